What follows belongs to an exercise in optimizing a design on an open flow for small area, a short achievable clock period and few clock cycles per item; a production flow would make more cautious choices. The RTL was checked by simulation tests, not by an equivalence proof against the original design. Order is by start time. A run may have started before the one above it ended, and the first run may already hold edits. Some runs may be left out. An edit can pass the tests and still lose a function that they never use.

`flow/run.sh`:
```
#!/bin/bash
# synth_recipe.tcl (not shown) runs the flow's synth.tcl, then flattens the netlist and writes it again
# the make line also repeats each setting of config.mk as NAME=value (left out here)
make -C /OpenROAD-flow-scripts/flow DESIGN_CONFIG=/design/flow/config.mk WORK_HOME=/design/flow/orfs CLKGATE_MAP_FILE= SYNTH_SCRIPT=/design/flow/synth_recipe.tcl finish
```
`flow/design.v`:
```
package tddm_pkg;
  localparam int CORDIC_STEPS  = 16;
  localparam int SCREEN_WIDTH  = 128;
  localparam int SCREEN_HEIGHT = 64;
  localparam int TAB_LEN   = 24;
  localparam int TAB_IDX_W = $clog2(TAB_LEN);
  localparam int IN_W   = 16;
  localparam int FRAC_W = 16;
  localparam int CW     = 36;
  localparam int ZW     = 24;
  localparam int ANG_W  = 16;
  localparam int RAD_W      = 32;
  localparam int REM_W      = RAD_W + 2;
  localparam int ROOT_ITERS = RAD_W;
  localparam int CNT_W      = $clog2(ROOT_ITERS);
  localparam int MUL_W  = 17;
  localparam int PROD_W = 2 * MUL_W;
  localparam int COL_W   = 7;
  localparam int ROW_W   = 6;
  localparam int ROLL_W  = 15;
  localparam int PITCH_W = 14;
  localparam logic signed [ZW-1:0]    DEG90     = 24'sd1474560;
  localparam int                      Z_ROUND   = 128;
  localparam int                      Z_SHIFT   = 8;
  localparam logic signed [ANG_W-1:0] ANG_180   = 16'sd11520;
  localparam logic signed [ANG_W-1:0] ANG_90    = 16'sd5760;
  localparam logic signed [ANG_W-1:0] ROLL_LIM  = 16'sd11520;
  localparam logic signed [ANG_W-1:0] PITCH_LIM = 16'sd5760;
  localparam int PITCH_REF  = 55;
  localparam int PITCH_TOP  = 43;
  localparam int BAR_SHIFT  = 15;
  localparam int GAIN_SHIFT = 14;
  localparam int SQ_LAST    = 2;
  localparam int NUM_REGS = 5;
  localparam int PADDR_W  = $clog2(NUM_REGS * 4);
  localparam int PDATA_W  = 32;
  localparam int GDB_W  = 16;
  localparam int TDB_W  = 14;
  localparam int GAIN_W = 10;
  localparam int BHW_W  = 7;
  localparam logic [GDB_W-1:0]  GDB_RST  = 16'd100;
  localparam logic [TDB_W-1:0]  TDB_RST  = 14'd64;
  localparam logic [GAIN_W-1:0] GAIN_RST = 10'd205;
  localparam logic [BHW_W-1:0]  BHW_RST  = 7'd54;
  typedef enum logic [PADDR_W-3:0] {
    REG_GYRO_DB    = 3'd0,
    REG_TILT_DB    = 3'd1,
    REG_ROLL_GAIN  = 3'd2,
    REG_PITCH_GAIN = 3'd3,
    REG_BAR_HALF   = 3'd4
  } reg_idx_t;
  localparam int NUM_MAP = 5;
  typedef enum logic [2:0] {
    MAP_GX    = 3'd0,
    MAP_GY    = 3'd1,
    MAP_GZ    = 3'd2,
    MAP_ROLL  = 3'd3,
    MAP_PITCH = 3'd4
  } map_item_t;
  typedef enum logic [7:0] {
    S_IDLE   = 8'b0000_0001,
    S_SQUARE = 8'b0000_0010,
    S_ROOT   = 8'b0000_0100,
    S_CSETUP = 8'b0000_1000,
    S_CITER  = 8'b0001_0000,
    S_DECIDE = 8'b0010_0000,
    S_MAP    = 8'b0100_0000,
    S_PUSH   = 8'b1000_0000
  } state_t;
  function automatic logic signed [ZW-1:0] atan_entry(input logic [TAB_IDX_W-1:0] idx);
    logic signed [ZW-1:0] v;
    case (idx)
      5'd0:    v = 24'sd737280;
      5'd1:    v = 24'sd435242;
      5'd2:    v = 24'sd229970;
      5'd3:    v = 24'sd116736;
      5'd4:    v = 24'sd58595;
      5'd5:    v = 24'sd29326;
      5'd6:    v = 24'sd14667;
      5'd7:    v = 24'sd7334;
      5'd8:    v = 24'sd3667;
      5'd9:    v = 24'sd1833;
      5'd10:   v = 24'sd917;
      5'd11:   v = 24'sd458;
      5'd12:   v = 24'sd229;
      5'd13:   v = 24'sd115;
      5'd14:   v = 24'sd57;
      5'd15:   v = 24'sd29;
      5'd16:   v = 24'sd14;
      5'd17:   v = 24'sd7;
      5'd18:   v = 24'sd4;
      5'd19:   v = 24'sd2;
      5'd20:   v = 24'sd1;
      default: v = '0;
    endcase
    atan_entry = v;
  endfunction
endpackage
module tilt_deadband_display_mapper_unit (
  input  logic                             clk,
  input  logic                             rst,
  input  logic                             sample_valid,
  output logic                             sample_ready,
  input  logic signed [tddm_pkg::IN_W-1:0] sample_accel_x,
  input  logic signed [tddm_pkg::IN_W-1:0] sample_accel_y,
  input  logic signed [tddm_pkg::IN_W-1:0] sample_accel_z,
  input  logic signed [tddm_pkg::IN_W-1:0] sample_gyro_x,
  input  logic signed [tddm_pkg::IN_W-1:0] sample_gyro_y,
  input  logic signed [tddm_pkg::IN_W-1:0] sample_gyro_z,
  output logic                             result_valid,
  input  logic                             result_ready,
  output logic                             result_update,
  output logic [tddm_pkg::COL_W-1:0]       result_bar_end_x,
  output logic [tddm_pkg::COL_W-1:0]       result_bar_end_y,
  output logic [tddm_pkg::COL_W-1:0]       result_bar_end_z,
  output logic [tddm_pkg::COL_W-1:0]       result_roll_marker_col,
  output logic [tddm_pkg::ROW_W-1:0]       result_pitch_marker_row,
  output logic signed [tddm_pkg::ROLL_W-1:0]  result_roll_angle,
  output logic signed [tddm_pkg::PITCH_W-1:0] result_pitch_angle,
  input  logic                             psel,
  input  logic                             penable,
  input  logic                             pwrite,
  input  logic [tddm_pkg::PADDR_W-1:0]     paddr,
  input  logic [tddm_pkg::PDATA_W-1:0]     pwdata,
  output logic [tddm_pkg::PDATA_W-1:0]     prdata,
  output logic                             pready
);
  logic [15:0] gyro_deadband;
  logic [13:0] tilt_deadband;
  logic [9:0]  roll_gain;
  logic [9:0]  pitch_gain;
  logic [6:0]  bar_half_width;
  logic adv;
  logic signed [15:0] in_ax, in_ay, in_az, in_gx, in_gy, in_gz;
  logic [19:0] v;
  logic v_d, upd_d, res_valid;
  logic signed [15:0] prev_gyro_x, prev_gyro_y, prev_gyro_z;
  logic signed [14:0] prev_roll;
  logic signed [13:0] prev_pitch;
  logic out_update;
  logic [6:0] out_bar_x, out_bar_y, out_bar_z, out_col;
  logic [5:0] out_row;
  logic signed [14:0] out_roll;
  logic signed [13:0] out_pitch;
  logic upd;
  logic [0:0] rspec_1;
  logic [1:0] rspc_2;
  logic signed [16:0] rx17_3;
  logic signed [16:0] ry17_4;
  logic [1:0] rzc_5;
  logic signed [33:0] rx_6;
  logic signed [33:0] ry_7;
  logic [0:0] rd0_8;
  logic signed [33:0] rx_9;
  logic signed [33:0] ry_10;
  logic [0:0] rd1_11;
  logic signed [33:0] rx_12;
  logic signed [33:0] ry_13;
  logic [31:0] R_14;
  logic [0:0] pzero_15;
  logic signed [15:0] ax_q1;
  logic signed [15:0] gx_q1;
  logic signed [15:0] gy_q1;
  logic signed [15:0] gz_q1;
  logic [0:0] rspec_q1;
  logic [1:0] rspc_q1;
  logic [1:0] rzc_q1;
  logic signed [33:0] rx_q1;
  logic signed [33:0] ry_q1;
  logic [0:0] rd0_q1;
  logic [0:0] rd1_q1;
  logic [31:0] R_q1;
  logic [0:0] pzero_q1;
  logic [0:0] rd2_16;
  logic signed [33:0] rx_17;
  logic signed [33:0] ry_18;
  logic [0:0] rd3_19;
  logic signed [33:0] rx_20;
  logic signed [33:0] ry_21;
  logic [2:0] remsh_22;
  logic [3:0] diff_23;
  logic [0:0] q_24;
  logic [1:0] rem_25;
  logic [0:0] root_26;
  logic [29:0] R_27;
  logic [3:0] remsh_28;
  logic [4:0] diff_29;
  logic [0:0] q_30;
  logic [2:0] rem_31;
  logic [1:0] root_32;
  logic [27:0] R_33;
  logic [4:0] remsh_34;
  logic [5:0] diff_35;
  logic [0:0] q_36;
  logic [3:0] rem_37;
  logic [2:0] root_38;
  logic [25:0] R_39;
  logic [5:0] remsh_40;
  logic [6:0] diff_41;
  logic [0:0] q_42;
  logic [4:0] rem_43;
  logic [3:0] root_44;
  logic [23:0] R_45;
  logic [6:0] remsh_46;
  logic [7:0] diff_47;
  logic [0:0] q_48;
  logic [5:0] rem_49;
  logic [4:0] root_50;
  logic [21:0] R_51;
  logic signed [15:0] ax_q2;
  logic signed [15:0] gx_q2;
  logic signed [15:0] gy_q2;
  logic signed [15:0] gz_q2;
  logic [0:0] rspec_q2;
  logic [1:0] rspc_q2;
  logic [1:0] rzc_q2;
  logic signed [33:0] rx_q2;
  logic signed [33:0] ry_q2;
  logic [0:0] rd0_q2;
  logic [0:0] rd1_q2;
  logic [21:0] R_q2;
  logic [0:0] pzero_q2;
  logic [0:0] rd2_q2;
  logic [0:0] rd3_q2;
  logic [5:0] rem_q2;
  logic [4:0] root_q2;
  logic [0:0] rd4_52;
  logic signed [33:0] rx_53;
  logic signed [33:0] ry_54;
  logic [0:0] rd5_55;
  logic signed [33:0] rx_56;
  logic signed [33:0] ry_57;
  logic [7:0] remsh_58;
  logic [8:0] diff_59;
  logic [0:0] q_60;
  logic [6:0] rem_61;
  logic [5:0] root_62;
  logic [19:0] R_63;
  logic [8:0] remsh_64;
  logic [9:0] diff_65;
  logic [0:0] q_66;
  logic [7:0] rem_67;
  logic [6:0] root_68;
  logic [17:0] R_69;
  logic [9:0] remsh_70;
  logic [10:0] diff_71;
  logic [0:0] q_72;
  logic [8:0] rem_73;
  logic [7:0] root_74;
  logic [15:0] R_75;
  logic signed [15:0] ax_q3;
  logic signed [15:0] gx_q3;
  logic signed [15:0] gy_q3;
  logic signed [15:0] gz_q3;
  logic [0:0] rspec_q3;
  logic [1:0] rspc_q3;
  logic [1:0] rzc_q3;
  logic signed [33:0] rx_q3;
  logic signed [33:0] ry_q3;
  logic [0:0] rd0_q3;
  logic [0:0] rd1_q3;
  logic [15:0] R_q3;
  logic [0:0] pzero_q3;
  logic [0:0] rd2_q3;
  logic [0:0] rd3_q3;
  logic [8:0] rem_q3;
  logic [7:0] root_q3;
  logic [0:0] rd4_q3;
  logic [0:0] rd5_q3;
  logic [0:0] rd6_76;
  logic signed [33:0] rx_77;
  logic signed [33:0] ry_78;
  logic [0:0] rd7_79;
  logic signed [33:0] rx_80;
  logic signed [33:0] ry_81;
  logic [10:0] remsh_82;
  logic [11:0] diff_83;
  logic [0:0] q_84;
  logic [9:0] rem_85;
  logic [8:0] root_86;
  logic [13:0] R_87;
  logic [11:0] remsh_88;
  logic [12:0] diff_89;
  logic [0:0] q_90;
  logic [10:0] rem_91;
  logic [9:0] root_92;
  logic [11:0] R_93;
  logic [12:0] remsh_94;
  logic [13:0] diff_95;
  logic [0:0] q_96;
  logic [11:0] rem_97;
  logic [10:0] root_98;
  logic [9:0] R_99;
  logic signed [15:0] ax_q4;
  logic signed [15:0] gx_q4;
  logic signed [15:0] gy_q4;
  logic signed [15:0] gz_q4;
  logic [0:0] rspec_q4;
  logic [1:0] rspc_q4;
  logic [1:0] rzc_q4;
  logic signed [33:0] rx_q4;
  logic signed [33:0] ry_q4;
  logic [0:0] rd0_q4;
  logic [0:0] rd1_q4;
  logic [9:0] R_q4;
  logic [0:0] pzero_q4;
  logic [0:0] rd2_q4;
  logic [0:0] rd3_q4;
  logic [11:0] rem_q4;
  logic [10:0] root_q4;
  logic [0:0] rd4_q4;
  logic [0:0] rd5_q4;
  logic [0:0] rd6_q4;
  logic [0:0] rd7_q4;
  logic [0:0] rd8_100;
  logic signed [33:0] rx_101;
  logic signed [33:0] ry_102;
  logic [0:0] rd9_103;
  logic signed [33:0] rx_104;
  logic signed [33:0] ry_105;
  logic [13:0] remsh_106;
  logic [14:0] diff_107;
  logic [0:0] q_108;
  logic [12:0] rem_109;
  logic [11:0] root_110;
  logic [7:0] R_111;
  logic [14:0] remsh_112;
  logic [15:0] diff_113;
  logic [0:0] q_114;
  logic [13:0] rem_115;
  logic [12:0] root_116;
  logic [5:0] R_117;
  logic [15:0] remsh_118;
  logic [16:0] diff_119;
  logic [0:0] q_120;
  logic [14:0] rem_121;
  logic [13:0] root_122;
  logic [3:0] R_123;
  logic signed [15:0] ax_q5;
  logic signed [15:0] gx_q5;
  logic signed [15:0] gy_q5;
  logic signed [15:0] gz_q5;
  logic [0:0] rspec_q5;
  logic [1:0] rspc_q5;
  logic [1:0] rzc_q5;
  logic signed [33:0] rx_q5;
  logic signed [33:0] ry_q5;
  logic [0:0] rd0_q5;
  logic [0:0] rd1_q5;
  logic [3:0] R_q5;
  logic [0:0] pzero_q5;
  logic [0:0] rd2_q5;
  logic [0:0] rd3_q5;
  logic [14:0] rem_q5;
  logic [13:0] root_q5;
  logic [0:0] rd4_q5;
  logic [0:0] rd5_q5;
  logic [0:0] rd6_q5;
  logic [0:0] rd7_q5;
  logic [0:0] rd8_q5;
  logic [0:0] rd9_q5;
  logic [0:0] rd10_124;
  logic signed [33:0] rx_125;
  logic signed [33:0] ry_126;
  logic [0:0] rd11_127;
  logic signed [33:0] rx_128;
  logic signed [33:0] ry_129;
  logic [16:0] remsh_130;
  logic [17:0] diff_131;
  logic [0:0] q_132;
  logic [15:0] rem_133;
  logic [14:0] root_134;
  logic [1:0] R_135;
  logic [17:0] remsh_136;
  logic [18:0] diff_137;
  logic [0:0] q_138;
  logic [16:0] rem_139;
  logic [15:0] root_140;
  logic [18:0] remsh_141;
  logic [19:0] diff_142;
  logic [0:0] q_143;
  logic [17:0] rem_144;
  logic [16:0] root_145;
  logic signed [15:0] ax_q6;
  logic signed [15:0] gx_q6;
  logic signed [15:0] gy_q6;
  logic signed [15:0] gz_q6;
  logic [0:0] rspec_q6;
  logic [1:0] rspc_q6;
  logic [1:0] rzc_q6;
  logic signed [33:0] rx_q6;
  logic signed [33:0] ry_q6;
  logic [0:0] rd0_q6;
  logic [0:0] rd1_q6;
  logic [0:0] pzero_q6;
  logic [0:0] rd2_q6;
  logic [0:0] rd3_q6;
  logic [17:0] rem_q6;
  logic [16:0] root_q6;
  logic [0:0] rd4_q6;
  logic [0:0] rd5_q6;
  logic [0:0] rd6_q6;
  logic [0:0] rd7_q6;
  logic [0:0] rd8_q6;
  logic [0:0] rd9_q6;
  logic [0:0] rd10_q6;
  logic [0:0] rd11_q6;
  logic [0:0] rd12_146;
  logic signed [33:0] rx_147;
  logic signed [33:0] ry_148;
  logic [0:0] rd13_149;
  logic signed [33:0] rx_150;
  logic signed [33:0] ry_151;
  logic [19:0] remsh_152;
  logic [20:0] diff_153;
  logic [0:0] q_154;
  logic [18:0] rem_155;
  logic [17:0] root_156;
  logic [20:0] remsh_157;
  logic [21:0] diff_158;
  logic [0:0] q_159;
  logic [19:0] rem_160;
  logic [18:0] root_161;
  logic [21:0] remsh_162;
  logic [22:0] diff_163;
  logic [0:0] q_164;
  logic [20:0] rem_165;
  logic [19:0] root_166;
  logic signed [15:0] ax_q7;
  logic signed [15:0] gx_q7;
  logic signed [15:0] gy_q7;
  logic signed [15:0] gz_q7;
  logic [0:0] rspec_q7;
  logic [1:0] rspc_q7;
  logic [1:0] rzc_q7;
  logic signed [33:0] rx_q7;
  logic signed [33:0] ry_q7;
  logic [0:0] rd0_q7;
  logic [0:0] rd1_q7;
  logic [0:0] pzero_q7;
  logic [0:0] rd2_q7;
  logic [0:0] rd3_q7;
  logic [20:0] rem_q7;
  logic [19:0] root_q7;
  logic [0:0] rd4_q7;
  logic [0:0] rd5_q7;
  logic [0:0] rd6_q7;
  logic [0:0] rd7_q7;
  logic [0:0] rd8_q7;
  logic [0:0] rd9_q7;
  logic [0:0] rd10_q7;
  logic [0:0] rd11_q7;
  logic [0:0] rd12_q7;
  logic [0:0] rd13_q7;
  logic [0:0] rd14_167;
  logic signed [33:0] rx_168;
  logic signed [33:0] ry_169;
  logic [0:0] rd15_170;
  logic signed [33:0] rx_171;
  logic signed [33:0] ry_172;
  logic [22:0] remsh_173;
  logic [23:0] diff_174;
  logic [0:0] q_175;
  logic [21:0] rem_176;
  logic [20:0] root_177;
  logic [23:0] remsh_178;
  logic [24:0] diff_179;
  logic [0:0] q_180;
  logic [22:0] rem_181;
  logic [21:0] root_182;
  logic [24:0] remsh_183;
  logic [25:0] diff_184;
  logic [0:0] q_185;
  logic [23:0] rem_186;
  logic [22:0] root_187;
  logic signed [15:0] ax_q8;
  logic signed [15:0] gx_q8;
  logic signed [15:0] gy_q8;
  logic signed [15:0] gz_q8;
  logic [0:0] rspec_q8;
  logic [1:0] rspc_q8;
  logic [1:0] rzc_q8;
  logic [0:0] rd0_q8;
  logic [0:0] rd1_q8;
  logic [0:0] pzero_q8;
  logic [0:0] rd2_q8;
  logic [0:0] rd3_q8;
  logic [23:0] rem_q8;
  logic [22:0] root_q8;
  logic [0:0] rd4_q8;
  logic [0:0] rd5_q8;
  logic [0:0] rd6_q8;
  logic [0:0] rd7_q8;
  logic [0:0] rd8_q8;
  logic [0:0] rd9_q8;
  logic [0:0] rd10_q8;
  logic [0:0] rd11_q8;
  logic [0:0] rd12_q8;
  logic [0:0] rd13_q8;
  logic [0:0] rd14_q8;
  logic [0:0] rd15_q8;
  logic signed [23:0] rz_188;
  logic signed [15:0] ra_189;
  logic signed [15:0] rcl_190;
  logic signed [14:0] rnew_191;
  logic [25:0] remsh_192;
  logic [26:0] diff_193;
  logic [0:0] q_194;
  logic [24:0] rem_195;
  logic [23:0] root_196;
  logic [26:0] remsh_197;
  logic [27:0] diff_198;
  logic [0:0] q_199;
  logic [25:0] rem_200;
  logic [24:0] root_201;
  logic [27:0] remsh_202;
  logic [28:0] diff_203;
  logic [0:0] q_204;
  logic [26:0] rem_205;
  logic [25:0] root_206;
  logic signed [15:0] ax_q9;
  logic signed [15:0] gx_q9;
  logic signed [15:0] gy_q9;
  logic signed [15:0] gz_q9;
  logic [0:0] pzero_q9;
  logic [26:0] rem_q9;
  logic [25:0] root_q9;
  logic signed [14:0] rnew_q9;
  logic [28:0] remsh_207;
  logic [29:0] diff_208;
  logic [0:0] q_209;
  logic [27:0] rem_210;
  logic [26:0] root_211;
  logic [29:0] remsh_212;
  logic [30:0] diff_213;
  logic [0:0] q_214;
  logic [28:0] rem_215;
  logic [27:0] root_216;
  logic [30:0] remsh_217;
  logic [31:0] diff_218;
  logic [0:0] q_219;
  logic [29:0] rem_220;
  logic [28:0] root_221;
  logic signed [15:0] ax_q10;
  logic signed [15:0] gx_q10;
  logic signed [15:0] gy_q10;
  logic signed [15:0] gz_q10;
  logic [0:0] pzero_q10;
  logic [29:0] rem_q10;
  logic [28:0] root_q10;
  logic signed [14:0] rnew_q10;
  logic [31:0] remsh_222;
  logic [32:0] diff_223;
  logic [0:0] q_224;
  logic [30:0] rem_225;
  logic [29:0] root_226;
  logic [32:0] remsh_227;
  logic [33:0] diff_228;
  logic [0:0] q_229;
  logic [31:0] rem_230;
  logic [30:0] root_231;
  logic [33:0] remsh_232;
  logic [34:0] diff_233;
  logic [0:0] q_234;
  logic [31:0] root_235;
  logic signed [15:0] ax_q11;
  logic signed [15:0] gx_q11;
  logic signed [15:0] gy_q11;
  logic signed [15:0] gz_q11;
  logic [0:0] pzero_q11;
  logic [31:0] root_q11;
  logic signed [14:0] rnew_q11;
  logic signed [33:0] px_236;
  logic signed [33:0] py_237;
  logic [0:0] pspec_238;
  logic [1:0] pspc_239;
  logic [0:0] pd0_240;
  logic signed [33:0] px_241;
  logic signed [33:0] py_242;
  logic [0:0] pd1_243;
  logic signed [33:0] px_244;
  logic signed [33:0] py_245;
  logic signed [15:0] gx_q12;
  logic signed [15:0] gy_q12;
  logic signed [15:0] gz_q12;
  logic signed [14:0] rnew_q12;
  logic signed [33:0] px_q12;
  logic signed [33:0] py_q12;
  logic [0:0] pspec_q12;
  logic [1:0] pspc_q12;
  logic [0:0] pd0_q12;
  logic [0:0] pd1_q12;
  logic [0:0] pd2_246;
  logic signed [33:0] px_247;
  logic signed [33:0] py_248;
  logic [0:0] pd3_249;
  logic signed [33:0] px_250;
  logic signed [33:0] py_251;
  logic signed [15:0] gx_q13;
  logic signed [15:0] gy_q13;
  logic signed [15:0] gz_q13;
  logic signed [14:0] rnew_q13;
  logic signed [33:0] px_q13;
  logic signed [33:0] py_q13;
  logic [0:0] pspec_q13;
  logic [1:0] pspc_q13;
  logic [0:0] pd0_q13;
  logic [0:0] pd1_q13;
  logic [0:0] pd2_q13;
  logic [0:0] pd3_q13;
  logic [0:0] pd4_252;
  logic signed [33:0] px_253;
  logic signed [33:0] py_254;
  logic [0:0] pd5_255;
  logic signed [33:0] px_256;
  logic signed [33:0] py_257;
  logic signed [15:0] gx_q14;
  logic signed [15:0] gy_q14;
  logic signed [15:0] gz_q14;
  logic signed [14:0] rnew_q14;
  logic signed [33:0] px_q14;
  logic signed [33:0] py_q14;
  logic [0:0] pspec_q14;
  logic [1:0] pspc_q14;
  logic [0:0] pd0_q14;
  logic [0:0] pd1_q14;
  logic [0:0] pd2_q14;
  logic [0:0] pd3_q14;
  logic [0:0] pd4_q14;
  logic [0:0] pd5_q14;
  logic [0:0] pd6_258;
  logic signed [33:0] px_259;
  logic signed [33:0] py_260;
  logic [0:0] pd7_261;
  logic signed [33:0] px_262;
  logic signed [33:0] py_263;
  logic signed [15:0] gx_q15;
  logic signed [15:0] gy_q15;
  logic signed [15:0] gz_q15;
  logic signed [14:0] rnew_q15;
  logic signed [33:0] px_q15;
  logic signed [33:0] py_q15;
  logic [0:0] pspec_q15;
  logic [1:0] pspc_q15;
  logic [0:0] pd0_q15;
  logic [0:0] pd1_q15;
  logic [0:0] pd2_q15;
  logic [0:0] pd3_q15;
  logic [0:0] pd4_q15;
  logic [0:0] pd5_q15;
  logic [0:0] pd6_q15;
  logic [0:0] pd7_q15;
  logic [0:0] pd8_264;
  logic signed [33:0] px_265;
  logic signed [33:0] py_266;
  logic [0:0] pd9_267;
  logic signed [33:0] px_268;
  logic signed [33:0] py_269;
  logic signed [15:0] gx_q16;
  logic signed [15:0] gy_q16;
  logic signed [15:0] gz_q16;
  logic signed [14:0] rnew_q16;
  logic signed [33:0] px_q16;
  logic signed [33:0] py_q16;
  logic [0:0] pspec_q16;
  logic [1:0] pspc_q16;
  logic [0:0] pd0_q16;
  logic [0:0] pd1_q16;
  logic [0:0] pd2_q16;
  logic [0:0] pd3_q16;
  logic [0:0] pd4_q16;
  logic [0:0] pd5_q16;
  logic [0:0] pd6_q16;
  logic [0:0] pd7_q16;
  logic [0:0] pd8_q16;
  logic [0:0] pd9_q16;
  logic [0:0] pd10_270;
  logic signed [33:0] px_271;
  logic signed [33:0] py_272;
  logic [0:0] pd11_273;
  logic signed [33:0] px_274;
  logic signed [33:0] py_275;
  logic signed [15:0] gx_q17;
  logic signed [15:0] gy_q17;
  logic signed [15:0] gz_q17;
  logic signed [14:0] rnew_q17;
  logic signed [33:0] px_q17;
  logic signed [33:0] py_q17;
  logic [0:0] pspec_q17;
  logic [1:0] pspc_q17;
  logic [0:0] pd0_q17;
  logic [0:0] pd1_q17;
  logic [0:0] pd2_q17;
  logic [0:0] pd3_q17;
  logic [0:0] pd4_q17;
  logic [0:0] pd5_q17;
  logic [0:0] pd6_q17;
  logic [0:0] pd7_q17;
  logic [0:0] pd8_q17;
  logic [0:0] pd9_q17;
  logic [0:0] pd10_q17;
  logic [0:0] pd11_q17;
  logic [0:0] pd12_276;
  logic signed [33:0] px_277;
  logic signed [33:0] py_278;
  logic [0:0] pd13_279;
  logic signed [33:0] px_280;
  logic signed [33:0] py_281;
  logic signed [15:0] gx_q18;
  logic signed [15:0] gy_q18;
  logic signed [15:0] gz_q18;
  logic signed [14:0] rnew_q18;
  logic signed [33:0] px_q18;
  logic signed [33:0] py_q18;
  logic [0:0] pspec_q18;
  logic [1:0] pspc_q18;
  logic [0:0] pd0_q18;
  logic [0:0] pd1_q18;
  logic [0:0] pd2_q18;
  logic [0:0] pd3_q18;
  logic [0:0] pd4_q18;
  logic [0:0] pd5_q18;
  logic [0:0] pd6_q18;
  logic [0:0] pd7_q18;
  logic [0:0] pd8_q18;
  logic [0:0] pd9_q18;
  logic [0:0] pd10_q18;
  logic [0:0] pd11_q18;
  logic [0:0] pd12_q18;
  logic [0:0] pd13_q18;
  logic [0:0] pd14_282;
  logic signed [33:0] px_283;
  logic signed [33:0] py_284;
  logic [0:0] pd15_285;
  logic signed [33:0] px_286;
  logic signed [33:0] py_287;
  logic signed [15:0] gx_q19;
  logic signed [15:0] gy_q19;
  logic signed [15:0] gz_q19;
  logic signed [14:0] rnew_q19;
  logic [0:0] pspec_q19;
  logic [1:0] pspc_q19;
  logic [0:0] pd0_q19;
  logic [0:0] pd1_q19;
  logic [0:0] pd2_q19;
  logic [0:0] pd3_q19;
  logic [0:0] pd4_q19;
  logic [0:0] pd5_q19;
  logic [0:0] pd6_q19;
  logic [0:0] pd7_q19;
  logic [0:0] pd8_q19;
  logic [0:0] pd9_q19;
  logic [0:0] pd10_q19;
  logic [0:0] pd11_q19;
  logic [0:0] pd12_q19;
  logic [0:0] pd13_q19;
  logic [0:0] pd14_q19;
  logic [0:0] pd15_q19;
  logic signed [23:0] pz_288;
  logic signed [15:0] pa_289;
  logic signed [15:0] pcl_290;
  logic signed [13:0] pnew_291;
  function automatic logic beyond(input logic signed [15:0] a, input logic signed [15:0] b,
                                  input logic [15:0] db);
    logic signed [17:0] s1, s2;
    s1 = 18'(a) - 18'(b) - $signed({2'b00, db}) - 18'sd1;
    s2 = 18'(b) - 18'(a) - $signed({2'b00, db}) - 18'sd1;
    beyond = !s1[17] || !s2[17];
  endfunction
  function automatic logic [6:0] map_pos(input logic signed [25:0] p, input int sh,
                                         input int ctr, input int lo, input int hi);
    logic signed [25:0] q, vv;
    q = (p + ((p < 0) ? ((26'sd1 <<< sh) - 26'sd1) : 26'sd0)) >>> sh;
    vv = 26'(ctr) + q;
    if (vv < 26'(lo)) vv = 26'(lo);
    else if (vv > 26'(hi)) vv = 26'(hi);
    map_pos = vv[6:0];
  endfunction
  assign pready = 1'b1;
  assign adv = !res_valid || result_ready;
  assign sample_ready = adv;
  always_comb begin
    case (paddr[4:2])
      3'd0: prdata = 32'(gyro_deadband);
      3'd1: prdata = 32'(tilt_deadband);
      3'd2: prdata = 32'(roll_gain);
      3'd3: prdata = 32'(pitch_gain);
      3'd4: prdata = 32'(bar_half_width);
      default: prdata = '0;
    endcase
  end
  assign rspec_1 = (in_ay == 16'd0) || (in_az == 16'd0);
  assign rspc_2 = {(in_ay == 16'd0), ((in_ay == 16'd0) ? in_az[15] : in_ay[15])};
  always_comb begin
    if (in_az[15]) begin
      if (!in_ay[15] && (in_ay != 16'd0)) begin
        rx17_3 = 17'(in_ay); ry17_4 = 17'sd0 - 17'(in_az); rzc_5 = 2'b10;
      end else begin
        rx17_3 = 17'sd0 - 17'(in_ay); ry17_4 = 17'(in_az); rzc_5 = 2'b11;
      end
    end else begin
      rx17_3 = 17'(in_az); ry17_4 = 17'(in_ay); rzc_5 = 2'b00;
    end
  end
  assign rx_6 = 34'($signed({rx17_3, 16'd0}));
  assign ry_7 = 34'($signed({ry17_4, 16'd0}));
  assign rd0_8 = ~ry_7[33];
  assign rx_9 = rx_6 + ((ry_7) ^ {34{~rd0_8}}) + {33'd0, ~rd0_8};
  assign ry_10 = ry_7 + ((rx_6) ^ {34{rd0_8}}) + {33'd0, rd0_8};
  assign rd1_11 = ~ry_10[33];
  assign rx_12 = rx_9 + (($signed(ry_10 >>> 1)) ^ {34{~rd1_11}}) + {33'd0, ~rd1_11};
  assign ry_13 = ry_10 + (($signed(rx_9 >>> 1)) ^ {34{rd1_11}}) + {33'd0, rd1_11};
  assign R_14 = 32'($signed(in_ay) * $signed(in_ay)) + 32'($signed(in_az) * $signed(in_az));
  assign pzero_15 = (in_ay == 16'd0) && (in_az == 16'd0);
  assign rd2_16 = ~ry_q1[33];
  assign rx_17 = rx_q1 + (($signed(ry_q1 >>> 2)) ^ {34{~rd2_16}}) + {33'd0, ~rd2_16};
  assign ry_18 = ry_q1 + (($signed(rx_q1 >>> 2)) ^ {34{rd2_16}}) + {33'd0, rd2_16};
  assign rd3_19 = ~ry_18[33];
  assign rx_20 = rx_17 + (($signed(ry_18 >>> 3)) ^ {34{~rd3_19}}) + {33'd0, ~rd3_19};
  assign ry_21 = ry_18 + (($signed(rx_17 >>> 3)) ^ {34{rd3_19}}) + {33'd0, rd3_19};
  assign remsh_22 = {1'b0, R_q1[31:30]};
  assign diff_23 = {1'b0, remsh_22} - {2'b00, 2'b01};
  assign q_24 = ~diff_23[3];
  assign rem_25 = q_24 ? diff_23[1:0] : remsh_22[1:0];
  assign root_26 = q_24;
  assign R_27 = R_q1[29:0];
  assign remsh_28 = {rem_25, R_27[29:28]};
  assign diff_29 = {1'b0, remsh_28} - {2'b00, {root_26, 2'b01}};
  assign q_30 = ~diff_29[4];
  assign rem_31 = q_30 ? diff_29[2:0] : remsh_28[2:0];
  assign root_32 = {root_26, q_30};
  assign R_33 = R_27[27:0];
  assign remsh_34 = {rem_31, R_33[27:26]};
  assign diff_35 = {1'b0, remsh_34} - {2'b00, {root_32, 2'b01}};
  assign q_36 = ~diff_35[5];
  assign rem_37 = q_36 ? diff_35[3:0] : remsh_34[3:0];
  assign root_38 = {root_32, q_36};
  assign R_39 = R_33[25:0];
  assign remsh_40 = {rem_37, R_39[25:24]};
  assign diff_41 = {1'b0, remsh_40} - {2'b00, {root_38, 2'b01}};
  assign q_42 = ~diff_41[6];
  assign rem_43 = q_42 ? diff_41[4:0] : remsh_40[4:0];
  assign root_44 = {root_38, q_42};
  assign R_45 = R_39[23:0];
  assign remsh_46 = {rem_43, R_45[23:22]};
  assign diff_47 = {1'b0, remsh_46} - {2'b00, {root_44, 2'b01}};
  assign q_48 = ~diff_47[7];
  assign rem_49 = q_48 ? diff_47[5:0] : remsh_46[5:0];
  assign root_50 = {root_44, q_48};
  assign R_51 = R_45[21:0];
  assign rd4_52 = ~ry_q2[33];
  assign rx_53 = rx_q2 + (($signed(ry_q2 >>> 4)) ^ {34{~rd4_52}}) + {33'd0, ~rd4_52};
  assign ry_54 = ry_q2 + (($signed(rx_q2 >>> 4)) ^ {34{rd4_52}}) + {33'd0, rd4_52};
  assign rd5_55 = ~ry_54[33];
  assign rx_56 = rx_53 + (($signed(ry_54 >>> 5)) ^ {34{~rd5_55}}) + {33'd0, ~rd5_55};
  assign ry_57 = ry_54 + (($signed(rx_53 >>> 5)) ^ {34{rd5_55}}) + {33'd0, rd5_55};
  assign remsh_58 = {rem_q2, R_q2[21:20]};
  assign diff_59 = {1'b0, remsh_58} - {2'b00, {root_q2, 2'b01}};
  assign q_60 = ~diff_59[8];
  assign rem_61 = q_60 ? diff_59[6:0] : remsh_58[6:0];
  assign root_62 = {root_q2, q_60};
  assign R_63 = R_q2[19:0];
  assign remsh_64 = {rem_61, R_63[19:18]};
  assign diff_65 = {1'b0, remsh_64} - {2'b00, {root_62, 2'b01}};
  assign q_66 = ~diff_65[9];
  assign rem_67 = q_66 ? diff_65[7:0] : remsh_64[7:0];
  assign root_68 = {root_62, q_66};
  assign R_69 = R_63[17:0];
  assign remsh_70 = {rem_67, R_69[17:16]};
  assign diff_71 = {1'b0, remsh_70} - {2'b00, {root_68, 2'b01}};
  assign q_72 = ~diff_71[10];
  assign rem_73 = q_72 ? diff_71[8:0] : remsh_70[8:0];
  assign root_74 = {root_68, q_72};
  assign R_75 = R_69[15:0];
  assign rd6_76 = ~ry_q3[33];
  assign rx_77 = rx_q3 + (($signed(ry_q3 >>> 6)) ^ {34{~rd6_76}}) + {33'd0, ~rd6_76};
  assign ry_78 = ry_q3 + (($signed(rx_q3 >>> 6)) ^ {34{rd6_76}}) + {33'd0, rd6_76};
  assign rd7_79 = ~ry_78[33];
  assign rx_80 = rx_77 + (($signed(ry_78 >>> 7)) ^ {34{~rd7_79}}) + {33'd0, ~rd7_79};
  assign ry_81 = ry_78 + (($signed(rx_77 >>> 7)) ^ {34{rd7_79}}) + {33'd0, rd7_79};
  assign remsh_82 = {rem_q3, R_q3[15:14]};
  assign diff_83 = {1'b0, remsh_82} - {2'b00, {root_q3, 2'b01}};
  assign q_84 = ~diff_83[11];
  assign rem_85 = q_84 ? diff_83[9:0] : remsh_82[9:0];
  assign root_86 = {root_q3, q_84};
  assign R_87 = R_q3[13:0];
  assign remsh_88 = {rem_85, R_87[13:12]};
  assign diff_89 = {1'b0, remsh_88} - {2'b00, {root_86, 2'b01}};
  assign q_90 = ~diff_89[12];
  assign rem_91 = q_90 ? diff_89[10:0] : remsh_88[10:0];
  assign root_92 = {root_86, q_90};
  assign R_93 = R_87[11:0];
  assign remsh_94 = {rem_91, R_93[11:10]};
  assign diff_95 = {1'b0, remsh_94} - {2'b00, {root_92, 2'b01}};
  assign q_96 = ~diff_95[13];
  assign rem_97 = q_96 ? diff_95[11:0] : remsh_94[11:0];
  assign root_98 = {root_92, q_96};
  assign R_99 = R_93[9:0];
  assign rd8_100 = ~ry_q4[33];
  assign rx_101 = rx_q4 + (($signed(ry_q4 >>> 8)) ^ {34{~rd8_100}}) + {33'd0, ~rd8_100};
  assign ry_102 = ry_q4 + (($signed(rx_q4 >>> 8)) ^ {34{rd8_100}}) + {33'd0, rd8_100};
  assign rd9_103 = ~ry_102[33];
  assign rx_104 = rx_101 + (($signed(ry_102 >>> 9)) ^ {34{~rd9_103}}) + {33'd0, ~rd9_103};
  assign ry_105 = ry_102 + (($signed(rx_101 >>> 9)) ^ {34{rd9_103}}) + {33'd0, rd9_103};
  assign remsh_106 = {rem_q4, R_q4[9:8]};
  assign diff_107 = {1'b0, remsh_106} - {2'b00, {root_q4, 2'b01}};
  assign q_108 = ~diff_107[14];
  assign rem_109 = q_108 ? diff_107[12:0] : remsh_106[12:0];
  assign root_110 = {root_q4, q_108};
  assign R_111 = R_q4[7:0];
  assign remsh_112 = {rem_109, R_111[7:6]};
  assign diff_113 = {1'b0, remsh_112} - {2'b00, {root_110, 2'b01}};
  assign q_114 = ~diff_113[15];
  assign rem_115 = q_114 ? diff_113[13:0] : remsh_112[13:0];
  assign root_116 = {root_110, q_114};
  assign R_117 = R_111[5:0];
  assign remsh_118 = {rem_115, R_117[5:4]};
  assign diff_119 = {1'b0, remsh_118} - {2'b00, {root_116, 2'b01}};
  assign q_120 = ~diff_119[16];
  assign rem_121 = q_120 ? diff_119[14:0] : remsh_118[14:0];
  assign root_122 = {root_116, q_120};
  assign R_123 = R_117[3:0];
  assign rd10_124 = ~ry_q5[33];
  assign rx_125 = rx_q5 + (($signed(ry_q5 >>> 10)) ^ {34{~rd10_124}}) + {33'd0, ~rd10_124};
  assign ry_126 = ry_q5 + (($signed(rx_q5 >>> 10)) ^ {34{rd10_124}}) + {33'd0, rd10_124};
  assign rd11_127 = ~ry_126[33];
  assign rx_128 = rx_125 + (($signed(ry_126 >>> 11)) ^ {34{~rd11_127}}) + {33'd0, ~rd11_127};
  assign ry_129 = ry_126 + (($signed(rx_125 >>> 11)) ^ {34{rd11_127}}) + {33'd0, rd11_127};
  assign remsh_130 = {rem_q5, R_q5[3:2]};
  assign diff_131 = {1'b0, remsh_130} - {2'b00, {root_q5, 2'b01}};
  assign q_132 = ~diff_131[17];
  assign rem_133 = q_132 ? diff_131[15:0] : remsh_130[15:0];
  assign root_134 = {root_q5, q_132};
  assign R_135 = R_q5[1:0];
  assign remsh_136 = {rem_133, R_135[1:0]};
  assign diff_137 = {1'b0, remsh_136} - {2'b00, {root_134, 2'b01}};
  assign q_138 = ~diff_137[18];
  assign rem_139 = q_138 ? diff_137[16:0] : remsh_136[16:0];
  assign root_140 = {root_134, q_138};
  assign remsh_141 = {rem_139, 2'b00};
  assign diff_142 = {1'b0, remsh_141} - {2'b00, {root_140, 2'b01}};
  assign q_143 = ~diff_142[19];
  assign rem_144 = q_143 ? diff_142[17:0] : remsh_141[17:0];
  assign root_145 = {root_140, q_143};
  assign rd12_146 = ~ry_q6[33];
  assign rx_147 = rx_q6 + (($signed(ry_q6 >>> 12)) ^ {34{~rd12_146}}) + {33'd0, ~rd12_146};
  assign ry_148 = ry_q6 + (($signed(rx_q6 >>> 12)) ^ {34{rd12_146}}) + {33'd0, rd12_146};
  assign rd13_149 = ~ry_148[33];
  assign rx_150 = rx_147 + (($signed(ry_148 >>> 13)) ^ {34{~rd13_149}}) + {33'd0, ~rd13_149};
  assign ry_151 = ry_148 + (($signed(rx_147 >>> 13)) ^ {34{rd13_149}}) + {33'd0, rd13_149};
  assign remsh_152 = {rem_q6, 2'b00};
  assign diff_153 = {1'b0, remsh_152} - {2'b00, {root_q6, 2'b01}};
  assign q_154 = ~diff_153[20];
  assign rem_155 = q_154 ? diff_153[18:0] : remsh_152[18:0];
  assign root_156 = {root_q6, q_154};
  assign remsh_157 = {rem_155, 2'b00};
  assign diff_158 = {1'b0, remsh_157} - {2'b00, {root_156, 2'b01}};
  assign q_159 = ~diff_158[21];
  assign rem_160 = q_159 ? diff_158[19:0] : remsh_157[19:0];
  assign root_161 = {root_156, q_159};
  assign remsh_162 = {rem_160, 2'b00};
  assign diff_163 = {1'b0, remsh_162} - {2'b00, {root_161, 2'b01}};
  assign q_164 = ~diff_163[22];
  assign rem_165 = q_164 ? diff_163[20:0] : remsh_162[20:0];
  assign root_166 = {root_161, q_164};
  assign rd14_167 = ~ry_q7[33];
  assign rx_168 = rx_q7 + (($signed(ry_q7 >>> 14)) ^ {34{~rd14_167}}) + {33'd0, ~rd14_167};
  assign ry_169 = ry_q7 + (($signed(rx_q7 >>> 14)) ^ {34{rd14_167}}) + {33'd0, rd14_167};
  assign rd15_170 = ~ry_169[33];
  assign rx_171 = rx_168 + (($signed(ry_169 >>> 15)) ^ {34{~rd15_170}}) + {33'd0, ~rd15_170};
  assign ry_172 = ry_169 + (($signed(rx_168 >>> 15)) ^ {34{rd15_170}}) + {33'd0, rd15_170};
  assign remsh_173 = {rem_q7, 2'b00};
  assign diff_174 = {1'b0, remsh_173} - {2'b00, {root_q7, 2'b01}};
  assign q_175 = ~diff_174[23];
  assign rem_176 = q_175 ? diff_174[21:0] : remsh_173[21:0];
  assign root_177 = {root_q7, q_175};
  assign remsh_178 = {rem_176, 2'b00};
  assign diff_179 = {1'b0, remsh_178} - {2'b00, {root_177, 2'b01}};
  assign q_180 = ~diff_179[24];
  assign rem_181 = q_180 ? diff_179[22:0] : remsh_178[22:0];
  assign root_182 = {root_177, q_180};
  assign remsh_183 = {rem_181, 2'b00};
  assign diff_184 = {1'b0, remsh_183} - {2'b00, {root_182, 2'b01}};
  assign q_185 = ~diff_184[25];
  assign rem_186 = q_185 ? diff_184[23:0] : remsh_183[23:0];
  assign root_187 = {root_182, q_185};
  assign rz_188 = (rzc_q8[1] ? (rzc_q8[0] ? -24'sd3110887 : -24'sd161767) : -24'sd1636327) + (rd0_q8 ? 24'sd1474560 : 24'sd0) + (rd1_q8 ? 24'sd870484 : 24'sd0) + (rd2_q8 ? 24'sd459940 : 24'sd0) + (rd3_q8 ? 24'sd233472 : 24'sd0) + (rd4_q8 ? 24'sd117190 : 24'sd0) + (rd5_q8 ? 24'sd58652 : 24'sd0) + (rd6_q8 ? 24'sd29334 : 24'sd0) + (rd7_q8 ? 24'sd14668 : 24'sd0) + (rd8_q8 ? 24'sd7334 : 24'sd0) + (rd9_q8 ? 24'sd3666 : 24'sd0) + (rd10_q8 ? 24'sd1834 : 24'sd0) + (rd11_q8 ? 24'sd916 : 24'sd0) + (rd12_q8 ? 24'sd458 : 24'sd0) + (rd13_q8 ? 24'sd230 : 24'sd0) + (rd14_q8 ? 24'sd114 : 24'sd0) + (rd15_q8 ? 24'sd58 : 24'sd0);
  assign ra_189 = rz_188[23:8];
  assign rcl_190 = (ra_189 > 16'sd11520) ? 16'sd11520 : ((ra_189 < -16'sd11520) ? -16'sd11520 : ra_189);
  assign rnew_191 = rspec_q8 ? 15'((rspc_q8[1] ? (rspc_q8[0] ? 16'sd11520 : 16'sd0) : (rspc_q8[0] ? -16'sd5760 : 16'sd5760))) : rcl_190[14:0];
  assign remsh_192 = {rem_q8, 2'b00};
  assign diff_193 = {1'b0, remsh_192} - {2'b00, {root_q8, 2'b01}};
  assign q_194 = ~diff_193[26];
  assign rem_195 = q_194 ? diff_193[24:0] : remsh_192[24:0];
  assign root_196 = {root_q8, q_194};
  assign remsh_197 = {rem_195, 2'b00};
  assign diff_198 = {1'b0, remsh_197} - {2'b00, {root_196, 2'b01}};
  assign q_199 = ~diff_198[27];
  assign rem_200 = q_199 ? diff_198[25:0] : remsh_197[25:0];
  assign root_201 = {root_196, q_199};
  assign remsh_202 = {rem_200, 2'b00};
  assign diff_203 = {1'b0, remsh_202} - {2'b00, {root_201, 2'b01}};
  assign q_204 = ~diff_203[28];
  assign rem_205 = q_204 ? diff_203[26:0] : remsh_202[26:0];
  assign root_206 = {root_201, q_204};
  assign remsh_207 = {rem_q9, 2'b00};
  assign diff_208 = {1'b0, remsh_207} - {2'b00, {root_q9, 2'b01}};
  assign q_209 = ~diff_208[29];
  assign rem_210 = q_209 ? diff_208[27:0] : remsh_207[27:0];
  assign root_211 = {root_q9, q_209};
  assign remsh_212 = {rem_210, 2'b00};
  assign diff_213 = {1'b0, remsh_212} - {2'b00, {root_211, 2'b01}};
  assign q_214 = ~diff_213[30];
  assign rem_215 = q_214 ? diff_213[28:0] : remsh_212[28:0];
  assign root_216 = {root_211, q_214};
  assign remsh_217 = {rem_215, 2'b00};
  assign diff_218 = {1'b0, remsh_217} - {2'b00, {root_216, 2'b01}};
  assign q_219 = ~diff_218[31];
  assign rem_220 = q_219 ? diff_218[29:0] : remsh_217[29:0];
  assign root_221 = {root_216, q_219};
  assign remsh_222 = {rem_q10, 2'b00};
  assign diff_223 = {1'b0, remsh_222} - {2'b00, {root_q10, 2'b01}};
  assign q_224 = ~diff_223[32];
  assign rem_225 = q_224 ? diff_223[30:0] : remsh_222[30:0];
  assign root_226 = {root_q10, q_224};
  assign remsh_227 = {rem_225, 2'b00};
  assign diff_228 = {1'b0, remsh_227} - {2'b00, {root_226, 2'b01}};
  assign q_229 = ~diff_228[33];
  assign rem_230 = q_229 ? diff_228[31:0] : remsh_227[31:0];
  assign root_231 = {root_226, q_229};
  assign remsh_232 = {rem_230, 2'b00};
  assign diff_233 = {1'b0, remsh_232} - {2'b00, {root_231, 2'b01}};
  assign q_234 = ~diff_233[34];
  assign root_235 = {root_231, q_234};
  assign px_236 = $signed({2'b00, root_q11});
  assign py_237 = -$signed({{2{ax_q11[15]}}, ax_q11, 16'd0});
  assign pspec_238 = (ax_q11 == 16'd0) || pzero_q11;
  assign pspc_239 = {(ax_q11 == 16'd0), ax_q11[15]};
  assign pd0_240 = ~py_237[33];
  assign px_241 = px_236 + ((py_237) ^ {34{~pd0_240}}) + {33'd0, ~pd0_240};
  assign py_242 = py_237 + ((px_236) ^ {34{pd0_240}}) + {33'd0, pd0_240};
  assign pd1_243 = ~py_242[33];
  assign px_244 = px_241 + (($signed(py_242 >>> 1)) ^ {34{~pd1_243}}) + {33'd0, ~pd1_243};
  assign py_245 = py_242 + (($signed(px_241 >>> 1)) ^ {34{pd1_243}}) + {33'd0, pd1_243};
  assign pd2_246 = ~py_q12[33];
  assign px_247 = px_q12 + (($signed(py_q12 >>> 2)) ^ {34{~pd2_246}}) + {33'd0, ~pd2_246};
  assign py_248 = py_q12 + (($signed(px_q12 >>> 2)) ^ {34{pd2_246}}) + {33'd0, pd2_246};
  assign pd3_249 = ~py_248[33];
  assign px_250 = px_247 + (($signed(py_248 >>> 3)) ^ {34{~pd3_249}}) + {33'd0, ~pd3_249};
  assign py_251 = py_248 + (($signed(px_247 >>> 3)) ^ {34{pd3_249}}) + {33'd0, pd3_249};
  assign pd4_252 = ~py_q13[33];
  assign px_253 = px_q13 + (($signed(py_q13 >>> 4)) ^ {34{~pd4_252}}) + {33'd0, ~pd4_252};
  assign py_254 = py_q13 + (($signed(px_q13 >>> 4)) ^ {34{pd4_252}}) + {33'd0, pd4_252};
  assign pd5_255 = ~py_254[33];
  assign px_256 = px_253 + (($signed(py_254 >>> 5)) ^ {34{~pd5_255}}) + {33'd0, ~pd5_255};
  assign py_257 = py_254 + (($signed(px_253 >>> 5)) ^ {34{pd5_255}}) + {33'd0, pd5_255};
  assign pd6_258 = ~py_q14[33];
  assign px_259 = px_q14 + (($signed(py_q14 >>> 6)) ^ {34{~pd6_258}}) + {33'd0, ~pd6_258};
  assign py_260 = py_q14 + (($signed(px_q14 >>> 6)) ^ {34{pd6_258}}) + {33'd0, pd6_258};
  assign pd7_261 = ~py_260[33];
  assign px_262 = px_259 + (($signed(py_260 >>> 7)) ^ {34{~pd7_261}}) + {33'd0, ~pd7_261};
  assign py_263 = py_260 + (($signed(px_259 >>> 7)) ^ {34{pd7_261}}) + {33'd0, pd7_261};
  assign pd8_264 = ~py_q15[33];
  assign px_265 = px_q15 + (($signed(py_q15 >>> 8)) ^ {34{~pd8_264}}) + {33'd0, ~pd8_264};
  assign py_266 = py_q15 + (($signed(px_q15 >>> 8)) ^ {34{pd8_264}}) + {33'd0, pd8_264};
  assign pd9_267 = ~py_266[33];
  assign px_268 = px_265 + (($signed(py_266 >>> 9)) ^ {34{~pd9_267}}) + {33'd0, ~pd9_267};
  assign py_269 = py_266 + (($signed(px_265 >>> 9)) ^ {34{pd9_267}}) + {33'd0, pd9_267};
  assign pd10_270 = ~py_q16[33];
  assign px_271 = px_q16 + (($signed(py_q16 >>> 10)) ^ {34{~pd10_270}}) + {33'd0, ~pd10_270};
  assign py_272 = py_q16 + (($signed(px_q16 >>> 10)) ^ {34{pd10_270}}) + {33'd0, pd10_270};
  assign pd11_273 = ~py_272[33];
  assign px_274 = px_271 + (($signed(py_272 >>> 11)) ^ {34{~pd11_273}}) + {33'd0, ~pd11_273};
  assign py_275 = py_272 + (($signed(px_271 >>> 11)) ^ {34{pd11_273}}) + {33'd0, pd11_273};
  assign pd12_276 = ~py_q17[33];
  assign px_277 = px_q17 + (($signed(py_q17 >>> 12)) ^ {34{~pd12_276}}) + {33'd0, ~pd12_276};
  assign py_278 = py_q17 + (($signed(px_q17 >>> 12)) ^ {34{pd12_276}}) + {33'd0, pd12_276};
  assign pd13_279 = ~py_278[33];
  assign px_280 = px_277 + (($signed(py_278 >>> 13)) ^ {34{~pd13_279}}) + {33'd0, ~pd13_279};
  assign py_281 = py_278 + (($signed(px_277 >>> 13)) ^ {34{pd13_279}}) + {33'd0, pd13_279};
  assign pd14_282 = ~py_q18[33];
  assign px_283 = px_q18 + (($signed(py_q18 >>> 14)) ^ {34{~pd14_282}}) + {33'd0, ~pd14_282};
  assign py_284 = py_q18 + (($signed(px_q18 >>> 14)) ^ {34{pd14_282}}) + {33'd0, pd14_282};
  assign pd15_285 = ~py_284[33];
  assign px_286 = px_283 + (($signed(py_284 >>> 15)) ^ {34{~pd15_285}}) + {33'd0, ~pd15_285};
  assign py_287 = py_284 + (($signed(px_283 >>> 15)) ^ {34{pd15_285}}) + {33'd0, pd15_285};
  assign pz_288 = -24'sd1636327 + (pd0_q19 ? 24'sd1474560 : 24'sd0) + (pd1_q19 ? 24'sd870484 : 24'sd0) + (pd2_q19 ? 24'sd459940 : 24'sd0) + (pd3_q19 ? 24'sd233472 : 24'sd0) + (pd4_q19 ? 24'sd117190 : 24'sd0) + (pd5_q19 ? 24'sd58652 : 24'sd0) + (pd6_q19 ? 24'sd29334 : 24'sd0) + (pd7_q19 ? 24'sd14668 : 24'sd0) + (pd8_q19 ? 24'sd7334 : 24'sd0) + (pd9_q19 ? 24'sd3666 : 24'sd0) + (pd10_q19 ? 24'sd1834 : 24'sd0) + (pd11_q19 ? 24'sd916 : 24'sd0) + (pd12_q19 ? 24'sd458 : 24'sd0) + (pd13_q19 ? 24'sd230 : 24'sd0) + (pd14_q19 ? 24'sd114 : 24'sd0) + (pd15_q19 ? 24'sd58 : 24'sd0);
  assign pa_289 = pz_288[23:8];
  assign pcl_290 = (pa_289 > 16'sd5760) ? 16'sd5760 : ((pa_289 < -16'sd5760) ? -16'sd5760 : pa_289);
  assign pnew_291 = pspec_q19 ? 14'((pspc_q19[1] ? 16'sd0 : (pspc_q19[0] ? 16'sd5760 : -16'sd5760))) : pcl_290[13:0];
  assign upd = beyond(gx_q19, prev_gyro_x, gyro_deadband) ||
               beyond(gy_q19, prev_gyro_y, gyro_deadband) ||
               beyond(gz_q19, prev_gyro_z, gyro_deadband) ||
               beyond(16'(rnew_q19), 16'(prev_roll), 16'(tilt_deadband)) ||
               beyond(16'(pnew_291), 16'(prev_pitch), 16'(tilt_deadband));
  always_ff @(posedge clk) begin
    if (rst) begin
      v              <= '0;
      v_d            <= 1'b0;
      res_valid      <= 1'b0;
      gyro_deadband  <= 16'd100;
      tilt_deadband  <= 14'd64;
      roll_gain      <= 10'd205;
      pitch_gain     <= 10'd205;
      bar_half_width <= 7'd54;
      prev_gyro_x    <= '0;
      prev_gyro_y    <= '0;
      prev_gyro_z    <= '0;
      prev_roll      <= '0;
      prev_pitch     <= '0;
    end else begin
      if (psel && penable && pwrite) begin
        case (paddr[4:2])
          3'd0: gyro_deadband  <= pwdata[15:0];
          3'd1: tilt_deadband  <= pwdata[13:0];
          3'd2: roll_gain      <= pwdata[9:0];
          3'd3: pitch_gain     <= pwdata[9:0];
          3'd4: bar_half_width <= pwdata[6:0];
          default: ;
        endcase
      end
      if (adv) begin
        v         <= {v[18:0], sample_valid};
        v_d       <= v[19];
        res_valid <= v_d;
        if (v[19] && upd) begin
          prev_gyro_x <= gx_q19;
          prev_gyro_y <= gy_q19;
          prev_gyro_z <= gz_q19;
          prev_roll   <= rnew_q19;
          prev_pitch  <= pnew_291;
        end
      end
    end
  end
  always_ff @(posedge clk) begin
    if (adv) begin
      in_ax <= sample_accel_x;
      in_ay <= sample_accel_y;
      in_az <= sample_accel_z;
      in_gx <= sample_gyro_x;
      in_gy <= sample_gyro_y;
      in_gz <= sample_gyro_z;
      ax_q1 <= in_ax;
      gx_q1 <= in_gx;
      gy_q1 <= in_gy;
      gz_q1 <= in_gz;
      rspec_q1 <= rspec_1;
      rspc_q1 <= rspc_2;
      rzc_q1 <= rzc_5;
      rx_q1 <= rx_12;
      ry_q1 <= ry_13;
      rd0_q1 <= rd0_8;
      rd1_q1 <= rd1_11;
      R_q1 <= R_14;
      pzero_q1 <= pzero_15;
      ax_q2 <= ax_q1;
      gx_q2 <= gx_q1;
      gy_q2 <= gy_q1;
      gz_q2 <= gz_q1;
      rspec_q2 <= rspec_q1;
      rspc_q2 <= rspc_q1;
      rzc_q2 <= rzc_q1;
      rx_q2 <= rx_20;
      ry_q2 <= ry_21;
      rd0_q2 <= rd0_q1;
      rd1_q2 <= rd1_q1;
      R_q2 <= R_51;
      pzero_q2 <= pzero_q1;
      rd2_q2 <= rd2_16;
      rd3_q2 <= rd3_19;
      rem_q2 <= rem_49;
      root_q2 <= root_50;
      ax_q3 <= ax_q2;
      gx_q3 <= gx_q2;
      gy_q3 <= gy_q2;
      gz_q3 <= gz_q2;
      rspec_q3 <= rspec_q2;
      rspc_q3 <= rspc_q2;
      rzc_q3 <= rzc_q2;
      rx_q3 <= rx_56;
      ry_q3 <= ry_57;
      rd0_q3 <= rd0_q2;
      rd1_q3 <= rd1_q2;
      R_q3 <= R_75;
      pzero_q3 <= pzero_q2;
      rd2_q3 <= rd2_q2;
      rd3_q3 <= rd3_q2;
      rem_q3 <= rem_73;
      root_q3 <= root_74;
      rd4_q3 <= rd4_52;
      rd5_q3 <= rd5_55;
      ax_q4 <= ax_q3;
      gx_q4 <= gx_q3;
      gy_q4 <= gy_q3;
      gz_q4 <= gz_q3;
      rspec_q4 <= rspec_q3;
      rspc_q4 <= rspc_q3;
      rzc_q4 <= rzc_q3;
      rx_q4 <= rx_80;
      ry_q4 <= ry_81;
      rd0_q4 <= rd0_q3;
      rd1_q4 <= rd1_q3;
      R_q4 <= R_99;
      pzero_q4 <= pzero_q3;
      rd2_q4 <= rd2_q3;
      rd3_q4 <= rd3_q3;
      rem_q4 <= rem_97;
      root_q4 <= root_98;
      rd4_q4 <= rd4_q3;
      rd5_q4 <= rd5_q3;
      rd6_q4 <= rd6_76;
      rd7_q4 <= rd7_79;
      ax_q5 <= ax_q4;
      gx_q5 <= gx_q4;
      gy_q5 <= gy_q4;
      gz_q5 <= gz_q4;
      rspec_q5 <= rspec_q4;
      rspc_q5 <= rspc_q4;
      rzc_q5 <= rzc_q4;
      rx_q5 <= rx_104;
      ry_q5 <= ry_105;
      rd0_q5 <= rd0_q4;
      rd1_q5 <= rd1_q4;
      R_q5 <= R_123;
      pzero_q5 <= pzero_q4;
      rd2_q5 <= rd2_q4;
      rd3_q5 <= rd3_q4;
      rem_q5 <= rem_121;
      root_q5 <= root_122;
      rd4_q5 <= rd4_q4;
      rd5_q5 <= rd5_q4;
      rd6_q5 <= rd6_q4;
      rd7_q5 <= rd7_q4;
      rd8_q5 <= rd8_100;
      rd9_q5 <= rd9_103;
      ax_q6 <= ax_q5;
      gx_q6 <= gx_q5;
      gy_q6 <= gy_q5;
      gz_q6 <= gz_q5;
      rspec_q6 <= rspec_q5;
      rspc_q6 <= rspc_q5;
      rzc_q6 <= rzc_q5;
      rx_q6 <= rx_128;
      ry_q6 <= ry_129;
      rd0_q6 <= rd0_q5;
      rd1_q6 <= rd1_q5;
      pzero_q6 <= pzero_q5;
      rd2_q6 <= rd2_q5;
      rd3_q6 <= rd3_q5;
      rem_q6 <= rem_144;
      root_q6 <= root_145;
      rd4_q6 <= rd4_q5;
      rd5_q6 <= rd5_q5;
      rd6_q6 <= rd6_q5;
      rd7_q6 <= rd7_q5;
      rd8_q6 <= rd8_q5;
      rd9_q6 <= rd9_q5;
      rd10_q6 <= rd10_124;
      rd11_q6 <= rd11_127;
      ax_q7 <= ax_q6;
      gx_q7 <= gx_q6;
      gy_q7 <= gy_q6;
      gz_q7 <= gz_q6;
      rspec_q7 <= rspec_q6;
      rspc_q7 <= rspc_q6;
      rzc_q7 <= rzc_q6;
      rx_q7 <= rx_150;
      ry_q7 <= ry_151;
      rd0_q7 <= rd0_q6;
      rd1_q7 <= rd1_q6;
      pzero_q7 <= pzero_q6;
      rd2_q7 <= rd2_q6;
      rd3_q7 <= rd3_q6;
      rem_q7 <= rem_165;
      root_q7 <= root_166;
      rd4_q7 <= rd4_q6;
      rd5_q7 <= rd5_q6;
      rd6_q7 <= rd6_q6;
      rd7_q7 <= rd7_q6;
      rd8_q7 <= rd8_q6;
      rd9_q7 <= rd9_q6;
      rd10_q7 <= rd10_q6;
      rd11_q7 <= rd11_q6;
      rd12_q7 <= rd12_146;
      rd13_q7 <= rd13_149;
      ax_q8 <= ax_q7;
      gx_q8 <= gx_q7;
      gy_q8 <= gy_q7;
      gz_q8 <= gz_q7;
      rspec_q8 <= rspec_q7;
      rspc_q8 <= rspc_q7;
      rzc_q8 <= rzc_q7;
      rd0_q8 <= rd0_q7;
      rd1_q8 <= rd1_q7;
      pzero_q8 <= pzero_q7;
      rd2_q8 <= rd2_q7;
      rd3_q8 <= rd3_q7;
      rem_q8 <= rem_186;
      root_q8 <= root_187;
      rd4_q8 <= rd4_q7;
      rd5_q8 <= rd5_q7;
      rd6_q8 <= rd6_q7;
      rd7_q8 <= rd7_q7;
      rd8_q8 <= rd8_q7;
      rd9_q8 <= rd9_q7;
      rd10_q8 <= rd10_q7;
      rd11_q8 <= rd11_q7;
      rd12_q8 <= rd12_q7;
      rd13_q8 <= rd13_q7;
      rd14_q8 <= rd14_167;
      rd15_q8 <= rd15_170;
      ax_q9 <= ax_q8;
      gx_q9 <= gx_q8;
      gy_q9 <= gy_q8;
      gz_q9 <= gz_q8;
      pzero_q9 <= pzero_q8;
      rem_q9 <= rem_205;
      root_q9 <= root_206;
      rnew_q9 <= rnew_191;
      ax_q10 <= ax_q9;
      gx_q10 <= gx_q9;
      gy_q10 <= gy_q9;
      gz_q10 <= gz_q9;
      pzero_q10 <= pzero_q9;
      rem_q10 <= rem_220;
      root_q10 <= root_221;
      rnew_q10 <= rnew_q9;
      ax_q11 <= ax_q10;
      gx_q11 <= gx_q10;
      gy_q11 <= gy_q10;
      gz_q11 <= gz_q10;
      pzero_q11 <= pzero_q10;
      root_q11 <= root_235;
      rnew_q11 <= rnew_q10;
      gx_q12 <= gx_q11;
      gy_q12 <= gy_q11;
      gz_q12 <= gz_q11;
      rnew_q12 <= rnew_q11;
      px_q12 <= px_244;
      py_q12 <= py_245;
      pspec_q12 <= pspec_238;
      pspc_q12 <= pspc_239;
      pd0_q12 <= pd0_240;
      pd1_q12 <= pd1_243;
      gx_q13 <= gx_q12;
      gy_q13 <= gy_q12;
      gz_q13 <= gz_q12;
      rnew_q13 <= rnew_q12;
      px_q13 <= px_250;
      py_q13 <= py_251;
      pspec_q13 <= pspec_q12;
      pspc_q13 <= pspc_q12;
      pd0_q13 <= pd0_q12;
      pd1_q13 <= pd1_q12;
      pd2_q13 <= pd2_246;
      pd3_q13 <= pd3_249;
      gx_q14 <= gx_q13;
      gy_q14 <= gy_q13;
      gz_q14 <= gz_q13;
      rnew_q14 <= rnew_q13;
      px_q14 <= px_256;
      py_q14 <= py_257;
      pspec_q14 <= pspec_q13;
      pspc_q14 <= pspc_q13;
      pd0_q14 <= pd0_q13;
      pd1_q14 <= pd1_q13;
      pd2_q14 <= pd2_q13;
      pd3_q14 <= pd3_q13;
      pd4_q14 <= pd4_252;
      pd5_q14 <= pd5_255;
      gx_q15 <= gx_q14;
      gy_q15 <= gy_q14;
      gz_q15 <= gz_q14;
      rnew_q15 <= rnew_q14;
      px_q15 <= px_262;
      py_q15 <= py_263;
      pspec_q15 <= pspec_q14;
      pspc_q15 <= pspc_q14;
      pd0_q15 <= pd0_q14;
      pd1_q15 <= pd1_q14;
      pd2_q15 <= pd2_q14;
      pd3_q15 <= pd3_q14;
      pd4_q15 <= pd4_q14;
      pd5_q15 <= pd5_q14;
      pd6_q15 <= pd6_258;
      pd7_q15 <= pd7_261;
      gx_q16 <= gx_q15;
      gy_q16 <= gy_q15;
      gz_q16 <= gz_q15;
      rnew_q16 <= rnew_q15;
      px_q16 <= px_268;
      py_q16 <= py_269;
      pspec_q16 <= pspec_q15;
      pspc_q16 <= pspc_q15;
      pd0_q16 <= pd0_q15;
      pd1_q16 <= pd1_q15;
      pd2_q16 <= pd2_q15;
      pd3_q16 <= pd3_q15;
      pd4_q16 <= pd4_q15;
      pd5_q16 <= pd5_q15;
      pd6_q16 <= pd6_q15;
      pd7_q16 <= pd7_q15;
      pd8_q16 <= pd8_264;
      pd9_q16 <= pd9_267;
      gx_q17 <= gx_q16;
      gy_q17 <= gy_q16;
      gz_q17 <= gz_q16;
      rnew_q17 <= rnew_q16;
      px_q17 <= px_274;
      py_q17 <= py_275;
      pspec_q17 <= pspec_q16;
      pspc_q17 <= pspc_q16;
      pd0_q17 <= pd0_q16;
      pd1_q17 <= pd1_q16;
      pd2_q17 <= pd2_q16;
      pd3_q17 <= pd3_q16;
      pd4_q17 <= pd4_q16;
      pd5_q17 <= pd5_q16;
      pd6_q17 <= pd6_q16;
      pd7_q17 <= pd7_q16;
      pd8_q17 <= pd8_q16;
      pd9_q17 <= pd9_q16;
      pd10_q17 <= pd10_270;
      pd11_q17 <= pd11_273;
      gx_q18 <= gx_q17;
      gy_q18 <= gy_q17;
      gz_q18 <= gz_q17;
      rnew_q18 <= rnew_q17;
      px_q18 <= px_280;
      py_q18 <= py_281;
      pspec_q18 <= pspec_q17;
      pspc_q18 <= pspc_q17;
      pd0_q18 <= pd0_q17;
      pd1_q18 <= pd1_q17;
      pd2_q18 <= pd2_q17;
      pd3_q18 <= pd3_q17;
      pd4_q18 <= pd4_q17;
      pd5_q18 <= pd5_q17;
      pd6_q18 <= pd6_q17;
      pd7_q18 <= pd7_q17;
      pd8_q18 <= pd8_q17;
      pd9_q18 <= pd9_q17;
      pd10_q18 <= pd10_q17;
      pd11_q18 <= pd11_q17;
      pd12_q18 <= pd12_276;
      pd13_q18 <= pd13_279;
      gx_q19 <= gx_q18;
      gy_q19 <= gy_q18;
      gz_q19 <= gz_q18;
      rnew_q19 <= rnew_q18;
      pspec_q19 <= pspec_q18;
      pspc_q19 <= pspc_q18;
      pd0_q19 <= pd0_q18;
      pd1_q19 <= pd1_q18;
      pd2_q19 <= pd2_q18;
      pd3_q19 <= pd3_q18;
      pd4_q19 <= pd4_q18;
      pd5_q19 <= pd5_q18;
      pd6_q19 <= pd6_q18;
      pd7_q19 <= pd7_q18;
      pd8_q19 <= pd8_q18;
      pd9_q19 <= pd9_q18;
      pd10_q19 <= pd10_q18;
      pd11_q19 <= pd11_q18;
      pd12_q19 <= pd12_q18;
      pd13_q19 <= pd13_q18;
      pd14_q19 <= pd14_282;
      pd15_q19 <= pd15_285;
      upd_d      <= upd;
      out_update <= upd_d;
      out_bar_x  <= map_pos(26'($signed(prev_gyro_x) * $signed({1'b0, bar_half_width})), 15, 64, 0, 127);
      out_bar_y  <= map_pos(26'($signed(prev_gyro_y) * $signed({1'b0, bar_half_width})), 15, 64, 0, 127);
      out_bar_z  <= map_pos(26'($signed(prev_gyro_z) * $signed({1'b0, bar_half_width})), 15, 64, 0, 127);
      out_col    <= map_pos(26'($signed(prev_roll) * $signed({1'b0, roll_gain})), 14, 64, 0, 127);
      out_row    <= 6'(map_pos(26'($signed(prev_pitch) * $signed({1'b0, pitch_gain})), 14, 55, 43, 63));
      out_roll   <= prev_roll;
      out_pitch  <= prev_pitch;
    end
  end
  assign result_valid            = res_valid;
  assign result_update           = out_update;
  assign result_bar_end_x        = out_bar_x;
  assign result_bar_end_y        = out_bar_y;
  assign result_bar_end_z        = out_bar_z;
  assign result_roll_marker_col  = out_col;
  assign result_pitch_marker_row = out_row;
  assign result_roll_angle       = out_roll;
  assign result_pitch_angle      = out_pitch;
endmodule
```
`flow/config.mk`:
```
export PLATFORM = sky130hd
export DESIGN_NAME = tilt_deadband_display_mapper_unit
export DESIGN_NICKNAME = tilt_deadband_display_mapper_unit
export VERILOG_FILES = /design/flow/design.v
export SDC_FILE = /design/flow/constraint.sdc
export NUM_CORES = 4
export LEC_CHECK = 0
export CAP_MARGIN = 20
export CORE_MARGIN = 2
export CORE_UTILIZATION = 40
export SLEW_MARGIN = 20
```
`flow/constraint.sdc`:
```
create_clock -name core_clock -period 11.0 [get_ports {clk}]
set_input_delay 2.2000 -clock core_clock [delete_from_list [all_inputs] [get_ports {clk}]]
set_output_delay 2.2000 -clock core_clock [all_outputs]
set_load 0.01 [all_outputs]
```
==> impl_metrics.py, run 1 <==
metrics = {
    "status": {
        "status": "no timing/DRC/antenna violations",
    },
    "final_layout": {
        "design_area_sq_mm": 0.288,
        "layout-drive-gt1-share": 0.0471,
        "fillers": 61600,
        "area_growth_pct": 9.57,
        "finalNetCount": 30200,
        "instances_no_fill": 34800,
        "utilization": 0.440,
    },
    "synth": {
        "yosysSeqAreaShare": 0.346,
        "synth.top_cell.area_share": 0.335,
        "synth.area.top_cells": "edfxtp_1 (33%), ha_1 (13%), fa_1 (10%), xnor2_1 (8.2%), inv_1 (3.7%)",
        "syn_area_per_cell_sq_um": 10.3,
        "ys_types": 122,
        "yosys-top-cells-count": "edfxtp_1 (2929), ha_1 (2821), inv_1 (2573), xnor2_1 (2463), a21oi_1 (1836)",
        "synth_area_sq_mm": 0.263,
        "yosys_warnings": 1,
        "yosys.cell_count.top_type": "edfxtp_1",
        "syn-instance-count": 25500,
        "ys_ff_latch": 3085,
        "synth_top_cell_by_area": "edfxtp_1",
        "synth-main-ff-cell": "edfxtp_1",
        "async_flop_share": 0,
        "synth_edf_count": 2929,
    },
    "cts": {
        "cts_buffers": 352,
        "clk_latency_ns": 1.00,
        "cts_max_path_buffers": 4,
        "cts-root-buf": "clkbuf_16",
        "clk_pin_slew_ns": 0.06,
        "htreeDepth": 5,
        "cts_sinks": 3085,
        "cts_tree": "done",
    },
    "floorplan": {
        "start_util": 0.402,
        "die_x_um": 815,
        "num_rows": 297,
        "die-area_sq_mm": 0.664,
        "io_pins": 239,
        "die_h_um": 815,
        "core_region_area_sq_mm": 0.654,
    },
    "sta": {
        "fin_skew_ns": 0.0901,
        "hold_viol_final": 0,
        "fmax_ghz": 0.0961,
        "tightest_slew_ns": 1.11,
        "setup_ws_ns": 0.592,
        "maxSlewViolCount": 0,
        "timing.slew.headroom": 0.262,
        "fin_crit_sh": 0.946,
        "timing.final.crit_period_ns": 10.41,
        "finalSetupViolCount": 0,
        "rsz0062_at_grt": "no",
    },
    "worst_setup_path": {
        "cp_data_arrival_time_ns": 11.09,
        "critPathLaunchType": "flop",
        "crit_type": "flop to flop",
        "endpoint_kind": "flop",
        "startpoint": "root_q9[1]",
        "path_common_cell": "a21oi_1",
        "cp_max_fo": 15,
        "crit_required_ns": 11.68,
        "regToRegStartpoint": "root_q9[1]",
        "cpPeakStageDelay_ns": 0.69,
        "crit_slowest_cell": "o41ai_1",
    },
    "placement": {
        "gp_congestion": 0.915,
        "dp_worst_setup_slack_ns": 0.553,
        "dp_hpwl_um": 501000,
        "placed_cells": 34200,
        "port_buffers": 203,
        "place_area_sq_mm": 0.276,
    },
    "global_route": {
        "antenna_found_initial": 18,
        "grt_overflow": 0,
        "grt_pass1_wl_um": 992000,
        "grt_max_degree": 168,
        "grt_use_total": 0.183,
        "grt_pass1_vias": 182000,
    },
    "hold_path": {
        "worstHoldStart": "ax_q8[15]",
        "min_path_type": "flop to flop",
    },
    "route": {
        "firstDrtPassIters": 8,
        "wire_per_inst_um": 17.9,
        "drc_errors": 0,
        "vias_per_cell": 5.22,
        "antenna_left": 0,
        "drtIter0Drc": 10500,
        "vias": 182000,
        "routed_wl_um": 625000,
    },
    "flow_run": {
        "max-cap-violations": 0,
    },
}
## cell usage in the layout (no fill, tap or decap), drive strengths merged, types with 333 or more instances in the layout
cell type | Yosys | routed
clkbuf | 390 | 409
a21o | 771 | 771
xnor2 | 2464 | 2464
a21oi | 1839 | 1839
o21ai | 996 | 996
nor3 | 385 | 385
inv | 2588 | 2624
and2 | 562 | 562
ha | 2821 | 2821
o21a | 342 | 342
xor2 | 1012 | 1012
nor2 | 1517 | 1517
nand2b | 333 | 333
nand3 | 361 | 361
nand2 | 1548 | 1548
fa | 1356 | 1356
edfxtp | 2929 | 2929
## repair_timing
item                       CTS  global route
gates resized for setup      0             9
setup endpoints to repair    0            21
hold buffers                 0             0
setup buffers                0             0
## layer usage
metal,vias up,track usage,part of all wire
li1,90200,-,-
met4,8,0.0527,0.032
met2,3160,0.317,0.48
met1,87600,0.243,0.45
met5,-,0,0.00010
met3,915,0.0181,0.037
## kinds of logic after synthesis
family / synth area share
AND/OR/NAND/NOR: 0.108
AO/OA/AOI/OAI: 0.136
adder cells (fa/ha/maj): 0.238
XOR/XNOR: 0.116
buffers and inverters: 0.0450
flip-flops: 0.346
multiplexers: 0.0116
other: 0.0000286
## worst paths after layout
| path | to | slack (ns) | cells after the start |
|---|---|---|---|
| worst max-delay path | rem_q10[26] | 0.59 | 41 |
| worst min register to register | ax_q9[15] | 0.39 | 0 |
| worst min-delay path | ax_q9[15] | 0.39 | 0 |
| worst max register to register | rem_q10[26] | 0.59 | 41 |
## per-stage QoR
step | hold WS, ns | setup TNS [ns]
2_1_floorplan | 0.400 | -0.404
3_3_place_gp | 0.400 | 0
3_5_place_dp | 0.405 | 0
4_1_cts | 0.391 | 0
5_1_grt | 0.396 | 0
6_report | 0.388 | 0
## final cells by class
| cell class | instances | area, sq um | area share |
|---|---|---|---|
| multi-input cells | 19300 | 160000 | 0.556 |
| flip-flops and latches | 3085 | 91100 | 0.316 |
| well taps | 8671 | 10800 | 0.0377 |
| inverters | 2602 | 9780 | 0.0339 |
| clock buffers | 409 | 9140 | 0.0317 |
| repair buffers | 468 | 4210 | 0.0146 |
| clock inverters | 233 | 2780 | 0.00963 |
| diodes | 6 | 15.0 | 0.0000521 |
## worst max-delay path: cells and delay by family (launching register included)
family,cells,cell delay (ns)
buf+inv,4,0.75
flops,1,0.47
fa+ha+maj,4,1.16
compound gates,28,6.95
xor+xnor,1,0.15
simple gates,4,0.68
Testbench counts, summed over its fixed seeds: cycles 2,096, items 1,920.
Power of run 1 is not shown: default switching activity piles up to over one toggle a cycle in this logic, so the estimate is an artifact.
==> run 2: changes to the inputs <==
==> flow/design.v (replaced) <==
package tddm_pkg;
  localparam int CORDIC_STEPS  = 16;
  localparam int SCREEN_WIDTH  = 128;
  localparam int SCREEN_HEIGHT = 64;
  localparam int TAB_LEN   = 24;
  localparam int TAB_IDX_W = $clog2(TAB_LEN);
  localparam int IN_W   = 16;
  localparam int FRAC_W = 16;
  localparam int CW     = 36;
  localparam int ZW     = 24;
  localparam int ANG_W  = 16;
  localparam int RAD_W      = 32;
  localparam int REM_W      = RAD_W + 2;
  localparam int ROOT_ITERS = RAD_W;
  localparam int CNT_W      = $clog2(ROOT_ITERS);
  localparam int MUL_W  = 17;
  localparam int PROD_W = 2 * MUL_W;
  localparam int COL_W   = 7;
  localparam int ROW_W   = 6;
  localparam int ROLL_W  = 15;
  localparam int PITCH_W = 14;
  localparam logic signed [ZW-1:0]    DEG90     = 24'sd1474560;
  localparam int                      Z_ROUND   = 128;
  localparam int                      Z_SHIFT   = 8;
  localparam logic signed [ANG_W-1:0] ANG_180   = 16'sd11520;
  localparam logic signed [ANG_W-1:0] ANG_90    = 16'sd5760;
  localparam logic signed [ANG_W-1:0] ROLL_LIM  = 16'sd11520;
  localparam logic signed [ANG_W-1:0] PITCH_LIM = 16'sd5760;
  localparam int PITCH_REF  = 55;
  localparam int PITCH_TOP  = 43;
  localparam int BAR_SHIFT  = 15;
  localparam int GAIN_SHIFT = 14;
  localparam int SQ_LAST    = 2;
  localparam int NUM_REGS = 5;
  localparam int PADDR_W  = $clog2(NUM_REGS * 4);
  localparam int PDATA_W  = 32;
  localparam int GDB_W  = 16;
  localparam int TDB_W  = 14;
  localparam int GAIN_W = 10;
  localparam int BHW_W  = 7;
  localparam logic [GDB_W-1:0]  GDB_RST  = 16'd100;
  localparam logic [TDB_W-1:0]  TDB_RST  = 14'd64;
  localparam logic [GAIN_W-1:0] GAIN_RST = 10'd205;
  localparam logic [BHW_W-1:0]  BHW_RST  = 7'd54;
  typedef enum logic [PADDR_W-3:0] {
    REG_GYRO_DB    = 3'd0,
    REG_TILT_DB    = 3'd1,
    REG_ROLL_GAIN  = 3'd2,
    REG_PITCH_GAIN = 3'd3,
    REG_BAR_HALF   = 3'd4
  } reg_idx_t;
  localparam int NUM_MAP = 5;
  typedef enum logic [2:0] {
    MAP_GX    = 3'd0,
    MAP_GY    = 3'd1,
    MAP_GZ    = 3'd2,
    MAP_ROLL  = 3'd3,
    MAP_PITCH = 3'd4
  } map_item_t;
  typedef enum logic [7:0] {
    S_IDLE   = 8'b0000_0001,
    S_SQUARE = 8'b0000_0010,
    S_ROOT   = 8'b0000_0100,
    S_CSETUP = 8'b0000_1000,
    S_CITER  = 8'b0001_0000,
    S_DECIDE = 8'b0010_0000,
    S_MAP    = 8'b0100_0000,
    S_PUSH   = 8'b1000_0000
  } state_t;
  function automatic logic signed [ZW-1:0] atan_entry(input logic [TAB_IDX_W-1:0] idx);
    logic signed [ZW-1:0] v;
    case (idx)
      5'd0:    v = 24'sd737280;
      5'd1:    v = 24'sd435242;
      5'd2:    v = 24'sd229970;
      5'd3:    v = 24'sd116736;
      5'd4:    v = 24'sd58595;
      5'd5:    v = 24'sd29326;
      5'd6:    v = 24'sd14667;
      5'd7:    v = 24'sd7334;
      5'd8:    v = 24'sd3667;
      5'd9:    v = 24'sd1833;
      5'd10:   v = 24'sd917;
      5'd11:   v = 24'sd458;
      5'd12:   v = 24'sd229;
      5'd13:   v = 24'sd115;
      5'd14:   v = 24'sd57;
      5'd15:   v = 24'sd29;
      5'd16:   v = 24'sd14;
      5'd17:   v = 24'sd7;
      5'd18:   v = 24'sd4;
      5'd19:   v = 24'sd2;
      5'd20:   v = 24'sd1;
      default: v = '0;
    endcase
    atan_entry = v;
  endfunction
endpackage
module tilt_deadband_display_mapper_unit (
  input  logic                             clk,
  input  logic                             rst,
  input  logic                             sample_valid,
  output logic                             sample_ready,
  input  logic signed [tddm_pkg::IN_W-1:0] sample_accel_x,
  input  logic signed [tddm_pkg::IN_W-1:0] sample_accel_y,
  input  logic signed [tddm_pkg::IN_W-1:0] sample_accel_z,
  input  logic signed [tddm_pkg::IN_W-1:0] sample_gyro_x,
  input  logic signed [tddm_pkg::IN_W-1:0] sample_gyro_y,
  input  logic signed [tddm_pkg::IN_W-1:0] sample_gyro_z,
  output logic                             result_valid,
  input  logic                             result_ready,
  output logic                             result_update,
  output logic [tddm_pkg::COL_W-1:0]       result_bar_end_x,
  output logic [tddm_pkg::COL_W-1:0]       result_bar_end_y,
  output logic [tddm_pkg::COL_W-1:0]       result_bar_end_z,
  output logic [tddm_pkg::COL_W-1:0]       result_roll_marker_col,
  output logic [tddm_pkg::ROW_W-1:0]       result_pitch_marker_row,
  output logic signed [tddm_pkg::ROLL_W-1:0]  result_roll_angle,
  output logic signed [tddm_pkg::PITCH_W-1:0] result_pitch_angle,
  input  logic                             psel,
  input  logic                             penable,
  input  logic                             pwrite,
  input  logic [tddm_pkg::PADDR_W-1:0]     paddr,
  input  logic [tddm_pkg::PDATA_W-1:0]     pwdata,
  output logic [tddm_pkg::PDATA_W-1:0]     prdata,
  output logic                             pready
);
  logic [15:0] gyro_deadband;
  logic [13:0] tilt_deadband;
  logic [9:0]  roll_gain;
  logic [9:0]  pitch_gain;
  logic [6:0]  bar_half_width;
  logic adv;
  logic signed [15:0] in_ax, in_ay, in_az, in_gx, in_gy, in_gz;
  logic [19:0] v;
  logic v_d, upd_d, res_valid;
  logic signed [15:0] prev_gyro_x, prev_gyro_y, prev_gyro_z;
  logic signed [14:0] prev_roll;
  logic signed [13:0] prev_pitch;
  logic out_update;
  logic [6:0] out_bar_x, out_bar_y, out_bar_z, out_col;
  logic [5:0] out_row;
  logic signed [14:0] out_roll;
  logic signed [13:0] out_pitch;
  logic upd;
  logic [0:0] rspec_1;
  logic [1:0] rspc_2;
  logic signed [16:0] rx17_3;
  logic signed [16:0] ry17_4;
  logic [1:0] rzc_5;
  logic signed [33:0] rx_6;
  logic signed [33:0] ry_7;
  logic [0:0] rd0_8;
  logic signed [33:0] ysx_9;
  logic [33:0] xsn_10;
  logic signed [33:0] rx_11;
  logic signed [33:0] ry_12;
  logic [0:0] rd1_13;
  logic signed [33:0] ysx_14;
  logic [32:0] xsn_15;
  logic signed [33:0] rx_16;
  logic signed [32:0] ry_17;
  logic [31:0] R_18;
  logic [0:0] pzero_19;
  logic signed [15:0] ax_q1;
  logic signed [15:0] gx_q1;
  logic signed [15:0] gy_q1;
  logic signed [15:0] gz_q1;
  logic [0:0] rspec_q1;
  logic [1:0] rspc_q1;
  logic [1:0] rzc_q1;
  logic signed [33:0] rx_q1;
  logic signed [32:0] ry_q1;
  logic [0:0] rd0_q1;
  logic [0:0] rd1_q1;
  logic [31:0] R_q1;
  logic [0:0] pzero_q1;
  logic [0:0] rd2_20;
  logic signed [33:0] ysx_21;
  logic [31:0] xsn_22;
  logic signed [33:0] rx_23;
  logic signed [31:0] ry_24;
  logic [0:0] rd3_25;
  logic signed [33:0] ysx_26;
  logic [30:0] xsn_27;
  logic signed [33:0] rx_28;
  logic signed [30:0] ry_29;
  logic [2:0] remsh_30;
  logic [3:0] diff_31;
  logic [0:0] q_32;
  logic [1:0] rem_33;
  logic [0:0] root_34;
  logic [29:0] R_35;
  logic [3:0] remsh_36;
  logic [4:0] diff_37;
  logic [0:0] q_38;
  logic [2:0] rem_39;
  logic [1:0] root_40;
  logic [27:0] R_41;
  logic [4:0] remsh_42;
  logic [5:0] diff_43;
  logic [0:0] q_44;
  logic [3:0] rem_45;
  logic [2:0] root_46;
  logic [25:0] R_47;
  logic [5:0] remsh_48;
  logic [6:0] diff_49;
  logic [0:0] q_50;
  logic [4:0] rem_51;
  logic [3:0] root_52;
  logic [23:0] R_53;
  logic [6:0] remsh_54;
  logic [7:0] diff_55;
  logic [0:0] q_56;
  logic [5:0] rem_57;
  logic [4:0] root_58;
  logic [21:0] R_59;
  logic signed [15:0] ax_q2;
  logic signed [15:0] gx_q2;
  logic signed [15:0] gy_q2;
  logic signed [15:0] gz_q2;
  logic [0:0] rspec_q2;
  logic [1:0] rspc_q2;
  logic [1:0] rzc_q2;
  logic signed [33:0] rx_q2;
  logic signed [30:0] ry_q2;
  logic [0:0] rd0_q2;
  logic [0:0] rd1_q2;
  logic [21:0] R_q2;
  logic [0:0] pzero_q2;
  logic [0:0] rd2_q2;
  logic [0:0] rd3_q2;
  logic [5:0] rem_q2;
  logic [4:0] root_q2;
  logic [0:0] rd4_60;
  logic signed [33:0] ysx_61;
  logic [29:0] xsn_62;
  logic signed [33:0] rx_63;
  logic signed [29:0] ry_64;
  logic [0:0] rd5_65;
  logic signed [33:0] ysx_66;
  logic [28:0] xsn_67;
  logic signed [33:0] rx_68;
  logic signed [28:0] ry_69;
  logic [7:0] remsh_70;
  logic [8:0] diff_71;
  logic [0:0] q_72;
  logic [6:0] rem_73;
  logic [5:0] root_74;
  logic [19:0] R_75;
  logic [8:0] remsh_76;
  logic [9:0] diff_77;
  logic [0:0] q_78;
  logic [7:0] rem_79;
  logic [6:0] root_80;
  logic [17:0] R_81;
  logic [9:0] remsh_82;
  logic [10:0] diff_83;
  logic [0:0] q_84;
  logic [8:0] rem_85;
  logic [7:0] root_86;
  logic [15:0] R_87;
  logic signed [15:0] ax_q3;
  logic signed [15:0] gx_q3;
  logic signed [15:0] gy_q3;
  logic signed [15:0] gz_q3;
  logic [0:0] rspec_q3;
  logic [1:0] rspc_q3;
  logic [1:0] rzc_q3;
  logic signed [33:0] rx_q3;
  logic signed [28:0] ry_q3;
  logic [0:0] rd0_q3;
  logic [0:0] rd1_q3;
  logic [15:0] R_q3;
  logic [0:0] pzero_q3;
  logic [0:0] rd2_q3;
  logic [0:0] rd3_q3;
  logic [8:0] rem_q3;
  logic [7:0] root_q3;
  logic [0:0] rd4_q3;
  logic [0:0] rd5_q3;
  logic [0:0] rd6_88;
  logic signed [33:0] ysx_89;
  logic [27:0] xsn_90;
  logic signed [33:0] rx_91;
  logic signed [27:0] ry_92;
  logic [0:0] rd7_93;
  logic signed [33:0] ysx_94;
  logic [26:0] xsn_95;
  logic signed [33:0] rx_96;
  logic signed [26:0] ry_97;
  logic [10:0] remsh_98;
  logic [11:0] diff_99;
  logic [0:0] q_100;
  logic [9:0] rem_101;
  logic [8:0] root_102;
  logic [13:0] R_103;
  logic [11:0] remsh_104;
  logic [12:0] diff_105;
  logic [0:0] q_106;
  logic [10:0] rem_107;
  logic [9:0] root_108;
  logic [11:0] R_109;
  logic [12:0] remsh_110;
  logic [13:0] diff_111;
  logic [0:0] q_112;
  logic [11:0] rem_113;
  logic [10:0] root_114;
  logic [9:0] R_115;
  logic signed [15:0] ax_q4;
  logic signed [15:0] gx_q4;
  logic signed [15:0] gy_q4;
  logic signed [15:0] gz_q4;
  logic [0:0] rspec_q4;
  logic [1:0] rspc_q4;
  logic [1:0] rzc_q4;
  logic signed [33:0] rx_q4;
  logic signed [26:0] ry_q4;
  logic [0:0] rd0_q4;
  logic [0:0] rd1_q4;
  logic [9:0] R_q4;
  logic [0:0] pzero_q4;
  logic [0:0] rd2_q4;
  logic [0:0] rd3_q4;
  logic [11:0] rem_q4;
  logic [10:0] root_q4;
  logic [0:0] rd4_q4;
  logic [0:0] rd5_q4;
  logic [0:0] rd6_q4;
  logic [0:0] rd7_q4;
  logic [0:0] rd8_116;
  logic signed [33:0] ysx_117;
  logic [25:0] xsn_118;
  logic signed [33:0] rx_119;
  logic signed [25:0] ry_120;
  logic [0:0] rd9_121;
  logic signed [33:0] ysx_122;
  logic [24:0] xsn_123;
  logic signed [33:0] rx_124;
  logic signed [24:0] ry_125;
  logic [13:0] remsh_126;
  logic [14:0] diff_127;
  logic [0:0] q_128;
  logic [12:0] rem_129;
  logic [11:0] root_130;
  logic [7:0] R_131;
  logic [14:0] remsh_132;
  logic [15:0] diff_133;
  logic [0:0] q_134;
  logic [13:0] rem_135;
  logic [12:0] root_136;
  logic [5:0] R_137;
  logic [15:0] remsh_138;
  logic [16:0] diff_139;
  logic [0:0] q_140;
  logic [14:0] rem_141;
  logic [13:0] root_142;
  logic [3:0] R_143;
  logic signed [15:0] ax_q5;
  logic signed [15:0] gx_q5;
  logic signed [15:0] gy_q5;
  logic signed [15:0] gz_q5;
  logic [0:0] rspec_q5;
  logic [1:0] rspc_q5;
  logic [1:0] rzc_q5;
  logic signed [33:0] rx_q5;
  logic signed [24:0] ry_q5;
  logic [0:0] rd0_q5;
  logic [0:0] rd1_q5;
  logic [3:0] R_q5;
  logic [0:0] pzero_q5;
  logic [0:0] rd2_q5;
  logic [0:0] rd3_q5;
  logic [14:0] rem_q5;
  logic [13:0] root_q5;
  logic [0:0] rd4_q5;
  logic [0:0] rd5_q5;
  logic [0:0] rd6_q5;
  logic [0:0] rd7_q5;
  logic [0:0] rd8_q5;
  logic [0:0] rd9_q5;
  logic [0:0] rd10_144;
  logic signed [33:0] ysx_145;
  logic [23:0] xsn_146;
  logic signed [33:0] rx_147;
  logic signed [23:0] ry_148;
  logic [0:0] rd11_149;
  logic signed [33:0] ysx_150;
  logic [22:0] xsn_151;
  logic signed [33:0] rx_152;
  logic signed [22:0] ry_153;
  logic [16:0] remsh_154;
  logic [17:0] diff_155;
  logic [0:0] q_156;
  logic [15:0] rem_157;
  logic [14:0] root_158;
  logic [1:0] R_159;
  logic [17:0] remsh_160;
  logic [18:0] diff_161;
  logic [0:0] q_162;
  logic [16:0] rem_163;
  logic [15:0] root_164;
  logic [18:0] remsh_165;
  logic [19:0] diff_166;
  logic [0:0] q_167;
  logic [17:0] rem_168;
  logic [16:0] root_169;
  logic signed [15:0] ax_q6;
  logic signed [15:0] gx_q6;
  logic signed [15:0] gy_q6;
  logic signed [15:0] gz_q6;
  logic [0:0] rspec_q6;
  logic [1:0] rspc_q6;
  logic [1:0] rzc_q6;
  logic signed [33:0] rx_q6;
  logic signed [22:0] ry_q6;
  logic [0:0] rd0_q6;
  logic [0:0] rd1_q6;
  logic [0:0] pzero_q6;
  logic [0:0] rd2_q6;
  logic [0:0] rd3_q6;
  logic [17:0] rem_q6;
  logic [16:0] root_q6;
  logic [0:0] rd4_q6;
  logic [0:0] rd5_q6;
  logic [0:0] rd6_q6;
  logic [0:0] rd7_q6;
  logic [0:0] rd8_q6;
  logic [0:0] rd9_q6;
  logic [0:0] rd10_q6;
  logic [0:0] rd11_q6;
  logic [0:0] rd12_170;
  logic signed [33:0] ysx_171;
  logic [21:0] xsn_172;
  logic signed [33:0] rx_173;
  logic signed [21:0] ry_174;
  logic [0:0] rd13_175;
  logic signed [33:0] ysx_176;
  logic [20:0] xsn_177;
  logic signed [33:0] rx_178;
  logic signed [20:0] ry_179;
  logic [19:0] remsh_180;
  logic [20:0] diff_181;
  logic [0:0] q_182;
  logic [18:0] rem_183;
  logic [17:0] root_184;
  logic [20:0] remsh_185;
  logic [21:0] diff_186;
  logic [0:0] q_187;
  logic [19:0] rem_188;
  logic [18:0] root_189;
  logic [21:0] remsh_190;
  logic [22:0] diff_191;
  logic [0:0] q_192;
  logic [20:0] rem_193;
  logic [19:0] root_194;
  logic signed [15:0] ax_q7;
  logic signed [15:0] gx_q7;
  logic signed [15:0] gy_q7;
  logic signed [15:0] gz_q7;
  logic [0:0] rspec_q7;
  logic [1:0] rspc_q7;
  logic [1:0] rzc_q7;
  logic signed [33:0] rx_q7;
  logic signed [20:0] ry_q7;
  logic [0:0] rd0_q7;
  logic [0:0] rd1_q7;
  logic [0:0] pzero_q7;
  logic [0:0] rd2_q7;
  logic [0:0] rd3_q7;
  logic [20:0] rem_q7;
  logic [19:0] root_q7;
  logic [0:0] rd4_q7;
  logic [0:0] rd5_q7;
  logic [0:0] rd6_q7;
  logic [0:0] rd7_q7;
  logic [0:0] rd8_q7;
  logic [0:0] rd9_q7;
  logic [0:0] rd10_q7;
  logic [0:0] rd11_q7;
  logic [0:0] rd12_q7;
  logic [0:0] rd13_q7;
  logic [0:0] rd14_195;
  logic signed [33:0] ysx_196;
  logic [19:0] xsn_197;
  logic signed [33:0] rx_198;
  logic signed [19:0] ry_199;
  logic [0:0] rd15_200;
  logic signed [33:0] ysx_201;
  logic [18:0] xsn_202;
  logic signed [33:0] rx_203;
  logic signed [18:0] ry_204;
  logic [22:0] remsh_205;
  logic [23:0] diff_206;
  logic [0:0] q_207;
  logic [21:0] rem_208;
  logic [20:0] root_209;
  logic [23:0] remsh_210;
  logic [24:0] diff_211;
  logic [0:0] q_212;
  logic [22:0] rem_213;
  logic [21:0] root_214;
  logic [24:0] remsh_215;
  logic [25:0] diff_216;
  logic [0:0] q_217;
  logic [23:0] rem_218;
  logic [22:0] root_219;
  logic signed [15:0] ax_q8;
  logic signed [15:0] gx_q8;
  logic signed [15:0] gy_q8;
  logic signed [15:0] gz_q8;
  logic [0:0] rspec_q8;
  logic [1:0] rspc_q8;
  logic [1:0] rzc_q8;
  logic [0:0] rd0_q8;
  logic [0:0] rd1_q8;
  logic [0:0] pzero_q8;
  logic [0:0] rd2_q8;
  logic [0:0] rd3_q8;
  logic [23:0] rem_q8;
  logic [22:0] root_q8;
  logic [0:0] rd4_q8;
  logic [0:0] rd5_q8;
  logic [0:0] rd6_q8;
  logic [0:0] rd7_q8;
  logic [0:0] rd8_q8;
  logic [0:0] rd9_q8;
  logic [0:0] rd10_q8;
  logic [0:0] rd11_q8;
  logic [0:0] rd12_q8;
  logic [0:0] rd13_q8;
  logic [0:0] rd14_q8;
  logic [0:0] rd15_q8;
  logic signed [23:0] rz_220;
  logic signed [15:0] ra_221;
  logic signed [15:0] rcl_222;
  logic signed [14:0] rnew_223;
  logic [25:0] remsh_224;
  logic [26:0] diff_225;
  logic [0:0] q_226;
  logic [24:0] rem_227;
  logic [23:0] root_228;
  logic [26:0] remsh_229;
  logic [27:0] diff_230;
  logic [0:0] q_231;
  logic [25:0] rem_232;
  logic [24:0] root_233;
  logic [27:0] remsh_234;
  logic [28:0] diff_235;
  logic [0:0] q_236;
  logic [26:0] rem_237;
  logic [25:0] root_238;
  logic signed [15:0] ax_q9;
  logic signed [15:0] gx_q9;
  logic signed [15:0] gy_q9;
  logic signed [15:0] gz_q9;
  logic [0:0] pzero_q9;
  logic [26:0] rem_q9;
  logic [25:0] root_q9;
  logic signed [14:0] rnew_q9;
  logic [28:0] remsh_239;
  logic [29:0] diff_240;
  logic [0:0] q_241;
  logic [27:0] rem_242;
  logic [26:0] root_243;
  logic [29:0] remsh_244;
  logic [30:0] diff_245;
  logic [0:0] q_246;
  logic [28:0] rem_247;
  logic [27:0] root_248;
  logic [30:0] remsh_249;
  logic [31:0] diff_250;
  logic [0:0] q_251;
  logic [29:0] rem_252;
  logic [28:0] root_253;
  logic signed [15:0] ax_q10;
  logic signed [15:0] gx_q10;
  logic signed [15:0] gy_q10;
  logic signed [15:0] gz_q10;
  logic [0:0] pzero_q10;
  logic [29:0] rem_q10;
  logic [28:0] root_q10;
  logic signed [14:0] rnew_q10;
  logic [31:0] remsh_254;
  logic [32:0] diff_255;
  logic [0:0] q_256;
  logic [30:0] rem_257;
  logic [29:0] root_258;
  logic [32:0] remsh_259;
  logic [33:0] diff_260;
  logic [0:0] q_261;
  logic [31:0] rem_262;
  logic [30:0] root_263;
  logic [33:0] remsh_264;
  logic [34:0] diff_265;
  logic [0:0] q_266;
  logic [31:0] root_267;
  logic signed [15:0] ax_q11;
  logic signed [15:0] gx_q11;
  logic signed [15:0] gy_q11;
  logic signed [15:0] gz_q11;
  logic [0:0] pzero_q11;
  logic [31:0] root_q11;
  logic signed [14:0] rnew_q11;
  logic signed [33:0] px_268;
  logic signed [33:0] py_269;
  logic [0:0] pspec_270;
  logic [1:0] pspc_271;
  logic [0:0] pd0_272;
  logic signed [33:0] ysx_273;
  logic [33:0] xsn_274;
  logic signed [33:0] px_275;
  logic signed [33:0] py_276;
  logic [0:0] pd1_277;
  logic signed [33:0] ysx_278;
  logic [32:0] xsn_279;
  logic signed [33:0] px_280;
  logic signed [32:0] py_281;
  logic signed [15:0] gx_q12;
  logic signed [15:0] gy_q12;
  logic signed [15:0] gz_q12;
  logic signed [14:0] rnew_q12;
  logic signed [33:0] px_q12;
  logic signed [32:0] py_q12;
  logic [0:0] pspec_q12;
  logic [1:0] pspc_q12;
  logic [0:0] pd0_q12;
  logic [0:0] pd1_q12;
  logic [0:0] pd2_282;
  logic signed [33:0] ysx_283;
  logic [31:0] xsn_284;
  logic signed [33:0] px_285;
  logic signed [31:0] py_286;
  logic [0:0] pd3_287;
  logic signed [33:0] ysx_288;
  logic [30:0] xsn_289;
  logic signed [33:0] px_290;
  logic signed [30:0] py_291;
  logic signed [15:0] gx_q13;
  logic signed [15:0] gy_q13;
  logic signed [15:0] gz_q13;
  logic signed [14:0] rnew_q13;
  logic signed [33:0] px_q13;
  logic signed [30:0] py_q13;
  logic [0:0] pspec_q13;
  logic [1:0] pspc_q13;
  logic [0:0] pd0_q13;
  logic [0:0] pd1_q13;
  logic [0:0] pd2_q13;
  logic [0:0] pd3_q13;
  logic [0:0] pd4_292;
  logic signed [33:0] ysx_293;
  logic [29:0] xsn_294;
  logic signed [33:0] px_295;
  logic signed [29:0] py_296;
  logic [0:0] pd5_297;
  logic signed [33:0] ysx_298;
  logic [28:0] xsn_299;
  logic signed [33:0] px_300;
  logic signed [28:0] py_301;
  logic signed [15:0] gx_q14;
  logic signed [15:0] gy_q14;
  logic signed [15:0] gz_q14;
  logic signed [14:0] rnew_q14;
  logic signed [33:0] px_q14;
  logic signed [28:0] py_q14;
  logic [0:0] pspec_q14;
  logic [1:0] pspc_q14;
  logic [0:0] pd0_q14;
  logic [0:0] pd1_q14;
  logic [0:0] pd2_q14;
  logic [0:0] pd3_q14;
  logic [0:0] pd4_q14;
  logic [0:0] pd5_q14;
  logic [0:0] pd6_302;
  logic signed [33:0] ysx_303;
  logic [27:0] xsn_304;
  logic signed [33:0] px_305;
  logic signed [27:0] py_306;
  logic [0:0] pd7_307;
  logic signed [33:0] ysx_308;
  logic [26:0] xsn_309;
  logic signed [33:0] px_310;
  logic signed [26:0] py_311;
  logic signed [15:0] gx_q15;
  logic signed [15:0] gy_q15;
  logic signed [15:0] gz_q15;
  logic signed [14:0] rnew_q15;
  logic signed [33:0] px_q15;
  logic signed [26:0] py_q15;
  logic [0:0] pspec_q15;
  logic [1:0] pspc_q15;
  logic [0:0] pd0_q15;
  logic [0:0] pd1_q15;
  logic [0:0] pd2_q15;
  logic [0:0] pd3_q15;
  logic [0:0] pd4_q15;
  logic [0:0] pd5_q15;
  logic [0:0] pd6_q15;
  logic [0:0] pd7_q15;
  logic [0:0] pd8_312;
  logic signed [33:0] ysx_313;
  logic [25:0] xsn_314;
  logic signed [33:0] px_315;
  logic signed [25:0] py_316;
  logic [0:0] pd9_317;
  logic signed [33:0] ysx_318;
  logic [24:0] xsn_319;
  logic signed [33:0] px_320;
  logic signed [24:0] py_321;
  logic signed [15:0] gx_q16;
  logic signed [15:0] gy_q16;
  logic signed [15:0] gz_q16;
  logic signed [14:0] rnew_q16;
  logic signed [33:0] px_q16;
  logic signed [24:0] py_q16;
  logic [0:0] pspec_q16;
  logic [1:0] pspc_q16;
  logic [0:0] pd0_q16;
  logic [0:0] pd1_q16;
  logic [0:0] pd2_q16;
  logic [0:0] pd3_q16;
  logic [0:0] pd4_q16;
  logic [0:0] pd5_q16;
  logic [0:0] pd6_q16;
  logic [0:0] pd7_q16;
  logic [0:0] pd8_q16;
  logic [0:0] pd9_q16;
  logic [0:0] pd10_322;
  logic signed [33:0] ysx_323;
  logic [23:0] xsn_324;
  logic signed [33:0] px_325;
  logic signed [23:0] py_326;
  logic [0:0] pd11_327;
  logic signed [33:0] ysx_328;
  logic [22:0] xsn_329;
  logic signed [33:0] px_330;
  logic signed [22:0] py_331;
  logic signed [15:0] gx_q17;
  logic signed [15:0] gy_q17;
  logic signed [15:0] gz_q17;
  logic signed [14:0] rnew_q17;
  logic signed [33:0] px_q17;
  logic signed [22:0] py_q17;
  logic [0:0] pspec_q17;
  logic [1:0] pspc_q17;
  logic [0:0] pd0_q17;
  logic [0:0] pd1_q17;
  logic [0:0] pd2_q17;
  logic [0:0] pd3_q17;
  logic [0:0] pd4_q17;
  logic [0:0] pd5_q17;
  logic [0:0] pd6_q17;
  logic [0:0] pd7_q17;
  logic [0:0] pd8_q17;
  logic [0:0] pd9_q17;
  logic [0:0] pd10_q17;
  logic [0:0] pd11_q17;
  logic [0:0] pd12_332;
  logic signed [33:0] ysx_333;
  logic [21:0] xsn_334;
  logic signed [33:0] px_335;
  logic signed [21:0] py_336;
  logic [0:0] pd13_337;
  logic signed [33:0] ysx_338;
  logic [20:0] xsn_339;
  logic signed [33:0] px_340;
  logic signed [20:0] py_341;
  logic signed [15:0] gx_q18;
  logic signed [15:0] gy_q18;
  logic signed [15:0] gz_q18;
  logic signed [14:0] rnew_q18;
  logic signed [33:0] px_q18;
  logic signed [20:0] py_q18;
  logic [0:0] pspec_q18;
  logic [1:0] pspc_q18;
  logic [0:0] pd0_q18;
  logic [0:0] pd1_q18;
  logic [0:0] pd2_q18;
  logic [0:0] pd3_q18;
  logic [0:0] pd4_q18;
  logic [0:0] pd5_q18;
  logic [0:0] pd6_q18;
  logic [0:0] pd7_q18;
  logic [0:0] pd8_q18;
  logic [0:0] pd9_q18;
  logic [0:0] pd10_q18;
  logic [0:0] pd11_q18;
  logic [0:0] pd12_q18;
  logic [0:0] pd13_q18;
  logic [0:0] pd14_342;
  logic signed [33:0] ysx_343;
  logic [19:0] xsn_344;
  logic signed [33:0] px_345;
  logic signed [19:0] py_346;
  logic [0:0] pd15_347;
  logic signed [33:0] ysx_348;
  logic [18:0] xsn_349;
  logic signed [33:0] px_350;
  logic signed [18:0] py_351;
  logic signed [23:0] pzacc_352;
  logic signed [15:0] gx_q19;
  logic signed [15:0] gy_q19;
  logic signed [15:0] gz_q19;
  logic signed [14:0] rnew_q19;
  logic [0:0] pspec_q19;
  logic [1:0] pspc_q19;
  logic [0:0] pd15_q19;
  logic signed [23:0] pzacc_q19;
  logic signed [23:0] pz_353;
  logic signed [15:0] pa_354;
  logic signed [15:0] pcl_355;
  logic signed [13:0] pnew_356;
  function automatic logic beyond(input logic signed [15:0] a, input logic signed [15:0] b,
                                  input logic [15:0] db);
    logic signed [17:0] s1, s2;
    s1 = 18'(a) - 18'(b) - $signed({2'b00, db}) - 18'sd1;
    s2 = 18'(b) - 18'(a) - $signed({2'b00, db}) - 18'sd1;
    beyond = !s1[17] || !s2[17];
  endfunction
  function automatic logic [6:0] map_pos(input logic signed [25:0] p, input int sh,
                                         input int ctr, input int lo, input int hi);
    logic signed [25:0] q, vv;
    q = (p + ((p < 0) ? ((26'sd1 <<< sh) - 26'sd1) : 26'sd0)) >>> sh;
    vv = 26'(ctr) + q;
    if (vv < 26'(lo)) vv = 26'(lo);
    else if (vv > 26'(hi)) vv = 26'(hi);
    map_pos = vv[6:0];
  endfunction
  assign pready = 1'b1;
  assign adv = !res_valid || result_ready;
  assign sample_ready = adv;
  always_comb begin
    case (paddr[4:2])
      3'd0: prdata = 32'(gyro_deadband);
      3'd1: prdata = 32'(tilt_deadband);
      3'd2: prdata = 32'(roll_gain);
      3'd3: prdata = 32'(pitch_gain);
      3'd4: prdata = 32'(bar_half_width);
      default: prdata = '0;
    endcase
  end
  assign rspec_1 = (in_ay == 16'd0) || (in_az == 16'd0);
  assign rspc_2 = {(in_ay == 16'd0), ((in_ay == 16'd0) ? in_az[15] : in_ay[15])};
  always_comb begin
    if (in_az[15]) begin
      if (!in_ay[15] && (in_ay != 16'd0)) begin
        rx17_3 = 17'(in_ay); ry17_4 = 17'sd0 - 17'(in_az); rzc_5 = 2'b10;
      end else begin
        rx17_3 = 17'sd0 - 17'(in_ay); ry17_4 = 17'(in_az); rzc_5 = 2'b11;
      end
    end else begin
      rx17_3 = 17'(in_az); ry17_4 = 17'(in_ay); rzc_5 = 2'b00;
    end
  end
  assign rx_6 = 34'($signed({rx17_3, 16'd0}));
  assign ry_7 = 34'($signed({ry17_4, 16'd0}));
  assign rd0_8 = ~ry_7[33];
  assign ysx_9 = 34'($signed(ry_7) >>> 0);
  assign xsn_10 = 34'(rx_6 >>> 0);
  bkadd #(.N(34)) u_rx_11 (.a(rx_6), .b(ysx_9 ^ {34{~rd0_8}}), .ci(~rd0_8), .s(rx_11));
  bkadd #(.N(34)) u_ry_12 (.a(ry_7[33:0]), .b(xsn_10 ^ {34{rd0_8}}), .ci(rd0_8), .s(ry_12));
  assign rd1_13 = ~ry_12[33];
  assign ysx_14 = 34'($signed(ry_12) >>> 1);
  assign xsn_15 = 33'(rx_11 >>> 1);
  bkadd #(.N(34)) u_rx_16 (.a(rx_11), .b(ysx_14 ^ {34{~rd1_13}}), .ci(~rd1_13), .s(rx_16));
  bkadd #(.N(33)) u_ry_17 (.a(ry_12[32:0]), .b(xsn_15 ^ {33{rd1_13}}), .ci(rd1_13), .s(ry_17));
  assign R_18 = 32'($signed(in_ay) * $signed(in_ay)) + 32'($signed(in_az) * $signed(in_az));
  assign pzero_19 = (in_ay == 16'd0) && (in_az == 16'd0);
  assign rd2_20 = ~ry_q1[32];
  assign ysx_21 = 34'($signed(ry_q1) >>> 2);
  assign xsn_22 = 32'(rx_q1 >>> 2);
  bkadd #(.N(34)) u_rx_23 (.a(rx_q1), .b(ysx_21 ^ {34{~rd2_20}}), .ci(~rd2_20), .s(rx_23));
  bkadd #(.N(32)) u_ry_24 (.a(ry_q1[31:0]), .b(xsn_22 ^ {32{rd2_20}}), .ci(rd2_20), .s(ry_24));
  assign rd3_25 = ~ry_24[31];
  assign ysx_26 = 34'($signed(ry_24) >>> 3);
  assign xsn_27 = 31'(rx_23 >>> 3);
  bkadd #(.N(34)) u_rx_28 (.a(rx_23), .b(ysx_26 ^ {34{~rd3_25}}), .ci(~rd3_25), .s(rx_28));
  bkadd #(.N(31)) u_ry_29 (.a(ry_24[30:0]), .b(xsn_27 ^ {31{rd3_25}}), .ci(rd3_25), .s(ry_29));
  assign remsh_30 = {1'b0, R_q1[31:30]};
  assign diff_31 = {1'b0, remsh_30} - {2'b00, 2'b01};
  assign q_32 = ~diff_31[3];
  assign rem_33 = q_32 ? diff_31[1:0] : remsh_30[1:0];
  assign root_34 = q_32;
  assign R_35 = R_q1[29:0];
  assign remsh_36 = {rem_33, R_35[29:28]};
  assign diff_37 = {1'b0, remsh_36} - {2'b00, {root_34, 2'b01}};
  assign q_38 = ~diff_37[4];
  assign rem_39 = q_38 ? diff_37[2:0] : remsh_36[2:0];
  assign root_40 = {root_34, q_38};
  assign R_41 = R_35[27:0];
  assign remsh_42 = {rem_39, R_41[27:26]};
  assign diff_43 = {1'b0, remsh_42} - {2'b00, {root_40, 2'b01}};
  assign q_44 = ~diff_43[5];
  assign rem_45 = q_44 ? diff_43[3:0] : remsh_42[3:0];
  assign root_46 = {root_40, q_44};
  assign R_47 = R_41[25:0];
  assign remsh_48 = {rem_45, R_47[25:24]};
  assign diff_49 = {1'b0, remsh_48} - {2'b00, {root_46, 2'b01}};
  assign q_50 = ~diff_49[6];
  assign rem_51 = q_50 ? diff_49[4:0] : remsh_48[4:0];
  assign root_52 = {root_46, q_50};
  assign R_53 = R_47[23:0];
  assign remsh_54 = {rem_51, R_53[23:22]};
  assign diff_55 = {1'b0, remsh_54} - {2'b00, {root_52, 2'b01}};
  assign q_56 = ~diff_55[7];
  assign rem_57 = q_56 ? diff_55[5:0] : remsh_54[5:0];
  assign root_58 = {root_52, q_56};
  assign R_59 = R_53[21:0];
  assign rd4_60 = ~ry_q2[30];
  assign ysx_61 = 34'($signed(ry_q2) >>> 4);
  assign xsn_62 = 30'(rx_q2 >>> 4);
  bkadd #(.N(34)) u_rx_63 (.a(rx_q2), .b(ysx_61 ^ {34{~rd4_60}}), .ci(~rd4_60), .s(rx_63));
  bkadd #(.N(30)) u_ry_64 (.a(ry_q2[29:0]), .b(xsn_62 ^ {30{rd4_60}}), .ci(rd4_60), .s(ry_64));
  assign rd5_65 = ~ry_64[29];
  assign ysx_66 = 34'($signed(ry_64) >>> 5);
  assign xsn_67 = 29'(rx_63 >>> 5);
  bkadd #(.N(34)) u_rx_68 (.a(rx_63), .b(ysx_66 ^ {34{~rd5_65}}), .ci(~rd5_65), .s(rx_68));
  bkadd #(.N(29)) u_ry_69 (.a(ry_64[28:0]), .b(xsn_67 ^ {29{rd5_65}}), .ci(rd5_65), .s(ry_69));
  assign remsh_70 = {rem_q2, R_q2[21:20]};
  assign diff_71 = {1'b0, remsh_70} - {2'b00, {root_q2, 2'b01}};
  assign q_72 = ~diff_71[8];
  assign rem_73 = q_72 ? diff_71[6:0] : remsh_70[6:0];
  assign root_74 = {root_q2, q_72};
  assign R_75 = R_q2[19:0];
  assign remsh_76 = {rem_73, R_75[19:18]};
  assign diff_77 = {1'b0, remsh_76} - {2'b00, {root_74, 2'b01}};
  assign q_78 = ~diff_77[9];
  assign rem_79 = q_78 ? diff_77[7:0] : remsh_76[7:0];
  assign root_80 = {root_74, q_78};
  assign R_81 = R_75[17:0];
  assign remsh_82 = {rem_79, R_81[17:16]};
  assign diff_83 = {1'b0, remsh_82} - {2'b00, {root_80, 2'b01}};
  assign q_84 = ~diff_83[10];
  assign rem_85 = q_84 ? diff_83[8:0] : remsh_82[8:0];
  assign root_86 = {root_80, q_84};
  assign R_87 = R_81[15:0];
  assign rd6_88 = ~ry_q3[28];
  assign ysx_89 = 34'($signed(ry_q3) >>> 6);
  assign xsn_90 = 28'(rx_q3 >>> 6);
  bkadd #(.N(34)) u_rx_91 (.a(rx_q3), .b(ysx_89 ^ {34{~rd6_88}}), .ci(~rd6_88), .s(rx_91));
  bkadd #(.N(28)) u_ry_92 (.a(ry_q3[27:0]), .b(xsn_90 ^ {28{rd6_88}}), .ci(rd6_88), .s(ry_92));
  assign rd7_93 = ~ry_92[27];
  assign ysx_94 = 34'($signed(ry_92) >>> 7);
  assign xsn_95 = 27'(rx_91 >>> 7);
  bkadd #(.N(34)) u_rx_96 (.a(rx_91), .b(ysx_94 ^ {34{~rd7_93}}), .ci(~rd7_93), .s(rx_96));
  bkadd #(.N(27)) u_ry_97 (.a(ry_92[26:0]), .b(xsn_95 ^ {27{rd7_93}}), .ci(rd7_93), .s(ry_97));
  assign remsh_98 = {rem_q3, R_q3[15:14]};
  assign diff_99 = {1'b0, remsh_98} - {2'b00, {root_q3, 2'b01}};
  assign q_100 = ~diff_99[11];
  assign rem_101 = q_100 ? diff_99[9:0] : remsh_98[9:0];
  assign root_102 = {root_q3, q_100};
  assign R_103 = R_q3[13:0];
  assign remsh_104 = {rem_101, R_103[13:12]};
  assign diff_105 = {1'b0, remsh_104} - {2'b00, {root_102, 2'b01}};
  assign q_106 = ~diff_105[12];
  assign rem_107 = q_106 ? diff_105[10:0] : remsh_104[10:0];
  assign root_108 = {root_102, q_106};
  assign R_109 = R_103[11:0];
  assign remsh_110 = {rem_107, R_109[11:10]};
  assign diff_111 = {1'b0, remsh_110} - {2'b00, {root_108, 2'b01}};
  assign q_112 = ~diff_111[13];
  assign rem_113 = q_112 ? diff_111[11:0] : remsh_110[11:0];
  assign root_114 = {root_108, q_112};
  assign R_115 = R_109[9:0];
  assign rd8_116 = ~ry_q4[26];
  assign ysx_117 = 34'($signed(ry_q4) >>> 8);
  assign xsn_118 = 26'(rx_q4 >>> 8);
  bkadd #(.N(34)) u_rx_119 (.a(rx_q4), .b(ysx_117 ^ {34{~rd8_116}}), .ci(~rd8_116), .s(rx_119));
  bkadd #(.N(26)) u_ry_120 (.a(ry_q4[25:0]), .b(xsn_118 ^ {26{rd8_116}}), .ci(rd8_116), .s(ry_120));
  assign rd9_121 = ~ry_120[25];
  assign ysx_122 = 34'($signed(ry_120) >>> 9);
  assign xsn_123 = 25'(rx_119 >>> 9);
  bkadd #(.N(34)) u_rx_124 (.a(rx_119), .b(ysx_122 ^ {34{~rd9_121}}), .ci(~rd9_121), .s(rx_124));
  bkadd #(.N(25)) u_ry_125 (.a(ry_120[24:0]), .b(xsn_123 ^ {25{rd9_121}}), .ci(rd9_121), .s(ry_125));
  assign remsh_126 = {rem_q4, R_q4[9:8]};
  assign diff_127 = {1'b0, remsh_126} - {2'b00, {root_q4, 2'b01}};
  assign q_128 = ~diff_127[14];
  assign rem_129 = q_128 ? diff_127[12:0] : remsh_126[12:0];
  assign root_130 = {root_q4, q_128};
  assign R_131 = R_q4[7:0];
  assign remsh_132 = {rem_129, R_131[7:6]};
  assign diff_133 = {1'b0, remsh_132} - {2'b00, {root_130, 2'b01}};
  assign q_134 = ~diff_133[15];
  assign rem_135 = q_134 ? diff_133[13:0] : remsh_132[13:0];
  assign root_136 = {root_130, q_134};
  assign R_137 = R_131[5:0];
  assign remsh_138 = {rem_135, R_137[5:4]};
  assign diff_139 = {1'b0, remsh_138} - {2'b00, {root_136, 2'b01}};
  assign q_140 = ~diff_139[16];
  assign rem_141 = q_140 ? diff_139[14:0] : remsh_138[14:0];
  assign root_142 = {root_136, q_140};
  assign R_143 = R_137[3:0];
  assign rd10_144 = ~ry_q5[24];
  assign ysx_145 = 34'($signed(ry_q5) >>> 10);
  assign xsn_146 = 24'(rx_q5 >>> 10);
  bkadd #(.N(34)) u_rx_147 (.a(rx_q5), .b(ysx_145 ^ {34{~rd10_144}}), .ci(~rd10_144), .s(rx_147));
  bkadd #(.N(24)) u_ry_148 (.a(ry_q5[23:0]), .b(xsn_146 ^ {24{rd10_144}}), .ci(rd10_144), .s(ry_148));
  assign rd11_149 = ~ry_148[23];
  assign ysx_150 = 34'($signed(ry_148) >>> 11);
  assign xsn_151 = 23'(rx_147 >>> 11);
  bkadd #(.N(34)) u_rx_152 (.a(rx_147), .b(ysx_150 ^ {34{~rd11_149}}), .ci(~rd11_149), .s(rx_152));
  bkadd #(.N(23)) u_ry_153 (.a(ry_148[22:0]), .b(xsn_151 ^ {23{rd11_149}}), .ci(rd11_149), .s(ry_153));
  assign remsh_154 = {rem_q5, R_q5[3:2]};
  assign diff_155 = {1'b0, remsh_154} - {2'b00, {root_q5, 2'b01}};
  assign q_156 = ~diff_155[17];
  assign rem_157 = q_156 ? diff_155[15:0] : remsh_154[15:0];
  assign root_158 = {root_q5, q_156};
  assign R_159 = R_q5[1:0];
  assign remsh_160 = {rem_157, R_159[1:0]};
  assign diff_161 = {1'b0, remsh_160} - {2'b00, {root_158, 2'b01}};
  assign q_162 = ~diff_161[18];
  assign rem_163 = q_162 ? diff_161[16:0] : remsh_160[16:0];
  assign root_164 = {root_158, q_162};
  assign remsh_165 = {rem_163, 2'b00};
  assign diff_166 = {1'b0, remsh_165} - {2'b00, {root_164, 2'b01}};
  assign q_167 = ~diff_166[19];
  assign rem_168 = q_167 ? diff_166[17:0] : remsh_165[17:0];
  assign root_169 = {root_164, q_167};
  assign rd12_170 = ~ry_q6[22];
  assign ysx_171 = 34'($signed(ry_q6) >>> 12);
  assign xsn_172 = 22'(rx_q6 >>> 12);
  bkadd #(.N(34)) u_rx_173 (.a(rx_q6), .b(ysx_171 ^ {34{~rd12_170}}), .ci(~rd12_170), .s(rx_173));
  bkadd #(.N(22)) u_ry_174 (.a(ry_q6[21:0]), .b(xsn_172 ^ {22{rd12_170}}), .ci(rd12_170), .s(ry_174));
  assign rd13_175 = ~ry_174[21];
  assign ysx_176 = 34'($signed(ry_174) >>> 13);
  assign xsn_177 = 21'(rx_173 >>> 13);
  bkadd #(.N(34)) u_rx_178 (.a(rx_173), .b(ysx_176 ^ {34{~rd13_175}}), .ci(~rd13_175), .s(rx_178));
  bkadd #(.N(21)) u_ry_179 (.a(ry_174[20:0]), .b(xsn_177 ^ {21{rd13_175}}), .ci(rd13_175), .s(ry_179));
  assign remsh_180 = {rem_q6, 2'b00};
  assign diff_181 = {1'b0, remsh_180} - {2'b00, {root_q6, 2'b01}};
  assign q_182 = ~diff_181[20];
  assign rem_183 = q_182 ? diff_181[18:0] : remsh_180[18:0];
  assign root_184 = {root_q6, q_182};
  assign remsh_185 = {rem_183, 2'b00};
  assign diff_186 = {1'b0, remsh_185} - {2'b00, {root_184, 2'b01}};
  assign q_187 = ~diff_186[21];
  assign rem_188 = q_187 ? diff_186[19:0] : remsh_185[19:0];
  assign root_189 = {root_184, q_187};
  assign remsh_190 = {rem_188, 2'b00};
  assign diff_191 = {1'b0, remsh_190} - {2'b00, {root_189, 2'b01}};
  assign q_192 = ~diff_191[22];
  assign rem_193 = q_192 ? diff_191[20:0] : remsh_190[20:0];
  assign root_194 = {root_189, q_192};
  assign rd14_195 = ~ry_q7[20];
  assign ysx_196 = 34'($signed(ry_q7) >>> 14);
  assign xsn_197 = 20'(rx_q7 >>> 14);
  bkadd #(.N(34)) u_rx_198 (.a(rx_q7), .b(ysx_196 ^ {34{~rd14_195}}), .ci(~rd14_195), .s(rx_198));
  bkadd #(.N(20)) u_ry_199 (.a(ry_q7[19:0]), .b(xsn_197 ^ {20{rd14_195}}), .ci(rd14_195), .s(ry_199));
  assign rd15_200 = ~ry_199[19];
  assign ysx_201 = 34'($signed(ry_199) >>> 15);
  assign xsn_202 = 19'(rx_198 >>> 15);
  bkadd #(.N(34)) u_rx_203 (.a(rx_198), .b(ysx_201 ^ {34{~rd15_200}}), .ci(~rd15_200), .s(rx_203));
  bkadd #(.N(19)) u_ry_204 (.a(ry_199[18:0]), .b(xsn_202 ^ {19{rd15_200}}), .ci(rd15_200), .s(ry_204));
  assign remsh_205 = {rem_q7, 2'b00};
  assign diff_206 = {1'b0, remsh_205} - {2'b00, {root_q7, 2'b01}};
  assign q_207 = ~diff_206[23];
  assign rem_208 = q_207 ? diff_206[21:0] : remsh_205[21:0];
  assign root_209 = {root_q7, q_207};
  assign remsh_210 = {rem_208, 2'b00};
  assign diff_211 = {1'b0, remsh_210} - {2'b00, {root_209, 2'b01}};
  assign q_212 = ~diff_211[24];
  assign rem_213 = q_212 ? diff_211[22:0] : remsh_210[22:0];
  assign root_214 = {root_209, q_212};
  assign remsh_215 = {rem_213, 2'b00};
  assign diff_216 = {1'b0, remsh_215} - {2'b00, {root_214, 2'b01}};
  assign q_217 = ~diff_216[25];
  assign rem_218 = q_217 ? diff_216[23:0] : remsh_215[23:0];
  assign root_219 = {root_214, q_217};
  assign rz_220 = (rzc_q8[1] ? (rzc_q8[0] ? -24'sd3110887 : -24'sd161767) : -24'sd1636327) + (rd0_q8 ? 24'sd1474560 : 24'sd0) + (rd1_q8 ? 24'sd870484 : 24'sd0) + (rd2_q8 ? 24'sd459940 : 24'sd0) + (rd3_q8 ? 24'sd233472 : 24'sd0) + (rd4_q8 ? 24'sd117190 : 24'sd0) + (rd5_q8 ? 24'sd58652 : 24'sd0) + (rd6_q8 ? 24'sd29334 : 24'sd0) + (rd7_q8 ? 24'sd14668 : 24'sd0) + (rd8_q8 ? 24'sd7334 : 24'sd0) + (rd9_q8 ? 24'sd3666 : 24'sd0) + (rd10_q8 ? 24'sd1834 : 24'sd0) + (rd11_q8 ? 24'sd916 : 24'sd0) + (rd12_q8 ? 24'sd458 : 24'sd0) + (rd13_q8 ? 24'sd230 : 24'sd0) + (rd14_q8 ? 24'sd114 : 24'sd0) + (rd15_q8 ? 24'sd58 : 24'sd0);
  assign ra_221 = rz_220[23:8];
  assign rcl_222 = (ra_221 > 16'sd11520) ? 16'sd11520 : ((ra_221 < -16'sd11520) ? -16'sd11520 : ra_221);
  assign rnew_223 = rspec_q8 ? 15'((rspc_q8[1] ? (rspc_q8[0] ? 16'sd11520 : 16'sd0) : (rspc_q8[0] ? -16'sd5760 : 16'sd5760))) : rcl_222[14:0];
  assign remsh_224 = {rem_q8, 2'b00};
  assign diff_225 = {1'b0, remsh_224} - {2'b00, {root_q8, 2'b01}};
  assign q_226 = ~diff_225[26];
  assign rem_227 = q_226 ? diff_225[24:0] : remsh_224[24:0];
  assign root_228 = {root_q8, q_226};
  assign remsh_229 = {rem_227, 2'b00};
  assign diff_230 = {1'b0, remsh_229} - {2'b00, {root_228, 2'b01}};
  assign q_231 = ~diff_230[27];
  assign rem_232 = q_231 ? diff_230[25:0] : remsh_229[25:0];
  assign root_233 = {root_228, q_231};
  assign remsh_234 = {rem_232, 2'b00};
  assign diff_235 = {1'b0, remsh_234} - {2'b00, {root_233, 2'b01}};
  assign q_236 = ~diff_235[28];
  assign rem_237 = q_236 ? diff_235[26:0] : remsh_234[26:0];
  assign root_238 = {root_233, q_236};
  assign remsh_239 = {rem_q9, 2'b00};
  assign diff_240 = {1'b0, remsh_239} - {2'b00, {root_q9, 2'b01}};
  assign q_241 = ~diff_240[29];
  assign rem_242 = q_241 ? diff_240[27:0] : remsh_239[27:0];
  assign root_243 = {root_q9, q_241};
  assign remsh_244 = {rem_242, 2'b00};
  assign diff_245 = {1'b0, remsh_244} - {2'b00, {root_243, 2'b01}};
  assign q_246 = ~diff_245[30];
  assign rem_247 = q_246 ? diff_245[28:0] : remsh_244[28:0];
  assign root_248 = {root_243, q_246};
  assign remsh_249 = {rem_247, 2'b00};
  assign diff_250 = {1'b0, remsh_249} - {2'b00, {root_248, 2'b01}};
  assign q_251 = ~diff_250[31];
  assign rem_252 = q_251 ? diff_250[29:0] : remsh_249[29:0];
  assign root_253 = {root_248, q_251};
  assign remsh_254 = {rem_q10, 2'b00};
  assign diff_255 = {1'b0, remsh_254} - {2'b00, {root_q10, 2'b01}};
  assign q_256 = ~diff_255[32];
  assign rem_257 = q_256 ? diff_255[30:0] : remsh_254[30:0];
  assign root_258 = {root_q10, q_256};
  assign remsh_259 = {rem_257, 2'b00};
  assign diff_260 = {1'b0, remsh_259} - {2'b00, {root_258, 2'b01}};
  assign q_261 = ~diff_260[33];
  assign rem_262 = q_261 ? diff_260[31:0] : remsh_259[31:0];
  assign root_263 = {root_258, q_261};
  assign remsh_264 = {rem_262, 2'b00};
  assign diff_265 = {1'b0, remsh_264} - {2'b00, {root_263, 2'b01}};
  assign q_266 = ~diff_265[34];
  assign root_267 = {root_263, q_266};
  assign px_268 = $signed({2'b00, root_q11});
  assign py_269 = -$signed({{2{ax_q11[15]}}, ax_q11, 16'd0});
  assign pspec_270 = (ax_q11 == 16'd0) || pzero_q11;
  assign pspc_271 = {(ax_q11 == 16'd0), ax_q11[15]};
  assign pd0_272 = ~py_269[33];
  assign ysx_273 = 34'($signed(py_269) >>> 0);
  assign xsn_274 = 34'(px_268 >>> 0);
  bkadd #(.N(34)) u_px_275 (.a(px_268), .b(ysx_273 ^ {34{~pd0_272}}), .ci(~pd0_272), .s(px_275));
  bkadd #(.N(34)) u_py_276 (.a(py_269[33:0]), .b(xsn_274 ^ {34{pd0_272}}), .ci(pd0_272), .s(py_276));
  assign pd1_277 = ~py_276[33];
  assign ysx_278 = 34'($signed(py_276) >>> 1);
  assign xsn_279 = 33'(px_275 >>> 1);
  bkadd #(.N(34)) u_px_280 (.a(px_275), .b(ysx_278 ^ {34{~pd1_277}}), .ci(~pd1_277), .s(px_280));
  bkadd #(.N(33)) u_py_281 (.a(py_276[32:0]), .b(xsn_279 ^ {33{pd1_277}}), .ci(pd1_277), .s(py_281));
  assign pd2_282 = ~py_q12[32];
  assign ysx_283 = 34'($signed(py_q12) >>> 2);
  assign xsn_284 = 32'(px_q12 >>> 2);
  bkadd #(.N(34)) u_px_285 (.a(px_q12), .b(ysx_283 ^ {34{~pd2_282}}), .ci(~pd2_282), .s(px_285));
  bkadd #(.N(32)) u_py_286 (.a(py_q12[31:0]), .b(xsn_284 ^ {32{pd2_282}}), .ci(pd2_282), .s(py_286));
  assign pd3_287 = ~py_286[31];
  assign ysx_288 = 34'($signed(py_286) >>> 3);
  assign xsn_289 = 31'(px_285 >>> 3);
  bkadd #(.N(34)) u_px_290 (.a(px_285), .b(ysx_288 ^ {34{~pd3_287}}), .ci(~pd3_287), .s(px_290));
  bkadd #(.N(31)) u_py_291 (.a(py_286[30:0]), .b(xsn_289 ^ {31{pd3_287}}), .ci(pd3_287), .s(py_291));
  assign pd4_292 = ~py_q13[30];
  assign ysx_293 = 34'($signed(py_q13) >>> 4);
  assign xsn_294 = 30'(px_q13 >>> 4);
  bkadd #(.N(34)) u_px_295 (.a(px_q13), .b(ysx_293 ^ {34{~pd4_292}}), .ci(~pd4_292), .s(px_295));
  bkadd #(.N(30)) u_py_296 (.a(py_q13[29:0]), .b(xsn_294 ^ {30{pd4_292}}), .ci(pd4_292), .s(py_296));
  assign pd5_297 = ~py_296[29];
  assign ysx_298 = 34'($signed(py_296) >>> 5);
  assign xsn_299 = 29'(px_295 >>> 5);
  bkadd #(.N(34)) u_px_300 (.a(px_295), .b(ysx_298 ^ {34{~pd5_297}}), .ci(~pd5_297), .s(px_300));
  bkadd #(.N(29)) u_py_301 (.a(py_296[28:0]), .b(xsn_299 ^ {29{pd5_297}}), .ci(pd5_297), .s(py_301));
  assign pd6_302 = ~py_q14[28];
  assign ysx_303 = 34'($signed(py_q14) >>> 6);
  assign xsn_304 = 28'(px_q14 >>> 6);
  bkadd #(.N(34)) u_px_305 (.a(px_q14), .b(ysx_303 ^ {34{~pd6_302}}), .ci(~pd6_302), .s(px_305));
  bkadd #(.N(28)) u_py_306 (.a(py_q14[27:0]), .b(xsn_304 ^ {28{pd6_302}}), .ci(pd6_302), .s(py_306));
  assign pd7_307 = ~py_306[27];
  assign ysx_308 = 34'($signed(py_306) >>> 7);
  assign xsn_309 = 27'(px_305 >>> 7);
  bkadd #(.N(34)) u_px_310 (.a(px_305), .b(ysx_308 ^ {34{~pd7_307}}), .ci(~pd7_307), .s(px_310));
  bkadd #(.N(27)) u_py_311 (.a(py_306[26:0]), .b(xsn_309 ^ {27{pd7_307}}), .ci(pd7_307), .s(py_311));
  assign pd8_312 = ~py_q15[26];
  assign ysx_313 = 34'($signed(py_q15) >>> 8);
  assign xsn_314 = 26'(px_q15 >>> 8);
  bkadd #(.N(34)) u_px_315 (.a(px_q15), .b(ysx_313 ^ {34{~pd8_312}}), .ci(~pd8_312), .s(px_315));
  bkadd #(.N(26)) u_py_316 (.a(py_q15[25:0]), .b(xsn_314 ^ {26{pd8_312}}), .ci(pd8_312), .s(py_316));
  assign pd9_317 = ~py_316[25];
  assign ysx_318 = 34'($signed(py_316) >>> 9);
  assign xsn_319 = 25'(px_315 >>> 9);
  bkadd #(.N(34)) u_px_320 (.a(px_315), .b(ysx_318 ^ {34{~pd9_317}}), .ci(~pd9_317), .s(px_320));
  bkadd #(.N(25)) u_py_321 (.a(py_316[24:0]), .b(xsn_319 ^ {25{pd9_317}}), .ci(pd9_317), .s(py_321));
  assign pd10_322 = ~py_q16[24];
  assign ysx_323 = 34'($signed(py_q16) >>> 10);
  assign xsn_324 = 24'(px_q16 >>> 10);
  bkadd #(.N(34)) u_px_325 (.a(px_q16), .b(ysx_323 ^ {34{~pd10_322}}), .ci(~pd10_322), .s(px_325));
  bkadd #(.N(24)) u_py_326 (.a(py_q16[23:0]), .b(xsn_324 ^ {24{pd10_322}}), .ci(pd10_322), .s(py_326));
  assign pd11_327 = ~py_326[23];
  assign ysx_328 = 34'($signed(py_326) >>> 11);
  assign xsn_329 = 23'(px_325 >>> 11);
  bkadd #(.N(34)) u_px_330 (.a(px_325), .b(ysx_328 ^ {34{~pd11_327}}), .ci(~pd11_327), .s(px_330));
  bkadd #(.N(23)) u_py_331 (.a(py_326[22:0]), .b(xsn_329 ^ {23{pd11_327}}), .ci(pd11_327), .s(py_331));
  assign pd12_332 = ~py_q17[22];
  assign ysx_333 = 34'($signed(py_q17) >>> 12);
  assign xsn_334 = 22'(px_q17 >>> 12);
  bkadd #(.N(34)) u_px_335 (.a(px_q17), .b(ysx_333 ^ {34{~pd12_332}}), .ci(~pd12_332), .s(px_335));
  bkadd #(.N(22)) u_py_336 (.a(py_q17[21:0]), .b(xsn_334 ^ {22{pd12_332}}), .ci(pd12_332), .s(py_336));
  assign pd13_337 = ~py_336[21];
  assign ysx_338 = 34'($signed(py_336) >>> 13);
  assign xsn_339 = 21'(px_335 >>> 13);
  bkadd #(.N(34)) u_px_340 (.a(px_335), .b(ysx_338 ^ {34{~pd13_337}}), .ci(~pd13_337), .s(px_340));
  bkadd #(.N(21)) u_py_341 (.a(py_336[20:0]), .b(xsn_339 ^ {21{pd13_337}}), .ci(pd13_337), .s(py_341));
  assign pd14_342 = ~py_q18[20];
  assign ysx_343 = 34'($signed(py_q18) >>> 14);
  assign xsn_344 = 20'(px_q18 >>> 14);
  bkadd #(.N(34)) u_px_345 (.a(px_q18), .b(ysx_343 ^ {34{~pd14_342}}), .ci(~pd14_342), .s(px_345));
  bkadd #(.N(20)) u_py_346 (.a(py_q18[19:0]), .b(xsn_344 ^ {20{pd14_342}}), .ci(pd14_342), .s(py_346));
  assign pd15_347 = ~py_346[19];
  assign ysx_348 = 34'($signed(py_346) >>> 15);
  assign xsn_349 = 19'(px_345 >>> 15);
  bkadd #(.N(34)) u_px_350 (.a(px_345), .b(ysx_348 ^ {34{~pd15_347}}), .ci(~pd15_347), .s(px_350));
  bkadd #(.N(19)) u_py_351 (.a(py_346[18:0]), .b(xsn_349 ^ {19{pd15_347}}), .ci(pd15_347), .s(py_351));
  assign pzacc_352 = -24'sd1636327 + (pd0_q18 ? 24'sd1474560 : 24'sd0) + (pd1_q18 ? 24'sd870484 : 24'sd0) + (pd2_q18 ? 24'sd459940 : 24'sd0) + (pd3_q18 ? 24'sd233472 : 24'sd0) + (pd4_q18 ? 24'sd117190 : 24'sd0) + (pd5_q18 ? 24'sd58652 : 24'sd0) + (pd6_q18 ? 24'sd29334 : 24'sd0) + (pd7_q18 ? 24'sd14668 : 24'sd0) + (pd8_q18 ? 24'sd7334 : 24'sd0) + (pd9_q18 ? 24'sd3666 : 24'sd0) + (pd10_q18 ? 24'sd1834 : 24'sd0) + (pd11_q18 ? 24'sd916 : 24'sd0) + (pd12_q18 ? 24'sd458 : 24'sd0) + (pd13_q18 ? 24'sd230 : 24'sd0) + (pd14_342 ? 24'sd114 : 24'sd0);
  assign pz_353 = pzacc_q19 + (pd15_q19 ? 24'sd58 : 24'sd0);
  assign pa_354 = pz_353[23:8];
  assign pcl_355 = (pa_354 > 16'sd5760) ? 16'sd5760 : ((pa_354 < -16'sd5760) ? -16'sd5760 : pa_354);
  assign pnew_356 = pspec_q19 ? 14'((pspc_q19[1] ? 16'sd0 : (pspc_q19[0] ? 16'sd5760 : -16'sd5760))) : pcl_355[13:0];
  assign upd = beyond(gx_q19, prev_gyro_x, gyro_deadband) ||
               beyond(gy_q19, prev_gyro_y, gyro_deadband) ||
               beyond(gz_q19, prev_gyro_z, gyro_deadband) ||
               beyond(16'(rnew_q19), 16'(prev_roll), 16'(tilt_deadband)) ||
               beyond(16'(pnew_356), 16'(prev_pitch), 16'(tilt_deadband));
  always_ff @(posedge clk) begin
    if (rst) begin
      v              <= '0;
      v_d            <= 1'b0;
      res_valid      <= 1'b0;
      gyro_deadband  <= 16'd100;
      tilt_deadband  <= 14'd64;
      roll_gain      <= 10'd205;
      pitch_gain     <= 10'd205;
      bar_half_width <= 7'd54;
      prev_gyro_x    <= '0;
      prev_gyro_y    <= '0;
      prev_gyro_z    <= '0;
      prev_roll      <= '0;
      prev_pitch     <= '0;
    end else begin
      if (psel && penable && pwrite) begin
        case (paddr[4:2])
          3'd0: gyro_deadband  <= pwdata[15:0];
          3'd1: tilt_deadband  <= pwdata[13:0];
          3'd2: roll_gain      <= pwdata[9:0];
          3'd3: pitch_gain     <= pwdata[9:0];
          3'd4: bar_half_width <= pwdata[6:0];
          default: ;
        endcase
      end
      if (adv) begin
        v         <= {v[18:0], sample_valid};
        v_d       <= v[19];
        res_valid <= v_d;
        if (v[19] && upd) begin
          prev_gyro_x <= gx_q19;
          prev_gyro_y <= gy_q19;
          prev_gyro_z <= gz_q19;
          prev_roll   <= rnew_q19;
          prev_pitch  <= pnew_356;
        end
      end
    end
  end
  always_ff @(posedge clk) begin
    if (adv) begin
      in_ax <= sample_accel_x;
      in_ay <= sample_accel_y;
      in_az <= sample_accel_z;
      in_gx <= sample_gyro_x;
      in_gy <= sample_gyro_y;
      in_gz <= sample_gyro_z;
      ax_q1 <= in_ax;
      gx_q1 <= in_gx;
      gy_q1 <= in_gy;
      gz_q1 <= in_gz;
      rspec_q1 <= rspec_1;
      rspc_q1 <= rspc_2;
      rzc_q1 <= rzc_5;
      rx_q1 <= rx_16;
      ry_q1 <= ry_17;
      rd0_q1 <= rd0_8;
      rd1_q1 <= rd1_13;
      R_q1 <= R_18;
      pzero_q1 <= pzero_19;
      ax_q2 <= ax_q1;
      gx_q2 <= gx_q1;
      gy_q2 <= gy_q1;
      gz_q2 <= gz_q1;
      rspec_q2 <= rspec_q1;
      rspc_q2 <= rspc_q1;
      rzc_q2 <= rzc_q1;
      rx_q2 <= rx_28;
      ry_q2 <= ry_29;
      rd0_q2 <= rd0_q1;
      rd1_q2 <= rd1_q1;
      R_q2 <= R_59;
      pzero_q2 <= pzero_q1;
      rd2_q2 <= rd2_20;
      rd3_q2 <= rd3_25;
      rem_q2 <= rem_57;
      root_q2 <= root_58;
      ax_q3 <= ax_q2;
      gx_q3 <= gx_q2;
      gy_q3 <= gy_q2;
      gz_q3 <= gz_q2;
      rspec_q3 <= rspec_q2;
      rspc_q3 <= rspc_q2;
      rzc_q3 <= rzc_q2;
      rx_q3 <= rx_68;
      ry_q3 <= ry_69;
      rd0_q3 <= rd0_q2;
      rd1_q3 <= rd1_q2;
      R_q3 <= R_87;
      pzero_q3 <= pzero_q2;
      rd2_q3 <= rd2_q2;
      rd3_q3 <= rd3_q2;
      rem_q3 <= rem_85;
      root_q3 <= root_86;
      rd4_q3 <= rd4_60;
      rd5_q3 <= rd5_65;
      ax_q4 <= ax_q3;
      gx_q4 <= gx_q3;
      gy_q4 <= gy_q3;
      gz_q4 <= gz_q3;
      rspec_q4 <= rspec_q3;
      rspc_q4 <= rspc_q3;
      rzc_q4 <= rzc_q3;
      rx_q4 <= rx_96;
      ry_q4 <= ry_97;
      rd0_q4 <= rd0_q3;
      rd1_q4 <= rd1_q3;
      R_q4 <= R_115;
      pzero_q4 <= pzero_q3;
      rd2_q4 <= rd2_q3;
      rd3_q4 <= rd3_q3;
      rem_q4 <= rem_113;
      root_q4 <= root_114;
      rd4_q4 <= rd4_q3;
      rd5_q4 <= rd5_q3;
      rd6_q4 <= rd6_88;
      rd7_q4 <= rd7_93;
      ax_q5 <= ax_q4;
      gx_q5 <= gx_q4;
      gy_q5 <= gy_q4;
      gz_q5 <= gz_q4;
      rspec_q5 <= rspec_q4;
      rspc_q5 <= rspc_q4;
      rzc_q5 <= rzc_q4;
      rx_q5 <= rx_124;
      ry_q5 <= ry_125;
      rd0_q5 <= rd0_q4;
      rd1_q5 <= rd1_q4;
      R_q5 <= R_143;
      pzero_q5 <= pzero_q4;
      rd2_q5 <= rd2_q4;
      rd3_q5 <= rd3_q4;
      rem_q5 <= rem_141;
      root_q5 <= root_142;
      rd4_q5 <= rd4_q4;
      rd5_q5 <= rd5_q4;
      rd6_q5 <= rd6_q4;
      rd7_q5 <= rd7_q4;
      rd8_q5 <= rd8_116;
      rd9_q5 <= rd9_121;
      ax_q6 <= ax_q5;
      gx_q6 <= gx_q5;
      gy_q6 <= gy_q5;
      gz_q6 <= gz_q5;
      rspec_q6 <= rspec_q5;
      rspc_q6 <= rspc_q5;
      rzc_q6 <= rzc_q5;
      rx_q6 <= rx_152;
      ry_q6 <= ry_153;
      rd0_q6 <= rd0_q5;
      rd1_q6 <= rd1_q5;
      pzero_q6 <= pzero_q5;
      rd2_q6 <= rd2_q5;
      rd3_q6 <= rd3_q5;
      rem_q6 <= rem_168;
      root_q6 <= root_169;
      rd4_q6 <= rd4_q5;
      rd5_q6 <= rd5_q5;
      rd6_q6 <= rd6_q5;
      rd7_q6 <= rd7_q5;
      rd8_q6 <= rd8_q5;
      rd9_q6 <= rd9_q5;
      rd10_q6 <= rd10_144;
      rd11_q6 <= rd11_149;
      ax_q7 <= ax_q6;
      gx_q7 <= gx_q6;
      gy_q7 <= gy_q6;
      gz_q7 <= gz_q6;
      rspec_q7 <= rspec_q6;
      rspc_q7 <= rspc_q6;
      rzc_q7 <= rzc_q6;
      rx_q7 <= rx_178;
      ry_q7 <= ry_179;
      rd0_q7 <= rd0_q6;
      rd1_q7 <= rd1_q6;
      pzero_q7 <= pzero_q6;
      rd2_q7 <= rd2_q6;
      rd3_q7 <= rd3_q6;
      rem_q7 <= rem_193;
      root_q7 <= root_194;
      rd4_q7 <= rd4_q6;
      rd5_q7 <= rd5_q6;
      rd6_q7 <= rd6_q6;
      rd7_q7 <= rd7_q6;
      rd8_q7 <= rd8_q6;
      rd9_q7 <= rd9_q6;
      rd10_q7 <= rd10_q6;
      rd11_q7 <= rd11_q6;
      rd12_q7 <= rd12_170;
      rd13_q7 <= rd13_175;
      ax_q8 <= ax_q7;
      gx_q8 <= gx_q7;
      gy_q8 <= gy_q7;
      gz_q8 <= gz_q7;
      rspec_q8 <= rspec_q7;
      rspc_q8 <= rspc_q7;
      rzc_q8 <= rzc_q7;
      rd0_q8 <= rd0_q7;
      rd1_q8 <= rd1_q7;
      pzero_q8 <= pzero_q7;
      rd2_q8 <= rd2_q7;
      rd3_q8 <= rd3_q7;
      rem_q8 <= rem_218;
      root_q8 <= root_219;
      rd4_q8 <= rd4_q7;
      rd5_q8 <= rd5_q7;
      rd6_q8 <= rd6_q7;
      rd7_q8 <= rd7_q7;
      rd8_q8 <= rd8_q7;
      rd9_q8 <= rd9_q7;
      rd10_q8 <= rd10_q7;
      rd11_q8 <= rd11_q7;
      rd12_q8 <= rd12_q7;
      rd13_q8 <= rd13_q7;
      rd14_q8 <= rd14_195;
      rd15_q8 <= rd15_200;
      ax_q9 <= ax_q8;
      gx_q9 <= gx_q8;
      gy_q9 <= gy_q8;
      gz_q9 <= gz_q8;
      pzero_q9 <= pzero_q8;
      rem_q9 <= rem_237;
      root_q9 <= root_238;
      rnew_q9 <= rnew_223;
      ax_q10 <= ax_q9;
      gx_q10 <= gx_q9;
      gy_q10 <= gy_q9;
      gz_q10 <= gz_q9;
      pzero_q10 <= pzero_q9;
      rem_q10 <= rem_252;
      root_q10 <= root_253;
      rnew_q10 <= rnew_q9;
      ax_q11 <= ax_q10;
      gx_q11 <= gx_q10;
      gy_q11 <= gy_q10;
      gz_q11 <= gz_q10;
      pzero_q11 <= pzero_q10;
      root_q11 <= root_267;
      rnew_q11 <= rnew_q10;
      gx_q12 <= gx_q11;
      gy_q12 <= gy_q11;
      gz_q12 <= gz_q11;
      rnew_q12 <= rnew_q11;
      px_q12 <= px_280;
      py_q12 <= py_281;
      pspec_q12 <= pspec_270;
      pspc_q12 <= pspc_271;
      pd0_q12 <= pd0_272;
      pd1_q12 <= pd1_277;
      gx_q13 <= gx_q12;
      gy_q13 <= gy_q12;
      gz_q13 <= gz_q12;
      rnew_q13 <= rnew_q12;
      px_q13 <= px_290;
      py_q13 <= py_291;
      pspec_q13 <= pspec_q12;
      pspc_q13 <= pspc_q12;
      pd0_q13 <= pd0_q12;
      pd1_q13 <= pd1_q12;
      pd2_q13 <= pd2_282;
      pd3_q13 <= pd3_287;
      gx_q14 <= gx_q13;
      gy_q14 <= gy_q13;
      gz_q14 <= gz_q13;
      rnew_q14 <= rnew_q13;
      px_q14 <= px_300;
      py_q14 <= py_301;
      pspec_q14 <= pspec_q13;
      pspc_q14 <= pspc_q13;
      pd0_q14 <= pd0_q13;
      pd1_q14 <= pd1_q13;
      pd2_q14 <= pd2_q13;
      pd3_q14 <= pd3_q13;
      pd4_q14 <= pd4_292;
      pd5_q14 <= pd5_297;
      gx_q15 <= gx_q14;
      gy_q15 <= gy_q14;
      gz_q15 <= gz_q14;
      rnew_q15 <= rnew_q14;
      px_q15 <= px_310;
      py_q15 <= py_311;
      pspec_q15 <= pspec_q14;
      pspc_q15 <= pspc_q14;
      pd0_q15 <= pd0_q14;
      pd1_q15 <= pd1_q14;
      pd2_q15 <= pd2_q14;
      pd3_q15 <= pd3_q14;
      pd4_q15 <= pd4_q14;
      pd5_q15 <= pd5_q14;
      pd6_q15 <= pd6_302;
      pd7_q15 <= pd7_307;
      gx_q16 <= gx_q15;
      gy_q16 <= gy_q15;
      gz_q16 <= gz_q15;
      rnew_q16 <= rnew_q15;
      px_q16 <= px_320;
      py_q16 <= py_321;
      pspec_q16 <= pspec_q15;
      pspc_q16 <= pspc_q15;
      pd0_q16 <= pd0_q15;
      pd1_q16 <= pd1_q15;
      pd2_q16 <= pd2_q15;
      pd3_q16 <= pd3_q15;
      pd4_q16 <= pd4_q15;
      pd5_q16 <= pd5_q15;
      pd6_q16 <= pd6_q15;
      pd7_q16 <= pd7_q15;
      pd8_q16 <= pd8_312;
      pd9_q16 <= pd9_317;
      gx_q17 <= gx_q16;
      gy_q17 <= gy_q16;
      gz_q17 <= gz_q16;
      rnew_q17 <= rnew_q16;
      px_q17 <= px_330;
      py_q17 <= py_331;
      pspec_q17 <= pspec_q16;
      pspc_q17 <= pspc_q16;
      pd0_q17 <= pd0_q16;
      pd1_q17 <= pd1_q16;
      pd2_q17 <= pd2_q16;
      pd3_q17 <= pd3_q16;
      pd4_q17 <= pd4_q16;
      pd5_q17 <= pd5_q16;
      pd6_q17 <= pd6_q16;
      pd7_q17 <= pd7_q16;
      pd8_q17 <= pd8_q16;
      pd9_q17 <= pd9_q16;
      pd10_q17 <= pd10_322;
      pd11_q17 <= pd11_327;
      gx_q18 <= gx_q17;
      gy_q18 <= gy_q17;
      gz_q18 <= gz_q17;
      rnew_q18 <= rnew_q17;
      px_q18 <= px_340;
      py_q18 <= py_341;
      pspec_q18 <= pspec_q17;
      pspc_q18 <= pspc_q17;
      pd0_q18 <= pd0_q17;
      pd1_q18 <= pd1_q17;
      pd2_q18 <= pd2_q17;
      pd3_q18 <= pd3_q17;
      pd4_q18 <= pd4_q17;
      pd5_q18 <= pd5_q17;
      pd6_q18 <= pd6_q17;
      pd7_q18 <= pd7_q17;
      pd8_q18 <= pd8_q17;
      pd9_q18 <= pd9_q17;
      pd10_q18 <= pd10_q17;
      pd11_q18 <= pd11_q17;
      pd12_q18 <= pd12_332;
      pd13_q18 <= pd13_337;
      gx_q19 <= gx_q18;
      gy_q19 <= gy_q18;
      gz_q19 <= gz_q18;
      rnew_q19 <= rnew_q18;
      pspec_q19 <= pspec_q18;
      pspc_q19 <= pspc_q18;
      pd15_q19 <= pd15_347;
      pzacc_q19 <= pzacc_352;
      upd_d      <= upd;
      out_update <= upd_d;
      out_bar_x  <= map_pos(26'($signed(prev_gyro_x) * $signed({1'b0, bar_half_width})), 15, 64, 0, 127);
      out_bar_y  <= map_pos(26'($signed(prev_gyro_y) * $signed({1'b0, bar_half_width})), 15, 64, 0, 127);
      out_bar_z  <= map_pos(26'($signed(prev_gyro_z) * $signed({1'b0, bar_half_width})), 15, 64, 0, 127);
      out_col    <= map_pos(26'($signed(prev_roll) * $signed({1'b0, roll_gain})), 14, 64, 0, 127);
      out_row    <= 6'(map_pos(26'($signed(prev_pitch) * $signed({1'b0, pitch_gain})), 14, 55, 43, 63));
      out_roll   <= prev_roll;
      out_pitch  <= prev_pitch;
    end
  end
  assign result_valid            = res_valid;
  assign result_update           = out_update;
  assign result_bar_end_x        = out_bar_x;
  assign result_bar_end_y        = out_bar_y;
  assign result_bar_end_z        = out_bar_z;
  assign result_roll_marker_col  = out_col;
  assign result_pitch_marker_row = out_row;
  assign result_roll_angle       = out_roll;
  assign result_pitch_angle      = out_pitch;
endmodule
module bkadd #(parameter int N = 34) (input logic [N-1:0] a, b, input logic ci, output logic [N-1:0] s);
  logic [N:0] g0, p0;
  logic [N:0] G [0:2*$clog2(N+1)];
  logic [N:0] P [0:2*$clog2(N+1)];
  localparam int L = $clog2(N+1);
  always_comb begin
    g0[0] = ci; p0[0] = 1'b0;
    for (int i = 0; i < N; i++) begin g0[i+1] = a[i] & b[i]; p0[i+1] = a[i] ^ b[i]; end
    G[0] = g0; P[0] = p0;
    for (int l = 0; l < L; l++) begin
      G[l+1] = G[l]; P[l+1] = P[l];
      for (int i = 0; i <= N; i++)
        if (((i + 1) % (1 << (l + 1))) == 0 && i - (1 << l) >= 0) begin
          G[l+1][i] = G[l][i] | (P[l][i] & G[l][i - (1 << l)]);
          P[l+1][i] = P[l][i] & P[l][i - (1 << l)];
        end
    end
    for (int l = L - 1; l >= 1; l--) begin
      G[2*L-l] = G[2*L-l-1]; P[2*L-l] = P[2*L-l-1];
      for (int i = 0; i <= N; i++)
        if (((i + 1) % (1 << l)) == (1 << (l - 1)) && i - (1 << (l - 1)) >= 0 && i >= (1 << l)) begin
          G[2*L-l][i] = G[2*L-l-1][i] | (P[2*L-l-1][i] & G[2*L-l-1][i - (1 << (l - 1))]);
          P[2*L-l][i] = P[2*L-l-1][i] & P[2*L-l-1][i - (1 << (l - 1))];
        end
    end
    for (int i = 0; i < N; i++) s[i] = p0[i+1] ^ G[2*L-1][i];
  end
endmodule
--- a/flow/config.mk
+++ b/flow/config.mk
@@ -5,6 +5,7 @@
 export SDC_FILE = /design/flow/constraint.sdc
 export NUM_CORES = 4
 export LEC_CHECK = 0
+export ABC_AREA = 1
 export CAP_MARGIN = 20
 export CORE_MARGIN = 2
 export CORE_UTILIZATION = 40
==> run 2 against run 1 <==
Effect of this change: cell count decreased by 6.3%; count of clock-buffer cells in the layout decreased by 9; global-route usage decreased by 1.7 points; wire length decreased by 19%; hold slack got worse by 0.014 ns; sequential share of layout area increased by 1.8 points.
==> impl_metrics.py, run 2 <==
metrics = {
    "cts": {
        "cts_buffers": 327,
        "cts_setup_buffers": 0,
        "cts_sinks": 2997,
        "cts-resized-gates": 0,
        "cts_max_path_buffers": 4,
        "cts_hold_buf": 0,
        "htreeDepth": 5,
        "clk_latency_ns": 0.97,
        "cts-root-buf": "clkbuf_16",
        "clk_pin_slew_ns": 0.07,
        "cts_tree": "done",
    },
    "route": {
        "antenna_left": 0,
        "drtIter0Drc": 8268,
        "routed_wl_um": 509000,
        "drc_errors": 0,
        "vias": 158000,
        "vias_per_cell": 4.84,
        "firstDrtPassIters": 7,
        "wire_per_inst_um": 15.6,
    },
    "synth": {
        "synth_area_sq_mm": 0.243,
        "synth.top_cell.area_share": 0.352,
        "yosys-top-cells-count": "nand2_1 (4114), inv_1 (4095), edfxtp_1 (2841), ha_1 (2604), fa_1 (1876)",
        "synth.area.top_cells": "edfxtp_1 (35%), fa_1 (15%), ha_1 (13%), nand2_1 (6.4%), inv_1 (6.3%)",
        "yosys.cell_count.top_type": "nand2_1",
        "syn_area_per_cell_sq_um": 10.1,
        "ys_ff_latch": 2997,
        "syn-instance-count": 24100,
        "async_flop_share": 0,
        "synth-main-ff-cell": "edfxtp_1",
        "yosys_warnings": 49,
        "synth_edf_count": 2841,
        "synth_top_cell_by_area": "edfxtp_1",
        "ys_types": 84,
        "yosysSeqAreaShare": 0.365,
    },
    "flow_run": {
        "max-cap-violations": 0,
    },
    "floorplan": {
        "die_h_um": 783,
        "die_x_um": 783,
        "num_rows": 286,
        "core_region_area_sq_mm": 0.605,
        "die-area_sq_mm": 0.613,
        "start_util": 0.401,
        "io_pins": 239,
    },
    "final_layout": {
        "utilization": 0.437,
        "finalNetCount": 28900,
        "final_common_cell": "nand2_1",
        "layout_common_cells": "nand2_1 (4108), inv_1 (4094), edfxtp_1 (2841)",
        "fillers": 57300,
        "area_growth_pct": 9.18,
        "layout-drive-gt1-share": 0.0399,
    },
    "global_route": {
        "antenna_found_initial": 11,
        "grt_pass1_vias": 163000,
        "grt_use_total": 0.166,
        "grt_max_degree": 190,
        "grt_overflow": 0,
        "grt_pass1_wl_um": 835000,
    },
    "worst_setup_path": {
        "crit_slowest_cell": "nor4_1",
        "path_common_cell": "nor2_1",
        "cp_data_arrival_time_ns": 9.95,
        "crit_required_ns": 11.65,
        "cp_max_fo": 24,
        "critPathLaunchType": "flop",
        "cpPeakStageDelay_ns": 0.54,
        "r2r_cells": 43,
        "crit_type": "flop to flop",
        "endpoint_kind": "flop",
    },
    "sta": {
        "rsz0062_at_grt": "no",
        "timing.slew.headroom": 0.284,
        "tightest_slew_ns": 1.07,
        "timing.final.crit_period_ns": 9.30,
        "fin_skew_ns": 0.0962,
        "fin_crit_sh": 0.845,
        "finalSetupViolCount": 0,
        "fmax_ghz": 0.108,
        "hold_viol_final": 0,
        "maxSlewViolCount": 0,
    },
    "hold_path": {
        "min_path_type": "flop to flop",
        "hold_depth": 0,
    },
    "placement": {
        "dp_hpwl_um": 411000,
        "port_buffers": 203,
        "gp_congestion": 0.875,
    },
    "status": {
        "status": "no timing/DRC/antenna violations",
    },
}
-- run 2: cell count changes after synthesis, moves of 526 or more --
cell and delta:
nor2_1 -680, and2_1 -542, inv_1 +1522, nand2_1 +2566, a21oi_1 -526, xnor2_1 -1433, a21o_1 -674
-- run 2: final timing paths --
check	from	endpoint	slack (ns)
worst max-delay path	in_ay[0]	ry_q1[30]	1.70
worst min-delay path	rnew_q15[7]	rnew_q16[7]	0.37
worst max register to register	in_ay[0]	ry_q1[30]	1.70
worst min register to register	rnew_q15[7]	rnew_q16[7]	0.37
-- run 2: cell families after synthesis --
| group | share of synthesized area |
|---|---|
| buffers and inverters | 0.0725 |
| adders and majority gates | 0.289 |
| muxes | 0.000211 |
| other | 0.0000310 |
| AOI/OAI and AO/OA | 0.0689 |
| DFF | 0.365 |
| and+or+nand+nor | 0.114 |
| xor gates and xnor gates | 0.0912 |
-- run 2: per-layer routing --
| metal | vias to the layer above | wire length [um] | track usage |
|---|---|---|---|
| li1 | 79300 | - | - |
| met1 | 75700 | 223000 | 0.210 |
| met2 | 2229 | 253000 | 0.299 |
| met3 | 752 | 17000 | 0.0161 |
| met4 | 4 | 15900 | 0.0484 |
| met5 | - | 22 | 0 |
-- run 2: through the flow --
step                cell area, sq um  hold slack, ns  setup TNS (ns)  setup WS (ns)  cells
floorplan                     243000           0.400          -0.196         -0.196  24100
global placement              254000           0.400               0           1.83  32000
detailed placement            254000           0.405               0           1.88  32000
CTS                           265000           0.365               0           1.83  32600
global route                  265000           0.374               0          0.901  32600
finish                        265000           0.374               0           1.70  32600
-- run 2: area by class of cell --
class	count	area, sq um	share of cell area
diodes	4	10.0	0.0000378
clock buffers	400	8610	0.0325
clock inverters	191	2230	0.00841
inverters	4125	15500	0.0585
multi-input cells	16500	137000	0.516
flip-flops and latches	2997	88400	0.334
well taps	8064	10100	0.0381
repair buffers	353	3300	0.0125
-- run 2: worst max-delay path: cells and delay by family, from the launching register on --
kind	cells	cell delay, ns
xor gates and xnor gates	3	0.75
adders and majority gates	4	1.26
AOI/OAI and AO/OA	8	1.82
and+or+nand+nor	23	3.75
buffers and inverters	5	1.07
DFF	1	0.35
Testbench counts for the RTL of run 2, summed over its fixed seeds: cycles 2,096, items 1,920.
Power of run 2 is left out for the same reason.
==> run 3: changes to the inputs <==
==> flow/design.v (replaced) <==
package tddm_pkg;
  localparam int CORDIC_STEPS  = 16;
  localparam int SCREEN_WIDTH  = 128;
  localparam int SCREEN_HEIGHT = 64;
  localparam int TAB_LEN   = 24;
  localparam int TAB_IDX_W = $clog2(TAB_LEN);
  localparam int IN_W   = 16;
  localparam int FRAC_W = 16;
  localparam int CW     = 36;
  localparam int ZW     = 24;
  localparam int ANG_W  = 16;
  localparam int RAD_W      = 32;
  localparam int REM_W      = RAD_W + 2;
  localparam int ROOT_ITERS = RAD_W;
  localparam int CNT_W      = $clog2(ROOT_ITERS);
  localparam int MUL_W  = 17;
  localparam int PROD_W = 2 * MUL_W;
  localparam int COL_W   = 7;
  localparam int ROW_W   = 6;
  localparam int ROLL_W  = 15;
  localparam int PITCH_W = 14;
  localparam logic signed [ZW-1:0]    DEG90     = 24'sd1474560;
  localparam int                      Z_ROUND   = 128;
  localparam int                      Z_SHIFT   = 8;
  localparam logic signed [ANG_W-1:0] ANG_180   = 16'sd11520;
  localparam logic signed [ANG_W-1:0] ANG_90    = 16'sd5760;
  localparam logic signed [ANG_W-1:0] ROLL_LIM  = 16'sd11520;
  localparam logic signed [ANG_W-1:0] PITCH_LIM = 16'sd5760;
  localparam int PITCH_REF  = 55;
  localparam int PITCH_TOP  = 43;
  localparam int BAR_SHIFT  = 15;
  localparam int GAIN_SHIFT = 14;
  localparam int SQ_LAST    = 2;
  localparam int NUM_REGS = 5;
  localparam int PADDR_W  = $clog2(NUM_REGS * 4);
  localparam int PDATA_W  = 32;
  localparam int GDB_W  = 16;
  localparam int TDB_W  = 14;
  localparam int GAIN_W = 10;
  localparam int BHW_W  = 7;
  localparam logic [GDB_W-1:0]  GDB_RST  = 16'd100;
  localparam logic [TDB_W-1:0]  TDB_RST  = 14'd64;
  localparam logic [GAIN_W-1:0] GAIN_RST = 10'd205;
  localparam logic [BHW_W-1:0]  BHW_RST  = 7'd54;
  typedef enum logic [PADDR_W-3:0] {
    REG_GYRO_DB    = 3'd0,
    REG_TILT_DB    = 3'd1,
    REG_ROLL_GAIN  = 3'd2,
    REG_PITCH_GAIN = 3'd3,
    REG_BAR_HALF   = 3'd4
  } reg_idx_t;
  localparam int NUM_MAP = 5;
  typedef enum logic [2:0] {
    MAP_GX    = 3'd0,
    MAP_GY    = 3'd1,
    MAP_GZ    = 3'd2,
    MAP_ROLL  = 3'd3,
    MAP_PITCH = 3'd4
  } map_item_t;
  typedef enum logic [7:0] {
    S_IDLE   = 8'b0000_0001,
    S_SQUARE = 8'b0000_0010,
    S_ROOT   = 8'b0000_0100,
    S_CSETUP = 8'b0000_1000,
    S_CITER  = 8'b0001_0000,
    S_DECIDE = 8'b0010_0000,
    S_MAP    = 8'b0100_0000,
    S_PUSH   = 8'b1000_0000
  } state_t;
  function automatic logic signed [ZW-1:0] atan_entry(input logic [TAB_IDX_W-1:0] idx);
    logic signed [ZW-1:0] v;
    case (idx)
      5'd0:    v = 24'sd737280;
      5'd1:    v = 24'sd435242;
      5'd2:    v = 24'sd229970;
      5'd3:    v = 24'sd116736;
      5'd4:    v = 24'sd58595;
      5'd5:    v = 24'sd29326;
      5'd6:    v = 24'sd14667;
      5'd7:    v = 24'sd7334;
      5'd8:    v = 24'sd3667;
      5'd9:    v = 24'sd1833;
      5'd10:   v = 24'sd917;
      5'd11:   v = 24'sd458;
      5'd12:   v = 24'sd229;
      5'd13:   v = 24'sd115;
      5'd14:   v = 24'sd57;
      5'd15:   v = 24'sd29;
      5'd16:   v = 24'sd14;
      5'd17:   v = 24'sd7;
      5'd18:   v = 24'sd4;
      5'd19:   v = 24'sd2;
      5'd20:   v = 24'sd1;
      default: v = '0;
    endcase
    atan_entry = v;
  endfunction
endpackage
module tilt_deadband_display_mapper_unit (
  input  logic                             clk,
  input  logic                             rst,
  input  logic                             sample_valid,
  output logic                             sample_ready,
  input  logic signed [tddm_pkg::IN_W-1:0] sample_accel_x,
  input  logic signed [tddm_pkg::IN_W-1:0] sample_accel_y,
  input  logic signed [tddm_pkg::IN_W-1:0] sample_accel_z,
  input  logic signed [tddm_pkg::IN_W-1:0] sample_gyro_x,
  input  logic signed [tddm_pkg::IN_W-1:0] sample_gyro_y,
  input  logic signed [tddm_pkg::IN_W-1:0] sample_gyro_z,
  output logic                             result_valid,
  input  logic                             result_ready,
  output logic                             result_update,
  output logic [tddm_pkg::COL_W-1:0]       result_bar_end_x,
  output logic [tddm_pkg::COL_W-1:0]       result_bar_end_y,
  output logic [tddm_pkg::COL_W-1:0]       result_bar_end_z,
  output logic [tddm_pkg::COL_W-1:0]       result_roll_marker_col,
  output logic [tddm_pkg::ROW_W-1:0]       result_pitch_marker_row,
  output logic signed [tddm_pkg::ROLL_W-1:0]  result_roll_angle,
  output logic signed [tddm_pkg::PITCH_W-1:0] result_pitch_angle,
  input  logic                             psel,
  input  logic                             penable,
  input  logic                             pwrite,
  input  logic [tddm_pkg::PADDR_W-1:0]     paddr,
  input  logic [tddm_pkg::PDATA_W-1:0]     pwdata,
  output logic [tddm_pkg::PDATA_W-1:0]     prdata,
  output logic                             pready
);
  logic [15:0] gyro_deadband;
  logic [13:0] tilt_deadband;
  logic [9:0]  roll_gain;
  logic [9:0]  pitch_gain;
  logic [6:0]  bar_half_width;
  logic adv;
  logic signed [15:0] in_ax, in_ay, in_az, in_gx, in_gy, in_gz;
  logic [22:0] v;
  logic v_d, upd_d, res_valid;
  logic signed [15:0] prev_gyro_x, prev_gyro_y, prev_gyro_z;
  logic signed [14:0] prev_roll;
  logic signed [13:0] prev_pitch;
  logic out_update;
  logic [6:0] out_bar_x, out_bar_y, out_bar_z, out_col;
  logic [5:0] out_row;
  logic signed [14:0] out_roll;
  logic signed [13:0] out_pitch;
  logic upd;
  logic v_m, mp_upd;
  logic signed [23:0] mp_bx, mp_by, mp_bz;
  logic signed [25:0] mp_col;
  logic signed [24:0] mp_row;
  logic signed [14:0] mp_roll;
  logic signed [13:0] mp_pitch;
  logic [0:0] rspec_1;
  logic [1:0] rspc_2;
  logic signed [16:0] rx17_3;
  logic signed [16:0] ry17_4;
  logic [1:0] rzc_5;
  logic signed [33:0] rx_6;
  logic signed [33:0] ry_7;
  logic [0:0] rd0_8;
  logic signed [33:0] ysx_9;
  logic [33:0] xsn_10;
  logic signed [33:0] rx_11;
  logic signed [33:0] ry_12;
  logic [30:0] sq1_13;
  logic [30:0] sq2_14;
  logic [0:0] pzero_15;
  logic signed [15:0] ax_q1;
  logic signed [15:0] gx_q1;
  logic signed [15:0] gy_q1;
  logic signed [15:0] gz_q1;
  logic [0:0] rspec_q1;
  logic [1:0] rspc_q1;
  logic [1:0] rzc_q1;
  logic signed [33:0] rx_q1;
  logic signed [33:0] ry_q1;
  logic [0:0] rd0_q1;
  logic [30:0] sq1_q1;
  logic [30:0] sq2_q1;
  logic [0:0] pzero_q1;
  logic [0:0] rd1_16;
  logic signed [33:0] ysx_17;
  logic [32:0] xsn_18;
  logic signed [33:0] rx_19;
  logic signed [32:0] ry_20;
  logic [0:0] rd2_21;
  logic signed [33:0] ysx_22;
  logic [31:0] xsn_23;
  logic signed [33:0] rx_24;
  logic signed [31:0] ry_25;
  logic [31:0] R_26;
  logic [2:0] remsh_27;
  logic [3:0] diff_28;
  logic [0:0] q_29;
  logic [1:0] rem_30;
  logic [0:0] root_31;
  logic [29:0] R_32;
  logic [3:0] remsh_33;
  logic [4:0] diff_34;
  logic [0:0] q_35;
  logic [2:0] rem_36;
  logic [1:0] root_37;
  logic [27:0] R_38;
  logic [4:0] remsh_39;
  logic [5:0] diff_40;
  logic [0:0] q_41;
  logic [3:0] rem_42;
  logic [2:0] root_43;
  logic [25:0] R_44;
  logic [5:0] remsh_45;
  logic [6:0] diff_46;
  logic [0:0] q_47;
  logic [4:0] rem_48;
  logic [3:0] root_49;
  logic [23:0] R_50;
  logic signed [16:0] nax_51;
  logic [0:0] pspec_52;
  logic [1:0] pspc_53;
  logic signed [15:0] gx_q2;
  logic signed [15:0] gy_q2;
  logic signed [15:0] gz_q2;
  logic [0:0] rspec_q2;
  logic [1:0] rspc_q2;
  logic [1:0] rzc_q2;
  logic signed [33:0] rx_q2;
  logic signed [31:0] ry_q2;
  logic [0:0] rd0_q2;
  logic [0:0] rd1_q2;
  logic [0:0] rd2_q2;
  logic [23:0] R_q2;
  logic [4:0] rem_q2;
  logic [3:0] root_q2;
  logic signed [16:0] nax_q2;
  logic [0:0] pspec_q2;
  logic [1:0] pspc_q2;
  logic [0:0] rd3_54;
  logic signed [33:0] ysx_55;
  logic [30:0] xsn_56;
  logic signed [33:0] rx_57;
  logic signed [30:0] ry_58;
  logic [0:0] rd4_59;
  logic signed [33:0] ysx_60;
  logic [29:0] xsn_61;
  logic signed [33:0] rx_62;
  logic signed [29:0] ry_63;
  logic [6:0] remsh_64;
  logic [7:0] diff_65;
  logic [0:0] q_66;
  logic [5:0] rem_67;
  logic [4:0] root_68;
  logic [21:0] R_69;
  logic [7:0] remsh_70;
  logic [8:0] diff_71;
  logic [0:0] q_72;
  logic [6:0] rem_73;
  logic [5:0] root_74;
  logic [19:0] R_75;
  logic [8:0] remsh_76;
  logic [9:0] diff_77;
  logic [0:0] q_78;
  logic [7:0] rem_79;
  logic [6:0] root_80;
  logic [17:0] R_81;
  logic [9:0] remsh_82;
  logic [10:0] diff_83;
  logic [0:0] q_84;
  logic [8:0] rem_85;
  logic [7:0] root_86;
  logic [15:0] R_87;
  logic signed [15:0] gx_q3;
  logic signed [15:0] gy_q3;
  logic signed [15:0] gz_q3;
  logic [0:0] rspec_q3;
  logic [1:0] rspc_q3;
  logic [1:0] rzc_q3;
  logic signed [33:0] rx_q3;
  logic signed [29:0] ry_q3;
  logic [0:0] rd0_q3;
  logic [0:0] rd1_q3;
  logic [0:0] rd2_q3;
  logic [15:0] R_q3;
  logic [8:0] rem_q3;
  logic [7:0] root_q3;
  logic signed [16:0] nax_q3;
  logic [0:0] pspec_q3;
  logic [1:0] pspc_q3;
  logic [0:0] rd3_q3;
  logic [0:0] rd4_q3;
  logic [0:0] rd5_88;
  logic signed [33:0] ysx_89;
  logic [28:0] xsn_90;
  logic signed [33:0] rx_91;
  logic signed [28:0] ry_92;
  logic [0:0] rd6_93;
  logic signed [33:0] ysx_94;
  logic [27:0] xsn_95;
  logic signed [33:0] rx_96;
  logic signed [27:0] ry_97;
  logic [10:0] remsh_98;
  logic [11:0] diff_99;
  logic [0:0] q_100;
  logic [9:0] rem_101;
  logic [8:0] root_102;
  logic [13:0] R_103;
  logic [11:0] remsh_104;
  logic [12:0] diff_105;
  logic [0:0] q_106;
  logic [10:0] rem_107;
  logic [9:0] root_108;
  logic [11:0] R_109;
  logic [12:0] remsh_110;
  logic [13:0] diff_111;
  logic [0:0] q_112;
  logic [11:0] rem_113;
  logic [10:0] root_114;
  logic [9:0] R_115;
  logic signed [15:0] gx_q4;
  logic signed [15:0] gy_q4;
  logic signed [15:0] gz_q4;
  logic [0:0] rspec_q4;
  logic [1:0] rspc_q4;
  logic [1:0] rzc_q4;
  logic signed [33:0] rx_q4;
  logic signed [27:0] ry_q4;
  logic [0:0] rd0_q4;
  logic [0:0] rd1_q4;
  logic [0:0] rd2_q4;
  logic [9:0] R_q4;
  logic [11:0] rem_q4;
  logic [10:0] root_q4;
  logic signed [16:0] nax_q4;
  logic [0:0] pspec_q4;
  logic [1:0] pspc_q4;
  logic [0:0] rd3_q4;
  logic [0:0] rd4_q4;
  logic [0:0] rd5_q4;
  logic [0:0] rd6_q4;
  logic [0:0] rd7_116;
  logic signed [33:0] ysx_117;
  logic [26:0] xsn_118;
  logic signed [33:0] rx_119;
  logic signed [26:0] ry_120;
  logic [0:0] rd8_121;
  logic signed [33:0] ysx_122;
  logic [25:0] xsn_123;
  logic signed [33:0] rx_124;
  logic signed [25:0] ry_125;
  logic [13:0] remsh_126;
  logic [14:0] diff_127;
  logic [0:0] q_128;
  logic [12:0] rem_129;
  logic [11:0] root_130;
  logic [7:0] R_131;
  logic [14:0] remsh_132;
  logic [15:0] diff_133;
  logic [0:0] q_134;
  logic [13:0] rem_135;
  logic [12:0] root_136;
  logic [5:0] R_137;
  logic [15:0] remsh_138;
  logic [16:0] diff_139;
  logic [0:0] q_140;
  logic [14:0] rem_141;
  logic [13:0] root_142;
  logic [3:0] R_143;
  logic signed [15:0] gx_q5;
  logic signed [15:0] gy_q5;
  logic signed [15:0] gz_q5;
  logic [0:0] rspec_q5;
  logic [1:0] rspc_q5;
  logic [1:0] rzc_q5;
  logic signed [33:0] rx_q5;
  logic signed [25:0] ry_q5;
  logic [0:0] rd0_q5;
  logic [0:0] rd1_q5;
  logic [0:0] rd2_q5;
  logic [3:0] R_q5;
  logic [14:0] rem_q5;
  logic [13:0] root_q5;
  logic signed [16:0] nax_q5;
  logic [0:0] pspec_q5;
  logic [1:0] pspc_q5;
  logic [0:0] rd3_q5;
  logic [0:0] rd4_q5;
  logic [0:0] rd5_q5;
  logic [0:0] rd6_q5;
  logic [0:0] rd7_q5;
  logic [0:0] rd8_q5;
  logic [0:0] rd9_144;
  logic signed [33:0] ysx_145;
  logic [24:0] xsn_146;
  logic signed [33:0] rx_147;
  logic signed [24:0] ry_148;
  logic [0:0] rd10_149;
  logic signed [33:0] ysx_150;
  logic [23:0] xsn_151;
  logic signed [33:0] rx_152;
  logic signed [23:0] ry_153;
  logic [16:0] remsh_154;
  logic [17:0] diff_155;
  logic [0:0] q_156;
  logic [15:0] rem_157;
  logic [14:0] root_158;
  logic [1:0] R_159;
  logic [17:0] remsh_160;
  logic [18:0] diff_161;
  logic [0:0] q_162;
  logic [16:0] rem_163;
  logic [15:0] root_164;
  logic signed [15:0] gx_q6;
  logic signed [15:0] gy_q6;
  logic signed [15:0] gz_q6;
  logic [0:0] rspec_q6;
  logic [1:0] rspc_q6;
  logic [1:0] rzc_q6;
  logic signed [33:0] rx_q6;
  logic signed [23:0] ry_q6;
  logic [0:0] rd0_q6;
  logic [0:0] rd1_q6;
  logic [0:0] rd2_q6;
  logic [16:0] rem_q6;
  logic [15:0] root_q6;
  logic signed [16:0] nax_q6;
  logic [0:0] pspec_q6;
  logic [1:0] pspc_q6;
  logic [0:0] rd3_q6;
  logic [0:0] rd4_q6;
  logic [0:0] rd5_q6;
  logic [0:0] rd6_q6;
  logic [0:0] rd7_q6;
  logic [0:0] rd8_q6;
  logic [0:0] rd9_q6;
  logic [0:0] rd10_q6;
  logic [0:0] rd11_165;
  logic signed [33:0] ysx_166;
  logic [22:0] xsn_167;
  logic signed [33:0] rx_168;
  logic signed [22:0] ry_169;
  logic [0:0] rd12_170;
  logic signed [33:0] ysx_171;
  logic [21:0] xsn_172;
  logic signed [33:0] rx_173;
  logic signed [21:0] ry_174;
  logic [18:0] remsh_175;
  logic [19:0] diff_176;
  logic [0:0] q_177;
  logic [17:0] rem_178;
  logic [16:0] root_179;
  logic [19:0] remsh_180;
  logic [20:0] diff_181;
  logic [0:0] q_182;
  logic [18:0] rem_183;
  logic [17:0] root_184;
  logic signed [15:0] gx_q7;
  logic signed [15:0] gy_q7;
  logic signed [15:0] gz_q7;
  logic [0:0] rspec_q7;
  logic [1:0] rspc_q7;
  logic [1:0] rzc_q7;
  logic signed [33:0] rx_q7;
  logic signed [21:0] ry_q7;
  logic [0:0] rd0_q7;
  logic [0:0] rd1_q7;
  logic [0:0] rd2_q7;
  logic [18:0] rem_q7;
  logic [17:0] root_q7;
  logic signed [16:0] nax_q7;
  logic [0:0] pspec_q7;
  logic [1:0] pspc_q7;
  logic [0:0] rd3_q7;
  logic [0:0] rd4_q7;
  logic [0:0] rd5_q7;
  logic [0:0] rd6_q7;
  logic [0:0] rd7_q7;
  logic [0:0] rd8_q7;
  logic [0:0] rd9_q7;
  logic [0:0] rd10_q7;
  logic [0:0] rd11_q7;
  logic [0:0] rd12_q7;
  logic [0:0] rd13_185;
  logic signed [33:0] ysx_186;
  logic [20:0] xsn_187;
  logic signed [33:0] rx_188;
  logic signed [20:0] ry_189;
  logic [0:0] rd14_190;
  logic signed [33:0] ysx_191;
  logic [19:0] xsn_192;
  logic signed [33:0] rx_193;
  logic signed [19:0] ry_194;
  logic [20:0] remsh_195;
  logic [21:0] diff_196;
  logic [0:0] q_197;
  logic [19:0] rem_198;
  logic [18:0] root_199;
  logic [21:0] remsh_200;
  logic [22:0] diff_201;
  logic [0:0] q_202;
  logic [20:0] rem_203;
  logic [19:0] root_204;
  logic signed [15:0] gx_q8;
  logic signed [15:0] gy_q8;
  logic signed [15:0] gz_q8;
  logic [0:0] rspec_q8;
  logic [1:0] rspc_q8;
  logic [1:0] rzc_q8;
  logic signed [33:0] rx_q8;
  logic signed [19:0] ry_q8;
  logic [0:0] rd0_q8;
  logic [0:0] rd1_q8;
  logic [0:0] rd2_q8;
  logic [20:0] rem_q8;
  logic [19:0] root_q8;
  logic signed [16:0] nax_q8;
  logic [0:0] pspec_q8;
  logic [1:0] pspc_q8;
  logic [0:0] rd3_q8;
  logic [0:0] rd4_q8;
  logic [0:0] rd5_q8;
  logic [0:0] rd6_q8;
  logic [0:0] rd7_q8;
  logic [0:0] rd8_q8;
  logic [0:0] rd9_q8;
  logic [0:0] rd10_q8;
  logic [0:0] rd11_q8;
  logic [0:0] rd12_q8;
  logic [0:0] rd13_q8;
  logic [0:0] rd14_q8;
  logic [0:0] rd15_205;
  logic signed [33:0] ysx_206;
  logic [18:0] xsn_207;
  logic signed [33:0] rx_208;
  logic signed [18:0] ry_209;
  logic signed [23:0] rz_210;
  logic signed [15:0] ra_211;
  logic signed [15:0] rcl_212;
  logic signed [14:0] rnew_213;
  logic [22:0] remsh_214;
  logic [23:0] diff_215;
  logic [0:0] q_216;
  logic [21:0] rem_217;
  logic [20:0] root_218;
  logic [23:0] remsh_219;
  logic [24:0] diff_220;
  logic [0:0] q_221;
  logic [22:0] rem_222;
  logic [21:0] root_223;
  logic signed [15:0] gx_q9;
  logic signed [15:0] gy_q9;
  logic signed [15:0] gz_q9;
  logic [22:0] rem_q9;
  logic [21:0] root_q9;
  logic signed [16:0] nax_q9;
  logic [0:0] pspec_q9;
  logic [1:0] pspc_q9;
  logic signed [14:0] rnew_q9;
  logic [24:0] remsh_224;
  logic [25:0] diff_225;
  logic [0:0] q_226;
  logic [23:0] rem_227;
  logic [22:0] root_228;
  logic [25:0] remsh_229;
  logic [26:0] diff_230;
  logic [0:0] q_231;
  logic [24:0] rem_232;
  logic [23:0] root_233;
  logic signed [15:0] gx_q10;
  logic signed [15:0] gy_q10;
  logic signed [15:0] gz_q10;
  logic [24:0] rem_q10;
  logic [23:0] root_q10;
  logic signed [16:0] nax_q10;
  logic [0:0] pspec_q10;
  logic [1:0] pspc_q10;
  logic signed [14:0] rnew_q10;
  logic [26:0] remsh_234;
  logic [27:0] diff_235;
  logic [0:0] q_236;
  logic [25:0] rem_237;
  logic [24:0] root_238;
  logic [27:0] remsh_239;
  logic [28:0] diff_240;
  logic [0:0] q_241;
  logic [26:0] rem_242;
  logic [25:0] root_243;
  logic signed [15:0] gx_q11;
  logic signed [15:0] gy_q11;
  logic signed [15:0] gz_q11;
  logic [26:0] rem_q11;
  logic [25:0] root_q11;
  logic signed [16:0] nax_q11;
  logic [0:0] pspec_q11;
  logic [1:0] pspc_q11;
  logic signed [14:0] rnew_q11;
  logic [28:0] remsh_244;
  logic [29:0] diff_245;
  logic [0:0] q_246;
  logic [27:0] rem_247;
  logic [26:0] root_248;
  logic [29:0] remsh_249;
  logic [30:0] diff_250;
  logic [0:0] q_251;
  logic [28:0] rem_252;
  logic [27:0] root_253;
  logic signed [15:0] gx_q12;
  logic signed [15:0] gy_q12;
  logic signed [15:0] gz_q12;
  logic [28:0] rem_q12;
  logic [27:0] root_q12;
  logic signed [16:0] nax_q12;
  logic [0:0] pspec_q12;
  logic [1:0] pspc_q12;
  logic signed [14:0] rnew_q12;
  logic [30:0] remsh_254;
  logic [31:0] diff_255;
  logic [0:0] q_256;
  logic [29:0] rem_257;
  logic [28:0] root_258;
  logic [31:0] remsh_259;
  logic [32:0] diff_260;
  logic [0:0] q_261;
  logic [30:0] rem_262;
  logic [29:0] root_263;
  logic signed [15:0] gx_q13;
  logic signed [15:0] gy_q13;
  logic signed [15:0] gz_q13;
  logic [30:0] rem_q13;
  logic [29:0] root_q13;
  logic signed [16:0] nax_q13;
  logic [0:0] pspec_q13;
  logic [1:0] pspc_q13;
  logic signed [14:0] rnew_q13;
  logic [32:0] remsh_264;
  logic [33:0] diff_265;
  logic [0:0] q_266;
  logic [31:0] rem_267;
  logic [30:0] root_268;
  logic [33:0] remsh_269;
  logic [34:0] diff_270;
  logic [0:0] q_271;
  logic [31:0] root_272;
  logic signed [15:0] gx_q14;
  logic signed [15:0] gy_q14;
  logic signed [15:0] gz_q14;
  logic [31:0] root_q14;
  logic signed [16:0] nax_q14;
  logic [0:0] pspec_q14;
  logic [1:0] pspc_q14;
  logic signed [14:0] rnew_q14;
  logic signed [33:0] px_273;
  logic signed [33:0] py_274;
  logic [0:0] pd0_275;
  logic signed [33:0] ysx_276;
  logic [33:0] xsn_277;
  logic signed [33:0] px_278;
  logic signed [33:0] py_279;
  logic signed [15:0] gx_q15;
  logic signed [15:0] gy_q15;
  logic signed [15:0] gz_q15;
  logic [0:0] pspec_q15;
  logic [1:0] pspc_q15;
  logic signed [14:0] rnew_q15;
  logic signed [33:0] px_q15;
  logic signed [33:0] py_q15;
  logic [0:0] pd0_q15;
  logic [0:0] pd1_280;
  logic signed [33:0] ysx_281;
  logic [32:0] xsn_282;
  logic signed [33:0] px_283;
  logic signed [32:0] py_284;
  logic [0:0] pd2_285;
  logic signed [33:0] ysx_286;
  logic [31:0] xsn_287;
  logic signed [33:0] px_288;
  logic signed [31:0] py_289;
  logic signed [15:0] gx_q16;
  logic signed [15:0] gy_q16;
  logic signed [15:0] gz_q16;
  logic [0:0] pspec_q16;
  logic [1:0] pspc_q16;
  logic signed [14:0] rnew_q16;
  logic signed [33:0] px_q16;
  logic signed [31:0] py_q16;
  logic [0:0] pd0_q16;
  logic [0:0] pd1_q16;
  logic [0:0] pd2_q16;
  logic [0:0] pd3_290;
  logic signed [33:0] ysx_291;
  logic [30:0] xsn_292;
  logic signed [33:0] px_293;
  logic signed [30:0] py_294;
  logic [0:0] pd4_295;
  logic signed [33:0] ysx_296;
  logic [29:0] xsn_297;
  logic signed [33:0] px_298;
  logic signed [29:0] py_299;
  logic signed [15:0] gx_q17;
  logic signed [15:0] gy_q17;
  logic signed [15:0] gz_q17;
  logic [0:0] pspec_q17;
  logic [1:0] pspc_q17;
  logic signed [14:0] rnew_q17;
  logic signed [33:0] px_q17;
  logic signed [29:0] py_q17;
  logic [0:0] pd0_q17;
  logic [0:0] pd1_q17;
  logic [0:0] pd2_q17;
  logic [0:0] pd3_q17;
  logic [0:0] pd4_q17;
  logic [0:0] pd5_300;
  logic signed [33:0] ysx_301;
  logic [28:0] xsn_302;
  logic signed [33:0] px_303;
  logic signed [28:0] py_304;
  logic [0:0] pd6_305;
  logic signed [33:0] ysx_306;
  logic [27:0] xsn_307;
  logic signed [33:0] px_308;
  logic signed [27:0] py_309;
  logic signed [15:0] gx_q18;
  logic signed [15:0] gy_q18;
  logic signed [15:0] gz_q18;
  logic [0:0] pspec_q18;
  logic [1:0] pspc_q18;
  logic signed [14:0] rnew_q18;
  logic signed [33:0] px_q18;
  logic signed [27:0] py_q18;
  logic [0:0] pd0_q18;
  logic [0:0] pd1_q18;
  logic [0:0] pd2_q18;
  logic [0:0] pd3_q18;
  logic [0:0] pd4_q18;
  logic [0:0] pd5_q18;
  logic [0:0] pd6_q18;
  logic [0:0] pd7_310;
  logic signed [33:0] ysx_311;
  logic [26:0] xsn_312;
  logic signed [33:0] px_313;
  logic signed [26:0] py_314;
  logic [0:0] pd8_315;
  logic signed [33:0] ysx_316;
  logic [25:0] xsn_317;
  logic signed [33:0] px_318;
  logic signed [25:0] py_319;
  logic signed [15:0] gx_q19;
  logic signed [15:0] gy_q19;
  logic signed [15:0] gz_q19;
  logic [0:0] pspec_q19;
  logic [1:0] pspc_q19;
  logic signed [14:0] rnew_q19;
  logic signed [33:0] px_q19;
  logic signed [25:0] py_q19;
  logic [0:0] pd0_q19;
  logic [0:0] pd1_q19;
  logic [0:0] pd2_q19;
  logic [0:0] pd3_q19;
  logic [0:0] pd4_q19;
  logic [0:0] pd5_q19;
  logic [0:0] pd6_q19;
  logic [0:0] pd7_q19;
  logic [0:0] pd8_q19;
  logic [0:0] pd9_320;
  logic signed [33:0] ysx_321;
  logic [24:0] xsn_322;
  logic signed [33:0] px_323;
  logic signed [24:0] py_324;
  logic [0:0] pd10_325;
  logic signed [33:0] ysx_326;
  logic [23:0] xsn_327;
  logic signed [33:0] px_328;
  logic signed [23:0] py_329;
  logic signed [15:0] gx_q20;
  logic signed [15:0] gy_q20;
  logic signed [15:0] gz_q20;
  logic [0:0] pspec_q20;
  logic [1:0] pspc_q20;
  logic signed [14:0] rnew_q20;
  logic signed [33:0] px_q20;
  logic signed [23:0] py_q20;
  logic [0:0] pd0_q20;
  logic [0:0] pd1_q20;
  logic [0:0] pd2_q20;
  logic [0:0] pd3_q20;
  logic [0:0] pd4_q20;
  logic [0:0] pd5_q20;
  logic [0:0] pd6_q20;
  logic [0:0] pd7_q20;
  logic [0:0] pd8_q20;
  logic [0:0] pd9_q20;
  logic [0:0] pd10_q20;
  logic [0:0] pd11_330;
  logic signed [33:0] ysx_331;
  logic [22:0] xsn_332;
  logic signed [33:0] px_333;
  logic signed [22:0] py_334;
  logic [0:0] pd12_335;
  logic signed [33:0] ysx_336;
  logic [21:0] xsn_337;
  logic signed [33:0] px_338;
  logic signed [21:0] py_339;
  logic signed [15:0] gx_q21;
  logic signed [15:0] gy_q21;
  logic signed [15:0] gz_q21;
  logic [0:0] pspec_q21;
  logic [1:0] pspc_q21;
  logic signed [14:0] rnew_q21;
  logic signed [33:0] px_q21;
  logic signed [21:0] py_q21;
  logic [0:0] pd0_q21;
  logic [0:0] pd1_q21;
  logic [0:0] pd2_q21;
  logic [0:0] pd3_q21;
  logic [0:0] pd4_q21;
  logic [0:0] pd5_q21;
  logic [0:0] pd6_q21;
  logic [0:0] pd7_q21;
  logic [0:0] pd8_q21;
  logic [0:0] pd9_q21;
  logic [0:0] pd10_q21;
  logic [0:0] pd11_q21;
  logic [0:0] pd12_q21;
  logic [0:0] pd13_340;
  logic signed [33:0] ysx_341;
  logic [20:0] xsn_342;
  logic signed [33:0] px_343;
  logic signed [20:0] py_344;
  logic [0:0] pd14_345;
  logic signed [33:0] ysx_346;
  logic [19:0] xsn_347;
  logic signed [33:0] px_348;
  logic signed [19:0] py_349;
  logic [0:0] pd15_350;
  logic signed [33:0] ysx_351;
  logic [18:0] xsn_352;
  logic signed [33:0] px_353;
  logic signed [18:0] py_354;
  logic signed [23:0] pzacc_355;
  logic signed [15:0] gx_q22;
  logic signed [15:0] gy_q22;
  logic signed [15:0] gz_q22;
  logic [0:0] pspec_q22;
  logic [1:0] pspc_q22;
  logic signed [14:0] rnew_q22;
  logic [0:0] pd14_q22;
  logic [0:0] pd15_q22;
  logic signed [23:0] pzacc_q22;
  logic signed [23:0] pz_356;
  logic signed [15:0] pa_357;
  logic signed [15:0] pcl_358;
  logic signed [13:0] pnew_359;
  function automatic logic beyond(input logic signed [15:0] a, input logic signed [15:0] b,
                                  input logic [15:0] db);
    logic signed [17:0] s1, s2;
    s1 = 18'(a) - 18'(b) - $signed({2'b00, db}) - 18'sd1;
    s2 = 18'(b) - 18'(a) - $signed({2'b00, db}) - 18'sd1;
    beyond = !s1[17] || !s2[17];
  endfunction
  function automatic logic [6:0] map_pos(input logic signed [25:0] p, input int sh,
                                         input int ctr, input int lo, input int hi);
    logic signed [25:0] q, vv;
    q = (p + ((p < 0) ? ((26'sd1 <<< sh) - 26'sd1) : 26'sd0)) >>> sh;
    vv = 26'(ctr) + q;
    if (vv < 26'(lo)) vv = 26'(lo);
    else if (vv > 26'(hi)) vv = 26'(hi);
    map_pos = vv[6:0];
  endfunction
  assign pready = 1'b1;
  assign adv = !res_valid || result_ready;
  assign sample_ready = adv;
  always_comb begin
    case (paddr[4:2])
      3'd0: prdata = 32'(gyro_deadband);
      3'd1: prdata = 32'(tilt_deadband);
      3'd2: prdata = 32'(roll_gain);
      3'd3: prdata = 32'(pitch_gain);
      3'd4: prdata = 32'(bar_half_width);
      default: prdata = '0;
    endcase
  end
  assign rspec_1 = (in_ay == 16'd0) || (in_az == 16'd0);
  assign rspc_2 = {(in_ay == 16'd0), ((in_ay == 16'd0) ? in_az[15] : in_ay[15])};
  always_comb begin
    if (in_az[15]) begin
      if (!in_ay[15] && (in_ay != 16'd0)) begin
        rx17_3 = 17'(in_ay); ry17_4 = 17'sd0 - 17'(in_az); rzc_5 = 2'b10;
      end else begin
        rx17_3 = 17'sd0 - 17'(in_ay); ry17_4 = 17'(in_az); rzc_5 = 2'b11;
      end
    end else begin
      rx17_3 = 17'(in_az); ry17_4 = 17'(in_ay); rzc_5 = 2'b00;
    end
  end
  assign rx_6 = 34'($signed({rx17_3, 16'd0}));
  assign ry_7 = 34'($signed({ry17_4, 16'd0}));
  assign rd0_8 = ~ry_7[33];
  assign ysx_9 = 34'($signed(ry_7) >>> 0);
  assign xsn_10 = 34'(rx_6 >>> 0);
  assign rx_11 = {rx_6[33:0] + (ysx_9[33:0] ^ {34{~rd0_8}}) + {33'd0, ~rd0_8}};
  assign ry_12 = {ry_7[33:0] + (xsn_10[33:0] ^ {34{rd0_8}}) + {33'd0, rd0_8}};
  assign sq1_13 = 31'($signed(in_ay) * $signed(in_ay));
  assign sq2_14 = 31'($signed(in_az) * $signed(in_az));
  assign pzero_15 = (in_ay == 16'd0) && (in_az == 16'd0);
  assign rd1_16 = ~ry_q1[33];
  assign ysx_17 = 34'($signed(ry_q1) >>> 1);
  assign xsn_18 = 33'(rx_q1 >>> 1);
  assign rx_19 = {rx_q1[33:0] + (ysx_17[33:0] ^ {34{~rd1_16}}) + {33'd0, ~rd1_16}};
  assign ry_20 = {ry_q1[32:0] + (xsn_18[32:0] ^ {33{rd1_16}}) + {32'd0, rd1_16}};
  assign rd2_21 = ~ry_20[32];
  assign ysx_22 = 34'($signed(ry_20) >>> 2);
  assign xsn_23 = 32'(rx_19 >>> 2);
  assign rx_24 = {rx_19[33:0] + (ysx_22[33:0] ^ {34{~rd2_21}}) + {33'd0, ~rd2_21}};
  assign ry_25 = {ry_20[31:0] + (xsn_23[31:0] ^ {32{rd2_21}}) + {31'd0, rd2_21}};
  assign R_26 = 32'(sq1_q1) + 32'(sq2_q1);
  assign remsh_27 = {1'b0, R_26[31:30]};
  assign diff_28 = {1'b0, remsh_27} - {2'b00, 2'b01};
  assign q_29 = ~diff_28[3];
  assign rem_30 = q_29 ? diff_28[1:0] : remsh_27[1:0];
  assign root_31 = q_29;
  assign R_32 = R_26[29:0];
  assign remsh_33 = {rem_30, R_32[29:28]};
  assign diff_34 = {1'b0, remsh_33} - {2'b00, {root_31, 2'b01}};
  assign q_35 = ~diff_34[4];
  assign rem_36 = q_35 ? diff_34[2:0] : remsh_33[2:0];
  assign root_37 = {root_31, q_35};
  assign R_38 = R_32[27:0];
  assign remsh_39 = {rem_36, R_38[27:26]};
  assign diff_40 = {1'b0, remsh_39} - {2'b00, {root_37, 2'b01}};
  assign q_41 = ~diff_40[5];
  assign rem_42 = q_41 ? diff_40[3:0] : remsh_39[3:0];
  assign root_43 = {root_37, q_41};
  assign R_44 = R_38[25:0];
  assign remsh_45 = {rem_42, R_44[25:24]};
  assign diff_46 = {1'b0, remsh_45} - {2'b00, {root_43, 2'b01}};
  assign q_47 = ~diff_46[6];
  assign rem_48 = q_47 ? diff_46[4:0] : remsh_45[4:0];
  assign root_49 = {root_43, q_47};
  assign R_50 = R_44[23:0];
  assign nax_51 = 17'sd0 - 17'(ax_q1);
  assign pspec_52 = (ax_q1 == 16'd0) || pzero_q1;
  assign pspc_53 = {(ax_q1 == 16'd0), ax_q1[15]};
  assign rd3_54 = ~ry_q2[31];
  assign ysx_55 = 34'($signed(ry_q2) >>> 3);
  assign xsn_56 = 31'(rx_q2 >>> 3);
  assign rx_57 = {rx_q2[33:0] + (ysx_55[33:0] ^ {34{~rd3_54}}) + {33'd0, ~rd3_54}};
  assign ry_58 = {ry_q2[30:0] + (xsn_56[30:0] ^ {31{rd3_54}}) + {30'd0, rd3_54}};
  assign rd4_59 = ~ry_58[30];
  assign ysx_60 = 34'($signed(ry_58) >>> 4);
  assign xsn_61 = 30'(rx_57 >>> 4);
  assign rx_62 = {rx_57[33:0] + (ysx_60[33:0] ^ {34{~rd4_59}}) + {33'd0, ~rd4_59}};
  assign ry_63 = {ry_58[29:0] + (xsn_61[29:0] ^ {30{rd4_59}}) + {29'd0, rd4_59}};
  assign remsh_64 = {rem_q2, R_q2[23:22]};
  assign diff_65 = {1'b0, remsh_64} - {2'b00, {root_q2, 2'b01}};
  assign q_66 = ~diff_65[7];
  assign rem_67 = q_66 ? diff_65[5:0] : remsh_64[5:0];
  assign root_68 = {root_q2, q_66};
  assign R_69 = R_q2[21:0];
  assign remsh_70 = {rem_67, R_69[21:20]};
  assign diff_71 = {1'b0, remsh_70} - {2'b00, {root_68, 2'b01}};
  assign q_72 = ~diff_71[8];
  assign rem_73 = q_72 ? diff_71[6:0] : remsh_70[6:0];
  assign root_74 = {root_68, q_72};
  assign R_75 = R_69[19:0];
  assign remsh_76 = {rem_73, R_75[19:18]};
  assign diff_77 = {1'b0, remsh_76} - {2'b00, {root_74, 2'b01}};
  assign q_78 = ~diff_77[9];
  assign rem_79 = q_78 ? diff_77[7:0] : remsh_76[7:0];
  assign root_80 = {root_74, q_78};
  assign R_81 = R_75[17:0];
  assign remsh_82 = {rem_79, R_81[17:16]};
  assign diff_83 = {1'b0, remsh_82} - {2'b00, {root_80, 2'b01}};
  assign q_84 = ~diff_83[10];
  assign rem_85 = q_84 ? diff_83[8:0] : remsh_82[8:0];
  assign root_86 = {root_80, q_84};
  assign R_87 = R_81[15:0];
  assign rd5_88 = ~ry_q3[29];
  assign ysx_89 = 34'($signed(ry_q3) >>> 5);
  assign xsn_90 = 29'(rx_q3 >>> 5);
  assign rx_91 = {rx_q3[33:0] + (ysx_89[33:0] ^ {34{~rd5_88}}) + {33'd0, ~rd5_88}};
  assign ry_92 = {ry_q3[28:0] + (xsn_90[28:0] ^ {29{rd5_88}}) + {28'd0, rd5_88}};
  assign rd6_93 = ~ry_92[28];
  assign ysx_94 = 34'($signed(ry_92) >>> 6);
  assign xsn_95 = 28'(rx_91 >>> 6);
  assign rx_96 = {rx_91[33:0] + (ysx_94[33:0] ^ {34{~rd6_93}}) + {33'd0, ~rd6_93}};
  assign ry_97 = {ry_92[27:0] + (xsn_95[27:0] ^ {28{rd6_93}}) + {27'd0, rd6_93}};
  assign remsh_98 = {rem_q3, R_q3[15:14]};
  assign diff_99 = {1'b0, remsh_98} - {2'b00, {root_q3, 2'b01}};
  assign q_100 = ~diff_99[11];
  assign rem_101 = q_100 ? diff_99[9:0] : remsh_98[9:0];
  assign root_102 = {root_q3, q_100};
  assign R_103 = R_q3[13:0];
  assign remsh_104 = {rem_101, R_103[13:12]};
  assign diff_105 = {1'b0, remsh_104} - {2'b00, {root_102, 2'b01}};
  assign q_106 = ~diff_105[12];
  assign rem_107 = q_106 ? diff_105[10:0] : remsh_104[10:0];
  assign root_108 = {root_102, q_106};
  assign R_109 = R_103[11:0];
  assign remsh_110 = {rem_107, R_109[11:10]};
  assign diff_111 = {1'b0, remsh_110} - {2'b00, {root_108, 2'b01}};
  assign q_112 = ~diff_111[13];
  assign rem_113 = q_112 ? diff_111[11:0] : remsh_110[11:0];
  assign root_114 = {root_108, q_112};
  assign R_115 = R_109[9:0];
  assign rd7_116 = ~ry_q4[27];
  assign ysx_117 = 34'($signed(ry_q4) >>> 7);
  assign xsn_118 = 27'(rx_q4 >>> 7);
  assign rx_119 = {rx_q4[33:0] + (ysx_117[33:0] ^ {34{~rd7_116}}) + {33'd0, ~rd7_116}};
  assign ry_120 = {ry_q4[26:0] + (xsn_118[26:0] ^ {27{rd7_116}}) + {26'd0, rd7_116}};
  assign rd8_121 = ~ry_120[26];
  assign ysx_122 = 34'($signed(ry_120) >>> 8);
  assign xsn_123 = 26'(rx_119 >>> 8);
  assign rx_124 = {rx_119[33:0] + (ysx_122[33:0] ^ {34{~rd8_121}}) + {33'd0, ~rd8_121}};
  assign ry_125 = {ry_120[25:0] + (xsn_123[25:0] ^ {26{rd8_121}}) + {25'd0, rd8_121}};
  assign remsh_126 = {rem_q4, R_q4[9:8]};
  assign diff_127 = {1'b0, remsh_126} - {2'b00, {root_q4, 2'b01}};
  assign q_128 = ~diff_127[14];
  assign rem_129 = q_128 ? diff_127[12:0] : remsh_126[12:0];
  assign root_130 = {root_q4, q_128};
  assign R_131 = R_q4[7:0];
  assign remsh_132 = {rem_129, R_131[7:6]};
  assign diff_133 = {1'b0, remsh_132} - {2'b00, {root_130, 2'b01}};
  assign q_134 = ~diff_133[15];
  assign rem_135 = q_134 ? diff_133[13:0] : remsh_132[13:0];
  assign root_136 = {root_130, q_134};
  assign R_137 = R_131[5:0];
  assign remsh_138 = {rem_135, R_137[5:4]};
  assign diff_139 = {1'b0, remsh_138} - {2'b00, {root_136, 2'b01}};
  assign q_140 = ~diff_139[16];
  assign rem_141 = q_140 ? diff_139[14:0] : remsh_138[14:0];
  assign root_142 = {root_136, q_140};
  assign R_143 = R_137[3:0];
  assign rd9_144 = ~ry_q5[25];
  assign ysx_145 = 34'($signed(ry_q5) >>> 9);
  assign xsn_146 = 25'(rx_q5 >>> 9);
  assign rx_147 = {rx_q5[33:0] + (ysx_145[33:0] ^ {34{~rd9_144}}) + {33'd0, ~rd9_144}};
  assign ry_148 = {ry_q5[24:0] + (xsn_146[24:0] ^ {25{rd9_144}}) + {24'd0, rd9_144}};
  assign rd10_149 = ~ry_148[24];
  assign ysx_150 = 34'($signed(ry_148) >>> 10);
  assign xsn_151 = 24'(rx_147 >>> 10);
  assign rx_152 = {rx_147[33:0] + (ysx_150[33:0] ^ {34{~rd10_149}}) + {33'd0, ~rd10_149}};
  assign ry_153 = {ry_148[23:0] + (xsn_151[23:0] ^ {24{rd10_149}}) + {23'd0, rd10_149}};
  assign remsh_154 = {rem_q5, R_q5[3:2]};
  assign diff_155 = {1'b0, remsh_154} - {2'b00, {root_q5, 2'b01}};
  assign q_156 = ~diff_155[17];
  assign rem_157 = q_156 ? diff_155[15:0] : remsh_154[15:0];
  assign root_158 = {root_q5, q_156};
  assign R_159 = R_q5[1:0];
  assign remsh_160 = {rem_157, R_159[1:0]};
  assign diff_161 = {1'b0, remsh_160} - {2'b00, {root_158, 2'b01}};
  assign q_162 = ~diff_161[18];
  assign rem_163 = q_162 ? diff_161[16:0] : remsh_160[16:0];
  assign root_164 = {root_158, q_162};
  assign rd11_165 = ~ry_q6[23];
  assign ysx_166 = 34'($signed(ry_q6) >>> 11);
  assign xsn_167 = 23'(rx_q6 >>> 11);
  assign rx_168 = {rx_q6[33:0] + (ysx_166[33:0] ^ {34{~rd11_165}}) + {33'd0, ~rd11_165}};
  assign ry_169 = {ry_q6[22:0] + (xsn_167[22:0] ^ {23{rd11_165}}) + {22'd0, rd11_165}};
  assign rd12_170 = ~ry_169[22];
  assign ysx_171 = 34'($signed(ry_169) >>> 12);
  assign xsn_172 = 22'(rx_168 >>> 12);
  assign rx_173 = {rx_168[33:0] + (ysx_171[33:0] ^ {34{~rd12_170}}) + {33'd0, ~rd12_170}};
  assign ry_174 = {ry_169[21:0] + (xsn_172[21:0] ^ {22{rd12_170}}) + {21'd0, rd12_170}};
  assign remsh_175 = {rem_q6, 2'b00};
  assign diff_176 = {1'b0, remsh_175} - {2'b00, {root_q6, 2'b01}};
  assign q_177 = ~diff_176[19];
  assign rem_178 = q_177 ? diff_176[17:0] : remsh_175[17:0];
  assign root_179 = {root_q6, q_177};
  assign remsh_180 = {rem_178, 2'b00};
  assign diff_181 = {1'b0, remsh_180} - {2'b00, {root_179, 2'b01}};
  assign q_182 = ~diff_181[20];
  assign rem_183 = q_182 ? diff_181[18:0] : remsh_180[18:0];
  assign root_184 = {root_179, q_182};
  assign rd13_185 = ~ry_q7[21];
  assign ysx_186 = 34'($signed(ry_q7) >>> 13);
  assign xsn_187 = 21'(rx_q7 >>> 13);
  assign rx_188 = {rx_q7[33:0] + (ysx_186[33:0] ^ {34{~rd13_185}}) + {33'd0, ~rd13_185}};
  assign ry_189 = {ry_q7[20:0] + (xsn_187[20:0] ^ {21{rd13_185}}) + {20'd0, rd13_185}};
  assign rd14_190 = ~ry_189[20];
  assign ysx_191 = 34'($signed(ry_189) >>> 14);
  assign xsn_192 = 20'(rx_188 >>> 14);
  assign rx_193 = {rx_188[33:0] + (ysx_191[33:0] ^ {34{~rd14_190}}) + {33'd0, ~rd14_190}};
  assign ry_194 = {ry_189[19:0] + (xsn_192[19:0] ^ {20{rd14_190}}) + {19'd0, rd14_190}};
  assign remsh_195 = {rem_q7, 2'b00};
  assign diff_196 = {1'b0, remsh_195} - {2'b00, {root_q7, 2'b01}};
  assign q_197 = ~diff_196[21];
  assign rem_198 = q_197 ? diff_196[19:0] : remsh_195[19:0];
  assign root_199 = {root_q7, q_197};
  assign remsh_200 = {rem_198, 2'b00};
  assign diff_201 = {1'b0, remsh_200} - {2'b00, {root_199, 2'b01}};
  assign q_202 = ~diff_201[22];
  assign rem_203 = q_202 ? diff_201[20:0] : remsh_200[20:0];
  assign root_204 = {root_199, q_202};
  assign rd15_205 = ~ry_q8[19];
  assign ysx_206 = 34'($signed(ry_q8) >>> 15);
  assign xsn_207 = 19'(rx_q8 >>> 15);
  assign rx_208 = {rx_q8[33:0] + (ysx_206[33:0] ^ {34{~rd15_205}}) + {33'd0, ~rd15_205}};
  assign ry_209 = {ry_q8[18:0] + (xsn_207[18:0] ^ {19{rd15_205}}) + {18'd0, rd15_205}};
  assign rz_210 = (rzc_q8[1] ? (rzc_q8[0] ? -24'sd3110887 : -24'sd161767) : -24'sd1636327) + (rd0_q8 ? 24'sd1474560 : 24'sd0) + (rd1_q8 ? 24'sd870484 : 24'sd0) + (rd2_q8 ? 24'sd459940 : 24'sd0) + (rd3_q8 ? 24'sd233472 : 24'sd0) + (rd4_q8 ? 24'sd117190 : 24'sd0) + (rd5_q8 ? 24'sd58652 : 24'sd0) + (rd6_q8 ? 24'sd29334 : 24'sd0) + (rd7_q8 ? 24'sd14668 : 24'sd0) + (rd8_q8 ? 24'sd7334 : 24'sd0) + (rd9_q8 ? 24'sd3666 : 24'sd0) + (rd10_q8 ? 24'sd1834 : 24'sd0) + (rd11_q8 ? 24'sd916 : 24'sd0) + (rd12_q8 ? 24'sd458 : 24'sd0) + (rd13_q8 ? 24'sd230 : 24'sd0) + (rd14_q8 ? 24'sd114 : 24'sd0) + (rd15_205 ? 24'sd58 : 24'sd0);
  assign ra_211 = rz_210[23:8];
  assign rcl_212 = (ra_211 > 16'sd11520) ? 16'sd11520 : ((ra_211 < -16'sd11520) ? -16'sd11520 : ra_211);
  assign rnew_213 = rspec_q8 ? 15'((rspc_q8[1] ? (rspc_q8[0] ? 16'sd11520 : 16'sd0) : (rspc_q8[0] ? -16'sd5760 : 16'sd5760))) : rcl_212[14:0];
  assign remsh_214 = {rem_q8, 2'b00};
  assign diff_215 = {1'b0, remsh_214} - {2'b00, {root_q8, 2'b01}};
  assign q_216 = ~diff_215[23];
  assign rem_217 = q_216 ? diff_215[21:0] : remsh_214[21:0];
  assign root_218 = {root_q8, q_216};
  assign remsh_219 = {rem_217, 2'b00};
  assign diff_220 = {1'b0, remsh_219} - {2'b00, {root_218, 2'b01}};
  assign q_221 = ~diff_220[24];
  assign rem_222 = q_221 ? diff_220[22:0] : remsh_219[22:0];
  assign root_223 = {root_218, q_221};
  assign remsh_224 = {rem_q9, 2'b00};
  assign diff_225 = {1'b0, remsh_224} - {2'b00, {root_q9, 2'b01}};
  assign q_226 = ~diff_225[25];
  assign rem_227 = q_226 ? diff_225[23:0] : remsh_224[23:0];
  assign root_228 = {root_q9, q_226};
  assign remsh_229 = {rem_227, 2'b00};
  assign diff_230 = {1'b0, remsh_229} - {2'b00, {root_228, 2'b01}};
  assign q_231 = ~diff_230[26];
  assign rem_232 = q_231 ? diff_230[24:0] : remsh_229[24:0];
  assign root_233 = {root_228, q_231};
  assign remsh_234 = {rem_q10, 2'b00};
  assign diff_235 = {1'b0, remsh_234} - {2'b00, {root_q10, 2'b01}};
  assign q_236 = ~diff_235[27];
  assign rem_237 = q_236 ? diff_235[25:0] : remsh_234[25:0];
  assign root_238 = {root_q10, q_236};
  assign remsh_239 = {rem_237, 2'b00};
  assign diff_240 = {1'b0, remsh_239} - {2'b00, {root_238, 2'b01}};
  assign q_241 = ~diff_240[28];
  assign rem_242 = q_241 ? diff_240[26:0] : remsh_239[26:0];
  assign root_243 = {root_238, q_241};
  assign remsh_244 = {rem_q11, 2'b00};
  assign diff_245 = {1'b0, remsh_244} - {2'b00, {root_q11, 2'b01}};
  assign q_246 = ~diff_245[29];
  assign rem_247 = q_246 ? diff_245[27:0] : remsh_244[27:0];
  assign root_248 = {root_q11, q_246};
  assign remsh_249 = {rem_247, 2'b00};
  assign diff_250 = {1'b0, remsh_249} - {2'b00, {root_248, 2'b01}};
  assign q_251 = ~diff_250[30];
  assign rem_252 = q_251 ? diff_250[28:0] : remsh_249[28:0];
  assign root_253 = {root_248, q_251};
  assign remsh_254 = {rem_q12, 2'b00};
  assign diff_255 = {1'b0, remsh_254} - {2'b00, {root_q12, 2'b01}};
  assign q_256 = ~diff_255[31];
  assign rem_257 = q_256 ? diff_255[29:0] : remsh_254[29:0];
  assign root_258 = {root_q12, q_256};
  assign remsh_259 = {rem_257, 2'b00};
  assign diff_260 = {1'b0, remsh_259} - {2'b00, {root_258, 2'b01}};
  assign q_261 = ~diff_260[32];
  assign rem_262 = q_261 ? diff_260[30:0] : remsh_259[30:0];
  assign root_263 = {root_258, q_261};
  assign remsh_264 = {rem_q13, 2'b00};
  assign diff_265 = {1'b0, remsh_264} - {2'b00, {root_q13, 2'b01}};
  assign q_266 = ~diff_265[33];
  assign rem_267 = q_266 ? diff_265[31:0] : remsh_264[31:0];
  assign root_268 = {root_q13, q_266};
  assign remsh_269 = {rem_267, 2'b00};
  assign diff_270 = {1'b0, remsh_269} - {2'b00, {root_268, 2'b01}};
  assign q_271 = ~diff_270[34];
  assign root_272 = {root_268, q_271};
  assign px_273 = $signed({2'b00, root_q14});
  assign py_274 = 34'($signed({nax_q14, 16'd0}));
  assign pd0_275 = ~py_274[33];
  assign ysx_276 = 34'($signed(py_274) >>> 0);
  assign xsn_277 = 34'(px_273 >>> 0);
  assign px_278 = {px_273[33:0] + (ysx_276[33:0] ^ {34{~pd0_275}}) + {33'd0, ~pd0_275}};
  assign py_279 = {py_274[33:0] + (xsn_277[33:0] ^ {34{pd0_275}}) + {33'd0, pd0_275}};
  assign pd1_280 = ~py_q15[33];
  assign ysx_281 = 34'($signed(py_q15) >>> 1);
  assign xsn_282 = 33'(px_q15 >>> 1);
  assign px_283 = {px_q15[33:0] + (ysx_281[33:0] ^ {34{~pd1_280}}) + {33'd0, ~pd1_280}};
  assign py_284 = {py_q15[32:0] + (xsn_282[32:0] ^ {33{pd1_280}}) + {32'd0, pd1_280}};
  assign pd2_285 = ~py_284[32];
  assign ysx_286 = 34'($signed(py_284) >>> 2);
  assign xsn_287 = 32'(px_283 >>> 2);
  assign px_288 = {px_283[33:0] + (ysx_286[33:0] ^ {34{~pd2_285}}) + {33'd0, ~pd2_285}};
  assign py_289 = {py_284[31:0] + (xsn_287[31:0] ^ {32{pd2_285}}) + {31'd0, pd2_285}};
  assign pd3_290 = ~py_q16[31];
  assign ysx_291 = 34'($signed(py_q16) >>> 3);
  assign xsn_292 = 31'(px_q16 >>> 3);
  assign px_293 = {px_q16[33:0] + (ysx_291[33:0] ^ {34{~pd3_290}}) + {33'd0, ~pd3_290}};
  assign py_294 = {py_q16[30:0] + (xsn_292[30:0] ^ {31{pd3_290}}) + {30'd0, pd3_290}};
  assign pd4_295 = ~py_294[30];
  assign ysx_296 = 34'($signed(py_294) >>> 4);
  assign xsn_297 = 30'(px_293 >>> 4);
  assign px_298 = {px_293[33:0] + (ysx_296[33:0] ^ {34{~pd4_295}}) + {33'd0, ~pd4_295}};
  assign py_299 = {py_294[29:0] + (xsn_297[29:0] ^ {30{pd4_295}}) + {29'd0, pd4_295}};
  assign pd5_300 = ~py_q17[29];
  assign ysx_301 = 34'($signed(py_q17) >>> 5);
  assign xsn_302 = 29'(px_q17 >>> 5);
  assign px_303 = {px_q17[33:0] + (ysx_301[33:0] ^ {34{~pd5_300}}) + {33'd0, ~pd5_300}};
  assign py_304 = {py_q17[28:0] + (xsn_302[28:0] ^ {29{pd5_300}}) + {28'd0, pd5_300}};
  assign pd6_305 = ~py_304[28];
  assign ysx_306 = 34'($signed(py_304) >>> 6);
  assign xsn_307 = 28'(px_303 >>> 6);
  assign px_308 = {px_303[33:0] + (ysx_306[33:0] ^ {34{~pd6_305}}) + {33'd0, ~pd6_305}};
  assign py_309 = {py_304[27:0] + (xsn_307[27:0] ^ {28{pd6_305}}) + {27'd0, pd6_305}};
  assign pd7_310 = ~py_q18[27];
  assign ysx_311 = 34'($signed(py_q18) >>> 7);
  assign xsn_312 = 27'(px_q18 >>> 7);
  assign px_313 = {px_q18[33:0] + (ysx_311[33:0] ^ {34{~pd7_310}}) + {33'd0, ~pd7_310}};
  assign py_314 = {py_q18[26:0] + (xsn_312[26:0] ^ {27{pd7_310}}) + {26'd0, pd7_310}};
  assign pd8_315 = ~py_314[26];
  assign ysx_316 = 34'($signed(py_314) >>> 8);
  assign xsn_317 = 26'(px_313 >>> 8);
  assign px_318 = {px_313[33:0] + (ysx_316[33:0] ^ {34{~pd8_315}}) + {33'd0, ~pd8_315}};
  assign py_319 = {py_314[25:0] + (xsn_317[25:0] ^ {26{pd8_315}}) + {25'd0, pd8_315}};
  assign pd9_320 = ~py_q19[25];
  assign ysx_321 = 34'($signed(py_q19) >>> 9);
  assign xsn_322 = 25'(px_q19 >>> 9);
  assign px_323 = {px_q19[33:0] + (ysx_321[33:0] ^ {34{~pd9_320}}) + {33'd0, ~pd9_320}};
  assign py_324 = {py_q19[24:0] + (xsn_322[24:0] ^ {25{pd9_320}}) + {24'd0, pd9_320}};
  assign pd10_325 = ~py_324[24];
  assign ysx_326 = 34'($signed(py_324) >>> 10);
  assign xsn_327 = 24'(px_323 >>> 10);
  assign px_328 = {px_323[33:0] + (ysx_326[33:0] ^ {34{~pd10_325}}) + {33'd0, ~pd10_325}};
  assign py_329 = {py_324[23:0] + (xsn_327[23:0] ^ {24{pd10_325}}) + {23'd0, pd10_325}};
  assign pd11_330 = ~py_q20[23];
  assign ysx_331 = 34'($signed(py_q20) >>> 11);
  assign xsn_332 = 23'(px_q20 >>> 11);
  assign px_333 = {px_q20[33:0] + (ysx_331[33:0] ^ {34{~pd11_330}}) + {33'd0, ~pd11_330}};
  assign py_334 = {py_q20[22:0] + (xsn_332[22:0] ^ {23{pd11_330}}) + {22'd0, pd11_330}};
  assign pd12_335 = ~py_334[22];
  assign ysx_336 = 34'($signed(py_334) >>> 12);
  assign xsn_337 = 22'(px_333 >>> 12);
  assign px_338 = {px_333[33:0] + (ysx_336[33:0] ^ {34{~pd12_335}}) + {33'd0, ~pd12_335}};
  assign py_339 = {py_334[21:0] + (xsn_337[21:0] ^ {22{pd12_335}}) + {21'd0, pd12_335}};
  assign pd13_340 = ~py_q21[21];
  assign ysx_341 = 34'($signed(py_q21) >>> 13);
  assign xsn_342 = 21'(px_q21 >>> 13);
  assign px_343 = {px_q21[33:0] + (ysx_341[33:0] ^ {34{~pd13_340}}) + {33'd0, ~pd13_340}};
  assign py_344 = {py_q21[20:0] + (xsn_342[20:0] ^ {21{pd13_340}}) + {20'd0, pd13_340}};
  assign pd14_345 = ~py_344[20];
  assign ysx_346 = 34'($signed(py_344) >>> 14);
  assign xsn_347 = 20'(px_343 >>> 14);
  assign px_348 = {px_343[33:0] + (ysx_346[33:0] ^ {34{~pd14_345}}) + {33'd0, ~pd14_345}};
  assign py_349 = {py_344[19:0] + (xsn_347[19:0] ^ {20{pd14_345}}) + {19'd0, pd14_345}};
  assign pd15_350 = ~py_349[19];
  assign ysx_351 = 34'($signed(py_349) >>> 15);
  assign xsn_352 = 19'(px_348 >>> 15);
  assign px_353 = {px_348[33:0] + (ysx_351[33:0] ^ {34{~pd15_350}}) + {33'd0, ~pd15_350}};
  assign py_354 = {py_349[18:0] + (xsn_352[18:0] ^ {19{pd15_350}}) + {18'd0, pd15_350}};
  assign pzacc_355 = -24'sd1636327 + (pd0_q21 ? 24'sd1474560 : 24'sd0) + (pd1_q21 ? 24'sd870484 : 24'sd0) + (pd2_q21 ? 24'sd459940 : 24'sd0) + (pd3_q21 ? 24'sd233472 : 24'sd0) + (pd4_q21 ? 24'sd117190 : 24'sd0) + (pd5_q21 ? 24'sd58652 : 24'sd0) + (pd6_q21 ? 24'sd29334 : 24'sd0) + (pd7_q21 ? 24'sd14668 : 24'sd0) + (pd8_q21 ? 24'sd7334 : 24'sd0) + (pd9_q21 ? 24'sd3666 : 24'sd0) + (pd10_q21 ? 24'sd1834 : 24'sd0) + (pd11_q21 ? 24'sd916 : 24'sd0) + (pd12_q21 ? 24'sd458 : 24'sd0) + (pd13_340 ? 24'sd230 : 24'sd0);
  assign pz_356 = pzacc_q22 + (pd14_q22 ? 24'sd114 : 24'sd0) + (pd15_q22 ? 24'sd58 : 24'sd0);
  assign pa_357 = pz_356[23:8];
  assign pcl_358 = (pa_357 > 16'sd5760) ? 16'sd5760 : ((pa_357 < -16'sd5760) ? -16'sd5760 : pa_357);
  assign pnew_359 = pspec_q22 ? 14'((pspc_q22[1] ? 16'sd0 : (pspc_q22[0] ? 16'sd5760 : -16'sd5760))) : pcl_358[13:0];
  assign upd = beyond(gx_q22, prev_gyro_x, gyro_deadband) ||
               beyond(gy_q22, prev_gyro_y, gyro_deadband) ||
               beyond(gz_q22, prev_gyro_z, gyro_deadband) ||
               beyond(16'(rnew_q22), 16'(prev_roll), 16'(tilt_deadband)) ||
               beyond(16'(pnew_359), 16'(prev_pitch), 16'(tilt_deadband));
  always_ff @(posedge clk) begin
    if (rst) begin
      v              <= '0;
      v_d            <= 1'b0;
      v_m            <= 1'b0;
      res_valid      <= 1'b0;
      gyro_deadband  <= 16'd100;
      tilt_deadband  <= 14'd64;
      roll_gain      <= 10'd205;
      pitch_gain     <= 10'd205;
      bar_half_width <= 7'd54;
      prev_gyro_x    <= '0;
      prev_gyro_y    <= '0;
      prev_gyro_z    <= '0;
      prev_roll      <= '0;
      prev_pitch     <= '0;
    end else begin
      if (psel && penable && pwrite) begin
        case (paddr[4:2])
          3'd0: gyro_deadband  <= pwdata[15:0];
          3'd1: tilt_deadband  <= pwdata[13:0];
          3'd2: roll_gain      <= pwdata[9:0];
          3'd3: pitch_gain     <= pwdata[9:0];
          3'd4: bar_half_width <= pwdata[6:0];
          default: ;
        endcase
      end
      if (adv) begin
        v         <= {v[21:0], sample_valid};
        v_d       <= v[22];
        res_valid <= v_d;
        if (v[22] && upd) begin
          prev_gyro_x <= gx_q22;
          prev_gyro_y <= gy_q22;
          prev_gyro_z <= gz_q22;
          prev_roll   <= rnew_q22;
          prev_pitch  <= pnew_359;
        end
      end
    end
  end
  always_ff @(posedge clk) begin
    if (adv) begin
      in_ax <= sample_accel_x;
      in_ay <= sample_accel_y;
      in_az <= sample_accel_z;
      in_gx <= sample_gyro_x;
      in_gy <= sample_gyro_y;
      in_gz <= sample_gyro_z;
      ax_q1 <= in_ax;
      gx_q1 <= in_gx;
      gy_q1 <= in_gy;
      gz_q1 <= in_gz;
      rspec_q1 <= rspec_1;
      rspc_q1 <= rspc_2;
      rzc_q1 <= rzc_5;
      rx_q1 <= rx_11;
      ry_q1 <= ry_12;
      rd0_q1 <= rd0_8;
      sq1_q1 <= sq1_13;
      sq2_q1 <= sq2_14;
      pzero_q1 <= pzero_15;
      gx_q2 <= gx_q1;
      gy_q2 <= gy_q1;
      gz_q2 <= gz_q1;
      rspec_q2 <= rspec_q1;
      rspc_q2 <= rspc_q1;
      rzc_q2 <= rzc_q1;
      rx_q2 <= rx_24;
      ry_q2 <= ry_25;
      rd0_q2 <= rd0_q1;
      rd1_q2 <= rd1_16;
      rd2_q2 <= rd2_21;
      R_q2 <= R_50;
      rem_q2 <= rem_48;
      root_q2 <= root_49;
      nax_q2 <= nax_51;
      pspec_q2 <= pspec_52;
      pspc_q2 <= pspc_53;
      gx_q3 <= gx_q2;
      gy_q3 <= gy_q2;
      gz_q3 <= gz_q2;
      rspec_q3 <= rspec_q2;
      rspc_q3 <= rspc_q2;
      rzc_q3 <= rzc_q2;
      rx_q3 <= rx_62;
      ry_q3 <= ry_63;
      rd0_q3 <= rd0_q2;
      rd1_q3 <= rd1_q2;
      rd2_q3 <= rd2_q2;
      R_q3 <= R_87;
      rem_q3 <= rem_85;
      root_q3 <= root_86;
      nax_q3 <= nax_q2;
      pspec_q3 <= pspec_q2;
      pspc_q3 <= pspc_q2;
      rd3_q3 <= rd3_54;
      rd4_q3 <= rd4_59;
      gx_q4 <= gx_q3;
      gy_q4 <= gy_q3;
      gz_q4 <= gz_q3;
      rspec_q4 <= rspec_q3;
      rspc_q4 <= rspc_q3;
      rzc_q4 <= rzc_q3;
      rx_q4 <= rx_96;
      ry_q4 <= ry_97;
      rd0_q4 <= rd0_q3;
      rd1_q4 <= rd1_q3;
      rd2_q4 <= rd2_q3;
      R_q4 <= R_115;
      rem_q4 <= rem_113;
      root_q4 <= root_114;
      nax_q4 <= nax_q3;
      pspec_q4 <= pspec_q3;
      pspc_q4 <= pspc_q3;
      rd3_q4 <= rd3_q3;
      rd4_q4 <= rd4_q3;
      rd5_q4 <= rd5_88;
      rd6_q4 <= rd6_93;
      gx_q5 <= gx_q4;
      gy_q5 <= gy_q4;
      gz_q5 <= gz_q4;
      rspec_q5 <= rspec_q4;
      rspc_q5 <= rspc_q4;
      rzc_q5 <= rzc_q4;
      rx_q5 <= rx_124;
      ry_q5 <= ry_125;
      rd0_q5 <= rd0_q4;
      rd1_q5 <= rd1_q4;
      rd2_q5 <= rd2_q4;
      R_q5 <= R_143;
      rem_q5 <= rem_141;
      root_q5 <= root_142;
      nax_q5 <= nax_q4;
      pspec_q5 <= pspec_q4;
      pspc_q5 <= pspc_q4;
      rd3_q5 <= rd3_q4;
      rd4_q5 <= rd4_q4;
      rd5_q5 <= rd5_q4;
      rd6_q5 <= rd6_q4;
      rd7_q5 <= rd7_116;
      rd8_q5 <= rd8_121;
      gx_q6 <= gx_q5;
      gy_q6 <= gy_q5;
      gz_q6 <= gz_q5;
      rspec_q6 <= rspec_q5;
      rspc_q6 <= rspc_q5;
      rzc_q6 <= rzc_q5;
      rx_q6 <= rx_152;
      ry_q6 <= ry_153;
      rd0_q6 <= rd0_q5;
      rd1_q6 <= rd1_q5;
      rd2_q6 <= rd2_q5;
      rem_q6 <= rem_163;
      root_q6 <= root_164;
      nax_q6 <= nax_q5;
      pspec_q6 <= pspec_q5;
      pspc_q6 <= pspc_q5;
      rd3_q6 <= rd3_q5;
      rd4_q6 <= rd4_q5;
      rd5_q6 <= rd5_q5;
      rd6_q6 <= rd6_q5;
      rd7_q6 <= rd7_q5;
      rd8_q6 <= rd8_q5;
      rd9_q6 <= rd9_144;
      rd10_q6 <= rd10_149;
      gx_q7 <= gx_q6;
      gy_q7 <= gy_q6;
      gz_q7 <= gz_q6;
      rspec_q7 <= rspec_q6;
      rspc_q7 <= rspc_q6;
      rzc_q7 <= rzc_q6;
      rx_q7 <= rx_173;
      ry_q7 <= ry_174;
      rd0_q7 <= rd0_q6;
      rd1_q7 <= rd1_q6;
      rd2_q7 <= rd2_q6;
      rem_q7 <= rem_183;
      root_q7 <= root_184;
      nax_q7 <= nax_q6;
      pspec_q7 <= pspec_q6;
      pspc_q7 <= pspc_q6;
      rd3_q7 <= rd3_q6;
      rd4_q7 <= rd4_q6;
      rd5_q7 <= rd5_q6;
      rd6_q7 <= rd6_q6;
      rd7_q7 <= rd7_q6;
      rd8_q7 <= rd8_q6;
      rd9_q7 <= rd9_q6;
      rd10_q7 <= rd10_q6;
      rd11_q7 <= rd11_165;
      rd12_q7 <= rd12_170;
      gx_q8 <= gx_q7;
      gy_q8 <= gy_q7;
      gz_q8 <= gz_q7;
      rspec_q8 <= rspec_q7;
      rspc_q8 <= rspc_q7;
      rzc_q8 <= rzc_q7;
      rx_q8 <= rx_193;
      ry_q8 <= ry_194;
      rd0_q8 <= rd0_q7;
      rd1_q8 <= rd1_q7;
      rd2_q8 <= rd2_q7;
      rem_q8 <= rem_203;
      root_q8 <= root_204;
      nax_q8 <= nax_q7;
      pspec_q8 <= pspec_q7;
      pspc_q8 <= pspc_q7;
      rd3_q8 <= rd3_q7;
      rd4_q8 <= rd4_q7;
      rd5_q8 <= rd5_q7;
      rd6_q8 <= rd6_q7;
      rd7_q8 <= rd7_q7;
      rd8_q8 <= rd8_q7;
      rd9_q8 <= rd9_q7;
      rd10_q8 <= rd10_q7;
      rd11_q8 <= rd11_q7;
      rd12_q8 <= rd12_q7;
      rd13_q8 <= rd13_185;
      rd14_q8 <= rd14_190;
      gx_q9 <= gx_q8;
      gy_q9 <= gy_q8;
      gz_q9 <= gz_q8;
      rem_q9 <= rem_222;
      root_q9 <= root_223;
      nax_q9 <= nax_q8;
      pspec_q9 <= pspec_q8;
      pspc_q9 <= pspc_q8;
      rnew_q9 <= rnew_213;
      gx_q10 <= gx_q9;
      gy_q10 <= gy_q9;
      gz_q10 <= gz_q9;
      rem_q10 <= rem_232;
      root_q10 <= root_233;
      nax_q10 <= nax_q9;
      pspec_q10 <= pspec_q9;
      pspc_q10 <= pspc_q9;
      rnew_q10 <= rnew_q9;
      gx_q11 <= gx_q10;
      gy_q11 <= gy_q10;
      gz_q11 <= gz_q10;
      rem_q11 <= rem_242;
      root_q11 <= root_243;
      nax_q11 <= nax_q10;
      pspec_q11 <= pspec_q10;
      pspc_q11 <= pspc_q10;
      rnew_q11 <= rnew_q10;
      gx_q12 <= gx_q11;
      gy_q12 <= gy_q11;
      gz_q12 <= gz_q11;
      rem_q12 <= rem_252;
      root_q12 <= root_253;
      nax_q12 <= nax_q11;
      pspec_q12 <= pspec_q11;
      pspc_q12 <= pspc_q11;
      rnew_q12 <= rnew_q11;
      gx_q13 <= gx_q12;
      gy_q13 <= gy_q12;
      gz_q13 <= gz_q12;
      rem_q13 <= rem_262;
      root_q13 <= root_263;
      nax_q13 <= nax_q12;
      pspec_q13 <= pspec_q12;
      pspc_q13 <= pspc_q12;
      rnew_q13 <= rnew_q12;
      gx_q14 <= gx_q13;
      gy_q14 <= gy_q13;
      gz_q14 <= gz_q13;
      root_q14 <= root_272;
      nax_q14 <= nax_q13;
      pspec_q14 <= pspec_q13;
      pspc_q14 <= pspc_q13;
      rnew_q14 <= rnew_q13;
      gx_q15 <= gx_q14;
      gy_q15 <= gy_q14;
      gz_q15 <= gz_q14;
      pspec_q15 <= pspec_q14;
      pspc_q15 <= pspc_q14;
      rnew_q15 <= rnew_q14;
      px_q15 <= px_278;
      py_q15 <= py_279;
      pd0_q15 <= pd0_275;
      gx_q16 <= gx_q15;
      gy_q16 <= gy_q15;
      gz_q16 <= gz_q15;
      pspec_q16 <= pspec_q15;
      pspc_q16 <= pspc_q15;
      rnew_q16 <= rnew_q15;
      px_q16 <= px_288;
      py_q16 <= py_289;
      pd0_q16 <= pd0_q15;
      pd1_q16 <= pd1_280;
      pd2_q16 <= pd2_285;
      gx_q17 <= gx_q16;
      gy_q17 <= gy_q16;
      gz_q17 <= gz_q16;
      pspec_q17 <= pspec_q16;
      pspc_q17 <= pspc_q16;
      rnew_q17 <= rnew_q16;
      px_q17 <= px_298;
      py_q17 <= py_299;
      pd0_q17 <= pd0_q16;
      pd1_q17 <= pd1_q16;
      pd2_q17 <= pd2_q16;
      pd3_q17 <= pd3_290;
      pd4_q17 <= pd4_295;
      gx_q18 <= gx_q17;
      gy_q18 <= gy_q17;
      gz_q18 <= gz_q17;
      pspec_q18 <= pspec_q17;
      pspc_q18 <= pspc_q17;
      rnew_q18 <= rnew_q17;
      px_q18 <= px_308;
      py_q18 <= py_309;
      pd0_q18 <= pd0_q17;
      pd1_q18 <= pd1_q17;
      pd2_q18 <= pd2_q17;
      pd3_q18 <= pd3_q17;
      pd4_q18 <= pd4_q17;
      pd5_q18 <= pd5_300;
      pd6_q18 <= pd6_305;
      gx_q19 <= gx_q18;
      gy_q19 <= gy_q18;
      gz_q19 <= gz_q18;
      pspec_q19 <= pspec_q18;
      pspc_q19 <= pspc_q18;
      rnew_q19 <= rnew_q18;
      px_q19 <= px_318;
      py_q19 <= py_319;
      pd0_q19 <= pd0_q18;
      pd1_q19 <= pd1_q18;
      pd2_q19 <= pd2_q18;
      pd3_q19 <= pd3_q18;
      pd4_q19 <= pd4_q18;
      pd5_q19 <= pd5_q18;
      pd6_q19 <= pd6_q18;
      pd7_q19 <= pd7_310;
      pd8_q19 <= pd8_315;
      gx_q20 <= gx_q19;
      gy_q20 <= gy_q19;
      gz_q20 <= gz_q19;
      pspec_q20 <= pspec_q19;
      pspc_q20 <= pspc_q19;
      rnew_q20 <= rnew_q19;
      px_q20 <= px_328;
      py_q20 <= py_329;
      pd0_q20 <= pd0_q19;
      pd1_q20 <= pd1_q19;
      pd2_q20 <= pd2_q19;
      pd3_q20 <= pd3_q19;
      pd4_q20 <= pd4_q19;
      pd5_q20 <= pd5_q19;
      pd6_q20 <= pd6_q19;
      pd7_q20 <= pd7_q19;
      pd8_q20 <= pd8_q19;
      pd9_q20 <= pd9_320;
      pd10_q20 <= pd10_325;
      gx_q21 <= gx_q20;
      gy_q21 <= gy_q20;
      gz_q21 <= gz_q20;
      pspec_q21 <= pspec_q20;
      pspc_q21 <= pspc_q20;
      rnew_q21 <= rnew_q20;
      px_q21 <= px_338;
      py_q21 <= py_339;
      pd0_q21 <= pd0_q20;
      pd1_q21 <= pd1_q20;
      pd2_q21 <= pd2_q20;
      pd3_q21 <= pd3_q20;
      pd4_q21 <= pd4_q20;
      pd5_q21 <= pd5_q20;
      pd6_q21 <= pd6_q20;
      pd7_q21 <= pd7_q20;
      pd8_q21 <= pd8_q20;
      pd9_q21 <= pd9_q20;
      pd10_q21 <= pd10_q20;
      pd11_q21 <= pd11_330;
      pd12_q21 <= pd12_335;
      gx_q22 <= gx_q21;
      gy_q22 <= gy_q21;
      gz_q22 <= gz_q21;
      pspec_q22 <= pspec_q21;
      pspc_q22 <= pspc_q21;
      rnew_q22 <= rnew_q21;
      pd14_q22 <= pd14_345;
      pd15_q22 <= pd15_350;
      pzacc_q22 <= pzacc_355;
      upd_d      <= upd;
      mp_upd     <= upd_d;
      mp_bx      <= 24'($signed(prev_gyro_x) * $signed({1'b0, bar_half_width}));
      mp_by      <= 24'($signed(prev_gyro_y) * $signed({1'b0, bar_half_width}));
      mp_bz      <= 24'($signed(prev_gyro_z) * $signed({1'b0, bar_half_width}));
      mp_col     <= 26'($signed(prev_roll) * $signed({1'b0, roll_gain}));
      mp_row     <= 25'($signed(prev_pitch) * $signed({1'b0, pitch_gain}));
      mp_roll    <= prev_roll;
      mp_pitch   <= prev_pitch;
    end
  end
  assign out_update = mp_upd;
  assign out_bar_x  = map_pos(26'(mp_bx), 15, 64, 0, 127);
  assign out_bar_y  = map_pos(26'(mp_by), 15, 64, 0, 127);
  assign out_bar_z  = map_pos(26'(mp_bz), 15, 64, 0, 127);
  assign out_col    = map_pos(mp_col, 14, 64, 0, 127);
  assign out_row    = 6'(map_pos(26'(mp_row), 14, 55, 43, 63));
  assign out_roll   = mp_roll;
  assign out_pitch  = mp_pitch;
  assign result_valid            = res_valid;
  assign result_update           = out_update;
  assign result_bar_end_x        = out_bar_x;
  assign result_bar_end_y        = out_bar_y;
  assign result_bar_end_z        = out_bar_z;
  assign result_roll_marker_col  = out_col;
  assign result_pitch_marker_row = out_row;
  assign result_roll_angle       = out_roll;
  assign result_pitch_angle      = out_pitch;
endmodule
==> run 3 against run 2 <==
Effect of this change: worst setup slack improved by 1.3 ns; cell count is 19% higher; non-clock buffer count decreased by 37; synthesized cell count increased by 22%; wire length grew 32%; sequential share of layout area increased by 1.7 points; sequential cell count grew 548; via count rose by 23%; die area increased by 13%; clock skew fell by 0.0015 ns; utilization is 0.14 points higher; design area rose by 13%; largest cell class unchanged.
==> impl_metrics.py, run 3 <==
metrics = {
    "cts": {
        "clk_latency_ns": 1.05,
        "cts_buffers": 394,
        "cts_sinks": 3545,
        "cts-resized-gates": 0,
        "cts_max_path_buffers": 4,
        "cts_hold_buf": 0,
        "clk_pin_slew_ns": 0.06,
        "cts-root-buf": "clkbuf_16",
        "cts_setup_buffers": 0,
        "cts_tree": "done",
        "htreeDepth": 5,
    },
    "placement": {
        "dp_hpwl_um": 541000,
        "place_area_sq_mm": 0.286,
        "gp_congestion": 0.927,
        "port_buffers": 202,
        "placed_cells": 38200,
    },
    "synth": {
        "synth.top_cell.area_share": 0.371,
        "synthMuxAreaShare": 0.0000731,
        "yosys.cell_count.top_type": "nand2_1",
        "ys_ff_latch": 3545,
        "synth_edf_count": 3386,
        "synth_top_cell_by_area": "edfxtp_1",
        "yosysSeqAreaShare": 0.383,
        "synth_compound_area_frac": 0.0968,
        "synth-main-ff-cell": "edfxtp_1",
        "synthAdderAreaFrac": 0.210,
        "synth_comb_area_leader": "adder cells",
        "ys_types": 92,
        "synth.area.top_cells": "edfxtp_1 (37%), ha_1 (11%), fa_1 (9.5%), nand2_1 (7.6%), xor2_1 (6.6%)",
        "synth-simple-area-share": 0.137,
        "yosys-top-cells-count": "nand2_1 (5523), inv_1 (4449), edfxtp_1 (3386), ha_1 (2514), a21oi_1 (2244)",
        "async_flop_share": 0,
        "syn_area_per_cell_sq_um": 9.32,
        "synth_xor_xnor_area_share": 0.104,
        "synth_area_sq_mm": 0.274,
        "syn-instance-count": 29400,
        "yosys_warnings": 1,
    },
    "final_layout": {
        "fillers": 65800,
        "layout.area.seq_sq_mm": 0.105,
        "instances_no_fill": 38900,
        "design_area_sq_mm": 0.299,
        "multi_input_area_sq_mm": 0.150,
        "finalNetCount": 33500,
        "area_growth_pct": 9.22,
        "final_common_cell": "nand2_1",
        "layout_common_cells": "nand2_1 (5520), inv_1 (4448), edfxtp_1 (3386)",
        "layout-drive-gt1-share": 0.0358,
    },
    "global_route": {
        "grt_pass1_vias": 195000,
        "grt_overflow": 0,
        "antenna_found_initial": 10,
        "grt_use_total": 0.191,
        "grt_max_degree": 184,
        "grt_pass1_wl_um": 1070000,
    },
    "hold_path": {
        "min_path_type": "flop to flop",
    },
    "status": {
        "status": "no timing/DRC/antenna violations",
    },
    "route": {
        "antenna_left": 0,
        "vias_per_cell": 5.00,
        "firstDrtPassIters": 8,
        "drc_errors": 0,
        "drtIter0Drc": 12700,
        "vias": 195000,
        "wire_per_inst_um": 17.3,
        "routed_wl_um": 673000,
    },
    "worst_setup_path": {
        "crit_type": "flop to primary output",
        "crit_chain": "ha_1, nand4_1, nand2_1, nand3_1, o21ai_0, nand2_1, nand2_1, nand2_1, nand2_1, ha_1, or2_2, or2_2, nor2_1, nand3_1, nand2_1, nand2_1, a21oi_1, clkdlybuf4s50_1",
        "endpoint_kind": "primary output",
        "crit_required_ns": 8.80,
        "cp_data_arrival_time_ns": 5.84,
        "critPathLaunchType": "flop",
        "crit_family": "simple AND/OR/NAND/NOR gates",
        "crit_slowest_cell": "edfxtp_1",
        "cp_max_fo": 16,
        "worst-path-buf-inv": 1,
        "cpPeakStageDelay_ns": 0.71,
        "path_common_cell": "nand2_1",
    },
    "floorplan": {
        "io_pins": 239,
        "start_util": 0.402,
        "die_x_um": 832,
        "core_region_area_sq_mm": 0.682,
        "num_rows": 303,
        "die-area_sq_mm": 0.691,
        "die_h_um": 832,
    },
    "sta": {
        "fmax_ghz": 0.124,
        "tightest_slew_ns": 1.11,
        "hold_viol_final": 0,
        "fin_crit_sh": 0.731,
        "rsz0062_at_grt": "no",
        "finalSetupViolCount": 0,
        "maxSlewViolCount": 0,
        "fin_skew_ns": 0.0948,
        "timing.final.crit_period_ns": 8.04,
        "timing.slew.headroom": 0.251,
    },
    "flow_run": {
        "max-cap-violations": 0,
    },
}
-- run 3: stage by stage --
step | utilization | setup slack, ns | hold WS [ns] | setup TNS, ns
2_1_floorplan | - | -1.54 | 0.400 | -336.22
3_3_place_gp | 0.420 | 3.87 | 0.400 | 0
3_5_place_dp | 0.420 | 3.82 | 0.405 | 0
4_1_cts | 0.439 | 2.88 | 0.367 | 0
5_1_grt | 0.439 | 2.57 | 0.365 | 0
6_report | 0.439 | 2.96 | 0.373 | 0
-- run 3: path summary, 6_finish.rpt --
check	start	endpoint	slack, ns	depth (start not counted)
setup / recovery	mp_row[24]	result_pitch_marker_row[2]	2.96	18
hold / removal	gx_q12[15]	gx_q13[15]	0.37	0
setup reg to reg	py_q16[31]	py_q17[26]	3.68	30
hold reg to reg	gx_q12[15]	gx_q13[15]	0.37	0
-- run 3: layout make-up --
type / count / area share
well taps: 8997 / 0.0376
clock inverters: 275 / 0.00980
inverters: 4500 / 0.0565
diodes: 20 / 0.000167
flip-flops and latches: 3545 / 0.351
clock buffers: 452 / 0.0341
repair buffers: 316 / 0.0100
multi-input cells: 20800 / 0.501
-- run 3: logic make-up after synthesis --
| family | count (synthesis) |
|---|---|
| compound gates | 4772 |
| xor+xnor | 3210 |
| fa+ha+maj | 3813 |
| buf+inv | 5024 |
| flops | 3545 |
| mux | 2 |
| other cells | 2 |
| simple gates | 9015 |
-- run 3: routing by layer --
metal / wire (um) / global-route usage / vias to the layer above
li1: - / - / 98000
met1: 306000 / 0.256 / 92300
met2: 321000 / 0.331 / 3618
met3: 23500 / 0.0158 / 919
met4: 21800 / 0.0558 / 0
met5: 0 / 0 / -
Testbench counts for the RTL of run 3, summed over its fixed seeds: cycles 2,120, items 1,920.
Power of run 3 is left out for the same reason.
==> run 4: changes to the inputs <==
--- a/flow/config.mk
+++ b/flow/config.mk
@@ -9,4 +9,5 @@
 export CAP_MARGIN = 20
 export CORE_MARGIN = 2
 export CORE_UTILIZATION = 40
+export SETUP_SLACK_MARGIN = 3.5
 export SLEW_MARGIN = 20
==> run 4 against run 3 <==
Effect of this change: non-clock buffer count grew 12; utilization about the same; count of clock-buffer cells in the layout unchanged; global-route usage did not move; register-to-register slack better by 0.39 ns.
==> impl_metrics.py, run 4 <==
metrics = {
    "status": {
        "status": "no timing/DRC/antenna violations",
    },
    "global_route": {
        "grt_pass1_wl_um": 1070000,
        "grt_overflow": 0,
        "grtUsageMet1": 0.256,
        "antenna_found_initial": 10,
        "grt_max_degree": 184,
        "grt_pass1_vias": 195000,
        "top_usage_layer": "met2",
        "gr-usage-met2": 0.331,
        "grtUsageMet3": 0.0158,
        "grt_use_total": 0.191,
    },
    "route": {
        "wire_per_inst_um": 17.3,
        "routed_wl_um": 673000,
        "vias_per_cell": 5.01,
        "antenna_left": 0,
        "drc_errors": 0,
        "drtIter0Drc": 12600,
        "vias": 195000,
        "firstDrtPassIters": 6,
    },
    "floorplan": {
        "io_pins": 239,
        "num_rows": 303,
        "start_util": 0.402,
        "die-area_sq_mm": 0.691,
        "core_region_area_sq_mm": 0.682,
        "die_x_um": 832,
        "die_h_um": 832,
    },
    "worst_setup_path": {
        "crit_required_ns": 8.80,
        "cp_max_fo": 16,
        "crit_slowest_cell": "clkdlybuf4s50_1",
        "cpPeakStageDelay_ns": 0.56,
        "r2r_cells": 20,
        "endpoint_kind": "primary output",
        "regToRegStartpoint": "in_az[10]",
        "crit_type": "flop to primary output",
        "crit-reg2reg-capture": "sq2_q1[27]",
        "crit_family": "simple AND/OR/NAND/NOR gates",
        "startpoint": "mp_row[24]",
        "cp_data_arrival_time_ns": 4.96,
        "rrSetupSlack_ns": 4.07,
        "worst-path-buf-inv": 3,
        "critPathLaunchType": "flop",
        "crit_chain": "buf_12, ha_1, nand2_1, o21ai_0, a21oi_1, nand2_2, nor2_2, inv_1, ha_1, or2_2, or2_2, nor2_1, nand3_1, nand2_1, nor2_2, nand2_2, clkdlybuf4s50_1",
    },
    "synth": {
        "synth.area.top_cells": "edfxtp_1 (37%), ha_1 (11%), fa_1 (9.5%), nand2_1 (7.6%), xor2_1 (6.6%)",
        "synthMuxAreaShare": 0.0000731,
        "yosysSeqAreaShare": 0.383,
        "synth.top_cell.area_share": 0.371,
        "synth_edf_count": 3386,
        "yosys_warnings": 1,
        "ys_ff_latch": 3545,
        "yosys-top-cells-count": "nand2_1 (5523), inv_1 (4449), edfxtp_1 (3386), ha_1 (2514), a21oi_1 (2244)",
        "ys_types": 92,
        "synth_compound_area_frac": 0.0968,
        "synth_area_sq_mm": 0.274,
        "syn_area_per_cell_sq_um": 9.32,
        "synth_top_cell_by_area": "edfxtp_1",
        "synth-main-ff-cell": "edfxtp_1",
        "yosys.cell_count.top_type": "nand2_1",
        "synth-simple-area-share": 0.137,
        "async_flop_share": 0,
        "synthAdderAreaFrac": 0.210,
        "syn-instance-count": 29400,
        "synth_comb_area_leader": "adder cells",
        "synth_xor_xnor_area_share": 0.104,
    },
    "cts": {
        "cts_buffers": 394,
        "clk_pin_slew_ns": 0.06,
        "cts_tree": "done",
        "cts-root-buf": "clkbuf_16",
        "cts_max_path_buffers": 4,
        "clk_latency_ns": 1.05,
        "htreeDepth": 5,
        "cts_hold_buf": 0,
        "cts_sinks": 3545,
    },
    "flow_run": {
        "max-cap-violations": 0,
    },
    "sta": {
        "tightest_slew_ns": 1.13,
        "rsz0062_at_grt": "no",
        "finalSetupViolCount": 0,
        "maxSlewViolCount": 0,
        "fmax_ghz": 0.140,
        "fin_skew_ns": 0.0923,
        "fin_crit_sh": 0.651,
        "timing.slew.headroom": 0.238,
        "timing.final.crit_period_ns": 7.16,
        "hold_viol_final": 0,
        "tns_ns": 0,
    },
    "placement": {
        "port_buffers": 202,
        "place_area_sq_mm": 0.286,
        "gp_congestion": 0.927,
        "dp_hpwl_um": 541000,
    },
    "final_layout": {
        "layout-drive-gt1-share": 0.0366,
        "area_growth_pct": 9.31,
        "design_area_sq_mm": 0.299,
        "final_common_cell": "nand2_1",
        "layout_common_cells": "nand2_1 (5516), inv_1 (4447), edfxtp_1 (3386)",
        "finalNetCount": 33600,
    },
    "hold_path": {
        "min_path_type": "flop to flop",
        "hold_depth": 0,
        "hold_end": "gx_q13[15]",
        "worstHoldStart": "gx_q12[15]",
    },
}
[run 4: changes by cell type in the layout (fill, tap and decap cells not counted), sizes merged]
cell	previous run	this run
dlymetal6s2s	0	3
inv	4517	4515
diode	20	19
clkdlybuf4s50	202	199
clkinvlp	31	33
buf	114	126
[run 4: kinds of logic after synthesis]
group                    count (synthesis)
buffers and inverters                 5024
multiplexers                             2
AND/OR/NAND/NOR                       9015
adder cells (fa/ha/maj)               3813
XOR/XNOR                              3210
flip-flops                            3545
other                                    2
AO/OA/AOI/OAI                         4772
[run 4: metal layers]
layer | up-vias | routed length [um] | share of wire
met1 | 92400 | 306000 | 0.45
met3 | 921 | 23800 | 0.035
met2 | 3608 | 322000 | 0.48
li1 | 98100 | - | -
met5 | - | 0 | 0
met4 | 0 | 21800 | 0.032
[run 4: layout make-up]
class / count / area [sq um]
diodes: 19 / 47.5
multi-input cells: 20800 / 150000
inverters: 4500 / 16900
well taps: 8997 / 11300
fillers: 65700 / 382000
flip-flops and latches: 3545 / 105000
clock inverters: 275 / 2930
repair buffers: 328 / 3170
clock buffers: 452 / 10200
[run 4: worst reg2reg max path: cells and delay by family, from the launching register on]
family	cells	cell delay [ns]
AOI/OAI and AO/OA	8	1.69
xor gates and xnor gates	1	0.16
adders and majority gates	7	3.43
buffers and inverters	3	0.17
DFF	1	1.00
and+or+nand+nor	1	0.22
[run 4: how the worst max path moves through the flow]
stage	cells past startpoint	end	slack, ns
2_1_floorplan	3	sample_ready	-1.54
6_report	17	result_pitch_marker_row[3]	3.84
3_5_place_dp	32	prev_gyro_y[13]	3.82
3_3_place_gp	30	py_q17[26]	3.87
5_1_grt	32	prev_pitch[6]	3.50
4_1_cts	19	result_pitch_marker_row[2]	3.49
[run 4: stage by stage]
step                 util  instances  hold slack, ns  setup WS, ns
floorplan               -      29400           0.400         -1.54
global placement    0.420      38200           0.400          3.87
detailed placement  0.420      38200           0.405          3.82
CTS                 0.439      38900           0.367          3.49
global route        0.439      38900           0.365          3.50
finish              0.439      38900           0.373          3.84
[run 4: timing repair]
action | CTS | global route
resized for setup | 4 | 27
setup buffers | 1 | 11
setup endpoints to repair | 5 | 121
pin swaps | 0 | 2
hold endpoints to repair | 0 | 0
Power of run 4 is left out for the same reason.
==> run 5: changes to the inputs <==
--- a/flow/config.mk
+++ b/flow/config.mk
@@ -9,5 +9,5 @@
 export CAP_MARGIN = 20
 export CORE_MARGIN = 2
 export CORE_UTILIZATION = 40
-export SETUP_SLACK_MARGIN = 3.5
+export SETUP_SLACK_MARGIN = 5
 export SLEW_MARGIN = 20
==> run 5 against run 4 <==
Effect of this change: still clean on timing, DRC and antenna; cell count up 1.0%; area after synthesis unchanged; maximum frequency up 9.6%; critical endpoint is now result_pitch_marker_row[2]; highest routed layer unchanged.
==> impl_metrics.py, run 5 <==
metrics = {
    "floorplan": {
        "num_rows": 303,
        "core_region_area_sq_mm": 0.682,
        "start_util": 0.402,
        "die-area_sq_mm": 0.691,
        "io_pins": 239,
        "die_h_um": 832,
        "die_x_um": 832,
    },
    "route": {
        "wl_met1_um": 311000,
        "routed_wl_um": 690000,
        "wl_met2_um": 331000,
        "drtIter0Drc": 13000,
        "wire_per_inst_um": 17.5,
        "drc_errors": 0,
        "top_layer": "met4",
        "vias_per_cell": 5.03,
        "antenna_left": 0,
        "met3_length_um": 24500,
        "vias": 198000,
        "firstDrtPassIters": 6,
    },
    "sta": {
        "timing.slew.headroom": 0.254,
        "maxSlewViolCount": 0,
        "rsz0062_at_grt": "yes",
        "timing.final.crit_period_ns": 6.53,
        "hold_viol_final": 0,
        "finalSetupViolCount": 0,
        "tns_ns": 0,
        "fin_crit_sh": 0.593,
        "fin_skew_ns": 0.0948,
        "fmax_ghz": 0.153,
        "tightest_slew_ns": 1.11,
    },
    "final_layout": {
        "final_common_cell": "nand2_1",
        "multi_input_area_sq_mm": 0.154,
        "layout-drive-gt1-share": 0.0740,
        "finalNetCount": 34000,
        "fillers": 65000,
        "area_growth_pct": 12.4,
        "layout_common_cells": "nand2_1 (5396), inv_1 (4378), edfxtp_1 (3386)",
        "layout.area.seq_sq_mm": 0.105,
    },
    "global_route": {
        "grt_use_total": 0.194,
        "grt_pass1_vias": 197000,
        "grt_pass1_wl_um": 1080000,
        "grt_max_degree": 184,
        "antenna_found_initial": 12,
        "grt_overflow": 0,
    },
    "placement": {
        "gp_congestion": 0.927,
        "port_buffers": 202,
        "dp_hpwl_um": 541000,
    },
    "cts": {
        "cts_tree": "done",
        "cts_sinks": 3545,
        "htreeDepth": 5,
        "cts-root-buf": "clkbuf_16",
        "cts_max_path_buffers": 4,
        "clk_pin_slew_ns": 0.06,
        "clk_latency_ns": 1.06,
        "cts_buffers": 394,
    },
    "synth": {
        "synth.area.top_cells": "edfxtp_1 (37%), ha_1 (11%), fa_1 (9.5%), nand2_1 (7.6%), xor2_1 (6.6%)",
        "synth_area_sq_mm": 0.274,
        "synth_edf_count": 3386,
        "yosys_warnings": 1,
        "syn_area_per_cell_sq_um": 9.32,
        "async_flop_share": 0,
        "yosys.cell_count.top_type": "nand2_1",
        "synth_top_cell_by_area": "edfxtp_1",
        "ys_types": 92,
        "yosys-top-cells-count": "nand2_1 (5523), inv_1 (4449), edfxtp_1 (3386), ha_1 (2514), a21oi_1 (2244)",
        "synth.top_cell.area_share": 0.371,
        "ys_ff_latch": 3545,
        "yosysSeqAreaShare": 0.383,
        "synth-main-ff-cell": "edfxtp_1",
        "syn-instance-count": 29400,
    },
    "worst_setup_path": {
        "crit_required_ns": 8.80,
        "critPathLaunchType": "flop",
        "cp_data_arrival_time_ns": 4.33,
        "cp_max_fo": 8,
        "crit_type": "flop to primary output",
        "endpoint_kind": "primary output",
    },
    "status": {
        "status": "no timing/DRC/antenna violations",
    },
    "hold_path": {
        "min_path_type": "flop to flop",
    },
    "flow_run": {
        "max-cap-violations": 0,
    },
}
## run 5: critical path: stages, from the launching register on
cell and delay, ns:
edfxtp_1 0.41, buf_6 0.14, buf_12 0.14, ha_4 0.24, a21oi_2 0.13, nor2_1 0.07, nor3b_2 0.22, o21ai_4 0.12
nand2_2 0.10, nand2_4 0.11, nor2_4 0.11, inv_2 0.06, ha_4 0.24, or2_4 0.22, or2_4 0.23, nor2_4 0.09
nand3_2 0.10, nand2_4 0.10, nand2_4 0.07, a21oi_4 0.24, buf_6 0.14
## run 5: worst paths after layout
check | from | end | slack, ns | cells past startpoint
worst max register to register | in_ay[5] | sq1_q1[30] | 5.06 | 30
worst max-delay path | mp_row[24] | result_pitch_marker_row[2] | 4.47 | 20
worst min register to register | gx_q12[15] | gx_q13[15] | 0.37 | 0
worst min-delay path | gx_q12[15] | gx_q13[15] | 0.37 | 0
## run 5: metrics by stage
stage	std cells	instance area [sq um]	hold slack, ns	setup slack, ns	utilization
after floorplan	29400	274000	0.400	-1.54	-
after global placement	38200	286000	0.400	3.87	0.420
after detailed placement	38200	286000	0.405	3.82	0.420
after CTS	39100	303000	0.367	4.35	0.444
after global routing	39400	308000	0.365	4.26	0.452
final	39400	308000	0.373	4.47	0.452
## run 5: logic make-up (layout without fill, tap and decap cells)
logic type                 after synthesis  count (layout)  share of synthesized area
AOI/OAI and AO/OA                     4772            4772                     0.0968
xor gates and xnor gates              3210            3210                      0.104
adders and majority gates             3813            3813                      0.210
buffers and inverters                 5024            5954                     0.0700
DFF                                   3545            3545                      0.383
muxes                                    2               2                  0.0000731
other                                    2              38                  0.0000274
and+or+nand+nor                       9015            9022                      0.137
## run 5: per-layer routing
metal  up-vias  global-route usage
met3      1021              0.0158
met5         -                   0
met2      3824               0.336
li1      98900                   -
met4         0              0.0584
met1     94000               0.258
## run 5: layout make-up
type	instances	area share
multi-input cells	20800	0.501
repair buffers	714	0.0233
repair inverters	13	0.000301
diodes	19	0.000154
flip-flops and latches	3545	0.341
clock inverters	275	0.00952
well taps	8997	0.0366
clock buffers	452	0.0331
inverters	4500	0.0555
## run 5: repair_timing
action | in CTS | in global routing
gates cloned | 20 | 19
hold buffers | 0 | 0
setup buffers | 171 | 208
endpoints found under the setup margin | 599 | 642
resized for setup | 728 | 704
pin swaps | 147 | 255
Power of run 5 is left out for the same reason.
==> run 6: changes to the inputs <==
--- a/flow/config.mk
+++ b/flow/config.mk
@@ -8,6 +8,6 @@
 export ABC_AREA = 1
 export CAP_MARGIN = 20
 export CORE_MARGIN = 2
-export CORE_UTILIZATION = 40
+export CORE_UTILIZATION = 55
 export SETUP_SLACK_MARGIN = 5
 export SLEW_MARGIN = 20
==> run 6 against run 5 <==
Effect of this change: still clean; sequential cell count did not move; register-to-register slack worse by 0.10 ns; maximum frequency shrank 0.73%; global-route usage up 6.7 points; non-clock buffer count increased by 33; highest routed layer unchanged.
==> impl_metrics.py, run 6 <==
metrics = {
    "cts": {
        "cts-root-buf": "clkbuf_16",
        "htreeDepth": 5,
        "cts_sinks": 3545,
        "cts_buffers": 385,
        "cts_max_path_buffers": 4,
        "cts_tree": "done",
        "cts_hold_buf": 0,
        "clk_pin_slew_ns": 0.06,
        "clk_latency_ns": 1.04,
    },
    "worst_setup_path": {
        "crit_family": "simple AND/OR/NAND/NOR gates",
        "cp_max_fo": 6,
        "cpPeakStageDelay_ns": 0.42,
        "crit_required_ns": 8.80,
        "cp_data_arrival_time_ns": 4.37,
        "crit_type": "flop to primary output",
        "crit_slowest_cell": "edfxtp_1",
        "endpoint_kind": "primary output",
        "worst-path-buf-inv": 8,
        "critPathLaunchType": "flop",
        "path_common_cell": "nand2_2",
    },
    "route": {
        "met3_length_um": 28400,
        "wl_met1_um": 305000,
        "wire_per_inst_um": 18.3,
        "top_layer": "met4",
        "antenna_left": 0,
        "wl_met2_um": 317000,
        "drtIter0Drc": 13400,
        "vias_per_cell": 5.36,
        "vias": 199000,
        "drc_errors": 0,
        "firstDrtPassIters": 8,
        "routed_wl_um": 676000,
    },
    "synth": {
        "synth_top_cell_by_area": "edfxtp_1",
        "ys_types": 92,
        "ys_ff_latch": 3545,
        "yosys.cell_count.top_type": "nand2_1",
        "synth_edf_count": 3386,
        "yosys-top-cells-count": "nand2_1 (5523), inv_1 (4449), edfxtp_1 (3386), ha_1 (2514), a21oi_1 (2244)",
        "synth-main-ff-cell": "edfxtp_1",
        "yosysSeqAreaShare": 0.383,
        "syn-instance-count": 29400,
        "synth.top_cell.area_share": 0.371,
        "synth_area_sq_mm": 0.274,
        "syn_area_per_cell_sq_um": 9.32,
        "synth.area.top_cells": "edfxtp_1 (37%), ha_1 (11%), fa_1 (9.5%), nand2_1 (7.6%), xor2_1 (6.6%)",
        "async_flop_share": 0,
        "yosys_warnings": 1,
    },
    "final_layout": {
        "final_common_cell": "nand2_1",
        "fillers": 42400,
        "layout_common_cells": "nand2_1 (5382), inv_1 (4361), edfxtp_1 (3386)",
        "finalNetCount": 34000,
        "layout-drive-gt1-share": 0.0776,
        "area_growth_pct": 11.6,
        "utilization": 0.615,
    },
    "placement": {
        "dp_worst_setup_slack_ns": 3.66,
        "dp_hpwl_um": 526000,
        "gp_congestion": 0.967,
        "port_buffers": 202,
    },
    "floorplan": {
        "die_h_um": 710,
        "io_pins": 239,
        "core_region_area_sq_mm": 0.497,
        "start_util": 0.551,
        "num_rows": 259,
        "die_x_um": 710,
        "die-area_sq_mm": 0.504,
    },
    "sta": {
        "hold_viol_final": 0,
        "timing.final.crit_period_ns": 6.57,
        "finalSetupViolCount": 0,
        "fin_skew_ns": 0.0808,
        "whs_ns": 0.362,
        "timing.slew.headroom": 0.0636,
        "maxSlewViolCount": 0,
        "fin_crit_sh": 0.598,
        "setup_ws_ns": 4.43,
        "rsz0062_at_grt": "yes",
        "tightest_slew_ns": 1.40,
        "fmax_ghz": 0.152,
    },
    "global_route": {
        "grt_pass1_wl_um": 1050000,
        "grt_max_degree": 184,
        "antenna_found_initial": 11,
        "grt_pass1_vias": 194000,
        "grt_overflow": 0,
        "grt_use_total": 0.261,
    },
    "hold_path": {
        "min_path_type": "flop to flop",
    },
    "flow_run": {
        "max-cap-violations": 0,
    },
    "status": {
        "status": "no timing/DRC/antenna violations",
    },
}
run 6: final timing paths:
kind | from | end | slack [ns] | cells after the start
min reg2reg | R_q2[0] | R_q3[0] | 0.36 | 0
max | mp_col[25] | result_roll_marker_col[2] | 4.43 | 25
max reg2reg | pd14_q22 | prev_pitch[9] | 4.96 | 35
min | R_q2[0] | R_q3[0] | 0.36 | 0
run 6: kinds of logic (layout without fill, tap and decap cells):
kind of cell               Yosys count  count (layout)  synth area share
other                                2              32         0.0000274
adders and majority gates         3813            3813             0.210
xor gates and xnor gates          3210            3210             0.104
AOI/OAI and AO/OA                 4772            4772            0.0968
buffers and inverters             5024            5976            0.0700
DFF                               3545            3545             0.383
and+or+nand+nor                   9015            9028             0.137
muxes                                2               2         0.0000731
run 6: metal layers:
layer  vias up  global-route usage
met5         -                   0
met4         0              0.0877
met3      1140              0.0260
met2      4237               0.436
met1     94200               0.356
li1      99100                   -
run 6: through the flow:
| stage | instances | setup TNS (ns) | area (sq um) |
|---|---|---|---|
| 3_5_place_dp | 35900 | 0 | 283000 |
| 4_1_cts | 36800 | 0 | 300000 |
| 3_3_place_gp | 35900 | 0 | 283000 |
| 5_1_grt | 37000 | 0 | 306000 |
| 6_report | 37000 | 0 | 306000 |
| 2_1_floorplan | 29400 | -336.22 | 274000 |
run 6: cell type report:
| class | count | area (sq um) | area share |
|---|---|---|---|
| timing repair buffer | 747 | 7520 | 0.0246 |
| clock inverter | 268 | 2980 | 0.00974 |
| multi-input combinational | 20800 | 155000 | 0.506 |
| sequential | 3545 | 105000 | 0.343 |
| antenna | 13 | 32.5 | 0.000106 |
| tap | 6655 | 8330 | 0.0272 |
| inverter | 4500 | 17100 | 0.0560 |
| clock buffer | 447 | 10100 | 0.0329 |
| timing repair inverter | 14 | 100 | 0.000328 |
run 6: repair_timing:
item	CTS	global route
cloned	17	36
setup buffers	161	227
pin swaps	120	302
gates resized for setup	673	975
endpoints found under the setup margin	542	478
Power of run 6 is left out for the same reason.
==> run 7: changes to the inputs <==
--- a/flow/design.v
+++ b/flow/design.v
@@ -1277,7 +1277,8 @@
       if (adv) begin
         v         <= {v[21:0], sample_valid};
         v_d       <= v[22];
-        res_valid <= v_d;
+        v_m       <= v_d;
+        res_valid <= v_m;
         if (v[22] && upd) begin
           prev_gyro_x <= gx_q22;
           prev_gyro_y <= gy_q22;
@@ -1643,16 +1644,16 @@
       mp_row     <= 25'($signed(prev_pitch) * $signed({1'b0, pitch_gain}));
       mp_roll    <= prev_roll;
       mp_pitch   <= prev_pitch;
+      out_update <= mp_upd;
+      out_bar_x  <= map_pos(26'(mp_bx), 15, 64, 0, 127);
+      out_bar_y  <= map_pos(26'(mp_by), 15, 64, 0, 127);
+      out_bar_z  <= map_pos(26'(mp_bz), 15, 64, 0, 127);
+      out_col    <= map_pos(mp_col, 14, 64, 0, 127);
+      out_row    <= 6'(map_pos(26'(mp_row), 14, 55, 43, 63));
+      out_roll   <= mp_roll;
+      out_pitch  <= mp_pitch;
     end
   end
-  assign out_update = mp_upd;
-  assign out_bar_x  = map_pos(26'(mp_bx), 15, 64, 0, 127);
-  assign out_bar_y  = map_pos(26'(mp_by), 15, 64, 0, 127);
-  assign out_bar_z  = map_pos(26'(mp_bz), 15, 64, 0, 127);
-  assign out_col    = map_pos(mp_col, 14, 64, 0, 127);
-  assign out_row    = 6'(map_pos(26'(mp_row), 14, 55, 43, 63));
-  assign out_roll   = mp_roll;
-  assign out_pitch  = mp_pitch;
   assign result_valid            = res_valid;
   assign result_update           = out_update;
   assign result_bar_end_x        = out_bar_x;
--- a/flow/config.mk
+++ b/flow/config.mk
@@ -8,6 +8,6 @@
 export ABC_AREA = 1
 export CAP_MARGIN = 20
 export CORE_MARGIN = 2
-export CORE_UTILIZATION = 55
+export CORE_UTILIZATION = 40
 export SETUP_SLACK_MARGIN = 5
 export SLEW_MARGIN = 20
==> run 7 against run 6 <==
Effect of this change: clock skew up 0.051 ns; count of clock-buffer cells in the layout up 30; area after synthesis up 1.1%; utilization down 17 points; register-to-register slack worse by 0.03 ns.
==> impl_metrics.py, run 7 <==
metrics = {
    "flow_run": {
        "max-cap-violations": 0,
    },
    "worst_setup_path": {
        "cp_data_arrival_time_ns": 7.08,
        "crit_required_ns": 12.00,
        "endpoint_kind": "flop",
        "critPathLaunchType": "flop",
        "regToRegStartpoint": "pd14_q22",
        "crit_type": "flop to flop",
        "cpPeakStageDelay_ns": 0.63,
        "cp_max_fo": 25,
        "crit_slowest_cell": "fa_1",
        "path_common_cell": "buf_6",
        "startpoint": "pd14_q22",
    },
    "global_route": {
        "grt_overflow": 0,
        "grt_pass1_wl_um": 1080000,
        "grt_max_degree": 197,
        "antenna_found_initial": 12,
        "grt_use_total": 0.191,
        "grt_pass1_vias": 196000,
    },
    "route": {
        "drc_errors": 0,
        "firstDrtPassIters": 6,
        "wire_per_inst_um": 17.5,
        "vias_per_cell": 5.04,
        "antenna_left": 0,
        "routed_wl_um": 693000,
        "drtIter0Drc": 13100,
        "vias": 199000,
    },
    "final_layout": {
        "area_growth_pct": 11.8,
        "layout-drive-gt1-share": 0.0688,
        "design_area_sq_mm": 0.309,
        "instances_no_fill": 39500,
        "layout_common_cells": "nand2_1 (5378), inv_1 (4343), edfxtp_1 (3450)",
        "finalNetCount": 33900,
        "final_common_cell": "nand2_1",
    },
    "floorplan": {
        "start_util": 0.401,
        "core_region_area_sq_mm": 0.690,
        "die_h_um": 836,
        "num_rows": 305,
        "die-area_sq_mm": 0.699,
        "die_x_um": 836,
        "io_pins": 239,
    },
    "cts": {
        "cts_sinks": 3610,
        "cts_tree": "done",
        "cts-root-buf": "clkbuf_16",
        "cts_hold_buf": 0,
        "clk_pin_slew_ns": 0.06,
        "cts_buffers": 396,
        "cts_max_path_buffers": 4,
        "htreeDepth": 5,
        "clk_latency_ns": 1.06,
    },
    "synth": {
        "synth.area.top_cells": "edfxtp_1 (37%), ha_1 (11%), fa_1 (9.4%), nand2_1 (7.4%), xor2_1 (6.7%)",
        "synth_edf_count": 3450,
        "syn-instance-count": 29400,
        "syn_area_per_cell_sq_um": 9.41,
        "synth-main-ff-cell": "edfxtp_1",
        "synth_area_sq_mm": 0.277,
        "ys_types": 95,
        "yosysSeqAreaShare": 0.386,
        "yosys-top-cells-count": "nand2_1 (5434), inv_1 (4397), edfxtp_1 (3450), ha_1 (2517), a21oi_1 (2176)",
        "synth.top_cell.area_share": 0.374,
        "yosys.cell_count.top_type": "nand2_1",
        "ys_ff_latch": 3610,
        "synth_top_cell_by_area": "edfxtp_1",
        "yosys_warnings": 1,
        "async_flop_share": 0,
    },
    "placement": {
        "gp_congestion": 0.928,
        "port_buffers": 203,
        "placed_cells": 38400,
        "dp_worst_setup_slack_ns": 3.63,
        "place_area_sq_mm": 0.289,
        "dp_hpwl_um": 542000,
    },
    "sta": {
        "timing.final.crit_period_ns": 6.07,
        "fmax_ghz": 0.165,
        "rsz0062_at_grt": "yes",
        "fin_crit_sh": 0.552,
        "hold_viol_final": 0,
        "setup_ws_ns": 4.93,
        "timing.slew.headroom": 0.129,
        "fin_skew_ns": 0.132,
        "maxSlewViolCount": 0,
        "tns_ns": 0,
        "tightest_slew_ns": 1.31,
        "finalSetupViolCount": 0,
    },
    "status": {
        "status": "no timing/DRC/antenna violations",
    },
    "hold_path": {
        "worstHoldStart": "in_gx[6]",
        "min_path_type": "flop to flop",
    },
}
[run 7: repair_timing]
item                                    in CTS  in global routing
gates resized for setup                    353                677
pin swaps                                   67                226
endpoints found under the setup margin     477                457
setup buffers                               98                170
gates cloned                                21                 23
endpoints found under the hold margin        0                  0
[run 7: worst paths after layout]
path                    endpoint  slack [ns]  depth (start not counted)
setup reg to reg  prev_pitch[10]        4.93                         38
hold / removal          gx_q1[6]        0.29                          0
hold reg to reg         gx_q1[6]        0.29                          0
setup / recovery  prev_pitch[10]        4.93                         38
[run 7: stage by stage]
step,utilization,hold WS [ns]
after floorplan,-,0.400
after global placement,0.420,0.400
after detailed placement,0.420,0.405
after CTS,0.442,0.261
after global routing,0.449,0.274
final,0.449,0.292
[run 7: logic make-up after synthesis]
kind of cell             share of synthesized area
AO/OA/AOI/OAI                               0.0969
adder cells (fa/ha/maj)                      0.208
multiplexers                              0.000108
AND/OR/NAND/NOR                              0.137
other                                    0.0000271
flip-flops                                   0.386
XOR/XNOR                                     0.104
buffers and inverters                       0.0688
[run 7: layer usage]
layer / part of all wire / GRT usage / vias up
met5: 0.000042 / 0 / -
met4: 0.035 / 0.0581 / 4
met3: 0.040 / 0.0154 / 1023
met2: 0.47 / 0.325 / 4163
met1: 0.45 / 0.260 / 94900
li1: - / - / 99000
[run 7: final cells by class]
class | count | area, sq um
inverters | 4450 | 16900
flip-flops and latches | 3610 | 107000
diodes | 34 | 85.1
multi-input cells | 20900 | 154000
repair inverters | 9 | 61.3
clock inverters | 259 | 2790
fillers | 65600 | 380000
repair buffers | 619 | 6600
well taps | 9210 | 11500
clock buffers | 477 | 10400
[run 7: critical path, delay by kind of cell, from the launching register on]
kind / cells / cell delay, ns
buffers and inverters: 10 / 1.03
adder cells (fa/ha/maj): 4 / 1.66
AND/OR/NAND/NOR: 16 / 1.69
AO/OA/AOI/OAI: 8 / 1.20
flip-flops: 1 / 0.47
Testbench counts for the RTL of run 7, summed over its fixed seeds: cycles 2,128, items 1,920.
Power of run 7 is left out for the same reason.
--- run 8: outline of the changes from run 7 ---
flow/design.v: 1666 -> 1758 lines; modules unchanged: 0
  tilt_deadband_display_mapper_unit: edited, 1568 -> 1632 lines, shown in part
  bkadd: new, 28 lines
==> module tilt_deadband_display_mapper_unit, changes in run 8, first 71 of 2040 lines <==
@@ -63,9 +63,11 @@
   logic [33:0] xsn_10;
   logic signed [33:0] rx_11;
   logic signed [33:0] ry_12;
-  logic [30:0] sq1_13;
-  logic [30:0] sq2_14;
-  logic [0:0] pzero_15;
+  logic [33:0] axs_13;
+  logic [33:0] ays_14;
+  logic [30:0] sq1_15;
+  logic [30:0] sq2_16;
+  logic [0:0] pzero_17;
   logic signed [15:0] ax_q1;
   logic signed [15:0] gx_q1;
   logic signed [15:0] gy_q1;
@@ -79,44 +81,48 @@
   logic [30:0] sq1_q1;
   logic [30:0] sq2_q1;
   logic [0:0] pzero_q1;
-  logic [0:0] rd1_16;
-  logic signed [33:0] ysx_17;
-  logic [32:0] xsn_18;
-  logic signed [33:0] rx_19;
-  logic signed [32:0] ry_20;
-  logic [0:0] rd2_21;
-  logic signed [33:0] ysx_22;
-  logic [31:0] xsn_23;
-  logic signed [33:0] rx_24;
-  logic signed [31:0] ry_25;
-  logic [31:0] R_26;
-  logic [2:0] remsh_27;
-  logic [3:0] diff_28;
-  logic [0:0] q_29;
-  logic [1:0] rem_30;
-  logic [0:0] root_31;
-  logic [29:0] R_32;
-  logic [3:0] remsh_33;
-  logic [4:0] diff_34;
+  logic [0:0] rd1_18;
+  logic signed [33:0] ysx_19;
+  logic [32:0] xsn_20;
+  logic signed [33:0] rx_21;
+  logic signed [32:0] ry_22;
+  logic [33:0] axs_23;
+  logic [32:0] ays_24;
+  logic [0:0] rd2_25;
+  logic signed [33:0] ysx_26;
+  logic [31:0] xsn_27;
+  logic signed [33:0] rx_28;
+  logic signed [31:0] ry_29;
+  logic [33:0] axs_30;
+  logic [31:0] ays_31;
+  logic [31:0] R_32;
+  logic [2:0] remsh_33;
+  logic [3:0] diff_34;
   logic [0:0] q_35;
-  logic [2:0] rem_36;
-  logic [1:0] root_37;
-  logic [27:0] R_38;
-  logic [4:0] remsh_39;
-  logic [5:0] diff_40;
+  logic [1:0] rem_36;
+  logic [0:0] root_37;
+  logic [29:0] R_38;
+  logic [3:0] remsh_39;
+  logic [4:0] diff_40;
   logic [0:0] q_41;
-  logic [3:0] rem_42;
-  logic [2:0] root_43;
-  logic [25:0] R_44;
-  logic [5:0] remsh_45;
==> module bkadd as of run 8 <==
module bkadd #(parameter int N = 34) (input logic [N-1:0] a, b, input logic ci, output logic [N-1:0] s);
  logic [N:0] g0, p0;
  logic [N:0] G [0:2*$clog2(N+1)];
  logic [N:0] P [0:2*$clog2(N+1)];
  localparam int L = $clog2(N+1);
  always_comb begin
    g0[0] = ci; p0[0] = 1'b0;
    for (int i = 0; i < N; i++) begin g0[i+1] = a[i] & b[i]; p0[i+1] = a[i] ^ b[i]; end
    G[0] = g0; P[0] = p0;
    for (int l = 0; l < L; l++) begin
      G[l+1] = G[l]; P[l+1] = P[l];
      for (int i = 0; i <= N; i++)
        if (((i + 1) % (1 << (l + 1))) == 0 && i - (1 << l) >= 0) begin
          G[l+1][i] = G[l][i] | (P[l][i] & G[l][i - (1 << l)]);
          P[l+1][i] = P[l][i] & P[l][i - (1 << l)];
        end
    end
    for (int l = L - 1; l >= 1; l--) begin
      G[2*L-l] = G[2*L-l-1]; P[2*L-l] = P[2*L-l-1];
      for (int i = 0; i <= N; i++)
        if (((i + 1) % (1 << l)) == (1 << (l - 1)) && i - (1 << (l - 1)) >= 0 && i >= (1 << l)) begin
          G[2*L-l][i] = G[2*L-l-1][i] | (P[2*L-l-1][i] & G[2*L-l-1][i - (1 << (l - 1))]);
          P[2*L-l][i] = P[2*L-l-1][i] & P[2*L-l-1][i - (1 << (l - 1))];
        end
    end
    for (int i = 0; i < N; i++) s[i] = p0[i+1] ^ G[2*L-1][i];
  end
endmodule
==> run 8 against run 7 <==
Effect of this change: global-route usage fell by 0.63 points; synthesized cell count fell by 6.3%; non-clock buffer count rose by 286; register-to-register slack got worse by 0.03 ns; via count fell by 5.2%; still clean on timing, DRC and antenna; design area fell by 0.57%; cell count fell by 4.5%; sequential share of layout area rose by 0.19 points; count of clock-buffer cells in the layout fell by 6; utilization rose by 0.72 points; wire length fell by 5.4%.
==> impl_metrics.py, run 8 <==
metrics = {
    "status": {
        "status": "no timing/DRC/antenna violations",
    },
    "worst_setup_path": {
        "crit_type": "flop to flop",
        "crit_family": "simple AND/OR/NAND/NOR gates",
        "worst-path-buf-inv": 3,
        "regToRegStartpoint": "ry_q3[29]",
        "cp_max_fo": 7,
        "cp_data_arrival_time_ns": 6.84,
        "cpPeakStageDelay_ns": 0.44,
        "rrSetupSlack_ns": 4.89,
        "crit_slowest_cell": "edfxtp_1",
        "startpoint": "ry_q3[29]",
        "endpoint_kind": "flop",
        "crit_required_ns": 11.73,
        "path_common_cell": "nand2_2",
        "critPathLaunchType": "flop",
    },
    "synth": {
        "syn-instance-count": 27600,
        "yosys-top-cells-count": "nand2_1 (4941), inv_1 (4398), edfxtp_1 (3450), ha_1 (2587), xor2_1 (1827)",
        "synth_top_cell_by_area": "edfxtp_1",
        "async_flop_share": 0,
        "yosys.cell_count.top_type": "nand2_1",
        "synth-main-ff-cell": "edfxtp_1",
        "synth_edf_count": 3450,
        "yosysSeqAreaShare": 0.395,
        "synth.area.top_cells": "edfxtp_1 (38%), ha_1 (12%), fa_1 (11%), nand2_1 (6.9%), inv_1 (6.1%)",
        "synth.top_cell.area_share": 0.383,
        "ys_types": 94,
        "ys_ff_latch": 3610,
        "yosys_warnings": 49,
        "synth_area_sq_mm": 0.270,
        "syn_area_per_cell_sq_um": 9.81,
    },
    "floorplan": {
        "die_x_um": 826,
        "io_pins": 239,
        "core_region_area_sq_mm": 0.675,
        "num_rows": 302,
        "die-area_sq_mm": 0.683,
        "start_util": 0.401,
        "die_h_um": 826,
    },
    "cts": {
        "clk_pin_slew_ns": 0.07,
        "cts_buffers": 403,
        "cts_max_path_buffers": 4,
        "cts-root-buf": "clkbuf_16",
        "cts_sinks": 3610,
        "htreeDepth": 5,
        "cts_hold_buf": 0,
        "cts_tree": "done",
        "clk_latency_ns": 1.04,
    },
    "route": {
        "drtIter0Drc": 12600,
        "antenna_left": 0,
        "vias": 189000,
        "drc_errors": 0,
        "wire_per_inst_um": 17.4,
        "firstDrtPassIters": 8,
        "routed_wl_um": 656000,
        "vias_per_cell": 5.00,
    },
    "sta": {
        "fin_skew_ns": 0.0953,
        "fin_crit_sh": 0.555,
        "tightest_slew_ns": 1.26,
        "fmax_ghz": 0.164,
        "timing.slew.headroom": 0.158,
        "tns_ns": 0,
        "hold_viol_final": 0,
        "rsz0062_at_grt": "yes",
        "timing.final.crit_period_ns": 6.11,
        "finalSetupViolCount": 0,
        "maxSlewViolCount": 0,
    },
    "final_layout": {
        "finalNetCount": 32700,
        "layout-drive-gt1-share": 0.0891,
        "area_growth_pct": 13.8,
        "layout_common_cells": "nand2_1 (4803), inv_1 (4331), edfxtp_1 (3450)",
        "final_common_cell": "nand2_1",
        "utilization": 0.456,
        "design_area_sq_mm": 0.308,
        "fillers": 63300,
    },
    "flow_run": {
        "max-cap-violations": 0,
    },
    "placement": {
        "place_area_sq_mm": 0.283,
        "port_buffers": 203,
        "dp_hpwl_um": 497000,
        "gp_congestion": 0.905,
    },
    "hold_path": {
        "min_path_type": "flop to flop",
        "worstHoldStart": "rd10_q6",
    },
    "global_route": {
        "antenna_found_initial": 18,
        "grt_max_degree": 190,
        "grt_pass1_vias": 186000,
        "grt_overflow": 0,
        "grt_use_total": 0.185,
        "grt_pass1_wl_um": 1020000,
    },
}
-- run 8: layer usage --
metal	vias up	track usage	wire length [um]
li1	93100	-	-
met1	90700	0.261	305000
met2	3981	0.304	302000
met3	923	0.0174	28500
met4	0	0.0504	20900
met5	-	0	0
-- run 8: final cells by class --
cell class,instances,area (sq um),area share
multi-input cells,19000,150000,0.487
flip-flops and latches,3610,107000,0.347
inverters,4441,16900,0.0550
well taps,8968,11200,0.0365
clock buffers,471,10300,0.0336
repair buffers,905,9430,0.0306
clock inverters,275,2980,0.00968
repair inverters,14,108,0.000350
diodes,17,42.5,0.000138
-- run 8: path summary, 6_finish.rpt --
check	cells past startpoint	endpoint
worst min-delay path	0	rd10_q7
worst max register to register	40	ry_q4[25]
worst min register to register	0	rd10_q7
worst max-delay path	40	ry_q4[25]
-- run 8: worst reg2reg max path: cells and delay by family (launching register included) --
family                   cells  cell delay, ns
AO/OA/AOI/OAI                7            1.13
buffers and inverters        3            0.41
AND/OR/NAND/NOR             23            1.93
adder cells (fa/ha/maj)      4            1.43
flip-flops                   1            0.44
XOR/XNOR                     3            0.48
-- run 8: cell families after synthesis --
logic type | after synthesis | share of synthesized area
adder cells (fa/ha/maj) | 4119 | 0.233
multiplexers | 1 | 0.0000370
buffers and inverters | 4956 | 0.0699
XOR/XNOR | 2923 | 0.0950
flip-flops | 3610 | 0.395
other | 2 | 0.0000278
AND/OR/NAND/NOR | 7940 | 0.123
AO/OA/AOI/OAI | 4020 | 0.0842
-- run 8: through the flow --
step	std cells	setup WS, ns	hold slack (ns)
global placement	36400	3.24	0.400
global route	37700	4.56	0.379
detailed placement	36400	3.22	0.405
finish	37700	4.89	0.364
CTS	37400	4.86	0.354
floorplan	27600	-1.57	0.400
-- run 8: repair_timing --
| action | 4_1_cts | 5_1_grt |
|---|---|---|
| resized for setup | 530 | 1028 |
| setup buffers | 238 | 283 |
| gates cloned | 37 | 40 |
| hold endpoints to repair | 0 | 0 |
| setup endpoints to repair | 742 | 656 |
| pin swaps | 159 | 421 |
Testbench counts for the RTL of run 8, summed over its fixed seeds: cycles 2,128, items 1,920.
Power of run 8 is left out for the same reason.
==> run 9: changes to the inputs <==
==> flow/design.v: back to that of run 7 <==
--- a/flow/config.mk
+++ b/flow/config.mk
@@ -5,7 +5,7 @@
 export SDC_FILE = /design/flow/constraint.sdc
 export NUM_CORES = 4
 export LEC_CHECK = 0
-export ABC_AREA = 1
+export ABC_AREA = 0
 export CAP_MARGIN = 20
 export CORE_MARGIN = 2
 export CORE_UTILIZATION = 40
==> run 9 against run 8 <==
Effect of this change: still clean on timing, DRC and antenna; wire length shrank 3.1%; count of clock-buffer cells in the layout grew 11; sequential cell count is the same; maximum frequency shrank 14%; synthesized cell count shrank 13%; utilization grew 3.3 points; register-to-register slack lost 1.0 ns; critical endpoint is now ry_q4[4].
==> impl_metrics.py, run 9 <==
metrics = {
    "sta": {
        "setup_ws_ns": 3.89,
        "timing.final.crit_period_ns": 7.11,
        "maxSlewViolCount": 0,
        "fin_crit_sh": 0.646,
        "timing.slew.headroom": 0.0619,
        "rsz0062_at_grt": "yes",
        "finalSetupViolCount": 0,
        "hold_viol_final": 0,
        "fmax_ghz": 0.141,
        "tightest_slew_ns": 1.40,
        "fin_skew_ns": 0.123,
    },
    "worst_setup_path": {
        "crit_type": "flop to flop",
        "critPathLaunchType": "flop",
        "path_common_cell": "buf_6",
        "crit-reg2reg-capture": "ry_q4[4]",
        "regToRegStartpoint": "ry_q3[29]",
        "startpoint": "ry_q3[29]",
        "worst-path-buf-inv": 24,
        "cp_max_fo": 8,
        "r2r_cells": 45,
        "cpPeakStageDelay_ns": 0.54,
        "cp_data_arrival_time_ns": 7.94,
        "endpoint_kind": "flop",
        "endpoint": "ry_q4[4]",
        "rrSetupSlack_ns": 3.89,
        "crit_family": "buffers and inverters",
        "crit_required_ns": 11.83,
        "crit_slowest_cell": "or4_4",
        "cp.depth": 45,
    },
    "route": {
        "vias": 181000,
        "drtIter0Drc": 9568,
        "firstDrtPassIters": 6,
        "routed_wl_um": 635000,
        "vias_per_cell": 5.14,
        "drc_errors": 0,
        "antenna_left": 0,
        "wire_per_inst_um": 18.1,
    },
    "placement": {
        "dp_hpwl_um": 446000,
        "place_area_sq_mm": 0.277,
        "dp_worst_setup_slack_ns": 2.10,
        "port_buffers": 203,
        "gp_congestion": 0.874,
        "placed_cells": 32600,
    },
    "global_route": {
        "antenna_found_initial": 15,
        "grt_max_degree": 170,
        "grt_overflow": 0,
        "grt_use_total": 0.182,
        "grt_pass1_wl_um": 987000,
        "grt_pass1_vias": 183000,
    },
    "floorplan": {
        "die-area_sq_mm": 0.667,
        "die_x_um": 816,
        "io_pins": 239,
        "num_rows": 298,
        "die_h_um": 816,
        "core_region_area_sq_mm": 0.658,
        "start_util": 0.401,
    },
    "cts": {
        "cts-root-buf": "clkbuf_16",
        "cts_max_path_buffers": 4,
        "clk_latency_ns": 1.08,
        "cts_hold_buf": 0,
        "cts_sinks": 3610,
        "cts_buffers": 407,
        "clk_pin_slew_ns": 0.07,
        "cts_tree": "done",
        "htreeDepth": 5,
    },
    "final_layout": {
        "fillers": 57800,
        "area_growth_pct": 21.8,
        "layout_common_cells": "edfxtp_1 (3450), ha_1 (2363), inv_1 (2341)",
        "finalNetCount": 30100,
        "instances_no_fill": 35200,
        "multi_input_area_sq_mm": 0.158,
        "layout-drive-gt1-share": 0.186,
        "final_common_cell": "edfxtp_1",
        "design_area_sq_mm": 0.322,
        "layout.area.seq_sq_mm": 0.107,
    },
    "synth": {
        "ys_ff_latch": 3610,
        "async_flop_share": 0,
        "synth_top_cell_by_area": "edfxtp_1",
        "yosysSeqAreaShare": 0.405,
        "syn-instance-count": 24100,
        "synth-main-ff-cell": "edfxtp_1",
        "synth_area_sq_mm": 0.264,
        "syn_area_per_cell_sq_um": 11.0,
        "yosys.cell_count.top_type": "edfxtp_1",
        "synth_edf_count": 3450,
        "yosys-top-cells-count": "edfxtp_1 (3450), ha_1 (2517), inv_1 (2421), xnor2_1 (2250), a21oi_1 (1561)",
        "synth.top_cell.area_share": 0.392,
        "synth.area.top_cells": "edfxtp_1 (39%), ha_1 (12%), fa_1 (9.8%), xnor2_1 (7.5%), inv_1 (3.4%)",
        "ys_types": 109,
        "yosys_warnings": 1,
    },
    "status": {
        "status": "no timing/DRC/antenna violations",
    },
    "flow_run": {
        "max-cap-violations": 0,
    },
    "hold_path": {
        "min_path_type": "flop to flop",
        "worstHoldStart": "gy_q13[15]",
    },
}
-- run 9: changes by cell type in the layout (fill, tap and decap cells not counted), moves of 289 or more --
cell / delta
nand2_1: -3479
buf_6: +289
a21o_1: +558
a21oi_1: -502
buf_4: +842
inv_1: -1990
xnor2_1: +1040
nand3_1: -533
o21ai_0: -426
xor2_1: -844
and2_1: +560
-- run 9: logic make-up (layout without fill, tap and decap cells) --
kind of cell,count (synthesis),after routing,synth area share
other,2,28,0.0000284
AO/OA/AOI/OAI,4710,4714,0.114
flip-flops,3610,3610,0.405
XOR/XNOR,3254,3254,0.108
buffers and inverters,2966,5372,0.0425
multiplexers,344,344,0.0142
adder cells (fa/ha/maj),3814,3814,0.218
AND/OR/NAND/NOR,5358,5363,0.0985
-- run 9: routing by layer --
layer / vias up / track usage / wire length, um
li1: 88400 / - / -
met1: 88400 / 0.229 / 270000
met2: 3088 / 0.328 / 319000
met3: 1110 / 0.0170 / 21600
met4: 12 / 0.0612 / 25200
met5: - / 0 / 72
-- run 9: area by class of cell --
type                       count  share of cell area
antenna                        9           0.0000701
clock buffer                 482              0.0330
clock inverter               276              0.0104
inverter                    2445              0.0294
multi-input combinational  17500               0.493
sequential                  3610               0.333
tap                         8700              0.0339
timing repair buffer        2163              0.0677
timing repair inverter         6            0.000230
-- run 9: stage by stage --
stage	setup TNS, ns	utilization	hold WS (ns)
after floorplan	-1071.86	-	0.400
after detailed placement	0	0.420	0.405
after global placement	0	0.420	0.401
final	0	0.489	0.358
after global routing	0	0.489	0.342
after CTS	0	0.472	0.341
-- run 9: what timing repair did --
| action | 4_1_cts | 5_1_grt |
|---|---|---|
| setup buffers | 1159 | 545 |
| endpoints found under the setup margin | 915 | 698 |
| pin swaps | 1019 | 999 |
| gates cloned | 84 | 12 |
| gates resized for setup | 2172 | 1348 |
-- run 9: worst min path at each step --
stage | to | slack [ns] | cells past startpoint
floorplan | R_q3[0] | 0.40 | 0
global placement | nax_q11[12] | 0.40 | 0
detailed placement | ax_q1[4] | 0.40 | 0
CTS | rd5_q5 | 0.34 | 0
global route | rd5_q5 | 0.34 | 0
finish | gy_q14[15] | 0.36 | 0
Testbench counts for the RTL of run 9, summed over its fixed seeds: cycles 2,128, items 1,920.
Power of run 9 is left out for the same reason.
==> run 10: changes to the inputs <==
--- a/flow/config.mk
+++ b/flow/config.mk
@@ -5,9 +5,9 @@
 export SDC_FILE = /design/flow/constraint.sdc
 export NUM_CORES = 4
 export LEC_CHECK = 0
-export ABC_AREA = 0
-export CAP_MARGIN = 20
+export ABC_AREA = 1
+export CAP_MARGIN = 5
 export CORE_MARGIN = 2
 export CORE_UTILIZATION = 40
 export SETUP_SLACK_MARGIN = 5
-export SLEW_MARGIN = 20
+export SLEW_MARGIN = 5
==> run 10 against run 9 <==
Effect of this change: count of clock-buffer cells in the layout decreased by 5; design area decreased by 3.8%; die area increased by 4.8%; non-clock buffer count decreased by 1544; synthesized cell count increased by 22%; area after synthesis increased by 4.9%; still clean on timing, DRC and antenna; highest routed layer unchanged; sequential share of layout area increased by 1.3 points; register-to-register slack improved by 1.0 ns.
==> impl_metrics.py, run 10 <==
metrics = {
    "floorplan": {
        "die_h_um": 836,
        "start_util": 0.401,
        "die-area_sq_mm": 0.699,
        "io_pins": 239,
        "num_rows": 305,
        "die_x_um": 836,
        "core_region_area_sq_mm": 0.690,
    },
    "final_layout": {
        "finalNetCount": 33900,
        "design_area_sq_mm": 0.309,
        "final_common_cell": "nand2_1",
        "layout-drive-gt1-share": 0.0687,
        "instances_no_fill": 39500,
        "area_growth_pct": 11.8,
        "layout_common_cells": "nand2_1 (5378), inv_1 (4343), edfxtp_1 (3450)",
    },
    "global_route": {
        "grt_use_total": 0.191,
        "grt_pass1_wl_um": 1080000,
        "grt_pass1_vias": 196000,
        "antenna_found_initial": 12,
        "grt_max_degree": 197,
        "grt_overflow": 0,
    },
    "worst_setup_path": {
        "startpoint": "pd14_q22",
        "crit_family": "simple AND/OR/NAND/NOR gates",
        "cp.depth": 38,
        "critPathLaunchType": "flop",
        "worst-path-buf-inv": 10,
        "cp_max_fo": 25,
        "crit_required_ns": 12.00,
        "r2r_cells": 38,
        "cp_data_arrival_time_ns": 7.08,
        "endpoint_kind": "flop",
        "crit_type": "flop to flop",
        "crit_slowest_cell": "fa_1",
        "regToRegStartpoint": "pd14_q22",
        "cpPeakStageDelay_ns": 0.63,
        "path_common_cell": "buf_6",
    },
    "route": {
        "vias_per_cell": 5.04,
        "wire_per_inst_um": 17.5,
        "routed_wl_um": 693000,
        "antenna_left": 0,
        "firstDrtPassIters": 8,
        "drtIter0Drc": 13100,
        "drc_errors": 0,
        "vias": 199000,
    },
    "cts": {
        "cts_hold_buf": 0,
        "cts-root-buf": "clkbuf_16",
        "cts_tree": "done",
        "clk_latency_ns": 1.06,
        "cts_buffers": 396,
        "cts_max_path_buffers": 4,
        "clk_pin_slew_ns": 0.06,
        "htreeDepth": 5,
        "cts_sinks": 3610,
    },
    "synth": {
        "synth_area_sq_mm": 0.277,
        "synth_edf_count": 3450,
        "synth-main-ff-cell": "edfxtp_1",
        "yosys_warnings": 1,
        "syn_area_per_cell_sq_um": 9.41,
        "synth_top_cell_by_area": "edfxtp_1",
        "ys_ff_latch": 3610,
        "yosys.cell_count.top_type": "nand2_1",
        "ys_types": 95,
        "syn-instance-count": 29400,
        "synth.area.top_cells": "edfxtp_1 (37%), ha_1 (11%), fa_1 (9.4%), nand2_1 (7.4%), xor2_1 (6.7%)",
        "async_flop_share": 0,
        "yosys-top-cells-count": "nand2_1 (5434), inv_1 (4397), edfxtp_1 (3450), ha_1 (2517), a21oi_1 (2176)",
        "synth.top_cell.area_share": 0.374,
        "yosysSeqAreaShare": 0.386,
    },
    "placement": {
        "dp_worst_setup_slack_ns": 3.63,
        "place_area_sq_mm": 0.289,
        "gp_congestion": 0.928,
        "dp_hpwl_um": 542000,
        "port_buffers": 203,
        "placed_cells": 38400,
    },
    "sta": {
        "rsz0062_at_grt": "yes",
        "timing.final.crit_period_ns": 6.07,
        "setup_ws_ns": 4.93,
        "finalSetupViolCount": 0,
        "tightest_slew_ns": 1.31,
        "whs_ns": 0.292,
        "fin_skew_ns": 0.132,
        "maxSlewViolCount": 0,
        "timing.slew.headroom": 0.128,
        "hold_viol_final": 0,
        "fin_crit_sh": 0.552,
        "fmax_ghz": 0.165,
    },
    "hold_path": {
        "hold_depth": 0,
        "worstHoldStart": "in_gx[6]",
        "min_path_type": "flop to flop",
    },
    "status": {
        "status": "no timing/DRC/antenna violations",
    },
    "flow_run": {
        "max-cap-violations": 0,
    },
}
-- run 10: cell types whose count changed in the layout (fill, tap and decap cells not counted), moves of 655 or more --
cell     before   now
nand2_1    1324  5378
inv_1      2341  4343
xor2_1      948  2104
buf_4      1329   289
xnor2_1    2073  1074
a21oi_1    1162  2100
o21ai_0     558  1213
-- run 10: worst paths after layout --
path	to	slack, ns
setup / recovery	prev_pitch[10]	4.93
hold / removal	gx_q1[6]	0.29
setup reg to reg	prev_pitch[10]	4.93
hold reg to reg	gx_q1[6]	0.29
-- run 10: worst register-to-register path: cells and delay by family (launching register included) --
family,cells,cell delay (ns)
simple gates,16,1.71
fa+ha+maj,4,1.66
compound gates,8,1.22
buf+inv,10,1.05
flops,1,0.47
-- run 10: metal layers --
metal | GRT usage | routed length, um | vias to the layer above
li1 | - | - | 99000
met1 | 0.260 | 314000 | 94800
met2 | 0.325 | 327000 | 4155
met3 | 0.0154 | 27700 | 1024
met4 | 0.0581 | 24200 | 4
met5 | 0 | 29 | -
-- run 10: kinds of logic after synthesis --
| logic type | count (synthesis) | share of synthesized area |
|---|---|---|
| simple gates | 9008 | 0.137 |
| buf+inv | 4972 | 0.0688 |
| compound gates | 4751 | 0.0969 |
| fa+ha+maj | 3814 | 0.208 |
| flops | 3610 | 0.386 |
| xor+xnor | 3256 | 0.104 |
| mux | 3 | 0.000108 |
| other cells | 2 | 0.0000271 |
-- run 10: repair_timing --
item | CTS | global route
setup buffers | 98 | 170
setup endpoints to repair | 477 | 457
cloned | 21 | 23
pin swaps | 67 | 226
gates resized for setup | 353 | 677
-- run 10: layout make-up --
| type | instances | area [sq um] |
|---|---|---|
| fill | 65600 | 380000 |
| tap | 9210 | 11500 |
| antenna | 34 | 85.1 |
| sequential | 3610 | 107000 |
| timing repair buffer | 619 | 6600 |
| clock inverter | 259 | 2790 |
| timing repair inverter | 9 | 61.3 |
| inverter | 4450 | 16900 |
| multi-input combinational | 20900 | 154000 |
| clock buffer | 477 | 10400 |
-- run 10: metrics by stage --
stage	TNS [ns]	utilization
after CTS	0	0.442
after detailed placement	0	0.420
after global routing	0	0.449
after floorplan	-456.99	-
final	0	0.449
after global placement	0	0.420
Power of run 10 is left out for the same reason.
==> run 11: changes to the inputs <==
--- a/flow/design.v
+++ b/flow/design.v
@@ -147,6 +147,13 @@
   logic signed [23:0] mp_bx, mp_by, mp_bz;
   logic signed [25:0] mp_col;
   logic signed [24:0] mp_row;
+  logic signed [23:0] pr_bx, pr_by, pr_bz;
+  logic signed [25:0] pr_col;
+  logic signed [24:0] pr_row;
+  logic signed [8:0] mh_bx, mh_by, mh_bz;
+  logic signed [11:0] mh_col;
+  logic signed [10:0] mh_row;
+  logic mz_bx, mz_by, mz_bz, mz_col, mz_row;
   logic signed [14:0] mp_roll;
   logic signed [13:0] mp_pitch;
   logic [0:0] rspec_1;
@@ -862,6 +869,15 @@
     else if (vv > 26'(hi)) vv = 26'(hi);
     map_pos = vv[6:0];
   endfunction
+  function automatic logic [6:0] map_hq(input logic signed [11:0] h, input logic nz,
+                                        input int ctr, input int lo, input int hi);
+    logic signed [13:0] q, vv;
+    q = 14'(h) + (((h < 0) && nz) ? 14'sd1 : 14'sd0);
+    vv = 14'(ctr) + q;
+    if (vv < 14'(lo)) vv = 14'(lo);
+    else if (vv > 14'(hi)) vv = 14'(hi);
+    map_hq = vv[6:0];
+  endfunction
   assign pready = 1'b1;
   assign adv = !res_valid || result_ready;
   assign sample_ready = adv;
@@ -1637,23 +1653,33 @@
       pzacc_q22 <= pzacc_355;
       upd_d      <= upd;
       mp_upd     <= upd_d;
-      mp_bx      <= 24'($signed(prev_gyro_x) * $signed({1'b0, bar_half_width}));
-      mp_by      <= 24'($signed(prev_gyro_y) * $signed({1'b0, bar_half_width}));
-      mp_bz      <= 24'($signed(prev_gyro_z) * $signed({1'b0, bar_half_width}));
-      mp_col     <= 26'($signed(prev_roll) * $signed({1'b0, roll_gain}));
-      mp_row     <= 25'($signed(prev_pitch) * $signed({1'b0, pitch_gain}));
+      mh_bx      <= pr_bx[23:15];
+      mh_by      <= pr_by[23:15];
+      mh_bz      <= pr_bz[23:15];
+      mh_col     <= pr_col[25:14];
+      mh_row     <= pr_row[24:14];
+      mz_bx      <= |pr_bx[14:0];
+      mz_by      <= |pr_by[14:0];
+      mz_bz      <= |pr_bz[14:0];
+      mz_col     <= |pr_col[13:0];
+      mz_row     <= |pr_row[13:0];
       mp_roll    <= prev_roll;
       mp_pitch   <= prev_pitch;
       out_update <= mp_upd;
-      out_bar_x  <= map_pos(26'(mp_bx), 15, 64, 0, 127);
-      out_bar_y  <= map_pos(26'(mp_by), 15, 64, 0, 127);
-      out_bar_z  <= map_pos(26'(mp_bz), 15, 64, 0, 127);
-      out_col    <= map_pos(mp_col, 14, 64, 0, 127);
-      out_row    <= 6'(map_pos(26'(mp_row), 14, 55, 43, 63));
+      out_bar_x  <= map_hq(12'(mh_bx), mz_bx, 64, 0, 127);
+      out_bar_y  <= map_hq(12'(mh_by), mz_by, 64, 0, 127);
+      out_bar_z  <= map_hq(12'(mh_bz), mz_bz, 64, 0, 127);
+      out_col    <= map_hq(mh_col, mz_col, 64, 0, 127);
+      out_row    <= 6'(map_hq(12'(mh_row), mz_row, 55, 43, 63));
       out_roll   <= mp_roll;
       out_pitch  <= mp_pitch;
     end
   end
+  assign pr_bx  = 24'($signed(prev_gyro_x) * $signed({1'b0, bar_half_width}));
+  assign pr_by  = 24'($signed(prev_gyro_y) * $signed({1'b0, bar_half_width}));
+  assign pr_bz  = 24'($signed(prev_gyro_z) * $signed({1'b0, bar_half_width}));
+  assign pr_col = 26'($signed(prev_roll) * $signed({1'b0, roll_gain}));
+  assign pr_row = 25'($signed(prev_pitch) * $signed({1'b0, pitch_gain}));
   assign result_valid            = res_valid;
   assign result_update           = out_update;
   assign result_bar_end_x        = out_bar_x;
--- a/flow/config.mk
+++ b/flow/config.mk
@@ -6,8 +6,8 @@
 export NUM_CORES = 4
 export LEC_CHECK = 0
 export ABC_AREA = 1
-export CAP_MARGIN = 5
+export CAP_MARGIN = 20
 export CORE_MARGIN = 2
 export CORE_UTILIZATION = 40
 export SETUP_SLACK_MARGIN = 5
-export SLEW_MARGIN = 5
+export SLEW_MARGIN = 20
==> run 11 against run 10 <==
Effect of this change: still clean on timing, DRC and antenna; design area fell by 1.1%; maximum frequency rose by 1.7%; sequential share of layout area fell by 0.28 points; worst setup slack improved by 0.099 ns; non-clock buffer count rose by 89; largest cell class unchanged; highest routed layer unchanged.
==> impl_metrics.py, run 11 <==
metrics = {
    "status": {
        "status": "no timing/DRC/antenna violations",
    },
    "final_layout": {
        "layout_common_cells": "nand2_1 (5343), inv_1 (4294), edfxtp_1 (3382)",
        "layout-drive-gt1-share": 0.0662,
        "area_growth_pct": 12.3,
        "utilization": 0.450,
        "design_area_sq_mm": 0.306,
        "fillers": 65100,
        "finalNetCount": 33700,
        "final_common_cell": "nand2_1",
    },
    "cts": {
        "clk_pin_slew_ns": 0.06,
        "clk_latency_ns": 1.03,
        "htreeDepth": 5,
        "cts_max_path_buffers": 4,
        "cts_tree": "done",
        "cts-root-buf": "clkbuf_16",
        "cts_buffers": 398,
        "cts_sinks": 3542,
        "cts_hold_buf": 0,
    },
    "route": {
        "antenna_left": 0,
        "vias_per_cell": 5.07,
        "drc_errors": 0,
        "vias": 199000,
        "firstDrtPassIters": 6,
        "drtIter0Drc": 13300,
        "routed_wl_um": 716000,
        "wire_per_inst_um": 18.3,
    },
    "hold_path": {
        "hold_depth": 0,
        "min_path_type": "flop to flop",
    },
    "sta": {
        "timing.final.crit_period_ns": 5.98,
        "fin_skew_ns": 0.0574,
        "fin_crit_sh": 0.543,
        "timing.slew.headroom": 0.256,
        "hold_viol_final": 0,
        "tightest_slew_ns": 1.12,
        "maxSlewViolCount": 0,
        "fmax_ghz": 0.167,
        "finalSetupViolCount": 0,
        "tns_ns": 0,
        "setup_ws_ns": 5.02,
        "rsz0062_at_grt": "yes",
    },
    "synth": {
        "ys_types": 88,
        "synth_area_sq_mm": 0.273,
        "synth.area.top_cells": "edfxtp_1 (37%), ha_1 (11%), fa_1 (9.5%), nand2_1 (7.5%), xor2_1 (6.7%)",
        "yosysSeqAreaShare": 0.384,
        "syn_area_per_cell_sq_um": 9.32,
        "syn-instance-count": 29200,
        "yosys_warnings": 1,
        "synth_edf_count": 3382,
        "synth-main-ff-cell": "edfxtp_1",
        "async_flop_share": 0,
        "yosys.cell_count.top_type": "nand2_1",
        "synth_top_cell_by_area": "edfxtp_1",
        "yosys-top-cells-count": "nand2_1 (5417), inv_1 (4366), edfxtp_1 (3382), ha_1 (2451), a21oi_1 (2193)",
        "ys_ff_latch": 3542,
        "synth.top_cell.area_share": 0.373,
    },
    "placement": {
        "port_buffers": 203,
        "dp_hpwl_um": 561000,
        "place_area_sq_mm": 0.285,
        "dp_worst_setup_slack_ns": 3.63,
        "gp_congestion": 0.942,
    },
    "global_route": {
        "grt_overflow": 0,
        "grt_pass1_vias": 195000,
        "grt_max_degree": 205,
        "antenna_found_initial": 17,
        "grt_use_total": 0.200,
        "grt_pass1_wl_um": 1100000,
    },
    "worst_setup_path": {
        "crit_required_ns": 8.80,
        "cp_data_arrival_time_ns": 3.78,
        "critPathLaunchType": "input port",
        "endpoint_kind": "primary output",
        "cp_max_fo": 17,
        "crit_type": "input port to primary output",
        "r2r_cells": 25,
    },
    "floorplan": {
        "die_x_um": 829,
        "die_h_um": 829,
        "start_util": 0.401,
        "num_rows": 303,
        "core_region_area_sq_mm": 0.680,
        "die-area_sq_mm": 0.688,
        "io_pins": 239,
    },
    "flow_run": {
        "max-cap-violations": 0,
    },
}
-- run 11: repair_timing --
item	4_1_cts	5_1_grt
pin swaps	68	237
gates resized for setup	405	781
gates cloned	15	31
setup buffers	136	198
setup endpoints to repair	538	714
-- run 11: area by class of cell --
type,count,area [sq um],area share
multi-input cells,20800,152000,0.498
inverters,4401,16700,0.0547
well taps,8997,11300,0.0368
repair buffers,708,7450,0.0244
diodes,7,17.5,0.0000573
repair inverters,9,70.1,0.000229
flip-flops and latches,3542,105000,0.343
clock buffers,473,10300,0.0338
clock inverters,261,2950,0.00966
-- run 11: critical path: stages --
cell             delay [ns]
clkdlybuf4s18_2        0.28
nor2_2                 0.25
nand2_8                0.17
nor2_1                 0.26
clkdlybuf4s50_1        0.60
-- run 11: path summary, 6_finish.rpt --
check	from	endpoint	slack, ns
max	paddr[2]	prdata[15]	5.02
min	gx_q13[7]	gx_q14[7]	0.38
max reg2reg	in_ay[6]	sq1_q1[28]	5.03
min reg2reg	gx_q13[7]	gx_q14[7]	0.38
-- run 11: per-stage QoR --
stage,std cells,hold slack (ns)
2_1_floorplan,29300,0.400
3_3_place_gp,38100,0.400
3_5_place_dp,38100,0.405
4_1_cts,39000,0.380
5_1_grt,39200,0.397
6_report,39200,0.377
-- run 11: cells by family (layout without fill, tap and decap cells) --
| group | count (synthesis) | count (layout) | synth area share |
|---|---|---|---|
| AO/OA/AOI/OAI | 4804 | 4805 | 0.0982 |
| XOR/XNOR | 3213 | 3213 | 0.104 |
| adder cells (fa/ha/maj) | 3749 | 3749 | 0.208 |
| buffers and inverters | 4923 | 5852 | 0.0688 |
| flip-flops | 3542 | 3542 | 0.384 |
| multiplexers | 3 | 3 | 0.000110 |
| other | 2 | 25 | 0.0000276 |
| AND/OR/NAND/NOR | 9004 | 9009 | 0.137 |
-- run 11: layer usage --
layer	share of wire	GRT usage
met1	0.45	0.270
met2	0.47	0.343
met3	0.040	0.0171
met4	0.036	0.0603
met5	0.0000098	0
Testbench counts for the RTL of run 11, summed over its fixed seeds: cycles 2,128, items 1,920.
Power of run 11 is left out for the same reason.
==> run 12: changes to the inputs <==
--- a/flow/design.v
+++ b/flow/design.v
@@ -132,7 +132,7 @@
   logic [6:0]  bar_half_width;
   logic adv;
   logic signed [15:0] in_ax, in_ay, in_az, in_gx, in_gy, in_gz;
-  logic [22:0] v;
+  logic [23:0] v;
   logic v_d, upd_d, res_valid;
   logic signed [15:0] prev_gyro_x, prev_gyro_y, prev_gyro_z;
   logic signed [14:0] prev_roll;
@@ -853,6 +853,11 @@
   logic signed [15:0] pa_357;
   logic signed [15:0] pcl_358;
   logic signed [13:0] pnew_359;
+  logic signed [15:0] gx_q23;
+  logic signed [15:0] gy_q23;
+  logic signed [15:0] gz_q23;
+  logic signed [14:0] rnew_q23;
+  logic signed [13:0] pnew_q23;
   function automatic logic beyond(input logic signed [15:0] a, input logic signed [15:0] b,
                                   input logic [15:0] db);
     logic signed [17:0] s1, s2;
@@ -1258,11 +1263,11 @@
   assign pa_357 = pz_356[23:8];
   assign pcl_358 = (pa_357 > 16'sd5760) ? 16'sd5760 : ((pa_357 < -16'sd5760) ? -16'sd5760 : pa_357);
   assign pnew_359 = pspec_q22 ? 14'((pspc_q22[1] ? 16'sd0 : (pspc_q22[0] ? 16'sd5760 : -16'sd5760))) : pcl_358[13:0];
-  assign upd = beyond(gx_q22, prev_gyro_x, gyro_deadband) ||
-               beyond(gy_q22, prev_gyro_y, gyro_deadband) ||
-               beyond(gz_q22, prev_gyro_z, gyro_deadband) ||
-               beyond(16'(rnew_q22), 16'(prev_roll), 16'(tilt_deadband)) ||
-               beyond(16'(pnew_359), 16'(prev_pitch), 16'(tilt_deadband));
+  assign upd = beyond(gx_q23, prev_gyro_x, gyro_deadband) ||
+               beyond(gy_q23, prev_gyro_y, gyro_deadband) ||
+               beyond(gz_q23, prev_gyro_z, gyro_deadband) ||
+               beyond(16'(rnew_q23), 16'(prev_roll), 16'(tilt_deadband)) ||
+               beyond(16'(pnew_q23), 16'(prev_pitch), 16'(tilt_deadband));
   always_ff @(posedge clk) begin
     if (rst) begin
       v              <= '0;
@@ -1291,16 +1296,16 @@
         endcase
       end
       if (adv) begin
-        v         <= {v[21:0], sample_valid};
-        v_d       <= v[22];
+        v         <= {v[22:0], sample_valid};
+        v_d       <= v[23];
         v_m       <= v_d;
         res_valid <= v_m;
-        if (v[22] && upd) begin
-          prev_gyro_x <= gx_q22;
-          prev_gyro_y <= gy_q22;
-          prev_gyro_z <= gz_q22;
-          prev_roll   <= rnew_q22;
-          prev_pitch  <= pnew_359;
+        if (v[23] && upd) begin
+          prev_gyro_x <= gx_q23;
+          prev_gyro_y <= gy_q23;
+          prev_gyro_z <= gz_q23;
+          prev_roll   <= rnew_q23;
+          prev_pitch  <= pnew_q23;
         end
       end
     end
@@ -1651,6 +1656,11 @@
       pd14_q22 <= pd14_345;
       pd15_q22 <= pd15_350;
       pzacc_q22 <= pzacc_355;
+      gx_q23 <= gx_q22;
+      gy_q23 <= gy_q22;
+      gz_q23 <= gz_q22;
+      rnew_q23 <= rnew_q22;
+      pnew_q23 <= pnew_359;
       upd_d      <= upd;
       mp_upd     <= upd_d;
       mh_bx      <= pr_bx[23:15];
==> run 12 against run 11 <==
Effect of this change: global-route usage fell by 0.56 points; design area fell by 0.56%; hold slack got worse by 0.032 ns; critical path type unchanged; critical endpoint is now prdata[0]; highest routed layer unchanged.
==> impl_metrics.py, run 12 <==
metrics = {
    "synth": {
        "ys_types": 83,
        "ys_ff_latch": 3620,
        "yosys_warnings": 1,
        "synth-main-ff-cell": "edfxtp_1",
        "syn_area_per_cell_sq_um": 9.39,
        "yosysSeqAreaShare": 0.391,
        "yosys-top-cells-count": "nand2_1 (5451), inv_1 (4428), edfxtp_1 (3459), ha_1 (2443), a21oi_1 (2173)",
        "synth.top_cell.area_share": 0.380,
        "async_flop_share": 0,
        "synth_area_sq_mm": 0.274,
        "syn-instance-count": 29200,
        "synth.area.top_cells": "edfxtp_1 (38%), ha_1 (11%), fa_1 (9.5%), nand2_1 (7.5%), xor2_1 (6.7%)",
        "synth_edf_count": 3459,
        "synth_top_cell_by_area": "edfxtp_1",
        "yosys.cell_count.top_type": "nand2_1",
    },
    "floorplan": {
        "die_x_um": 831,
        "num_rows": 303,
        "die_h_um": 831,
        "die-area_sq_mm": 0.691,
        "core_region_area_sq_mm": 0.681,
        "start_util": 0.402,
        "io_pins": 239,
    },
    "worst_setup_path": {
        "cp_data_arrival_time_ns": 3.74,
        "cp_max_fo": 6,
        "startpoint": "paddr[4]",
        "regToRegStartpoint": "in_ay[7]",
        "critPathLaunchType": "input port",
        "crit_required_ns": 8.80,
        "crit_type": "input port to primary output",
        "endpoint_kind": "primary output",
    },
    "final_layout": {
        "layout_common_cells": "nand2_1 (5404), inv_1 (4383), edfxtp_1 (3459)",
        "finalNetCount": 33500,
        "utilization": 0.447,
        "instances_no_fill": 39000,
        "layout-drive-gt1-share": 0.0556,
        "area_growth_pct": 11.2,
        "final_common_cell": "nand2_1",
    },
    "sta": {
        "fin_skew_ns": 0.0947,
        "maxSlewViolCount": 0,
        "hold_viol_final": 0,
        "fmax_ghz": 0.168,
        "rsz0062_at_grt": "yes",
        "fin_crit_sh": 0.540,
        "tightest_slew_ns": 1.11,
        "tns_ns": 0,
        "finalSetupViolCount": 0,
        "timing.slew.headroom": 0.261,
        "timing.final.crit_period_ns": 5.94,
    },
    "placement": {
        "placed_cells": 38000,
        "dp_hpwl_um": 541000,
        "port_buffers": 203,
        "gp_congestion": 0.925,
    },
    "global_route": {
        "grt_use_total": 0.195,
        "grt_max_degree": 183,
        "antenna_found_initial": 28,
        "grt_overflow": 0,
        "grt_pass1_vias": 194000,
        "grt_pass1_wl_um": 1080000,
    },
    "status": {
        "status": "no timing/DRC/antenna violations",
    },
    "cts": {
        "cts_tree": "done",
        "cts_hold_buf": 0,
        "cts_sinks": 3620,
        "clk_pin_slew_ns": 0.06,
        "htreeDepth": 5,
        "cts-root-buf": "clkbuf_16",
        "cts_max_path_buffers": 4,
        "clk_latency_ns": 1.04,
        "cts_buffers": 402,
    },
    "hold_path": {
        "min_path_type": "flop to flop",
        "worstHoldStart": "gx_q18[13]",
    },
    "route": {
        "drtIter0Drc": 14000,
        "antenna_left": 0,
        "drc_errors": 0,
        "vias_per_cell": 5.05,
        "wire_per_inst_um": 17.8,
        "firstDrtPassIters": 6,
        "vias": 197000,
        "routed_wl_um": 692000,
    },
    "flow_run": {
        "max-cap-violations": 0,
    },
}
run 12: changes by cell type after synthesis, sizes merged, moves of 15 or more:
cell,before,now
nand3,937,1034
nor2,1704,1598
a31oi,174,141
nand4,287,266
inv,4393,4461
edfxtp,3382,3459
nor3,335,304
o21ai,1579,1463
a21oi,2201,2186
xnor2,1114,1092
nand2,5461,5490
or2,73,96
run 12: cell type report:
class | count | area, sq um
antenna | 10 | 25.0
fill | 65000 | 377000
tap | 8997 | 11300
timing repair inverter | 7 | 67.6
timing repair buffer | 582 | 5890
inverter | 4473 | 17000
multi-input combinational | 20600 | 150000
sequential | 3620 | 107000
clock inverter | 238 | 2820
clock buffer | 493 | 10500
run 12: metrics by stage:
step	hold WS (ns)	cell area, sq um	worst slack, ns
finish	0.345	304000	5.06
global route	0.373	304000	4.85
CTS	0.335	301000	4.87
detailed placement	0.405	286000	3.57
global placement	0.400	286000	3.65
floorplan	0.400	274000	-1.60
run 12: cell families (layout without fill, tap and decap cells):
| kind of cell | count (synthesis) | in the layout | synth area share |
|---|---|---|---|
| and+or+nand+nor | 8990 | 8995 | 0.136 |
| buffers and inverters | 5012 | 5793 | 0.0698 |
| xor gates and xnor gates | 3186 | 3186 | 0.102 |
| AOI/OAI and AO/OA | 4606 | 4606 | 0.0936 |
| adders and majority gates | 3743 | 3743 | 0.207 |
| other | 2 | 29 | 0.0000274 |
| DFF | 3620 | 3620 | 0.391 |
| muxes | 1 | 1 | 0.0000366 |
run 12: path summary, 6_finish.rpt:
kind | endpoint | slack (ns) | depth (start not counted)
min | gx_q19[13] | 0.34 | 0
max reg2reg | sq1_q1[27] | 5.09 | 23
max | prdata[0] | 5.06 | 9
min reg2reg | gx_q19[13] | 0.34 | 0
run 12: layer usage:
layer,share of wire,up-vias,GRT usage
met3,0.040,969,0.0167
met5,0.000046,-,0
met4,0.032,4,0.0542
met1,0.45,93900,0.265
met2,0.47,4096,0.332
li1,-,97800,-
run 12: what timing repair did:
action,CTS,global route
pin swaps,37,123
endpoints found under the setup margin,430,510
resized for setup,299,476
setup buffers,79,151
gates cloned,7,22
run 12: critical path: stages:
cell and delay (ns):
clkdlybuf4s18_2 0.30, nor3_4 0.07, buf_4 0.16, buf_4 0.13, nand2_1 0.04, o21ai_0 0.11, a221oi_1 0.24, o21ai_0 0.16
dlygate4sd2_1 0.31
Testbench counts for the RTL of run 12, summed over its fixed seeds: cycles 2,136, items 1,920.
Power of run 12 is left out for the same reason.
==> run 13: changes to the inputs <==
==> flow/design.v (replaced) <==
package tddm_pkg;
  localparam int CORDIC_STEPS  = 16;
  localparam int SCREEN_WIDTH  = 128;
  localparam int SCREEN_HEIGHT = 64;
  localparam int TAB_LEN   = 24;
  localparam int TAB_IDX_W = $clog2(TAB_LEN);
  localparam int IN_W   = 16;
  localparam int FRAC_W = 16;
  localparam int CW     = 36;
  localparam int ZW     = 24;
  localparam int ANG_W  = 16;
  localparam int RAD_W      = 32;
  localparam int REM_W      = RAD_W + 2;
  localparam int ROOT_ITERS = RAD_W;
  localparam int CNT_W      = $clog2(ROOT_ITERS);
  localparam int MUL_W  = 17;
  localparam int PROD_W = 2 * MUL_W;
  localparam int COL_W   = 7;
  localparam int ROW_W   = 6;
  localparam int ROLL_W  = 15;
  localparam int PITCH_W = 14;
  localparam logic signed [ZW-1:0]    DEG90     = 24'sd1474560;
  localparam int                      Z_ROUND   = 128;
  localparam int                      Z_SHIFT   = 8;
  localparam logic signed [ANG_W-1:0] ANG_180   = 16'sd11520;
  localparam logic signed [ANG_W-1:0] ANG_90    = 16'sd5760;
  localparam logic signed [ANG_W-1:0] ROLL_LIM  = 16'sd11520;
  localparam logic signed [ANG_W-1:0] PITCH_LIM = 16'sd5760;
  localparam int PITCH_REF  = 55;
  localparam int PITCH_TOP  = 43;
  localparam int BAR_SHIFT  = 15;
  localparam int GAIN_SHIFT = 14;
  localparam int SQ_LAST    = 2;
  localparam int NUM_REGS = 5;
  localparam int PADDR_W  = $clog2(NUM_REGS * 4);
  localparam int PDATA_W  = 32;
  localparam int GDB_W  = 16;
  localparam int TDB_W  = 14;
  localparam int GAIN_W = 10;
  localparam int BHW_W  = 7;
  localparam logic [GDB_W-1:0]  GDB_RST  = 16'd100;
  localparam logic [TDB_W-1:0]  TDB_RST  = 14'd64;
  localparam logic [GAIN_W-1:0] GAIN_RST = 10'd205;
  localparam logic [BHW_W-1:0]  BHW_RST  = 7'd54;
  typedef enum logic [PADDR_W-3:0] {
    REG_GYRO_DB    = 3'd0,
    REG_TILT_DB    = 3'd1,
    REG_ROLL_GAIN  = 3'd2,
    REG_PITCH_GAIN = 3'd3,
    REG_BAR_HALF   = 3'd4
  } reg_idx_t;
  localparam int NUM_MAP = 5;
  typedef enum logic [2:0] {
    MAP_GX    = 3'd0,
    MAP_GY    = 3'd1,
    MAP_GZ    = 3'd2,
    MAP_ROLL  = 3'd3,
    MAP_PITCH = 3'd4
  } map_item_t;
  typedef enum logic [7:0] {
    S_IDLE   = 8'b0000_0001,
    S_SQUARE = 8'b0000_0010,
    S_ROOT   = 8'b0000_0100,
    S_CSETUP = 8'b0000_1000,
    S_CITER  = 8'b0001_0000,
    S_DECIDE = 8'b0010_0000,
    S_MAP    = 8'b0100_0000,
    S_PUSH   = 8'b1000_0000
  } state_t;
  function automatic logic signed [ZW-1:0] atan_entry(input logic [TAB_IDX_W-1:0] idx);
    logic signed [ZW-1:0] v;
    case (idx)
      5'd0:    v = 24'sd737280;
      5'd1:    v = 24'sd435242;
      5'd2:    v = 24'sd229970;
      5'd3:    v = 24'sd116736;
      5'd4:    v = 24'sd58595;
      5'd5:    v = 24'sd29326;
      5'd6:    v = 24'sd14667;
      5'd7:    v = 24'sd7334;
      5'd8:    v = 24'sd3667;
      5'd9:    v = 24'sd1833;
      5'd10:   v = 24'sd917;
      5'd11:   v = 24'sd458;
      5'd12:   v = 24'sd229;
      5'd13:   v = 24'sd115;
      5'd14:   v = 24'sd57;
      5'd15:   v = 24'sd29;
      5'd16:   v = 24'sd14;
      5'd17:   v = 24'sd7;
      5'd18:   v = 24'sd4;
      5'd19:   v = 24'sd2;
      5'd20:   v = 24'sd1;
      default: v = '0;
    endcase
    atan_entry = v;
  endfunction
endpackage
module tilt_deadband_display_mapper_unit (
  input  logic                             clk,
  input  logic                             rst,
  input  logic                             sample_valid,
  output logic                             sample_ready,
  input  logic signed [tddm_pkg::IN_W-1:0] sample_accel_x,
  input  logic signed [tddm_pkg::IN_W-1:0] sample_accel_y,
  input  logic signed [tddm_pkg::IN_W-1:0] sample_accel_z,
  input  logic signed [tddm_pkg::IN_W-1:0] sample_gyro_x,
  input  logic signed [tddm_pkg::IN_W-1:0] sample_gyro_y,
  input  logic signed [tddm_pkg::IN_W-1:0] sample_gyro_z,
  output logic                             result_valid,
  input  logic                             result_ready,
  output logic                             result_update,
  output logic [tddm_pkg::COL_W-1:0]       result_bar_end_x,
  output logic [tddm_pkg::COL_W-1:0]       result_bar_end_y,
  output logic [tddm_pkg::COL_W-1:0]       result_bar_end_z,
  output logic [tddm_pkg::COL_W-1:0]       result_roll_marker_col,
  output logic [tddm_pkg::ROW_W-1:0]       result_pitch_marker_row,
  output logic signed [tddm_pkg::ROLL_W-1:0]  result_roll_angle,
  output logic signed [tddm_pkg::PITCH_W-1:0] result_pitch_angle,
  input  logic                             psel,
  input  logic                             penable,
  input  logic                             pwrite,
  input  logic [tddm_pkg::PADDR_W-1:0]     paddr,
  input  logic [tddm_pkg::PDATA_W-1:0]     pwdata,
  output logic [tddm_pkg::PDATA_W-1:0]     prdata,
  output logic                             pready
);
  logic [15:0] gyro_deadband;
  logic [13:0] tilt_deadband;
  logic [9:0]  roll_gain;
  logic [9:0]  pitch_gain;
  logic [6:0]  bar_half_width;
  logic adv;
  logic signed [15:0] in_ax, in_ay, in_az, in_gx, in_gy, in_gz;
  logic [23:0] v;
  logic v_d, upd_d, res_valid;
  logic signed [15:0] prev_gyro_x, prev_gyro_y, prev_gyro_z;
  logic signed [14:0] prev_roll;
  logic signed [13:0] prev_pitch;
  logic out_update;
  logic [6:0] out_bar_x, out_bar_y, out_bar_z, out_col;
  logic [5:0] out_row;
  logic signed [14:0] out_roll;
  logic signed [13:0] out_pitch;
  logic upd;
  logic v_m, mp_upd;
  logic signed [23:0] mp_bx, mp_by, mp_bz;
  logic signed [25:0] mp_col;
  logic signed [24:0] mp_row;
  logic signed [23:0] pr_bx, pr_by, pr_bz;
  logic signed [25:0] pr_col;
  logic signed [24:0] pr_row;
  logic signed [8:0] mh_bx, mh_by, mh_bz;
  logic signed [11:0] mh_col;
  logic signed [10:0] mh_row;
  logic mz_bx, mz_by, mz_bz, mz_col, mz_row;
  logic signed [14:0] mp_roll;
  logic signed [13:0] mp_pitch;
  logic [0:0] rspec_1;
  logic [1:0] rspc_2;
  logic signed [16:0] rx17_3;
  logic signed [16:0] ry17_4;
  logic [1:0] rzc_5;
  logic signed [33:0] rx_6;
  logic signed [33:0] ry_7;
  logic [0:0] rd0_8;
  logic signed [33:0] ysx_9;
  logic [33:0] xsn_10;
  logic signed [33:0] rx_11;
  logic signed [33:0] ry_12;
  logic [31:0] R_13;
  logic [0:0] pzero_14;
  logic signed [15:0] ax_q1;
  logic signed [15:0] gx_q1;
  logic signed [15:0] gy_q1;
  logic signed [15:0] gz_q1;
  logic [0:0] rspec_q1;
  logic [1:0] rspc_q1;
  logic [1:0] rzc_q1;
  logic signed [33:0] rx_q1;
  logic signed [33:0] ry_q1;
  logic [0:0] rd0_q1;
  logic [31:0] R_q1;
  logic [0:0] pzero_q1;
  logic [0:0] rd1_15;
  logic signed [33:0] ysx_16;
  logic [32:0] xsn_17;
  logic signed [33:0] rx_18;
  logic signed [32:0] ry_19;
  logic [0:0] rd2_20;
  logic signed [33:0] ysx_21;
  logic [31:0] xsn_22;
  logic signed [33:0] rx_23;
  logic signed [31:0] ry_24;
  logic [2:0] remsh_25;
  logic [3:0] diff_26;
  logic [0:0] q_27;
  logic [1:0] rem_28;
  logic [0:0] root_29;
  logic [29:0] R_30;
  logic [3:0] remsh_31;
  logic [4:0] diff_32;
  logic [0:0] q_33;
  logic [2:0] rem_34;
  logic [1:0] root_35;
  logic [27:0] R_36;
  logic [4:0] remsh_37;
  logic [5:0] diff_38;
  logic [0:0] q_39;
  logic [3:0] rem_40;
  logic [2:0] root_41;
  logic [25:0] R_42;
  logic [5:0] remsh_43;
  logic [6:0] diff_44;
  logic [0:0] q_45;
  logic [4:0] rem_46;
  logic [3:0] root_47;
  logic [23:0] R_48;
  logic signed [16:0] nax_49;
  logic [0:0] pspec_50;
  logic [1:0] pspc_51;
  logic signed [15:0] gx_q2;
  logic signed [15:0] gy_q2;
  logic signed [15:0] gz_q2;
  logic [0:0] rspec_q2;
  logic [1:0] rspc_q2;
  logic [1:0] rzc_q2;
  logic signed [33:0] rx_q2;
  logic signed [31:0] ry_q2;
  logic [0:0] rd0_q2;
  logic [23:0] R_q2;
  logic [0:0] rd1_q2;
  logic [0:0] rd2_q2;
  logic [4:0] rem_q2;
  logic [3:0] root_q2;
  logic signed [16:0] nax_q2;
  logic [0:0] pspec_q2;
  logic [1:0] pspc_q2;
  logic [0:0] rd3_52;
  logic signed [33:0] ysx_53;
  logic [30:0] xsn_54;
  logic signed [33:0] rx_55;
  logic signed [30:0] ry_56;
  logic [0:0] rd4_57;
  logic signed [33:0] ysx_58;
  logic [29:0] xsn_59;
  logic signed [33:0] rx_60;
  logic signed [29:0] ry_61;
  logic [6:0] remsh_62;
  logic [7:0] diff_63;
  logic [0:0] q_64;
  logic [5:0] rem_65;
  logic [4:0] root_66;
  logic [21:0] R_67;
  logic [7:0] remsh_68;
  logic [8:0] diff_69;
  logic [0:0] q_70;
  logic [6:0] rem_71;
  logic [5:0] root_72;
  logic [19:0] R_73;
  logic [8:0] remsh_74;
  logic [9:0] diff_75;
  logic [0:0] q_76;
  logic [7:0] rem_77;
  logic [6:0] root_78;
  logic [17:0] R_79;
  logic [9:0] remsh_80;
  logic [10:0] diff_81;
  logic [0:0] q_82;
  logic [8:0] rem_83;
  logic [7:0] root_84;
  logic [15:0] R_85;
  logic signed [15:0] gx_q3;
  logic signed [15:0] gy_q3;
  logic signed [15:0] gz_q3;
  logic [0:0] rspec_q3;
  logic [1:0] rspc_q3;
  logic [1:0] rzc_q3;
  logic signed [33:0] rx_q3;
  logic signed [29:0] ry_q3;
  logic [0:0] rd0_q3;
  logic [15:0] R_q3;
  logic [0:0] rd1_q3;
  logic [0:0] rd2_q3;
  logic [8:0] rem_q3;
  logic [7:0] root_q3;
  logic signed [16:0] nax_q3;
  logic [0:0] pspec_q3;
  logic [1:0] pspc_q3;
  logic [0:0] rd3_q3;
  logic [0:0] rd4_q3;
  logic [0:0] rd5_86;
  logic signed [33:0] ysx_87;
  logic [28:0] xsn_88;
  logic signed [33:0] rx_89;
  logic signed [28:0] ry_90;
  logic [0:0] rd6_91;
  logic signed [33:0] ysx_92;
  logic [27:0] xsn_93;
  logic signed [33:0] rx_94;
  logic signed [27:0] ry_95;
  logic [10:0] remsh_96;
  logic [11:0] diff_97;
  logic [0:0] q_98;
  logic [9:0] rem_99;
  logic [8:0] root_100;
  logic [13:0] R_101;
  logic [11:0] remsh_102;
  logic [12:0] diff_103;
  logic [0:0] q_104;
  logic [10:0] rem_105;
  logic [9:0] root_106;
  logic [11:0] R_107;
  logic [12:0] remsh_108;
  logic [13:0] diff_109;
  logic [0:0] q_110;
  logic [11:0] rem_111;
  logic [10:0] root_112;
  logic [9:0] R_113;
  logic signed [15:0] gx_q4;
  logic signed [15:0] gy_q4;
  logic signed [15:0] gz_q4;
  logic [0:0] rspec_q4;
  logic [1:0] rspc_q4;
  logic [1:0] rzc_q4;
  logic signed [33:0] rx_q4;
  logic signed [27:0] ry_q4;
  logic [0:0] rd0_q4;
  logic [9:0] R_q4;
  logic [0:0] rd1_q4;
  logic [0:0] rd2_q4;
  logic [11:0] rem_q4;
  logic [10:0] root_q4;
  logic signed [16:0] nax_q4;
  logic [0:0] pspec_q4;
  logic [1:0] pspc_q4;
  logic [0:0] rd3_q4;
  logic [0:0] rd4_q4;
  logic [0:0] rd5_q4;
  logic [0:0] rd6_q4;
  logic [0:0] rd7_114;
  logic signed [33:0] ysx_115;
  logic [26:0] xsn_116;
  logic signed [33:0] rx_117;
  logic signed [26:0] ry_118;
  logic [0:0] rd8_119;
  logic signed [33:0] ysx_120;
  logic [25:0] xsn_121;
  logic signed [33:0] rx_122;
  logic signed [25:0] ry_123;
  logic [13:0] remsh_124;
  logic [14:0] diff_125;
  logic [0:0] q_126;
  logic [12:0] rem_127;
  logic [11:0] root_128;
  logic [7:0] R_129;
  logic [14:0] remsh_130;
  logic [15:0] diff_131;
  logic [0:0] q_132;
  logic [13:0] rem_133;
  logic [12:0] root_134;
  logic [5:0] R_135;
  logic [15:0] remsh_136;
  logic [16:0] diff_137;
  logic [0:0] q_138;
  logic [14:0] rem_139;
  logic [13:0] root_140;
  logic [3:0] R_141;
  logic signed [15:0] gx_q5;
  logic signed [15:0] gy_q5;
  logic signed [15:0] gz_q5;
  logic [0:0] rspec_q5;
  logic [1:0] rspc_q5;
  logic [1:0] rzc_q5;
  logic signed [33:0] rx_q5;
  logic signed [25:0] ry_q5;
  logic [0:0] rd0_q5;
  logic [3:0] R_q5;
  logic [0:0] rd1_q5;
  logic [0:0] rd2_q5;
  logic [14:0] rem_q5;
  logic [13:0] root_q5;
  logic signed [16:0] nax_q5;
  logic [0:0] pspec_q5;
  logic [1:0] pspc_q5;
  logic [0:0] rd3_q5;
  logic [0:0] rd4_q5;
  logic [0:0] rd5_q5;
  logic [0:0] rd6_q5;
  logic [0:0] rd7_q5;
  logic [0:0] rd8_q5;
  logic [0:0] rd9_142;
  logic signed [33:0] ysx_143;
  logic [24:0] xsn_144;
  logic signed [33:0] rx_145;
  logic signed [24:0] ry_146;
  logic [0:0] rd10_147;
  logic signed [33:0] ysx_148;
  logic [23:0] xsn_149;
  logic signed [33:0] rx_150;
  logic signed [23:0] ry_151;
  logic [16:0] remsh_152;
  logic [17:0] diff_153;
  logic [0:0] q_154;
  logic [15:0] rem_155;
  logic [14:0] root_156;
  logic [1:0] R_157;
  logic [17:0] remsh_158;
  logic [18:0] diff_159;
  logic [0:0] q_160;
  logic [16:0] rem_161;
  logic [15:0] root_162;
  logic signed [15:0] gx_q6;
  logic signed [15:0] gy_q6;
  logic signed [15:0] gz_q6;
  logic [0:0] rspec_q6;
  logic [1:0] rspc_q6;
  logic [1:0] rzc_q6;
  logic signed [33:0] rx_q6;
  logic signed [23:0] ry_q6;
  logic [0:0] rd0_q6;
  logic [0:0] rd1_q6;
  logic [0:0] rd2_q6;
  logic [16:0] rem_q6;
  logic [15:0] root_q6;
  logic signed [16:0] nax_q6;
  logic [0:0] pspec_q6;
  logic [1:0] pspc_q6;
  logic [0:0] rd3_q6;
  logic [0:0] rd4_q6;
  logic [0:0] rd5_q6;
  logic [0:0] rd6_q6;
  logic [0:0] rd7_q6;
  logic [0:0] rd8_q6;
  logic [0:0] rd9_q6;
  logic [0:0] rd10_q6;
  logic [0:0] rd11_163;
  logic signed [33:0] ysx_164;
  logic [22:0] xsn_165;
  logic signed [33:0] rx_166;
  logic signed [22:0] ry_167;
  logic [0:0] rd12_168;
  logic signed [33:0] ysx_169;
  logic [21:0] xsn_170;
  logic signed [33:0] rx_171;
  logic signed [21:0] ry_172;
  logic [18:0] remsh_173;
  logic [19:0] diff_174;
  logic [0:0] q_175;
  logic [17:0] rem_176;
  logic [16:0] root_177;
  logic [19:0] remsh_178;
  logic [20:0] diff_179;
  logic [0:0] q_180;
  logic [18:0] rem_181;
  logic [17:0] root_182;
  logic signed [15:0] gx_q7;
  logic signed [15:0] gy_q7;
  logic signed [15:0] gz_q7;
  logic [0:0] rspec_q7;
  logic [1:0] rspc_q7;
  logic [1:0] rzc_q7;
  logic signed [33:0] rx_q7;
  logic signed [21:0] ry_q7;
  logic [0:0] rd0_q7;
  logic [0:0] rd1_q7;
  logic [0:0] rd2_q7;
  logic [18:0] rem_q7;
  logic [17:0] root_q7;
  logic signed [16:0] nax_q7;
  logic [0:0] pspec_q7;
  logic [1:0] pspc_q7;
  logic [0:0] rd3_q7;
  logic [0:0] rd4_q7;
  logic [0:0] rd5_q7;
  logic [0:0] rd6_q7;
  logic [0:0] rd7_q7;
  logic [0:0] rd8_q7;
  logic [0:0] rd9_q7;
  logic [0:0] rd10_q7;
  logic [0:0] rd11_q7;
  logic [0:0] rd12_q7;
  logic [0:0] rd13_183;
  logic signed [33:0] ysx_184;
  logic [20:0] xsn_185;
  logic signed [33:0] rx_186;
  logic signed [20:0] ry_187;
  logic [0:0] rd14_188;
  logic signed [33:0] ysx_189;
  logic [19:0] xsn_190;
  logic signed [33:0] rx_191;
  logic signed [19:0] ry_192;
  logic [20:0] remsh_193;
  logic [21:0] diff_194;
  logic [0:0] q_195;
  logic [19:0] rem_196;
  logic [18:0] root_197;
  logic [21:0] remsh_198;
  logic [22:0] diff_199;
  logic [0:0] q_200;
  logic [20:0] rem_201;
  logic [19:0] root_202;
  logic signed [15:0] gx_q8;
  logic signed [15:0] gy_q8;
  logic signed [15:0] gz_q8;
  logic [0:0] rspec_q8;
  logic [1:0] rspc_q8;
  logic [1:0] rzc_q8;
  logic signed [33:0] rx_q8;
  logic signed [19:0] ry_q8;
  logic [0:0] rd0_q8;
  logic [0:0] rd1_q8;
  logic [0:0] rd2_q8;
  logic [20:0] rem_q8;
  logic [19:0] root_q8;
  logic signed [16:0] nax_q8;
  logic [0:0] pspec_q8;
  logic [1:0] pspc_q8;
  logic [0:0] rd3_q8;
  logic [0:0] rd4_q8;
  logic [0:0] rd5_q8;
  logic [0:0] rd6_q8;
  logic [0:0] rd7_q8;
  logic [0:0] rd8_q8;
  logic [0:0] rd9_q8;
  logic [0:0] rd10_q8;
  logic [0:0] rd11_q8;
  logic [0:0] rd12_q8;
  logic [0:0] rd13_q8;
  logic [0:0] rd14_q8;
  logic [0:0] rd15_203;
  logic signed [33:0] ysx_204;
  logic [18:0] xsn_205;
  logic signed [33:0] rx_206;
  logic signed [18:0] ry_207;
  logic signed [23:0] rz_208;
  logic signed [15:0] ra_209;
  logic signed [15:0] rcl_210;
  logic signed [14:0] rnew_211;
  logic [22:0] remsh_212;
  logic [23:0] diff_213;
  logic [0:0] q_214;
  logic [21:0] rem_215;
  logic [20:0] root_216;
  logic [23:0] remsh_217;
  logic [24:0] diff_218;
  logic [0:0] q_219;
  logic [22:0] rem_220;
  logic [21:0] root_221;
  logic signed [15:0] gx_q9;
  logic signed [15:0] gy_q9;
  logic signed [15:0] gz_q9;
  logic [22:0] rem_q9;
  logic [21:0] root_q9;
  logic signed [16:0] nax_q9;
  logic [0:0] pspec_q9;
  logic [1:0] pspc_q9;
  logic signed [14:0] rnew_q9;
  logic [24:0] remsh_222;
  logic [25:0] diff_223;
  logic [0:0] q_224;
  logic [23:0] rem_225;
  logic [22:0] root_226;
  logic [25:0] remsh_227;
  logic [26:0] diff_228;
  logic [0:0] q_229;
  logic [24:0] rem_230;
  logic [23:0] root_231;
  logic signed [15:0] gx_q10;
  logic signed [15:0] gy_q10;
  logic signed [15:0] gz_q10;
  logic [24:0] rem_q10;
  logic [23:0] root_q10;
  logic signed [16:0] nax_q10;
  logic [0:0] pspec_q10;
  logic [1:0] pspc_q10;
  logic signed [14:0] rnew_q10;
  logic [26:0] remsh_232;
  logic [27:0] diff_233;
  logic [0:0] q_234;
  logic [25:0] rem_235;
  logic [24:0] root_236;
  logic [27:0] remsh_237;
  logic [28:0] diff_238;
  logic [0:0] q_239;
  logic [26:0] rem_240;
  logic [25:0] root_241;
  logic signed [15:0] gx_q11;
  logic signed [15:0] gy_q11;
  logic signed [15:0] gz_q11;
  logic [26:0] rem_q11;
  logic [25:0] root_q11;
  logic signed [16:0] nax_q11;
  logic [0:0] pspec_q11;
  logic [1:0] pspc_q11;
  logic signed [14:0] rnew_q11;
  logic [28:0] remsh_242;
  logic [29:0] diff_243;
  logic [0:0] q_244;
  logic [27:0] rem_245;
  logic [26:0] root_246;
  logic [29:0] remsh_247;
  logic [30:0] diff_248;
  logic [0:0] q_249;
  logic [28:0] rem_250;
  logic [27:0] root_251;
  logic signed [15:0] gx_q12;
  logic signed [15:0] gy_q12;
  logic signed [15:0] gz_q12;
  logic [28:0] rem_q12;
  logic [27:0] root_q12;
  logic signed [16:0] nax_q12;
  logic [0:0] pspec_q12;
  logic [1:0] pspc_q12;
  logic signed [14:0] rnew_q12;
  logic [30:0] remsh_252;
  logic [31:0] diff_253;
  logic [0:0] q_254;
  logic [29:0] rem_255;
  logic [28:0] root_256;
  logic [31:0] remsh_257;
  logic [32:0] diff_258;
  logic [0:0] q_259;
  logic [30:0] rem_260;
  logic [29:0] root_261;
  logic signed [15:0] gx_q13;
  logic signed [15:0] gy_q13;
  logic signed [15:0] gz_q13;
  logic [30:0] rem_q13;
  logic [29:0] root_q13;
  logic signed [16:0] nax_q13;
  logic [0:0] pspec_q13;
  logic [1:0] pspc_q13;
  logic signed [14:0] rnew_q13;
  logic [32:0] remsh_262;
  logic [33:0] diff_263;
  logic [0:0] q_264;
  logic [31:0] rem_265;
  logic [30:0] root_266;
  logic [33:0] remsh_267;
  logic [34:0] diff_268;
  logic [0:0] q_269;
  logic [31:0] root_270;
  logic signed [15:0] gx_q14;
  logic signed [15:0] gy_q14;
  logic signed [15:0] gz_q14;
  logic [31:0] root_q14;
  logic signed [16:0] nax_q14;
  logic [0:0] pspec_q14;
  logic [1:0] pspc_q14;
  logic signed [14:0] rnew_q14;
  logic signed [33:0] px_271;
  logic signed [33:0] py_272;
  logic [0:0] pd0_273;
  logic signed [33:0] ysx_274;
  logic [33:0] xsn_275;
  logic signed [33:0] px_276;
  logic signed [33:0] py_277;
  logic signed [15:0] gx_q15;
  logic signed [15:0] gy_q15;
  logic signed [15:0] gz_q15;
  logic [0:0] pspec_q15;
  logic [1:0] pspc_q15;
  logic signed [14:0] rnew_q15;
  logic signed [33:0] px_q15;
  logic signed [33:0] py_q15;
  logic [0:0] pd0_q15;
  logic [0:0] pd1_278;
  logic signed [33:0] ysx_279;
  logic [32:0] xsn_280;
  logic signed [33:0] px_281;
  logic signed [32:0] py_282;
  logic [0:0] pd2_283;
  logic signed [33:0] ysx_284;
  logic [31:0] xsn_285;
  logic signed [33:0] px_286;
  logic signed [31:0] py_287;
  logic signed [15:0] gx_q16;
  logic signed [15:0] gy_q16;
  logic signed [15:0] gz_q16;
  logic [0:0] pspec_q16;
  logic [1:0] pspc_q16;
  logic signed [14:0] rnew_q16;
  logic signed [33:0] px_q16;
  logic signed [31:0] py_q16;
  logic [0:0] pd0_q16;
  logic [0:0] pd1_q16;
  logic [0:0] pd2_q16;
  logic [0:0] pd3_288;
  logic signed [33:0] ysx_289;
  logic [30:0] xsn_290;
  logic signed [33:0] px_291;
  logic signed [30:0] py_292;
  logic [0:0] pd4_293;
  logic signed [33:0] ysx_294;
  logic [29:0] xsn_295;
  logic signed [33:0] px_296;
  logic signed [29:0] py_297;
  logic signed [15:0] gx_q17;
  logic signed [15:0] gy_q17;
  logic signed [15:0] gz_q17;
  logic [0:0] pspec_q17;
  logic [1:0] pspc_q17;
  logic signed [14:0] rnew_q17;
  logic signed [33:0] px_q17;
  logic signed [29:0] py_q17;
  logic [0:0] pd0_q17;
  logic [0:0] pd1_q17;
  logic [0:0] pd2_q17;
  logic [0:0] pd3_q17;
  logic [0:0] pd4_q17;
  logic [0:0] pd5_298;
  logic signed [33:0] ysx_299;
  logic [28:0] xsn_300;
  logic signed [33:0] px_301;
  logic signed [28:0] py_302;
  logic [0:0] pd6_303;
  logic signed [33:0] ysx_304;
  logic [27:0] xsn_305;
  logic signed [33:0] px_306;
  logic signed [27:0] py_307;
  logic signed [15:0] gx_q18;
  logic signed [15:0] gy_q18;
  logic signed [15:0] gz_q18;
  logic [0:0] pspec_q18;
  logic [1:0] pspc_q18;
  logic signed [14:0] rnew_q18;
  logic signed [33:0] px_q18;
  logic signed [27:0] py_q18;
  logic [0:0] pd0_q18;
  logic [0:0] pd1_q18;
  logic [0:0] pd2_q18;
  logic [0:0] pd3_q18;
  logic [0:0] pd4_q18;
  logic [0:0] pd5_q18;
  logic [0:0] pd6_q18;
  logic [0:0] pd7_308;
  logic signed [33:0] ysx_309;
  logic [26:0] xsn_310;
  logic signed [33:0] px_311;
  logic signed [26:0] py_312;
  logic [0:0] pd8_313;
  logic signed [33:0] ysx_314;
  logic [25:0] xsn_315;
  logic signed [33:0] px_316;
  logic signed [25:0] py_317;
  logic signed [15:0] gx_q19;
  logic signed [15:0] gy_q19;
  logic signed [15:0] gz_q19;
  logic [0:0] pspec_q19;
  logic [1:0] pspc_q19;
  logic signed [14:0] rnew_q19;
  logic signed [33:0] px_q19;
  logic signed [25:0] py_q19;
  logic [0:0] pd0_q19;
  logic [0:0] pd1_q19;
  logic [0:0] pd2_q19;
  logic [0:0] pd3_q19;
  logic [0:0] pd4_q19;
  logic [0:0] pd5_q19;
  logic [0:0] pd6_q19;
  logic [0:0] pd7_q19;
  logic [0:0] pd8_q19;
  logic [0:0] pd9_318;
  logic signed [33:0] ysx_319;
  logic [24:0] xsn_320;
  logic signed [33:0] px_321;
  logic signed [24:0] py_322;
  logic [0:0] pd10_323;
  logic signed [33:0] ysx_324;
  logic [23:0] xsn_325;
  logic signed [33:0] px_326;
  logic signed [23:0] py_327;
  logic signed [15:0] gx_q20;
  logic signed [15:0] gy_q20;
  logic signed [15:0] gz_q20;
  logic [0:0] pspec_q20;
  logic [1:0] pspc_q20;
  logic signed [14:0] rnew_q20;
  logic signed [33:0] px_q20;
  logic signed [23:0] py_q20;
  logic [0:0] pd0_q20;
  logic [0:0] pd1_q20;
  logic [0:0] pd2_q20;
  logic [0:0] pd3_q20;
  logic [0:0] pd4_q20;
  logic [0:0] pd5_q20;
  logic [0:0] pd6_q20;
  logic [0:0] pd7_q20;
  logic [0:0] pd8_q20;
  logic [0:0] pd9_q20;
  logic [0:0] pd10_q20;
  logic [0:0] pd11_328;
  logic signed [33:0] ysx_329;
  logic [22:0] xsn_330;
  logic signed [33:0] px_331;
  logic signed [22:0] py_332;
  logic [0:0] pd12_333;
  logic signed [33:0] ysx_334;
  logic [21:0] xsn_335;
  logic signed [33:0] px_336;
  logic signed [21:0] py_337;
  logic signed [15:0] gx_q21;
  logic signed [15:0] gy_q21;
  logic signed [15:0] gz_q21;
  logic [0:0] pspec_q21;
  logic [1:0] pspc_q21;
  logic signed [14:0] rnew_q21;
  logic signed [33:0] px_q21;
  logic signed [21:0] py_q21;
  logic [0:0] pd0_q21;
  logic [0:0] pd1_q21;
  logic [0:0] pd2_q21;
  logic [0:0] pd3_q21;
  logic [0:0] pd4_q21;
  logic [0:0] pd5_q21;
  logic [0:0] pd6_q21;
  logic [0:0] pd7_q21;
  logic [0:0] pd8_q21;
  logic [0:0] pd9_q21;
  logic [0:0] pd10_q21;
  logic [0:0] pd11_q21;
  logic [0:0] pd12_q21;
  logic [0:0] pd13_338;
  logic signed [33:0] ysx_339;
  logic [20:0] xsn_340;
  logic signed [33:0] px_341;
  logic signed [20:0] py_342;
  logic [0:0] pd14_343;
  logic signed [33:0] ysx_344;
  logic [19:0] xsn_345;
  logic signed [33:0] px_346;
  logic signed [19:0] py_347;
  logic [0:0] pd15_348;
  logic signed [33:0] ysx_349;
  logic [18:0] xsn_350;
  logic signed [33:0] px_351;
  logic signed [18:0] py_352;
  logic signed [23:0] pzacc_353;
  logic signed [15:0] gx_q22;
  logic signed [15:0] gy_q22;
  logic signed [15:0] gz_q22;
  logic [0:0] pspec_q22;
  logic [1:0] pspc_q22;
  logic signed [14:0] rnew_q22;
  logic [0:0] pd14_q22;
  logic [0:0] pd15_q22;
  logic signed [23:0] pzacc_q22;
  logic signed [23:0] pz_354;
  logic signed [15:0] pa_355;
  logic signed [15:0] pcl_356;
  logic signed [13:0] pnew_357;
  logic signed [15:0] gx_q23;
  logic signed [15:0] gy_q23;
  logic signed [15:0] gz_q23;
  logic signed [14:0] rnew_q23;
  logic signed [13:0] pnew_q23;
  function automatic logic beyond(input logic signed [15:0] a, input logic signed [15:0] b,
                                  input logic [15:0] db);
    logic signed [17:0] s1, s2;
    s1 = 18'(a) - 18'(b) - $signed({2'b00, db}) - 18'sd1;
    s2 = 18'(b) - 18'(a) - $signed({2'b00, db}) - 18'sd1;
    beyond = !s1[17] || !s2[17];
  endfunction
  function automatic logic [6:0] map_pos(input logic signed [25:0] p, input int sh,
                                         input int ctr, input int lo, input int hi);
    logic signed [25:0] q, vv;
    q = (p + ((p < 0) ? ((26'sd1 <<< sh) - 26'sd1) : 26'sd0)) >>> sh;
    vv = 26'(ctr) + q;
    if (vv < 26'(lo)) vv = 26'(lo);
    else if (vv > 26'(hi)) vv = 26'(hi);
    map_pos = vv[6:0];
  endfunction
  function automatic logic [6:0] map_hq(input logic signed [11:0] h, input logic nz,
                                        input int ctr, input int lo, input int hi);
    logic signed [13:0] q, vv;
    q = 14'(h) + (((h < 0) && nz) ? 14'sd1 : 14'sd0);
    vv = 14'(ctr) + q;
    if (vv < 14'(lo)) vv = 14'(lo);
    else if (vv > 14'(hi)) vv = 14'(hi);
    map_hq = vv[6:0];
  endfunction
  assign pready = 1'b1;
  assign adv = !res_valid || result_ready;
  assign sample_ready = adv;
  always_comb begin
    case (paddr[4:2])
      3'd0: prdata = 32'(gyro_deadband);
      3'd1: prdata = 32'(tilt_deadband);
      3'd2: prdata = 32'(roll_gain);
      3'd3: prdata = 32'(pitch_gain);
      3'd4: prdata = 32'(bar_half_width);
      default: prdata = '0;
    endcase
  end
  assign rspec_1 = (in_ay == 16'd0) || (in_az == 16'd0);
  assign rspc_2 = {(in_ay == 16'd0), ((in_ay == 16'd0) ? in_az[15] : in_ay[15])};
  always_comb begin
    if (in_az[15]) begin
      if (!in_ay[15] && (in_ay != 16'd0)) begin
        rx17_3 = 17'(in_ay); ry17_4 = 17'sd0 - 17'(in_az); rzc_5 = 2'b10;
      end else begin
        rx17_3 = 17'sd0 - 17'(in_ay); ry17_4 = 17'(in_az); rzc_5 = 2'b11;
      end
    end else begin
      rx17_3 = 17'(in_az); ry17_4 = 17'(in_ay); rzc_5 = 2'b00;
    end
  end
  assign rx_6 = 34'($signed({rx17_3, 16'd0}));
  assign ry_7 = 34'($signed({ry17_4, 16'd0}));
  assign rd0_8 = ~ry_7[33];
  assign ysx_9 = 34'($signed(ry_7) >>> 0);
  assign xsn_10 = 34'(rx_6 >>> 0);
  assign rx_11 = {rx_6[33:0] + (ysx_9[33:0] ^ {34{~rd0_8}}) + {33'd0, ~rd0_8}};
  assign ry_12 = {ry_7[33:0] + (xsn_10[33:0] ^ {34{rd0_8}}) + {33'd0, rd0_8}};
  assign R_13 = 32'(32'({1'b0, in_ay[14], 1'b0, in_ay[13], 1'b0, in_ay[12], 1'b0, in_ay[11], 1'b0, in_ay[10], 1'b0, in_ay[9], 1'b0, in_ay[8], 1'b0, in_ay[7], 1'b0, in_ay[6], 1'b0, in_ay[5], 1'b0, in_ay[4], 1'b0, in_ay[3], 1'b0, in_ay[2], 1'b0, in_ay[1], 1'b0, in_ay[0]}) + (32'({1{in_ay[1]}} & in_ay[0:0]) << 2) + (32'({2{in_ay[2]}} & in_ay[1:0]) << 3) + (32'({3{in_ay[3]}} & in_ay[2:0]) << 4) + (32'({4{in_ay[4]}} & in_ay[3:0]) << 5) + (32'({5{in_ay[5]}} & in_ay[4:0]) << 6) + (32'({6{in_ay[6]}} & in_ay[5:0]) << 7) + (32'({7{in_ay[7]}} & in_ay[6:0]) << 8) + (32'({8{in_ay[8]}} & in_ay[7:0]) << 9) + (32'({9{in_ay[9]}} & in_ay[8:0]) << 10) + (32'({10{in_ay[10]}} & in_ay[9:0]) << 11) + (32'({11{in_ay[11]}} & in_ay[10:0]) << 12) + (32'({12{in_ay[12]}} & in_ay[11:0]) << 13) + (32'({13{in_ay[13]}} & in_ay[12:0]) << 14) + (32'({14{in_ay[14]}} & in_ay[13:0]) << 15) + ({32{in_ay[15]}} & {16'(16'd16384 - {1'b0, in_ay[14:0]}), 16'd0}) + 32'({1'b0, in_az[14], 1'b0, in_az[13], 1'b0, in_az[12], 1'b0, in_az[11], 1'b0, in_az[10], 1'b0, in_az[9], 1'b0, in_az[8], 1'b0, in_az[7], 1'b0, in_az[6], 1'b0, in_az[5], 1'b0, in_az[4], 1'b0, in_az[3], 1'b0, in_az[2], 1'b0, in_az[1], 1'b0, in_az[0]}) + (32'({1{in_az[1]}} & in_az[0:0]) << 2) + (32'({2{in_az[2]}} & in_az[1:0]) << 3) + (32'({3{in_az[3]}} & in_az[2:0]) << 4) + (32'({4{in_az[4]}} & in_az[3:0]) << 5) + (32'({5{in_az[5]}} & in_az[4:0]) << 6) + (32'({6{in_az[6]}} & in_az[5:0]) << 7) + (32'({7{in_az[7]}} & in_az[6:0]) << 8) + (32'({8{in_az[8]}} & in_az[7:0]) << 9) + (32'({9{in_az[9]}} & in_az[8:0]) << 10) + (32'({10{in_az[10]}} & in_az[9:0]) << 11) + (32'({11{in_az[11]}} & in_az[10:0]) << 12) + (32'({12{in_az[12]}} & in_az[11:0]) << 13) + (32'({13{in_az[13]}} & in_az[12:0]) << 14) + (32'({14{in_az[14]}} & in_az[13:0]) << 15) + ({32{in_az[15]}} & {16'(16'd16384 - {1'b0, in_az[14:0]}), 16'd0}));
  assign pzero_14 = (in_ay == 16'd0) && (in_az == 16'd0);
  assign rd1_15 = ~ry_q1[33];
  assign ysx_16 = 34'($signed(ry_q1) >>> 1);
  assign xsn_17 = 33'(rx_q1 >>> 1);
  assign rx_18 = {rx_q1[33:0] + (ysx_16[33:0] ^ {34{~rd1_15}}) + {33'd0, ~rd1_15}};
  assign ry_19 = {ry_q1[32:0] + (xsn_17[32:0] ^ {33{rd1_15}}) + {32'd0, rd1_15}};
  assign rd2_20 = ~ry_19[32];
  assign ysx_21 = 34'($signed(ry_19) >>> 2);
  assign xsn_22 = 32'(rx_18 >>> 2);
  assign rx_23 = {rx_18[33:0] + (ysx_21[33:0] ^ {34{~rd2_20}}) + {33'd0, ~rd2_20}};
  assign ry_24 = {ry_19[31:0] + (xsn_22[31:0] ^ {32{rd2_20}}) + {31'd0, rd2_20}};
  assign remsh_25 = {1'b0, R_q1[31:30]};
  assign diff_26 = {1'b0, remsh_25} - {2'b00, 2'b01};
  assign q_27 = ~diff_26[3];
  assign rem_28 = q_27 ? diff_26[1:0] : remsh_25[1:0];
  assign root_29 = q_27;
  assign R_30 = R_q1[29:0];
  assign remsh_31 = {rem_28, R_30[29:28]};
  assign diff_32 = {1'b0, remsh_31} - {2'b00, {root_29, 2'b01}};
  assign q_33 = ~diff_32[4];
  assign rem_34 = q_33 ? diff_32[2:0] : remsh_31[2:0];
  assign root_35 = {root_29, q_33};
  assign R_36 = R_30[27:0];
  assign remsh_37 = {rem_34, R_36[27:26]};
  assign diff_38 = {1'b0, remsh_37} - {2'b00, {root_35, 2'b01}};
  assign q_39 = ~diff_38[5];
  assign rem_40 = q_39 ? diff_38[3:0] : remsh_37[3:0];
  assign root_41 = {root_35, q_39};
  assign R_42 = R_36[25:0];
  assign remsh_43 = {rem_40, R_42[25:24]};
  assign diff_44 = {1'b0, remsh_43} - {2'b00, {root_41, 2'b01}};
  assign q_45 = ~diff_44[6];
  assign rem_46 = q_45 ? diff_44[4:0] : remsh_43[4:0];
  assign root_47 = {root_41, q_45};
  assign R_48 = R_42[23:0];
  assign nax_49 = 17'sd0 - 17'(ax_q1);
  assign pspec_50 = (ax_q1 == 16'd0) || pzero_q1;
  assign pspc_51 = {(ax_q1 == 16'd0), ax_q1[15]};
  assign rd3_52 = ~ry_q2[31];
  assign ysx_53 = 34'($signed(ry_q2) >>> 3);
  assign xsn_54 = 31'(rx_q2 >>> 3);
  assign rx_55 = {rx_q2[33:0] + (ysx_53[33:0] ^ {34{~rd3_52}}) + {33'd0, ~rd3_52}};
  assign ry_56 = {ry_q2[30:0] + (xsn_54[30:0] ^ {31{rd3_52}}) + {30'd0, rd3_52}};
  assign rd4_57 = ~ry_56[30];
  assign ysx_58 = 34'($signed(ry_56) >>> 4);
  assign xsn_59 = 30'(rx_55 >>> 4);
  assign rx_60 = {rx_55[33:0] + (ysx_58[33:0] ^ {34{~rd4_57}}) + {33'd0, ~rd4_57}};
  assign ry_61 = {ry_56[29:0] + (xsn_59[29:0] ^ {30{rd4_57}}) + {29'd0, rd4_57}};
  assign remsh_62 = {rem_q2, R_q2[23:22]};
  assign diff_63 = {1'b0, remsh_62} - {2'b00, {root_q2, 2'b01}};
  assign q_64 = ~diff_63[7];
  assign rem_65 = q_64 ? diff_63[5:0] : remsh_62[5:0];
  assign root_66 = {root_q2, q_64};
  assign R_67 = R_q2[21:0];
  assign remsh_68 = {rem_65, R_67[21:20]};
  assign diff_69 = {1'b0, remsh_68} - {2'b00, {root_66, 2'b01}};
  assign q_70 = ~diff_69[8];
  assign rem_71 = q_70 ? diff_69[6:0] : remsh_68[6:0];
  assign root_72 = {root_66, q_70};
  assign R_73 = R_67[19:0];
  assign remsh_74 = {rem_71, R_73[19:18]};
  assign diff_75 = {1'b0, remsh_74} - {2'b00, {root_72, 2'b01}};
  assign q_76 = ~diff_75[9];
  assign rem_77 = q_76 ? diff_75[7:0] : remsh_74[7:0];
  assign root_78 = {root_72, q_76};
  assign R_79 = R_73[17:0];
  assign remsh_80 = {rem_77, R_79[17:16]};
  assign diff_81 = {1'b0, remsh_80} - {2'b00, {root_78, 2'b01}};
  assign q_82 = ~diff_81[10];
  assign rem_83 = q_82 ? diff_81[8:0] : remsh_80[8:0];
  assign root_84 = {root_78, q_82};
  assign R_85 = R_79[15:0];
  assign rd5_86 = ~ry_q3[29];
  assign ysx_87 = 34'($signed(ry_q3) >>> 5);
  assign xsn_88 = 29'(rx_q3 >>> 5);
  assign rx_89 = {rx_q3[33:0] + (ysx_87[33:0] ^ {34{~rd5_86}}) + {33'd0, ~rd5_86}};
  assign ry_90 = {ry_q3[28:0] + (xsn_88[28:0] ^ {29{rd5_86}}) + {28'd0, rd5_86}};
  assign rd6_91 = ~ry_90[28];
  assign ysx_92 = 34'($signed(ry_90) >>> 6);
  assign xsn_93 = 28'(rx_89 >>> 6);
  assign rx_94 = {rx_89[33:0] + (ysx_92[33:0] ^ {34{~rd6_91}}) + {33'd0, ~rd6_91}};
  assign ry_95 = {ry_90[27:0] + (xsn_93[27:0] ^ {28{rd6_91}}) + {27'd0, rd6_91}};
  assign remsh_96 = {rem_q3, R_q3[15:14]};
  assign diff_97 = {1'b0, remsh_96} - {2'b00, {root_q3, 2'b01}};
  assign q_98 = ~diff_97[11];
  assign rem_99 = q_98 ? diff_97[9:0] : remsh_96[9:0];
  assign root_100 = {root_q3, q_98};
  assign R_101 = R_q3[13:0];
  assign remsh_102 = {rem_99, R_101[13:12]};
  assign diff_103 = {1'b0, remsh_102} - {2'b00, {root_100, 2'b01}};
  assign q_104 = ~diff_103[12];
  assign rem_105 = q_104 ? diff_103[10:0] : remsh_102[10:0];
  assign root_106 = {root_100, q_104};
  assign R_107 = R_101[11:0];
  assign remsh_108 = {rem_105, R_107[11:10]};
  assign diff_109 = {1'b0, remsh_108} - {2'b00, {root_106, 2'b01}};
  assign q_110 = ~diff_109[13];
  assign rem_111 = q_110 ? diff_109[11:0] : remsh_108[11:0];
  assign root_112 = {root_106, q_110};
  assign R_113 = R_107[9:0];
  assign rd7_114 = ~ry_q4[27];
  assign ysx_115 = 34'($signed(ry_q4) >>> 7);
  assign xsn_116 = 27'(rx_q4 >>> 7);
  assign rx_117 = {rx_q4[33:0] + (ysx_115[33:0] ^ {34{~rd7_114}}) + {33'd0, ~rd7_114}};
  assign ry_118 = {ry_q4[26:0] + (xsn_116[26:0] ^ {27{rd7_114}}) + {26'd0, rd7_114}};
  assign rd8_119 = ~ry_118[26];
  assign ysx_120 = 34'($signed(ry_118) >>> 8);
  assign xsn_121 = 26'(rx_117 >>> 8);
  assign rx_122 = {rx_117[33:0] + (ysx_120[33:0] ^ {34{~rd8_119}}) + {33'd0, ~rd8_119}};
  assign ry_123 = {ry_118[25:0] + (xsn_121[25:0] ^ {26{rd8_119}}) + {25'd0, rd8_119}};
  assign remsh_124 = {rem_q4, R_q4[9:8]};
  assign diff_125 = {1'b0, remsh_124} - {2'b00, {root_q4, 2'b01}};
  assign q_126 = ~diff_125[14];
  assign rem_127 = q_126 ? diff_125[12:0] : remsh_124[12:0];
  assign root_128 = {root_q4, q_126};
  assign R_129 = R_q4[7:0];
  assign remsh_130 = {rem_127, R_129[7:6]};
  assign diff_131 = {1'b0, remsh_130} - {2'b00, {root_128, 2'b01}};
  assign q_132 = ~diff_131[15];
  assign rem_133 = q_132 ? diff_131[13:0] : remsh_130[13:0];
  assign root_134 = {root_128, q_132};
  assign R_135 = R_129[5:0];
  assign remsh_136 = {rem_133, R_135[5:4]};
  assign diff_137 = {1'b0, remsh_136} - {2'b00, {root_134, 2'b01}};
  assign q_138 = ~diff_137[16];
  assign rem_139 = q_138 ? diff_137[14:0] : remsh_136[14:0];
  assign root_140 = {root_134, q_138};
  assign R_141 = R_135[3:0];
  assign rd9_142 = ~ry_q5[25];
  assign ysx_143 = 34'($signed(ry_q5) >>> 9);
  assign xsn_144 = 25'(rx_q5 >>> 9);
  assign rx_145 = {rx_q5[33:0] + (ysx_143[33:0] ^ {34{~rd9_142}}) + {33'd0, ~rd9_142}};
  assign ry_146 = {ry_q5[24:0] + (xsn_144[24:0] ^ {25{rd9_142}}) + {24'd0, rd9_142}};
  assign rd10_147 = ~ry_146[24];
  assign ysx_148 = 34'($signed(ry_146) >>> 10);
  assign xsn_149 = 24'(rx_145 >>> 10);
  assign rx_150 = {rx_145[33:0] + (ysx_148[33:0] ^ {34{~rd10_147}}) + {33'd0, ~rd10_147}};
  assign ry_151 = {ry_146[23:0] + (xsn_149[23:0] ^ {24{rd10_147}}) + {23'd0, rd10_147}};
  assign remsh_152 = {rem_q5, R_q5[3:2]};
  assign diff_153 = {1'b0, remsh_152} - {2'b00, {root_q5, 2'b01}};
  assign q_154 = ~diff_153[17];
  assign rem_155 = q_154 ? diff_153[15:0] : remsh_152[15:0];
  assign root_156 = {root_q5, q_154};
  assign R_157 = R_q5[1:0];
  assign remsh_158 = {rem_155, R_157[1:0]};
  assign diff_159 = {1'b0, remsh_158} - {2'b00, {root_156, 2'b01}};
  assign q_160 = ~diff_159[18];
  assign rem_161 = q_160 ? diff_159[16:0] : remsh_158[16:0];
  assign root_162 = {root_156, q_160};
  assign rd11_163 = ~ry_q6[23];
  assign ysx_164 = 34'($signed(ry_q6) >>> 11);
  assign xsn_165 = 23'(rx_q6 >>> 11);
  assign rx_166 = {rx_q6[33:0] + (ysx_164[33:0] ^ {34{~rd11_163}}) + {33'd0, ~rd11_163}};
  assign ry_167 = {ry_q6[22:0] + (xsn_165[22:0] ^ {23{rd11_163}}) + {22'd0, rd11_163}};
  assign rd12_168 = ~ry_167[22];
  assign ysx_169 = 34'($signed(ry_167) >>> 12);
  assign xsn_170 = 22'(rx_166 >>> 12);
  assign rx_171 = {rx_166[33:0] + (ysx_169[33:0] ^ {34{~rd12_168}}) + {33'd0, ~rd12_168}};
  assign ry_172 = {ry_167[21:0] + (xsn_170[21:0] ^ {22{rd12_168}}) + {21'd0, rd12_168}};
  assign remsh_173 = {rem_q6, 2'b00};
  assign diff_174 = {1'b0, remsh_173} - {2'b00, {root_q6, 2'b01}};
  assign q_175 = ~diff_174[19];
  assign rem_176 = q_175 ? diff_174[17:0] : remsh_173[17:0];
  assign root_177 = {root_q6, q_175};
  assign remsh_178 = {rem_176, 2'b00};
  assign diff_179 = {1'b0, remsh_178} - {2'b00, {root_177, 2'b01}};
  assign q_180 = ~diff_179[20];
  assign rem_181 = q_180 ? diff_179[18:0] : remsh_178[18:0];
  assign root_182 = {root_177, q_180};
  assign rd13_183 = ~ry_q7[21];
  assign ysx_184 = 34'($signed(ry_q7) >>> 13);
  assign xsn_185 = 21'(rx_q7 >>> 13);
  assign rx_186 = {rx_q7[33:0] + (ysx_184[33:0] ^ {34{~rd13_183}}) + {33'd0, ~rd13_183}};
  assign ry_187 = {ry_q7[20:0] + (xsn_185[20:0] ^ {21{rd13_183}}) + {20'd0, rd13_183}};
  assign rd14_188 = ~ry_187[20];
  assign ysx_189 = 34'($signed(ry_187) >>> 14);
  assign xsn_190 = 20'(rx_186 >>> 14);
  assign rx_191 = {rx_186[33:0] + (ysx_189[33:0] ^ {34{~rd14_188}}) + {33'd0, ~rd14_188}};
  assign ry_192 = {ry_187[19:0] + (xsn_190[19:0] ^ {20{rd14_188}}) + {19'd0, rd14_188}};
  assign remsh_193 = {rem_q7, 2'b00};
  assign diff_194 = {1'b0, remsh_193} - {2'b00, {root_q7, 2'b01}};
  assign q_195 = ~diff_194[21];
  assign rem_196 = q_195 ? diff_194[19:0] : remsh_193[19:0];
  assign root_197 = {root_q7, q_195};
  assign remsh_198 = {rem_196, 2'b00};
  assign diff_199 = {1'b0, remsh_198} - {2'b00, {root_197, 2'b01}};
  assign q_200 = ~diff_199[22];
  assign rem_201 = q_200 ? diff_199[20:0] : remsh_198[20:0];
  assign root_202 = {root_197, q_200};
  assign rd15_203 = ~ry_q8[19];
  assign ysx_204 = 34'($signed(ry_q8) >>> 15);
  assign xsn_205 = 19'(rx_q8 >>> 15);
  assign rx_206 = {rx_q8[33:0] + (ysx_204[33:0] ^ {34{~rd15_203}}) + {33'd0, ~rd15_203}};
  assign ry_207 = {ry_q8[18:0] + (xsn_205[18:0] ^ {19{rd15_203}}) + {18'd0, rd15_203}};
  assign rz_208 = (rzc_q8[1] ? (rzc_q8[0] ? -24'sd3110887 : -24'sd161767) : -24'sd1636327) + (rd0_q8 ? 24'sd1474560 : 24'sd0) + (rd1_q8 ? 24'sd870484 : 24'sd0) + (rd2_q8 ? 24'sd459940 : 24'sd0) + (rd3_q8 ? 24'sd233472 : 24'sd0) + (rd4_q8 ? 24'sd117190 : 24'sd0) + (rd5_q8 ? 24'sd58652 : 24'sd0) + (rd6_q8 ? 24'sd29334 : 24'sd0) + (rd7_q8 ? 24'sd14668 : 24'sd0) + (rd8_q8 ? 24'sd7334 : 24'sd0) + (rd9_q8 ? 24'sd3666 : 24'sd0) + (rd10_q8 ? 24'sd1834 : 24'sd0) + (rd11_q8 ? 24'sd916 : 24'sd0) + (rd12_q8 ? 24'sd458 : 24'sd0) + (rd13_q8 ? 24'sd230 : 24'sd0) + (rd14_q8 ? 24'sd114 : 24'sd0) + (rd15_203 ? 24'sd58 : 24'sd0);
  assign ra_209 = rz_208[23:8];
  assign rcl_210 = (ra_209 > 16'sd11520) ? 16'sd11520 : ((ra_209 < -16'sd11520) ? -16'sd11520 : ra_209);
  assign rnew_211 = rspec_q8 ? 15'((rspc_q8[1] ? (rspc_q8[0] ? 16'sd11520 : 16'sd0) : (rspc_q8[0] ? -16'sd5760 : 16'sd5760))) : rcl_210[14:0];
  assign remsh_212 = {rem_q8, 2'b00};
  assign diff_213 = {1'b0, remsh_212} - {2'b00, {root_q8, 2'b01}};
  assign q_214 = ~diff_213[23];
  assign rem_215 = q_214 ? diff_213[21:0] : remsh_212[21:0];
  assign root_216 = {root_q8, q_214};
  assign remsh_217 = {rem_215, 2'b00};
  assign diff_218 = {1'b0, remsh_217} - {2'b00, {root_216, 2'b01}};
  assign q_219 = ~diff_218[24];
  assign rem_220 = q_219 ? diff_218[22:0] : remsh_217[22:0];
  assign root_221 = {root_216, q_219};
  assign remsh_222 = {rem_q9, 2'b00};
  assign diff_223 = {1'b0, remsh_222} - {2'b00, {root_q9, 2'b01}};
  assign q_224 = ~diff_223[25];
  assign rem_225 = q_224 ? diff_223[23:0] : remsh_222[23:0];
  assign root_226 = {root_q9, q_224};
  assign remsh_227 = {rem_225, 2'b00};
  assign diff_228 = {1'b0, remsh_227} - {2'b00, {root_226, 2'b01}};
  assign q_229 = ~diff_228[26];
  assign rem_230 = q_229 ? diff_228[24:0] : remsh_227[24:0];
  assign root_231 = {root_226, q_229};
  assign remsh_232 = {rem_q10, 2'b00};
  assign diff_233 = {1'b0, remsh_232} - {2'b00, {root_q10, 2'b01}};
  assign q_234 = ~diff_233[27];
  assign rem_235 = q_234 ? diff_233[25:0] : remsh_232[25:0];
  assign root_236 = {root_q10, q_234};
  assign remsh_237 = {rem_235, 2'b00};
  assign diff_238 = {1'b0, remsh_237} - {2'b00, {root_236, 2'b01}};
  assign q_239 = ~diff_238[28];
  assign rem_240 = q_239 ? diff_238[26:0] : remsh_237[26:0];
  assign root_241 = {root_236, q_239};
  assign remsh_242 = {rem_q11, 2'b00};
  assign diff_243 = {1'b0, remsh_242} - {2'b00, {root_q11, 2'b01}};
  assign q_244 = ~diff_243[29];
  assign rem_245 = q_244 ? diff_243[27:0] : remsh_242[27:0];
  assign root_246 = {root_q11, q_244};
  assign remsh_247 = {rem_245, 2'b00};
  assign diff_248 = {1'b0, remsh_247} - {2'b00, {root_246, 2'b01}};
  assign q_249 = ~diff_248[30];
  assign rem_250 = q_249 ? diff_248[28:0] : remsh_247[28:0];
  assign root_251 = {root_246, q_249};
  assign remsh_252 = {rem_q12, 2'b00};
  assign diff_253 = {1'b0, remsh_252} - {2'b00, {root_q12, 2'b01}};
  assign q_254 = ~diff_253[31];
  assign rem_255 = q_254 ? diff_253[29:0] : remsh_252[29:0];
  assign root_256 = {root_q12, q_254};
  assign remsh_257 = {rem_255, 2'b00};
  assign diff_258 = {1'b0, remsh_257} - {2'b00, {root_256, 2'b01}};
  assign q_259 = ~diff_258[32];
  assign rem_260 = q_259 ? diff_258[30:0] : remsh_257[30:0];
  assign root_261 = {root_256, q_259};
  assign remsh_262 = {rem_q13, 2'b00};
  assign diff_263 = {1'b0, remsh_262} - {2'b00, {root_q13, 2'b01}};
  assign q_264 = ~diff_263[33];
  assign rem_265 = q_264 ? diff_263[31:0] : remsh_262[31:0];
  assign root_266 = {root_q13, q_264};
  assign remsh_267 = {rem_265, 2'b00};
  assign diff_268 = {1'b0, remsh_267} - {2'b00, {root_266, 2'b01}};
  assign q_269 = ~diff_268[34];
  assign root_270 = {root_266, q_269};
  assign px_271 = $signed({2'b00, root_q14});
  assign py_272 = 34'($signed({nax_q14, 16'd0}));
  assign pd0_273 = ~py_272[33];
  assign ysx_274 = 34'($signed(py_272) >>> 0);
  assign xsn_275 = 34'(px_271 >>> 0);
  assign px_276 = {px_271[33:0] + (ysx_274[33:0] ^ {34{~pd0_273}}) + {33'd0, ~pd0_273}};
  assign py_277 = {py_272[33:0] + (xsn_275[33:0] ^ {34{pd0_273}}) + {33'd0, pd0_273}};
  assign pd1_278 = ~py_q15[33];
  assign ysx_279 = 34'($signed(py_q15) >>> 1);
  assign xsn_280 = 33'(px_q15 >>> 1);
  assign px_281 = {px_q15[33:0] + (ysx_279[33:0] ^ {34{~pd1_278}}) + {33'd0, ~pd1_278}};
  assign py_282 = {py_q15[32:0] + (xsn_280[32:0] ^ {33{pd1_278}}) + {32'd0, pd1_278}};
  assign pd2_283 = ~py_282[32];
  assign ysx_284 = 34'($signed(py_282) >>> 2);
  assign xsn_285 = 32'(px_281 >>> 2);
  assign px_286 = {px_281[33:0] + (ysx_284[33:0] ^ {34{~pd2_283}}) + {33'd0, ~pd2_283}};
  assign py_287 = {py_282[31:0] + (xsn_285[31:0] ^ {32{pd2_283}}) + {31'd0, pd2_283}};
  assign pd3_288 = ~py_q16[31];
  assign ysx_289 = 34'($signed(py_q16) >>> 3);
  assign xsn_290 = 31'(px_q16 >>> 3);
  assign px_291 = {px_q16[33:0] + (ysx_289[33:0] ^ {34{~pd3_288}}) + {33'd0, ~pd3_288}};
  assign py_292 = {py_q16[30:0] + (xsn_290[30:0] ^ {31{pd3_288}}) + {30'd0, pd3_288}};
  assign pd4_293 = ~py_292[30];
  assign ysx_294 = 34'($signed(py_292) >>> 4);
  assign xsn_295 = 30'(px_291 >>> 4);
  assign px_296 = {px_291[33:0] + (ysx_294[33:0] ^ {34{~pd4_293}}) + {33'd0, ~pd4_293}};
  assign py_297 = {py_292[29:0] + (xsn_295[29:0] ^ {30{pd4_293}}) + {29'd0, pd4_293}};
  assign pd5_298 = ~py_q17[29];
  assign ysx_299 = 34'($signed(py_q17) >>> 5);
  assign xsn_300 = 29'(px_q17 >>> 5);
  assign px_301 = {px_q17[33:0] + (ysx_299[33:0] ^ {34{~pd5_298}}) + {33'd0, ~pd5_298}};
  assign py_302 = {py_q17[28:0] + (xsn_300[28:0] ^ {29{pd5_298}}) + {28'd0, pd5_298}};
  assign pd6_303 = ~py_302[28];
  assign ysx_304 = 34'($signed(py_302) >>> 6);
  assign xsn_305 = 28'(px_301 >>> 6);
  assign px_306 = {px_301[33:0] + (ysx_304[33:0] ^ {34{~pd6_303}}) + {33'd0, ~pd6_303}};
  assign py_307 = {py_302[27:0] + (xsn_305[27:0] ^ {28{pd6_303}}) + {27'd0, pd6_303}};
  assign pd7_308 = ~py_q18[27];
  assign ysx_309 = 34'($signed(py_q18) >>> 7);
  assign xsn_310 = 27'(px_q18 >>> 7);
  assign px_311 = {px_q18[33:0] + (ysx_309[33:0] ^ {34{~pd7_308}}) + {33'd0, ~pd7_308}};
  assign py_312 = {py_q18[26:0] + (xsn_310[26:0] ^ {27{pd7_308}}) + {26'd0, pd7_308}};
  assign pd8_313 = ~py_312[26];
  assign ysx_314 = 34'($signed(py_312) >>> 8);
  assign xsn_315 = 26'(px_311 >>> 8);
  assign px_316 = {px_311[33:0] + (ysx_314[33:0] ^ {34{~pd8_313}}) + {33'd0, ~pd8_313}};
  assign py_317 = {py_312[25:0] + (xsn_315[25:0] ^ {26{pd8_313}}) + {25'd0, pd8_313}};
  assign pd9_318 = ~py_q19[25];
  assign ysx_319 = 34'($signed(py_q19) >>> 9);
  assign xsn_320 = 25'(px_q19 >>> 9);
  assign px_321 = {px_q19[33:0] + (ysx_319[33:0] ^ {34{~pd9_318}}) + {33'd0, ~pd9_318}};
  assign py_322 = {py_q19[24:0] + (xsn_320[24:0] ^ {25{pd9_318}}) + {24'd0, pd9_318}};
  assign pd10_323 = ~py_322[24];
  assign ysx_324 = 34'($signed(py_322) >>> 10);
  assign xsn_325 = 24'(px_321 >>> 10);
  assign px_326 = {px_321[33:0] + (ysx_324[33:0] ^ {34{~pd10_323}}) + {33'd0, ~pd10_323}};
  assign py_327 = {py_322[23:0] + (xsn_325[23:0] ^ {24{pd10_323}}) + {23'd0, pd10_323}};
  assign pd11_328 = ~py_q20[23];
  assign ysx_329 = 34'($signed(py_q20) >>> 11);
  assign xsn_330 = 23'(px_q20 >>> 11);
  assign px_331 = {px_q20[33:0] + (ysx_329[33:0] ^ {34{~pd11_328}}) + {33'd0, ~pd11_328}};
  assign py_332 = {py_q20[22:0] + (xsn_330[22:0] ^ {23{pd11_328}}) + {22'd0, pd11_328}};
  assign pd12_333 = ~py_332[22];
  assign ysx_334 = 34'($signed(py_332) >>> 12);
  assign xsn_335 = 22'(px_331 >>> 12);
  assign px_336 = {px_331[33:0] + (ysx_334[33:0] ^ {34{~pd12_333}}) + {33'd0, ~pd12_333}};
  assign py_337 = {py_332[21:0] + (xsn_335[21:0] ^ {22{pd12_333}}) + {21'd0, pd12_333}};
  assign pd13_338 = ~py_q21[21];
  assign ysx_339 = 34'($signed(py_q21) >>> 13);
  assign xsn_340 = 21'(px_q21 >>> 13);
  assign px_341 = {px_q21[33:0] + (ysx_339[33:0] ^ {34{~pd13_338}}) + {33'd0, ~pd13_338}};
  assign py_342 = {py_q21[20:0] + (xsn_340[20:0] ^ {21{pd13_338}}) + {20'd0, pd13_338}};
  assign pd14_343 = ~py_342[20];
  assign ysx_344 = 34'($signed(py_342) >>> 14);
  assign xsn_345 = 20'(px_341 >>> 14);
  assign px_346 = {px_341[33:0] + (ysx_344[33:0] ^ {34{~pd14_343}}) + {33'd0, ~pd14_343}};
  assign py_347 = {py_342[19:0] + (xsn_345[19:0] ^ {20{pd14_343}}) + {19'd0, pd14_343}};
  assign pd15_348 = ~py_347[19];
  assign ysx_349 = 34'($signed(py_347) >>> 15);
  assign xsn_350 = 19'(px_346 >>> 15);
  assign px_351 = {px_346[33:0] + (ysx_349[33:0] ^ {34{~pd15_348}}) + {33'd0, ~pd15_348}};
  assign py_352 = {py_347[18:0] + (xsn_350[18:0] ^ {19{pd15_348}}) + {18'd0, pd15_348}};
  assign pzacc_353 = -24'sd1636327 + (pd0_q21 ? 24'sd1474560 : 24'sd0) + (pd1_q21 ? 24'sd870484 : 24'sd0) + (pd2_q21 ? 24'sd459940 : 24'sd0) + (pd3_q21 ? 24'sd233472 : 24'sd0) + (pd4_q21 ? 24'sd117190 : 24'sd0) + (pd5_q21 ? 24'sd58652 : 24'sd0) + (pd6_q21 ? 24'sd29334 : 24'sd0) + (pd7_q21 ? 24'sd14668 : 24'sd0) + (pd8_q21 ? 24'sd7334 : 24'sd0) + (pd9_q21 ? 24'sd3666 : 24'sd0) + (pd10_q21 ? 24'sd1834 : 24'sd0) + (pd11_q21 ? 24'sd916 : 24'sd0) + (pd12_q21 ? 24'sd458 : 24'sd0) + (pd13_338 ? 24'sd230 : 24'sd0);
  assign pz_354 = pzacc_q22 + (pd14_q22 ? 24'sd114 : 24'sd0) + (pd15_q22 ? 24'sd58 : 24'sd0);
  assign pa_355 = pz_354[23:8];
  assign pcl_356 = (pa_355 > 16'sd5760) ? 16'sd5760 : ((pa_355 < -16'sd5760) ? -16'sd5760 : pa_355);
  assign pnew_357 = pspec_q22 ? 14'((pspc_q22[1] ? 16'sd0 : (pspc_q22[0] ? 16'sd5760 : -16'sd5760))) : pcl_356[13:0];
  assign upd = beyond(gx_q23, prev_gyro_x, gyro_deadband) ||
               beyond(gy_q23, prev_gyro_y, gyro_deadband) ||
               beyond(gz_q23, prev_gyro_z, gyro_deadband) ||
               beyond(16'(rnew_q23), 16'(prev_roll), 16'(tilt_deadband)) ||
               beyond(16'(pnew_q23), 16'(prev_pitch), 16'(tilt_deadband));
  always_ff @(posedge clk) begin
    if (rst) begin
      v              <= '0;
      v_d            <= 1'b0;
      v_m            <= 1'b0;
      res_valid      <= 1'b0;
      gyro_deadband  <= 16'd100;
      tilt_deadband  <= 14'd64;
      roll_gain      <= 10'd205;
      pitch_gain     <= 10'd205;
      bar_half_width <= 7'd54;
      prev_gyro_x    <= '0;
      prev_gyro_y    <= '0;
      prev_gyro_z    <= '0;
      prev_roll      <= '0;
      prev_pitch     <= '0;
    end else begin
      if (psel && penable && pwrite) begin
        case (paddr[4:2])
          3'd0: gyro_deadband  <= pwdata[15:0];
          3'd1: tilt_deadband  <= pwdata[13:0];
          3'd2: roll_gain      <= pwdata[9:0];
          3'd3: pitch_gain     <= pwdata[9:0];
          3'd4: bar_half_width <= pwdata[6:0];
          default: ;
        endcase
      end
      if (adv) begin
        v         <= {v[22:0], sample_valid};
        v_d       <= v[23];
        v_m       <= v_d;
        res_valid <= v_m;
        if (v[23] && upd) begin
          prev_gyro_x <= gx_q23;
          prev_gyro_y <= gy_q23;
          prev_gyro_z <= gz_q23;
          prev_roll   <= rnew_q23;
          prev_pitch  <= pnew_q23;
        end
      end
    end
  end
  always_ff @(posedge clk) begin
    if (adv) begin
      in_ax <= sample_accel_x;
      in_ay <= sample_accel_y;
      in_az <= sample_accel_z;
      in_gx <= sample_gyro_x;
      in_gy <= sample_gyro_y;
      in_gz <= sample_gyro_z;
      ax_q1 <= in_ax;
      gx_q1 <= in_gx;
      gy_q1 <= in_gy;
      gz_q1 <= in_gz;
      rspec_q1 <= rspec_1;
      rspc_q1 <= rspc_2;
      rzc_q1 <= rzc_5;
      rx_q1 <= rx_11;
      ry_q1 <= ry_12;
      rd0_q1 <= rd0_8;
      R_q1 <= R_13;
      pzero_q1 <= pzero_14;
      gx_q2 <= gx_q1;
      gy_q2 <= gy_q1;
      gz_q2 <= gz_q1;
      rspec_q2 <= rspec_q1;
      rspc_q2 <= rspc_q1;
      rzc_q2 <= rzc_q1;
      rx_q2 <= rx_23;
      ry_q2 <= ry_24;
      rd0_q2 <= rd0_q1;
      R_q2 <= R_48;
      rd1_q2 <= rd1_15;
      rd2_q2 <= rd2_20;
      rem_q2 <= rem_46;
      root_q2 <= root_47;
      nax_q2 <= nax_49;
      pspec_q2 <= pspec_50;
      pspc_q2 <= pspc_51;
      gx_q3 <= gx_q2;
      gy_q3 <= gy_q2;
      gz_q3 <= gz_q2;
      rspec_q3 <= rspec_q2;
      rspc_q3 <= rspc_q2;
      rzc_q3 <= rzc_q2;
      rx_q3 <= rx_60;
      ry_q3 <= ry_61;
      rd0_q3 <= rd0_q2;
      R_q3 <= R_85;
      rd1_q3 <= rd1_q2;
      rd2_q3 <= rd2_q2;
      rem_q3 <= rem_83;
      root_q3 <= root_84;
      nax_q3 <= nax_q2;
      pspec_q3 <= pspec_q2;
      pspc_q3 <= pspc_q2;
      rd3_q3 <= rd3_52;
      rd4_q3 <= rd4_57;
      gx_q4 <= gx_q3;
      gy_q4 <= gy_q3;
      gz_q4 <= gz_q3;
      rspec_q4 <= rspec_q3;
      rspc_q4 <= rspc_q3;
      rzc_q4 <= rzc_q3;
      rx_q4 <= rx_94;
      ry_q4 <= ry_95;
      rd0_q4 <= rd0_q3;
      R_q4 <= R_113;
      rd1_q4 <= rd1_q3;
      rd2_q4 <= rd2_q3;
      rem_q4 <= rem_111;
      root_q4 <= root_112;
      nax_q4 <= nax_q3;
      pspec_q4 <= pspec_q3;
      pspc_q4 <= pspc_q3;
      rd3_q4 <= rd3_q3;
      rd4_q4 <= rd4_q3;
      rd5_q4 <= rd5_86;
      rd6_q4 <= rd6_91;
      gx_q5 <= gx_q4;
      gy_q5 <= gy_q4;
      gz_q5 <= gz_q4;
      rspec_q5 <= rspec_q4;
      rspc_q5 <= rspc_q4;
      rzc_q5 <= rzc_q4;
      rx_q5 <= rx_122;
      ry_q5 <= ry_123;
      rd0_q5 <= rd0_q4;
      R_q5 <= R_141;
      rd1_q5 <= rd1_q4;
      rd2_q5 <= rd2_q4;
      rem_q5 <= rem_139;
      root_q5 <= root_140;
      nax_q5 <= nax_q4;
      pspec_q5 <= pspec_q4;
      pspc_q5 <= pspc_q4;
      rd3_q5 <= rd3_q4;
      rd4_q5 <= rd4_q4;
      rd5_q5 <= rd5_q4;
      rd6_q5 <= rd6_q4;
      rd7_q5 <= rd7_114;
      rd8_q5 <= rd8_119;
      gx_q6 <= gx_q5;
      gy_q6 <= gy_q5;
      gz_q6 <= gz_q5;
      rspec_q6 <= rspec_q5;
      rspc_q6 <= rspc_q5;
      rzc_q6 <= rzc_q5;
      rx_q6 <= rx_150;
      ry_q6 <= ry_151;
      rd0_q6 <= rd0_q5;
      rd1_q6 <= rd1_q5;
      rd2_q6 <= rd2_q5;
      rem_q6 <= rem_161;
      root_q6 <= root_162;
      nax_q6 <= nax_q5;
      pspec_q6 <= pspec_q5;
      pspc_q6 <= pspc_q5;
      rd3_q6 <= rd3_q5;
      rd4_q6 <= rd4_q5;
      rd5_q6 <= rd5_q5;
      rd6_q6 <= rd6_q5;
      rd7_q6 <= rd7_q5;
      rd8_q6 <= rd8_q5;
      rd9_q6 <= rd9_142;
      rd10_q6 <= rd10_147;
      gx_q7 <= gx_q6;
      gy_q7 <= gy_q6;
      gz_q7 <= gz_q6;
      rspec_q7 <= rspec_q6;
      rspc_q7 <= rspc_q6;
      rzc_q7 <= rzc_q6;
      rx_q7 <= rx_171;
      ry_q7 <= ry_172;
      rd0_q7 <= rd0_q6;
      rd1_q7 <= rd1_q6;
      rd2_q7 <= rd2_q6;
      rem_q7 <= rem_181;
      root_q7 <= root_182;
      nax_q7 <= nax_q6;
      pspec_q7 <= pspec_q6;
      pspc_q7 <= pspc_q6;
      rd3_q7 <= rd3_q6;
      rd4_q7 <= rd4_q6;
      rd5_q7 <= rd5_q6;
      rd6_q7 <= rd6_q6;
      rd7_q7 <= rd7_q6;
      rd8_q7 <= rd8_q6;
      rd9_q7 <= rd9_q6;
      rd10_q7 <= rd10_q6;
      rd11_q7 <= rd11_163;
      rd12_q7 <= rd12_168;
      gx_q8 <= gx_q7;
      gy_q8 <= gy_q7;
      gz_q8 <= gz_q7;
      rspec_q8 <= rspec_q7;
      rspc_q8 <= rspc_q7;
      rzc_q8 <= rzc_q7;
      rx_q8 <= rx_191;
      ry_q8 <= ry_192;
      rd0_q8 <= rd0_q7;
      rd1_q8 <= rd1_q7;
      rd2_q8 <= rd2_q7;
      rem_q8 <= rem_201;
      root_q8 <= root_202;
      nax_q8 <= nax_q7;
      pspec_q8 <= pspec_q7;
      pspc_q8 <= pspc_q7;
      rd3_q8 <= rd3_q7;
      rd4_q8 <= rd4_q7;
      rd5_q8 <= rd5_q7;
      rd6_q8 <= rd6_q7;
      rd7_q8 <= rd7_q7;
      rd8_q8 <= rd8_q7;
      rd9_q8 <= rd9_q7;
      rd10_q8 <= rd10_q7;
      rd11_q8 <= rd11_q7;
      rd12_q8 <= rd12_q7;
      rd13_q8 <= rd13_183;
      rd14_q8 <= rd14_188;
      gx_q9 <= gx_q8;
      gy_q9 <= gy_q8;
      gz_q9 <= gz_q8;
      rem_q9 <= rem_220;
      root_q9 <= root_221;
      nax_q9 <= nax_q8;
      pspec_q9 <= pspec_q8;
      pspc_q9 <= pspc_q8;
      rnew_q9 <= rnew_211;
      gx_q10 <= gx_q9;
      gy_q10 <= gy_q9;
      gz_q10 <= gz_q9;
      rem_q10 <= rem_230;
      root_q10 <= root_231;
      nax_q10 <= nax_q9;
      pspec_q10 <= pspec_q9;
      pspc_q10 <= pspc_q9;
      rnew_q10 <= rnew_q9;
      gx_q11 <= gx_q10;
      gy_q11 <= gy_q10;
      gz_q11 <= gz_q10;
      rem_q11 <= rem_240;
      root_q11 <= root_241;
      nax_q11 <= nax_q10;
      pspec_q11 <= pspec_q10;
      pspc_q11 <= pspc_q10;
      rnew_q11 <= rnew_q10;
      gx_q12 <= gx_q11;
      gy_q12 <= gy_q11;
      gz_q12 <= gz_q11;
      rem_q12 <= rem_250;
      root_q12 <= root_251;
      nax_q12 <= nax_q11;
      pspec_q12 <= pspec_q11;
      pspc_q12 <= pspc_q11;
      rnew_q12 <= rnew_q11;
      gx_q13 <= gx_q12;
      gy_q13 <= gy_q12;
      gz_q13 <= gz_q12;
      rem_q13 <= rem_260;
      root_q13 <= root_261;
      nax_q13 <= nax_q12;
      pspec_q13 <= pspec_q12;
      pspc_q13 <= pspc_q12;
      rnew_q13 <= rnew_q12;
      gx_q14 <= gx_q13;
      gy_q14 <= gy_q13;
      gz_q14 <= gz_q13;
      root_q14 <= root_270;
      nax_q14 <= nax_q13;
      pspec_q14 <= pspec_q13;
      pspc_q14 <= pspc_q13;
      rnew_q14 <= rnew_q13;
      gx_q15 <= gx_q14;
      gy_q15 <= gy_q14;
      gz_q15 <= gz_q14;
      pspec_q15 <= pspec_q14;
      pspc_q15 <= pspc_q14;
      rnew_q15 <= rnew_q14;
      px_q15 <= px_276;
      py_q15 <= py_277;
      pd0_q15 <= pd0_273;
      gx_q16 <= gx_q15;
      gy_q16 <= gy_q15;
      gz_q16 <= gz_q15;
      pspec_q16 <= pspec_q15;
      pspc_q16 <= pspc_q15;
      rnew_q16 <= rnew_q15;
      px_q16 <= px_286;
      py_q16 <= py_287;
      pd0_q16 <= pd0_q15;
      pd1_q16 <= pd1_278;
      pd2_q16 <= pd2_283;
      gx_q17 <= gx_q16;
      gy_q17 <= gy_q16;
      gz_q17 <= gz_q16;
      pspec_q17 <= pspec_q16;
      pspc_q17 <= pspc_q16;
      rnew_q17 <= rnew_q16;
      px_q17 <= px_296;
      py_q17 <= py_297;
      pd0_q17 <= pd0_q16;
      pd1_q17 <= pd1_q16;
      pd2_q17 <= pd2_q16;
      pd3_q17 <= pd3_288;
      pd4_q17 <= pd4_293;
      gx_q18 <= gx_q17;
      gy_q18 <= gy_q17;
      gz_q18 <= gz_q17;
      pspec_q18 <= pspec_q17;
      pspc_q18 <= pspc_q17;
      rnew_q18 <= rnew_q17;
      px_q18 <= px_306;
      py_q18 <= py_307;
      pd0_q18 <= pd0_q17;
      pd1_q18 <= pd1_q17;
      pd2_q18 <= pd2_q17;
      pd3_q18 <= pd3_q17;
      pd4_q18 <= pd4_q17;
      pd5_q18 <= pd5_298;
      pd6_q18 <= pd6_303;
      gx_q19 <= gx_q18;
      gy_q19 <= gy_q18;
      gz_q19 <= gz_q18;
      pspec_q19 <= pspec_q18;
      pspc_q19 <= pspc_q18;
      rnew_q19 <= rnew_q18;
      px_q19 <= px_316;
      py_q19 <= py_317;
      pd0_q19 <= pd0_q18;
      pd1_q19 <= pd1_q18;
      pd2_q19 <= pd2_q18;
      pd3_q19 <= pd3_q18;
      pd4_q19 <= pd4_q18;
      pd5_q19 <= pd5_q18;
      pd6_q19 <= pd6_q18;
      pd7_q19 <= pd7_308;
      pd8_q19 <= pd8_313;
      gx_q20 <= gx_q19;
      gy_q20 <= gy_q19;
      gz_q20 <= gz_q19;
      pspec_q20 <= pspec_q19;
      pspc_q20 <= pspc_q19;
      rnew_q20 <= rnew_q19;
      px_q20 <= px_326;
      py_q20 <= py_327;
      pd0_q20 <= pd0_q19;
      pd1_q20 <= pd1_q19;
      pd2_q20 <= pd2_q19;
      pd3_q20 <= pd3_q19;
      pd4_q20 <= pd4_q19;
      pd5_q20 <= pd5_q19;
      pd6_q20 <= pd6_q19;
      pd7_q20 <= pd7_q19;
      pd8_q20 <= pd8_q19;
      pd9_q20 <= pd9_318;
      pd10_q20 <= pd10_323;
      gx_q21 <= gx_q20;
      gy_q21 <= gy_q20;
      gz_q21 <= gz_q20;
      pspec_q21 <= pspec_q20;
      pspc_q21 <= pspc_q20;
      rnew_q21 <= rnew_q20;
      px_q21 <= px_336;
      py_q21 <= py_337;
      pd0_q21 <= pd0_q20;
      pd1_q21 <= pd1_q20;
      pd2_q21 <= pd2_q20;
      pd3_q21 <= pd3_q20;
      pd4_q21 <= pd4_q20;
      pd5_q21 <= pd5_q20;
      pd6_q21 <= pd6_q20;
      pd7_q21 <= pd7_q20;
      pd8_q21 <= pd8_q20;
      pd9_q21 <= pd9_q20;
      pd10_q21 <= pd10_q20;
      pd11_q21 <= pd11_328;
      pd12_q21 <= pd12_333;
      gx_q22 <= gx_q21;
      gy_q22 <= gy_q21;
      gz_q22 <= gz_q21;
      pspec_q22 <= pspec_q21;
      pspc_q22 <= pspc_q21;
      rnew_q22 <= rnew_q21;
      pd14_q22 <= pd14_343;
      pd15_q22 <= pd15_348;
      pzacc_q22 <= pzacc_353;
      gx_q23 <= gx_q22;
      gy_q23 <= gy_q22;
      gz_q23 <= gz_q22;
      rnew_q23 <= rnew_q22;
      pnew_q23 <= pnew_357;
      upd_d      <= upd;
      mp_upd     <= upd_d;
      mh_bx      <= pr_bx[23:15];
      mh_by      <= pr_by[23:15];
      mh_bz      <= pr_bz[23:15];
      mh_col     <= pr_col[25:14];
      mh_row     <= pr_row[24:14];
      mz_bx      <= |pr_bx[14:0];
      mz_by      <= |pr_by[14:0];
      mz_bz      <= |pr_bz[14:0];
      mz_col     <= |pr_col[13:0];
      mz_row     <= |pr_row[13:0];
      mp_roll    <= prev_roll;
      mp_pitch   <= prev_pitch;
      out_update <= mp_upd;
      out_bar_x  <= map_hq(12'(mh_bx), mz_bx, 64, 0, 127);
      out_bar_y  <= map_hq(12'(mh_by), mz_by, 64, 0, 127);
      out_bar_z  <= map_hq(12'(mh_bz), mz_bz, 64, 0, 127);
      out_col    <= map_hq(mh_col, mz_col, 64, 0, 127);
      out_row    <= 6'(map_hq(12'(mh_row), mz_row, 55, 43, 63));
      out_roll   <= mp_roll;
      out_pitch  <= mp_pitch;
    end
  end
  assign pr_bx  = 24'($signed(prev_gyro_x) * $signed({1'b0, bar_half_width}));
  assign pr_by  = 24'($signed(prev_gyro_y) * $signed({1'b0, bar_half_width}));
  assign pr_bz  = 24'($signed(prev_gyro_z) * $signed({1'b0, bar_half_width}));
  assign pr_col = 26'($signed(prev_roll) * $signed({1'b0, roll_gain}));
  assign pr_row = 25'($signed(prev_pitch) * $signed({1'b0, pitch_gain}));
  assign result_valid            = res_valid;
  assign result_update           = out_update;
  assign result_bar_end_x        = out_bar_x;
  assign result_bar_end_y        = out_bar_y;
  assign result_bar_end_z        = out_bar_z;
  assign result_roll_marker_col  = out_col;
  assign result_pitch_marker_row = out_row;
  assign result_roll_angle       = out_roll;
  assign result_pitch_angle      = out_pitch;
endmodule
==> run 13 against run 12 <==
Effect of this change: critical path depth is 16 higher; clock skew is 0.015 ns lower; utilization hardly changed; wire length is 0.72% lower; die area is 3.6% lower; cell count is 3.2% lower; maximum frequency is 2.1% lower; area after synthesis is 3.6% lower; highest routed layer unchanged.
==> impl_metrics.py, run 13 <==
metrics = {
    "sta": {
        "tightest_slew_ns": 1.12,
        "fin_skew_ns": 0.0801,
        "rsz0062_at_grt": "yes",
        "tns_ns": 0,
        "fmax_ghz": 0.165,
        "finalSetupViolCount": 0,
        "maxSlewViolCount": 0,
        "fin_crit_sh": 0.552,
        "timing.slew.headroom": 0.254,
        "timing.final.crit_period_ns": 6.07,
        "hold_viol_final": 0,
    },
    "floorplan": {
        "die_x_um": 816,
        "core_region_area_sq_mm": 0.658,
        "num_rows": 298,
        "die-area_sq_mm": 0.666,
        "io_pins": 239,
        "start_util": 0.401,
        "die_h_um": 816,
    },
    "route": {
        "antenna_left": 0,
        "drc_errors": 0,
        "firstDrtPassIters": 6,
        "routed_wl_um": 687000,
        "wire_per_inst_um": 18.2,
        "drtIter0Drc": 12700,
        "vias": 192000,
        "vias_per_cell": 5.08,
    },
    "cts": {
        "cts_sinks": 3590,
        "clk_latency_ns": 1.05,
        "cts-root-buf": "clkbuf_16",
        "cts_tree": "done",
        "clk_pin_slew_ns": 0.06,
        "cts_buffers": 394,
        "cts_max_path_buffers": 4,
        "htreeDepth": 5,
    },
    "synth": {
        "yosysSeqAreaShare": 0.403,
        "yosys_warnings": 1,
        "synth_edf_count": 3429,
        "syn_area_per_cell_sq_um": 9.36,
        "synth.top_cell.area_share": 0.390,
        "synth_area_sq_mm": 0.264,
        "ys_ff_latch": 3590,
        "yosys-top-cells-count": "nand2_1 (5342), inv_1 (4015), edfxtp_1 (3429), ha_1 (2348), a21oi_1 (2154)",
        "ys_types": 92,
        "synth-main-ff-cell": "edfxtp_1",
        "syn-instance-count": 28200,
        "async_flop_share": 0,
        "synth_top_cell_by_area": "edfxtp_1",
        "synth.area.top_cells": "edfxtp_1 (39%), ha_1 (11%), fa_1 (7.9%), nand2_1 (7.6%), xor2_1 (6.8%)",
        "yosys.cell_count.top_type": "nand2_1",
    },
    "worst_setup_path": {
        "critPathLaunchType": "flop",
        "cp_data_arrival_time_ns": 6.77,
        "crit_required_ns": 11.71,
        "crit_type": "flop to flop",
        "rrSetupSlack_ns": 4.93,
        "cp_max_fo": 5,
        "endpoint_kind": "flop",
    },
    "final_layout": {
        "multi_input_area_sq_mm": 0.142,
        "layout-drive-gt1-share": 0.0565,
        "finalNetCount": 32200,
        "final_common_cell": "nand2_1",
        "layout.area.seq_sq_mm": 0.106,
        "area_growth_pct": 11.4,
        "fillers": 63200,
        "layout_common_cells": "nand2_1 (5304), inv_1 (3982), edfxtp_1 (3429)",
    },
    "global_route": {
        "grt_use_total": 0.200,
        "grt_pass1_wl_um": 1060000,
        "grt_pass1_vias": 189000,
        "grt_max_degree": 200,
        "antenna_found_initial": 43,
        "grt_overflow": 0,
    },
    "hold_path": {
        "min_path_type": "flop to flop",
    },
    "status": {
        "status": "no timing/DRC/antenna violations",
    },
    "placement": {
        "gp_congestion": 0.928,
        "dp_hpwl_um": 544000,
        "port_buffers": 203,
    },
    "flow_run": {
        "max-cap-violations": 0,
    },
}
-- run 13: changes by cell type in the layout (fill, tap and decap cells not counted), moves of 30 or more --
cell,before,now
o21ai_1,186,133
edfxtp_1,3459,3429
nand2_1,5404,5304
inv_1,4383,3982
buf_4,280,314
fa_1,1287,1032
nor2_1,1559,1670
xnor2_1,1080,1045
ha_1,2409,2321
o21ai_0,1209,1280
nand3_1,1013,914
-- run 13: critical path: stages, from the launching register on --
cell      delay, ns
edfxtp_1       0.42
buf_12         0.17
nor3_4         0.24
xor2_2         0.22
nand2_2        0.08
fa_1           0.54
inv_1          0.05
fa_1           0.46
fa_1           0.51
inv_1          0.06
fa_1           0.51
inv_1          0.06
fa_1           0.48
inv_1          0.05
fa_1           0.49
inv_2          0.04
ha_4           0.27
nand2_2        0.05
inv_2          0.07
nand3_4        0.09
nor3_4         0.17
a21oi_4        0.11
o21ai_4        0.19
a21boi_4       0.10
o311ai_2       0.24
xor2_1         0.10
-- run 13: cell families after synthesis --
kind of cell	Yosys count	share of synthesized area
xor gates and xnor gates	3113	0.104
AOI/OAI and AO/OA	4629	0.0979
adders and majority gates	3387	0.190
muxes	3	0.000119
buffers and inverters	4577	0.0661
and+or+nand+nor	8874	0.139
DFF	3590	0.403
other	2	0.0000285
-- run 13: through the flow --
step | worst slack (ns) | utilization | hold slack, ns | instance area, sq um | cells
after floorplan | -1.53 | - | 0.400 | 264000 | 28200
after global placement | 3.87 | 0.419 | 0.400 | 276000 | 36700
after detailed placement | 3.83 | 0.419 | 0.405 | 276000 | 36700
after CTS | 4.82 | 0.442 | 0.381 | 291000 | 37600
after global routing | 4.67 | 0.447 | 0.394 | 294000 | 37700
final | 4.93 | 0.447 | 0.392 | 294000 | 37700
-- run 13: worst paths after layout --
kind	start	to	cells after the start
max	in_ay[1]	R_q1[30]	25
min	R_q3[6]	R_q4[6]	0
max reg2reg	in_ay[1]	R_q1[30]	25
min reg2reg	R_q3[6]	R_q4[6]	0
-- run 13: what timing repair did --
action,in CTS,in global routing
cloned,14,17
pin swaps,34,97
endpoints found under the setup margin,453,609
resized for setup,310,453
hold buffers,0,0
setup buffers,143,135
-- run 13: routing by layer --
metal	vias to the layer above	routed length (um)	global-route usage
li1	95200	-	-
met1	91300	310000	0.270
met2	4184	325000	0.341
met3	1049	27900	0.0172
met4	2	24300	0.0621
met5	-	7	0
-- run 13: layout make-up --
cell class,instances,area share
inverters,4053,0.0525
repair inverters,18,0.000464
repair buffers,612,0.0205
multi-input cells,20000,0.483
well taps,8700,0.0370
diodes,6,0.0000511
clock buffers,449,0.0343
clock inverters,277,0.0104
flip-flops and latches,3590,0.362
Testbench counts for the RTL of run 13, summed over its fixed seeds: cycles 2,136, items 1,920.
Power of run 13 is left out for the same reason.
==> run 14: too many edits to list; what changed since run 13 <==
flow/design.v: 1696 -> 1702 lines; modules unchanged: 0
  tilt_deadband_display_mapper_unit: edited, 1598 -> 1604 lines, shown in part
==> module tilt_deadband_display_mapper_unit, changes in run 14, first 71 of 2011 lines <==
@@ -70,8 +70,9 @@
   logic [33:0] xsn_10;
   logic signed [33:0] rx_11;
   logic signed [33:0] ry_12;
-  logic [31:0] R_13;
-  logic [0:0] pzero_14;
+  logic [30:0] sq1_13;
+  logic [30:0] sq2_14;
+  logic [0:0] pzero_15;
   logic signed [15:0] ax_q1;
   logic signed [15:0] gx_q1;
   logic signed [15:0] gy_q1;
@@ -82,45 +83,47 @@
   logic signed [33:0] rx_q1;
   logic signed [33:0] ry_q1;
   logic [0:0] rd0_q1;
-  logic [31:0] R_q1;
+  logic [30:0] sq1_q1;
+  logic [30:0] sq2_q1;
   logic [0:0] pzero_q1;
-  logic [0:0] rd1_15;
-  logic signed [33:0] ysx_16;
-  logic [32:0] xsn_17;
-  logic signed [33:0] rx_18;
-  logic signed [32:0] ry_19;
-  logic [0:0] rd2_20;
-  logic signed [33:0] ysx_21;
-  logic [31:0] xsn_22;
-  logic signed [33:0] rx_23;
-  logic signed [31:0] ry_24;
-  logic [2:0] remsh_25;
-  logic [3:0] diff_26;
-  logic [0:0] q_27;
-  logic [1:0] rem_28;
-  logic [0:0] root_29;
-  logic [29:0] R_30;
-  logic [3:0] remsh_31;
-  logic [4:0] diff_32;
-  logic [0:0] q_33;
-  logic [2:0] rem_34;
-  logic [1:0] root_35;
-  logic [27:0] R_36;
-  logic [4:0] remsh_37;
-  logic [5:0] diff_38;
-  logic [0:0] q_39;
-  logic [3:0] rem_40;
-  logic [2:0] root_41;
-  logic [25:0] R_42;
-  logic [5:0] remsh_43;
-  logic [6:0] diff_44;
-  logic [0:0] q_45;
-  logic [4:0] rem_46;
-  logic [3:0] root_47;
-  logic [23:0] R_48;
-  logic signed [16:0] nax_49;
-  logic [0:0] pspec_50;
-  logic [1:0] pspc_51;
+  logic [0:0] rd1_16;
+  logic signed [33:0] ysx_17;
+  logic [32:0] xsn_18;
+  logic signed [33:0] rx_19;
+  logic signed [32:0] ry_20;
+  logic [0:0] rd2_21;
+  logic signed [33:0] ysx_22;
+  logic [31:0] xsn_23;
+  logic signed [33:0] rx_24;
+  logic signed [31:0] ry_25;
+  logic [31:0] R_26;
+  logic [2:0] remsh_27;
+  logic [3:0] diff_28;
+  logic [0:0] q_29;
==> run 14 against run 13 <==
Effect of this change: count of clock-buffer cells in the layout rose by 11; maximum frequency rose by 3.7%; non-clock buffer count is 143 lower; hold slack worse by 0.037 ns; global-route usage grew 0.061 points; critical path depth decreased by 17; synthesized cell count up 1.7%; largest cell class unchanged; utilization down 0.31 points; design area grew 0.64%; first-iteration DRC count rose by 17%.
==> impl_metrics.py, run 14 <==
metrics = {
    "worst_setup_path": {
        "crit_slowest_cell": "dlygate4sd2_1",
        "rrSetupSlack_ns": 5.24,
        "crit_type": "input port to primary output",
        "regToRegStartpoint": "root_q12[20]",
        "critPathLaunchType": "input port",
        "crit_chain": "clkbuf_2, inv_2, nor3_4, inv_4, o21ai_0, a221oi_1, o21ai_1, dlygate4sd2_1",
        "r2r_cells": 23,
        "cpPeakStageDelay_ns": 0.32,
        "cp_data_arrival_time_ns": 3.65,
        "endpoint_kind": "primary output",
        "crit-reg2reg-capture": "rem_q13[23]",
        "cp_max_fo": 11,
        "crit_required_ns": 8.80,
    },
    "synth": {
        "syn-instance-count": 28600,
        "yosysSeqAreaShare": 0.401,
        "async_flop_share": 0,
        "yosys.cell_count.top_type": "nand2_1",
        "ys_types": 100,
        "yosys-top-cells-count": "nand2_1 (5439), inv_1 (3961), edfxtp_1 (3458), ha_1 (2447), a21oi_1 (2240)",
        "synth-main-ff-cell": "edfxtp_1",
        "yosys_warnings": 1,
        "ys_ff_latch": 3619,
        "synth_area_sq_mm": 0.267,
        "synth_edf_count": 3458,
        "synth.area.top_cells": "edfxtp_1 (39%), ha_1 (11%), nand2_1 (7.6%), fa_1 (7.2%), xor2_1 (6.6%)",
        "syn_area_per_cell_sq_um": 9.33,
        "synth_top_cell_by_area": "edfxtp_1",
        "synth.top_cell.area_share": 0.388,
    },
    "floorplan": {
        "core_region_area_sq_mm": 0.667,
        "num_rows": 300,
        "die-area_sq_mm": 0.675,
        "io_pins": 239,
        "die_h_um": 821,
        "die_x_um": 821,
        "start_util": 0.401,
    },
    "cts": {
        "cts_max_path_buffers": 4,
        "cts_buffers": 407,
        "htreeDepth": 5,
        "clk_latency_ns": 1.09,
        "cts_tree": "done",
        "cts-root-buf": "clkbuf_16",
        "clk_pin_slew_ns": 0.07,
        "cts_sinks": 3619,
    },
    "sta": {
        "finalSetupViolCount": 0,
        "fin_skew_ns": 0.117,
        "tns_ns": 0,
        "tightest_slew_ns": 1.08,
        "rsz0062_at_grt": "yes",
        "fin_crit_sh": 0.532,
        "whs_ns": 0.355,
        "maxSlewViolCount": 0,
        "fmax_ghz": 0.171,
        "timing.slew.headroom": 0.277,
        "hold_viol_final": 0,
        "setup_ws_ns": 5.15,
        "timing.final.crit_period_ns": 5.85,
    },
    "route": {
        "vias": 195000,
        "wire_per_inst_um": 18.3,
        "firstDrtPassIters": 8,
        "vias_per_cell": 5.09,
        "drtIter0Drc": 14900,
        "drc_errors": 0,
        "routed_wl_um": 699000,
        "antenna_left": 0,
    },
    "global_route": {
        "grt_max_degree": 184,
        "antenna_found_initial": 33,
        "grt_use_total": 0.200,
        "grt_pass1_vias": 190000,
        "grt_pass1_wl_um": 1080000,
        "grt_overflow": 0,
    },
    "final_layout": {
        "final_common_cell": "nand2_1",
        "layout-drive-gt1-share": 0.0536,
        "area_growth_pct": 10.6,
        "finalNetCount": 32600,
        "instances_no_fill": 38300,
        "layout_common_cells": "nand2_1 (5427), inv_1 (3939), edfxtp_1 (3458)",
    },
    "hold_path": {
        "worstHoldStart": "rnew_q22[4]",
        "hold_depth": 0,
        "hold_end": "rnew_q23[4]",
        "min_path_type": "flop to flop",
    },
    "placement": {
        "placed_cells": 37400,
        "port_buffers": 203,
        "dp_hpwl_um": 553000,
        "dp_worst_setup_slack_ns": 3.30,
        "gp_congestion": 0.950,
    },
    "status": {
        "status": "no timing/DRC/antenna violations",
    },
    "flow_run": {
        "max-cap-violations": 0,
    },
}
run 14: cell types whose count changed in the layout (fill, tap and decap cells not counted), moves of 43 or more:
cell	delta
a21oi_1	+109
buf_4	-101
fa_1	-70
ha_1	+117
inv_1	-43
nand2_1	+123
nand3_1	+80
o21ai_1	+44
xnor2_1	+44
run 14: worst max path at each step:
stage / slack, ns / cells past startpoint / start / to
floorplan: -1.60 / 3 / result_ready / sample_ready
global placement: 3.35 / 9 / result_ready / in_gx[13]
detailed placement: 3.30 / 9 / result_ready / in_gx[13]
CTS: 5.00 / 31 / py_q19[25] / py_q20[22]
global route: 4.86 / 32 / root_q8[2] / rem_q9[21]
finish: 5.15 / 8 / paddr[2] / prdata[5]
run 14: cell families after synthesis:
kind of cell	after synthesis	synth area share
simple gates	9132	0.143
compound gates	4782	0.100
buf+inv	4556	0.0653
flops	3619	0.401
fa+ha+maj	3409	0.187
xor+xnor	3137	0.104
mux	3	0.000117
other cells	2	0.0000281
run 14: per-stage QoR:
step / cell area (sq um) / util
2_1_floorplan: 267000 / -
3_3_place_gp: 279000 / 0.419
3_5_place_dp: 279000 / 0.419
4_1_cts: 294000 / 0.441
5_1_grt: 296000 / 0.444
6_report: 296000 / 0.444
run 14: what timing repair did:
action / CTS / global route
endpoints found under the hold margin: 0 / 0
endpoints found under the setup margin: 380 / 498
hold buffers: 0 / 0
gates resized for setup: 154 / 269
gates cloned: 10 / 14
pin swaps: 18 / 38
setup buffers: 27 / 113
run 14: worst max-delay path, delay by kind of cell:
| kind | cells | cell delay [ns] |
|---|---|---|
| AOI/OAI and AO/OA | 3 | 0.50 |
| buffers and inverters | 4 | 0.70 |
| and+or+nand+nor | 1 | 0.25 |
run 14: routing by layer:
metal | vias to the layer above | track usage | wire [um]
li1 | 96700 | - | -
met1 | 92700 | 0.286 | 329000
met2 | 4476 | 0.324 | 315000
met3 | 939 | 0.0180 | 31500
met4 | 4 | 0.0603 | 23500
met5 | - | 0 | 27
run 14: area by class of cell:
class                      count  area, sq um
fill                       64100       371000
multi-input combinational  20500       144000
sequential                  3619       107000
inverter                    4023        15300
tap                         8909        11100
clock buffer                 460        10400
timing repair buffer         469         4580
clock inverter               297         3330
timing repair inverter        12         86.3
antenna                       16         40.0
Testbench counts for the RTL of run 14, summed over its fixed seeds: cycles 2,136, items 1,920.
Power of run 14 is left out for the same reason.
==> run 15: changes to the inputs <==
--- a/flow/config.mk
+++ b/flow/config.mk
@@ -9,5 +9,6 @@
 export CAP_MARGIN = 20
 export CORE_MARGIN = 2
 export CORE_UTILIZATION = 40
+export PLACE_DENSITY = 0.7
 export SETUP_SLACK_MARGIN = 5
 export SLEW_MARGIN = 20
==> run 15 against run 14 <==
Effect of this change: die area stayed put; first-iteration DRC count is 1.1% higher; largest cell class unchanged; highest routed layer unchanged; utilization is 0.11 points lower; wire length is 3.5% lower; synthesized cell count stayed put; via count is 0.62% higher; critical path type unchanged; maximum frequency is 2.0% lower.
==> impl_metrics.py, run 15 <==
metrics = {
    "status": {
        "status": "no timing/DRC/antenna violations",
    },
    "global_route": {
        "grt_use_total": 0.192,
        "antenna_found_initial": 21,
        "grt_overflow": 0,
        "grt_pass1_wl_um": 1050000,
        "grt_pass1_vias": 190000,
        "grt_max_degree": 198,
    },
    "worst_setup_path": {
        "cp_max_fo": 11,
        "crit_required_ns": 8.80,
        "crit_type": "input port to primary output",
        "crit_chain": "clkdlybuf4s15_2, inv_1, nor3_4, inv_2, o21ai_0, a221oi_2, o21ai_1, dlygate4sd2_1",
        "critPathLaunchType": "input port",
        "cp_data_arrival_time_ns": 3.77,
        "endpoint_kind": "primary output",
        "cpPeakStageDelay_ns": 0.32,
        "crit_slowest_cell": "dlygate4sd2_1",
    },
    "placement": {
        "gp_congestion": 0.971,
        "place_area_sq_mm": 0.279,
        "placed_cells": 37300,
        "port_buffers": 203,
        "dp_hpwl_um": 534000,
    },
    "sta": {
        "rsz0062_at_grt": "yes",
        "timing.final.crit_period_ns": 5.97,
        "fin_skew_ns": 0.0876,
        "finalSetupViolCount": 0,
        "whs_ns": 0.372,
        "timing.slew.headroom": 0.221,
        "fmax_ghz": 0.168,
        "fin_crit_sh": 0.543,
        "maxSlewViolCount": 0,
        "hold_viol_final": 0,
        "tightest_slew_ns": 1.17,
    },
    "route": {
        "drc_errors": 0,
        "firstDrtPassIters": 8,
        "routed_wl_um": 674000,
        "wire_per_inst_um": 17.6,
        "drtIter0Drc": 15100,
        "vias": 196000,
        "antenna_left": 0,
        "vias_per_cell": 5.13,
    },
    "final_layout": {
        "layout_common_cells": "nand2_1 (5426), inv_1 (3937), edfxtp_1 (3458)",
        "final_common_cell": "nand2_1",
        "fillers": 63300,
        "layout.area.seq_sq_mm": 0.107,
        "multi_input_area_sq_mm": 0.144,
        "area_growth_pct": 10.4,
        "utilization": 0.443,
        "finalNetCount": 32500,
        "design_area_sq_mm": 0.295,
        "layout-drive-gt1-share": 0.0517,
        "instances_no_fill": 38200,
    },
    "synth": {
        "yosys-top-cells-count": "nand2_1 (5439), inv_1 (3961), edfxtp_1 (3458), ha_1 (2447), a21oi_1 (2240)",
        "synth.area.top_cells": "edfxtp_1 (39%), ha_1 (11%), nand2_1 (7.6%), fa_1 (7.2%), xor2_1 (6.6%)",
        "synth_area_sq_mm": 0.267,
        "synth_top_cell_by_area": "edfxtp_1",
        "syn_area_per_cell_sq_um": 9.33,
        "synth.top_cell.area_share": 0.388,
        "ys_ff_latch": 3619,
        "yosys_warnings": 1,
        "async_flop_share": 0,
        "syn-instance-count": 28600,
        "ys_types": 100,
        "yosysSeqAreaShare": 0.401,
        "synth_edf_count": 3458,
        "yosys.cell_count.top_type": "nand2_1",
        "synth-main-ff-cell": "edfxtp_1",
    },
    "flow_run": {
        "max-cap-violations": 0,
    },
    "cts": {
        "cts_tree": "done",
        "clk_latency_ns": 1.02,
        "cts_max_path_buffers": 4,
        "clk_pin_slew_ns": 0.06,
        "cts_sinks": 3619,
        "htreeDepth": 5,
        "cts-root-buf": "clkbuf_16",
        "cts_buffers": 392,
    },
    "floorplan": {
        "die_x_um": 821,
        "core_region_area_sq_mm": 0.667,
        "num_rows": 300,
        "die-area_sq_mm": 0.675,
        "die_h_um": 821,
        "start_util": 0.401,
        "io_pins": 239,
    },
    "hold_path": {
        "min_path_type": "flop to flop",
    },
}
-- run 15: cell counts after synthesis --
No cell type changed its count.
-- run 15: worst max-delay path: cells and delay by family --
| kind | cells | cell delay [ns] |
|---|---|---|
| buffers and inverters | 4 | 0.81 |
| AOI/OAI and AO/OA | 3 | 0.54 |
| and+or+nand+nor | 1 | 0.21 |
-- run 15: final cells by class --
class                   count  share of cell area
multi-input cells       20500               0.487
flip-flops and latches   3619               0.363
inverters                4023              0.0518
well taps                8909              0.0378
clock buffers             449              0.0344
repair buffers            435              0.0150
clock inverters           270              0.0101
repair inverters           13            0.000310
diodes                     10           0.0000848
-- run 15: per-layer routing --
layer	wire length, um	track usage	vias to the layer above
met1	303000	0.264	93100
met5	22	0	-
met2	312000	0.321	5236
li1	-	-	96700
met4	21600	0.0559	4
met3	37300	0.0206	1024
-- run 15: final timing paths --
| check | startpoint | endpoint | slack [ns] | cells after the start |
|---|---|---|---|---|
| worst max-delay path | paddr[2] | prdata[2] | 5.03 | 8 |
| worst min-delay path | nax_q7[7] | nax_q8[7] | 0.37 | 0 |
| worst max register to register | py_q15[33] | py_q16[27] | 5.28 | 25 |
| worst min register to register | nax_q7[7] | nax_q8[7] | 0.37 | 0 |
-- run 15: stage by stage --
stage	TNS, ns	setup slack, ns
after global placement	0	3.78
after detailed placement	0	3.67
after global routing	0	4.92
after floorplan	-572.95	-1.60
final	0	5.03
after CTS	0	5.01
-- run 15: repair_timing --
action | 4_1_cts | 5_1_grt
hold buffers | 0 | 0
resized for setup | 147 | 301
setup buffers | 17 | 103
gates cloned | 10 | 19
endpoints found under the setup margin | 249 | 368
pin swaps | 15 | 34
endpoints found under the hold margin | 0 | 0
-- run 15: cell families after synthesis --
kind of cell	count (synthesis)	share of synthesized area
AO/OA/AOI/OAI	4782	0.100
XOR/XNOR	3137	0.104
adder cells (fa/ha/maj)	3409	0.187
buffers and inverters	4556	0.0653
flip-flops	3619	0.401
multiplexers	3	0.000117
other	2	0.0000281
AND/OR/NAND/NOR	9132	0.143
Power of run 15 is left out for the same reason.
==> run 16: changes to the inputs <==
--- a/flow/config.mk
+++ b/flow/config.mk
@@ -8,7 +8,6 @@
 export ABC_AREA = 1
 export CAP_MARGIN = 20
 export CORE_MARGIN = 2
-export CORE_UTILIZATION = 40
-export PLACE_DENSITY = 0.7
+export CORE_UTILIZATION = 32
 export SETUP_SLACK_MARGIN = 5
 export SLEW_MARGIN = 20
==> run 16 against run 15 <==
Effect of this change: die area increased by 25%; utilization decreased by 8.4 points; wire length increased by 2.4%; first-iteration DRC count decreased by 5.7%; critical path depth unchanged; still clean; via count decreased by 0.15%; non-clock buffer count increased by 29; sequential cell count unchanged.
==> impl_metrics.py, run 16 <==
metrics = {
    "final_layout": {
        "layout.area.seq_sq_mm": 0.107,
        "area_growth_pct": 11.6,
        "fillers": 83900,
        "multi_input_area_sq_mm": 0.144,
        "layout-drive-gt1-share": 0.0535,
        "layout_common_cells": "nand2_1 (5427), inv_1 (3936), edfxtp_1 (3458)",
        "finalNetCount": 32600,
        "final_common_cell": "nand2_1",
        "utilization": 0.358,
    },
    "cts": {
        "cts_tree": "done",
        "htreeDepth": 5,
        "cts_sinks": 3619,
        "clk_latency_ns": 1.06,
        "cts_buffers": 403,
        "cts_max_path_buffers": 4,
        "clk_pin_slew_ns": 0.06,
        "cts-root-buf": "clkbuf_16",
    },
    "worst_setup_path": {
        "critPathLaunchType": "input port",
        "crit_slowest_cell": "dlygate4sd2_1",
        "crit_chain": "dlygate4sd2_1, inv_2, nor3_4, inv_2, o21ai_0, a221oi_1, o21ai_0, dlygate4sd2_1",
        "r2r_cells": 23,
        "endpoint_kind": "primary output",
        "cp_max_fo": 11,
        "crit_required_ns": 8.80,
        "regToRegStartpoint": "py_q15[33]",
        "cpPeakStageDelay_ns": 0.33,
        "rrSetupSlack_ns": 5.20,
        "crit-reg2reg-capture": "py_q16[30]",
        "crit_type": "input port to primary output",
        "crit_family": "buffers and inverters",
        "cp_data_arrival_time_ns": 3.77,
        "worst-path-buf-inv": 4,
    },
    "sta": {
        "rsz0062_at_grt": "yes",
        "hold_viol_final": 0,
        "maxSlewViolCount": 0,
        "fin_skew_ns": 0.126,
        "timing.slew.headroom": 0.332,
        "tightest_slew_ns": 1.00,
        "finalSetupViolCount": 0,
        "whs_ns": 0.330,
        "fmax_ghz": 0.167,
        "timing.final.crit_period_ns": 5.97,
        "fin_crit_sh": 0.543,
    },
    "synth": {
        "yosys.cell_count.top_type": "nand2_1",
        "yosys_warnings": 1,
        "syn_area_per_cell_sq_um": 9.33,
        "synth-main-ff-cell": "edfxtp_1",
        "synth.area.top_cells": "edfxtp_1 (39%), ha_1 (11%), nand2_1 (7.6%), fa_1 (7.2%), xor2_1 (6.6%)",
        "yosys-top-cells-count": "nand2_1 (5439), inv_1 (3961), edfxtp_1 (3458), ha_1 (2447), a21oi_1 (2240)",
        "synth_area_sq_mm": 0.267,
        "syn-instance-count": 28600,
        "synth_top_cell_by_area": "edfxtp_1",
        "async_flop_share": 0,
        "synth.top_cell.area_share": 0.388,
        "ys_types": 100,
        "ys_ff_latch": 3619,
        "yosysSeqAreaShare": 0.401,
        "synth_edf_count": 3458,
    },
    "hold_path": {
        "worstHoldStart": "gz_q21[7]",
        "min_path_type": "flop to flop",
        "hold_end": "gz_q22[7]",
        "hold_depth": 0,
    },
    "placement": {
        "dp_hpwl_um": 547000,
        "port_buffers": 203,
        "gp_congestion": 0.944,
    },
    "global_route": {
        "grt_pass1_vias": 191000,
        "grt_overflow": 0,
        "grt_use_total": 0.158,
        "antenna_found_initial": 40,
        "grt_max_degree": 156,
        "grt_pass1_wl_um": 1070000,
    },
    "flow_run": {
        "max-cap-violations": 0,
    },
    "route": {
        "vias": 196000,
        "wire_per_inst_um": 17.1,
        "routed_wl_um": 691000,
        "drtIter0Drc": 14200,
        "vias_per_cell": 4.84,
        "firstDrtPassIters": 8,
        "drc_errors": 0,
        "antenna_left": 0,
    },
    "floorplan": {
        "die_x_um": 918,
        "start_util": 0.321,
        "core_region_area_sq_mm": 0.832,
        "num_rows": 335,
        "die-area_sq_mm": 0.843,
        "die_h_um": 918,
        "io_pins": 239,
    },
    "status": {
        "status": "no timing/DRC/antenna violations",
    },
}
run 16: worst max path at each step:
stage                 startpoint      endpoint  slack, ns  cells after the start
finish                  paddr[2]     prdata[5]       5.03                      8
global route          py_q15[33]    py_q16[30]       4.91                     23
CTS                       rd6_q8    rnew_q9[5]       4.90                     22
floorplan           result_ready  sample_ready      -1.60                      3
detailed placement  root_q11[16]    rem_q12[4]       3.81                     23
global placement    root_q11[14]    rem_q12[3]       3.78                     24
run 16: kinds of logic (layout without fill, tap and decap cells):
kind of cell,count (synthesis),count (layout),synth area share
buffers and inverters,4556,5245,0.0653
AO/OA/AOI/OAI,4782,4782,0.100
flip-flops,3619,3619,0.401
AND/OR/NAND/NOR,9132,9136,0.143
other,2,27,0.0000281
multiplexers,3,3,0.000117
XOR/XNOR,3137,3137,0.104
adder cells (fa/ha/maj),3409,3409,0.187
run 16: repair_timing:
item | CTS | global route
endpoints found under the setup margin | 285 | 364
pin swaps | 13 | 37
resized for setup | 154 | 325
gates cloned | 12 | 13
setup buffers | 23 | 105
hold buffers | 0 | 0
run 16: cell type report:
cell class	count	share of cell area
clock inverters	281	0.0100
well taps	11100	0.0466
diodes	8	0.0000671
inverters	4023	0.0512
repair inverters	14	0.000377
repair buffers	464	0.0153
clock buffers	463	0.0349
multi-input cells	20500	0.482
flip-flops and latches	3619	0.359
run 16: metrics by stage:
| step | TNS [ns] | setup WS, ns | cells | area, sq um |
|---|---|---|---|---|
| after floorplan | -572.95 | -1.60 | 28700 | 267000 |
| after global placement | 0 | 3.78 | 39600 | 282000 |
| after detailed placement | 0 | 3.81 | 39600 | 282000 |
| after CTS | 0 | 4.90 | 40400 | 296000 |
| after global routing | 0 | 4.91 | 40500 | 298000 |
| final | 0 | 5.03 | 40500 | 298000 |
run 16: per-layer routing:
metal | up-vias | part of all wire | wire length, um | GRT usage
met3 | 972 | 0.050 | 34500 | 0.0180
met1 | 93400 | 0.46 | 319000 | 0.218
li1 | 96800 | - | - | -
met4 | 10 | 0.029 | 20300 | 0.0429
met5 | - | 0.000091 | 63 | 0
met2 | 4598 | 0.46 | 317000 | 0.262
Power of run 16 is left out for the same reason.

port drivers added, routing unchanged:
How much do the figures lean on ideal ports? The routed layouts below were timed once more, with nothing changed but the port constraints.
Step 1: set_driving_cell puts a clkbuf_16 on clk and a buf_2 on each other input, an assumption about the parent block.
Step 2 times the ports against the registers' clock, not the clock port: input delays grow and output delays shrink by t, the midpoint of the rising clock arrivals with the driver on.
Slacks: ideal ports / drivers / drivers and shift; pairs: ideal ports / drivers.
| run | shift t [ns] | slack for setup (ns) | worst data-port slew with drivers (ns) |
|---|---|---|---|
| run 1 | 1.086 | 0.592 / 0.592 / 0.592 | 0.19 |
| run 2 | 1.063 | 1.705 / 1.705 / 1.705 | 0.12 |
| run 3 | 1.138 | 2.964 / 2.817 / 3.679 | 0.13 |
| run 4 | 1.136 | 3.843 / 3.699 / 3.885 | 0.13 |
| run 5 | 1.141 | 4.473 / 4.325 / 4.175 | 0.13 |
| run 6 | 1.112 | 4.425 / 4.297 / 4.347 | 0.18 |
| run 7 | 1.134 | 4.926 / 4.926 / 4.886 | 0.12 |
| run 8 | 1.143 | 4.891 / 4.891 / 4.286 | 0.10 |
| run 9 | 1.149 | 3.893 / 3.893 / 3.893 | 0.11 |
| run 10 | 1.134 | 4.926 / 4.926 / 4.883 | 0.12 |
| run 11 | 1.127 | 5.025 / 5.001 / 4.305 | 0.09 |
| run 12 | 1.136 | 5.058 / 5.012 / 4.366 | 0.11 |
| run 13 | 1.111 | 4.933 / 4.933 / 4.221 | 0.15 |
| run 14 | 1.171 | 5.152 / 5.083 / 4.328 | 0.11 |
| run 15 | 1.127 | 5.032 / 4.999 / 4.340 | 0.09 |
| run 16 | 1.148 | 5.028 / 4.974 / 4.423 | 0.08 |
After both steps setup and hold are still met in every run listed. For run 14, which loses most, drivers alone change the setup slack by -0.069 ns; drivers and shift together by -0.824 ns.
